Context: an optimization exercise on an open-source flow, tuned for small area, a short achievable clock period and few clock cycles per item. The choices shown serve that exercise and are no tape-out recipe.
Where RTL was checked, it was by simulation tests only, not by an equivalence proof against the original.
The runs stand in the order in which they began. Some may have run side by side, so a run need not build on the results above it, and the first need not be the original design.
The series may have gaps, and a smaller design here may also do less where the tests do not look.
Only the layout flow was run in run 7; the RTL was not checked for function there.
Power figures rest on the tool's default switching activity, not on a simulated workload.

File: constraint.sdc
create_clock -name core_clock -period 10.0 [get_ports {clk}]
set_input_delay 2.0000 -clock core_clock [delete_from_list [all_inputs] [get_ports {clk}]]
set_output_delay 2.0000 -clock core_clock [all_outputs]
set_load 0.01 [all_outputs]
File: design.v
package macc_pkg;
    localparam int ACC_W = 40;
    localparam int WORD_W = 32;
    localparam int HALF_W = 16;
    localparam int HIGH_W = ACC_W - WORD_W;
    localparam int OUT_DEPTH_DEF = 4;
    localparam logic [1:0] CMD_MAC   = 2'd0;
    localparam logic [1:0] CMD_WRITE = 2'd1;
    localparam logic [1:0] CMD_READ  = 2'd2;
    localparam logic [1:0] KIND_REJECT = 2'd0;
    localparam logic [1:0] KIND_MAC    = 2'd1;
    localparam logic [1:0] KIND_WRITE  = 2'd2;
    localparam logic [1:0] KIND_READ   = 2'd3;
endpackage
module macc_fifo #(
    parameter int WIDTH = 41,
    parameter int DEPTH = 4
) (
    input  logic             clk,
    input  logic             rst_n,
    input  logic             push,
    input  logic [WIDTH-1:0] wr_data,
    output logic             empty,
    input  logic             pop,
    output logic [WIDTH-1:0] rd_data
);
    localparam int PTR_W = $clog2(DEPTH);
    logic [WIDTH-1:0] mem_reg [DEPTH];
    logic [PTR_W:0]   count_reg;
    logic [PTR_W-1:0] wr_ptr_reg, rd_ptr_reg;
    logic             empty_reg;
    logic             rd_en;
    logic [PTR_W:0]   count_next;
    assign empty   = empty_reg;
    assign rd_en   = pop && !empty_reg;
    assign rd_data = mem_reg[rd_ptr_reg];
    assign count_next = count_reg + (PTR_W+1)'(push) - (PTR_W+1)'(rd_en);
    always_ff @(posedge clk or negedge rst_n)
    begin
        if (!rst_n)
        begin
            count_reg  <= '0;
            empty_reg  <= 1'b1;
            wr_ptr_reg <= '0;
            rd_ptr_reg <= '0;
        end
        else
        begin
            count_reg  <= count_next;
            empty_reg  <= (count_next == '0);
            if (push)
                wr_ptr_reg <= wr_ptr_reg + 1'b1;
            if (rd_en)
                rd_ptr_reg <= rd_ptr_reg + 1'b1;
        end
    end
    always_ff @(posedge clk)
    begin
        if (push)
        begin
            mem_reg[wr_ptr_reg] <= wr_data;
        end
    end
endmodule
module macc_front (
    input  logic [145:0] in_word,
    output logic [1:0]   kind,
    output logic         full,
    output logic         wr,
    output logic [31:0]  a,
    output logic [31:0]  b,
    output logic [7:0]   wh
);
    logic [1:0]  command;
    logic [2:0]  op1_field;
    logic        two_flag, mrc_flag;
    logic [3:0]  opcode_field;
    logic [2:0]  acc_select;
    logic [3:0]  access_op;
    logic [31:0] rs, rm, wlo, whi;
    logic        acc_ok, mac_ok;
    logic        f1, f0, xs, ys;
    logic        xy, swap_b, x_lo, y_hi;
    assign {command, op1_field, two_flag, mrc_flag, opcode_field, acc_select, access_op,
            rs, rm, wlo, whi} = in_word;
    assign acc_ok = (acc_select == 3'd0) && (access_op == 4'd0);
    assign mac_ok = (op1_field == 3'd1) && !two_flag && !mrc_flag && (acc_select == 3'd0)
                 && (opcode_field[3:2] != 2'd1);
    always_comb
    begin
        case (command)
            macc_pkg::CMD_MAC:   kind = mac_ok ? macc_pkg::KIND_MAC : macc_pkg::KIND_REJECT;
            macc_pkg::CMD_WRITE: kind = acc_ok ? macc_pkg::KIND_WRITE : macc_pkg::KIND_REJECT;
            macc_pkg::CMD_READ:  kind = acc_ok ? macc_pkg::KIND_READ : macc_pkg::KIND_REJECT;
            default:             kind = macc_pkg::KIND_REJECT;
        endcase
    end
    assign wr     = command[0];
    assign f1     = opcode_field[3];
    assign f0     = opcode_field[2];
    assign xs     = opcode_field[1];
    assign ys     = opcode_field[0];
    assign xy     = f1 & f0;
    assign swap_b = f1 & ~f0;
    assign x_lo   = xy & ~xs;
    assign y_hi   = swap_b | (xy & ys);
    assign full   = wr | ~f1;
    assign a[15:0]  = wr ? wlo[15:0]  : (xy ? 16'h0 : rm[15:0]);
    assign a[31:16] = wr ? wlo[31:16] : (x_lo ? rm[15:0] : rm[31:16]);
    assign b[0]     = wr | (y_hi ? rs[16] : rs[0]);
    assign b[15:1]  = wr ? 15'h0 : (y_hi ? rs[31:17] : rs[15:1]);
    assign b[31:16] = wr ? 16'h0 : (swap_b ? rs[15:0] : rs[31:16]);
    assign wh       = whi[7:0];
endmodule
module macc_back (
    input  logic        clk,
    input  logic        rst_n,
    input  logic        in_valid,
    input  logic [1:0]  in_kind,
    input  logic        in_full,
    input  logic        in_wr,
    input  logic [31:0] in_a,
    input  logic [31:0] in_b,
    input  logic [7:0]  in_wh,
    output logic        res_push,
    output logic [40:0] res
);
    logic        s0_valid_reg;
    logic [1:0]  s0_kind_reg;
    logic        s0_full_reg, s0_wr_reg;
    logic [31:0] s0_a_reg, s0_b_reg;
    logic [7:0]  s0_wh_reg;
    logic        s1_valid_reg;
    logic [1:0]  s1_kind_reg;
    logic [39:0] s1_s_reg, s1_c_reg;
    logic [39:0] acc_reg;
    logic [39:0] ws, wc;
    logic [39:0] acc_in, fs, fc, acc_sum;
    logic        acc_en;
    always_ff @(posedge clk or negedge rst_n)
    begin
        if (!rst_n)
        begin
            s0_valid_reg <= 1'b0;
            s1_valid_reg <= 1'b0;
        end
        else
        begin
            s0_valid_reg <= in_valid;
            s1_valid_reg <= s0_valid_reg;
        end
    end
    always_ff @(posedge clk)
    begin
        s0_kind_reg <= in_kind;
        s0_full_reg <= in_full;
        s0_wr_reg   <= in_wr;
        s0_a_reg    <= in_a;
        s0_b_reg    <= in_b;
        s0_wh_reg   <= in_wh;
        s1_kind_reg <= s0_kind_reg;
        s1_s_reg    <= ws;
        s1_c_reg    <= wc;
    end
    macc_tree u_tree (
        .a    (s0_a_reg),
        .b    (s0_b_reg),
        .wh   (s0_wh_reg),
        .full (s0_full_reg),
        .wr   (s0_wr_reg),
        .ws   (ws),
        .wc   (wc)
    );
    assign acc_in  = (s1_kind_reg == macc_pkg::KIND_WRITE) ? 40'h0 : acc_reg;
    assign fs      = acc_in ^ s1_s_reg ^ s1_c_reg;
    assign fc      = (acc_in & s1_s_reg) | (acc_in & s1_c_reg) | (s1_s_reg & s1_c_reg);
    assign acc_sum = fs + {fc[38:0], 1'b0};
    assign acc_en  = s1_valid_reg && ((s1_kind_reg == macc_pkg::KIND_MAC)
                                   || (s1_kind_reg == macc_pkg::KIND_WRITE));
    always_ff @(posedge clk or negedge rst_n)
    begin
        if (!rst_n)
            acc_reg <= '0;
        else if (acc_en)
            acc_reg <= acc_sum;
    end
    assign res_push = s1_valid_reg;
    assign res[40]   = (s1_kind_reg != macc_pkg::KIND_REJECT);
    assign res[39:8] = (s1_kind_reg == macc_pkg::KIND_READ) ? acc_reg[31:0]  : 32'h0;
    assign res[7:0]  = (s1_kind_reg == macc_pkg::KIND_READ) ? acc_reg[39:32] : 8'h0;
endmodule
module macc_tree (
    input  logic [31:0] a,
    input  logic [31:0] b,
    input  logic [7:0]  wh,
    input  logic        full,
    input  logic        wr,
    output logic [39:0] ws,
    output logic [39:0] wc
);
    logic s;
    logic [15:0] alg;
    logic [7:0] ahg, whg;
    logic [55:0] rs_row, rc_row;
    logic pp_0;
    logic pp_1;
    logic pp_2;
    logic pp_3;
    logic pp_4;
    logic pp_5;
    logic pp_6;
    logic pp_7;
    logic pp_8;
    logic pp_9;
    logic pp_10;
    logic pp_11;
    logic pp_12;
    logic pp_13;
    logic pp_14;
    logic pp_15;
    logic pp_16;
    logic pp_17;
    logic pp_18;
    logic pp_19;
    logic pp_20;
    logic pp_21;
    logic pp_22;
    logic pp_23;
    logic pp_24;
    logic pp_25;
    logic pp_26;
    logic pp_27;
    logic pp_28;
    logic pp_29;
    logic pp_30;
    logic pp_31;
    logic pp_32;
    logic pp_33;
    logic pp_34;
    logic pp_35;
    logic pp_36;
    logic pp_37;
    logic pp_38;
    logic pp_39;
    logic pp_40;
    logic pp_41;
    logic pp_42;
    logic pp_43;
    logic pp_44;
    logic pp_45;
    logic pp_46;
    logic pp_47;
    logic pp_48;
    logic pp_49;
    logic pp_50;
    logic pp_51;
    logic pp_52;
    logic pp_53;
    logic pp_54;
    logic pp_55;
    logic pp_56;
    logic pp_57;
    logic pp_58;
    logic pp_59;
    logic pp_60;
    logic pp_61;
    logic pp_62;
    logic pp_63;
    logic pp_64;
    logic pp_65;
    logic pp_66;
    logic pp_67;
    logic pp_68;
    logic pp_69;
    logic pp_70;
    logic pp_71;
    logic pp_72;
    logic pp_73;
    logic pp_74;
    logic pp_75;
    logic pp_76;
    logic pp_77;
    logic pp_78;
    logic pp_79;
    logic pp_80;
    logic pp_81;
    logic pp_82;
    logic pp_83;
    logic pp_84;
    logic pp_85;
    logic pp_86;
    logic pp_87;
    logic pp_88;
    logic pp_89;
    logic pp_90;
    logic pp_91;
    logic pp_92;
    logic pp_93;
    logic pp_94;
    logic pp_95;
    logic pp_96;
    logic pp_97;
    logic pp_98;
    logic pp_99;
    logic pp_100;
    logic pp_101;
    logic pp_102;
    logic pp_103;
    logic pp_104;
    logic pp_105;
    logic pp_106;
    logic pp_107;
    logic pp_108;
    logic pp_109;
    logic pp_110;
    logic pp_111;
    logic pp_112;
    logic pp_113;
    logic pp_114;
    logic pp_115;
    logic pp_116;
    logic pp_117;
    logic pp_118;
    logic pp_119;
    logic pp_120;
    logic pp_121;
    logic pp_122;
    logic pp_123;
    logic pp_124;
    logic pp_125;
    logic pp_126;
    logic pp_127;
    logic pp_128;
    logic pp_129;
    logic pp_130;
    logic pp_131;
    logic pp_132;
    logic pp_133;
    logic pp_134;
    logic pp_135;
    logic pp_136;
    logic pp_137;
    logic pp_138;
    logic pp_139;
    logic pp_140;
    logic pp_141;
    logic pp_142;
    logic pp_143;
    logic pp_144;
    logic pp_145;
    logic pp_146;
    logic pp_147;
    logic pp_148;
    logic pp_149;
    logic pp_150;
    logic pp_151;
    logic pp_152;
    logic pp_153;
    logic pp_154;
    logic pp_155;
    logic pp_156;
    logic pp_157;
    logic pp_158;
    logic pp_159;
    logic pp_160;
    logic pp_161;
    logic pp_162;
    logic pp_163;
    logic pp_164;
    logic pp_165;
    logic pp_166;
    logic pp_167;
    logic pp_168;
    logic pp_169;
    logic pp_170;
    logic pp_171;
    logic pp_172;
    logic pp_173;
    logic pp_174;
    logic pp_175;
    logic pp_176;
    logic pp_177;
    logic pp_178;
    logic pp_179;
    logic pp_180;
    logic pp_181;
    logic pp_182;
    logic pp_183;
    logic pp_184;
    logic pp_185;
    logic pp_186;
    logic pp_187;
    logic pp_188;
    logic pp_189;
    logic pp_190;
    logic pp_191;
    logic pp_192;
    logic pp_193;
    logic pp_194;
    logic pp_195;
    logic pp_196;
    logic pp_197;
    logic pp_198;
    logic pp_199;
    logic pp_200;
    logic pp_201;
    logic pp_202;
    logic pp_203;
    logic pp_204;
    logic pp_205;
    logic pp_206;
    logic pp_207;
    logic pp_208;
    logic pp_209;
    logic pp_210;
    logic pp_211;
    logic pp_212;
    logic pp_213;
    logic pp_214;
    logic pp_215;
    logic pp_216;
    logic pp_217;
    logic pp_218;
    logic pp_219;
    logic pp_220;
    logic pp_221;
    logic pp_222;
    logic pp_223;
    logic pp_224;
    logic pp_225;
    logic pp_226;
    logic pp_227;
    logic pp_228;
    logic pp_229;
    logic pp_230;
    logic pp_231;
    logic pp_232;
    logic pp_233;
    logic pp_234;
    logic pp_235;
    logic pp_236;
    logic pp_237;
    logic pp_238;
    logic pp_239;
    logic pp_240;
    logic pp_241;
    logic pp_242;
    logic pp_243;
    logic pp_244;
    logic pp_245;
    logic pp_246;
    logic pp_247;
    logic pp_248;
    logic pp_249;
    logic pp_250;
    logic pp_251;
    logic pp_252;
    logic pp_253;
    logic pp_254;
    logic pp_255;
    logic pp_256;
    logic pp_257;
    logic pp_258;
    logic pp_259;
    logic pp_260;
    logic pp_261;
    logic pp_262;
    logic pp_263;
    logic pp_264;
    logic pp_265;
    logic pp_266;
    logic pp_267;
    logic pp_268;
    logic pp_269;
    logic pp_270;
    logic pp_271;
    logic pp_272;
    logic pp_273;
    logic pp_274;
    logic pp_275;
    logic pp_276;
    logic pp_277;
    logic pp_278;
    logic pp_279;
    logic pp_280;
    logic pp_281;
    logic pp_282;
    logic pp_283;
    logic pp_284;
    logic pp_285;
    logic pp_286;
    logic pp_287;
    logic pp_288;
    logic pp_289;
    logic pp_290;
    logic pp_291;
    logic pp_292;
    logic pp_293;
    logic pp_294;
    logic pp_295;
    logic pp_296;
    logic pp_297;
    logic pp_298;
    logic pp_299;
    logic pp_300;
    logic pp_301;
    logic pp_302;
    logic pp_303;
    logic pp_304;
    logic pp_305;
    logic pp_306;
    logic pp_307;
    logic pp_308;
    logic pp_309;
    logic pp_310;
    logic pp_311;
    logic pp_312;
    logic pp_313;
    logic pp_314;
    logic pp_315;
    logic pp_316;
    logic pp_317;
    logic pp_318;
    logic pp_319;
    logic pp_320;
    logic pp_321;
    logic pp_322;
    logic pp_323;
    logic pp_324;
    logic pp_325;
    logic pp_326;
    logic pp_327;
    logic pp_328;
    logic pp_329;
    logic pp_330;
    logic pp_331;
    logic pp_332;
    logic pp_333;
    logic pp_334;
    logic pp_335;
    logic pp_336;
    logic pp_337;
    logic pp_338;
    logic pp_339;
    logic pp_340;
    logic pp_341;
    logic pp_342;
    logic pp_343;
    logic pp_344;
    logic pp_345;
    logic pp_346;
    logic pp_347;
    logic pp_348;
    logic pp_349;
    logic pp_350;
    logic pp_351;
    logic pp_352;
    logic pp_353;
    logic pp_354;
    logic pp_355;
    logic pp_356;
    logic pp_357;
    logic pp_358;
    logic pp_359;
    logic pp_360;
    logic pp_361;
    logic pp_362;
    logic pp_363;
    logic pp_364;
    logic pp_365;
    logic pp_366;
    logic pp_367;
    logic pp_368;
    logic pp_369;
    logic pp_370;
    logic pp_371;
    logic pp_372;
    logic pp_373;
    logic pp_374;
    logic pp_375;
    logic pp_376;
    logic pp_377;
    logic pp_378;
    logic pp_379;
    logic pp_380;
    logic pp_381;
    logic pp_382;
    logic pp_383;
    logic pp_384;
    logic pp_385;
    logic pp_386;
    logic pp_387;
    logic pp_388;
    logic pp_389;
    logic pp_390;
    logic pp_391;
    logic pp_392;
    logic pp_393;
    logic pp_394;
    logic pp_395;
    logic pp_396;
    logic pp_397;
    logic pp_398;
    logic pp_399;
    logic pp_400;
    logic pp_401;
    logic pp_402;
    logic pp_403;
    logic pp_404;
    logic pp_405;
    logic pp_406;
    logic pp_407;
    logic pp_408;
    logic pp_409;
    logic pp_410;
    logic pp_411;
    logic pp_412;
    logic pp_413;
    logic pp_414;
    logic pp_415;
    logic pp_416;
    logic pp_417;
    logic pp_418;
    logic pp_419;
    logic pp_420;
    logic pp_421;
    logic pp_422;
    logic pp_423;
    logic pp_424;
    logic pp_425;
    logic pp_426;
    logic pp_427;
    logic pp_428;
    logic pp_429;
    logic pp_430;
    logic pp_431;
    logic pp_432;
    logic pp_433;
    logic pp_434;
    logic pp_435;
    logic pp_436;
    logic pp_437;
    logic pp_438;
    logic pp_439;
    logic pp_440;
    logic pp_441;
    logic pp_442;
    logic pp_443;
    logic pp_444;
    logic pp_445;
    logic pp_446;
    logic pp_447;
    logic pp_448;
    logic pp_449;
    logic pp_450;
    logic pp_451;
    logic pp_452;
    logic pp_453;
    logic pp_454;
    logic pp_455;
    logic pp_456;
    logic pp_457;
    logic pp_458;
    logic pp_459;
    logic pp_460;
    logic pp_461;
    logic pp_462;
    logic pp_463;
    logic pp_464;
    logic pp_465;
    logic pp_466;
    logic pp_467;
    logic pp_468;
    logic pp_469;
    logic pp_470;
    logic pp_471;
    logic pp_472;
    logic pp_473;
    logic pp_474;
    logic pp_475;
    logic pp_476;
    logic pp_477;
    logic pp_478;
    logic pp_479;
    logic pp_480;
    logic pp_481;
    logic pp_482;
    logic pp_483;
    logic pp_484;
    logic pp_485;
    logic pp_486;
    logic pp_487;
    logic pp_488;
    logic pp_489;
    logic pp_490;
    logic pp_491;
    logic pp_492;
    logic pp_493;
    logic pp_494;
    logic pp_495;
    logic pp_496;
    logic pp_497;
    logic pp_498;
    logic pp_499;
    logic pp_500;
    logic pp_501;
    logic pp_502;
    logic pp_503;
    logic pp_504;
    logic pp_505;
    logic pp_506;
    logic pp_507;
    logic pp_508;
    logic pp_509;
    logic pp_510;
    logic pp_511;
    logic pp_512;
    logic pp_513;
    logic pp_514;
    logic pp_515;
    logic pp_516;
    logic pp_517;
    logic pp_518;
    logic pp_519;
    logic pp_520;
    logic pp_521;
    logic pp_522;
    logic pp_523;
    logic pp_524;
    logic pp_525;
    logic pp_526;
    logic pp_527;
    logic pp_528;
    logic pp_529;
    logic pp_530;
    logic pp_531;
    logic pp_532;
    logic pp_533;
    logic pp_534;
    logic pp_535;
    logic pp_536;
    logic pp_537;
    logic pp_538;
    logic pp_539;
    logic pp_540;
    logic pp_541;
    logic pp_542;
    logic pp_543;
    logic pp_544;
    logic pp_545;
    logic pp_546;
    logic pp_547;
    logic pp_548;
    logic pp_549;
    logic pp_550;
    logic pp_551;
    logic pp_552;
    logic pp_553;
    logic pp_554;
    logic pp_555;
    logic pp_556;
    logic pp_557;
    logic pp_558;
    logic pp_559;
    logic pp_560;
    logic pp_561;
    logic pp_562;
    logic pp_563;
    logic pp_564;
    logic pp_565;
    logic pp_566;
    logic pp_567;
    logic pp_568;
    logic pp_569;
    logic pp_570;
    logic pp_571;
    logic pp_572;
    logic pp_573;
    logic pp_574;
    logic pp_575;
    logic pp_576;
    logic pp_577;
    logic pp_578;
    logic pp_579;
    logic pp_580;
    logic pp_581;
    logic pp_582;
    logic pp_583;
    logic pp_584;
    logic pp_585;
    logic pp_586;
    logic pp_587;
    logic pp_588;
    logic pp_589;
    logic pp_590;
    logic pp_591;
    logic pp_592;
    logic pp_593;
    logic pp_594;
    logic pp_595;
    logic pp_596;
    logic pp_597;
    logic pp_598;
    logic pp_599;
    logic pp_600;
    logic pp_601;
    logic pp_602;
    logic pp_603;
    logic pp_604;
    logic pp_605;
    logic pp_606;
    logic pp_607;
    logic pp_608;
    logic pp_609;
    logic pp_610;
    logic pp_611;
    logic pp_612;
    logic pp_613;
    logic pp_614;
    logic pp_615;
    logic pp_616;
    logic pp_617;
    logic pp_618;
    logic pp_619;
    logic pp_620;
    logic pp_621;
    logic pp_622;
    logic pp_623;
    logic pp_624;
    logic pp_625;
    logic pp_626;
    logic pp_627;
    logic pp_628;
    logic pp_629;
    logic pp_630;
    logic pp_631;
    logic pp_632;
    logic pp_633;
    logic pp_634;
    logic pp_635;
    logic pp_636;
    logic pp_637;
    logic pp_638;
    logic pp_639;
    logic pp_640;
    logic pp_641;
    logic pp_642;
    logic pp_643;
    logic pp_644;
    logic pp_645;
    logic pp_646;
    logic pp_647;
    logic pp_648;
    logic pp_649;
    logic pp_650;
    logic pp_651;
    logic pp_652;
    logic pp_653;
    logic pp_654;
    logic pp_655;
    logic pp_656;
    logic pp_657;
    logic pp_658;
    logic pp_659;
    logic pp_660;
    logic pp_661;
    logic pp_662;
    logic pp_663;
    logic pp_664;
    logic pp_665;
    logic pp_666;
    logic pp_667;
    logic pp_668;
    logic pp_669;
    logic pp_670;
    logic pp_671;
    logic pp_672;
    logic pp_673;
    logic pp_674;
    logic pp_675;
    logic pp_676;
    logic pp_677;
    logic pp_678;
    logic pp_679;
    logic pp_680;
    logic pp_681;
    logic pp_682;
    logic pp_683;
    logic pp_684;
    logic pp_685;
    logic pp_686;
    logic pp_687;
    logic pp_688;
    logic pp_689;
    logic pp_690;
    logic pp_691;
    logic pp_692;
    logic pp_693;
    logic pp_694;
    logic pp_695;
    logic pp_696;
    logic pp_697;
    logic pp_698;
    logic pp_699;
    logic pp_700;
    logic pp_701;
    logic pp_702;
    logic pp_703;
    logic pp_704;
    logic pp_705;
    logic pp_706;
    logic pp_707;
    logic pp_708;
    logic pp_709;
    logic pp_710;
    logic pp_711;
    logic pp_712;
    logic pp_713;
    logic pp_714;
    logic pp_715;
    logic pp_716;
    logic pp_717;
    logic pp_718;
    logic pp_719;
    logic pp_720;
    logic pp_721;
    logic pp_722;
    logic pp_723;
    logic pp_724;
    logic pp_725;
    logic pp_726;
    logic pp_727;
    logic pp_728;
    logic pp_729;
    logic pp_730;
    logic pp_731;
    logic pp_732;
    logic pp_733;
    logic pp_734;
    logic pp_735;
    logic pp_736;
    logic pp_737;
    logic pp_738;
    logic pp_739;
    logic pp_740;
    logic pp_741;
    logic pp_742;
    logic pp_743;
    logic pp_744;
    logic pp_745;
    logic pp_746;
    logic pp_747;
    logic pp_748;
    logic pp_749;
    logic pp_750;
    logic pp_751;
    logic pp_752;
    logic pp_753;
    logic pp_754;
    logic pp_755;
    logic pp_756;
    logic pp_757;
    logic pp_758;
    logic pp_759;
    logic pp_760;
    logic pp_761;
    logic pp_762;
    logic pp_763;
    logic pp_764;
    logic pp_765;
    logic pp_766;
    logic pp_767;
    logic pp_768;
    logic pp_769;
    logic pp_770;
    logic pp_771;
    logic pp_772;
    logic pp_773;
    logic pp_774;
    logic pp_775;
    logic pp_776;
    logic pp_777;
    logic pp_778;
    logic pp_779;
    logic pp_780;
    logic pp_781;
    logic pp_782;
    logic pp_783;
    logic pp_784;
    logic pp_785;
    logic pp_786;
    logic pp_787;
    logic pp_788;
    logic pp_789;
    logic pp_790;
    logic pp_791;
    logic pp_792;
    logic pp_793;
    logic pp_794;
    logic pp_795;
    logic pp_796;
    logic pp_797;
    logic pp_798;
    logic pp_799;
    logic pp_800;
    logic pp_801;
    logic pp_802;
    logic pp_803;
    logic pp_804;
    logic pp_805;
    logic pp_806;
    logic pp_807;
    logic pp_808;
    logic pp_809;
    logic pp_810;
    logic pp_811;
    logic pp_812;
    logic cst_32;
    logic cst_33;
    logic hs_0;
    logic hc_0;
    logic fs_0;
    logic fc_0;
    logic hs_1;
    logic hc_1;
    logic fs_1;
    logic fc_1;
    logic fs_2;
    logic fc_2;
    logic hs_2;
    logic hc_2;
    logic fs_3;
    logic fc_3;
    logic fs_4;
    logic fc_4;
    logic fs_5;
    logic fc_5;
    logic hs_3;
    logic hc_3;
    logic fs_6;
    logic fc_6;
    logic fs_7;
    logic fc_7;
    logic fs_8;
    logic fc_8;
    logic fs_9;
    logic fc_9;
    logic hs_4;
    logic hc_4;
    logic fs_10;
    logic fc_10;
    logic fs_11;
    logic fc_11;
    logic fs_12;
    logic fc_12;
    logic fs_13;
    logic fc_13;
    logic fs_14;
    logic fc_14;
    logic hs_5;
    logic hc_5;
    logic fs_15;
    logic fc_15;
    logic fs_16;
    logic fc_16;
    logic fs_17;
    logic fc_17;
    logic fs_18;
    logic fc_18;
    logic fs_19;
    logic fc_19;
    logic fs_20;
    logic fc_20;
    logic hs_6;
    logic hc_6;
    logic fs_21;
    logic fc_21;
    logic fs_22;
    logic fc_22;
    logic fs_23;
    logic fc_23;
    logic fs_24;
    logic fc_24;
    logic fs_25;
    logic fc_25;
    logic fs_26;
    logic fc_26;
    logic fs_27;
    logic fc_27;
    logic hs_7;
    logic hc_7;
    logic fs_28;
    logic fc_28;
    logic fs_29;
    logic fc_29;
    logic fs_30;
    logic fc_30;
    logic fs_31;
    logic fc_31;
    logic fs_32;
    logic fc_32;
    logic fs_33;
    logic fc_33;
    logic fs_34;
    logic fc_34;
    logic fs_35;
    logic fc_35;
    logic hs_8;
    logic hc_8;
    logic fs_36;
    logic fc_36;
    logic fs_37;
    logic fc_37;
    logic fs_38;
    logic fc_38;
    logic fs_39;
    logic fc_39;
    logic fs_40;
    logic fc_40;
    logic fs_41;
    logic fc_41;
    logic fs_42;
    logic fc_42;
    logic fs_43;
    logic fc_43;
    logic fs_44;
    logic fc_44;
    logic hs_9;
    logic hc_9;
    logic fs_45;
    logic fc_45;
    logic fs_46;
    logic fc_46;
    logic fs_47;
    logic fc_47;
    logic fs_48;
    logic fc_48;
    logic fs_49;
    logic fc_49;
    logic fs_50;
    logic fc_50;
    logic fs_51;
    logic fc_51;
    logic fs_52;
    logic fc_52;
    logic fs_53;
    logic fc_53;
    logic fs_54;
    logic fc_54;
    logic hs_10;
    logic hc_10;
    logic fs_55;
    logic fc_55;
    logic fs_56;
    logic fc_56;
    logic fs_57;
    logic fc_57;
    logic fs_58;
    logic fc_58;
    logic fs_59;
    logic fc_59;
    logic fs_60;
    logic fc_60;
    logic fs_61;
    logic fc_61;
    logic fs_62;
    logic fc_62;
    logic fs_63;
    logic fc_63;
    logic fs_64;
    logic fc_64;
    logic fs_65;
    logic fc_65;
    logic hs_11;
    logic hc_11;
    logic fs_66;
    logic fc_66;
    logic fs_67;
    logic fc_67;
    logic fs_68;
    logic fc_68;
    logic fs_69;
    logic fc_69;
    logic fs_70;
    logic fc_70;
    logic fs_71;
    logic fc_71;
    logic fs_72;
    logic fc_72;
    logic fs_73;
    logic fc_73;
    logic fs_74;
    logic fc_74;
    logic fs_75;
    logic fc_75;
    logic fs_76;
    logic fc_76;
    logic fs_77;
    logic fc_77;
    logic hs_12;
    logic hc_12;
    logic fs_78;
    logic fc_78;
    logic fs_79;
    logic fc_79;
    logic fs_80;
    logic fc_80;
    logic fs_81;
    logic fc_81;
    logic fs_82;
    logic fc_82;
    logic fs_83;
    logic fc_83;
    logic fs_84;
    logic fc_84;
    logic fs_85;
    logic fc_85;
    logic fs_86;
    logic fc_86;
    logic fs_87;
    logic fc_87;
    logic fs_88;
    logic fc_88;
    logic fs_89;
    logic fc_89;
    logic fs_90;
    logic fc_90;
    logic hs_13;
    logic hc_13;
    logic fs_91;
    logic fc_91;
    logic fs_92;
    logic fc_92;
    logic fs_93;
    logic fc_93;
    logic fs_94;
    logic fc_94;
    logic fs_95;
    logic fc_95;
    logic fs_96;
    logic fc_96;
    logic fs_97;
    logic fc_97;
    logic fs_98;
    logic fc_98;
    logic fs_99;
    logic fc_99;
    logic fs_100;
    logic fc_100;
    logic fs_101;
    logic fc_101;
    logic fs_102;
    logic fc_102;
    logic fs_103;
    logic fc_103;
    logic fs_104;
    logic fc_104;
    logic hs_14;
    logic hc_14;
    logic fs_105;
    logic fc_105;
    logic fs_106;
    logic fc_106;
    logic fs_107;
    logic fc_107;
    logic fs_108;
    logic fc_108;
    logic fs_109;
    logic fc_109;
    logic fs_110;
    logic fc_110;
    logic fs_111;
    logic fc_111;
    logic fs_112;
    logic fc_112;
    logic fs_113;
    logic fc_113;
    logic fs_114;
    logic fc_114;
    logic fs_115;
    logic fc_115;
    logic fs_116;
    logic fc_116;
    logic fs_117;
    logic fc_117;
    logic fs_118;
    logic fc_118;
    logic fs_119;
    logic fc_119;
    logic hs_15;
    logic hc_15;
    logic fs_120;
    logic fc_120;
    logic fs_121;
    logic fc_121;
    logic fs_122;
    logic fc_122;
    logic fs_123;
    logic fc_123;
    logic fs_124;
    logic fc_124;
    logic fs_125;
    logic fc_125;
    logic fs_126;
    logic fc_126;
    logic fs_127;
    logic fc_127;
    logic fs_128;
    logic fc_128;
    logic fs_129;
    logic fc_129;
    logic fs_130;
    logic fc_130;
    logic fs_131;
    logic fc_131;
    logic fs_132;
    logic fc_132;
    logic fs_133;
    logic fc_133;
    logic fs_134;
    logic fc_134;
    logic fs_135;
    logic fc_135;
    logic hs_16;
    logic hc_16;
    logic fs_136;
    logic fc_136;
    logic fs_137;
    logic fc_137;
    logic fs_138;
    logic fc_138;
    logic fs_139;
    logic fc_139;
    logic fs_140;
    logic fc_140;
    logic fs_141;
    logic fc_141;
    logic fs_142;
    logic fc_142;
    logic fs_143;
    logic fc_143;
    logic fs_144;
    logic fc_144;
    logic fs_145;
    logic fc_145;
    logic fs_146;
    logic fc_146;
    logic fs_147;
    logic fc_147;
    logic fs_148;
    logic fc_148;
    logic fs_149;
    logic fc_149;
    logic fs_150;
    logic fc_150;
    logic fs_151;
    logic fc_151;
    logic fs_152;
    logic fc_152;
    logic hs_17;
    logic hc_17;
    logic fs_153;
    logic fc_153;
    logic fs_154;
    logic fc_154;
    logic fs_155;
    logic fc_155;
    logic fs_156;
    logic fc_156;
    logic fs_157;
    logic fc_157;
    logic fs_158;
    logic fc_158;
    logic fs_159;
    logic fc_159;
    logic fs_160;
    logic fc_160;
    logic fs_161;
    logic fc_161;
    logic fs_162;
    logic fc_162;
    logic fs_163;
    logic fc_163;
    logic fs_164;
    logic fc_164;
    logic fs_165;
    logic fc_165;
    logic fs_166;
    logic fc_166;
    logic fs_167;
    logic fc_167;
    logic fs_168;
    logic fc_168;
    logic fs_169;
    logic fc_169;
    logic fs_170;
    logic fc_170;
    logic hs_18;
    logic hc_18;
    logic fs_171;
    logic fc_171;
    logic fs_172;
    logic fc_172;
    logic fs_173;
    logic fc_173;
    logic fs_174;
    logic fc_174;
    logic fs_175;
    logic fc_175;
    logic fs_176;
    logic fc_176;
    logic fs_177;
    logic fc_177;
    logic fs_178;
    logic fc_178;
    logic fs_179;
    logic fc_179;
    logic fs_180;
    logic fc_180;
    logic fs_181;
    logic fc_181;
    logic fs_182;
    logic fc_182;
    logic fs_183;
    logic fc_183;
    logic fs_184;
    logic fc_184;
    logic fs_185;
    logic fc_185;
    logic fs_186;
    logic fc_186;
    logic fs_187;
    logic fc_187;
    logic fs_188;
    logic fc_188;
    logic fs_189;
    logic fc_189;
    logic hs_19;
    logic hc_19;
    logic fs_190;
    logic fc_190;
    logic fs_191;
    logic fc_191;
    logic fs_192;
    logic fc_192;
    logic fs_193;
    logic fc_193;
    logic fs_194;
    logic fc_194;
    logic fs_195;
    logic fc_195;
    logic fs_196;
    logic fc_196;
    logic fs_197;
    logic fc_197;
    logic fs_198;
    logic fc_198;
    logic fs_199;
    logic fc_199;
    logic fs_200;
    logic fc_200;
    logic fs_201;
    logic fc_201;
    logic fs_202;
    logic fc_202;
    logic fs_203;
    logic fc_203;
    logic fs_204;
    logic fc_204;
    logic fs_205;
    logic fc_205;
    logic fs_206;
    logic fc_206;
    logic fs_207;
    logic fc_207;
    logic fs_208;
    logic fc_208;
    logic fs_209;
    logic fc_209;
    logic hs_20;
    logic hc_20;
    logic fs_210;
    logic fc_210;
    logic fs_211;
    logic fc_211;
    logic fs_212;
    logic fc_212;
    logic fs_213;
    logic fc_213;
    logic fs_214;
    logic fc_214;
    logic fs_215;
    logic fc_215;
    logic fs_216;
    logic fc_216;
    logic fs_217;
    logic fc_217;
    logic fs_218;
    logic fc_218;
    logic fs_219;
    logic fc_219;
    logic fs_220;
    logic fc_220;
    logic fs_221;
    logic fc_221;
    logic fs_222;
    logic fc_222;
    logic fs_223;
    logic fc_223;
    logic fs_224;
    logic fc_224;
    logic fs_225;
    logic fc_225;
    logic fs_226;
    logic fc_226;
    logic fs_227;
    logic fc_227;
    logic fs_228;
    logic fc_228;
    logic fs_229;
    logic fc_229;
    logic fs_230;
    logic fc_230;
    logic hs_21;
    logic hc_21;
    logic fs_231;
    logic fc_231;
    logic fs_232;
    logic fc_232;
    logic fs_233;
    logic fc_233;
    logic fs_234;
    logic fc_234;
    logic fs_235;
    logic fc_235;
    logic fs_236;
    logic fc_236;
    logic fs_237;
    logic fc_237;
    logic fs_238;
    logic fc_238;
    logic fs_239;
    logic fc_239;
    logic fs_240;
    logic fc_240;
    logic fs_241;
    logic fc_241;
    logic fs_242;
    logic fc_242;
    logic fs_243;
    logic fc_243;
    logic fs_244;
    logic fc_244;
    logic fs_245;
    logic fc_245;
    logic fs_246;
    logic fc_246;
    logic fs_247;
    logic fc_247;
    logic fs_248;
    logic fc_248;
    logic fs_249;
    logic fc_249;
    logic fs_250;
    logic fc_250;
    logic fs_251;
    logic fc_251;
    logic fs_252;
    logic fc_252;
    logic hs_22;
    logic hc_22;
    logic fs_253;
    logic fc_253;
    logic fs_254;
    logic fc_254;
    logic fs_255;
    logic fc_255;
    logic fs_256;
    logic fc_256;
    logic fs_257;
    logic fc_257;
    logic fs_258;
    logic fc_258;
    logic fs_259;
    logic fc_259;
    logic fs_260;
    logic fc_260;
    logic fs_261;
    logic fc_261;
    logic fs_262;
    logic fc_262;
    logic fs_263;
    logic fc_263;
    logic fs_264;
    logic fc_264;
    logic fs_265;
    logic fc_265;
    logic fs_266;
    logic fc_266;
    logic fs_267;
    logic fc_267;
    logic fs_268;
    logic fc_268;
    logic fs_269;
    logic fc_269;
    logic fs_270;
    logic fc_270;
    logic fs_271;
    logic fc_271;
    logic fs_272;
    logic fc_272;
    logic fs_273;
    logic fc_273;
    logic fs_274;
    logic fc_274;
    logic fs_275;
    logic fc_275;
    logic hs_23;
    logic hc_23;
    logic fs_276;
    logic fc_276;
    logic fs_277;
    logic fc_277;
    logic fs_278;
    logic fc_278;
    logic fs_279;
    logic fc_279;
    logic fs_280;
    logic fc_280;
    logic fs_281;
    logic fc_281;
    logic fs_282;
    logic fc_282;
    logic fs_283;
    logic fc_283;
    logic fs_284;
    logic fc_284;
    logic fs_285;
    logic fc_285;
    logic fs_286;
    logic fc_286;
    logic fs_287;
    logic fc_287;
    logic fs_288;
    logic fc_288;
    logic fs_289;
    logic fc_289;
    logic fs_290;
    logic fc_290;
    logic fs_291;
    logic fc_291;
    logic fs_292;
    logic fc_292;
    logic fs_293;
    logic fc_293;
    logic fs_294;
    logic fc_294;
    logic fs_295;
    logic fc_295;
    logic fs_296;
    logic fc_296;
    logic fs_297;
    logic fc_297;
    logic fs_298;
    logic fc_298;
    logic fs_299;
    logic fc_299;
    logic hs_24;
    logic hc_24;
    logic fs_300;
    logic fc_300;
    logic fs_301;
    logic fc_301;
    logic fs_302;
    logic fc_302;
    logic fs_303;
    logic fc_303;
    logic fs_304;
    logic fc_304;
    logic fs_305;
    logic fc_305;
    logic fs_306;
    logic fc_306;
    logic fs_307;
    logic fc_307;
    logic fs_308;
    logic fc_308;
    logic fs_309;
    logic fc_309;
    logic fs_310;
    logic fc_310;
    logic fs_311;
    logic fc_311;
    logic fs_312;
    logic fc_312;
    logic fs_313;
    logic fc_313;
    logic fs_314;
    logic fc_314;
    logic fs_315;
    logic fc_315;
    logic fs_316;
    logic fc_316;
    logic fs_317;
    logic fc_317;
    logic fs_318;
    logic fc_318;
    logic fs_319;
    logic fc_319;
    logic fs_320;
    logic fc_320;
    logic fs_321;
    logic fc_321;
    logic fs_322;
    logic fc_322;
    logic fs_323;
    logic fc_323;
    logic fs_324;
    logic fc_324;
    logic hs_25;
    logic hc_25;
    logic fs_325;
    logic fc_325;
    logic fs_326;
    logic fc_326;
    logic fs_327;
    logic fc_327;
    logic fs_328;
    logic fc_328;
    logic fs_329;
    logic fc_329;
    logic fs_330;
    logic fc_330;
    logic fs_331;
    logic fc_331;
    logic fs_332;
    logic fc_332;
    logic fs_333;
    logic fc_333;
    logic fs_334;
    logic fc_334;
    logic fs_335;
    logic fc_335;
    logic fs_336;
    logic fc_336;
    logic fs_337;
    logic fc_337;
    logic fs_338;
    logic fc_338;
    logic fs_339;
    logic fc_339;
    logic fs_340;
    logic fc_340;
    logic fs_341;
    logic fc_341;
    logic fs_342;
    logic fc_342;
    logic fs_343;
    logic fc_343;
    logic fs_344;
    logic fc_344;
    logic fs_345;
    logic fc_345;
    logic fs_346;
    logic fc_346;
    logic fs_347;
    logic fc_347;
    logic fs_348;
    logic fc_348;
    logic fs_349;
    logic fc_349;
    logic fs_350;
    logic fc_350;
    logic hs_26;
    logic hc_26;
    logic fs_351;
    logic fc_351;
    logic fs_352;
    logic fc_352;
    logic fs_353;
    logic fc_353;
    logic fs_354;
    logic fc_354;
    logic fs_355;
    logic fc_355;
    logic fs_356;
    logic fc_356;
    logic fs_357;
    logic fc_357;
    logic fs_358;
    logic fc_358;
    logic fs_359;
    logic fc_359;
    logic fs_360;
    logic fc_360;
    logic fs_361;
    logic fc_361;
    logic fs_362;
    logic fc_362;
    logic fs_363;
    logic fc_363;
    logic fs_364;
    logic fc_364;
    logic fs_365;
    logic fc_365;
    logic fs_366;
    logic fc_366;
    logic fs_367;
    logic fc_367;
    logic fs_368;
    logic fc_368;
    logic fs_369;
    logic fc_369;
    logic fs_370;
    logic fc_370;
    logic fs_371;
    logic fc_371;
    logic fs_372;
    logic fc_372;
    logic fs_373;
    logic fc_373;
    logic fs_374;
    logic fc_374;
    logic fs_375;
    logic fc_375;
    logic fs_376;
    logic fc_376;
    logic fs_377;
    logic fc_377;
    logic hs_27;
    logic hc_27;
    logic fs_378;
    logic fc_378;
    logic fs_379;
    logic fc_379;
    logic fs_380;
    logic fc_380;
    logic fs_381;
    logic fc_381;
    logic fs_382;
    logic fc_382;
    logic fs_383;
    logic fc_383;
    logic fs_384;
    logic fc_384;
    logic fs_385;
    logic fc_385;
    logic fs_386;
    logic fc_386;
    logic fs_387;
    logic fc_387;
    logic fs_388;
    logic fc_388;
    logic fs_389;
    logic fc_389;
    logic fs_390;
    logic fc_390;
    logic fs_391;
    logic fc_391;
    logic fs_392;
    logic fc_392;
    logic fs_393;
    logic fc_393;
    logic fs_394;
    logic fc_394;
    logic fs_395;
    logic fc_395;
    logic fs_396;
    logic fc_396;
    logic fs_397;
    logic fc_397;
    logic fs_398;
    logic fc_398;
    logic fs_399;
    logic fc_399;
    logic fs_400;
    logic fc_400;
    logic fs_401;
    logic fc_401;
    logic fs_402;
    logic fc_402;
    logic fs_403;
    logic fc_403;
    logic fs_404;
    logic fc_404;
    logic fs_405;
    logic fc_405;
    logic hs_28;
    logic hc_28;
    logic fs_406;
    logic fc_406;
    logic fs_407;
    logic fc_407;
    logic fs_408;
    logic fc_408;
    logic fs_409;
    logic fc_409;
    logic fs_410;
    logic fc_410;
    logic fs_411;
    logic fc_411;
    logic fs_412;
    logic fc_412;
    logic fs_413;
    logic fc_413;
    logic fs_414;
    logic fc_414;
    logic fs_415;
    logic fc_415;
    logic fs_416;
    logic fc_416;
    logic fs_417;
    logic fc_417;
    logic fs_418;
    logic fc_418;
    logic fs_419;
    logic fc_419;
    logic fs_420;
    logic fc_420;
    logic fs_421;
    logic fc_421;
    logic fs_422;
    logic fc_422;
    logic fs_423;
    logic fc_423;
    logic fs_424;
    logic fc_424;
    logic fs_425;
    logic fc_425;
    logic fs_426;
    logic fc_426;
    logic fs_427;
    logic fc_427;
    logic fs_428;
    logic fc_428;
    logic fs_429;
    logic fc_429;
    logic fs_430;
    logic fc_430;
    logic fs_431;
    logic fc_431;
    logic fs_432;
    logic fc_432;
    logic fs_433;
    logic fc_433;
    logic fs_434;
    logic fc_434;
    logic hs_29;
    logic hc_29;
    logic fs_435;
    logic fc_435;
    logic fs_436;
    logic fc_436;
    logic fs_437;
    logic fc_437;
    logic fs_438;
    logic fc_438;
    logic fs_439;
    logic fc_439;
    logic fs_440;
    logic fc_440;
    logic fs_441;
    logic fc_441;
    logic fs_442;
    logic fc_442;
    logic fs_443;
    logic fc_443;
    logic fs_444;
    logic fc_444;
    logic fs_445;
    logic fc_445;
    logic fs_446;
    logic fc_446;
    logic fs_447;
    logic fc_447;
    logic fs_448;
    logic fc_448;
    logic fs_449;
    logic fc_449;
    logic fs_450;
    logic fc_450;
    logic fs_451;
    logic fc_451;
    logic fs_452;
    logic fc_452;
    logic fs_453;
    logic fc_453;
    logic fs_454;
    logic fc_454;
    logic fs_455;
    logic fc_455;
    logic fs_456;
    logic fc_456;
    logic fs_457;
    logic fc_457;
    logic fs_458;
    logic fc_458;
    logic fs_459;
    logic fc_459;
    logic fs_460;
    logic fc_460;
    logic fs_461;
    logic fc_461;
    logic fs_462;
    logic fc_462;
    logic fs_463;
    logic fc_463;
    logic fs_464;
    logic fc_464;
    logic fs_465;
    logic fc_465;
    logic fs_466;
    logic fc_466;
    logic fs_467;
    logic fc_467;
    logic fs_468;
    logic fc_468;
    logic fs_469;
    logic fc_469;
    logic fs_470;
    logic fc_470;
    logic fs_471;
    logic fc_471;
    logic fs_472;
    logic fc_472;
    logic fs_473;
    logic fc_473;
    logic fs_474;
    logic fc_474;
    logic fs_475;
    logic fc_475;
    logic fs_476;
    logic fc_476;
    logic fs_477;
    logic fc_477;
    logic fs_478;
    logic fc_478;
    logic fs_479;
    logic fc_479;
    logic fs_480;
    logic fc_480;
    logic fs_481;
    logic fc_481;
    logic fs_482;
    logic fc_482;
    logic fs_483;
    logic fc_483;
    logic fs_484;
    logic fc_484;
    logic fs_485;
    logic fc_485;
    logic fs_486;
    logic fc_486;
    logic fs_487;
    logic fc_487;
    logic fs_488;
    logic fc_488;
    logic fs_489;
    logic fc_489;
    logic fs_490;
    logic fc_490;
    logic fs_491;
    logic fc_491;
    logic fs_492;
    logic fc_492;
    logic fs_493;
    logic fc_493;
    logic fs_494;
    logic fc_494;
    logic fs_495;
    logic fc_495;
    logic hs_30;
    logic hc_30;
    logic fs_496;
    logic fc_496;
    logic fs_497;
    logic fc_497;
    logic fs_498;
    logic fc_498;
    logic fs_499;
    logic fc_499;
    logic fs_500;
    logic fc_500;
    logic fs_501;
    logic fc_501;
    logic fs_502;
    logic fc_502;
    logic fs_503;
    logic fc_503;
    logic fs_504;
    logic fc_504;
    logic fs_505;
    logic fc_505;
    logic fs_506;
    logic fc_506;
    logic fs_507;
    logic fc_507;
    logic fs_508;
    logic fc_508;
    logic fs_509;
    logic fc_509;
    logic fs_510;
    logic fc_510;
    logic fs_511;
    logic fc_511;
    logic fs_512;
    logic fc_512;
    logic fs_513;
    logic fc_513;
    logic fs_514;
    logic fc_514;
    logic fs_515;
    logic fc_515;
    logic fs_516;
    logic fc_516;
    logic fs_517;
    logic fc_517;
    logic fs_518;
    logic fc_518;
    logic fs_519;
    logic fc_519;
    logic fs_520;
    logic fc_520;
    logic fs_521;
    logic fc_521;
    logic fs_522;
    logic fc_522;
    logic fs_523;
    logic fc_523;
    logic fs_524;
    logic fc_524;
    logic hs_31;
    logic hc_31;
    logic fs_525;
    logic fc_525;
    logic fs_526;
    logic fc_526;
    logic fs_527;
    logic fc_527;
    logic fs_528;
    logic fc_528;
    logic fs_529;
    logic fc_529;
    logic fs_530;
    logic fc_530;
    logic fs_531;
    logic fc_531;
    logic fs_532;
    logic fc_532;
    logic fs_533;
    logic fc_533;
    logic fs_534;
    logic fc_534;
    logic fs_535;
    logic fc_535;
    logic fs_536;
    logic fc_536;
    logic fs_537;
    logic fc_537;
    logic fs_538;
    logic fc_538;
    logic fs_539;
    logic fc_539;
    logic fs_540;
    logic fc_540;
    logic fs_541;
    logic fc_541;
    logic fs_542;
    logic fc_542;
    logic fs_543;
    logic fc_543;
    logic fs_544;
    logic fc_544;
    logic fs_545;
    logic fc_545;
    logic fs_546;
    logic fc_546;
    logic fs_547;
    logic fc_547;
    logic fs_548;
    logic fc_548;
    logic fs_549;
    logic fc_549;
    logic fs_550;
    logic fc_550;
    logic fs_551;
    logic fc_551;
    logic fs_552;
    logic fc_552;
    logic hs_32;
    logic hc_32;
    logic fs_553;
    logic fc_553;
    logic fs_554;
    logic fc_554;
    logic fs_555;
    logic fc_555;
    logic fs_556;
    logic fc_556;
    logic fs_557;
    logic fc_557;
    logic fs_558;
    logic fc_558;
    logic fs_559;
    logic fc_559;
    logic fs_560;
    logic fc_560;
    logic fs_561;
    logic fc_561;
    logic fs_562;
    logic fc_562;
    logic fs_563;
    logic fc_563;
    logic fs_564;
    logic fc_564;
    logic fs_565;
    logic fc_565;
    logic fs_566;
    logic fc_566;
    logic fs_567;
    logic fc_567;
    logic fs_568;
    logic fc_568;
    logic fs_569;
    logic fc_569;
    logic fs_570;
    logic fc_570;
    logic fs_571;
    logic fc_571;
    logic fs_572;
    logic fc_572;
    logic fs_573;
    logic fc_573;
    logic fs_574;
    logic fc_574;
    logic fs_575;
    logic fc_575;
    logic fs_576;
    logic fc_576;
    logic fs_577;
    logic fc_577;
    logic fs_578;
    logic fc_578;
    logic fs_579;
    logic fc_579;
    logic hs_33;
    logic hc_33;
    logic fs_580;
    logic fc_580;
    logic fs_581;
    logic fc_581;
    logic fs_582;
    logic fc_582;
    logic fs_583;
    logic fc_583;
    logic fs_584;
    logic fc_584;
    logic fs_585;
    logic fc_585;
    logic fs_586;
    logic fc_586;
    logic fs_587;
    logic fc_587;
    logic fs_588;
    logic fc_588;
    logic fs_589;
    logic fc_589;
    logic fs_590;
    logic fc_590;
    logic fs_591;
    logic fc_591;
    logic fs_592;
    logic fc_592;
    logic fs_593;
    logic fc_593;
    logic fs_594;
    logic fc_594;
    logic fs_595;
    logic fc_595;
    logic fs_596;
    logic fc_596;
    logic fs_597;
    logic fc_597;
    logic fs_598;
    logic fc_598;
    logic fs_599;
    logic fc_599;
    logic fs_600;
    logic fc_600;
    logic fs_601;
    logic fc_601;
    logic fs_602;
    logic fc_602;
    logic fs_603;
    logic fc_603;
    logic fs_604;
    logic fc_604;
    logic fs_605;
    logic fc_605;
    logic hs_34;
    logic hc_34;
    logic fs_606;
    logic fc_606;
    logic fs_607;
    logic fc_607;
    logic fs_608;
    logic fc_608;
    logic fs_609;
    logic fc_609;
    logic fs_610;
    logic fc_610;
    logic fs_611;
    logic fc_611;
    logic fs_612;
    logic fc_612;
    logic fs_613;
    logic fc_613;
    logic fs_614;
    logic fc_614;
    logic fs_615;
    logic fc_615;
    logic fs_616;
    logic fc_616;
    logic fs_617;
    logic fc_617;
    logic fs_618;
    logic fc_618;
    logic fs_619;
    logic fc_619;
    logic fs_620;
    logic fc_620;
    logic fs_621;
    logic fc_621;
    logic fs_622;
    logic fc_622;
    logic fs_623;
    logic fc_623;
    logic fs_624;
    logic fc_624;
    logic fs_625;
    logic fc_625;
    logic fs_626;
    logic fc_626;
    logic fs_627;
    logic fc_627;
    logic fs_628;
    logic fc_628;
    logic fs_629;
    logic fc_629;
    logic fs_630;
    logic fc_630;
    logic hs_35;
    logic hc_35;
    logic fs_631;
    logic fc_631;
    logic fs_632;
    logic fc_632;
    logic fs_633;
    logic fc_633;
    logic fs_634;
    logic fc_634;
    logic fs_635;
    logic fc_635;
    logic fs_636;
    logic fc_636;
    logic fs_637;
    logic fc_637;
    logic fs_638;
    logic fc_638;
    logic fs_639;
    logic fc_639;
    logic fs_640;
    logic fc_640;
    logic fs_641;
    logic fc_641;
    logic fs_642;
    logic fc_642;
    logic fs_643;
    logic fc_643;
    logic fs_644;
    logic fc_644;
    logic fs_645;
    logic fc_645;
    logic fs_646;
    logic fc_646;
    logic fs_647;
    logic fc_647;
    logic fs_648;
    logic fc_648;
    logic fs_649;
    logic fc_649;
    logic fs_650;
    logic fc_650;
    logic fs_651;
    logic fc_651;
    logic fs_652;
    logic fc_652;
    logic fs_653;
    logic fc_653;
    logic fs_654;
    logic fc_654;
    logic hs_36;
    logic hc_36;
    logic fs_655;
    logic fc_655;
    logic fs_656;
    logic fc_656;
    logic fs_657;
    logic fc_657;
    logic fs_658;
    logic fc_658;
    logic fs_659;
    logic fc_659;
    logic fs_660;
    logic fc_660;
    logic fs_661;
    logic fc_661;
    logic fs_662;
    logic fc_662;
    logic fs_663;
    logic fc_663;
    logic fs_664;
    logic fc_664;
    logic fs_665;
    logic fc_665;
    logic fs_666;
    logic fc_666;
    logic fs_667;
    logic fc_667;
    logic fs_668;
    logic fc_668;
    logic fs_669;
    logic fc_669;
    logic fs_670;
    logic fc_670;
    logic fs_671;
    logic fc_671;
    logic fs_672;
    logic fc_672;
    logic hs_37;
    logic hc_37;
    logic fs_673;
    logic fc_673;
    logic fs_674;
    logic fc_674;
    logic fs_675;
    logic fc_675;
    logic fs_676;
    logic fc_676;
    logic fs_677;
    logic fc_677;
    logic fs_678;
    logic fc_678;
    logic fs_679;
    logic fc_679;
    logic fs_680;
    logic fc_680;
    logic fs_681;
    logic fc_681;
    logic fs_682;
    logic fc_682;
    logic fs_683;
    logic fc_683;
    logic fs_684;
    logic fc_684;
    logic fs_685;
    logic fc_685;
    logic fs_686;
    logic fc_686;
    logic hs_38;
    logic hc_38;
    logic fs_687;
    logic fc_687;
    logic fs_688;
    logic fc_688;
    logic fs_689;
    logic fc_689;
    logic fs_690;
    logic fc_690;
    logic fs_691;
    logic fc_691;
    logic fs_692;
    logic fc_692;
    logic fs_693;
    logic fc_693;
    logic fs_694;
    logic fc_694;
    logic fs_695;
    logic fc_695;
    logic fs_696;
    logic fc_696;
    logic fs_697;
    logic fc_697;
    logic hs_39;
    logic hc_39;
    logic fs_698;
    logic fc_698;
    logic fs_699;
    logic fc_699;
    logic fs_700;
    logic fc_700;
    logic fs_701;
    logic fc_701;
    logic fs_702;
    logic fc_702;
    logic fs_703;
    logic fc_703;
    logic fs_704;
    logic fc_704;
    logic fs_705;
    logic fc_705;
    logic fs_706;
    logic fc_706;
    logic fs_707;
    logic fc_707;
    logic fs_708;
    logic fc_708;
    logic fs_709;
    logic fc_709;
    logic fs_710;
    logic fc_710;
    logic fs_711;
    logic fc_711;
    logic fs_712;
    logic fc_712;
    logic hs_40;
    logic hc_40;
    logic fs_713;
    logic fc_713;
    logic fs_714;
    logic fc_714;
    logic fs_715;
    logic fc_715;
    logic fs_716;
    logic fc_716;
    logic hs_41;
    logic hc_41;
    logic fs_717;
    logic fc_717;
    logic fs_718;
    logic fc_718;
    logic hs_42;
    logic hc_42;
    logic hs_43;
    logic hc_43;
    assign pp_0 = alg[0] & b[0];
    assign pp_1 = alg[0] & b[1];
    assign pp_2 = alg[0] & b[2];
    assign pp_3 = alg[0] & b[3];
    assign pp_4 = alg[0] & b[4];
    assign pp_5 = alg[0] & b[5];
    assign pp_6 = alg[0] & b[6];
    assign pp_7 = alg[0] & b[7];
    assign pp_8 = alg[0] & b[8];
    assign pp_9 = alg[0] & b[9];
    assign pp_10 = alg[0] & b[10];
    assign pp_11 = alg[0] & b[11];
    assign pp_12 = alg[0] & b[12];
    assign pp_13 = alg[0] & b[13];
    assign pp_14 = alg[0] & b[14];
    assign pp_15 = alg[0] & b[15];
    assign pp_16 = alg[1] & b[0];
    assign pp_17 = alg[1] & b[1];
    assign pp_18 = alg[1] & b[2];
    assign pp_19 = alg[1] & b[3];
    assign pp_20 = alg[1] & b[4];
    assign pp_21 = alg[1] & b[5];
    assign pp_22 = alg[1] & b[6];
    assign pp_23 = alg[1] & b[7];
    assign pp_24 = alg[1] & b[8];
    assign pp_25 = alg[1] & b[9];
    assign pp_26 = alg[1] & b[10];
    assign pp_27 = alg[1] & b[11];
    assign pp_28 = alg[1] & b[12];
    assign pp_29 = alg[1] & b[13];
    assign pp_30 = alg[1] & b[14];
    assign pp_31 = alg[1] & b[15];
    assign pp_32 = alg[2] & b[0];
    assign pp_33 = alg[2] & b[1];
    assign pp_34 = alg[2] & b[2];
    assign pp_35 = alg[2] & b[3];
    assign pp_36 = alg[2] & b[4];
    assign pp_37 = alg[2] & b[5];
    assign pp_38 = alg[2] & b[6];
    assign pp_39 = alg[2] & b[7];
    assign pp_40 = alg[2] & b[8];
    assign pp_41 = alg[2] & b[9];
    assign pp_42 = alg[2] & b[10];
    assign pp_43 = alg[2] & b[11];
    assign pp_44 = alg[2] & b[12];
    assign pp_45 = alg[2] & b[13];
    assign pp_46 = alg[2] & b[14];
    assign pp_47 = alg[2] & b[15];
    assign pp_48 = alg[3] & b[0];
    assign pp_49 = alg[3] & b[1];
    assign pp_50 = alg[3] & b[2];
    assign pp_51 = alg[3] & b[3];
    assign pp_52 = alg[3] & b[4];
    assign pp_53 = alg[3] & b[5];
    assign pp_54 = alg[3] & b[6];
    assign pp_55 = alg[3] & b[7];
    assign pp_56 = alg[3] & b[8];
    assign pp_57 = alg[3] & b[9];
    assign pp_58 = alg[3] & b[10];
    assign pp_59 = alg[3] & b[11];
    assign pp_60 = alg[3] & b[12];
    assign pp_61 = alg[3] & b[13];
    assign pp_62 = alg[3] & b[14];
    assign pp_63 = alg[3] & b[15];
    assign pp_64 = alg[4] & b[0];
    assign pp_65 = alg[4] & b[1];
    assign pp_66 = alg[4] & b[2];
    assign pp_67 = alg[4] & b[3];
    assign pp_68 = alg[4] & b[4];
    assign pp_69 = alg[4] & b[5];
    assign pp_70 = alg[4] & b[6];
    assign pp_71 = alg[4] & b[7];
    assign pp_72 = alg[4] & b[8];
    assign pp_73 = alg[4] & b[9];
    assign pp_74 = alg[4] & b[10];
    assign pp_75 = alg[4] & b[11];
    assign pp_76 = alg[4] & b[12];
    assign pp_77 = alg[4] & b[13];
    assign pp_78 = alg[4] & b[14];
    assign pp_79 = alg[4] & b[15];
    assign pp_80 = alg[5] & b[0];
    assign pp_81 = alg[5] & b[1];
    assign pp_82 = alg[5] & b[2];
    assign pp_83 = alg[5] & b[3];
    assign pp_84 = alg[5] & b[4];
    assign pp_85 = alg[5] & b[5];
    assign pp_86 = alg[5] & b[6];
    assign pp_87 = alg[5] & b[7];
    assign pp_88 = alg[5] & b[8];
    assign pp_89 = alg[5] & b[9];
    assign pp_90 = alg[5] & b[10];
    assign pp_91 = alg[5] & b[11];
    assign pp_92 = alg[5] & b[12];
    assign pp_93 = alg[5] & b[13];
    assign pp_94 = alg[5] & b[14];
    assign pp_95 = alg[5] & b[15];
    assign pp_96 = alg[6] & b[0];
    assign pp_97 = alg[6] & b[1];
    assign pp_98 = alg[6] & b[2];
    assign pp_99 = alg[6] & b[3];
    assign pp_100 = alg[6] & b[4];
    assign pp_101 = alg[6] & b[5];
    assign pp_102 = alg[6] & b[6];
    assign pp_103 = alg[6] & b[7];
    assign pp_104 = alg[6] & b[8];
    assign pp_105 = alg[6] & b[9];
    assign pp_106 = alg[6] & b[10];
    assign pp_107 = alg[6] & b[11];
    assign pp_108 = alg[6] & b[12];
    assign pp_109 = alg[6] & b[13];
    assign pp_110 = alg[6] & b[14];
    assign pp_111 = alg[6] & b[15];
    assign pp_112 = alg[7] & b[0];
    assign pp_113 = alg[7] & b[1];
    assign pp_114 = alg[7] & b[2];
    assign pp_115 = alg[7] & b[3];
    assign pp_116 = alg[7] & b[4];
    assign pp_117 = alg[7] & b[5];
    assign pp_118 = alg[7] & b[6];
    assign pp_119 = alg[7] & b[7];
    assign pp_120 = alg[7] & b[8];
    assign pp_121 = alg[7] & b[9];
    assign pp_122 = alg[7] & b[10];
    assign pp_123 = alg[7] & b[11];
    assign pp_124 = alg[7] & b[12];
    assign pp_125 = alg[7] & b[13];
    assign pp_126 = alg[7] & b[14];
    assign pp_127 = alg[7] & b[15];
    assign pp_128 = alg[8] & b[0];
    assign pp_129 = alg[8] & b[1];
    assign pp_130 = alg[8] & b[2];
    assign pp_131 = alg[8] & b[3];
    assign pp_132 = alg[8] & b[4];
    assign pp_133 = alg[8] & b[5];
    assign pp_134 = alg[8] & b[6];
    assign pp_135 = alg[8] & b[7];
    assign pp_136 = alg[8] & b[8];
    assign pp_137 = alg[8] & b[9];
    assign pp_138 = alg[8] & b[10];
    assign pp_139 = alg[8] & b[11];
    assign pp_140 = alg[8] & b[12];
    assign pp_141 = alg[8] & b[13];
    assign pp_142 = alg[8] & b[14];
    assign pp_143 = alg[8] & b[15];
    assign pp_144 = alg[9] & b[0];
    assign pp_145 = alg[9] & b[1];
    assign pp_146 = alg[9] & b[2];
    assign pp_147 = alg[9] & b[3];
    assign pp_148 = alg[9] & b[4];
    assign pp_149 = alg[9] & b[5];
    assign pp_150 = alg[9] & b[6];
    assign pp_151 = alg[9] & b[7];
    assign pp_152 = alg[9] & b[8];
    assign pp_153 = alg[9] & b[9];
    assign pp_154 = alg[9] & b[10];
    assign pp_155 = alg[9] & b[11];
    assign pp_156 = alg[9] & b[12];
    assign pp_157 = alg[9] & b[13];
    assign pp_158 = alg[9] & b[14];
    assign pp_159 = alg[9] & b[15];
    assign pp_160 = alg[10] & b[0];
    assign pp_161 = alg[10] & b[1];
    assign pp_162 = alg[10] & b[2];
    assign pp_163 = alg[10] & b[3];
    assign pp_164 = alg[10] & b[4];
    assign pp_165 = alg[10] & b[5];
    assign pp_166 = alg[10] & b[6];
    assign pp_167 = alg[10] & b[7];
    assign pp_168 = alg[10] & b[8];
    assign pp_169 = alg[10] & b[9];
    assign pp_170 = alg[10] & b[10];
    assign pp_171 = alg[10] & b[11];
    assign pp_172 = alg[10] & b[12];
    assign pp_173 = alg[10] & b[13];
    assign pp_174 = alg[10] & b[14];
    assign pp_175 = alg[10] & b[15];
    assign pp_176 = alg[11] & b[0];
    assign pp_177 = alg[11] & b[1];
    assign pp_178 = alg[11] & b[2];
    assign pp_179 = alg[11] & b[3];
    assign pp_180 = alg[11] & b[4];
    assign pp_181 = alg[11] & b[5];
    assign pp_182 = alg[11] & b[6];
    assign pp_183 = alg[11] & b[7];
    assign pp_184 = alg[11] & b[8];
    assign pp_185 = alg[11] & b[9];
    assign pp_186 = alg[11] & b[10];
    assign pp_187 = alg[11] & b[11];
    assign pp_188 = alg[11] & b[12];
    assign pp_189 = alg[11] & b[13];
    assign pp_190 = alg[11] & b[14];
    assign pp_191 = alg[11] & b[15];
    assign pp_192 = alg[12] & b[0];
    assign pp_193 = alg[12] & b[1];
    assign pp_194 = alg[12] & b[2];
    assign pp_195 = alg[12] & b[3];
    assign pp_196 = alg[12] & b[4];
    assign pp_197 = alg[12] & b[5];
    assign pp_198 = alg[12] & b[6];
    assign pp_199 = alg[12] & b[7];
    assign pp_200 = alg[12] & b[8];
    assign pp_201 = alg[12] & b[9];
    assign pp_202 = alg[12] & b[10];
    assign pp_203 = alg[12] & b[11];
    assign pp_204 = alg[12] & b[12];
    assign pp_205 = alg[12] & b[13];
    assign pp_206 = alg[12] & b[14];
    assign pp_207 = alg[12] & b[15];
    assign pp_208 = alg[13] & b[0];
    assign pp_209 = alg[13] & b[1];
    assign pp_210 = alg[13] & b[2];
    assign pp_211 = alg[13] & b[3];
    assign pp_212 = alg[13] & b[4];
    assign pp_213 = alg[13] & b[5];
    assign pp_214 = alg[13] & b[6];
    assign pp_215 = alg[13] & b[7];
    assign pp_216 = alg[13] & b[8];
    assign pp_217 = alg[13] & b[9];
    assign pp_218 = alg[13] & b[10];
    assign pp_219 = alg[13] & b[11];
    assign pp_220 = alg[13] & b[12];
    assign pp_221 = alg[13] & b[13];
    assign pp_222 = alg[13] & b[14];
    assign pp_223 = alg[13] & b[15];
    assign pp_224 = alg[14] & b[0];
    assign pp_225 = alg[14] & b[1];
    assign pp_226 = alg[14] & b[2];
    assign pp_227 = alg[14] & b[3];
    assign pp_228 = alg[14] & b[4];
    assign pp_229 = alg[14] & b[5];
    assign pp_230 = alg[14] & b[6];
    assign pp_231 = alg[14] & b[7];
    assign pp_232 = alg[14] & b[8];
    assign pp_233 = alg[14] & b[9];
    assign pp_234 = alg[14] & b[10];
    assign pp_235 = alg[14] & b[11];
    assign pp_236 = alg[14] & b[12];
    assign pp_237 = alg[14] & b[13];
    assign pp_238 = alg[14] & b[14];
    assign pp_239 = alg[14] & b[15];
    assign pp_240 = alg[15] & b[0];
    assign pp_241 = alg[15] & b[1];
    assign pp_242 = alg[15] & b[2];
    assign pp_243 = alg[15] & b[3];
    assign pp_244 = alg[15] & b[4];
    assign pp_245 = alg[15] & b[5];
    assign pp_246 = alg[15] & b[6];
    assign pp_247 = alg[15] & b[7];
    assign pp_248 = alg[15] & b[8];
    assign pp_249 = alg[15] & b[9];
    assign pp_250 = alg[15] & b[10];
    assign pp_251 = alg[15] & b[11];
    assign pp_252 = alg[15] & b[12];
    assign pp_253 = alg[15] & b[13];
    assign pp_254 = alg[15] & b[14];
    assign pp_255 = alg[15] & b[15];
    assign pp_256 = a[16] & b[0];
    assign pp_257 = a[16] & b[1];
    assign pp_258 = a[16] & b[2];
    assign pp_259 = a[16] & b[3];
    assign pp_260 = a[16] & b[4];
    assign pp_261 = a[16] & b[5];
    assign pp_262 = a[16] & b[6];
    assign pp_263 = a[16] & b[7];
    assign pp_264 = a[16] & b[8];
    assign pp_265 = a[16] & b[9];
    assign pp_266 = a[16] & b[10];
    assign pp_267 = a[16] & b[11];
    assign pp_268 = a[16] & b[12];
    assign pp_269 = a[16] & b[13];
    assign pp_270 = a[16] & b[14];
    assign pp_271 = (a[16] & b[15]) ^ s;
    assign pp_272 = a[17] & b[0];
    assign pp_273 = a[17] & b[1];
    assign pp_274 = a[17] & b[2];
    assign pp_275 = a[17] & b[3];
    assign pp_276 = a[17] & b[4];
    assign pp_277 = a[17] & b[5];
    assign pp_278 = a[17] & b[6];
    assign pp_279 = a[17] & b[7];
    assign pp_280 = a[17] & b[8];
    assign pp_281 = a[17] & b[9];
    assign pp_282 = a[17] & b[10];
    assign pp_283 = a[17] & b[11];
    assign pp_284 = a[17] & b[12];
    assign pp_285 = a[17] & b[13];
    assign pp_286 = a[17] & b[14];
    assign pp_287 = (a[17] & b[15]) ^ s;
    assign pp_288 = a[18] & b[0];
    assign pp_289 = a[18] & b[1];
    assign pp_290 = a[18] & b[2];
    assign pp_291 = a[18] & b[3];
    assign pp_292 = a[18] & b[4];
    assign pp_293 = a[18] & b[5];
    assign pp_294 = a[18] & b[6];
    assign pp_295 = a[18] & b[7];
    assign pp_296 = a[18] & b[8];
    assign pp_297 = a[18] & b[9];
    assign pp_298 = a[18] & b[10];
    assign pp_299 = a[18] & b[11];
    assign pp_300 = a[18] & b[12];
    assign pp_301 = a[18] & b[13];
    assign pp_302 = a[18] & b[14];
    assign pp_303 = (a[18] & b[15]) ^ s;
    assign pp_304 = a[19] & b[0];
    assign pp_305 = a[19] & b[1];
    assign pp_306 = a[19] & b[2];
    assign pp_307 = a[19] & b[3];
    assign pp_308 = a[19] & b[4];
    assign pp_309 = a[19] & b[5];
    assign pp_310 = a[19] & b[6];
    assign pp_311 = a[19] & b[7];
    assign pp_312 = a[19] & b[8];
    assign pp_313 = a[19] & b[9];
    assign pp_314 = a[19] & b[10];
    assign pp_315 = a[19] & b[11];
    assign pp_316 = a[19] & b[12];
    assign pp_317 = a[19] & b[13];
    assign pp_318 = a[19] & b[14];
    assign pp_319 = (a[19] & b[15]) ^ s;
    assign pp_320 = a[20] & b[0];
    assign pp_321 = a[20] & b[1];
    assign pp_322 = a[20] & b[2];
    assign pp_323 = a[20] & b[3];
    assign pp_324 = a[20] & b[4];
    assign pp_325 = a[20] & b[5];
    assign pp_326 = a[20] & b[6];
    assign pp_327 = a[20] & b[7];
    assign pp_328 = a[20] & b[8];
    assign pp_329 = a[20] & b[9];
    assign pp_330 = a[20] & b[10];
    assign pp_331 = a[20] & b[11];
    assign pp_332 = a[20] & b[12];
    assign pp_333 = a[20] & b[13];
    assign pp_334 = a[20] & b[14];
    assign pp_335 = (a[20] & b[15]) ^ s;
    assign pp_336 = a[21] & b[0];
    assign pp_337 = a[21] & b[1];
    assign pp_338 = a[21] & b[2];
    assign pp_339 = a[21] & b[3];
    assign pp_340 = a[21] & b[4];
    assign pp_341 = a[21] & b[5];
    assign pp_342 = a[21] & b[6];
    assign pp_343 = a[21] & b[7];
    assign pp_344 = a[21] & b[8];
    assign pp_345 = a[21] & b[9];
    assign pp_346 = a[21] & b[10];
    assign pp_347 = a[21] & b[11];
    assign pp_348 = a[21] & b[12];
    assign pp_349 = a[21] & b[13];
    assign pp_350 = a[21] & b[14];
    assign pp_351 = (a[21] & b[15]) ^ s;
    assign pp_352 = a[22] & b[0];
    assign pp_353 = a[22] & b[1];
    assign pp_354 = a[22] & b[2];
    assign pp_355 = a[22] & b[3];
    assign pp_356 = a[22] & b[4];
    assign pp_357 = a[22] & b[5];
    assign pp_358 = a[22] & b[6];
    assign pp_359 = a[22] & b[7];
    assign pp_360 = a[22] & b[8];
    assign pp_361 = a[22] & b[9];
    assign pp_362 = a[22] & b[10];
    assign pp_363 = a[22] & b[11];
    assign pp_364 = a[22] & b[12];
    assign pp_365 = a[22] & b[13];
    assign pp_366 = a[22] & b[14];
    assign pp_367 = (a[22] & b[15]) ^ s;
    assign pp_368 = a[23] & b[0];
    assign pp_369 = a[23] & b[1];
    assign pp_370 = a[23] & b[2];
    assign pp_371 = a[23] & b[3];
    assign pp_372 = a[23] & b[4];
    assign pp_373 = a[23] & b[5];
    assign pp_374 = a[23] & b[6];
    assign pp_375 = a[23] & b[7];
    assign pp_376 = a[23] & b[8];
    assign pp_377 = a[23] & b[9];
    assign pp_378 = a[23] & b[10];
    assign pp_379 = a[23] & b[11];
    assign pp_380 = a[23] & b[12];
    assign pp_381 = a[23] & b[13];
    assign pp_382 = a[23] & b[14];
    assign pp_383 = (a[23] & b[15]) ^ s;
    assign pp_384 = a[24] & b[0];
    assign pp_385 = a[24] & b[1];
    assign pp_386 = a[24] & b[2];
    assign pp_387 = a[24] & b[3];
    assign pp_388 = a[24] & b[4];
    assign pp_389 = a[24] & b[5];
    assign pp_390 = a[24] & b[6];
    assign pp_391 = a[24] & b[7];
    assign pp_392 = a[24] & b[8];
    assign pp_393 = a[24] & b[9];
    assign pp_394 = a[24] & b[10];
    assign pp_395 = a[24] & b[11];
    assign pp_396 = a[24] & b[12];
    assign pp_397 = a[24] & b[13];
    assign pp_398 = a[24] & b[14];
    assign pp_399 = (a[24] & b[15]) ^ s;
    assign pp_400 = a[25] & b[0];
    assign pp_401 = a[25] & b[1];
    assign pp_402 = a[25] & b[2];
    assign pp_403 = a[25] & b[3];
    assign pp_404 = a[25] & b[4];
    assign pp_405 = a[25] & b[5];
    assign pp_406 = a[25] & b[6];
    assign pp_407 = a[25] & b[7];
    assign pp_408 = a[25] & b[8];
    assign pp_409 = a[25] & b[9];
    assign pp_410 = a[25] & b[10];
    assign pp_411 = a[25] & b[11];
    assign pp_412 = a[25] & b[12];
    assign pp_413 = a[25] & b[13];
    assign pp_414 = a[25] & b[14];
    assign pp_415 = (a[25] & b[15]) ^ s;
    assign pp_416 = a[26] & b[0];
    assign pp_417 = a[26] & b[1];
    assign pp_418 = a[26] & b[2];
    assign pp_419 = a[26] & b[3];
    assign pp_420 = a[26] & b[4];
    assign pp_421 = a[26] & b[5];
    assign pp_422 = a[26] & b[6];
    assign pp_423 = a[26] & b[7];
    assign pp_424 = a[26] & b[8];
    assign pp_425 = a[26] & b[9];
    assign pp_426 = a[26] & b[10];
    assign pp_427 = a[26] & b[11];
    assign pp_428 = a[26] & b[12];
    assign pp_429 = a[26] & b[13];
    assign pp_430 = a[26] & b[14];
    assign pp_431 = (a[26] & b[15]) ^ s;
    assign pp_432 = a[27] & b[0];
    assign pp_433 = a[27] & b[1];
    assign pp_434 = a[27] & b[2];
    assign pp_435 = a[27] & b[3];
    assign pp_436 = a[27] & b[4];
    assign pp_437 = a[27] & b[5];
    assign pp_438 = a[27] & b[6];
    assign pp_439 = a[27] & b[7];
    assign pp_440 = a[27] & b[8];
    assign pp_441 = a[27] & b[9];
    assign pp_442 = a[27] & b[10];
    assign pp_443 = a[27] & b[11];
    assign pp_444 = a[27] & b[12];
    assign pp_445 = a[27] & b[13];
    assign pp_446 = a[27] & b[14];
    assign pp_447 = (a[27] & b[15]) ^ s;
    assign pp_448 = a[28] & b[0];
    assign pp_449 = a[28] & b[1];
    assign pp_450 = a[28] & b[2];
    assign pp_451 = a[28] & b[3];
    assign pp_452 = a[28] & b[4];
    assign pp_453 = a[28] & b[5];
    assign pp_454 = a[28] & b[6];
    assign pp_455 = a[28] & b[7];
    assign pp_456 = a[28] & b[8];
    assign pp_457 = a[28] & b[9];
    assign pp_458 = a[28] & b[10];
    assign pp_459 = a[28] & b[11];
    assign pp_460 = a[28] & b[12];
    assign pp_461 = a[28] & b[13];
    assign pp_462 = a[28] & b[14];
    assign pp_463 = (a[28] & b[15]) ^ s;
    assign pp_464 = a[29] & b[0];
    assign pp_465 = a[29] & b[1];
    assign pp_466 = a[29] & b[2];
    assign pp_467 = a[29] & b[3];
    assign pp_468 = a[29] & b[4];
    assign pp_469 = a[29] & b[5];
    assign pp_470 = a[29] & b[6];
    assign pp_471 = a[29] & b[7];
    assign pp_472 = a[29] & b[8];
    assign pp_473 = a[29] & b[9];
    assign pp_474 = a[29] & b[10];
    assign pp_475 = a[29] & b[11];
    assign pp_476 = a[29] & b[12];
    assign pp_477 = a[29] & b[13];
    assign pp_478 = a[29] & b[14];
    assign pp_479 = (a[29] & b[15]) ^ s;
    assign pp_480 = a[30] & b[0];
    assign pp_481 = a[30] & b[1];
    assign pp_482 = a[30] & b[2];
    assign pp_483 = a[30] & b[3];
    assign pp_484 = a[30] & b[4];
    assign pp_485 = a[30] & b[5];
    assign pp_486 = a[30] & b[6];
    assign pp_487 = a[30] & b[7];
    assign pp_488 = a[30] & b[8];
    assign pp_489 = a[30] & b[9];
    assign pp_490 = a[30] & b[10];
    assign pp_491 = a[30] & b[11];
    assign pp_492 = a[30] & b[12];
    assign pp_493 = a[30] & b[13];
    assign pp_494 = a[30] & b[14];
    assign pp_495 = (a[30] & b[15]) ^ s;
    assign pp_496 = ~(a[31] & b[0]);
    assign pp_497 = ~(a[31] & b[1]);
    assign pp_498 = ~(a[31] & b[2]);
    assign pp_499 = ~(a[31] & b[3]);
    assign pp_500 = ~(a[31] & b[4]);
    assign pp_501 = ~(a[31] & b[5]);
    assign pp_502 = ~(a[31] & b[6]);
    assign pp_503 = ~(a[31] & b[7]);
    assign pp_504 = ~(a[31] & b[8]);
    assign pp_505 = ~(a[31] & b[9]);
    assign pp_506 = ~(a[31] & b[10]);
    assign pp_507 = ~(a[31] & b[11]);
    assign pp_508 = ~(a[31] & b[12]);
    assign pp_509 = ~(a[31] & b[13]);
    assign pp_510 = ~(a[31] & b[14]);
    assign pp_511 = (a[31] & b[15]) ^ ~s;
    assign pp_512 = a[0] & b[16];
    assign pp_513 = a[0] & b[17];
    assign pp_514 = a[0] & b[18];
    assign pp_515 = a[0] & b[19];
    assign pp_516 = a[0] & b[20];
    assign pp_517 = a[0] & b[21];
    assign pp_518 = a[0] & b[22];
    assign pp_519 = a[0] & b[23];
    assign pp_520 = a[0] & b[24];
    assign pp_521 = a[0] & b[25];
    assign pp_522 = a[0] & b[26];
    assign pp_523 = a[0] & b[27];
    assign pp_524 = a[0] & b[28];
    assign pp_525 = a[0] & b[29];
    assign pp_526 = a[0] & b[30];
    assign pp_527 = ~(a[0] & b[31]);
    assign pp_528 = a[1] & b[16];
    assign pp_529 = a[1] & b[17];
    assign pp_530 = a[1] & b[18];
    assign pp_531 = a[1] & b[19];
    assign pp_532 = a[1] & b[20];
    assign pp_533 = a[1] & b[21];
    assign pp_534 = a[1] & b[22];
    assign pp_535 = a[1] & b[23];
    assign pp_536 = a[1] & b[24];
    assign pp_537 = a[1] & b[25];
    assign pp_538 = a[1] & b[26];
    assign pp_539 = a[1] & b[27];
    assign pp_540 = a[1] & b[28];
    assign pp_541 = a[1] & b[29];
    assign pp_542 = a[1] & b[30];
    assign pp_543 = ~(a[1] & b[31]);
    assign pp_544 = a[2] & b[16];
    assign pp_545 = a[2] & b[17];
    assign pp_546 = a[2] & b[18];
    assign pp_547 = a[2] & b[19];
    assign pp_548 = a[2] & b[20];
    assign pp_549 = a[2] & b[21];
    assign pp_550 = a[2] & b[22];
    assign pp_551 = a[2] & b[23];
    assign pp_552 = a[2] & b[24];
    assign pp_553 = a[2] & b[25];
    assign pp_554 = a[2] & b[26];
    assign pp_555 = a[2] & b[27];
    assign pp_556 = a[2] & b[28];
    assign pp_557 = a[2] & b[29];
    assign pp_558 = a[2] & b[30];
    assign pp_559 = ~(a[2] & b[31]);
    assign pp_560 = a[3] & b[16];
    assign pp_561 = a[3] & b[17];
    assign pp_562 = a[3] & b[18];
    assign pp_563 = a[3] & b[19];
    assign pp_564 = a[3] & b[20];
    assign pp_565 = a[3] & b[21];
    assign pp_566 = a[3] & b[22];
    assign pp_567 = a[3] & b[23];
    assign pp_568 = a[3] & b[24];
    assign pp_569 = a[3] & b[25];
    assign pp_570 = a[3] & b[26];
    assign pp_571 = a[3] & b[27];
    assign pp_572 = a[3] & b[28];
    assign pp_573 = a[3] & b[29];
    assign pp_574 = a[3] & b[30];
    assign pp_575 = ~(a[3] & b[31]);
    assign pp_576 = a[4] & b[16];
    assign pp_577 = a[4] & b[17];
    assign pp_578 = a[4] & b[18];
    assign pp_579 = a[4] & b[19];
    assign pp_580 = a[4] & b[20];
    assign pp_581 = a[4] & b[21];
    assign pp_582 = a[4] & b[22];
    assign pp_583 = a[4] & b[23];
    assign pp_584 = a[4] & b[24];
    assign pp_585 = a[4] & b[25];
    assign pp_586 = a[4] & b[26];
    assign pp_587 = a[4] & b[27];
    assign pp_588 = a[4] & b[28];
    assign pp_589 = a[4] & b[29];
    assign pp_590 = a[4] & b[30];
    assign pp_591 = ~(a[4] & b[31]);
    assign pp_592 = a[5] & b[16];
    assign pp_593 = a[5] & b[17];
    assign pp_594 = a[5] & b[18];
    assign pp_595 = a[5] & b[19];
    assign pp_596 = a[5] & b[20];
    assign pp_597 = a[5] & b[21];
    assign pp_598 = a[5] & b[22];
    assign pp_599 = a[5] & b[23];
    assign pp_600 = a[5] & b[24];
    assign pp_601 = a[5] & b[25];
    assign pp_602 = a[5] & b[26];
    assign pp_603 = a[5] & b[27];
    assign pp_604 = a[5] & b[28];
    assign pp_605 = a[5] & b[29];
    assign pp_606 = a[5] & b[30];
    assign pp_607 = ~(a[5] & b[31]);
    assign pp_608 = a[6] & b[16];
    assign pp_609 = a[6] & b[17];
    assign pp_610 = a[6] & b[18];
    assign pp_611 = a[6] & b[19];
    assign pp_612 = a[6] & b[20];
    assign pp_613 = a[6] & b[21];
    assign pp_614 = a[6] & b[22];
    assign pp_615 = a[6] & b[23];
    assign pp_616 = a[6] & b[24];
    assign pp_617 = a[6] & b[25];
    assign pp_618 = a[6] & b[26];
    assign pp_619 = a[6] & b[27];
    assign pp_620 = a[6] & b[28];
    assign pp_621 = a[6] & b[29];
    assign pp_622 = a[6] & b[30];
    assign pp_623 = ~(a[6] & b[31]);
    assign pp_624 = a[7] & b[16];
    assign pp_625 = a[7] & b[17];
    assign pp_626 = a[7] & b[18];
    assign pp_627 = a[7] & b[19];
    assign pp_628 = a[7] & b[20];
    assign pp_629 = a[7] & b[21];
    assign pp_630 = a[7] & b[22];
    assign pp_631 = a[7] & b[23];
    assign pp_632 = a[7] & b[24];
    assign pp_633 = a[7] & b[25];
    assign pp_634 = a[7] & b[26];
    assign pp_635 = a[7] & b[27];
    assign pp_636 = a[7] & b[28];
    assign pp_637 = a[7] & b[29];
    assign pp_638 = a[7] & b[30];
    assign pp_639 = ~(a[7] & b[31]);
    assign pp_640 = a[8] & b[16];
    assign pp_641 = a[8] & b[17];
    assign pp_642 = a[8] & b[18];
    assign pp_643 = a[8] & b[19];
    assign pp_644 = a[8] & b[20];
    assign pp_645 = a[8] & b[21];
    assign pp_646 = a[8] & b[22];
    assign pp_647 = a[8] & b[23];
    assign pp_648 = a[8] & b[24];
    assign pp_649 = a[8] & b[25];
    assign pp_650 = a[8] & b[26];
    assign pp_651 = a[8] & b[27];
    assign pp_652 = a[8] & b[28];
    assign pp_653 = a[8] & b[29];
    assign pp_654 = a[8] & b[30];
    assign pp_655 = ~(a[8] & b[31]);
    assign pp_656 = a[9] & b[16];
    assign pp_657 = a[9] & b[17];
    assign pp_658 = a[9] & b[18];
    assign pp_659 = a[9] & b[19];
    assign pp_660 = a[9] & b[20];
    assign pp_661 = a[9] & b[21];
    assign pp_662 = a[9] & b[22];
    assign pp_663 = a[9] & b[23];
    assign pp_664 = a[9] & b[24];
    assign pp_665 = a[9] & b[25];
    assign pp_666 = a[9] & b[26];
    assign pp_667 = a[9] & b[27];
    assign pp_668 = a[9] & b[28];
    assign pp_669 = a[9] & b[29];
    assign pp_670 = a[9] & b[30];
    assign pp_671 = ~(a[9] & b[31]);
    assign pp_672 = a[10] & b[16];
    assign pp_673 = a[10] & b[17];
    assign pp_674 = a[10] & b[18];
    assign pp_675 = a[10] & b[19];
    assign pp_676 = a[10] & b[20];
    assign pp_677 = a[10] & b[21];
    assign pp_678 = a[10] & b[22];
    assign pp_679 = a[10] & b[23];
    assign pp_680 = a[10] & b[24];
    assign pp_681 = a[10] & b[25];
    assign pp_682 = a[10] & b[26];
    assign pp_683 = a[10] & b[27];
    assign pp_684 = a[10] & b[28];
    assign pp_685 = a[10] & b[29];
    assign pp_686 = a[10] & b[30];
    assign pp_687 = ~(a[10] & b[31]);
    assign pp_688 = a[11] & b[16];
    assign pp_689 = a[11] & b[17];
    assign pp_690 = a[11] & b[18];
    assign pp_691 = a[11] & b[19];
    assign pp_692 = a[11] & b[20];
    assign pp_693 = a[11] & b[21];
    assign pp_694 = a[11] & b[22];
    assign pp_695 = a[11] & b[23];
    assign pp_696 = a[11] & b[24];
    assign pp_697 = a[11] & b[25];
    assign pp_698 = a[11] & b[26];
    assign pp_699 = a[11] & b[27];
    assign pp_700 = a[11] & b[28];
    assign pp_701 = a[11] & b[29];
    assign pp_702 = a[11] & b[30];
    assign pp_703 = ~(a[11] & b[31]);
    assign pp_704 = a[12] & b[16];
    assign pp_705 = a[12] & b[17];
    assign pp_706 = a[12] & b[18];
    assign pp_707 = a[12] & b[19];
    assign pp_708 = a[12] & b[20];
    assign pp_709 = a[12] & b[21];
    assign pp_710 = a[12] & b[22];
    assign pp_711 = a[12] & b[23];
    assign pp_712 = a[12] & b[24];
    assign pp_713 = a[12] & b[25];
    assign pp_714 = a[12] & b[26];
    assign pp_715 = a[12] & b[27];
    assign pp_716 = a[12] & b[28];
    assign pp_717 = a[12] & b[29];
    assign pp_718 = a[12] & b[30];
    assign pp_719 = ~(a[12] & b[31]);
    assign pp_720 = a[13] & b[16];
    assign pp_721 = a[13] & b[17];
    assign pp_722 = a[13] & b[18];
    assign pp_723 = a[13] & b[19];
    assign pp_724 = a[13] & b[20];
    assign pp_725 = a[13] & b[21];
    assign pp_726 = a[13] & b[22];
    assign pp_727 = a[13] & b[23];
    assign pp_728 = a[13] & b[24];
    assign pp_729 = a[13] & b[25];
    assign pp_730 = a[13] & b[26];
    assign pp_731 = a[13] & b[27];
    assign pp_732 = a[13] & b[28];
    assign pp_733 = a[13] & b[29];
    assign pp_734 = a[13] & b[30];
    assign pp_735 = ~(a[13] & b[31]);
    assign pp_736 = a[14] & b[16];
    assign pp_737 = a[14] & b[17];
    assign pp_738 = a[14] & b[18];
    assign pp_739 = a[14] & b[19];
    assign pp_740 = a[14] & b[20];
    assign pp_741 = a[14] & b[21];
    assign pp_742 = a[14] & b[22];
    assign pp_743 = a[14] & b[23];
    assign pp_744 = a[14] & b[24];
    assign pp_745 = a[14] & b[25];
    assign pp_746 = a[14] & b[26];
    assign pp_747 = a[14] & b[27];
    assign pp_748 = a[14] & b[28];
    assign pp_749 = a[14] & b[29];
    assign pp_750 = a[14] & b[30];
    assign pp_751 = ~(a[14] & b[31]);
    assign pp_752 = (a[15] & b[16]) ^ s;
    assign pp_753 = (a[15] & b[17]) ^ s;
    assign pp_754 = (a[15] & b[18]) ^ s;
    assign pp_755 = (a[15] & b[19]) ^ s;
    assign pp_756 = (a[15] & b[20]) ^ s;
    assign pp_757 = (a[15] & b[21]) ^ s;
    assign pp_758 = (a[15] & b[22]) ^ s;
    assign pp_759 = (a[15] & b[23]) ^ s;
    assign pp_760 = (a[15] & b[24]) ^ s;
    assign pp_761 = (a[15] & b[25]) ^ s;
    assign pp_762 = (a[15] & b[26]) ^ s;
    assign pp_763 = (a[15] & b[27]) ^ s;
    assign pp_764 = (a[15] & b[28]) ^ s;
    assign pp_765 = (a[15] & b[29]) ^ s;
    assign pp_766 = (a[15] & b[30]) ^ s;
    assign pp_767 = (a[15] & b[31]) ^ ~s;
    assign pp_768 = ahg[0] & b[16];
    assign pp_769 = ahg[0] & b[17];
    assign pp_770 = ahg[0] & b[18];
    assign pp_771 = ahg[0] & b[19];
    assign pp_772 = ahg[0] & b[20];
    assign pp_773 = ahg[0] & b[21];
    assign pp_774 = ahg[0] & b[22];
    assign pp_775 = ahg[0] & b[23];
    assign pp_776 = ahg[1] & b[16];
    assign pp_777 = ahg[1] & b[17];
    assign pp_778 = ahg[1] & b[18];
    assign pp_779 = ahg[1] & b[19];
    assign pp_780 = ahg[1] & b[20];
    assign pp_781 = ahg[1] & b[21];
    assign pp_782 = ahg[1] & b[22];
    assign pp_783 = ahg[2] & b[16];
    assign pp_784 = ahg[2] & b[17];
    assign pp_785 = ahg[2] & b[18];
    assign pp_786 = ahg[2] & b[19];
    assign pp_787 = ahg[2] & b[20];
    assign pp_788 = ahg[2] & b[21];
    assign pp_789 = ahg[3] & b[16];
    assign pp_790 = ahg[3] & b[17];
    assign pp_791 = ahg[3] & b[18];
    assign pp_792 = ahg[3] & b[19];
    assign pp_793 = ahg[3] & b[20];
    assign pp_794 = ahg[4] & b[16];
    assign pp_795 = ahg[4] & b[17];
    assign pp_796 = ahg[4] & b[18];
    assign pp_797 = ahg[4] & b[19];
    assign pp_798 = ahg[5] & b[16];
    assign pp_799 = ahg[5] & b[17];
    assign pp_800 = ahg[5] & b[18];
    assign pp_801 = ahg[6] & b[16];
    assign pp_802 = ahg[6] & b[17];
    assign pp_803 = ahg[7] & b[16];
    assign pp_804 = whg[0];
    assign pp_805 = whg[1];
    assign pp_806 = whg[2];
    assign pp_807 = whg[3];
    assign pp_808 = whg[4];
    assign pp_809 = whg[5];
    assign pp_810 = whg[6];
    assign pp_811 = whg[7];
    assign pp_812 = wr & a[31];
    assign cst_32 = ~s;
    assign cst_33 = s;
    assign hs_0 = pp_17 ^ pp_2;
    assign hc_0 = pp_17 & pp_2;
    assign fs_0 = pp_18 ^ pp_3 ^ pp_33;
    assign fc_0 = (pp_18 & pp_3) | (pp_18 & pp_33) | (pp_3 & pp_33);
    assign hs_1 = pp_48 ^ hc_0;
    assign hc_1 = pp_48 & hc_0;
    assign fs_1 = pp_19 ^ pp_34 ^ pp_4;
    assign fc_1 = (pp_19 & pp_34) | (pp_19 & pp_4) | (pp_34 & pp_4);
    assign fs_2 = pp_49 ^ pp_64 ^ fc_0;
    assign fc_2 = (pp_49 & pp_64) | (pp_49 & fc_0) | (pp_64 & fc_0);
    assign hs_2 = hc_1 ^ fs_1;
    assign hc_2 = hc_1 & fs_1;
    assign fs_3 = pp_20 ^ pp_35 ^ pp_5;
    assign fc_3 = (pp_20 & pp_35) | (pp_20 & pp_5) | (pp_35 & pp_5);
    assign fs_4 = pp_50 ^ pp_65 ^ pp_80;
    assign fc_4 = (pp_50 & pp_65) | (pp_50 & pp_80) | (pp_65 & pp_80);
    assign fs_5 = fc_1 ^ fs_3 ^ fs_4;
    assign fc_5 = (fc_1 & fs_3) | (fc_1 & fs_4) | (fs_3 & fs_4);
    assign hs_3 = hc_2 ^ fc_2;
    assign hc_3 = hc_2 & fc_2;
    assign fs_6 = pp_21 ^ pp_36 ^ pp_51;
    assign fc_6 = (pp_21 & pp_36) | (pp_21 & pp_51) | (pp_36 & pp_51);
    assign fs_7 = pp_6 ^ pp_66 ^ pp_81;
    assign fc_7 = (pp_6 & pp_66) | (pp_6 & pp_81) | (pp_66 & pp_81);
    assign fs_8 = pp_96 ^ fc_3 ^ fc_4;
    assign fc_8 = (pp_96 & fc_3) | (pp_96 & fc_4) | (fc_3 & fc_4);
    assign fs_9 = fs_6 ^ fs_7 ^ fc_5;
    assign fc_9 = (fs_6 & fs_7) | (fs_6 & fc_5) | (fs_7 & fc_5);
    assign hs_4 = fs_8 ^ hc_3;
    assign hc_4 = fs_8 & hc_3;
    assign fs_10 = pp_112 ^ pp_22 ^ pp_37;
    assign fc_10 = (pp_112 & pp_22) | (pp_112 & pp_37) | (pp_22 & pp_37);
    assign fs_11 = pp_52 ^ pp_67 ^ pp_7;
    assign fc_11 = (pp_52 & pp_67) | (pp_52 & pp_7) | (pp_67 & pp_7);
    assign fs_12 = pp_82 ^ pp_97 ^ fc_6;
    assign fc_12 = (pp_82 & pp_97) | (pp_82 & fc_6) | (pp_97 & fc_6);
    assign fs_13 = fc_7 ^ fs_10 ^ fs_11;
    assign fc_13 = (fc_7 & fs_10) | (fc_7 & fs_11) | (fs_10 & fs_11);
    assign fs_14 = fc_8 ^ fs_12 ^ fs_13;
    assign fc_14 = (fc_8 & fs_12) | (fc_8 & fs_13) | (fs_12 & fs_13);
    assign hs_5 = hc_4 ^ fc_9;
    assign hc_5 = hc_4 & fc_9;
    assign fs_15 = pp_113 ^ pp_128 ^ pp_23;
    assign fc_15 = (pp_113 & pp_128) | (pp_113 & pp_23) | (pp_128 & pp_23);
    assign fs_16 = pp_38 ^ pp_53 ^ pp_68;
    assign fc_16 = (pp_38 & pp_53) | (pp_38 & pp_68) | (pp_53 & pp_68);
    assign fs_17 = pp_8 ^ pp_83 ^ pp_98;
    assign fc_17 = (pp_8 & pp_83) | (pp_8 & pp_98) | (pp_83 & pp_98);
    assign fs_18 = fc_10 ^ fc_11 ^ fs_15;
    assign fc_18 = (fc_10 & fc_11) | (fc_10 & fs_15) | (fc_11 & fs_15);
    assign fs_19 = fs_16 ^ fs_17 ^ fc_12;
    assign fc_19 = (fs_16 & fs_17) | (fs_16 & fc_12) | (fs_17 & fc_12);
    assign fs_20 = fc_13 ^ fs_18 ^ fs_19;
    assign fc_20 = (fc_13 & fs_18) | (fc_13 & fs_19) | (fs_18 & fs_19);
    assign hs_6 = fc_14 ^ hc_5;
    assign hc_6 = fc_14 & hc_5;
    assign fs_21 = pp_114 ^ pp_129 ^ pp_144;
    assign fc_21 = (pp_114 & pp_129) | (pp_114 & pp_144) | (pp_129 & pp_144);
    assign fs_22 = pp_24 ^ pp_39 ^ pp_54;
    assign fc_22 = (pp_24 & pp_39) | (pp_24 & pp_54) | (pp_39 & pp_54);
    assign fs_23 = pp_69 ^ pp_84 ^ pp_9;
    assign fc_23 = (pp_69 & pp_84) | (pp_69 & pp_9) | (pp_84 & pp_9);
    assign fs_24 = pp_99 ^ fc_15 ^ fc_16;
    assign fc_24 = (pp_99 & fc_15) | (pp_99 & fc_16) | (fc_15 & fc_16);
    assign fs_25 = fc_17 ^ fs_21 ^ fs_22;
    assign fc_25 = (fc_17 & fs_21) | (fc_17 & fs_22) | (fs_21 & fs_22);
    assign fs_26 = fs_23 ^ fc_18 ^ fs_24;
    assign fc_26 = (fs_23 & fc_18) | (fs_23 & fs_24) | (fc_18 & fs_24);
    assign fs_27 = fs_25 ^ fc_19 ^ fs_26;
    assign fc_27 = (fs_25 & fc_19) | (fs_25 & fs_26) | (fc_19 & fs_26);
    assign hs_7 = fc_20 ^ hc_6;
    assign hc_7 = fc_20 & hc_6;
    assign fs_28 = pp_10 ^ pp_100 ^ pp_115;
    assign fc_28 = (pp_10 & pp_100) | (pp_10 & pp_115) | (pp_100 & pp_115);
    assign fs_29 = pp_130 ^ pp_145 ^ pp_160;
    assign fc_29 = (pp_130 & pp_145) | (pp_130 & pp_160) | (pp_145 & pp_160);
    assign fs_30 = pp_25 ^ pp_40 ^ pp_55;
    assign fc_30 = (pp_25 & pp_40) | (pp_25 & pp_55) | (pp_40 & pp_55);
    assign fs_31 = pp_70 ^ pp_85 ^ fc_21;
    assign fc_31 = (pp_70 & pp_85) | (pp_70 & fc_21) | (pp_85 & fc_21);
    assign fs_32 = fc_22 ^ fc_23 ^ fs_28;
    assign fc_32 = (fc_22 & fc_23) | (fc_22 & fs_28) | (fc_23 & fs_28);
    assign fs_33 = fs_29 ^ fs_30 ^ fc_24;
    assign fc_33 = (fs_29 & fs_30) | (fs_29 & fc_24) | (fs_30 & fc_24);
    assign fs_34 = fc_25 ^ fs_31 ^ fs_32;
    assign fc_34 = (fc_25 & fs_31) | (fc_25 & fs_32) | (fs_31 & fs_32);
    assign fs_35 = fc_26 ^ fs_33 ^ fs_34;
    assign fc_35 = (fc_26 & fs_33) | (fc_26 & fs_34) | (fs_33 & fs_34);
    assign hs_8 = fc_27 ^ hc_7;
    assign hc_8 = fc_27 & hc_7;
    assign fs_36 = pp_101 ^ pp_11 ^ pp_116;
    assign fc_36 = (pp_101 & pp_11) | (pp_101 & pp_116) | (pp_11 & pp_116);
    assign fs_37 = pp_131 ^ pp_146 ^ pp_161;
    assign fc_37 = (pp_131 & pp_146) | (pp_131 & pp_161) | (pp_146 & pp_161);
    assign fs_38 = pp_176 ^ pp_26 ^ pp_41;
    assign fc_38 = (pp_176 & pp_26) | (pp_176 & pp_41) | (pp_26 & pp_41);
    assign fs_39 = pp_56 ^ pp_71 ^ pp_86;
    assign fc_39 = (pp_56 & pp_71) | (pp_56 & pp_86) | (pp_71 & pp_86);
    assign fs_40 = fc_28 ^ fc_29 ^ fc_30;
    assign fc_40 = (fc_28 & fc_29) | (fc_28 & fc_30) | (fc_29 & fc_30);
    assign fs_41 = fs_36 ^ fs_37 ^ fs_38;
    assign fc_41 = (fs_36 & fs_37) | (fs_36 & fs_38) | (fs_37 & fs_38);
    assign fs_42 = fs_39 ^ fc_31 ^ fc_32;
    assign fc_42 = (fs_39 & fc_31) | (fs_39 & fc_32) | (fc_31 & fc_32);
    assign fs_43 = fs_40 ^ fs_41 ^ fc_33;
    assign fc_43 = (fs_40 & fs_41) | (fs_40 & fc_33) | (fs_41 & fc_33);
    assign fs_44 = fc_34 ^ fs_42 ^ fs_43;
    assign fc_44 = (fc_34 & fs_42) | (fc_34 & fs_43) | (fs_42 & fs_43);
    assign hs_9 = fc_35 ^ fs_44;
    assign hc_9 = fc_35 & fs_44;
    assign fs_45 = pp_102 ^ pp_117 ^ pp_12;
    assign fc_45 = (pp_102 & pp_117) | (pp_102 & pp_12) | (pp_117 & pp_12);
    assign fs_46 = pp_132 ^ pp_147 ^ pp_162;
    assign fc_46 = (pp_132 & pp_147) | (pp_132 & pp_162) | (pp_147 & pp_162);
    assign fs_47 = pp_177 ^ pp_192 ^ pp_27;
    assign fc_47 = (pp_177 & pp_192) | (pp_177 & pp_27) | (pp_192 & pp_27);
    assign fs_48 = pp_42 ^ pp_57 ^ pp_72;
    assign fc_48 = (pp_42 & pp_57) | (pp_42 & pp_72) | (pp_57 & pp_72);
    assign fs_49 = pp_87 ^ fc_36 ^ fc_37;
    assign fc_49 = (pp_87 & fc_36) | (pp_87 & fc_37) | (fc_36 & fc_37);
    assign fs_50 = fc_38 ^ fc_39 ^ fs_45;
    assign fc_50 = (fc_38 & fc_39) | (fc_38 & fs_45) | (fc_39 & fs_45);
    assign fs_51 = fs_46 ^ fs_47 ^ fs_48;
    assign fc_51 = (fs_46 & fs_47) | (fs_46 & fs_48) | (fs_47 & fs_48);
    assign fs_52 = fc_40 ^ fc_41 ^ fs_49;
    assign fc_52 = (fc_40 & fc_41) | (fc_40 & fs_49) | (fc_41 & fs_49);
    assign fs_53 = fs_50 ^ fs_51 ^ fc_42;
    assign fc_53 = (fs_50 & fs_51) | (fs_50 & fc_42) | (fs_51 & fc_42);
    assign fs_54 = fs_52 ^ fc_43 ^ fs_53;
    assign fc_54 = (fs_52 & fc_43) | (fs_52 & fs_53) | (fc_43 & fs_53);
    assign hs_10 = fc_44 ^ fs_54;
    assign hc_10 = fc_44 & fs_54;
    assign fs_55 = pp_103 ^ pp_118 ^ pp_13;
    assign fc_55 = (pp_103 & pp_118) | (pp_103 & pp_13) | (pp_118 & pp_13);
    assign fs_56 = pp_133 ^ pp_148 ^ pp_163;
    assign fc_56 = (pp_133 & pp_148) | (pp_133 & pp_163) | (pp_148 & pp_163);
    assign fs_57 = pp_178 ^ pp_193 ^ pp_208;
    assign fc_57 = (pp_178 & pp_193) | (pp_178 & pp_208) | (pp_193 & pp_208);
    assign fs_58 = pp_28 ^ pp_43 ^ pp_58;
    assign fc_58 = (pp_28 & pp_43) | (pp_28 & pp_58) | (pp_43 & pp_58);
    assign fs_59 = pp_73 ^ pp_88 ^ fc_45;
    assign fc_59 = (pp_73 & pp_88) | (pp_73 & fc_45) | (pp_88 & fc_45);
    assign fs_60 = fc_46 ^ fc_47 ^ fc_48;
    assign fc_60 = (fc_46 & fc_47) | (fc_46 & fc_48) | (fc_47 & fc_48);
    assign fs_61 = fs_55 ^ fs_56 ^ fs_57;
    assign fc_61 = (fs_55 & fs_56) | (fs_55 & fs_57) | (fs_56 & fs_57);
    assign fs_62 = fs_58 ^ fc_49 ^ fc_50;
    assign fc_62 = (fs_58 & fc_49) | (fs_58 & fc_50) | (fc_49 & fc_50);
    assign fs_63 = fc_51 ^ fs_59 ^ fs_60;
    assign fc_63 = (fc_51 & fs_59) | (fc_51 & fs_60) | (fs_59 & fs_60);
    assign fs_64 = fs_61 ^ fc_52 ^ fs_62;
    assign fc_64 = (fs_61 & fc_52) | (fs_61 & fs_62) | (fc_52 & fs_62);
    assign fs_65 = fs_63 ^ fc_53 ^ fs_64;
    assign fc_65 = (fs_63 & fc_53) | (fs_63 & fs_64) | (fc_53 & fs_64);
    assign hs_11 = fc_54 ^ fs_65;
    assign hc_11 = fc_54 & fs_65;
    assign fs_66 = pp_104 ^ pp_119 ^ pp_134;
    assign fc_66 = (pp_104 & pp_119) | (pp_104 & pp_134) | (pp_119 & pp_134);
    assign fs_67 = pp_14 ^ pp_149 ^ pp_164;
    assign fc_67 = (pp_14 & pp_149) | (pp_14 & pp_164) | (pp_149 & pp_164);
    assign fs_68 = pp_179 ^ pp_194 ^ pp_209;
    assign fc_68 = (pp_179 & pp_194) | (pp_179 & pp_209) | (pp_194 & pp_209);
    assign fs_69 = pp_224 ^ pp_29 ^ pp_44;
    assign fc_69 = (pp_224 & pp_29) | (pp_224 & pp_44) | (pp_29 & pp_44);
    assign fs_70 = pp_59 ^ pp_74 ^ pp_89;
    assign fc_70 = (pp_59 & pp_74) | (pp_59 & pp_89) | (pp_74 & pp_89);
    assign fs_71 = fc_55 ^ fc_56 ^ fc_57;
    assign fc_71 = (fc_55 & fc_56) | (fc_55 & fc_57) | (fc_56 & fc_57);
    assign fs_72 = fc_58 ^ fs_66 ^ fs_67;
    assign fc_72 = (fc_58 & fs_66) | (fc_58 & fs_67) | (fs_66 & fs_67);
    assign fs_73 = fs_68 ^ fs_69 ^ fs_70;
    assign fc_73 = (fs_68 & fs_69) | (fs_68 & fs_70) | (fs_69 & fs_70);
    assign fs_74 = fc_59 ^ fc_60 ^ fc_61;
    assign fc_74 = (fc_59 & fc_60) | (fc_59 & fc_61) | (fc_60 & fc_61);
    assign fs_75 = fs_71 ^ fs_72 ^ fs_73;
    assign fc_75 = (fs_71 & fs_72) | (fs_71 & fs_73) | (fs_72 & fs_73);
    assign fs_76 = fc_62 ^ fc_63 ^ fs_74;
    assign fc_76 = (fc_62 & fc_63) | (fc_62 & fs_74) | (fc_63 & fs_74);
    assign fs_77 = fs_75 ^ fc_64 ^ fs_76;
    assign fc_77 = (fs_75 & fc_64) | (fs_75 & fs_76) | (fc_64 & fs_76);
    assign hs_12 = fc_65 ^ fs_77;
    assign hc_12 = fc_65 & fs_77;
    assign fs_78 = pp_105 ^ pp_120 ^ pp_135;
    assign fc_78 = (pp_105 & pp_120) | (pp_105 & pp_135) | (pp_120 & pp_135);
    assign fs_79 = pp_15 ^ pp_150 ^ pp_165;
    assign fc_79 = (pp_15 & pp_150) | (pp_15 & pp_165) | (pp_150 & pp_165);
    assign fs_80 = pp_180 ^ pp_195 ^ pp_210;
    assign fc_80 = (pp_180 & pp_195) | (pp_180 & pp_210) | (pp_195 & pp_210);
    assign fs_81 = pp_225 ^ pp_240 ^ pp_30;
    assign fc_81 = (pp_225 & pp_240) | (pp_225 & pp_30) | (pp_240 & pp_30);
    assign fs_82 = pp_45 ^ pp_60 ^ pp_75;
    assign fc_82 = (pp_45 & pp_60) | (pp_45 & pp_75) | (pp_60 & pp_75);
    assign fs_83 = pp_90 ^ fc_66 ^ fc_67;
    assign fc_83 = (pp_90 & fc_66) | (pp_90 & fc_67) | (fc_66 & fc_67);
    assign fs_84 = fc_68 ^ fc_69 ^ fc_70;
    assign fc_84 = (fc_68 & fc_69) | (fc_68 & fc_70) | (fc_69 & fc_70);
    assign fs_85 = fs_78 ^ fs_79 ^ fs_80;
    assign fc_85 = (fs_78 & fs_79) | (fs_78 & fs_80) | (fs_79 & fs_80);
    assign fs_86 = fs_81 ^ fs_82 ^ fc_71;
    assign fc_86 = (fs_81 & fs_82) | (fs_81 & fc_71) | (fs_82 & fc_71);
    assign fs_87 = fc_72 ^ fc_73 ^ fs_83;
    assign fc_87 = (fc_72 & fc_73) | (fc_72 & fs_83) | (fc_73 & fs_83);
    assign fs_88 = fs_84 ^ fs_85 ^ fc_74;
    assign fc_88 = (fs_84 & fs_85) | (fs_84 & fc_74) | (fs_85 & fc_74);
    assign fs_89 = fs_86 ^ fc_75 ^ fs_87;
    assign fc_89 = (fs_86 & fc_75) | (fs_86 & fs_87) | (fc_75 & fs_87);
    assign fs_90 = fc_76 ^ fs_88 ^ fs_89;
    assign fc_90 = (fc_76 & fs_88) | (fc_76 & fs_89) | (fs_88 & fs_89);
    assign hs_13 = fc_77 ^ fs_90;
    assign hc_13 = fc_77 & fs_90;
    assign fs_91 = pp_106 ^ pp_121 ^ pp_136;
    assign fc_91 = (pp_106 & pp_121) | (pp_106 & pp_136) | (pp_121 & pp_136);
    assign fs_92 = pp_151 ^ pp_166 ^ pp_181;
    assign fc_92 = (pp_151 & pp_166) | (pp_151 & pp_181) | (pp_166 & pp_181);
    assign fs_93 = pp_196 ^ pp_211 ^ pp_226;
    assign fc_93 = (pp_196 & pp_211) | (pp_196 & pp_226) | (pp_211 & pp_226);
    assign fs_94 = pp_241 ^ pp_256 ^ pp_31;
    assign fc_94 = (pp_241 & pp_256) | (pp_241 & pp_31) | (pp_256 & pp_31);
    assign fs_95 = pp_46 ^ pp_512 ^ pp_61;
    assign fc_95 = (pp_46 & pp_512) | (pp_46 & pp_61) | (pp_512 & pp_61);
    assign fs_96 = pp_76 ^ pp_91 ^ fc_78;
    assign fc_96 = (pp_76 & pp_91) | (pp_76 & fc_78) | (pp_91 & fc_78);
    assign fs_97 = fc_79 ^ fc_80 ^ fc_81;
    assign fc_97 = (fc_79 & fc_80) | (fc_79 & fc_81) | (fc_80 & fc_81);
    assign fs_98 = fc_82 ^ fs_91 ^ fs_92;
    assign fc_98 = (fc_82 & fs_91) | (fc_82 & fs_92) | (fs_91 & fs_92);
    assign fs_99 = fs_93 ^ fs_94 ^ fs_95;
    assign fc_99 = (fs_93 & fs_94) | (fs_93 & fs_95) | (fs_94 & fs_95);
    assign fs_100 = fc_83 ^ fc_84 ^ fc_85;
    assign fc_100 = (fc_83 & fc_84) | (fc_83 & fc_85) | (fc_84 & fc_85);
    assign fs_101 = fs_96 ^ fs_97 ^ fs_98;
    assign fc_101 = (fs_96 & fs_97) | (fs_96 & fs_98) | (fs_97 & fs_98);
    assign fs_102 = fs_99 ^ fc_86 ^ fc_87;
    assign fc_102 = (fs_99 & fc_86) | (fs_99 & fc_87) | (fc_86 & fc_87);
    assign fs_103 = fs_100 ^ fs_101 ^ fc_88;
    assign fc_103 = (fs_100 & fs_101) | (fs_100 & fc_88) | (fs_101 & fc_88);
    assign fs_104 = fc_89 ^ fs_102 ^ fs_103;
    assign fc_104 = (fc_89 & fs_102) | (fc_89 & fs_103) | (fs_102 & fs_103);
    assign hs_14 = fc_90 ^ hc_13;
    assign hc_14 = fc_90 & hc_13;
    assign fs_105 = pp_107 ^ pp_122 ^ pp_137;
    assign fc_105 = (pp_107 & pp_122) | (pp_107 & pp_137) | (pp_122 & pp_137);
    assign fs_106 = pp_152 ^ pp_167 ^ pp_182;
    assign fc_106 = (pp_152 & pp_167) | (pp_152 & pp_182) | (pp_167 & pp_182);
    assign fs_107 = pp_197 ^ pp_212 ^ pp_227;
    assign fc_107 = (pp_197 & pp_212) | (pp_197 & pp_227) | (pp_212 & pp_227);
    assign fs_108 = pp_242 ^ pp_257 ^ pp_272;
    assign fc_108 = (pp_242 & pp_257) | (pp_242 & pp_272) | (pp_257 & pp_272);
    assign fs_109 = pp_47 ^ pp_513 ^ pp_528;
    assign fc_109 = (pp_47 & pp_513) | (pp_47 & pp_528) | (pp_513 & pp_528);
    assign fs_110 = pp_62 ^ pp_77 ^ pp_92;
    assign fc_110 = (pp_62 & pp_77) | (pp_62 & pp_92) | (pp_77 & pp_92);
    assign fs_111 = fc_91 ^ fc_92 ^ fc_93;
    assign fc_111 = (fc_91 & fc_92) | (fc_91 & fc_93) | (fc_92 & fc_93);
    assign fs_112 = fc_94 ^ fc_95 ^ fs_105;
    assign fc_112 = (fc_94 & fc_95) | (fc_94 & fs_105) | (fc_95 & fs_105);
    assign fs_113 = fs_106 ^ fs_107 ^ fs_108;
    assign fc_113 = (fs_106 & fs_107) | (fs_106 & fs_108) | (fs_107 & fs_108);
    assign fs_114 = fs_109 ^ fs_110 ^ fc_96;
    assign fc_114 = (fs_109 & fs_110) | (fs_109 & fc_96) | (fs_110 & fc_96);
    assign fs_115 = fc_97 ^ fc_98 ^ fc_99;
    assign fc_115 = (fc_97 & fc_98) | (fc_97 & fc_99) | (fc_98 & fc_99);
    assign fs_116 = fs_111 ^ fs_112 ^ fs_113;
    assign fc_116 = (fs_111 & fs_112) | (fs_111 & fs_113) | (fs_112 & fs_113);
    assign fs_117 = fc_100 ^ fs_114 ^ fc_101;
    assign fc_117 = (fc_100 & fs_114) | (fc_100 & fc_101) | (fs_114 & fc_101);
    assign fs_118 = fs_115 ^ fs_116 ^ fc_102;
    assign fc_118 = (fs_115 & fs_116) | (fs_115 & fc_102) | (fs_116 & fc_102);
    assign fs_119 = fs_117 ^ fc_103 ^ fs_118;
    assign fc_119 = (fs_117 & fc_103) | (fs_117 & fs_118) | (fc_103 & fs_118);
    assign hs_15 = fc_104 ^ fs_119;
    assign hc_15 = fc_104 & fs_119;
    assign fs_120 = pp_108 ^ pp_123 ^ pp_138;
    assign fc_120 = (pp_108 & pp_123) | (pp_108 & pp_138) | (pp_123 & pp_138);
    assign fs_121 = pp_153 ^ pp_168 ^ pp_183;
    assign fc_121 = (pp_153 & pp_168) | (pp_153 & pp_183) | (pp_168 & pp_183);
    assign fs_122 = pp_198 ^ pp_213 ^ pp_228;
    assign fc_122 = (pp_198 & pp_213) | (pp_198 & pp_228) | (pp_213 & pp_228);
    assign fs_123 = pp_243 ^ pp_258 ^ pp_273;
    assign fc_123 = (pp_243 & pp_258) | (pp_243 & pp_273) | (pp_258 & pp_273);
    assign fs_124 = pp_288 ^ pp_514 ^ pp_529;
    assign fc_124 = (pp_288 & pp_514) | (pp_288 & pp_529) | (pp_514 & pp_529);
    assign fs_125 = pp_544 ^ pp_63 ^ pp_78;
    assign fc_125 = (pp_544 & pp_63) | (pp_544 & pp_78) | (pp_63 & pp_78);
    assign fs_126 = pp_93 ^ fc_105 ^ fc_106;
    assign fc_126 = (pp_93 & fc_105) | (pp_93 & fc_106) | (fc_105 & fc_106);
    assign fs_127 = fc_107 ^ fc_108 ^ fc_109;
    assign fc_127 = (fc_107 & fc_108) | (fc_107 & fc_109) | (fc_108 & fc_109);
    assign fs_128 = fc_110 ^ fs_120 ^ fs_121;
    assign fc_128 = (fc_110 & fs_120) | (fc_110 & fs_121) | (fs_120 & fs_121);
    assign fs_129 = fs_122 ^ fs_123 ^ fs_124;
    assign fc_129 = (fs_122 & fs_123) | (fs_122 & fs_124) | (fs_123 & fs_124);
    assign fs_130 = fs_125 ^ fc_111 ^ fc_112;
    assign fc_130 = (fs_125 & fc_111) | (fs_125 & fc_112) | (fc_111 & fc_112);
    assign fs_131 = fc_113 ^ fs_126 ^ fs_127;
    assign fc_131 = (fc_113 & fs_126) | (fc_113 & fs_127) | (fs_126 & fs_127);
    assign fs_132 = fs_128 ^ fs_129 ^ fc_114;
    assign fc_132 = (fs_128 & fs_129) | (fs_128 & fc_114) | (fs_129 & fc_114);
    assign fs_133 = fc_115 ^ fc_116 ^ fs_130;
    assign fc_133 = (fc_115 & fc_116) | (fc_115 & fs_130) | (fc_116 & fs_130);
    assign fs_134 = fs_131 ^ fs_132 ^ fc_117;
    assign fc_134 = (fs_131 & fs_132) | (fs_131 & fc_117) | (fs_132 & fc_117);
    assign fs_135 = fs_133 ^ fc_118 ^ fs_134;
    assign fc_135 = (fs_133 & fc_118) | (fs_133 & fs_134) | (fc_118 & fs_134);
    assign hs_16 = fc_119 ^ fs_135;
    assign hc_16 = fc_119 & fs_135;
    assign fs_136 = pp_109 ^ pp_124 ^ pp_139;
    assign fc_136 = (pp_109 & pp_124) | (pp_109 & pp_139) | (pp_124 & pp_139);
    assign fs_137 = pp_154 ^ pp_169 ^ pp_184;
    assign fc_137 = (pp_154 & pp_169) | (pp_154 & pp_184) | (pp_169 & pp_184);
    assign fs_138 = pp_199 ^ pp_214 ^ pp_229;
    assign fc_138 = (pp_199 & pp_214) | (pp_199 & pp_229) | (pp_214 & pp_229);
    assign fs_139 = pp_244 ^ pp_259 ^ pp_274;
    assign fc_139 = (pp_244 & pp_259) | (pp_244 & pp_274) | (pp_259 & pp_274);
    assign fs_140 = pp_289 ^ pp_304 ^ pp_515;
    assign fc_140 = (pp_289 & pp_304) | (pp_289 & pp_515) | (pp_304 & pp_515);
    assign fs_141 = pp_530 ^ pp_545 ^ pp_560;
    assign fc_141 = (pp_530 & pp_545) | (pp_530 & pp_560) | (pp_545 & pp_560);
    assign fs_142 = pp_79 ^ pp_94 ^ fc_120;
    assign fc_142 = (pp_79 & pp_94) | (pp_79 & fc_120) | (pp_94 & fc_120);
    assign fs_143 = fc_121 ^ fc_122 ^ fc_123;
    assign fc_143 = (fc_121 & fc_122) | (fc_121 & fc_123) | (fc_122 & fc_123);
    assign fs_144 = fc_124 ^ fc_125 ^ fs_136;
    assign fc_144 = (fc_124 & fc_125) | (fc_124 & fs_136) | (fc_125 & fs_136);
    assign fs_145 = fs_137 ^ fs_138 ^ fs_139;
    assign fc_145 = (fs_137 & fs_138) | (fs_137 & fs_139) | (fs_138 & fs_139);
    assign fs_146 = fs_140 ^ fs_141 ^ fc_126;
    assign fc_146 = (fs_140 & fs_141) | (fs_140 & fc_126) | (fs_141 & fc_126);
    assign fs_147 = fc_127 ^ fc_128 ^ fc_129;
    assign fc_147 = (fc_127 & fc_128) | (fc_127 & fc_129) | (fc_128 & fc_129);
    assign fs_148 = fs_142 ^ fs_143 ^ fs_144;
    assign fc_148 = (fs_142 & fs_143) | (fs_142 & fs_144) | (fs_143 & fs_144);
    assign fs_149 = fs_145 ^ fc_130 ^ fc_131;
    assign fc_149 = (fs_145 & fc_130) | (fs_145 & fc_131) | (fc_130 & fc_131);
    assign fs_150 = fs_146 ^ fs_147 ^ fs_148;
    assign fc_150 = (fs_146 & fs_147) | (fs_146 & fs_148) | (fs_147 & fs_148);
    assign fs_151 = fc_132 ^ fc_133 ^ fs_149;
    assign fc_151 = (fc_132 & fc_133) | (fc_132 & fs_149) | (fc_133 & fs_149);
    assign fs_152 = fs_150 ^ fc_134 ^ fs_151;
    assign fc_152 = (fs_150 & fc_134) | (fs_150 & fs_151) | (fc_134 & fs_151);
    assign hs_17 = fc_135 ^ fs_152;
    assign hc_17 = fc_135 & fs_152;
    assign fs_153 = pp_110 ^ pp_125 ^ pp_140;
    assign fc_153 = (pp_110 & pp_125) | (pp_110 & pp_140) | (pp_125 & pp_140);
    assign fs_154 = pp_155 ^ pp_170 ^ pp_185;
    assign fc_154 = (pp_155 & pp_170) | (pp_155 & pp_185) | (pp_170 & pp_185);
    assign fs_155 = pp_200 ^ pp_215 ^ pp_230;
    assign fc_155 = (pp_200 & pp_215) | (pp_200 & pp_230) | (pp_215 & pp_230);
    assign fs_156 = pp_245 ^ pp_260 ^ pp_275;
    assign fc_156 = (pp_245 & pp_260) | (pp_245 & pp_275) | (pp_260 & pp_275);
    assign fs_157 = pp_290 ^ pp_305 ^ pp_320;
    assign fc_157 = (pp_290 & pp_305) | (pp_290 & pp_320) | (pp_305 & pp_320);
    assign fs_158 = pp_516 ^ pp_531 ^ pp_546;
    assign fc_158 = (pp_516 & pp_531) | (pp_516 & pp_546) | (pp_531 & pp_546);
    assign fs_159 = pp_561 ^ pp_576 ^ pp_95;
    assign fc_159 = (pp_561 & pp_576) | (pp_561 & pp_95) | (pp_576 & pp_95);
    assign fs_160 = fc_136 ^ fc_137 ^ fc_138;
    assign fc_160 = (fc_136 & fc_137) | (fc_136 & fc_138) | (fc_137 & fc_138);
    assign fs_161 = fc_139 ^ fc_140 ^ fc_141;
    assign fc_161 = (fc_139 & fc_140) | (fc_139 & fc_141) | (fc_140 & fc_141);
    assign fs_162 = fs_153 ^ fs_154 ^ fs_155;
    assign fc_162 = (fs_153 & fs_154) | (fs_153 & fs_155) | (fs_154 & fs_155);
    assign fs_163 = fs_156 ^ fs_157 ^ fs_158;
    assign fc_163 = (fs_156 & fs_157) | (fs_156 & fs_158) | (fs_157 & fs_158);
    assign fs_164 = fs_159 ^ fc_142 ^ fc_143;
    assign fc_164 = (fs_159 & fc_142) | (fs_159 & fc_143) | (fc_142 & fc_143);
    assign fs_165 = fc_144 ^ fc_145 ^ fs_160;
    assign fc_165 = (fc_144 & fc_145) | (fc_144 & fs_160) | (fc_145 & fs_160);
    assign fs_166 = fs_161 ^ fs_162 ^ fs_163;
    assign fc_166 = (fs_161 & fs_162) | (fs_161 & fs_163) | (fs_162 & fs_163);
    assign fs_167 = fc_146 ^ fc_147 ^ fs_164;
    assign fc_167 = (fc_146 & fc_147) | (fc_146 & fs_164) | (fc_147 & fs_164);
    assign fs_168 = fc_148 ^ fs_165 ^ fs_166;
    assign fc_168 = (fc_148 & fs_165) | (fc_148 & fs_166) | (fs_165 & fs_166);
    assign fs_169 = fc_149 ^ fs_167 ^ fc_150;
    assign fc_169 = (fc_149 & fs_167) | (fc_149 & fc_150) | (fs_167 & fc_150);
    assign fs_170 = fs_168 ^ fc_151 ^ fs_169;
    assign fc_170 = (fs_168 & fc_151) | (fs_168 & fs_169) | (fc_151 & fs_169);
    assign hs_18 = fc_152 ^ fs_170;
    assign hc_18 = fc_152 & fs_170;
    assign fs_171 = pp_111 ^ pp_126 ^ pp_141;
    assign fc_171 = (pp_111 & pp_126) | (pp_111 & pp_141) | (pp_126 & pp_141);
    assign fs_172 = pp_156 ^ pp_171 ^ pp_186;
    assign fc_172 = (pp_156 & pp_171) | (pp_156 & pp_186) | (pp_171 & pp_186);
    assign fs_173 = pp_201 ^ pp_216 ^ pp_231;
    assign fc_173 = (pp_201 & pp_216) | (pp_201 & pp_231) | (pp_216 & pp_231);
    assign fs_174 = pp_246 ^ pp_261 ^ pp_276;
    assign fc_174 = (pp_246 & pp_261) | (pp_246 & pp_276) | (pp_261 & pp_276);
    assign fs_175 = pp_291 ^ pp_306 ^ pp_321;
    assign fc_175 = (pp_291 & pp_306) | (pp_291 & pp_321) | (pp_306 & pp_321);
    assign fs_176 = pp_336 ^ pp_517 ^ pp_532;
    assign fc_176 = (pp_336 & pp_517) | (pp_336 & pp_532) | (pp_517 & pp_532);
    assign fs_177 = pp_547 ^ pp_562 ^ pp_577;
    assign fc_177 = (pp_547 & pp_562) | (pp_547 & pp_577) | (pp_562 & pp_577);
    assign fs_178 = pp_592 ^ fc_153 ^ fc_154;
    assign fc_178 = (pp_592 & fc_153) | (pp_592 & fc_154) | (fc_153 & fc_154);
    assign fs_179 = fc_155 ^ fc_156 ^ fc_157;
    assign fc_179 = (fc_155 & fc_156) | (fc_155 & fc_157) | (fc_156 & fc_157);
    assign fs_180 = fc_158 ^ fc_159 ^ fs_171;
    assign fc_180 = (fc_158 & fc_159) | (fc_158 & fs_171) | (fc_159 & fs_171);
    assign fs_181 = fs_172 ^ fs_173 ^ fs_174;
    assign fc_181 = (fs_172 & fs_173) | (fs_172 & fs_174) | (fs_173 & fs_174);
    assign fs_182 = fs_175 ^ fs_176 ^ fs_177;
    assign fc_182 = (fs_175 & fs_176) | (fs_175 & fs_177) | (fs_176 & fs_177);
    assign fs_183 = fc_160 ^ fc_161 ^ fc_162;
    assign fc_183 = (fc_160 & fc_161) | (fc_160 & fc_162) | (fc_161 & fc_162);
    assign fs_184 = fc_163 ^ fs_178 ^ fs_179;
    assign fc_184 = (fc_163 & fs_178) | (fc_163 & fs_179) | (fs_178 & fs_179);
    assign fs_185 = fs_180 ^ fs_181 ^ fs_182;
    assign fc_185 = (fs_180 & fs_181) | (fs_180 & fs_182) | (fs_181 & fs_182);
    assign fs_186 = fc_164 ^ fc_165 ^ fc_166;
    assign fc_186 = (fc_164 & fc_165) | (fc_164 & fc_166) | (fc_165 & fc_166);
    assign fs_187 = fs_183 ^ fs_184 ^ fs_185;
    assign fc_187 = (fs_183 & fs_184) | (fs_183 & fs_185) | (fs_184 & fs_185);
    assign fs_188 = fc_167 ^ fc_168 ^ fs_186;
    assign fc_188 = (fc_167 & fc_168) | (fc_167 & fs_186) | (fc_168 & fs_186);
    assign fs_189 = fs_187 ^ fc_169 ^ fs_188;
    assign fc_189 = (fs_187 & fc_169) | (fs_187 & fs_188) | (fc_169 & fs_188);
    assign hs_19 = fc_170 ^ fs_189;
    assign hc_19 = fc_170 & fs_189;
    assign fs_190 = pp_127 ^ pp_142 ^ pp_157;
    assign fc_190 = (pp_127 & pp_142) | (pp_127 & pp_157) | (pp_142 & pp_157);
    assign fs_191 = pp_172 ^ pp_187 ^ pp_202;
    assign fc_191 = (pp_172 & pp_187) | (pp_172 & pp_202) | (pp_187 & pp_202);
    assign fs_192 = pp_217 ^ pp_232 ^ pp_247;
    assign fc_192 = (pp_217 & pp_232) | (pp_217 & pp_247) | (pp_232 & pp_247);
    assign fs_193 = pp_262 ^ pp_277 ^ pp_292;
    assign fc_193 = (pp_262 & pp_277) | (pp_262 & pp_292) | (pp_277 & pp_292);
    assign fs_194 = pp_307 ^ pp_322 ^ pp_337;
    assign fc_194 = (pp_307 & pp_322) | (pp_307 & pp_337) | (pp_322 & pp_337);
    assign fs_195 = pp_352 ^ pp_518 ^ pp_533;
    assign fc_195 = (pp_352 & pp_518) | (pp_352 & pp_533) | (pp_518 & pp_533);
    assign fs_196 = pp_548 ^ pp_563 ^ pp_578;
    assign fc_196 = (pp_548 & pp_563) | (pp_548 & pp_578) | (pp_563 & pp_578);
    assign fs_197 = pp_593 ^ pp_608 ^ fc_171;
    assign fc_197 = (pp_593 & pp_608) | (pp_593 & fc_171) | (pp_608 & fc_171);
    assign fs_198 = fc_172 ^ fc_173 ^ fc_174;
    assign fc_198 = (fc_172 & fc_173) | (fc_172 & fc_174) | (fc_173 & fc_174);
    assign fs_199 = fc_175 ^ fc_176 ^ fc_177;
    assign fc_199 = (fc_175 & fc_176) | (fc_175 & fc_177) | (fc_176 & fc_177);
    assign fs_200 = fs_190 ^ fs_191 ^ fs_192;
    assign fc_200 = (fs_190 & fs_191) | (fs_190 & fs_192) | (fs_191 & fs_192);
    assign fs_201 = fs_193 ^ fs_194 ^ fs_195;
    assign fc_201 = (fs_193 & fs_194) | (fs_193 & fs_195) | (fs_194 & fs_195);
    assign fs_202 = fs_196 ^ fc_178 ^ fc_179;
    assign fc_202 = (fs_196 & fc_178) | (fs_196 & fc_179) | (fc_178 & fc_179);
    assign fs_203 = fc_180 ^ fc_181 ^ fc_182;
    assign fc_203 = (fc_180 & fc_181) | (fc_180 & fc_182) | (fc_181 & fc_182);
    assign fs_204 = fs_197 ^ fs_198 ^ fs_199;
    assign fc_204 = (fs_197 & fs_198) | (fs_197 & fs_199) | (fs_198 & fs_199);
    assign fs_205 = fs_200 ^ fs_201 ^ fc_183;
    assign fc_205 = (fs_200 & fs_201) | (fs_200 & fc_183) | (fs_201 & fc_183);
    assign fs_206 = fc_184 ^ fs_202 ^ fc_185;
    assign fc_206 = (fc_184 & fs_202) | (fc_184 & fc_185) | (fs_202 & fc_185);
    assign fs_207 = fs_203 ^ fs_204 ^ fc_186;
    assign fc_207 = (fs_203 & fs_204) | (fs_203 & fc_186) | (fs_204 & fc_186);
    assign fs_208 = fs_205 ^ fc_187 ^ fs_206;
    assign fc_208 = (fs_205 & fc_187) | (fs_205 & fs_206) | (fc_187 & fs_206);
    assign fs_209 = fc_188 ^ fs_207 ^ fs_208;
    assign fc_209 = (fc_188 & fs_207) | (fc_188 & fs_208) | (fs_207 & fs_208);
    assign hs_20 = fc_189 ^ fs_209;
    assign hc_20 = fc_189 & fs_209;
    assign fs_210 = pp_143 ^ pp_158 ^ pp_173;
    assign fc_210 = (pp_143 & pp_158) | (pp_143 & pp_173) | (pp_158 & pp_173);
    assign fs_211 = pp_188 ^ pp_203 ^ pp_218;
    assign fc_211 = (pp_188 & pp_203) | (pp_188 & pp_218) | (pp_203 & pp_218);
    assign fs_212 = pp_233 ^ pp_248 ^ pp_263;
    assign fc_212 = (pp_233 & pp_248) | (pp_233 & pp_263) | (pp_248 & pp_263);
    assign fs_213 = pp_278 ^ pp_293 ^ pp_308;
    assign fc_213 = (pp_278 & pp_293) | (pp_278 & pp_308) | (pp_293 & pp_308);
    assign fs_214 = pp_323 ^ pp_338 ^ pp_353;
    assign fc_214 = (pp_323 & pp_338) | (pp_323 & pp_353) | (pp_338 & pp_353);
    assign fs_215 = pp_368 ^ pp_519 ^ pp_534;
    assign fc_215 = (pp_368 & pp_519) | (pp_368 & pp_534) | (pp_519 & pp_534);
    assign fs_216 = pp_549 ^ pp_564 ^ pp_579;
    assign fc_216 = (pp_549 & pp_564) | (pp_549 & pp_579) | (pp_564 & pp_579);
    assign fs_217 = pp_594 ^ pp_609 ^ pp_624;
    assign fc_217 = (pp_594 & pp_609) | (pp_594 & pp_624) | (pp_609 & pp_624);
    assign fs_218 = fc_190 ^ fc_191 ^ fc_192;
    assign fc_218 = (fc_190 & fc_191) | (fc_190 & fc_192) | (fc_191 & fc_192);
    assign fs_219 = fc_193 ^ fc_194 ^ fc_195;
    assign fc_219 = (fc_193 & fc_194) | (fc_193 & fc_195) | (fc_194 & fc_195);
    assign fs_220 = fc_196 ^ fs_210 ^ fs_211;
    assign fc_220 = (fc_196 & fs_210) | (fc_196 & fs_211) | (fs_210 & fs_211);
    assign fs_221 = fs_212 ^ fs_213 ^ fs_214;
    assign fc_221 = (fs_212 & fs_213) | (fs_212 & fs_214) | (fs_213 & fs_214);
    assign fs_222 = fs_215 ^ fs_216 ^ fs_217;
    assign fc_222 = (fs_215 & fs_216) | (fs_215 & fs_217) | (fs_216 & fs_217);
    assign fs_223 = fc_197 ^ fc_198 ^ fc_199;
    assign fc_223 = (fc_197 & fc_198) | (fc_197 & fc_199) | (fc_198 & fc_199);
    assign fs_224 = fc_200 ^ fc_201 ^ fs_218;
    assign fc_224 = (fc_200 & fc_201) | (fc_200 & fs_218) | (fc_201 & fs_218);
    assign fs_225 = fs_219 ^ fs_220 ^ fs_221;
    assign fc_225 = (fs_219 & fs_220) | (fs_219 & fs_221) | (fs_220 & fs_221);
    assign fs_226 = fs_222 ^ fc_202 ^ fc_203;
    assign fc_226 = (fs_222 & fc_202) | (fs_222 & fc_203) | (fc_202 & fc_203);
    assign fs_227 = fc_204 ^ fs_223 ^ fs_224;
    assign fc_227 = (fc_204 & fs_223) | (fc_204 & fs_224) | (fs_223 & fs_224);
    assign fs_228 = fs_225 ^ fc_205 ^ fc_206;
    assign fc_228 = (fs_225 & fc_205) | (fs_225 & fc_206) | (fc_205 & fc_206);
    assign fs_229 = fs_226 ^ fs_227 ^ fc_207;
    assign fc_229 = (fs_226 & fs_227) | (fs_226 & fc_207) | (fs_227 & fc_207);
    assign fs_230 = fc_208 ^ fs_228 ^ fs_229;
    assign fc_230 = (fc_208 & fs_228) | (fc_208 & fs_229) | (fs_228 & fs_229);
    assign hs_21 = fc_209 ^ hc_20;
    assign hc_21 = fc_209 & hc_20;
    assign fs_231 = pp_159 ^ pp_174 ^ pp_189;
    assign fc_231 = (pp_159 & pp_174) | (pp_159 & pp_189) | (pp_174 & pp_189);
    assign fs_232 = pp_204 ^ pp_219 ^ pp_234;
    assign fc_232 = (pp_204 & pp_219) | (pp_204 & pp_234) | (pp_219 & pp_234);
    assign fs_233 = pp_249 ^ pp_264 ^ pp_279;
    assign fc_233 = (pp_249 & pp_264) | (pp_249 & pp_279) | (pp_264 & pp_279);
    assign fs_234 = pp_294 ^ pp_309 ^ pp_324;
    assign fc_234 = (pp_294 & pp_309) | (pp_294 & pp_324) | (pp_309 & pp_324);
    assign fs_235 = pp_339 ^ pp_354 ^ pp_369;
    assign fc_235 = (pp_339 & pp_354) | (pp_339 & pp_369) | (pp_354 & pp_369);
    assign fs_236 = pp_384 ^ pp_520 ^ pp_535;
    assign fc_236 = (pp_384 & pp_520) | (pp_384 & pp_535) | (pp_520 & pp_535);
    assign fs_237 = pp_550 ^ pp_565 ^ pp_580;
    assign fc_237 = (pp_550 & pp_565) | (pp_550 & pp_580) | (pp_565 & pp_580);
    assign fs_238 = pp_595 ^ pp_610 ^ pp_625;
    assign fc_238 = (pp_595 & pp_610) | (pp_595 & pp_625) | (pp_610 & pp_625);
    assign fs_239 = pp_640 ^ fc_210 ^ fc_211;
    assign fc_239 = (pp_640 & fc_210) | (pp_640 & fc_211) | (fc_210 & fc_211);
    assign fs_240 = fc_212 ^ fc_213 ^ fc_214;
    assign fc_240 = (fc_212 & fc_213) | (fc_212 & fc_214) | (fc_213 & fc_214);
    assign fs_241 = fc_215 ^ fc_216 ^ fc_217;
    assign fc_241 = (fc_215 & fc_216) | (fc_215 & fc_217) | (fc_216 & fc_217);
    assign fs_242 = fs_231 ^ fs_232 ^ fs_233;
    assign fc_242 = (fs_231 & fs_232) | (fs_231 & fs_233) | (fs_232 & fs_233);
    assign fs_243 = fs_234 ^ fs_235 ^ fs_236;
    assign fc_243 = (fs_234 & fs_235) | (fs_234 & fs_236) | (fs_235 & fs_236);
    assign fs_244 = fs_237 ^ fs_238 ^ fc_218;
    assign fc_244 = (fs_237 & fs_238) | (fs_237 & fc_218) | (fs_238 & fc_218);
    assign fs_245 = fc_219 ^ fc_220 ^ fc_221;
    assign fc_245 = (fc_219 & fc_220) | (fc_219 & fc_221) | (fc_220 & fc_221);
    assign fs_246 = fc_222 ^ fs_239 ^ fs_240;
    assign fc_246 = (fc_222 & fs_239) | (fc_222 & fs_240) | (fs_239 & fs_240);
    assign fs_247 = fs_241 ^ fs_242 ^ fs_243;
    assign fc_247 = (fs_241 & fs_242) | (fs_241 & fs_243) | (fs_242 & fs_243);
    assign fs_248 = fc_223 ^ fc_224 ^ fs_244;
    assign fc_248 = (fc_223 & fc_224) | (fc_223 & fs_244) | (fc_224 & fs_244);
    assign fs_249 = fc_225 ^ fs_245 ^ fs_246;
    assign fc_249 = (fc_225 & fs_245) | (fc_225 & fs_246) | (fs_245 & fs_246);
    assign fs_250 = fs_247 ^ fc_226 ^ fc_227;
    assign fc_250 = (fs_247 & fc_226) | (fs_247 & fc_227) | (fc_226 & fc_227);
    assign fs_251 = fs_248 ^ fs_249 ^ fc_228;
    assign fc_251 = (fs_248 & fs_249) | (fs_248 & fc_228) | (fs_249 & fc_228);
    assign fs_252 = fs_250 ^ fc_229 ^ fs_251;
    assign fc_252 = (fs_250 & fc_229) | (fs_250 & fs_251) | (fc_229 & fs_251);
    assign hs_22 = fc_230 ^ fs_252;
    assign hc_22 = fc_230 & fs_252;
    assign fs_253 = pp_175 ^ pp_190 ^ pp_205;
    assign fc_253 = (pp_175 & pp_190) | (pp_175 & pp_205) | (pp_190 & pp_205);
    assign fs_254 = pp_220 ^ pp_235 ^ pp_250;
    assign fc_254 = (pp_220 & pp_235) | (pp_220 & pp_250) | (pp_235 & pp_250);
    assign fs_255 = pp_265 ^ pp_280 ^ pp_295;
    assign fc_255 = (pp_265 & pp_280) | (pp_265 & pp_295) | (pp_280 & pp_295);
    assign fs_256 = pp_310 ^ pp_325 ^ pp_340;
    assign fc_256 = (pp_310 & pp_325) | (pp_310 & pp_340) | (pp_325 & pp_340);
    assign fs_257 = pp_355 ^ pp_370 ^ pp_385;
    assign fc_257 = (pp_355 & pp_370) | (pp_355 & pp_385) | (pp_370 & pp_385);
    assign fs_258 = pp_400 ^ pp_521 ^ pp_536;
    assign fc_258 = (pp_400 & pp_521) | (pp_400 & pp_536) | (pp_521 & pp_536);
    assign fs_259 = pp_551 ^ pp_566 ^ pp_581;
    assign fc_259 = (pp_551 & pp_566) | (pp_551 & pp_581) | (pp_566 & pp_581);
    assign fs_260 = pp_596 ^ pp_611 ^ pp_626;
    assign fc_260 = (pp_596 & pp_611) | (pp_596 & pp_626) | (pp_611 & pp_626);
    assign fs_261 = pp_641 ^ pp_656 ^ fc_231;
    assign fc_261 = (pp_641 & pp_656) | (pp_641 & fc_231) | (pp_656 & fc_231);
    assign fs_262 = fc_232 ^ fc_233 ^ fc_234;
    assign fc_262 = (fc_232 & fc_233) | (fc_232 & fc_234) | (fc_233 & fc_234);
    assign fs_263 = fc_235 ^ fc_236 ^ fc_237;
    assign fc_263 = (fc_235 & fc_236) | (fc_235 & fc_237) | (fc_236 & fc_237);
    assign fs_264 = fc_238 ^ fs_253 ^ fs_254;
    assign fc_264 = (fc_238 & fs_253) | (fc_238 & fs_254) | (fs_253 & fs_254);
    assign fs_265 = fs_255 ^ fs_256 ^ fs_257;
    assign fc_265 = (fs_255 & fs_256) | (fs_255 & fs_257) | (fs_256 & fs_257);
    assign fs_266 = fs_258 ^ fs_259 ^ fs_260;
    assign fc_266 = (fs_258 & fs_259) | (fs_258 & fs_260) | (fs_259 & fs_260);
    assign fs_267 = fc_239 ^ fc_240 ^ fc_241;
    assign fc_267 = (fc_239 & fc_240) | (fc_239 & fc_241) | (fc_240 & fc_241);
    assign fs_268 = fc_242 ^ fc_243 ^ fs_261;
    assign fc_268 = (fc_242 & fc_243) | (fc_242 & fs_261) | (fc_243 & fs_261);
    assign fs_269 = fs_262 ^ fs_263 ^ fs_264;
    assign fc_269 = (fs_262 & fs_263) | (fs_262 & fs_264) | (fs_263 & fs_264);
    assign fs_270 = fs_265 ^ fs_266 ^ fc_244;
    assign fc_270 = (fs_265 & fs_266) | (fs_265 & fc_244) | (fs_266 & fc_244);
    assign fs_271 = fc_245 ^ fc_246 ^ fs_267;
    assign fc_271 = (fc_245 & fc_246) | (fc_245 & fs_267) | (fc_246 & fs_267);
    assign fs_272 = fc_247 ^ fs_268 ^ fs_269;
    assign fc_272 = (fc_247 & fs_268) | (fc_247 & fs_269) | (fs_268 & fs_269);
    assign fs_273 = fc_248 ^ fs_270 ^ fc_249;
    assign fc_273 = (fc_248 & fs_270) | (fc_248 & fc_249) | (fs_270 & fc_249);
    assign fs_274 = fs_271 ^ fs_272 ^ fc_250;
    assign fc_274 = (fs_271 & fs_272) | (fs_271 & fc_250) | (fs_272 & fc_250);
    assign fs_275 = fs_273 ^ fc_251 ^ fs_274;
    assign fc_275 = (fs_273 & fc_251) | (fs_273 & fs_274) | (fc_251 & fs_274);
    assign hs_23 = fc_252 ^ fs_275;
    assign hc_23 = fc_252 & fs_275;
    assign fs_276 = pp_191 ^ pp_206 ^ pp_221;
    assign fc_276 = (pp_191 & pp_206) | (pp_191 & pp_221) | (pp_206 & pp_221);
    assign fs_277 = pp_236 ^ pp_251 ^ pp_266;
    assign fc_277 = (pp_236 & pp_251) | (pp_236 & pp_266) | (pp_251 & pp_266);
    assign fs_278 = pp_281 ^ pp_296 ^ pp_311;
    assign fc_278 = (pp_281 & pp_296) | (pp_281 & pp_311) | (pp_296 & pp_311);
    assign fs_279 = pp_326 ^ pp_341 ^ pp_356;
    assign fc_279 = (pp_326 & pp_341) | (pp_326 & pp_356) | (pp_341 & pp_356);
    assign fs_280 = pp_371 ^ pp_386 ^ pp_401;
    assign fc_280 = (pp_371 & pp_386) | (pp_371 & pp_401) | (pp_386 & pp_401);
    assign fs_281 = pp_416 ^ pp_522 ^ pp_537;
    assign fc_281 = (pp_416 & pp_522) | (pp_416 & pp_537) | (pp_522 & pp_537);
    assign fs_282 = pp_552 ^ pp_567 ^ pp_582;
    assign fc_282 = (pp_552 & pp_567) | (pp_552 & pp_582) | (pp_567 & pp_582);
    assign fs_283 = pp_597 ^ pp_612 ^ pp_627;
    assign fc_283 = (pp_597 & pp_612) | (pp_597 & pp_627) | (pp_612 & pp_627);
    assign fs_284 = pp_642 ^ pp_657 ^ pp_672;
    assign fc_284 = (pp_642 & pp_657) | (pp_642 & pp_672) | (pp_657 & pp_672);
    assign fs_285 = fc_253 ^ fc_254 ^ fc_255;
    assign fc_285 = (fc_253 & fc_254) | (fc_253 & fc_255) | (fc_254 & fc_255);
    assign fs_286 = fc_256 ^ fc_257 ^ fc_258;
    assign fc_286 = (fc_256 & fc_257) | (fc_256 & fc_258) | (fc_257 & fc_258);
    assign fs_287 = fc_259 ^ fc_260 ^ fs_276;
    assign fc_287 = (fc_259 & fc_260) | (fc_259 & fs_276) | (fc_260 & fs_276);
    assign fs_288 = fs_277 ^ fs_278 ^ fs_279;
    assign fc_288 = (fs_277 & fs_278) | (fs_277 & fs_279) | (fs_278 & fs_279);
    assign fs_289 = fs_280 ^ fs_281 ^ fs_282;
    assign fc_289 = (fs_280 & fs_281) | (fs_280 & fs_282) | (fs_281 & fs_282);
    assign fs_290 = fs_283 ^ fs_284 ^ fc_261;
    assign fc_290 = (fs_283 & fs_284) | (fs_283 & fc_261) | (fs_284 & fc_261);
    assign fs_291 = fc_262 ^ fc_263 ^ fc_264;
    assign fc_291 = (fc_262 & fc_263) | (fc_262 & fc_264) | (fc_263 & fc_264);
    assign fs_292 = fc_265 ^ fc_266 ^ fs_285;
    assign fc_292 = (fc_265 & fc_266) | (fc_265 & fs_285) | (fc_266 & fs_285);
    assign fs_293 = fs_286 ^ fs_287 ^ fs_288;
    assign fc_293 = (fs_286 & fs_287) | (fs_286 & fs_288) | (fs_287 & fs_288);
    assign fs_294 = fs_289 ^ fc_267 ^ fc_268;
    assign fc_294 = (fs_289 & fc_267) | (fs_289 & fc_268) | (fc_267 & fc_268);
    assign fs_295 = fs_290 ^ fc_269 ^ fs_291;
    assign fc_295 = (fs_290 & fc_269) | (fs_290 & fs_291) | (fc_269 & fs_291);
    assign fs_296 = fs_292 ^ fs_293 ^ fc_270;
    assign fc_296 = (fs_292 & fs_293) | (fs_292 & fc_270) | (fs_293 & fc_270);
    assign fs_297 = fc_271 ^ fs_294 ^ fc_272;
    assign fc_297 = (fc_271 & fs_294) | (fc_271 & fc_272) | (fs_294 & fc_272);
    assign fs_298 = fs_295 ^ fs_296 ^ fc_273;
    assign fc_298 = (fs_295 & fs_296) | (fs_295 & fc_273) | (fs_296 & fc_273);
    assign fs_299 = fs_297 ^ fc_274 ^ fs_298;
    assign fc_299 = (fs_297 & fc_274) | (fs_297 & fs_298) | (fc_274 & fs_298);
    assign hs_24 = fc_275 ^ fs_299;
    assign hc_24 = fc_275 & fs_299;
    assign fs_300 = pp_207 ^ pp_222 ^ pp_237;
    assign fc_300 = (pp_207 & pp_222) | (pp_207 & pp_237) | (pp_222 & pp_237);
    assign fs_301 = pp_252 ^ pp_267 ^ pp_282;
    assign fc_301 = (pp_252 & pp_267) | (pp_252 & pp_282) | (pp_267 & pp_282);
    assign fs_302 = pp_297 ^ pp_312 ^ pp_327;
    assign fc_302 = (pp_297 & pp_312) | (pp_297 & pp_327) | (pp_312 & pp_327);
    assign fs_303 = pp_342 ^ pp_357 ^ pp_372;
    assign fc_303 = (pp_342 & pp_357) | (pp_342 & pp_372) | (pp_357 & pp_372);
    assign fs_304 = pp_387 ^ pp_402 ^ pp_417;
    assign fc_304 = (pp_387 & pp_402) | (pp_387 & pp_417) | (pp_402 & pp_417);
    assign fs_305 = pp_432 ^ pp_523 ^ pp_538;
    assign fc_305 = (pp_432 & pp_523) | (pp_432 & pp_538) | (pp_523 & pp_538);
    assign fs_306 = pp_553 ^ pp_568 ^ pp_583;
    assign fc_306 = (pp_553 & pp_568) | (pp_553 & pp_583) | (pp_568 & pp_583);
    assign fs_307 = pp_598 ^ pp_613 ^ pp_628;
    assign fc_307 = (pp_598 & pp_613) | (pp_598 & pp_628) | (pp_613 & pp_628);
    assign fs_308 = pp_643 ^ pp_658 ^ pp_673;
    assign fc_308 = (pp_643 & pp_658) | (pp_643 & pp_673) | (pp_658 & pp_673);
    assign fs_309 = pp_688 ^ fc_276 ^ fc_277;
    assign fc_309 = (pp_688 & fc_276) | (pp_688 & fc_277) | (fc_276 & fc_277);
    assign fs_310 = fc_278 ^ fc_279 ^ fc_280;
    assign fc_310 = (fc_278 & fc_279) | (fc_278 & fc_280) | (fc_279 & fc_280);
    assign fs_311 = fc_281 ^ fc_282 ^ fc_283;
    assign fc_311 = (fc_281 & fc_282) | (fc_281 & fc_283) | (fc_282 & fc_283);
    assign fs_312 = fc_284 ^ fs_300 ^ fs_301;
    assign fc_312 = (fc_284 & fs_300) | (fc_284 & fs_301) | (fs_300 & fs_301);
    assign fs_313 = fs_302 ^ fs_303 ^ fs_304;
    assign fc_313 = (fs_302 & fs_303) | (fs_302 & fs_304) | (fs_303 & fs_304);
    assign fs_314 = fs_305 ^ fs_306 ^ fs_307;
    assign fc_314 = (fs_305 & fs_306) | (fs_305 & fs_307) | (fs_306 & fs_307);
    assign fs_315 = fs_308 ^ fc_285 ^ fc_286;
    assign fc_315 = (fs_308 & fc_285) | (fs_308 & fc_286) | (fc_285 & fc_286);
    assign fs_316 = fc_287 ^ fc_288 ^ fc_289;
    assign fc_316 = (fc_287 & fc_288) | (fc_287 & fc_289) | (fc_288 & fc_289);
    assign fs_317 = fs_309 ^ fs_310 ^ fs_311;
    assign fc_317 = (fs_309 & fs_310) | (fs_309 & fs_311) | (fs_310 & fs_311);
    assign fs_318 = fs_312 ^ fs_313 ^ fs_314;
    assign fc_318 = (fs_312 & fs_313) | (fs_312 & fs_314) | (fs_313 & fs_314);
    assign fs_319 = fc_290 ^ fc_291 ^ fc_292;
    assign fc_319 = (fc_290 & fc_291) | (fc_290 & fc_292) | (fc_291 & fc_292);
    assign fs_320 = fs_315 ^ fc_293 ^ fs_316;
    assign fc_320 = (fs_315 & fc_293) | (fs_315 & fs_316) | (fc_293 & fs_316);
    assign fs_321 = fs_317 ^ fs_318 ^ fc_294;
    assign fc_321 = (fs_317 & fs_318) | (fs_317 & fc_294) | (fs_318 & fc_294);
    assign fs_322 = fc_295 ^ fs_319 ^ fs_320;
    assign fc_322 = (fc_295 & fs_319) | (fc_295 & fs_320) | (fs_319 & fs_320);
    assign fs_323 = fc_296 ^ fs_321 ^ fc_297;
    assign fc_323 = (fc_296 & fs_321) | (fc_296 & fc_297) | (fs_321 & fc_297);
    assign fs_324 = fs_322 ^ fc_298 ^ fs_323;
    assign fc_324 = (fs_322 & fc_298) | (fs_322 & fs_323) | (fc_298 & fs_323);
    assign hs_25 = fc_299 ^ fs_324;
    assign hc_25 = fc_299 & fs_324;
    assign fs_325 = pp_223 ^ pp_238 ^ pp_253;
    assign fc_325 = (pp_223 & pp_238) | (pp_223 & pp_253) | (pp_238 & pp_253);
    assign fs_326 = pp_268 ^ pp_283 ^ pp_298;
    assign fc_326 = (pp_268 & pp_283) | (pp_268 & pp_298) | (pp_283 & pp_298);
    assign fs_327 = pp_313 ^ pp_328 ^ pp_343;
    assign fc_327 = (pp_313 & pp_328) | (pp_313 & pp_343) | (pp_328 & pp_343);
    assign fs_328 = pp_358 ^ pp_373 ^ pp_388;
    assign fc_328 = (pp_358 & pp_373) | (pp_358 & pp_388) | (pp_373 & pp_388);
    assign fs_329 = pp_403 ^ pp_418 ^ pp_433;
    assign fc_329 = (pp_403 & pp_418) | (pp_403 & pp_433) | (pp_418 & pp_433);
    assign fs_330 = pp_448 ^ pp_524 ^ pp_539;
    assign fc_330 = (pp_448 & pp_524) | (pp_448 & pp_539) | (pp_524 & pp_539);
    assign fs_331 = pp_554 ^ pp_569 ^ pp_584;
    assign fc_331 = (pp_554 & pp_569) | (pp_554 & pp_584) | (pp_569 & pp_584);
    assign fs_332 = pp_599 ^ pp_614 ^ pp_629;
    assign fc_332 = (pp_599 & pp_614) | (pp_599 & pp_629) | (pp_614 & pp_629);
    assign fs_333 = pp_644 ^ pp_659 ^ pp_674;
    assign fc_333 = (pp_644 & pp_659) | (pp_644 & pp_674) | (pp_659 & pp_674);
    assign fs_334 = pp_689 ^ pp_704 ^ fc_300;
    assign fc_334 = (pp_689 & pp_704) | (pp_689 & fc_300) | (pp_704 & fc_300);
    assign fs_335 = fc_301 ^ fc_302 ^ fc_303;
    assign fc_335 = (fc_301 & fc_302) | (fc_301 & fc_303) | (fc_302 & fc_303);
    assign fs_336 = fc_304 ^ fc_305 ^ fc_306;
    assign fc_336 = (fc_304 & fc_305) | (fc_304 & fc_306) | (fc_305 & fc_306);
    assign fs_337 = fc_307 ^ fc_308 ^ fs_325;
    assign fc_337 = (fc_307 & fc_308) | (fc_307 & fs_325) | (fc_308 & fs_325);
    assign fs_338 = fs_326 ^ fs_327 ^ fs_328;
    assign fc_338 = (fs_326 & fs_327) | (fs_326 & fs_328) | (fs_327 & fs_328);
    assign fs_339 = fs_329 ^ fs_330 ^ fs_331;
    assign fc_339 = (fs_329 & fs_330) | (fs_329 & fs_331) | (fs_330 & fs_331);
    assign fs_340 = fs_332 ^ fs_333 ^ fc_309;
    assign fc_340 = (fs_332 & fs_333) | (fs_332 & fc_309) | (fs_333 & fc_309);
    assign fs_341 = fc_310 ^ fc_311 ^ fc_312;
    assign fc_341 = (fc_310 & fc_311) | (fc_310 & fc_312) | (fc_311 & fc_312);
    assign fs_342 = fc_313 ^ fc_314 ^ fs_334;
    assign fc_342 = (fc_313 & fc_314) | (fc_313 & fs_334) | (fc_314 & fs_334);
    assign fs_343 = fs_335 ^ fs_336 ^ fs_337;
    assign fc_343 = (fs_335 & fs_336) | (fs_335 & fs_337) | (fs_336 & fs_337);
    assign fs_344 = fs_338 ^ fs_339 ^ fc_315;
    assign fc_344 = (fs_338 & fs_339) | (fs_338 & fc_315) | (fs_339 & fc_315);
    assign fs_345 = fc_316 ^ fc_317 ^ fs_340;
    assign fc_345 = (fc_316 & fc_317) | (fc_316 & fs_340) | (fc_317 & fs_340);
    assign fs_346 = fc_318 ^ fs_341 ^ fs_342;
    assign fc_346 = (fc_318 & fs_341) | (fc_318 & fs_342) | (fs_341 & fs_342);
    assign fs_347 = fs_343 ^ fc_319 ^ fs_344;
    assign fc_347 = (fs_343 & fc_319) | (fs_343 & fs_344) | (fc_319 & fs_344);
    assign fs_348 = fc_320 ^ fs_345 ^ fs_346;
    assign fc_348 = (fc_320 & fs_345) | (fc_320 & fs_346) | (fs_345 & fs_346);
    assign fs_349 = fc_321 ^ fs_347 ^ fc_322;
    assign fc_349 = (fc_321 & fs_347) | (fc_321 & fc_322) | (fs_347 & fc_322);
    assign fs_350 = fs_348 ^ fc_323 ^ fs_349;
    assign fc_350 = (fs_348 & fc_323) | (fs_348 & fs_349) | (fc_323 & fs_349);
    assign hs_26 = fc_324 ^ fs_350;
    assign hc_26 = fc_324 & fs_350;
    assign fs_351 = pp_239 ^ pp_254 ^ pp_269;
    assign fc_351 = (pp_239 & pp_254) | (pp_239 & pp_269) | (pp_254 & pp_269);
    assign fs_352 = pp_284 ^ pp_299 ^ pp_314;
    assign fc_352 = (pp_284 & pp_299) | (pp_284 & pp_314) | (pp_299 & pp_314);
    assign fs_353 = pp_329 ^ pp_344 ^ pp_359;
    assign fc_353 = (pp_329 & pp_344) | (pp_329 & pp_359) | (pp_344 & pp_359);
    assign fs_354 = pp_374 ^ pp_389 ^ pp_404;
    assign fc_354 = (pp_374 & pp_389) | (pp_374 & pp_404) | (pp_389 & pp_404);
    assign fs_355 = pp_419 ^ pp_434 ^ pp_449;
    assign fc_355 = (pp_419 & pp_434) | (pp_419 & pp_449) | (pp_434 & pp_449);
    assign fs_356 = pp_464 ^ pp_525 ^ pp_540;
    assign fc_356 = (pp_464 & pp_525) | (pp_464 & pp_540) | (pp_525 & pp_540);
    assign fs_357 = pp_555 ^ pp_570 ^ pp_585;
    assign fc_357 = (pp_555 & pp_570) | (pp_555 & pp_585) | (pp_570 & pp_585);
    assign fs_358 = pp_600 ^ pp_615 ^ pp_630;
    assign fc_358 = (pp_600 & pp_615) | (pp_600 & pp_630) | (pp_615 & pp_630);
    assign fs_359 = pp_645 ^ pp_660 ^ pp_675;
    assign fc_359 = (pp_645 & pp_660) | (pp_645 & pp_675) | (pp_660 & pp_675);
    assign fs_360 = pp_690 ^ pp_705 ^ pp_720;
    assign fc_360 = (pp_690 & pp_705) | (pp_690 & pp_720) | (pp_705 & pp_720);
    assign fs_361 = fc_325 ^ fc_326 ^ fc_327;
    assign fc_361 = (fc_325 & fc_326) | (fc_325 & fc_327) | (fc_326 & fc_327);
    assign fs_362 = fc_328 ^ fc_329 ^ fc_330;
    assign fc_362 = (fc_328 & fc_329) | (fc_328 & fc_330) | (fc_329 & fc_330);
    assign fs_363 = fc_331 ^ fc_332 ^ fc_333;
    assign fc_363 = (fc_331 & fc_332) | (fc_331 & fc_333) | (fc_332 & fc_333);
    assign fs_364 = fs_351 ^ fs_352 ^ fs_353;
    assign fc_364 = (fs_351 & fs_352) | (fs_351 & fs_353) | (fs_352 & fs_353);
    assign fs_365 = fs_354 ^ fs_355 ^ fs_356;
    assign fc_365 = (fs_354 & fs_355) | (fs_354 & fs_356) | (fs_355 & fs_356);
    assign fs_366 = fs_357 ^ fs_358 ^ fs_359;
    assign fc_366 = (fs_357 & fs_358) | (fs_357 & fs_359) | (fs_358 & fs_359);
    assign fs_367 = fs_360 ^ fc_334 ^ fc_335;
    assign fc_367 = (fs_360 & fc_334) | (fs_360 & fc_335) | (fc_334 & fc_335);
    assign fs_368 = fc_336 ^ fc_337 ^ fc_338;
    assign fc_368 = (fc_336 & fc_337) | (fc_336 & fc_338) | (fc_337 & fc_338);
    assign fs_369 = fc_339 ^ fs_361 ^ fs_362;
    assign fc_369 = (fc_339 & fs_361) | (fc_339 & fs_362) | (fs_361 & fs_362);
    assign fs_370 = fs_363 ^ fs_364 ^ fs_365;
    assign fc_370 = (fs_363 & fs_364) | (fs_363 & fs_365) | (fs_364 & fs_365);
    assign fs_371 = fs_366 ^ fc_340 ^ fc_341;
    assign fc_371 = (fs_366 & fc_340) | (fs_366 & fc_341) | (fc_340 & fc_341);
    assign fs_372 = fc_342 ^ fs_367 ^ fc_343;
    assign fc_372 = (fc_342 & fs_367) | (fc_342 & fc_343) | (fs_367 & fc_343);
    assign fs_373 = fs_368 ^ fs_369 ^ fs_370;
    assign fc_373 = (fs_368 & fs_369) | (fs_368 & fs_370) | (fs_369 & fs_370);
    assign fs_374 = fc_344 ^ fc_345 ^ fc_346;
    assign fc_374 = (fc_344 & fc_345) | (fc_344 & fc_346) | (fc_345 & fc_346);
    assign fs_375 = fs_371 ^ fs_372 ^ fs_373;
    assign fc_375 = (fs_371 & fs_372) | (fs_371 & fs_373) | (fs_372 & fs_373);
    assign fs_376 = fc_347 ^ fc_348 ^ fs_374;
    assign fc_376 = (fc_347 & fc_348) | (fc_347 & fs_374) | (fc_348 & fs_374);
    assign fs_377 = fs_375 ^ fc_349 ^ fs_376;
    assign fc_377 = (fs_375 & fc_349) | (fs_375 & fs_376) | (fc_349 & fs_376);
    assign hs_27 = fc_350 ^ fs_377;
    assign hc_27 = fc_350 & fs_377;
    assign fs_378 = pp_255 ^ pp_270 ^ pp_285;
    assign fc_378 = (pp_255 & pp_270) | (pp_255 & pp_285) | (pp_270 & pp_285);
    assign fs_379 = pp_300 ^ pp_315 ^ pp_330;
    assign fc_379 = (pp_300 & pp_315) | (pp_300 & pp_330) | (pp_315 & pp_330);
    assign fs_380 = pp_345 ^ pp_360 ^ pp_375;
    assign fc_380 = (pp_345 & pp_360) | (pp_345 & pp_375) | (pp_360 & pp_375);
    assign fs_381 = pp_390 ^ pp_405 ^ pp_420;
    assign fc_381 = (pp_390 & pp_405) | (pp_390 & pp_420) | (pp_405 & pp_420);
    assign fs_382 = pp_435 ^ pp_450 ^ pp_465;
    assign fc_382 = (pp_435 & pp_450) | (pp_435 & pp_465) | (pp_450 & pp_465);
    assign fs_383 = pp_480 ^ pp_526 ^ pp_541;
    assign fc_383 = (pp_480 & pp_526) | (pp_480 & pp_541) | (pp_526 & pp_541);
    assign fs_384 = pp_556 ^ pp_571 ^ pp_586;
    assign fc_384 = (pp_556 & pp_571) | (pp_556 & pp_586) | (pp_571 & pp_586);
    assign fs_385 = pp_601 ^ pp_616 ^ pp_631;
    assign fc_385 = (pp_601 & pp_616) | (pp_601 & pp_631) | (pp_616 & pp_631);
    assign fs_386 = pp_646 ^ pp_661 ^ pp_676;
    assign fc_386 = (pp_646 & pp_661) | (pp_646 & pp_676) | (pp_661 & pp_676);
    assign fs_387 = pp_691 ^ pp_706 ^ pp_721;
    assign fc_387 = (pp_691 & pp_706) | (pp_691 & pp_721) | (pp_706 & pp_721);
    assign fs_388 = pp_736 ^ fc_351 ^ fc_352;
    assign fc_388 = (pp_736 & fc_351) | (pp_736 & fc_352) | (fc_351 & fc_352);
    assign fs_389 = fc_353 ^ fc_354 ^ fc_355;
    assign fc_389 = (fc_353 & fc_354) | (fc_353 & fc_355) | (fc_354 & fc_355);
    assign fs_390 = fc_356 ^ fc_357 ^ fc_358;
    assign fc_390 = (fc_356 & fc_357) | (fc_356 & fc_358) | (fc_357 & fc_358);
    assign fs_391 = fc_359 ^ fc_360 ^ fs_378;
    assign fc_391 = (fc_359 & fc_360) | (fc_359 & fs_378) | (fc_360 & fs_378);
    assign fs_392 = fs_379 ^ fs_380 ^ fs_381;
    assign fc_392 = (fs_379 & fs_380) | (fs_379 & fs_381) | (fs_380 & fs_381);
    assign fs_393 = fs_382 ^ fs_383 ^ fs_384;
    assign fc_393 = (fs_382 & fs_383) | (fs_382 & fs_384) | (fs_383 & fs_384);
    assign fs_394 = fs_385 ^ fs_386 ^ fs_387;
    assign fc_394 = (fs_385 & fs_386) | (fs_385 & fs_387) | (fs_386 & fs_387);
    assign fs_395 = fc_361 ^ fc_362 ^ fc_363;
    assign fc_395 = (fc_361 & fc_362) | (fc_361 & fc_363) | (fc_362 & fc_363);
    assign fs_396 = fc_364 ^ fc_365 ^ fc_366;
    assign fc_396 = (fc_364 & fc_365) | (fc_364 & fc_366) | (fc_365 & fc_366);
    assign fs_397 = fs_388 ^ fs_389 ^ fs_390;
    assign fc_397 = (fs_388 & fs_389) | (fs_388 & fs_390) | (fs_389 & fs_390);
    assign fs_398 = fs_391 ^ fs_392 ^ fs_393;
    assign fc_398 = (fs_391 & fs_392) | (fs_391 & fs_393) | (fs_392 & fs_393);
    assign fs_399 = fs_394 ^ fc_367 ^ fc_368;
    assign fc_399 = (fs_394 & fc_367) | (fs_394 & fc_368) | (fc_367 & fc_368);
    assign fs_400 = fc_369 ^ fs_395 ^ fc_370;
    assign fc_400 = (fc_369 & fs_395) | (fc_369 & fc_370) | (fs_395 & fc_370);
    assign fs_401 = fs_396 ^ fs_397 ^ fs_398;
    assign fc_401 = (fs_396 & fs_397) | (fs_396 & fs_398) | (fs_397 & fs_398);
    assign fs_402 = fc_371 ^ fc_372 ^ fs_399;
    assign fc_402 = (fc_371 & fc_372) | (fc_371 & fs_399) | (fc_372 & fs_399);
    assign fs_403 = fc_373 ^ fs_400 ^ fs_401;
    assign fc_403 = (fc_373 & fs_400) | (fc_373 & fs_401) | (fs_400 & fs_401);
    assign fs_404 = fc_374 ^ fs_402 ^ fc_375;
    assign fc_404 = (fc_374 & fs_402) | (fc_374 & fc_375) | (fs_402 & fc_375);
    assign fs_405 = fs_403 ^ fc_376 ^ fs_404;
    assign fc_405 = (fs_403 & fc_376) | (fs_403 & fs_404) | (fc_376 & fs_404);
    assign hs_28 = fc_377 ^ fs_405;
    assign hc_28 = fc_377 & fs_405;
    assign fs_406 = pp_286 ^ pp_301 ^ pp_316;
    assign fc_406 = (pp_286 & pp_301) | (pp_286 & pp_316) | (pp_301 & pp_316);
    assign fs_407 = pp_331 ^ pp_346 ^ pp_361;
    assign fc_407 = (pp_331 & pp_346) | (pp_331 & pp_361) | (pp_346 & pp_361);
    assign fs_408 = pp_376 ^ pp_391 ^ pp_406;
    assign fc_408 = (pp_376 & pp_391) | (pp_376 & pp_406) | (pp_391 & pp_406);
    assign fs_409 = pp_421 ^ pp_436 ^ pp_451;
    assign fc_409 = (pp_421 & pp_436) | (pp_421 & pp_451) | (pp_436 & pp_451);
    assign fs_410 = pp_466 ^ pp_481 ^ pp_542;
    assign fc_410 = (pp_466 & pp_481) | (pp_466 & pp_542) | (pp_481 & pp_542);
    assign fs_411 = pp_557 ^ pp_572 ^ pp_587;
    assign fc_411 = (pp_557 & pp_572) | (pp_557 & pp_587) | (pp_572 & pp_587);
    assign fs_412 = pp_602 ^ pp_617 ^ pp_632;
    assign fc_412 = (pp_602 & pp_617) | (pp_602 & pp_632) | (pp_617 & pp_632);
    assign fs_413 = pp_647 ^ pp_662 ^ pp_677;
    assign fc_413 = (pp_647 & pp_662) | (pp_647 & pp_677) | (pp_662 & pp_677);
    assign fs_414 = pp_692 ^ pp_707 ^ pp_722;
    assign fc_414 = (pp_692 & pp_707) | (pp_692 & pp_722) | (pp_707 & pp_722);
    assign fs_415 = pp_737 ^ pp_496 ^ pp_527;
    assign fc_415 = (pp_737 & pp_496) | (pp_737 & pp_527) | (pp_496 & pp_527);
    assign fs_416 = pp_271 ^ pp_752 ^ fc_378;
    assign fc_416 = (pp_271 & pp_752) | (pp_271 & fc_378) | (pp_752 & fc_378);
    assign fs_417 = fc_379 ^ fc_380 ^ fc_381;
    assign fc_417 = (fc_379 & fc_380) | (fc_379 & fc_381) | (fc_380 & fc_381);
    assign fs_418 = fc_382 ^ fc_383 ^ fc_384;
    assign fc_418 = (fc_382 & fc_383) | (fc_382 & fc_384) | (fc_383 & fc_384);
    assign fs_419 = fc_385 ^ fc_386 ^ fc_387;
    assign fc_419 = (fc_385 & fc_386) | (fc_385 & fc_387) | (fc_386 & fc_387);
    assign fs_420 = fs_406 ^ fs_407 ^ fs_408;
    assign fc_420 = (fs_406 & fs_407) | (fs_406 & fs_408) | (fs_407 & fs_408);
    assign fs_421 = fs_409 ^ fs_410 ^ fs_411;
    assign fc_421 = (fs_409 & fs_410) | (fs_409 & fs_411) | (fs_410 & fs_411);
    assign fs_422 = fs_412 ^ fs_413 ^ fs_414;
    assign fc_422 = (fs_412 & fs_413) | (fs_412 & fs_414) | (fs_413 & fs_414);
    assign fs_423 = fs_415 ^ fc_388 ^ fc_389;
    assign fc_423 = (fs_415 & fc_388) | (fs_415 & fc_389) | (fc_388 & fc_389);
    assign fs_424 = fc_390 ^ fc_391 ^ fc_392;
    assign fc_424 = (fc_390 & fc_391) | (fc_390 & fc_392) | (fc_391 & fc_392);
    assign fs_425 = fc_393 ^ fc_394 ^ fs_416;
    assign fc_425 = (fc_393 & fc_394) | (fc_393 & fs_416) | (fc_394 & fs_416);
    assign fs_426 = fs_417 ^ fs_418 ^ fs_419;
    assign fc_426 = (fs_417 & fs_418) | (fs_417 & fs_419) | (fs_418 & fs_419);
    assign fs_427 = fs_420 ^ fs_421 ^ fs_422;
    assign fc_427 = (fs_420 & fs_421) | (fs_420 & fs_422) | (fs_421 & fs_422);
    assign fs_428 = fc_395 ^ fc_396 ^ fc_397;
    assign fc_428 = (fc_395 & fc_396) | (fc_395 & fc_397) | (fc_396 & fc_397);
    assign fs_429 = fs_423 ^ fc_398 ^ fs_424;
    assign fc_429 = (fs_423 & fc_398) | (fs_423 & fs_424) | (fc_398 & fs_424);
    assign fs_430 = fs_425 ^ fs_426 ^ fs_427;
    assign fc_430 = (fs_425 & fs_426) | (fs_425 & fs_427) | (fs_426 & fs_427);
    assign fs_431 = fc_399 ^ fc_400 ^ fs_428;
    assign fc_431 = (fc_399 & fc_400) | (fc_399 & fs_428) | (fc_400 & fs_428);
    assign fs_432 = fc_401 ^ fs_429 ^ fs_430;
    assign fc_432 = (fc_401 & fs_429) | (fc_401 & fs_430) | (fs_429 & fs_430);
    assign fs_433 = fc_402 ^ fs_431 ^ fc_403;
    assign fc_433 = (fc_402 & fs_431) | (fc_402 & fc_403) | (fs_431 & fc_403);
    assign fs_434 = fs_432 ^ fc_404 ^ fs_433;
    assign fc_434 = (fs_432 & fc_404) | (fs_432 & fs_433) | (fc_404 & fs_433);
    assign hs_29 = fc_405 ^ fs_434;
    assign hc_29 = fc_405 & fs_434;
    assign fs_435 = cst_32 ^ pp_804 ^ pp_812;
    assign fc_435 = (cst_32 & pp_804) | (cst_32 & pp_812) | (pp_804 & pp_812);
    assign fs_436 = pp_302 ^ pp_317 ^ pp_332;
    assign fc_436 = (pp_302 & pp_317) | (pp_302 & pp_332) | (pp_317 & pp_332);
    assign fs_437 = pp_347 ^ pp_362 ^ pp_377;
    assign fc_437 = (pp_347 & pp_362) | (pp_347 & pp_377) | (pp_362 & pp_377);
    assign fs_438 = pp_392 ^ pp_407 ^ pp_422;
    assign fc_438 = (pp_392 & pp_407) | (pp_392 & pp_422) | (pp_407 & pp_422);
    assign fs_439 = pp_437 ^ pp_452 ^ pp_467;
    assign fc_439 = (pp_437 & pp_452) | (pp_437 & pp_467) | (pp_452 & pp_467);
    assign fs_440 = pp_482 ^ pp_558 ^ pp_573;
    assign fc_440 = (pp_482 & pp_558) | (pp_482 & pp_573) | (pp_558 & pp_573);
    assign fs_441 = pp_588 ^ pp_603 ^ pp_618;
    assign fc_441 = (pp_588 & pp_603) | (pp_588 & pp_618) | (pp_603 & pp_618);
    assign fs_442 = pp_633 ^ pp_648 ^ pp_663;
    assign fc_442 = (pp_633 & pp_648) | (pp_633 & pp_663) | (pp_648 & pp_663);
    assign fs_443 = pp_678 ^ pp_693 ^ pp_708;
    assign fc_443 = (pp_678 & pp_693) | (pp_678 & pp_708) | (pp_693 & pp_708);
    assign fs_444 = pp_723 ^ pp_738 ^ pp_768;
    assign fc_444 = (pp_723 & pp_738) | (pp_723 & pp_768) | (pp_738 & pp_768);
    assign fs_445 = pp_497 ^ pp_543 ^ fs_435;
    assign fc_445 = (pp_497 & pp_543) | (pp_497 & fs_435) | (pp_543 & fs_435);
    assign fs_446 = pp_287 ^ pp_753 ^ fc_406;
    assign fc_446 = (pp_287 & pp_753) | (pp_287 & fc_406) | (pp_753 & fc_406);
    assign fs_447 = fc_407 ^ fc_408 ^ fc_409;
    assign fc_447 = (fc_407 & fc_408) | (fc_407 & fc_409) | (fc_408 & fc_409);
    assign fs_448 = fc_410 ^ fc_411 ^ fc_412;
    assign fc_448 = (fc_410 & fc_411) | (fc_410 & fc_412) | (fc_411 & fc_412);
    assign fs_449 = fc_413 ^ fc_414 ^ fc_415;
    assign fc_449 = (fc_413 & fc_414) | (fc_413 & fc_415) | (fc_414 & fc_415);
    assign fs_450 = fs_436 ^ fs_437 ^ fs_438;
    assign fc_450 = (fs_436 & fs_437) | (fs_436 & fs_438) | (fs_437 & fs_438);
    assign fs_451 = fs_439 ^ fs_440 ^ fs_441;
    assign fc_451 = (fs_439 & fs_440) | (fs_439 & fs_441) | (fs_440 & fs_441);
    assign fs_452 = fs_442 ^ fs_443 ^ fs_444;
    assign fc_452 = (fs_442 & fs_443) | (fs_442 & fs_444) | (fs_443 & fs_444);
    assign fs_453 = fs_445 ^ fc_416 ^ fc_417;
    assign fc_453 = (fs_445 & fc_416) | (fs_445 & fc_417) | (fc_416 & fc_417);
    assign fs_454 = fc_418 ^ fc_419 ^ fc_420;
    assign fc_454 = (fc_418 & fc_419) | (fc_418 & fc_420) | (fc_419 & fc_420);
    assign fs_455 = fc_421 ^ fc_422 ^ fs_446;
    assign fc_455 = (fc_421 & fc_422) | (fc_421 & fs_446) | (fc_422 & fs_446);
    assign fs_456 = fs_447 ^ fs_448 ^ fs_449;
    assign fc_456 = (fs_447 & fs_448) | (fs_447 & fs_449) | (fs_448 & fs_449);
    assign fs_457 = fs_450 ^ fs_451 ^ fs_452;
    assign fc_457 = (fs_450 & fs_451) | (fs_450 & fs_452) | (fs_451 & fs_452);
    assign fs_458 = fc_423 ^ fc_424 ^ fc_425;
    assign fc_458 = (fc_423 & fc_424) | (fc_423 & fc_425) | (fc_424 & fc_425);
    assign fs_459 = fc_426 ^ fs_453 ^ fc_427;
    assign fc_459 = (fc_426 & fs_453) | (fc_426 & fc_427) | (fs_453 & fc_427);
    assign fs_460 = fs_454 ^ fs_455 ^ fs_456;
    assign fc_460 = (fs_454 & fs_455) | (fs_454 & fs_456) | (fs_455 & fs_456);
    assign fs_461 = fs_457 ^ fc_428 ^ fc_429;
    assign fc_461 = (fs_457 & fc_428) | (fs_457 & fc_429) | (fc_428 & fc_429);
    assign fs_462 = fs_458 ^ fc_430 ^ fs_459;
    assign fc_462 = (fs_458 & fc_430) | (fs_458 & fs_459) | (fc_430 & fs_459);
    assign fs_463 = fs_460 ^ fc_431 ^ fs_461;
    assign fc_463 = (fs_460 & fc_431) | (fs_460 & fs_461) | (fc_431 & fs_461);
    assign fs_464 = fc_432 ^ fs_462 ^ fc_433;
    assign fc_464 = (fc_432 & fs_462) | (fc_432 & fc_433) | (fs_462 & fc_433);
    assign fs_465 = fs_463 ^ fc_434 ^ fs_464;
    assign fc_465 = (fs_463 & fc_434) | (fs_463 & fs_464) | (fc_434 & fs_464);
    assign fs_466 = cst_33 ^ pp_805 ^ pp_318;
    assign fc_466 = (cst_33 & pp_805) | (cst_33 & pp_318) | (pp_805 & pp_318);
    assign fs_467 = pp_333 ^ pp_348 ^ pp_363;
    assign fc_467 = (pp_333 & pp_348) | (pp_333 & pp_363) | (pp_348 & pp_363);
    assign fs_468 = pp_378 ^ pp_393 ^ pp_408;
    assign fc_468 = (pp_378 & pp_393) | (pp_378 & pp_408) | (pp_393 & pp_408);
    assign fs_469 = pp_423 ^ pp_438 ^ pp_453;
    assign fc_469 = (pp_423 & pp_438) | (pp_423 & pp_453) | (pp_438 & pp_453);
    assign fs_470 = pp_468 ^ pp_483 ^ pp_574;
    assign fc_470 = (pp_468 & pp_483) | (pp_468 & pp_574) | (pp_483 & pp_574);
    assign fs_471 = pp_589 ^ pp_604 ^ pp_619;
    assign fc_471 = (pp_589 & pp_604) | (pp_589 & pp_619) | (pp_604 & pp_619);
    assign fs_472 = pp_634 ^ pp_649 ^ pp_664;
    assign fc_472 = (pp_634 & pp_649) | (pp_634 & pp_664) | (pp_649 & pp_664);
    assign fs_473 = pp_679 ^ pp_694 ^ pp_709;
    assign fc_473 = (pp_679 & pp_694) | (pp_679 & pp_709) | (pp_694 & pp_709);
    assign fs_474 = pp_724 ^ pp_739 ^ pp_769;
    assign fc_474 = (pp_724 & pp_739) | (pp_724 & pp_769) | (pp_739 & pp_769);
    assign fs_475 = pp_776 ^ pp_498 ^ pp_559;
    assign fc_475 = (pp_776 & pp_498) | (pp_776 & pp_559) | (pp_498 & pp_559);
    assign fs_476 = fc_435 ^ pp_303 ^ pp_754;
    assign fc_476 = (fc_435 & pp_303) | (fc_435 & pp_754) | (pp_303 & pp_754);
    assign fs_477 = fc_436 ^ fc_437 ^ fc_438;
    assign fc_477 = (fc_436 & fc_437) | (fc_436 & fc_438) | (fc_437 & fc_438);
    assign fs_478 = fc_439 ^ fc_440 ^ fc_441;
    assign fc_478 = (fc_439 & fc_440) | (fc_439 & fc_441) | (fc_440 & fc_441);
    assign fs_479 = fc_442 ^ fc_443 ^ fc_444;
    assign fc_479 = (fc_442 & fc_443) | (fc_442 & fc_444) | (fc_443 & fc_444);
    assign fs_480 = fs_466 ^ fs_467 ^ fs_468;
    assign fc_480 = (fs_466 & fs_467) | (fs_466 & fs_468) | (fs_467 & fs_468);
    assign fs_481 = fs_469 ^ fs_470 ^ fs_471;
    assign fc_481 = (fs_469 & fs_470) | (fs_469 & fs_471) | (fs_470 & fs_471);
    assign fs_482 = fs_472 ^ fs_473 ^ fs_474;
    assign fc_482 = (fs_472 & fs_473) | (fs_472 & fs_474) | (fs_473 & fs_474);
    assign fs_483 = fs_475 ^ fc_445 ^ fs_476;
    assign fc_483 = (fs_475 & fc_445) | (fs_475 & fs_476) | (fc_445 & fs_476);
    assign fs_484 = fc_446 ^ fc_447 ^ fc_448;
    assign fc_484 = (fc_446 & fc_447) | (fc_446 & fc_448) | (fc_447 & fc_448);
    assign fs_485 = fc_449 ^ fc_450 ^ fc_451;
    assign fc_485 = (fc_449 & fc_450) | (fc_449 & fc_451) | (fc_450 & fc_451);
    assign fs_486 = fc_452 ^ fs_477 ^ fs_478;
    assign fc_486 = (fc_452 & fs_477) | (fc_452 & fs_478) | (fs_477 & fs_478);
    assign fs_487 = fs_479 ^ fs_480 ^ fs_481;
    assign fc_487 = (fs_479 & fs_480) | (fs_479 & fs_481) | (fs_480 & fs_481);
    assign fs_488 = fs_482 ^ fc_453 ^ fs_483;
    assign fc_488 = (fs_482 & fc_453) | (fs_482 & fs_483) | (fc_453 & fs_483);
    assign fs_489 = fc_454 ^ fc_455 ^ fs_484;
    assign fc_489 = (fc_454 & fc_455) | (fc_454 & fs_484) | (fc_455 & fs_484);
    assign fs_490 = fc_456 ^ fc_457 ^ fs_485;
    assign fc_490 = (fc_456 & fc_457) | (fc_456 & fs_485) | (fc_457 & fs_485);
    assign fs_491 = fs_486 ^ fs_487 ^ fc_458;
    assign fc_491 = (fs_486 & fs_487) | (fs_486 & fc_458) | (fs_487 & fc_458);
    assign fs_492 = fs_488 ^ fc_459 ^ fs_489;
    assign fc_492 = (fs_488 & fc_459) | (fs_488 & fs_489) | (fc_459 & fs_489);
    assign fs_493 = fc_460 ^ fs_490 ^ fc_461;
    assign fc_493 = (fc_460 & fs_490) | (fc_460 & fc_461) | (fs_490 & fc_461);
    assign fs_494 = fs_491 ^ fc_462 ^ fs_492;
    assign fc_494 = (fs_491 & fc_462) | (fs_491 & fs_492) | (fc_462 & fs_492);
    assign fs_495 = fc_463 ^ fs_493 ^ fs_494;
    assign fc_495 = (fc_463 & fs_493) | (fc_463 & fs_494) | (fs_493 & fs_494);
    assign hs_30 = fc_464 ^ fs_495;
    assign hc_30 = fc_464 & fs_495;
    assign fs_496 = pp_806 ^ pp_334 ^ pp_349;
    assign fc_496 = (pp_806 & pp_334) | (pp_806 & pp_349) | (pp_334 & pp_349);
    assign fs_497 = pp_364 ^ pp_379 ^ pp_394;
    assign fc_497 = (pp_364 & pp_379) | (pp_364 & pp_394) | (pp_379 & pp_394);
    assign fs_498 = pp_409 ^ pp_424 ^ pp_439;
    assign fc_498 = (pp_409 & pp_424) | (pp_409 & pp_439) | (pp_424 & pp_439);
    assign fs_499 = pp_454 ^ pp_469 ^ pp_484;
    assign fc_499 = (pp_454 & pp_469) | (pp_454 & pp_484) | (pp_469 & pp_484);
    assign fs_500 = pp_590 ^ pp_605 ^ pp_620;
    assign fc_500 = (pp_590 & pp_605) | (pp_590 & pp_620) | (pp_605 & pp_620);
    assign fs_501 = pp_635 ^ pp_650 ^ pp_665;
    assign fc_501 = (pp_635 & pp_650) | (pp_635 & pp_665) | (pp_650 & pp_665);
    assign fs_502 = pp_680 ^ pp_695 ^ pp_710;
    assign fc_502 = (pp_680 & pp_695) | (pp_680 & pp_710) | (pp_695 & pp_710);
    assign fs_503 = pp_725 ^ pp_740 ^ pp_770;
    assign fc_503 = (pp_725 & pp_740) | (pp_725 & pp_770) | (pp_740 & pp_770);
    assign fs_504 = pp_777 ^ pp_783 ^ pp_499;
    assign fc_504 = (pp_777 & pp_783) | (pp_777 & pp_499) | (pp_783 & pp_499);
    assign fs_505 = pp_575 ^ pp_319 ^ pp_755;
    assign fc_505 = (pp_575 & pp_319) | (pp_575 & pp_755) | (pp_319 & pp_755);
    assign fs_506 = fc_466 ^ fc_467 ^ fc_468;
    assign fc_506 = (fc_466 & fc_467) | (fc_466 & fc_468) | (fc_467 & fc_468);
    assign fs_507 = fc_469 ^ fc_470 ^ fc_471;
    assign fc_507 = (fc_469 & fc_470) | (fc_469 & fc_471) | (fc_470 & fc_471);
    assign fs_508 = fc_472 ^ fc_473 ^ fc_474;
    assign fc_508 = (fc_472 & fc_473) | (fc_472 & fc_474) | (fc_473 & fc_474);
    assign fs_509 = fc_475 ^ fs_496 ^ fs_497;
    assign fc_509 = (fc_475 & fs_496) | (fc_475 & fs_497) | (fs_496 & fs_497);
    assign fs_510 = fs_498 ^ fs_499 ^ fs_500;
    assign fc_510 = (fs_498 & fs_499) | (fs_498 & fs_500) | (fs_499 & fs_500);
    assign fs_511 = fs_501 ^ fs_502 ^ fs_503;
    assign fc_511 = (fs_501 & fs_502) | (fs_501 & fs_503) | (fs_502 & fs_503);
    assign fs_512 = fs_504 ^ fc_476 ^ fs_505;
    assign fc_512 = (fs_504 & fc_476) | (fs_504 & fs_505) | (fc_476 & fs_505);
    assign fs_513 = fc_477 ^ fc_478 ^ fc_479;
    assign fc_513 = (fc_477 & fc_478) | (fc_477 & fc_479) | (fc_478 & fc_479);
    assign fs_514 = fc_480 ^ fc_481 ^ fc_482;
    assign fc_514 = (fc_480 & fc_481) | (fc_480 & fc_482) | (fc_481 & fc_482);
    assign fs_515 = fs_506 ^ fs_507 ^ fs_508;
    assign fc_515 = (fs_506 & fs_507) | (fs_506 & fs_508) | (fs_507 & fs_508);
    assign fs_516 = fs_509 ^ fs_510 ^ fs_511;
    assign fc_516 = (fs_509 & fs_510) | (fs_509 & fs_511) | (fs_510 & fs_511);
    assign fs_517 = fc_483 ^ fc_484 ^ fs_512;
    assign fc_517 = (fc_483 & fc_484) | (fc_483 & fs_512) | (fc_484 & fs_512);
    assign fs_518 = fc_485 ^ fc_486 ^ fs_513;
    assign fc_518 = (fc_485 & fc_486) | (fc_485 & fs_513) | (fc_486 & fs_513);
    assign fs_519 = fc_487 ^ fs_514 ^ fs_515;
    assign fc_519 = (fc_487 & fs_514) | (fc_487 & fs_515) | (fs_514 & fs_515);
    assign fs_520 = fs_516 ^ fc_488 ^ fc_489;
    assign fc_520 = (fs_516 & fc_488) | (fs_516 & fc_489) | (fc_488 & fc_489);
    assign fs_521 = fs_517 ^ fc_490 ^ fs_518;
    assign fc_521 = (fs_517 & fc_490) | (fs_517 & fs_518) | (fc_490 & fs_518);
    assign fs_522 = fs_519 ^ fc_491 ^ fc_492;
    assign fc_522 = (fs_519 & fc_491) | (fs_519 & fc_492) | (fc_491 & fc_492);
    assign fs_523 = fs_520 ^ fs_521 ^ fc_493;
    assign fc_523 = (fs_520 & fs_521) | (fs_520 & fc_493) | (fs_521 & fc_493);
    assign fs_524 = fc_494 ^ fs_522 ^ fs_523;
    assign fc_524 = (fc_494 & fs_522) | (fc_494 & fs_523) | (fs_522 & fs_523);
    assign hs_31 = fc_495 ^ hc_30;
    assign hc_31 = fc_495 & hc_30;
    assign fs_525 = pp_807 ^ pp_350 ^ pp_365;
    assign fc_525 = (pp_807 & pp_350) | (pp_807 & pp_365) | (pp_350 & pp_365);
    assign fs_526 = pp_380 ^ pp_395 ^ pp_410;
    assign fc_526 = (pp_380 & pp_395) | (pp_380 & pp_410) | (pp_395 & pp_410);
    assign fs_527 = pp_425 ^ pp_440 ^ pp_455;
    assign fc_527 = (pp_425 & pp_440) | (pp_425 & pp_455) | (pp_440 & pp_455);
    assign fs_528 = pp_470 ^ pp_485 ^ pp_606;
    assign fc_528 = (pp_470 & pp_485) | (pp_470 & pp_606) | (pp_485 & pp_606);
    assign fs_529 = pp_621 ^ pp_636 ^ pp_651;
    assign fc_529 = (pp_621 & pp_636) | (pp_621 & pp_651) | (pp_636 & pp_651);
    assign fs_530 = pp_666 ^ pp_681 ^ pp_696;
    assign fc_530 = (pp_666 & pp_681) | (pp_666 & pp_696) | (pp_681 & pp_696);
    assign fs_531 = pp_711 ^ pp_726 ^ pp_741;
    assign fc_531 = (pp_711 & pp_726) | (pp_711 & pp_741) | (pp_726 & pp_741);
    assign fs_532 = pp_771 ^ pp_778 ^ pp_784;
    assign fc_532 = (pp_771 & pp_778) | (pp_771 & pp_784) | (pp_778 & pp_784);
    assign fs_533 = pp_789 ^ pp_500 ^ pp_591;
    assign fc_533 = (pp_789 & pp_500) | (pp_789 & pp_591) | (pp_500 & pp_591);
    assign fs_534 = pp_335 ^ pp_756 ^ fc_496;
    assign fc_534 = (pp_335 & pp_756) | (pp_335 & fc_496) | (pp_756 & fc_496);
    assign fs_535 = fc_497 ^ fc_498 ^ fc_499;
    assign fc_535 = (fc_497 & fc_498) | (fc_497 & fc_499) | (fc_498 & fc_499);
    assign fs_536 = fc_500 ^ fc_501 ^ fc_502;
    assign fc_536 = (fc_500 & fc_501) | (fc_500 & fc_502) | (fc_501 & fc_502);
    assign fs_537 = fc_503 ^ fc_504 ^ fs_525;
    assign fc_537 = (fc_503 & fc_504) | (fc_503 & fs_525) | (fc_504 & fs_525);
    assign fs_538 = fs_526 ^ fs_527 ^ fs_528;
    assign fc_538 = (fs_526 & fs_527) | (fs_526 & fs_528) | (fs_527 & fs_528);
    assign fs_539 = fs_529 ^ fs_530 ^ fs_531;
    assign fc_539 = (fs_529 & fs_530) | (fs_529 & fs_531) | (fs_530 & fs_531);
    assign fs_540 = fs_532 ^ fs_533 ^ fc_505;
    assign fc_540 = (fs_532 & fs_533) | (fs_532 & fc_505) | (fs_533 & fc_505);
    assign fs_541 = fc_506 ^ fc_507 ^ fc_508;
    assign fc_541 = (fc_506 & fc_507) | (fc_506 & fc_508) | (fc_507 & fc_508);
    assign fs_542 = fc_509 ^ fc_510 ^ fc_511;
    assign fc_542 = (fc_509 & fc_510) | (fc_509 & fc_511) | (fc_510 & fc_511);
    assign fs_543 = fs_534 ^ fs_535 ^ fs_536;
    assign fc_543 = (fs_534 & fs_535) | (fs_534 & fs_536) | (fs_535 & fs_536);
    assign fs_544 = fs_537 ^ fs_538 ^ fs_539;
    assign fc_544 = (fs_537 & fs_538) | (fs_537 & fs_539) | (fs_538 & fs_539);
    assign fs_545 = fc_512 ^ fs_540 ^ fc_513;
    assign fc_545 = (fc_512 & fs_540) | (fc_512 & fc_513) | (fs_540 & fc_513);
    assign fs_546 = fc_514 ^ fc_515 ^ fs_541;
    assign fc_546 = (fc_514 & fc_515) | (fc_514 & fs_541) | (fc_515 & fs_541);
    assign fs_547 = fc_516 ^ fs_542 ^ fs_543;
    assign fc_547 = (fc_516 & fs_542) | (fc_516 & fs_543) | (fs_542 & fs_543);
    assign fs_548 = fs_544 ^ fc_517 ^ fc_518;
    assign fc_548 = (fs_544 & fc_517) | (fs_544 & fc_518) | (fc_517 & fc_518);
    assign fs_549 = fs_545 ^ fc_519 ^ fs_546;
    assign fc_549 = (fs_545 & fc_519) | (fs_545 & fs_546) | (fc_519 & fs_546);
    assign fs_550 = fs_547 ^ fc_520 ^ fc_521;
    assign fc_550 = (fs_547 & fc_520) | (fs_547 & fc_521) | (fc_520 & fc_521);
    assign fs_551 = fs_548 ^ fs_549 ^ fc_522;
    assign fc_551 = (fs_548 & fs_549) | (fs_548 & fc_522) | (fs_549 & fc_522);
    assign fs_552 = fs_550 ^ fc_523 ^ fs_551;
    assign fc_552 = (fs_550 & fc_523) | (fs_550 & fs_551) | (fc_523 & fs_551);
    assign hs_32 = fc_524 ^ fs_552;
    assign hc_32 = fc_524 & fs_552;
    assign fs_553 = pp_808 ^ pp_366 ^ pp_381;
    assign fc_553 = (pp_808 & pp_366) | (pp_808 & pp_381) | (pp_366 & pp_381);
    assign fs_554 = pp_396 ^ pp_411 ^ pp_426;
    assign fc_554 = (pp_396 & pp_411) | (pp_396 & pp_426) | (pp_411 & pp_426);
    assign fs_555 = pp_441 ^ pp_456 ^ pp_471;
    assign fc_555 = (pp_441 & pp_456) | (pp_441 & pp_471) | (pp_456 & pp_471);
    assign fs_556 = pp_486 ^ pp_622 ^ pp_637;
    assign fc_556 = (pp_486 & pp_622) | (pp_486 & pp_637) | (pp_622 & pp_637);
    assign fs_557 = pp_652 ^ pp_667 ^ pp_682;
    assign fc_557 = (pp_652 & pp_667) | (pp_652 & pp_682) | (pp_667 & pp_682);
    assign fs_558 = pp_697 ^ pp_712 ^ pp_727;
    assign fc_558 = (pp_697 & pp_712) | (pp_697 & pp_727) | (pp_712 & pp_727);
    assign fs_559 = pp_742 ^ pp_772 ^ pp_779;
    assign fc_559 = (pp_742 & pp_772) | (pp_742 & pp_779) | (pp_772 & pp_779);
    assign fs_560 = pp_785 ^ pp_790 ^ pp_794;
    assign fc_560 = (pp_785 & pp_790) | (pp_785 & pp_794) | (pp_790 & pp_794);
    assign fs_561 = pp_501 ^ pp_607 ^ pp_351;
    assign fc_561 = (pp_501 & pp_607) | (pp_501 & pp_351) | (pp_607 & pp_351);
    assign fs_562 = pp_757 ^ fc_525 ^ fc_526;
    assign fc_562 = (pp_757 & fc_525) | (pp_757 & fc_526) | (fc_525 & fc_526);
    assign fs_563 = fc_527 ^ fc_528 ^ fc_529;
    assign fc_563 = (fc_527 & fc_528) | (fc_527 & fc_529) | (fc_528 & fc_529);
    assign fs_564 = fc_530 ^ fc_531 ^ fc_532;
    assign fc_564 = (fc_530 & fc_531) | (fc_530 & fc_532) | (fc_531 & fc_532);
    assign fs_565 = fc_533 ^ fs_553 ^ fs_554;
    assign fc_565 = (fc_533 & fs_553) | (fc_533 & fs_554) | (fs_553 & fs_554);
    assign fs_566 = fs_555 ^ fs_556 ^ fs_557;
    assign fc_566 = (fs_555 & fs_556) | (fs_555 & fs_557) | (fs_556 & fs_557);
    assign fs_567 = fs_558 ^ fs_559 ^ fs_560;
    assign fc_567 = (fs_558 & fs_559) | (fs_558 & fs_560) | (fs_559 & fs_560);
    assign fs_568 = fs_561 ^ fc_534 ^ fc_535;
    assign fc_568 = (fs_561 & fc_534) | (fs_561 & fc_535) | (fc_534 & fc_535);
    assign fs_569 = fc_536 ^ fc_537 ^ fc_538;
    assign fc_569 = (fc_536 & fc_537) | (fc_536 & fc_538) | (fc_537 & fc_538);
    assign fs_570 = fc_539 ^ fs_562 ^ fs_563;
    assign fc_570 = (fc_539 & fs_562) | (fc_539 & fs_563) | (fs_562 & fs_563);
    assign fs_571 = fs_564 ^ fs_565 ^ fs_566;
    assign fc_571 = (fs_564 & fs_565) | (fs_564 & fs_566) | (fs_565 & fs_566);
    assign fs_572 = fs_567 ^ fc_540 ^ fc_541;
    assign fc_572 = (fs_567 & fc_540) | (fs_567 & fc_541) | (fc_540 & fc_541);
    assign fs_573 = fc_542 ^ fc_543 ^ fs_568;
    assign fc_573 = (fc_542 & fc_543) | (fc_542 & fs_568) | (fc_543 & fs_568);
    assign fs_574 = fc_544 ^ fs_569 ^ fs_570;
    assign fc_574 = (fc_544 & fs_569) | (fc_544 & fs_570) | (fs_569 & fs_570);
    assign fs_575 = fs_571 ^ fc_545 ^ fc_546;
    assign fc_575 = (fs_571 & fc_545) | (fs_571 & fc_546) | (fc_545 & fc_546);
    assign fs_576 = fs_572 ^ fc_547 ^ fs_573;
    assign fc_576 = (fs_572 & fc_547) | (fs_572 & fs_573) | (fc_547 & fs_573);
    assign fs_577 = fs_574 ^ fc_548 ^ fc_549;
    assign fc_577 = (fs_574 & fc_548) | (fs_574 & fc_549) | (fc_548 & fc_549);
    assign fs_578 = fs_575 ^ fs_576 ^ fc_550;
    assign fc_578 = (fs_575 & fs_576) | (fs_575 & fc_550) | (fs_576 & fc_550);
    assign fs_579 = fs_577 ^ fc_551 ^ fs_578;
    assign fc_579 = (fs_577 & fc_551) | (fs_577 & fs_578) | (fc_551 & fs_578);
    assign hs_33 = fc_552 ^ fs_579;
    assign hc_33 = fc_552 & fs_579;
    assign fs_580 = pp_809 ^ pp_382 ^ pp_397;
    assign fc_580 = (pp_809 & pp_382) | (pp_809 & pp_397) | (pp_382 & pp_397);
    assign fs_581 = pp_412 ^ pp_427 ^ pp_442;
    assign fc_581 = (pp_412 & pp_427) | (pp_412 & pp_442) | (pp_427 & pp_442);
    assign fs_582 = pp_457 ^ pp_472 ^ pp_487;
    assign fc_582 = (pp_457 & pp_472) | (pp_457 & pp_487) | (pp_472 & pp_487);
    assign fs_583 = pp_638 ^ pp_653 ^ pp_668;
    assign fc_583 = (pp_638 & pp_653) | (pp_638 & pp_668) | (pp_653 & pp_668);
    assign fs_584 = pp_683 ^ pp_698 ^ pp_713;
    assign fc_584 = (pp_683 & pp_698) | (pp_683 & pp_713) | (pp_698 & pp_713);
    assign fs_585 = pp_728 ^ pp_743 ^ pp_773;
    assign fc_585 = (pp_728 & pp_743) | (pp_728 & pp_773) | (pp_743 & pp_773);
    assign fs_586 = pp_780 ^ pp_786 ^ pp_791;
    assign fc_586 = (pp_780 & pp_786) | (pp_780 & pp_791) | (pp_786 & pp_791);
    assign fs_587 = pp_795 ^ pp_798 ^ pp_502;
    assign fc_587 = (pp_795 & pp_798) | (pp_795 & pp_502) | (pp_798 & pp_502);
    assign fs_588 = pp_623 ^ pp_367 ^ pp_758;
    assign fc_588 = (pp_623 & pp_367) | (pp_623 & pp_758) | (pp_367 & pp_758);
    assign fs_589 = fc_553 ^ fc_554 ^ fc_555;
    assign fc_589 = (fc_553 & fc_554) | (fc_553 & fc_555) | (fc_554 & fc_555);
    assign fs_590 = fc_556 ^ fc_557 ^ fc_558;
    assign fc_590 = (fc_556 & fc_557) | (fc_556 & fc_558) | (fc_557 & fc_558);
    assign fs_591 = fc_559 ^ fc_560 ^ fs_580;
    assign fc_591 = (fc_559 & fc_560) | (fc_559 & fs_580) | (fc_560 & fs_580);
    assign fs_592 = fs_581 ^ fs_582 ^ fs_583;
    assign fc_592 = (fs_581 & fs_582) | (fs_581 & fs_583) | (fs_582 & fs_583);
    assign fs_593 = fs_584 ^ fs_585 ^ fs_586;
    assign fc_593 = (fs_584 & fs_585) | (fs_584 & fs_586) | (fs_585 & fs_586);
    assign fs_594 = fs_587 ^ fc_561 ^ fs_588;
    assign fc_594 = (fs_587 & fc_561) | (fs_587 & fs_588) | (fc_561 & fs_588);
    assign fs_595 = fc_562 ^ fc_563 ^ fc_564;
    assign fc_595 = (fc_562 & fc_563) | (fc_562 & fc_564) | (fc_563 & fc_564);
    assign fs_596 = fc_565 ^ fc_566 ^ fc_567;
    assign fc_596 = (fc_565 & fc_566) | (fc_565 & fc_567) | (fc_566 & fc_567);
    assign fs_597 = fs_589 ^ fs_590 ^ fs_591;
    assign fc_597 = (fs_589 & fs_590) | (fs_589 & fs_591) | (fs_590 & fs_591);
    assign fs_598 = fs_592 ^ fs_593 ^ fc_568;
    assign fc_598 = (fs_592 & fs_593) | (fs_592 & fc_568) | (fs_593 & fc_568);
    assign fs_599 = fs_594 ^ fc_569 ^ fc_570;
    assign fc_599 = (fs_594 & fc_569) | (fs_594 & fc_570) | (fc_569 & fc_570);
    assign fs_600 = fs_595 ^ fc_571 ^ fs_596;
    assign fc_600 = (fs_595 & fc_571) | (fs_595 & fs_596) | (fc_571 & fs_596);
    assign fs_601 = fs_597 ^ fc_572 ^ fc_573;
    assign fc_601 = (fs_597 & fc_572) | (fs_597 & fc_573) | (fc_572 & fc_573);
    assign fs_602 = fs_598 ^ fc_574 ^ fs_599;
    assign fc_602 = (fs_598 & fc_574) | (fs_598 & fs_599) | (fc_574 & fs_599);
    assign fs_603 = fs_600 ^ fc_575 ^ fc_576;
    assign fc_603 = (fs_600 & fc_575) | (fs_600 & fc_576) | (fc_575 & fc_576);
    assign fs_604 = fs_601 ^ fs_602 ^ fc_577;
    assign fc_604 = (fs_601 & fs_602) | (fs_601 & fc_577) | (fs_602 & fc_577);
    assign fs_605 = fs_603 ^ fc_578 ^ fs_604;
    assign fc_605 = (fs_603 & fc_578) | (fs_603 & fs_604) | (fc_578 & fs_604);
    assign hs_34 = fc_579 ^ fs_605;
    assign hc_34 = fc_579 & fs_605;
    assign fs_606 = pp_810 ^ pp_398 ^ pp_413;
    assign fc_606 = (pp_810 & pp_398) | (pp_810 & pp_413) | (pp_398 & pp_413);
    assign fs_607 = pp_428 ^ pp_443 ^ pp_458;
    assign fc_607 = (pp_428 & pp_443) | (pp_428 & pp_458) | (pp_443 & pp_458);
    assign fs_608 = pp_473 ^ pp_488 ^ pp_654;
    assign fc_608 = (pp_473 & pp_488) | (pp_473 & pp_654) | (pp_488 & pp_654);
    assign fs_609 = pp_669 ^ pp_684 ^ pp_699;
    assign fc_609 = (pp_669 & pp_684) | (pp_669 & pp_699) | (pp_684 & pp_699);
    assign fs_610 = pp_714 ^ pp_729 ^ pp_744;
    assign fc_610 = (pp_714 & pp_729) | (pp_714 & pp_744) | (pp_729 & pp_744);
    assign fs_611 = pp_774 ^ pp_781 ^ pp_787;
    assign fc_611 = (pp_774 & pp_781) | (pp_774 & pp_787) | (pp_781 & pp_787);
    assign fs_612 = pp_792 ^ pp_796 ^ pp_799;
    assign fc_612 = (pp_792 & pp_796) | (pp_792 & pp_799) | (pp_796 & pp_799);
    assign fs_613 = pp_801 ^ pp_503 ^ pp_639;
    assign fc_613 = (pp_801 & pp_503) | (pp_801 & pp_639) | (pp_503 & pp_639);
    assign fs_614 = pp_383 ^ pp_759 ^ fc_580;
    assign fc_614 = (pp_383 & pp_759) | (pp_383 & fc_580) | (pp_759 & fc_580);
    assign fs_615 = fc_581 ^ fc_582 ^ fc_583;
    assign fc_615 = (fc_581 & fc_582) | (fc_581 & fc_583) | (fc_582 & fc_583);
    assign fs_616 = fc_584 ^ fc_585 ^ fc_586;
    assign fc_616 = (fc_584 & fc_585) | (fc_584 & fc_586) | (fc_585 & fc_586);
    assign fs_617 = fc_587 ^ fs_606 ^ fs_607;
    assign fc_617 = (fc_587 & fs_606) | (fc_587 & fs_607) | (fs_606 & fs_607);
    assign fs_618 = fs_608 ^ fs_609 ^ fs_610;
    assign fc_618 = (fs_608 & fs_609) | (fs_608 & fs_610) | (fs_609 & fs_610);
    assign fs_619 = fs_611 ^ fs_612 ^ fs_613;
    assign fc_619 = (fs_611 & fs_612) | (fs_611 & fs_613) | (fs_612 & fs_613);
    assign fs_620 = fc_588 ^ fc_589 ^ fc_590;
    assign fc_620 = (fc_588 & fc_589) | (fc_588 & fc_590) | (fc_589 & fc_590);
    assign fs_621 = fc_591 ^ fc_592 ^ fc_593;
    assign fc_621 = (fc_591 & fc_592) | (fc_591 & fc_593) | (fc_592 & fc_593);
    assign fs_622 = fs_614 ^ fs_615 ^ fs_616;
    assign fc_622 = (fs_614 & fs_615) | (fs_614 & fs_616) | (fs_615 & fs_616);
    assign fs_623 = fs_617 ^ fs_618 ^ fs_619;
    assign fc_623 = (fs_617 & fs_618) | (fs_617 & fs_619) | (fs_618 & fs_619);
    assign fs_624 = fc_594 ^ fc_595 ^ fc_596;
    assign fc_624 = (fc_594 & fc_595) | (fc_594 & fc_596) | (fc_595 & fc_596);
    assign fs_625 = fs_620 ^ fc_597 ^ fs_621;
    assign fc_625 = (fs_620 & fc_597) | (fs_620 & fs_621) | (fc_597 & fs_621);
    assign fs_626 = fs_622 ^ fc_598 ^ fs_623;
    assign fc_626 = (fs_622 & fc_598) | (fs_622 & fs_623) | (fc_598 & fs_623);
    assign fs_627 = fc_599 ^ fc_600 ^ fs_624;
    assign fc_627 = (fc_599 & fc_600) | (fc_599 & fs_624) | (fc_600 & fs_624);
    assign fs_628 = fs_625 ^ fc_601 ^ fs_626;
    assign fc_628 = (fs_625 & fc_601) | (fs_625 & fs_626) | (fc_601 & fs_626);
    assign fs_629 = fc_602 ^ fs_627 ^ fc_603;
    assign fc_629 = (fc_602 & fs_627) | (fc_602 & fc_603) | (fs_627 & fc_603);
    assign fs_630 = fs_628 ^ fc_604 ^ fs_629;
    assign fc_630 = (fs_628 & fc_604) | (fs_628 & fs_629) | (fc_604 & fs_629);
    assign hs_35 = fc_605 ^ fs_630;
    assign hc_35 = fc_605 & fs_630;
    assign fs_631 = pp_811 ^ pp_414 ^ pp_429;
    assign fc_631 = (pp_811 & pp_414) | (pp_811 & pp_429) | (pp_414 & pp_429);
    assign fs_632 = pp_444 ^ pp_459 ^ pp_474;
    assign fc_632 = (pp_444 & pp_459) | (pp_444 & pp_474) | (pp_459 & pp_474);
    assign fs_633 = pp_489 ^ pp_670 ^ pp_685;
    assign fc_633 = (pp_489 & pp_670) | (pp_489 & pp_685) | (pp_670 & pp_685);
    assign fs_634 = pp_700 ^ pp_715 ^ pp_730;
    assign fc_634 = (pp_700 & pp_715) | (pp_700 & pp_730) | (pp_715 & pp_730);
    assign fs_635 = pp_745 ^ pp_775 ^ pp_782;
    assign fc_635 = (pp_745 & pp_775) | (pp_745 & pp_782) | (pp_775 & pp_782);
    assign fs_636 = pp_788 ^ pp_793 ^ pp_797;
    assign fc_636 = (pp_788 & pp_793) | (pp_788 & pp_797) | (pp_793 & pp_797);
    assign fs_637 = pp_800 ^ pp_802 ^ pp_803;
    assign fc_637 = (pp_800 & pp_802) | (pp_800 & pp_803) | (pp_802 & pp_803);
    assign fs_638 = pp_504 ^ pp_655 ^ pp_399;
    assign fc_638 = (pp_504 & pp_655) | (pp_504 & pp_399) | (pp_655 & pp_399);
    assign fs_639 = pp_760 ^ fc_606 ^ fc_607;
    assign fc_639 = (pp_760 & fc_606) | (pp_760 & fc_607) | (fc_606 & fc_607);
    assign fs_640 = fc_608 ^ fc_609 ^ fc_610;
    assign fc_640 = (fc_608 & fc_609) | (fc_608 & fc_610) | (fc_609 & fc_610);
    assign fs_641 = fc_611 ^ fc_612 ^ fc_613;
    assign fc_641 = (fc_611 & fc_612) | (fc_611 & fc_613) | (fc_612 & fc_613);
    assign fs_642 = fs_631 ^ fs_632 ^ fs_633;
    assign fc_642 = (fs_631 & fs_632) | (fs_631 & fs_633) | (fs_632 & fs_633);
    assign fs_643 = fs_634 ^ fs_635 ^ fs_636;
    assign fc_643 = (fs_634 & fs_635) | (fs_634 & fs_636) | (fs_635 & fs_636);
    assign fs_644 = fs_637 ^ fs_638 ^ fc_614;
    assign fc_644 = (fs_637 & fs_638) | (fs_637 & fc_614) | (fs_638 & fc_614);
    assign fs_645 = fc_615 ^ fc_616 ^ fc_617;
    assign fc_645 = (fc_615 & fc_616) | (fc_615 & fc_617) | (fc_616 & fc_617);
    assign fs_646 = fc_618 ^ fs_639 ^ fs_640;
    assign fc_646 = (fc_618 & fs_639) | (fc_618 & fs_640) | (fs_639 & fs_640);
    assign fs_647 = fc_619 ^ fs_641 ^ fs_642;
    assign fc_647 = (fc_619 & fs_641) | (fc_619 & fs_642) | (fs_641 & fs_642);
    assign fs_648 = fs_643 ^ fc_620 ^ fc_621;
    assign fc_648 = (fs_643 & fc_620) | (fs_643 & fc_621) | (fc_620 & fc_621);
    assign fs_649 = fc_622 ^ fs_644 ^ fs_645;
    assign fc_649 = (fc_622 & fs_644) | (fc_622 & fs_645) | (fs_644 & fs_645);
    assign fs_650 = fs_646 ^ fc_623 ^ fs_647;
    assign fc_650 = (fs_646 & fc_623) | (fs_646 & fs_647) | (fc_623 & fs_647);
    assign fs_651 = fc_624 ^ fc_625 ^ fs_648;
    assign fc_651 = (fc_624 & fc_625) | (fc_624 & fs_648) | (fc_625 & fs_648);
    assign fs_652 = fs_649 ^ fc_626 ^ fs_650;
    assign fc_652 = (fs_649 & fc_626) | (fs_649 & fs_650) | (fc_626 & fs_650);
    assign fs_653 = fc_627 ^ fs_651 ^ fc_628;
    assign fc_653 = (fc_627 & fs_651) | (fc_627 & fc_628) | (fs_651 & fc_628);
    assign fs_654 = fs_652 ^ fc_629 ^ fs_653;
    assign fc_654 = (fs_652 & fc_629) | (fs_652 & fs_653) | (fc_629 & fs_653);
    assign hs_36 = fc_630 ^ fs_654;
    assign hc_36 = fc_630 & fs_654;
    assign fs_655 = pp_430 ^ pp_445 ^ pp_460;
    assign fc_655 = (pp_430 & pp_445) | (pp_430 & pp_460) | (pp_445 & pp_460);
    assign fs_656 = pp_475 ^ pp_490 ^ pp_686;
    assign fc_656 = (pp_475 & pp_490) | (pp_475 & pp_686) | (pp_490 & pp_686);
    assign fs_657 = pp_701 ^ pp_716 ^ pp_731;
    assign fc_657 = (pp_701 & pp_716) | (pp_701 & pp_731) | (pp_716 & pp_731);
    assign fs_658 = pp_746 ^ pp_505 ^ pp_671;
    assign fc_658 = (pp_746 & pp_505) | (pp_746 & pp_671) | (pp_505 & pp_671);
    assign fs_659 = pp_415 ^ pp_761 ^ fc_631;
    assign fc_659 = (pp_415 & pp_761) | (pp_415 & fc_631) | (pp_761 & fc_631);
    assign fs_660 = fc_632 ^ fc_633 ^ fc_634;
    assign fc_660 = (fc_632 & fc_633) | (fc_632 & fc_634) | (fc_633 & fc_634);
    assign fs_661 = fc_635 ^ fc_636 ^ fc_637;
    assign fc_661 = (fc_635 & fc_636) | (fc_635 & fc_637) | (fc_636 & fc_637);
    assign fs_662 = fs_655 ^ fs_656 ^ fs_657;
    assign fc_662 = (fs_655 & fs_656) | (fs_655 & fs_657) | (fs_656 & fs_657);
    assign fs_663 = fs_658 ^ fc_638 ^ fc_639;
    assign fc_663 = (fs_658 & fc_638) | (fs_658 & fc_639) | (fc_638 & fc_639);
    assign fs_664 = fc_640 ^ fc_641 ^ fc_642;
    assign fc_664 = (fc_640 & fc_641) | (fc_640 & fc_642) | (fc_641 & fc_642);
    assign fs_665 = fc_643 ^ fs_659 ^ fs_660;
    assign fc_665 = (fc_643 & fs_659) | (fc_643 & fs_660) | (fs_659 & fs_660);
    assign fs_666 = fs_661 ^ fs_662 ^ fc_644;
    assign fc_666 = (fs_661 & fs_662) | (fs_661 & fc_644) | (fs_662 & fc_644);
    assign fs_667 = fc_645 ^ fc_646 ^ fs_663;
    assign fc_667 = (fc_645 & fc_646) | (fc_645 & fs_663) | (fc_646 & fs_663);
    assign fs_668 = fc_647 ^ fs_664 ^ fs_665;
    assign fc_668 = (fc_647 & fs_664) | (fc_647 & fs_665) | (fs_664 & fs_665);
    assign fs_669 = fc_648 ^ fs_666 ^ fc_649;
    assign fc_669 = (fc_648 & fs_666) | (fc_648 & fc_649) | (fs_666 & fc_649);
    assign fs_670 = fs_667 ^ fc_650 ^ fs_668;
    assign fc_670 = (fs_667 & fc_650) | (fs_667 & fs_668) | (fc_650 & fs_668);
    assign fs_671 = fc_651 ^ fs_669 ^ fc_652;
    assign fc_671 = (fc_651 & fs_669) | (fc_651 & fc_652) | (fs_669 & fc_652);
    assign fs_672 = fs_670 ^ fc_653 ^ fs_671;
    assign fc_672 = (fs_670 & fc_653) | (fs_670 & fs_671) | (fc_653 & fs_671);
    assign hs_37 = fc_654 ^ fs_672;
    assign hc_37 = fc_654 & fs_672;
    assign fs_673 = pp_446 ^ pp_461 ^ pp_476;
    assign fc_673 = (pp_446 & pp_461) | (pp_446 & pp_476) | (pp_461 & pp_476);
    assign fs_674 = pp_491 ^ pp_702 ^ pp_717;
    assign fc_674 = (pp_491 & pp_702) | (pp_491 & pp_717) | (pp_702 & pp_717);
    assign fs_675 = pp_732 ^ pp_747 ^ pp_506;
    assign fc_675 = (pp_732 & pp_747) | (pp_732 & pp_506) | (pp_747 & pp_506);
    assign fs_676 = pp_687 ^ pp_431 ^ pp_762;
    assign fc_676 = (pp_687 & pp_431) | (pp_687 & pp_762) | (pp_431 & pp_762);
    assign fs_677 = fc_655 ^ fc_656 ^ fc_657;
    assign fc_677 = (fc_655 & fc_656) | (fc_655 & fc_657) | (fc_656 & fc_657);
    assign fs_678 = fc_658 ^ fs_673 ^ fs_674;
    assign fc_678 = (fc_658 & fs_673) | (fc_658 & fs_674) | (fs_673 & fs_674);
    assign fs_679 = fs_675 ^ fs_676 ^ fc_659;
    assign fc_679 = (fs_675 & fs_676) | (fs_675 & fc_659) | (fs_676 & fc_659);
    assign fs_680 = fc_660 ^ fc_661 ^ fc_662;
    assign fc_680 = (fc_660 & fc_661) | (fc_660 & fc_662) | (fc_661 & fc_662);
    assign fs_681 = fs_677 ^ fs_678 ^ fc_663;
    assign fc_681 = (fs_677 & fs_678) | (fs_677 & fc_663) | (fs_678 & fc_663);
    assign fs_682 = fc_664 ^ fc_665 ^ fs_679;
    assign fc_682 = (fc_664 & fc_665) | (fc_664 & fs_679) | (fc_665 & fs_679);
    assign fs_683 = fs_680 ^ fc_666 ^ fc_667;
    assign fc_683 = (fs_680 & fc_666) | (fs_680 & fc_667) | (fc_666 & fc_667);
    assign fs_684 = fs_681 ^ fc_668 ^ fs_682;
    assign fc_684 = (fs_681 & fc_668) | (fs_681 & fs_682) | (fc_668 & fs_682);
    assign fs_685 = fc_669 ^ fs_683 ^ fc_670;
    assign fc_685 = (fc_669 & fs_683) | (fc_669 & fc_670) | (fs_683 & fc_670);
    assign fs_686 = fs_684 ^ fc_671 ^ fs_685;
    assign fc_686 = (fs_684 & fc_671) | (fs_684 & fs_685) | (fc_671 & fs_685);
    assign hs_38 = fc_672 ^ fs_686;
    assign hc_38 = fc_672 & fs_686;
    assign fs_687 = pp_462 ^ pp_477 ^ pp_492;
    assign fc_687 = (pp_462 & pp_477) | (pp_462 & pp_492) | (pp_477 & pp_492);
    assign fs_688 = pp_718 ^ pp_733 ^ pp_748;
    assign fc_688 = (pp_718 & pp_733) | (pp_718 & pp_748) | (pp_733 & pp_748);
    assign fs_689 = pp_507 ^ pp_703 ^ pp_447;
    assign fc_689 = (pp_507 & pp_703) | (pp_507 & pp_447) | (pp_703 & pp_447);
    assign fs_690 = pp_763 ^ fc_673 ^ fc_674;
    assign fc_690 = (pp_763 & fc_673) | (pp_763 & fc_674) | (fc_673 & fc_674);
    assign fs_691 = fc_675 ^ fs_687 ^ fs_688;
    assign fc_691 = (fc_675 & fs_687) | (fc_675 & fs_688) | (fs_687 & fs_688);
    assign fs_692 = fc_676 ^ fs_689 ^ fc_677;
    assign fc_692 = (fc_676 & fs_689) | (fc_676 & fc_677) | (fs_689 & fc_677);
    assign fs_693 = fc_678 ^ fs_690 ^ fs_691;
    assign fc_693 = (fc_678 & fs_690) | (fc_678 & fs_691) | (fs_690 & fs_691);
    assign fs_694 = fc_679 ^ fc_680 ^ fs_692;
    assign fc_694 = (fc_679 & fc_680) | (fc_679 & fs_692) | (fc_680 & fs_692);
    assign fs_695 = fs_693 ^ fc_681 ^ fc_682;
    assign fc_695 = (fs_693 & fc_681) | (fs_693 & fc_682) | (fc_681 & fc_682);
    assign fs_696 = fs_694 ^ fc_683 ^ fc_684;
    assign fc_696 = (fs_694 & fc_683) | (fs_694 & fc_684) | (fc_683 & fc_684);
    assign fs_697 = fs_695 ^ fc_685 ^ fs_696;
    assign fc_697 = (fs_695 & fc_685) | (fs_695 & fs_696) | (fc_685 & fs_696);
    assign hs_39 = fc_686 ^ fs_697;
    assign hc_39 = fc_686 & fs_697;
    assign fs_698 = pp_478 ^ pp_493 ^ pp_734;
    assign fc_698 = (pp_478 & pp_493) | (pp_478 & pp_734) | (pp_493 & pp_734);
    assign fs_699 = pp_749 ^ pp_508 ^ pp_719;
    assign fc_699 = (pp_749 & pp_508) | (pp_749 & pp_719) | (pp_508 & pp_719);
    assign fs_700 = pp_463 ^ pp_764 ^ fc_687;
    assign fc_700 = (pp_463 & pp_764) | (pp_463 & fc_687) | (pp_764 & fc_687);
    assign fs_701 = fc_688 ^ fs_698 ^ fs_699;
    assign fc_701 = (fc_688 & fs_698) | (fc_688 & fs_699) | (fs_698 & fs_699);
    assign fs_702 = fc_689 ^ fc_690 ^ fc_691;
    assign fc_702 = (fc_689 & fc_690) | (fc_689 & fc_691) | (fc_690 & fc_691);
    assign fs_703 = fs_700 ^ fs_701 ^ fc_692;
    assign fc_703 = (fs_700 & fs_701) | (fs_700 & fc_692) | (fs_701 & fc_692);
    assign fs_704 = fc_693 ^ fs_702 ^ fc_694;
    assign fc_704 = (fc_693 & fs_702) | (fc_693 & fc_694) | (fs_702 & fc_694);
    assign fs_705 = fs_703 ^ fc_695 ^ fs_704;
    assign fc_705 = (fs_703 & fc_695) | (fs_703 & fs_704) | (fc_695 & fs_704);
    assign fs_706 = fc_696 ^ fs_705 ^ fc_697;
    assign fc_706 = (fc_696 & fs_705) | (fc_696 & fc_697) | (fs_705 & fc_697);
    assign fs_707 = pp_494 ^ pp_750 ^ pp_509;
    assign fc_707 = (pp_494 & pp_750) | (pp_494 & pp_509) | (pp_750 & pp_509);
    assign fs_708 = pp_735 ^ pp_479 ^ pp_765;
    assign fc_708 = (pp_735 & pp_479) | (pp_735 & pp_765) | (pp_479 & pp_765);
    assign fs_709 = fc_698 ^ fc_699 ^ fs_707;
    assign fc_709 = (fc_698 & fc_699) | (fc_698 & fs_707) | (fc_699 & fs_707);
    assign fs_710 = fs_708 ^ fc_700 ^ fc_701;
    assign fc_710 = (fs_708 & fc_700) | (fs_708 & fc_701) | (fc_700 & fc_701);
    assign fs_711 = fs_709 ^ fc_702 ^ fs_710;
    assign fc_711 = (fs_709 & fc_702) | (fs_709 & fs_710) | (fc_702 & fs_710);
    assign fs_712 = fc_703 ^ fs_711 ^ fc_704;
    assign fc_712 = (fc_703 & fs_711) | (fc_703 & fc_704) | (fs_711 & fc_704);
    assign hs_40 = fc_705 ^ fs_712;
    assign hc_40 = fc_705 & fs_712;
    assign fs_713 = pp_510 ^ pp_751 ^ pp_495;
    assign fc_713 = (pp_510 & pp_751) | (pp_510 & pp_495) | (pp_751 & pp_495);
    assign fs_714 = pp_766 ^ fc_707 ^ fc_708;
    assign fc_714 = (pp_766 & fc_707) | (pp_766 & fc_708) | (fc_707 & fc_708);
    assign fs_715 = fs_713 ^ fc_709 ^ fs_714;
    assign fc_715 = (fs_713 & fc_709) | (fs_713 & fs_714) | (fc_709 & fs_714);
    assign fs_716 = fc_710 ^ fs_715 ^ fc_711;
    assign fc_716 = (fc_710 & fs_715) | (fc_710 & fc_711) | (fs_715 & fc_711);
    assign hs_41 = fs_716 ^ fc_712;
    assign hc_41 = fs_716 & fc_712;
    assign fs_717 = pp_511 ^ pp_767 ^ fc_713;
    assign fc_717 = (pp_511 & pp_767) | (pp_511 & fc_713) | (pp_767 & fc_713);
    assign fs_718 = fc_714 ^ fs_717 ^ fc_715;
    assign fc_718 = (fc_714 & fs_717) | (fc_714 & fc_715) | (fs_717 & fc_715);
    assign hs_42 = fs_718 ^ fc_716;
    assign hc_42 = fs_718 & fc_716;
    assign hs_43 = fc_717 ^ fc_718;
    assign hc_43 = fc_717 & fc_718;
    assign s = ~full;
    assign alg = a[15:0] & {16{full}};
    assign ahg = a[23:16] & {8{full}};
    assign whg = wh & {8{wr}};
    assign rs_row[0] = pp_0;
    assign rc_row[0] = 1'b0;
    assign rs_row[1] = pp_1;
    assign rc_row[1] = pp_16;
    assign rs_row[2] = pp_32;
    assign rc_row[2] = hs_0;
    assign rs_row[3] = fs_0;
    assign rc_row[3] = hs_1;
    assign rs_row[4] = hs_2;
    assign rc_row[4] = fs_2;
    assign rs_row[5] = fs_5;
    assign rc_row[5] = hs_3;
    assign rs_row[6] = hs_4;
    assign rc_row[6] = fs_9;
    assign rs_row[7] = fs_14;
    assign rc_row[7] = hs_5;
    assign rs_row[8] = fs_20;
    assign rc_row[8] = hs_6;
    assign rs_row[9] = fs_27;
    assign rc_row[9] = hs_7;
    assign rs_row[10] = fs_35;
    assign rc_row[10] = hs_8;
    assign rs_row[11] = hc_8;
    assign rc_row[11] = hs_9;
    assign rs_row[12] = hc_9;
    assign rc_row[12] = hs_10;
    assign rs_row[13] = hc_10;
    assign rc_row[13] = hs_11;
    assign rs_row[14] = hc_11;
    assign rc_row[14] = hs_12;
    assign rs_row[15] = hc_12;
    assign rc_row[15] = hs_13;
    assign rs_row[16] = fs_104;
    assign rc_row[16] = hs_14;
    assign rs_row[17] = hc_14;
    assign rc_row[17] = hs_15;
    assign rs_row[18] = hc_15;
    assign rc_row[18] = hs_16;
    assign rs_row[19] = hc_16;
    assign rc_row[19] = hs_17;
    assign rs_row[20] = hc_17;
    assign rc_row[20] = hs_18;
    assign rs_row[21] = hc_18;
    assign rc_row[21] = hs_19;
    assign rs_row[22] = hc_19;
    assign rc_row[22] = hs_20;
    assign rs_row[23] = fs_230;
    assign rc_row[23] = hs_21;
    assign rs_row[24] = hc_21;
    assign rc_row[24] = hs_22;
    assign rs_row[25] = hc_22;
    assign rc_row[25] = hs_23;
    assign rs_row[26] = hc_23;
    assign rc_row[26] = hs_24;
    assign rs_row[27] = hc_24;
    assign rc_row[27] = hs_25;
    assign rs_row[28] = hc_25;
    assign rc_row[28] = hs_26;
    assign rs_row[29] = hc_26;
    assign rc_row[29] = hs_27;
    assign rs_row[30] = hc_27;
    assign rc_row[30] = hs_28;
    assign rs_row[31] = hc_28;
    assign rc_row[31] = hs_29;
    assign rs_row[32] = hc_29;
    assign rc_row[32] = fs_465;
    assign rs_row[33] = hs_30;
    assign rc_row[33] = fc_465;
    assign rs_row[34] = fs_524;
    assign rc_row[34] = hs_31;
    assign rs_row[35] = hc_31;
    assign rc_row[35] = hs_32;
    assign rs_row[36] = hc_32;
    assign rc_row[36] = hs_33;
    assign rs_row[37] = hc_33;
    assign rc_row[37] = hs_34;
    assign rs_row[38] = hc_34;
    assign rc_row[38] = hs_35;
    assign rs_row[39] = hs_36;
    assign rc_row[39] = hc_35;
    assign rs_row[40] = hs_37;
    assign rc_row[40] = hc_36;
    assign rs_row[41] = hs_38;
    assign rc_row[41] = hc_37;
    assign rs_row[42] = hs_39;
    assign rc_row[42] = hc_38;
    assign rs_row[43] = hc_39;
    assign rc_row[43] = fs_706;
    assign rs_row[44] = hs_40;
    assign rc_row[44] = fc_706;
    assign rs_row[45] = hs_41;
    assign rc_row[45] = hc_40;
    assign rs_row[46] = hs_42;
    assign rc_row[46] = hc_41;
    assign rs_row[47] = hs_43;
    assign rc_row[47] = hc_42;
    assign rs_row[48] = 1'b1;
    assign rc_row[48] = hc_43;
    assign rs_row[49] = 1'b1;
    assign rc_row[49] = 1'b0;
    assign rs_row[50] = 1'b1;
    assign rc_row[50] = 1'b0;
    assign rs_row[51] = 1'b1;
    assign rc_row[51] = 1'b0;
    assign rs_row[52] = 1'b1;
    assign rc_row[52] = 1'b0;
    assign rs_row[53] = 1'b1;
    assign rc_row[53] = 1'b0;
    assign rs_row[54] = 1'b1;
    assign rc_row[54] = 1'b0;
    assign rs_row[55] = 1'b1;
    assign rc_row[55] = 1'b0;
    assign ws = full ? rs_row[39:0] : rs_row[55:16];
    assign wc = full ? rc_row[39:0] : rc_row[55:16];
endmodule
module mac_accumulator_coprocessor_top #(
    parameter int OUT_DEPTH = macc_pkg::OUT_DEPTH_DEF
) (
    input  logic                clk,
    input  logic                rst_n,
    input  logic                push,
    output logic                full,
    input  logic [145:0]        in_word,
    output logic                empty,
    input  logic                pop,
    output logic [40:0]         out_word
);
    localparam int CNT_W = $clog2(OUT_DEPTH + 1);
    logic [1:0]  f_kind;
    logic        f_full, f_wr;
    logic [31:0] f_a, f_b;
    logic [7:0]  f_wh;
    logic             take;
    logic             res_push;
    logic [40:0]      res;
    logic [CNT_W-1:0] out_cnt_reg, out_cnt_next;
    logic             full_reg;
    macc_front u_front (
        .in_word (in_word),
        .kind    (f_kind),
        .full    (f_full),
        .wr      (f_wr),
        .a       (f_a),
        .b       (f_b),
        .wh      (f_wh)
    );
    assign take = push && !full_reg;
    assign full = full_reg;
    macc_back u_back (
        .clk      (clk),
        .rst_n    (rst_n),
        .in_valid (take),
        .in_kind  (f_kind),
        .in_full  (f_full),
        .in_wr    (f_wr),
        .in_a     (f_a),
        .in_b     (f_b),
        .in_wh    (f_wh),
        .res_push (res_push),
        .res      (res)
    );
    macc_fifo #(
        .WIDTH  (41),
        .DEPTH  (OUT_DEPTH)
    ) u_out_q (
        .clk     (clk),
        .rst_n   (rst_n),
        .push    (res_push),
        .wr_data (res),
        .empty   (empty),
        .pop     (pop),
        .rd_data (out_word)
    );
    assign out_cnt_next = out_cnt_reg + CNT_W'(take) - CNT_W'(pop && !empty);
    always_ff @(posedge clk or negedge rst_n)
    begin
        if (!rst_n)
        begin
            out_cnt_reg <= '0;
            full_reg    <= 1'b0;
        end
        else
        begin
            out_cnt_reg <= out_cnt_next;
            full_reg    <= (out_cnt_next == CNT_W'(OUT_DEPTH));
        end
    end
endmodule
File: config.mk
export PLATFORM = sky130hd
export DESIGN_NAME = mac_accumulator_coprocessor_top
export DESIGN_NICKNAME = mac_accumulator_coprocessor_top
export VERILOG_FILES = /design/flow/design.v
export SDC_FILE = /design/flow/constraint.sdc
export NUM_CORES = 4
export LEC_CHECK = 0
export CAP_MARGIN = 20
export CORE_MARGIN = 2
export CORE_UTILIZATION = 40
export SLEW_MARGIN = 20
File: run.sh
#!/bin/bash
# synth_recipe.tcl (not shown) runs the flow's synth.tcl, then flattens the netlist and writes it again
# the make line also repeats each setting of config.mk as NAME=value (left out here)
make -C /OpenROAD-flow-scripts/flow DESIGN_CONFIG=/design/flow/config.mk WORK_HOME=/design/flow/orfs CLKGATE_MAP_FILE= SYNTH_SCRIPT=/design/flow/synth_recipe.tcl finish
==> results of run 1 <==
## stage by stage
step                utilization  setup slack (ns)
floorplan                     -              4.58
global placement          0.432              3.56
detailed placement        0.432              3.49
CTS                       0.446              3.47
global route              0.446              3.16
finish                    0.446              3.44
## cell usage in the layout, fill, tap and decap left out, types with 73 or more instances in the layout
master	synthesis	final
a21oi_1	73	73
edfxtp_1	164	164
and3_1	185	185
clkdlybuf4s50_1	0	166
inv_1	770	770
and2_1	342	338
dfxtp_1	158	144
ha_1	93	93
nand2_1	487	486
fa_1	761	761
## routing by layer
layer	GRT usage	share of wire	up-vias
li1	-	-	11700
met3	0.0557	0.10	341
met1	0.318	0.40	13700
met2	0.376	0.45	1456
met5	0	0.00010	-
met4	0.0928	0.046	2
## synthesized netlist by cell type (2+ instances only)
cell type / instances / share of area
a2111o_1: 2 / 0.00057
a2111oi_0: 2 / 0.00044
a211o_1: 4 / 0.00089
a211oi_1: 4 / 0.00076
a21boi_1: 2 / 0.00038
a21o_1: 12 / 0.0023
a21oi_1: 73 / 0.0092
a21oi_2: 4 / 0.00089
a221oi_1: 3 / 0.00066
a22o_1: 16 / 0.0035
a31oi_1: 7 / 0.0011
a41oi_1: 3 / 0.00066
and2_1: 342 / 0.054
and3_1: 185 / 0.029
buf_1: 11 / 0.0010
buf_2: 4 / 0.00051
clkbuf_1: 219 / 0.021
dfrtp_1: 53 / 0.034
dfxtp_1: 158 / 0.080
edfxtp_1: 164 / 0.12
fa_1: 761 / 0.39
ha_1: 93 / 0.029
inv_1: 770 / 0.073
mux2_2: 57 / 0.016
mux2i_1: 18 / 0.0046
mux4_2: 41 / 0.023
nand2_1: 487 / 0.046
nand2b_1: 15 / 0.0024
nand3_1: 43 / 0.0054
nand4_1: 11 / 0.0017
nor2_1: 25 / 0.0024
nor2b_1: 45 / 0.0071
nor3_1: 8 / 0.0010
nor3b_1: 2 / 0.00038
o211ai_1: 3 / 0.00057
o21a_1: 5 / 0.00095
o21ai_0: 45 / 0.0057
o21ai_1: 44 / 0.0056
o21bai_1: 5 / 0.00095
o31ai_1: 2 / 0.00038
or3_1: 2 / 0.00032
xnor2_1: 56 / 0.012
xor2_1: 21 / 0.0047
## worst min path at each step
stage,from,end,slack [ns],depth (start not counted)
3_3_place_gp,u_back.s0_valid_reg,u_back.s1_valid_reg,0.34,0
6_report,u_back.s0_valid_reg,u_back.s1_valid_reg,0.35,0
5_1_grt,u_back.s0_valid_reg,u_back.s1_valid_reg,0.36,0
3_5_place_dp,u_back.s0_valid_reg,u_back.s1_valid_reg,0.35,0
2_1_floorplan,u_back.s0_kind_reg[0],u_back.s1_kind_reg[0],0.31,0
4_1_cts,u_back.s0_valid_reg,u_back.s1_valid_reg,0.36,0
## critical path: stages, from the launching register on
cell     delay (ns)
dfxtp_4        0.77
buf_12         0.70
and2_1         0.62
nand2_1        0.16
fa_1           0.57
inv_1          0.06
fa_1           0.49
fa_1           0.52
inv_1          0.05
fa_1           0.38
fa_1           0.45
fa_1           0.59
inv_1          0.06
ha_1           0.18
ha_1           0.34
mux2_2         0.29
## power groups by stage
stage | Sequential, uW | Combinational (uW) | Clock (uW)
after global placement | 2290 | 8370 | 0
after global routing | 2300 | 9250 | 1620
after detailed placement | 2300 | 8430 | 0
after floorplan | 2190 | 4920 | 0
after CTS | 2270 | 8490 | 1560
final | 2270 | 8520 | 1520
## final cells by class
class / count / area (um^2) / area share
clock inverters: 23 / 308 / 0.00703
diodes: 3 / 7.51 / 0.000171
clock buffers: 50 / 1050 / 0.0239
inverters: 770 / 2890 / 0.0660
multi-input cells: 2461 / 26300 / 0.601
flip-flops and latches: 376 / 9460 / 0.216
repair buffers: 232 / 2160 / 0.0494
well taps: 1287 / 1610 / 0.0368
## logic make-up (layout without fill, tap and decap cells)
| family | Yosys count | in the layout |
|---|---|---|
| other | 0 | 3 |
| adders and majority gates | 854 | 854 |
| AOI/OAI and AO/OA | 244 | 244 |
| buffers and inverters | 1005 | 1075 |
| muxes | 116 | 116 |
| xor gates and xnor gates | 77 | 77 |
| and+or+nand+nor | 1170 | 1170 |
| DFF | 376 | 376 |
==> out/results.txt, run 1 <==
max-cap check violation count: 0
minimum clock period: 6.56 ns
Sink Count: 376
GRT Overall Usage: 0.238
Seq cells post-synth: 376
worst min-delay path class: reg2reg
Placed Area: 0.0424 mm^2
initial DRC count: 2184
sequential fraction of design power: 0.184
H-tree depth: 2
xor/xnor cell area share of the yosys netlist: 0.0171
Yosys Warn Count: 4
Avg Inst Size Synth: 10.3 um^2
Critical Path End: u_back.s1_c_reg[7]
Max VDD drop: 0.280 mV
hold buffer count at CTS: 0
Port Buffers: 168
cts bufs inserted: 40
worst reg2reg endpoint: u_back.s1_c_reg[7]
Final period util: 0.656
Rel. slew slack: 0.108
Distinct cells, synth: 58
post-synthesis sequential area ratio: 0.239
leak pwr: 0.0200 uW
ys flop type: edfxtp_1
largest family of logic cells by synthesized area: adder cells
first-pass GRT wire length: 180000 um
Layout fillers: 9404
R2R cell count: 15
status: finished clean
worst setup path startpoint: u_back.s0_full_reg
post-CTS resize count: 0
# rows: 115
Root Driver: clkbuf_16
R2R setup slack: 3.44 ns
Post-Syn Instances: 3842
Clk pin slew, worst setup/hold paths: 0.06 ns
Total Power: 12300 uW
largest net degree at the start of global routing: 259
clk buf depth: 3
Clock Power Share: 0.124
drt total wl: 119000 um
crit start category: register
fin. max-slew vios: 0
simple-gate portion of the synthesized area: 0.151
hpwl dp: 80500 um
Pint: 6400 uW
fin area: 0.0438 mm^2
max reg flops: 164
initial antenna violation count: 3
wire length per cell: 22.9 um
switching pwr: 5900 uW
Setup violations, final: 0
P per Cell Area: 281 mW/mm^2
Area Overhead vs Synth: 10.8%
Initial Util: 0.403
CP required: 10.46 ns
Critical Path Sink Type: register
EDFF count, synth: 164
Clk Latency, worst-skew pair: 0.61 ns
Setup TNS: 0 ns
vias in the first global route: 29000
critical path type: reg2reg
endpoints failing hold: 0
Worst EP arrival: 7.02 ns
core area: 0.0981 mm^2
Compound-Gate Fraction of Synth Area: 0.0377
CTS tree: done
DRT Pass-1 Iters: 6
maximum fanout along the worst path: 258
I/O pin total: 193
Netlist Area Pre-Place: 0.0395 mm^2
RSZ-0062 raised after global routing: no
ratio of cells with drive above 1 in the final layout: 0.0647
die area: 0.101 mm^2
hold slack final: 0.352 ns
Die Wd: 318 um
switching part of the total: 0.480
count of non-filler cells in the finished layout: 5202
ys async rst share: 0.144
GRT Residual Overflow: 0
Via density: 5.24
worst slew pin tran: 1.34 ns
ANT nets after route: 0
Clock Skews: 0.0500 ns
DRC viols: 0
adder-cell share of the synthesized area: 0.415
achievable clock frequency: 152 MHz
placed insts: 5126
Post-CTS Setup Bufs: 0
post-synthesis mux area share: 0.0442
Reg2Reg Launch Point: u_back.s0_full_reg
GP Congestion: 0.885
Logic pwr share: 0.692
Die H: 318 um
Final #Nets: 4885
vias: 27300
Testbench counts, summed over its fixed seeds: cycles 24,024, items 24,000.
--- run 2: outline of the changes from run 1 ---
design.v: 5078 -> 4734 lines; modules unchanged: 0
  macc_fifo: edited, 50 -> 59 lines
  macc_front: edited, 50 -> 56 lines
  macc_back: edited, 77 -> 107 lines
  macc_tree_a: new, 3766 lines, shown in part
  macc_tree_b: new, 651 lines, not shown
  mac_accumulator_coprocessor_top: edited, 73 -> 81 lines
  removed: macc_tree
==> module macc_fifo as of run 2 <==
module macc_fifo #(
    parameter int WIDTH = 41,
    parameter int DEPTH = 4
) (
    input  logic             clk,
    input  logic             rst_n,
    input  logic             push,
    input  logic [WIDTH-1:0] wr_data,
    output logic             empty,
    input  logic             pop,
    output logic [WIDTH-1:0] rd_data
);
    localparam int BD    = DEPTH - 1;
    localparam int PTR_W = (BD > 1) ? $clog2(BD) : 1;
    localparam int CNT_W = $clog2(BD + 1);
    logic [WIDTH-1:0] head_reg;
    logic             head_valid_reg;
    logic [WIDTH-1:0] mem_reg [BD];
    logic [CNT_W-1:0] count_reg;
    logic             waiting_reg;           
    logic [PTR_W-1:0] wr_ptr_reg, rd_ptr_reg;
    logic             head_take, buf_push, buf_pop;
    logic [CNT_W-1:0] count_next;
    assign empty   = !head_valid_reg;
    assign rd_data = head_reg;
    assign head_take  = !head_valid_reg || pop;
    assign buf_pop    = head_take && waiting_reg;
    assign buf_push   = push && !(head_take && !waiting_reg);
    assign count_next = count_reg + CNT_W'(buf_push) - CNT_W'(buf_pop);
    always_ff @(posedge clk or negedge rst_n)
    begin
        if (!rst_n)
        begin
            head_valid_reg <= 1'b0;
            count_reg      <= '0;
            waiting_reg    <= 1'b0;
            wr_ptr_reg     <= '0;
            rd_ptr_reg     <= '0;
        end
        else
        begin
            if (head_take)
                head_valid_reg <= waiting_reg || push;
            count_reg   <= count_next;
            waiting_reg <= (count_next != '0);
            if (buf_push)
                wr_ptr_reg <= (wr_ptr_reg == PTR_W'(BD - 1)) ? '0 : wr_ptr_reg + 1'b1;
            if (buf_pop)
                rd_ptr_reg <= (rd_ptr_reg == PTR_W'(BD - 1)) ? '0 : rd_ptr_reg + 1'b1;
        end
    end
    always_ff @(posedge clk)
    begin
        if (head_take)
            head_reg <= waiting_reg ? mem_reg[rd_ptr_reg] : wr_data;
        if (buf_push)
            mem_reg[wr_ptr_reg] <= wr_data;
    end
endmodule
==> module macc_front, changes in run 2 <==
@@ -2,10 +2,12 @@
     input  logic [145:0] in_word,
     output logic [1:0]   kind,
     output logic         full,
-    output logic         wr,
     output logic [31:0]  a,
     output logic [31:0]  b,
-    output logic [7:0]   wh
+    output logic [15:0]  alg,
+    output logic [7:0]   ahg,
+    output logic [7:0]   whg,
+    output logic         wa31
 );
     logic [1:0]  command;
     logic [2:0]  op1_field;
@@ -31,6 +33,7 @@
             default:             kind = macc_pkg::KIND_REJECT;
         endcase
     end
+    logic wr;
     assign wr     = command[0];
     assign f1     = opcode_field[3];
     assign f0     = opcode_field[2];
@@ -46,5 +49,8 @@
     assign b[0]     = wr | (y_hi ? rs[16] : rs[0]);
     assign b[15:1]  = wr ? 15'h0 : (y_hi ? rs[31:17] : rs[15:1]);
     assign b[31:16] = wr ? 16'h0 : (swap_b ? rs[15:0] : rs[31:16]);
-    assign wh       = whi[7:0];
+    assign alg      = wr ? wlo[15:0] : (f1 ? 16'h0 : rm[15:0]);
+    assign ahg      = f1 ? 8'h0 : rm[23:16];
+    assign whg      = wr ? whi[7:0] : 8'h0;
+    assign wa31     = wr & wlo[31];
 endmodule
==> module macc_back as of run 2 <==
module macc_back (
    input  logic        clk,
    input  logic        rst_n,
    input  logic        in_valid,
    input  logic [1:0]  in_kind,
    input  logic        in_full,
    input  logic [31:0] in_a,
    input  logic [31:0] in_b,
    input  logic [15:0] in_alg,
    input  logic [7:0]  in_ahg,
    input  logic [7:0]  in_whg,
    input  logic        in_wa31,
    output logic        res_push,
    output logic [40:0] res
);
    localparam int NCUT = 272;
    logic            s0_valid_reg;
    logic [1:0]      s0_kind_reg;
    logic            s0_full_reg, s0_wa31_reg;
    logic [31:0]     s0_a_reg, s0_b_reg;
    logic [15:0]     s0_alg_reg;
    logic [7:0]      s0_ahg_reg, s0_whg_reg;
    logic            s1_valid_reg;
    logic [NCUT-1:0] s1_cut_reg;
    logic            s1_sel_full_reg, s1_sel_half_reg, s1_clear_reg;
    logic            s1_accepted_reg, s1_read_reg;
    logic [39:0]     acc_s_reg, acc_c_reg;
    logic [NCUT-1:0] cut;
    logic            s0_mac, s0_write;
    logic [39:0]     ws, wc, ks, kc, f1s, f1c, f1cin, acc_value;
    always_ff @(posedge clk or negedge rst_n)
    begin
        if (!rst_n)
        begin
            s0_valid_reg <= 1'b0;
            s1_valid_reg <= 1'b0;
        end
        else
        begin
            s0_valid_reg <= in_valid;
            s1_valid_reg <= s0_valid_reg;
        end
    end
    assign s0_mac   = s0_valid_reg && (s0_kind_reg == macc_pkg::KIND_MAC);
    assign s0_write = s0_valid_reg && (s0_kind_reg == macc_pkg::KIND_WRITE);
    always_ff @(posedge clk)
    begin
        s0_kind_reg     <= in_kind;
        s0_full_reg     <= in_full;
        s0_a_reg        <= in_a;
        s0_b_reg        <= in_b;
        s0_alg_reg      <= in_alg;
        s0_ahg_reg      <= in_ahg;
        s0_whg_reg      <= in_whg;
        s0_wa31_reg     <= in_wa31;
        s1_cut_reg      <= cut;
        s1_sel_full_reg <= (s0_mac && s0_full_reg) || s0_write;
        s1_sel_half_reg <= s0_mac && !s0_full_reg;
        s1_clear_reg    <= s0_write;
        s1_accepted_reg <= (s0_kind_reg != macc_pkg::KIND_REJECT);
        s1_read_reg     <= (s0_kind_reg == macc_pkg::KIND_READ);
    end
    macc_tree_a u_tree_a (
        .a    (s0_a_reg),
        .b    (s0_b_reg),
        .alg  (s0_alg_reg),
        .ahg  (s0_ahg_reg),
        .whg  (s0_whg_reg),
        .wa31 (s0_wa31_reg),
        .full (s0_full_reg),
        .cut  (cut)
    );
    macc_tree_b u_tree_b (
        .cut      (s1_cut_reg),
        .sel_full (s1_sel_full_reg),
        .sel_half (s1_sel_half_reg),
        .ws       (ws),
        .wc       (wc)
    );
    assign ks    = acc_s_reg & {40{!s1_clear_reg}};
    assign kc    = acc_c_reg & {40{!s1_clear_reg}};
    logic [39:0] f2s, f2c;
    for (genvar i = 0; i < 40; i++)
    begin : g_acc
        assign {f1c[i], f1s[i]} = {1'b0, ks[i]} + {1'b0, kc[i]} + {1'b0, ws[i]};
        assign {f2c[i], f2s[i]} = {1'b0, f1s[i]} + {1'b0, f1cin[i]} + {1'b0, wc[i]};
    end
    assign f1cin = {f1c[38:0], 1'b0};
    always_ff @(posedge clk or negedge rst_n)
    begin
        if (!rst_n)
        begin
            acc_s_reg <= '0;
            acc_c_reg <= '0;
        end
        else
        begin
            acc_s_reg <= f2s;
            acc_c_reg <= {f2c[38:0], 1'b0};
        end
    end
    assign acc_value = acc_s_reg + acc_c_reg;
    assign res_push  = s1_valid_reg;
    assign res[40]   = s1_accepted_reg;
    assign res[39:8] = s1_read_reg ? acc_value[31:0]  : 32'h0;
    assign res[7:0]  = s1_read_reg ? acc_value[39:32] : 8'h0;
endmodule
==> module macc_tree_a as of run 2, first 101 of 3766 lines <==
module macc_tree_a (
    input  logic [31:0] a,
    input  logic [31:0] b,
    input  logic [15:0] alg,
    input  logic [7:0]  ahg,
    input  logic [7:0]  whg,
    input  logic        wa31,
    input  logic        full,
    output logic [271:0] cut
);
    logic g1, g2;
    logic pp_0;
    logic pp_1;
    logic pp_2;
    logic pp_3;
    logic pp_4;
    logic pp_5;
    logic pp_6;
    logic pp_7;
    logic pp_8;
    logic pp_9;
    logic pp_10;
    logic pp_11;
    logic pp_12;
    logic pp_13;
    logic pp_14;
    logic pp_15;
    logic pp_16;
    logic pp_17;
    logic pp_18;
    logic pp_19;
    logic pp_20;
    logic pp_21;
    logic pp_22;
    logic pp_23;
    logic pp_24;
    logic pp_25;
    logic pp_26;
    logic pp_27;
    logic pp_28;
    logic pp_29;
    logic pp_30;
    logic pp_31;
    logic pp_32;
    logic pp_33;
    logic pp_34;
    logic pp_35;
    logic pp_36;
    logic pp_37;
    logic pp_38;
    logic pp_39;
    logic pp_40;
    logic pp_41;
    logic pp_42;
    logic pp_43;
    logic pp_44;
    logic pp_45;
    logic pp_46;
    logic pp_47;
    logic pp_48;
    logic pp_49;
    logic pp_50;
    logic pp_51;
    logic pp_52;
    logic pp_53;
    logic pp_54;
    logic pp_55;
    logic pp_56;
    logic pp_57;
    logic pp_58;
    logic pp_59;
    logic pp_60;
    logic pp_61;
    logic pp_62;
    logic pp_63;
    logic pp_64;
    logic pp_65;
    logic pp_66;
    logic pp_67;
    logic pp_68;
    logic pp_69;
    logic pp_70;
    logic pp_71;
    logic pp_72;
    logic pp_73;
    logic pp_74;
    logic pp_75;
    logic pp_76;
    logic pp_77;
    logic pp_78;
    logic pp_79;
    logic pp_80;
    logic pp_81;
    logic pp_82;
    logic pp_83;
    logic pp_84;
    logic pp_85;
    logic pp_86;
    logic pp_87;
    logic pp_88;
    logic pp_89;
==> module mac_accumulator_coprocessor_top as of run 2 <==
module mac_accumulator_coprocessor_top #(
    parameter int OUT_DEPTH = macc_pkg::OUT_DEPTH_DEF
) (
    input  logic                clk,
    input  logic                rst_n,
    input  logic                push,
    output logic                full,
    input  logic [145:0]        in_word,
    output logic                empty,
    input  logic                pop,
    output logic [40:0]         out_word
);
    localparam int CNT_W = $clog2(OUT_DEPTH + 1);
    logic [1:0]  f_kind;
    logic        f_full, f_wa31;
    logic [31:0] f_a, f_b;
    logic [15:0] f_alg;
    logic [7:0]  f_ahg, f_whg;
    logic             take;
    logic             res_push;
    logic [40:0]      res;
    logic [CNT_W-1:0] out_cnt_reg, out_cnt_next;
    logic             full_reg;
    logic             popped;
    macc_front u_front (
        .in_word (in_word),
        .kind    (f_kind),
        .full    (f_full),
        .a       (f_a),
        .b       (f_b),
        .alg     (f_alg),
        .ahg     (f_ahg),
        .whg     (f_whg),
        .wa31    (f_wa31)
    );
    assign take = push && !full_reg;
    assign full = full_reg;
    macc_back u_back (
        .clk      (clk),
        .rst_n    (rst_n),
        .in_valid (take),
        .in_kind  (f_kind),
        .in_full  (f_full),
        .in_a     (f_a),
        .in_b     (f_b),
        .in_alg   (f_alg),
        .in_ahg   (f_ahg),
        .in_whg   (f_whg),
        .in_wa31  (f_wa31),
        .res_push (res_push),
        .res      (res)
    );
    macc_fifo #(
        .WIDTH  (41),
        .DEPTH  (OUT_DEPTH)
    ) u_out_q (
        .clk     (clk),
        .rst_n   (rst_n),
        .push    (res_push),
        .wr_data (res),
        .empty   (empty),
        .pop     (pop),
        .rd_data (out_word)
    );
    assign popped       = pop && !empty;
    assign out_cnt_next = out_cnt_reg + CNT_W'(take) - CNT_W'(popped);
    always_ff @(posedge clk or negedge rst_n)
    begin
        if (!rst_n)
        begin
            out_cnt_reg <= '0;
            full_reg    <= 1'b0;
        end
        else
        begin
            out_cnt_reg <= out_cnt_next;
            full_reg    <= !popped && ((out_cnt_reg == CNT_W'(OUT_DEPTH))
                                       || ((out_cnt_reg == CNT_W'(OUT_DEPTH - 1)) && take));
        end
    end
endmodule
==> out/results.txt, run 2 <==
initial DRC count: 2442
ys async rst share: 0.149
hpwl dp: 92300 um
Placed Area: 0.0489 mm^2
Die H: 342 um
Rel. slew slack: 0.146
slowest stage delay, CP: 0.54 ns
leak pwr: 0.0223 uW
sequential fraction of design power: 0.305
Util after Layout: 0.456
# rows: 123
largest net degree at the start of global routing: 85
Max VDD drop: 0.310 mV
CP required: 10.51 ns
EDFF count, synth: 164
Initial Util: 0.404
Post-Syn Instances: 4245
Setup TNS: 0 ns
post-synthesis mux area share: 0.0172
worst slack, placed: 5.35 ns
post-synthesis sequential area ratio: 0.321
achievable clock frequency: 247 MHz
ratio of cells with drive above 1 in the final layout: 0.0534
max-cap check violation count: 0
DRT Pass-1 Iters: 6
crit path cell chain: buf_4 -> and2_1 -> nand2_1 -> fa_1 -> fa_1 -> fa_1 -> inv_1 -> fa_1 -> fa_1
Top delay family on crit path: adder cells
I/O pin total: 193
Most common cell on crit path: fa_1
top post-synthesis cells by area: fa_1 (36%), dfxtp_1 (16%), edfxtp_1 (11%), and2_1 (7.1%), inv_1 (6.4%)
Final period util: 0.404
Area Overhead vs Synth: 12.9%
Distinct cells, synth: 69
drt total wl: 136000 um
ANT nets after route: 0
initial antenna violation count: 3
switching part of the total: 0.416
Die Wd: 342 um
CP bufs+invs: 2
Clk Latency, worst-skew pair: 0.65 ns
max reg flops: 264
Clk pin slew, worst setup/hold paths: 0.07 ns
H-tree depth: 3
Port Buffers: 168
switching pwr: 4870 uW
status: finished clean
fin area: 0.0515 mm^2
Yosys Warn Count: 4
endpoints failing hold: 0
worst setup path startpoint: u_back.s0_b_reg[15]
top-area cell type share of the netlist area: 0.356
Setup violations, final: 0
worst min-delay path class: reg2reg
Via density: 5.10
Seq cells post-synth: 626
P per Cell Area: 227 mW/mm^2
RSZ-0062 raised after global routing: no
simple-gate portion of the synthesized area: 0.143
Clock Power Share: 0.243
GP Congestion: 0.855
Clock Skews: 0.0225 ns
DRC viols: 0
worst slew pin tran: 1.28 ns
Synth top cells by count: fa_1 (811), inv_1 (773), nand2_1 (517)
crit start category: register
ys flop type: dfxtp_1
Critical Path Sink Type: register
post-CTS resize count: 0
clk buf depth: 3
Pint: 6830 uW
Post-CTS Setup Bufs: 0
vias in the first global route: 32700
Compound-Gate Fraction of Synth Area: 0.0530
xor/xnor cell area share of the yosys netlist: 0.00596
most frequent cells in the layout: fa_1 (811), inv_1 (772), nand2_1 (517)
Yosys top cell by area: fa_1
GRT Residual Overflow: 0
Reg2Reg Launch Point: u_back.s0_b_reg[15]
die area: 0.117 mm^2
setup ws final: 5.96 ns
fin. max-slew vios: 0
vias: 30100
critical path type: reg2reg
Sink Count: 626
core area: 0.113 mm^2
most common library cell in the layout ignoring fill and taps: fa_1
Final #Nets: 5389
adder-cell share of the synthesized area: 0.379
Worst EP arrival: 4.55 ns
top-count cell post-synth: fa_1
maximum fanout along the worst path: 33
first-pass GRT wire length: 206000 um
minimum clock period: 4.04 ns
Root Driver: clkbuf_16
wire length per cell: 23.0 um
largest family of logic cells by synthesized area: adder cells
CTS tree: done
cts bufs inserted: 74
Logic pwr share: 0.452
hold buffer count at CTS: 0
worst hold start: u_back.s0_valid_reg
Netlist Area Pre-Place: 0.0456 mm^2
GRT Overall Usage: 0.238
Total Power: 11700 uW
Avg Inst Size Synth: 10.7 um^2
CP max stage cell: and2_1
## run 2: cell count changes in the layout (fill, tap and decap cells not counted), moves of 40 or more
cell and change:
and3_1 -181, and2_1 +176, nand2b_1 +70, fa_1 +50, mux4_2 -41, o21ai_0 +44, mux2i_1 +41, mux2_2 -40
dfxtp_1 +220, o21ai_1 -43
## run 2: per-layer routing
metal / track usage / wire length (um) / share of wire / up-vias
met5: 0 / 0 / 0 / -
met4: 0.0903 / 5630 / 0.041 / 0
met3: 0.0564 / 12600 / 0.093 / 340
met2: 0.372 / 60700 / 0.45 / 1452
met1: 0.323 / 56900 / 0.42 / 15300
li1: - / - / - / 13100
## run 2: area by class of cell
type	instances	area (um^2)
timing repair buffer	236	2190
inverter	774	2910
antenna	5	12.5
clock inverter	39	537
tap	1500	1880
fill	10500	61300
clock buffer	95	2050
multi-input combinational	2634	27300
sequential	626	14700
## run 2: worst paths after layout
check	end	slack [ns]	depth (start not counted)
worst max-delay path	u_back.s1_cut_reg[206]	5.96	9
worst min-delay path	u_back.s1_valid_reg	0.41	0
worst max register to register	u_back.s1_cut_reg[206]	5.96	9
worst min register to register	u_back.s1_valid_reg	0.41	0
max in group asynchronous	u_back.acc_c_reg[39]	7.50	2
min in group asynchronous	u_out_q.rd_ptr_reg[0]	1.25	1
## run 2: metrics by stage
stage / hold slack (ns) / cells
6_report: 0.414 / 5909
5_1_grt: 0.449 / 5904
4_1_cts: 0.430 / 5904
3_5_place_dp: 0.412 / 5770
3_3_place_gp: 0.414 / 5769
2_1_floorplan: 0.354 / 4245
## run 2: power groups by stage
stage                     registers [uW]  clock network (uW)  logic [uW]
after global placement              3610                   0        5220
after detailed placement            3630                   0        5300
after global routing                3630                2990        5830
final                               3580                2840        5290
after CTS                           3570                2890        5340
after floorplan                     3530                   0        2900
## run 2: cell families (layout without fill, tap and decap cells)
group | after synthesis | in the layout
and+or+nand+nor | 1270 | 1270
buffers and inverters | 985 | 1144
adders and majority gates | 893 | 893
DFF | 626 | 626
AOI/OAI and AO/OA | 364 | 364
muxes | 76 | 76
xor gates and xnor gates | 31 | 31
other | 0 | 5
## run 2: worst reg2reg max path, delay by kind of cell, from the launching register on
| kind | cells | cell delay [ns] |
|---|---|---|
| DFF | 1 | 0.31 |
| buffers and inverters | 2 | 0.55 |
| and+or+nand+nor | 2 | 0.75 |
| adders and majority gates | 5 | 2.30 |
Testbench counts for the RTL of run 2, summed over its fixed seeds: cycles 24,024, items 24,000.
==> inputs of run 3 (changes only) <==
==> flow/run.sh (new file) <==
#!/bin/bash
# Standard layout, with timing repair asked to leave a setup margin so that
# the achieved clock period, not just the 10 ns constraint, is optimised.
set -euo pipefail
bash standard.sh SETUP_SLACK_MARGIN=6.8 finish > make_finish.log 2>&1
==> standard.sh (new file) <==
#!/bin/bash
# synth_recipe.tcl (not shown) runs the flow's synth.tcl, then flattens the netlist and writes it again
# the make line also repeats each setting of config.mk as NAME=value (left out here)
make -C /OpenROAD-flow-scripts/flow DESIGN_CONFIG=/design/flow/config.mk WORK_HOME=/design/flow/orfs CLKGATE_MAP_FILE= SYNTH_SCRIPT=/design/flow/synth_recipe.tcl "${@:-finish}"
removed: run.sh
==> out/results.txt, run 3 <==
Synth top cells by count: fa_1 (811), inv_1 (773), nand2_1 (517)
Netlist Area Pre-Place: 0.0456 mm^2
Setup violations, final: 0
Compound-Gate Fraction of Synth Area: 0.0530
Distinct cells, synth: 69
wire length per cell: 23.7 um
post-synthesis sequential area ratio: 0.321
largest family of logic cells by synthesized area: adder cells
achievable clock frequency: 308 MHz
slowest stage delay, CP: 0.54 ns
simple-gate portion of the synthesized area: 0.143
Die Wd: 342 um
Final period util: 0.325
xor/xnor cell area share of the yosys netlist: 0.00596
Critical Path Sink Type: register
GRT Residual Overflow: 0
max reg flops: 264
CP max stage cell: fa_2
ANT nets after route: 0
vias: 31400
hold path depth: 0
max-cap check violation count: 0
Area Overhead vs Synth: 19.2%
Util after Layout: 0.482
clk buf depth: 3
die area: 0.117 mm^2
# rows: 123
ys flop type: dfxtp_1
most common library cell in the layout ignoring fill and taps: fa_1
Via density: 5.17
GRT Overall Usage: 0.248
Clock Skews: 0.0245 ns
minimum clock period: 3.25 ns
Root Driver: clkbuf_16
critical path type: reg2reg
core area: 0.113 mm^2
worst slew pin tran: 1.03 ns
Yosys top cell by area: fa_1
ratio of cells with drive above 1 in the final layout: 0.149
Port Buffers: 168
Clk Latency, worst-skew pair: 0.65 ns
fin. max-slew vios: 0
first-pass GRT wire length: 212000 um
EDFF count, synth: 164
Rel. slew slack: 0.314
I/O pin total: 193
Final #Nets: 5543
worst reg2reg endpoint: u_back.s1_cut_reg[206]
drt total wl: 143000 um
CTS tree: done
hpwl dp: 92200 um
Most common cell on crit path: fa_2
Yosys Warn Count: 4
top post-synthesis cells by area: fa_1 (36%), dfxtp_1 (16%), edfxtp_1 (11%), and2_1 (7.1%), inv_1 (6.4%)
ys async rst share: 0.149
Die H: 342 um
DRT Pass-1 Iters: 6
post-synthesis mux area share: 0.0172
Setup TNS: 0 ns
CP required: 10.58 ns
hold endpoint: u_back.s1_valid_reg
Initial Util: 0.404
most frequent cells in the layout: fa_1 (731), inv_1 (729), nand2_1 (513)
GP Congestion: 0.861
P per Cell Area: 227 mW/mm^2
top-count cell post-synth: fa_1
initial antenna violation count: 5
RSZ-0062 raised after global routing: yes
Sink Count: 626
Post-Syn Instances: 4245
top-area cell type share of the netlist area: 0.356
vias in the first global route: 33000
crit path cell chain: buf_12 -> buf_4 -> and2_1 -> fa_1 -> inv_1 -> fa_2 -> fa_1 -> inv_2 -> fa_2 -> fa_2
R2R setup slack: 6.75 ns
adder-cell share of the synthesized area: 0.379
maximum fanout along the worst path: 7
Clk pin slew, worst setup/hold paths: 0.06 ns
DRC viols: 0
H-tree depth: 3
worst min-delay path class: reg2reg
status: finished clean
initial DRC count: 2598
R2R cell count: 10
cts bufs inserted: 72
worst hold start: u_back.s0_valid_reg
endpoints failing hold: 0
Worst EP arrival: 3.83 ns
Avg Inst Size Synth: 10.7 um^2
Reg2Reg Launch Point: u_back.s0_b_reg[10]
crit start category: register
Max VDD drop: 0.186 mV
leak pwr: 0.0236 uW
largest net degree at the start of global routing: 85
Seq cells post-synth: 626
run 3: final cells by class:
cell class,instances,area [um^2]
diodes,4,10.0
clock buffers,94,2050
clock inverters,36,455
fillers,10200,58500
inverters,774,2970
multi-input cells,2634,27900
flip-flops and latches,626,14800
well taps,1500,1880
repair buffers,390,4300
repair inverters,2,12.5
run 3: kinds of logic (layout without fill, tap and decap cells):
kind of cell / Yosys count / count (layout)
simple gates: 1270 / 1270
buf+inv: 985 / 1296
fa+ha+maj: 893 / 893
flops: 626 / 626
compound gates: 364 / 364
mux: 76 / 76
xor+xnor: 31 / 31
other cells: 0 / 4
run 3: timing repair:
| item | in CTS | in global routing |
|---|---|---|
| gates resized for setup | 458 | 160 |
| gates cloned | 19 | 6 |
| setup buffers | 69 | 62 |
| hold buffers | 0 | 0 |
| pin swaps | 61 | 152 |
| setup endpoints to repair | 447 | 271 |
run 3: worst max-delay path by stage:
stage                                    from                     end  slack (ns)  cells after the start
after floorplan                           pop     u_out_q.waiting_reg        5.98                     10
after global placement                    pop     u_out_q.waiting_reg        5.16                     11
after detailed placement                  pop     u_out_q.waiting_reg        5.12                     11
after CTS                                 pop     u_out_q.waiting_reg        6.70                     11
after global routing      u_back.acc_c_reg[5]     u_out_q.head_reg[0]        6.65                      8
final                     u_back.s0_b_reg[10]  u_back.s1_cut_reg[206]        6.75                     10
run 3: per-stage QoR:
stage	area (um^2)	total power (uW)	cells	setup WS, ns	hold slack, ns
floorplan	45700	6460	4245	5.98	0.354
global placement	49000	8880	5770	5.16	0.427
detailed placement	49000	8980	5770	5.12	0.428
CTS	53200	12100	5988	6.70	0.447
global route	54300	13000	6057	6.65	0.455
finish	54400	12300	6060	6.75	0.417
run 3: critical path, delay by kind of cell, from the launching register on:
family        cells  cell delay [ns]
fa+ha+maj         5             2.25
buf+inv           4             0.40
flops             1             0.39
simple gates      1             0.15
run 3: power by group:
group          switching [uW]  internal, uW  total (uW)
Clock                    1120          1670        2790
Sequential                357          3220        3580
Combinational            3600          2370        5970
Total                    5080          7260       12300
run 3: routing by layer:
metal | vias to the layer above | part of all wire | track usage | routed length (um)
li1 | 13400 | - | - | -
met4 | 4 | 0.054 | 0.112 | 7740
met5 | - | 0.00019 | 0 | 27
met3 | 461 | 0.11 | 0.0659 | 15700
met2 | 1766 | 0.44 | 0.382 | 62700
met1 | 15700 | 0.40 | 0.328 | 57200
## Run 4: large edit since run 3, in outline
design.v: 4734 -> 4717 lines; modules unchanged: 0
  macc_fifo: edited, 59 -> 59 lines
  macc_front: edited, 56 -> 60 lines
  macc_back: edited, 107 -> 4493 lines, shown in part
  macc_fa: new, 3 lines
  macc_ha: new, 3 lines
  mac_accumulator_coprocessor_top: edited, 81 -> 85 lines
  removed: macc_tree_a, macc_tree_b
==> module macc_fifo, changes in run 4 <==
@@ -53,7 +53,7 @@
     begin
         if (head_take)
             head_reg <= waiting_reg ? mem_reg[rd_ptr_reg] : wr_data;
-        if (buf_push)
+        if (push)
             mem_reg[wr_ptr_reg] <= wr_data;
     end
 endmodule
==> module macc_front, changes in run 4 <==
@@ -7,7 +7,9 @@
     output logic [15:0]  alg,
     output logic [7:0]   ahg,
     output logic [7:0]   whg,
-    output logic         wa31
+    output logic         wa31,
+    output logic         g1,
+    output logic         g2
 );
     logic [1:0]  command;
     logic [2:0]  op1_field;
@@ -53,4 +55,6 @@
     assign ahg      = f1 ? 8'h0 : rm[23:16];
     assign whg      = wr ? whi[7:0] : 8'h0;
     assign wa31     = wr & wlo[31];
+    assign g1       = ~wr & ~f1 & rs[15];
+    assign g2       = ~wr & ~f1 & rm[15];
 endmodule
==> module macc_back, changes in run 4, first 55 of 4459 lines <==
@@ -10,13 +10,15 @@
     input  logic [7:0]  in_ahg,
     input  logic [7:0]  in_whg,
     input  logic        in_wa31,
+    input  logic        in_g1,
+    input  logic        in_g2,
     output logic        res_push,
     output logic [40:0] res
 );
-    localparam int NCUT = 272;
+    localparam int NCUT = 264;
     logic            s0_valid_reg;
     logic [1:0]      s0_kind_reg;
-    logic            s0_full_reg, s0_wa31_reg;
+    logic            s0_full_reg, s0_wa31_reg, s0_g1_reg, s0_g2_reg;
     logic [31:0]     s0_a_reg, s0_b_reg;
     logic [15:0]     s0_alg_reg;
     logic [7:0]      s0_ahg_reg, s0_whg_reg;
@@ -53,6 +55,8 @@
         s0_ahg_reg      <= in_ahg;
         s0_whg_reg      <= in_whg;
         s0_wa31_reg     <= in_wa31;
+        s0_g1_reg       <= in_g1;
+        s0_g2_reg       <= in_g2;
         s1_cut_reg      <= cut;
         s1_sel_full_reg <= (s0_mac && s0_full_reg) || s0_write;
         s1_sel_half_reg <= s0_mac && !s0_full_reg;
@@ -60,30 +64,4412 @@
         s1_accepted_reg <= (s0_kind_reg != macc_pkg::KIND_REJECT);
         s1_read_reg     <= (s0_kind_reg == macc_pkg::KIND_READ);
     end
-    macc_tree_a u_tree_a (
-        .a    (s0_a_reg),
-        .b    (s0_b_reg),
-        .alg  (s0_alg_reg),
-        .ahg  (s0_ahg_reg),
-        .whg  (s0_whg_reg),
-        .wa31 (s0_wa31_reg),
-        .full (s0_full_reg),
-        .cut  (cut)
-    );
-    macc_tree_b u_tree_b (
-        .cut      (s1_cut_reg),
-        .sel_full (s1_sel_full_reg),
-        .sel_half (s1_sel_half_reg),
-        .ws       (ws),
-        .wc       (wc)
-    );
+    logic [31:0] a, b;
+    logic [15:0] alg;
+    logic [7:0]  ahg, whg;
+    logic        wa31, g1, g2;
+    assign a    = s0_a_reg;
+    assign b    = s0_b_reg;
+    assign alg  = s0_alg_reg;
==> module macc_fa as of run 4 <==
module macc_fa (input logic a, input logic b, input logic c, output logic s, output logic co);
    assign {co, s} = {1'b0, a} + {1'b0, b} + {1'b0, c};
endmodule
==> module macc_ha as of run 4 <==
module macc_ha (input logic a, input logic b, output logic s, output logic co);
    assign {co, s} = {1'b0, a} + {1'b0, b};
endmodule
==> module mac_accumulator_coprocessor_top, changes in run 4 <==
@@ -12,7 +12,7 @@
 );
     localparam int CNT_W = $clog2(OUT_DEPTH + 1);
     logic [1:0]  f_kind;
-    logic        f_full, f_wa31;
+    logic        f_full, f_wa31, f_g1, f_g2;
     logic [31:0] f_a, f_b;
     logic [15:0] f_alg;
     logic [7:0]  f_ahg, f_whg;
@@ -31,7 +31,9 @@
         .alg     (f_alg),
         .ahg     (f_ahg),
         .whg     (f_whg),
-        .wa31    (f_wa31)
+        .wa31    (f_wa31),
+        .g1      (f_g1),
+        .g2      (f_g2)
     );
     assign take = push && !full_reg;
     assign full = full_reg;
@@ -47,6 +49,8 @@
         .in_ahg   (f_ahg),
         .in_whg   (f_whg),
         .in_wa31  (f_wa31),
+        .in_g1    (f_g1),
+        .in_g2    (f_g2),
         .res_push (res_push),
         .res      (res)
     );
==> flow/run.sh (replaced) <==
#!/bin/bash
# Standard layout (standard synthesis included), with timing repair asked to
# keep a setup margin, so that it works on the clock period the design
# achieves rather than stopping at the 10 ns constraint.
set -euo pipefail
bash standard.sh SETUP_SLACK_MARGIN=6.8 finish > make_finish.log 2>&1
--- a/config.mk
+++ b/config.mk
@@ -9,3 +9,4 @@
 export CORE_MARGIN = 2
 export CORE_UTILIZATION = 40
 export SLEW_MARGIN = 20
+export SYNTH_HIERARCHICAL = 1
==> out/results.txt, run 4 <==
Logic pwr share: 0.476
Synth top cells by count: nand2_1 (857), fa_1 (815), dfxtp_1 (371)
status: finished clean
CP bufs+invs: 1
Port Buffers: 168
Die H: 329 um
Yosys top cell by area: fa_1
Netlist Area Pre-Place: 0.0422 mm^2
core area: 0.105 mm^2
GRT Overall Usage: 0.252
fin. max-slew vios: 0
R2R setup slack: 6.77 ns
Die Wd: 329 um
Distinct cells, synth: 76
Critical Path Sink Type: register
Compound-Gate Fraction of Synth Area: 0.0600
initial antenna violation count: 2
CTS tree: done
top post-synthesis cells by area: fa_1 (39%), dfxtp_1 (18%), edfxtp_1 (12%), nand2_1 (7.6%), dfrtp_1 (5.5%)
Layout fillers: 9396
P per Cell Area: 238 mW/mm^2
cts bufs inserted: 73
largest net degree at the start of global routing: 94
Top delay family on crit path: adder cells
worst slew pin tran: 1.11 ns
DRT Pass-1 Iters: 8
leak pwr: 0.0179 uW
slowest stage delay, CP: 0.51 ns
minimum clock period: 3.23 ns
achievable clock frequency: 309 MHz
top-area cell type share of the netlist area: 0.387
Post-Syn Instances: 3582
CP required: 10.51 ns
largest family of logic cells by synthesized area: adder cells
DRC viols: 0
Clock Skews: 0.0297 ns
Rel. slew slack: 0.259
max reg flops: 264
hold buffer count at CTS: 0
most common library cell in the layout ignoring fill and taps: nand2_1
Clk Latency, worst-skew pair: 0.65 ns
adder-cell share of the synthesized area: 0.410
Initial Util: 0.402
vias in the first global route: 30900
die area: 0.108 mm^2
sequential cell area: 0.0148 mm^2
xor/xnor cell area share of the yosys netlist: 0.00560
ys async rst share: 0.148
critical path type: reg2reg
first-pass GRT wire length: 199000 um
switching part of the total: 0.407
Final period util: 0.323
maximum fanout along the worst path: 23
Pint: 7110 uW
ratio of cells with drive above 1 in the final layout: 0.159
hpwl dp: 85600 um
sequential fraction of design power: 0.299
vias: 29000
simple-gate portion of the synthesized area: 0.128
Clk pin slew, worst setup/hold paths: 0.07 ns
crit path cell chain: buf_6 -> nand2_1 -> fa_1 -> fa_1 -> fa_1 -> fa_1 -> fa_1
Most common cell on crit path: fa_1
wire length per cell: 25.9 um
GP Congestion: 0.870
Final #Nets: 4876
Worst EP arrival: 3.75 ns
clk buf depth: 3
initial DRC count: 2904
Clock Power Share: 0.225
worst min-delay path class: reg2reg
Setup violations, final: 0
H-tree depth: 3
Yosys Warn Count: 10
post-synthesis sequential area ratio: 0.348
I/O pin total: 193
Multi-input gate area: 0.0265 mm^2
# rows: 119
ANT nets after route: 0
post-synthesis mux area share: 0.0117
Via density: 5.49
max-cap check violation count: 0
Avg Inst Size Synth: 11.8 um^2
switching pwr: 4880 uW
RSZ-0062 raised after global routing: yes
ys flop type: dfxtp_1
Sink Count: 628
endpoints failing hold: 0
count of non-filler cells in the finished layout: 5281
EDFF count, synth: 164
Seq cells post-synth: 628
GRT Residual Overflow: 0
crit start category: register
Root Driver: clkbuf_16
Setup TNS: 0 ns
top-count cell post-synth: nand2_1
drt total wl: 137000 um
Max VDD drop: 0.311 mV
Area Overhead vs Synth: 19.6%
placed insts: 4988
most frequent cells in the layout: nand2_1 (856), fa_1 (748), dfxtp_1 (327)
CP max stage cell: fa_1
[run 4: cell count changes after synthesis, sizes merged, moves of 15 or more]
| cell | before | now |
|---|---|---|
| nor3 | 27 | 9 |
| o22ai | 26 | 55 |
| a21oi | 86 | 136 |
| nand2b | 85 | 10 |
| nor2b | 14 | 138 |
| a22oi | 16 | 1 |
| inv | 774 | 153 |
| buf | 15 | 36 |
| nand2 | 517 | 857 |
| and2 | 514 | 87 |
[run 4: logic make-up after synthesis]
family	count (synthesis)
flops	628
compound gates	391
other cells	1
simple gates	1217
mux	49
buf+inv	374
xor+xnor	27
fa+ha+maj	895
[run 4: final cells by class]
cell class	instances	area share
repair buffers	390	0.0860
diodes	1	0.0000496
multi-input cells	2581	0.526
inverters	155	0.0119
clock inverters	31	0.00674
clock buffers	102	0.0412
well taps	1391	0.0345
repair inverters	2	0.000347
flip-flops and latches	628	0.294
[run 4: layer usage]
| metal | global-route usage | vias up | wire, um |
|---|---|---|---|
| met2 | 0.382 | 1973 | 60600 |
| met1 | 0.327 | 14600 | 52100 |
| li1 | - | 11900 | - |
| met3 | 0.0833 | 477 | 16400 |
| met5 | 0 | - | 60 |
| met4 | 0.120 | 2 | 7630 |
[run 4: path summary, 6_finish.rpt]
kind	from	endpoint	cells past startpoint
min	u_back.s0_valid_reg	u_back.s1_valid_reg	0
max in group asynchronous	rst_n	u_back.acc_c_reg[34]	2
max	u_back.s0_b_reg[18]	u_back.s1_cut_reg[187]	7
min in group asynchronous	rst_n	u_back.acc_c_reg[4]	1
min reg2reg	u_back.s0_valid_reg	u_back.s1_valid_reg	0
max reg2reg	u_back.s0_b_reg[18]	u_back.s1_cut_reg[187]	7
[run 4: worst register-to-register path, stage by stage (launching register included)]
cell and delay, ns:
dfxtp_1 0.32, buf_6 0.28, nand2_1 0.16, fa_1 0.51
fa_1 0.46, fa_1 0.45, fa_1 0.43, fa_1 0.48
[run 4: stage by stage]
step	worst slack [ns]	total power, uW	hold slack [ns]	area, um^2	util
2_1_floorplan	6.56	6270	0.354	42300	-
3_3_place_gp	5.86	8740	0.413	45200	0.431
3_5_place_dp	5.83	8830	0.421	45200	0.431
4_1_cts	6.71	11800	0.438	49300	0.470
5_1_grt	6.72	12500	0.444	50500	0.481
6_report	6.77	12000	0.415	50500	0.481
[run 4: power by group through the flow]
stage	Combinational (uW)	Clock [uW]	Sequential, uW
after floorplan	2710	0	3550
after global placement	5120	0	3620
after detailed placement	5190	0	3640
after CTS	5430	2760	3590
after global routing	6030	2860	3640
final	5710	2700	3590
[run 4: repair_timing]
action / in CTS / in global routing
pin swaps: 4 / 34
hold endpoints to repair: 0 / 0
gates resized for setup: 396 / 123
cloned: 17 / 7
setup buffers: 67 / 68
setup endpoints to repair: 217 / 117
[run 4: per-module statistics from Yosys, one instance, submodules excluded, a selection]
module | cell area (um^2) | cells | flops+latches
macc_fa | 20.0 | 1 | 0
macc_back | 17600 | 2126 | 452
mac_accumulator_coprocessor_top | 214 | 19 | 4
macc_front | 1420 | 242 | 0
macc_ha | 12.5 | 1 | 0
Testbench counts for the RTL of run 4, summed over its fixed seeds: cycles 24,024, items 24,000.
==> inputs of run 5 (changes only) <==
--- a/config.mk
+++ b/config.mk
@@ -8,5 +8,6 @@
 export CAP_MARGIN = 20
 export CORE_MARGIN = 2
 export CORE_UTILIZATION = 40
+export CTS_BUF_LIST = sky130_fd_sc_hd__clkbuf_8
 export SLEW_MARGIN = 20
 export SYNTH_HIERARCHICAL = 1
==> out/results.txt, run 5 <==
initial DRC count: 2996
ANT nets after route: 0
hpwl dp: 85600 um
most common library cell in the layout ignoring fill and taps: nand2_1
Worst EP arrival: 1.34 ns
Critical Path End: empty
cts bufs inserted: 111
Port Buffers: 168
die area: 0.108 mm^2
# rows: 119
Critical Path Sink Type: output pin
first-pass GRT wire length: 199000 um
Clk pin slew, worst setup/hold paths: 0.06 ns
Die H: 329 um
worst setup path startpoint: u_out_q.head_valid_reg
CTS tree: done
hold buffer count at CTS: 0
Distinct cells, synth: 76
worst min-delay path class: reg2reg
Rel. slew slack: 0.238
CP required: 8.00 ns
Synth top cells by count: nand2_1 (857), fa_1 (815), dfxtp_1 (371)
Area Overhead vs Synth: 19.3%
RSZ-0062 raised after global routing: yes
drt total wl: 137000 um
GRT Overall Usage: 0.252
R2R cell count: 11
crit start category: register
switching pwr: 4880 uW
switching part of the total: 0.415
ratio of cells with drive above 1 in the final layout: 0.169
minimum clock period: 3.34 ns
fin. max-slew vios: 0
GRT Residual Overflow: 0
Sink Count: 628
Logic pwr share: 0.484
P per Cell Area: 234 mW/mm^2
Root Driver: clkbuf_8
I/O pin total: 193
DRC viols: 0
R2R setup slack: 6.81 ns
Max VDD drop: 0.304 mV
max reg flops: 264
Setup TNS: 0 ns
critical path type: reg2out
ys flop type: dfxtp_1
Via density: 5.49
worst slack, placed: 5.83 ns
Netlist Area Pre-Place: 0.0422 mm^2
Setup violations, final: 0
maximum fanout along the worst path: 2
GP Congestion: 0.870
vias: 29300
worst reg2reg endpoint: u_back.s1_cut_reg[162]
H-tree depth: 3
top post-synthesis cells by area: fa_1 (39%), dfxtp_1 (18%), edfxtp_1 (12%), nand2_1 (7.6%), dfrtp_1 (5.5%)
post-synthesis sequential area ratio: 0.348
Seq cells post-synth: 628
Final period util: 0.334
Post-Syn Instances: 3582
Yosys top cell by area: fa_1
Clk Latency, worst-skew pair: 0.78 ns
top-count cell post-synth: nand2_1
core area: 0.105 mm^2
initial antenna violation count: 4
Avg Inst Size Synth: 11.8 um^2
clk buf depth: 3
worst hold start: u_back.s0_valid_reg
max-cap check violation count: 0
Pint: 6880 uW
Yosys Warn Count: 10
sequential fraction of design power: 0.305
Layout fillers: 9424
setup ws final: 6.66 ns
Clock Skews: 0.0374 ns
wire length per cell: 25.6 um
DRT Pass-1 Iters: 6
leak pwr: 0.0180 uW
Die Wd: 329 um
endpoints failing hold: 0
Reg2Reg Launch Point: u_back.s0_b_reg[12]
worst slew pin tran: 1.13 ns
Final #Nets: 4908
ys async rst share: 0.148
vias in the first global route: 31200
Initial Util: 0.402
achievable clock frequency: 299 MHz
top-area cell type share of the netlist area: 0.387
largest net degree at the start of global routing: 94
Clock Power Share: 0.211
most frequent cells in the layout: nand2_1 (856), fa_1 (743), dfxtp_1 (325)
status: finished clean
EDFF count, synth: 164
## run 5: cell counts after synthesis
Identical to the previous run, type by type.
## run 5: critical path, cell delays in order, from the launching register on
cell and delay [ns]:
dfrtp_1 0.38, inv_2 0.08, buf_6 0.10
## run 5: layout make-up
cell class	count	area (um^2)	area share
inverters	155	589	0.0117
clock inverters	71	463	0.00920
repair buffers	386	4370	0.0867
clock buffers	135	1860	0.0369
multi-input cells	2581	26500	0.526
diodes	3	7.51	0.000149
flip-flops and latches	628	14800	0.295
well taps	1391	1740	0.0346
## run 5: worst min path at each step
stage                                to  slack, ns  depth (start not counted)
CTS                 u_back.s1_valid_reg       0.44                          0
finish              u_back.s1_valid_reg       0.43                          0
detailed placement  u_back.s1_valid_reg       0.42                          0
global placement    u_back.s1_valid_reg       0.41                          0
floorplan           u_back.s1_valid_reg       0.35                          0
global route        u_back.s1_valid_reg       0.45                          0
## run 5: per-layer routing
layer | vias up | global-route usage | part of all wire
li1 | 12000 | - | -
met1 | 14700 | 0.327 | 0.38
met2 | 2084 | 0.384 | 0.44
met3 | 538 | 0.0775 | 0.12
met4 | 4 | 0.122 | 0.063
met5 | - | 0.00133 | 0.00017
## run 5: cells by family after synthesis
group / share of synthesized area
compound gates: 0.0600
xor+xnor: 0.00560
fa+ha+maj: 0.410
buf+inv: 0.0364
flops: 0.348
mux: 0.0117
other cells: 0.0000889
simple gates: 0.128
## run 5: per-module statistics from Yosys (local to each module, per instance), a selection
module | cell area [um^2] | flops+latches | cells | copies in the design
mac_accumulator_coprocessor_top | 214 | 4 | 19 | 1
macc_ha | 12.5 | 0 | 1 | 1
macc_fa | 20.0 | 0 | 1 | 813
macc_back | 17600 | 452 | 2126 | 1
macc_front | 1420 | 0 | 242 | 1
## run 5: power by group through the flow
stage	logic, uW	clock network (uW)	registers (uW)
floorplan	2710	0	3550
global route	5990	2640	3640
detailed placement	5190	0	3640
global placement	5120	0	3620
finish	5690	2480	3590
CTS	5380	2540	3600
## run 5: what timing repair did
item / CTS / global route
setup buffers: 60 / 69
cloned: 17 / 7
endpoints found under the setup margin: 208 / 128
gates resized for setup: 381 / 135
pin swaps: 12 / 31
## run 5: metrics by stage
stage	std cells	utilization	hold slack (ns)	power, uW	area (um^2)
floorplan	3583	-	0.354	6270	42300
global placement	4988	0.431	0.413	8740	45200
detailed placement	4988	0.431	0.421	8830	45200
CTS	5271	0.467	0.440	11500	49000
global route	5349	0.480	0.448	12300	50300
finish	5350	0.480	0.429	11800	50300
==> inputs of run 6 (changes only) <==
--- a/config.mk
+++ b/config.mk
@@ -7,7 +7,6 @@
 export LEC_CHECK = 0
 export CAP_MARGIN = 20
 export CORE_MARGIN = 2
-export CORE_UTILIZATION = 40
-export CTS_BUF_LIST = sky130_fd_sc_hd__clkbuf_8
+export CORE_UTILIZATION = 55
 export SLEW_MARGIN = 20
 export SYNTH_HIERARCHICAL = 1
==> out/results.txt, run 6 <==
clk buf depth: 3
minimum clock period: 3.23 ns
hold slack final: 0.383 ns
worst slew pin tran: 0.940 ns
Root Driver: clkbuf_16
max-cap check violation count: 0
GP Congestion: 0.907
largest net degree at the start of global routing: 94
ys async rst share: 0.148
Logic pwr share: 0.472
Setup TNS: 0 ns
DRC viols: 0
ratio of cells with drive above 1 in the final layout: 0.152
Final period util: 0.323
max reg flops: 264
Clock Power Share: 0.225
hold path depth: 0
RSZ-0062 raised after global routing: yes
Avg Inst Size Synth: 11.8 um^2
Clk pin slew, worst setup/hold paths: 0.06 ns
most frequent cells in the layout: nand2_1 (856), fa_1 (762), dfxtp_1 (318)
worst reg2reg endpoint: u_back.s1_cut_reg[158]
top post-synthesis cells by area: fa_1 (39%), dfxtp_1 (18%), edfxtp_1 (12%), nand2_1 (7.6%), dfrtp_1 (5.5%)
R2R setup slack: 6.77 ns
Clk Latency, worst-skew pair: 0.64 ns
Distinct cells, synth: 76
Initial Util: 0.556
ANT nets after route: 0
I/O pin total: 193
post-synthesis sequential area ratio: 0.348
Setup violations, final: 0
first-pass GRT wire length: 203000 um
drt total wl: 140000 um
DRT Pass-1 Iters: 6
Clock Skews: 0.0320 ns
status: finished clean
Sink Count: 628
initial DRC count: 3201
P per Cell Area: 239 mW/mm^2
achievable clock frequency: 310 MHz
Area Overhead vs Synth: 18.0%
Reg2Reg Launch Point: u_back.s0_b_reg[9]
Seq cells post-synth: 628
wire length per cell: 28.6 um
fin. max-slew vios: 0
vias: 29300
sequential cell area: 0.0149 mm^2
initial antenna violation count: 3
Netlist Area Pre-Place: 0.0422 mm^2
top-area cell type share of the netlist area: 0.387
switching pwr: 4820 uW
ys flop type: dfxtp_1
crit start category: register
leak pwr: 0.0178 uW
Pint: 7060 uW
vias in the first global route: 32200
Rel. slew slack: 0.365
Synth top cells by count: nand2_1 (857), fa_1 (815), dfxtp_1 (371)
maximum fanout along the worst path: 7
endpoints failing hold: 0
H-tree depth: 3
CP required: 10.59 ns
Worst EP arrival: 3.82 ns
Max VDD drop: 0.213 mV
R2R cell count: 10
Yosys Warn Count: 10
Multi-input gate area: 0.0266 mm^2
most common library cell in the layout ignoring fill and taps: nand2_1
worst min-delay path class: reg2reg
GRT Overall Usage: 0.359
die area: 0.0789 mm^2
top-count cell post-synth: nand2_1
Critical Path Sink Type: register
GRT Residual Overflow: 0
# rows: 101
Via density: 6.00
hpwl dp: 89100 um
switching part of the total: 0.406
Post-Syn Instances: 3582
sequential fraction of design power: 0.303
Layout fillers: 5725
Final #Nets: 4843
Total Power: 11900 uW
Critical Path End: u_back.s1_cut_reg[158]
CTS tree: done
Die Wd: 281 um
Die H: 281 um
Yosys top cell by area: fa_1
critical path type: reg2reg
count of non-filler cells in the finished layout: 4888
core area: 0.0759 mm^2
worst setup path startpoint: u_back.s0_b_reg[9]
cts bufs inserted: 71
EDFF count, synth: 164
Port Buffers: 168
placed insts: 4625
## run 6: how the worst min path moves through the flow
stage / startpoint / to
2_1_floorplan: u_back.s0_valid_reg / u_back.s1_valid_reg
3_3_place_gp: u_back.s0_valid_reg / u_back.s1_valid_reg
3_5_place_dp: u_back.s0_valid_reg / u_back.s1_valid_reg
4_1_cts: u_back.s0_valid_reg / u_back.s1_valid_reg
5_1_grt: u_back.s0_valid_reg / u_back.s1_valid_reg
6_report: u_back.s0_valid_reg / u_back.s1_valid_reg
## run 6: cell families after synthesis
group	after synthesis	synth area share
mux	49	0.0117
buf+inv	374	0.0364
other cells	1	0.0000889
xor+xnor	27	0.00560
simple gates	1217	0.128
fa+ha+maj	895	0.410
compound gates	391	0.0600
flops	628	0.348
## run 6: layer usage
metal  routed length (um)  up-vias  track usage  part of all wire
li1                     -    11900            -                 -
met2                64500     2098        0.560              0.46
met4                 8910        6        0.217             0.064
met5                  102        -            0           0.00073
met1                49700    14800        0.435              0.36
met3                16600      591        0.120              0.12
## run 6: stage by stage
step | util | setup WS [ns] | instance area (um^2)
after floorplan | - | 6.56 | 42300
after global placement | 0.589 | 5.86 | 44800
after detailed placement | 0.589 | 5.83 | 44800
after CTS | 0.639 | 6.76 | 48600
after global routing | 0.656 | 6.70 | 49800
final | 0.656 | 6.77 | 49800
## run 6: power groups by stage
stage	registers, uW	clock network, uW	logic, uW
2_1_floorplan	3550	0	2710
3_3_place_gp	3630	0	5070
3_5_place_dp	3650	0	5140
4_1_cts	3610	2720	5330
5_1_grt	3650	2820	5910
6_report	3600	2680	5600
## run 6: area by class of cell
| class | instances | area share |
|---|---|---|
| inverter | 155 | 0.0120 |
| tap | 1030 | 0.0259 |
| timing repair buffer | 360 | 0.0820 |
| multi-input combinational | 2581 | 0.533 |
| antenna | 3 | 0.000151 |
| clock inverter | 35 | 0.00912 |
| timing repair inverter | 1 | 0.000176 |
| sequential | 628 | 0.298 |
| clock buffer | 95 | 0.0391 |
## run 6: worst max-delay path: stages (launching register included)
cell	delay (ns)
dfxtp_4	0.46
buf_12	0.19
buf_4	0.14
nand2_1	0.08
fa_1	0.46
fa_1	0.48
fa_1	0.52
fa_1	0.48
inv_1	0.10
ha_1	0.23
inv_1	0.05
## run 6: Yosys stat by module, one instance, submodules excluded, a selection
module	area, um^2	flip-flops and latches
macc_front	1420	0
macc_back	17600	452
macc_fa	20.0	0
macc_ha	12.5	0
mac_accumulator_coprocessor_top	214	4
## run 6: what timing repair did
item,in CTS,in global routing
hold buffers,0,0
setup endpoints to repair,254,110
setup buffers,48,57
pin swaps,11,46
resized for setup,399,127
cloned,18,7
==> inputs of run 7 (changes only) <==
--- a/design.v
+++ b/design.v
@@ -26,37 +26,41 @@
 );
     localparam int BD    = DEPTH - 1;
     localparam int PTR_W = (BD > 1) ? $clog2(BD) : 1;
-    localparam int CNT_W = $clog2(BD + 1);
     logic [WIDTH-1:0] head_reg;
-    logic             head_valid_reg;
+    logic             head_valid_reg, empty_reg;
     logic [WIDTH-1:0] mem_reg [BD];
-    logic [CNT_W-1:0] count_reg;
-    logic             waiting_reg;           
+    logic [BD:1]      level_reg;             
     logic [PTR_W-1:0] wr_ptr_reg, rd_ptr_reg;
-    logic             head_take, buf_push, buf_pop;
-    logic [CNT_W-1:0] count_next;
-    assign empty   = !head_valid_reg;
-    assign rd_data = head_reg;
-    assign head_take  = !head_valid_reg || pop;
-    assign buf_pop    = head_take && waiting_reg;
-    assign buf_push   = push && !(head_take && !waiting_reg);
-    assign count_next = count_reg + CNT_W'(buf_push) - CNT_W'(buf_pop);
+    logic             waiting, head_take, buf_push, buf_pop;
+    logic [BD:1]      level_up, level_down, level_pop, level_hold;
+    logic             head_valid_pop, head_valid_hold;
+    assign empty    = empty_reg;
+    assign rd_data  = head_reg;
+    assign waiting  = level_reg[1];
+    assign head_take = !head_valid_reg || pop;
+    assign buf_pop   = head_take && waiting;
+    assign buf_push  = push && (waiting || !head_take);
+    assign level_up   = {level_reg[BD-1:1], 1'b1};
+    assign level_down = {1'b0, level_reg[BD:2]};
+    assign level_pop  = (waiting && !push) ? level_down : level_reg;
+    assign level_hold = (head_valid_reg && push) ? level_up : level_reg;
+    assign head_valid_pop  = waiting || push;
+    assign head_valid_hold = head_valid_reg || push;
     always_ff @(posedge clk or negedge rst_n)
     begin
         if (!rst_n)
         begin
             head_valid_reg <= 1'b0;
-            count_reg      <= '0;
-            waiting_reg    <= 1'b0;
+            empty_reg      <= 1'b1;
+            level_reg      <= '0;
             wr_ptr_reg     <= '0;
             rd_ptr_reg     <= '0;
         end
         else
         begin
-            if (head_take)
-                head_valid_reg <= waiting_reg || push;
-            count_reg   <= count_next;
-            waiting_reg <= (count_next != '0);
+            head_valid_reg <= pop ? head_valid_pop : head_valid_hold;
+            empty_reg      <= !(pop ? head_valid_pop : head_valid_hold);
+            level_reg      <= pop ? level_pop : level_hold;
             if (buf_push)
                 wr_ptr_reg <= (wr_ptr_reg == PTR_W'(BD - 1)) ? '0 : wr_ptr_reg + 1'b1;
             if (buf_pop)
@@ -66,7 +70,7 @@
     always_ff @(posedge clk)
     begin
         if (head_take)
-            head_reg <= waiting_reg ? mem_reg[rd_ptr_reg] : wr_data;
+            head_reg <= waiting ? mem_reg[rd_ptr_reg] : wr_data;
         if (push)
             mem_reg[wr_ptr_reg] <= wr_data;
     end
@@ -4642,7 +4646,6 @@
     input  logic                pop,
     output logic [40:0]         out_word
 );
-    localparam int CNT_W = $clog2(OUT_DEPTH + 1);
     logic [1:0]  f_kind;
     logic        f_full, f_wa31, f_g1, f_g2;
     logic [31:0] f_a, f_b;
@@ -4651,9 +4654,8 @@
     logic             take;
     logic             res_push;
     logic [40:0]      res;
-    logic [CNT_W-1:0] out_cnt_reg, out_cnt_next;
-    logic             full_reg;
-    logic             popped;
+    logic [OUT_DEPTH:1] out_lvl_reg, out_up, out_down, out_taken, out_kept;
+    logic               popped;
     macc_front u_front (
         .in_word (in_word),
         .kind    (f_kind),
@@ -4667,8 +4669,8 @@
         .g1      (f_g1),
         .g2      (f_g2)
     );
-    assign take = push && !full_reg;
-    assign full = full_reg;
+    assign take = push && !out_lvl_reg[OUT_DEPTH];
+    assign full = out_lvl_reg[OUT_DEPTH];
     macc_back u_back (
         .clk      (clk),
         .rst_n    (rst_n),
@@ -4698,20 +4700,16 @@
         .pop     (pop),
         .rd_data (out_word)
     );
-    assign popped       = pop && !empty;
-    assign out_cnt_next = out_cnt_reg + CNT_W'(take) - CNT_W'(popped);
+    assign popped    = pop && !empty;
+    assign out_up    = {out_lvl_reg[OUT_DEPTH-1:1], 1'b1};
+    assign out_down  = {1'b0, out_lvl_reg[OUT_DEPTH:2]};
+    assign out_taken = take ? out_up : out_lvl_reg;
+    assign out_kept  = take ? out_lvl_reg : out_down;
     always_ff @(posedge clk or negedge rst_n)
     begin
         if (!rst_n)
-        begin
-            out_cnt_reg <= '0;
-            full_reg    <= 1'b0;
-        end
+            out_lvl_reg <= '0;
         else
-        begin
-            out_cnt_reg <= out_cnt_next;
-            full_reg    <= !popped && ((out_cnt_reg == CNT_W'(OUT_DEPTH))
-                                       || ((out_cnt_reg == CNT_W'(OUT_DEPTH - 1)) && take));
-        end
+            out_lvl_reg <= popped ? out_kept : out_taken;
     end
 endmodule
--- a/config.mk
+++ b/config.mk
@@ -7,6 +7,6 @@
 export LEC_CHECK = 0
 export CAP_MARGIN = 20
 export CORE_MARGIN = 2
-export CORE_UTILIZATION = 55
+export CORE_UTILIZATION = 60
 export SLEW_MARGIN = 20
 export SYNTH_HIERARCHICAL = 1
==> out/results.txt, run 7 <==
Yosys Warn Count: 10
EDFF count, synth: 164
Sink Count: 629
CP bufs+invs: 1
maximum fanout along the worst path: 2
slowest stage delay, CP: 0.54 ns
I/O pin total: 193
top-area cell type share of the netlist area: 0.384
hold buffer count at CTS: 0
drt total wl: 137000 um
count of non-filler cells in the finished layout: 4856
DRT Pass-1 Iters: 6
vias: 30300
Netlist Area Pre-Place: 0.0424 mm^2
GRT Residual Overflow: 0
GP Congestion: 0.930
crit path cell chain: buf_6
most common library cell in the layout ignoring fill and taps: nand2_1
worst setup path startpoint: u_out_q.empty_reg
Post-Syn Instances: 3640
Max VDD drop: 0.296 mV
worst hold start: u_back.s0_valid_reg
ys flop type: dfxtp_1
worst min-delay path class: reg2reg
RSZ-0062 raised after global routing: yes
critical path type: reg2out
leak pwr: 0.0177 uW
initial DRC count: 3379
most frequent cells in the layout: nand2_1 (857), fa_1 (760), dfxtp_1 (301)
DRC viols: 0
Via density: 6.23
first-pass GRT wire length: 202000 um
ratio of cells with drive above 1 in the final layout: 0.153
Die H: 270 um
ys async rst share: 0.149
post-synthesis mux area share: 0.00242
top post-synthesis cells by area: fa_1 (38%), dfxtp_1 (18%), edfxtp_1 (12%), nand2_1 (7.6%), dfrtp_1 (5.5%)
Avg Inst Size Synth: 11.7 um^2
Compound-Gate Fraction of Synth Area: 0.0713
largest family of logic cells by synthesized area: adder cells
Final period util: 0.326
Clk pin slew, worst setup/hold paths: 0.06 ns
initial antenna violation count: 6
Area Overhead vs Synth: 16.8%
top-count cell post-synth: nand2_1
clk buf depth: 3
xor/xnor cell area share of the yosys netlist: 0.00475
Reg2Reg Launch Point: u_back.s0_b_reg[3]
Top delay family on crit path: flip-flops
Setup violations, final: 0
CP max stage cell: dfstp_2
Layout fillers: 4984
core area: 0.0700 mm^2
Yosys top cell by area: fa_1
cts bufs inserted: 70
post-synthesis sequential area ratio: 0.347
crit start category: register
minimum clock period: 3.26 ns
Critical Path Sink Type: output pin
vias in the first global route: 32700
Root Driver: clkbuf_16
Setup TNS: 0 ns
ANT nets after route: 0
Rel. slew slack: 0.264
# rows: 97
Synth top cells by count: nand2_1 (857), fa_1 (814), dfxtp_1 (371)
GRT Overall Usage: 0.379
achievable clock frequency: 307 MHz
Clock Skews: 0.0292 ns
die area: 0.0729 mm^2
max reg flops: 264
adder-cell share of the synthesized area: 0.406
Final #Nets: 4898
Util after Layout: 0.708
Distinct cells, synth: 79
simple-gate portion of the synthesized area: 0.128
Clk Latency, worst-skew pair: 0.63 ns
placed insts: 4569
largest net degree at the start of global routing: 94
setup ws final: 6.74 ns
CTS tree: done
max-cap check violation count: 0
Initial Util: 0.606
fin. max-slew vios: 0
P per Cell Area: 239 mW/mm^2
H-tree depth: 3
CP required: 8.00 ns
Seq cells post-synth: 629
worst slack, placed: 5.79 ns
hpwl dp: 89300 um
fin area: 0.0496 mm^2
Die Wd: 270 um
status: finished clean
wire length per cell: 28.3 um
worst slew pin tran: 1.10 ns
endpoints failing hold: 0
Worst EP arrival: 1.26 ns
Placed Area: 0.0447 mm^2
Port Buffers: 168
-- run 7: cell types whose count changed after synthesis, moves of 6 or more --
cell	previous run	this run
a211oi_2	1	40
a21oi_1	95	101
a21oi_2	41	1
and2b_1	1	15
buf_2	18	26
clkbuf_1	180	188
inv_1	151	186
mux2i_1	46	8
nor2b_1	137	123
o21ai_0	47	89
o21ai_1	54	14
o22ai_1	55	97
-- run 7: stage by stage --
step	hold WS (ns)	total power, uW
floorplan	0.354	6330
global placement	0.466	8670
detailed placement	0.476	8820
CTS	0.492	11600
global route	0.487	12300
finish	0.470	11800
-- run 7: cell type report --
class / instances / area, um^2 / area share
repair buffers: 375 / 3970 / 0.0800
flip-flops and latches: 629 / 14900 / 0.301
well taps: 940 / 1180 / 0.0237
clock inverters: 31 / 270 / 0.00545
multi-input cells: 2590 / 26500 / 0.534
diodes: 2 / 5.00 / 0.000101
clock buffers: 97 / 2050 / 0.0414
inverters: 192 / 723 / 0.0146
-- run 7: timing repair --
action	4_1_cts	5_1_grt
pin swaps	3	27
cloned	16	2
hold endpoints to repair	0	0
setup endpoints to repair	277	112
setup buffers	76	63
gates resized for setup	391	103
-- run 7: power by group --
group          total [uW]  leakage [uW]  switching (uW)  internal [uW]
sequential           3640       0.00595             395           3250
clock                2590       0.00114            1110           1480
combinational        5610        0.0106            3340           2270
total               11800        0.0177            4850           7000
-- run 7: kinds of logic (layout without fill, tap and decap cells) --
logic type	after synthesis	count (layout)
and+or+nand+nor	1218	1218
adders and majority gates	890	890
DFF	629	629
AOI/OAI and AO/OA	447	447
buffers and inverters	422	695
xor gates and xnor gates	23	23
muxes	10	10
other	1	4
-- run 7: modules after synthesis (local to each module, per instance), a selection --
module / times used / flops+latches / cells
macc_front: 1 / 0 / 242
mac_accumulator_coprocessor_top: 1 / 4 / 18
macc_back: 1 / 452 / 2126
macc_ha: 1 / 0 / 1
macc_fa: 813 / 0 / 1
-- run 7: worst paths after layout --
| kind | endpoint | slack [ns] | depth (start not counted) |
|---|---|---|---|
| worst max-delay path | empty | 6.74 | 1 |
| worst min-delay path | u_back.s1_valid_reg | 0.47 | 0 |
| worst max register to register | u_back.s1_cut_reg[170] | 6.75 | 10 |
| worst min register to register | u_back.s1_valid_reg | 0.47 | 0 |
| max in group asynchronous | u_back.acc_c_reg[27] | 7.51 | 2 |
| min in group asynchronous | out_lvl_reg[4] | 1.31 | 1 |
-- run 7: per-layer routing --
| metal | track usage | vias up | wire length [um] |
|---|---|---|---|
| li1 | - | 12100 | - |
| met1 | 0.459 | 15100 | 48000 |
| met2 | 0.598 | 2343 | 62500 |
| met3 | 0.123 | 745 | 16600 |
| met4 | 0.223 | 8 | 10100 |
| met5 | 0.0171 | - | 198 |
## Run 8: large edit since run 7, in outline
design.v: 4715 -> 4642 lines; modules unchanged: 5
  macc_back: edited, 4493 -> 4420 lines, shown in part
==> module macc_back, changes in run 8, first 94 of 3097 lines <==
@@ -15,7 +15,7 @@
     output logic        res_push,
     output logic [40:0] res
 );
-    localparam int NCUT = 264;
+    localparam int NCUT = 177;
     logic            s0_valid_reg;
     logic [1:0]      s0_kind_reg;
     logic            s0_full_reg, s0_wa31_reg, s0_g1_reg, s0_g2_reg;
@@ -905,26 +905,22 @@
     logic pp_826;
     logic pp_827;
     logic pp_828;
-    logic hs_0;
-    logic hc_0;
     logic fs_0;
     logic fc_0;
-    logic hs_1;
-    logic hc_1;
     logic fs_1;
     logic fc_1;
     logic fs_2;
     logic fc_2;
-    logic hs_2;
-    logic hc_2;
+    logic hs_0;
+    logic hc_0;
     logic fs_3;
     logic fc_3;
     logic fs_4;
     logic fc_4;
     logic fs_5;
     logic fc_5;
-    logic hs_3;
-    logic hc_3;
+    logic hs_1;
+    logic hc_1;
     logic fs_6;
     logic fc_6;
     logic fs_7;
@@ -933,8 +929,8 @@
     logic fc_8;
     logic fs_9;
     logic fc_9;
-    logic hs_4;
-    logic hc_4;
+    logic hs_2;
+    logic hc_2;
     logic fs_10;
     logic fc_10;
     logic fs_11;
@@ -945,8 +941,8 @@
     logic fc_13;
     logic fs_14;
     logic fc_14;
-    logic hs_5;
-    logic hc_5;
+    logic hs_3;
+    logic hc_3;
     logic fs_15;
     logic fc_15;
     logic fs_16;
@@ -959,8 +955,8 @@
     logic fc_19;
     logic fs_20;
     logic fc_20;
-    logic hs_6;
-    logic hc_6;
+    logic hs_4;
+    logic hc_4;
     logic fs_21;
     logic fc_21;
     logic fs_22;
@@ -975,8 +971,8 @@
     logic fc_26;
     logic fs_27;
     logic fc_27;
-    logic hs_7;
-    logic hc_7;
+    logic hs_5;
+    logic hc_5;
     logic fs_28;
     logic fc_28;
     logic fs_29;
@@ -993,8 +989,8 @@
     logic fc_34;
     logic fs_35;
     logic fc_35;
-    logic hs_8;
-    logic hc_8;
+    logic hs_6;
+    logic hc_6;
     logic fs_36;
     logic fc_36;
==> flow/run.sh (replaced) <==
#!/bin/bash
# Standard layout (standard synthesis included), with timing repair asked to
# keep a setup margin, so that it works on the clock period the design
# achieves rather than stopping at the 10 ns constraint.
set -euo pipefail
bash standard.sh SETUP_SLACK_MARGIN=6.4 finish > make_finish.log 2>&1
--- a/config.mk
+++ b/config.mk
@@ -7,6 +7,6 @@
 export LEC_CHECK = 0
 export CAP_MARGIN = 20
 export CORE_MARGIN = 2
-export CORE_UTILIZATION = 60
+export CORE_UTILIZATION = 55
 export SLEW_MARGIN = 20
 export SYNTH_HIERARCHICAL = 1
==> out/results.txt, run 8 <==
crit start category: register
Critical Path Sink Type: register
Yosys Warn Count: 10
Multi-input gate area: 0.0262 mm^2
Post-Syn Instances: 3564
GRT Overall Usage: 0.336
worst slew pin tran: 1.01 ns
Root Driver: clkbuf_16
ratio of cells with drive above 1 in the final layout: 0.0750
cts bufs inserted: 61
CP max stage cell: dfxtp_1
max reg flops: 177
CTS tree: done
Final #Nets: 4647
Sink Count: 542
clk buf depth: 3
crit path cell chain: and2_1 -> fa_1 -> fa_1 -> fa_1 -> fa_1 -> fa_1
DRC viols: 0
CP required: 10.51 ns
top-count cell post-synth: nand2_1
sequential cell area: 0.0131 mm^2
I/O pin total: 193
hold buffer count at CTS: 0
Setup violations, final: 0
most common library cell in the layout ignoring fill and taps: nand2_1
Clock Skews: 0.0216 ns
Via density: 6.06
Area Overhead vs Synth: 11.3%
DRT Pass-1 Iters: 8
vias: 27900
hpwl dp: 87300 um
Avg Inst Size Synth: 11.4 um^2
setup ws final: 6.36 ns
largest net degree at the start of global routing: 94
H-tree depth: 2
initial antenna violation count: 1
worst slack, placed: 5.96 ns
Most common cell on crit path: fa_1
count of non-filler cells in the finished layout: 4613
ANT nets after route: 0
endpoints failing hold: 0
Netlist Area Pre-Place: 0.0408 mm^2
top post-synthesis cells by area: fa_1 (40%), dfxtp_1 (14%), edfxtp_1 (12%), nand2_1 (8.0%), dfrtp_1 (5.7%)
wire length per cell: 27.9 um
status: finished clean
max-cap check violation count: 0
maximum fanout along the worst path: 16
initial DRC count: 2506
Initial Util: 0.557
drt total wl: 129000 um
R2R setup slack: 6.36 ns
placed insts: 4490
top-area cell type share of the netlist area: 0.400
critical path type: reg2reg
die area: 0.0764 mm^2
core area: 0.0732 mm^2
RSZ-0062 raised after global routing: yes
worst min-delay path class: reg2reg
Final period util: 0.364
# rows: 99
slowest stage delay, CP: 0.93 ns
EDFF count, synth: 164
fin. max-slew vios: 0
Layout fillers: 5716
Distinct cells, synth: 79
achievable clock frequency: 275 MHz
post-synthesis sequential area ratio: 0.318
vias in the first global route: 30900
Seq cells post-synth: 542
GP Congestion: 1.01
Setup TNS: 0 ns
Die Wd: 276 um
minimum clock period: 3.64 ns
Synth top cells by count: nand2_1 (865), fa_1 (816), dfxtp_1 (284)
Yosys top cell by area: fa_1
Port Buffers: 168
most frequent cells in the layout: nand2_1 (865), fa_1 (816), dfxtp_1 (219)
Clk Latency, worst-skew pair: 0.65 ns
Die H: 276 um
leak pwr: 0.0156 uW
first-pass GRT wire length: 190000 um
Clk pin slew, worst setup/hold paths: 0.06 ns
P per Cell Area: 238 mW/mm^2
ys async rst share: 0.173
Worst EP arrival: 4.15 ns
ys flop type: dfxtp_1
Rel. slew slack: 0.325
Max VDD drop: 0.172 mV
GRT Residual Overflow: 0
[run 8: worst paths after layout]
| kind | startpoint | endpoint | depth (start not counted) |
|---|---|---|---|
| max | u_back.s0_a_reg[31] | u_back.s1_cut_reg[160] | 6 |
| min | u_back.s0_full_reg | u_back.s1_sel_half_reg | 1 |
| max reg2reg | u_back.s0_a_reg[31] | u_back.s1_cut_reg[160] | 6 |
| min reg2reg | u_back.s0_full_reg | u_back.s1_sel_half_reg | 1 |
| max in group asynchronous | rst_n | u_back.acc_s_reg[39] | 2 |
| min in group asynchronous | rst_n | u_back.acc_c_reg[4] | 1 |
[run 8: cell type report]
cell class	instances	share of cell area
antenna	1	0.0000551
clock buffer	80	0.0365
clock inverter	33	0.0104
inverter	191	0.0159
multi-input combinational	2601	0.577
sequential	542	0.289
tap	959	0.0264
timing repair buffer	206	0.0455
[run 8: cell families after synthesis]
| kind of cell | share of synthesized area |
|---|---|
| compound gates | 0.0743 |
| xor+xnor | 0.00451 |
| fa+ha+maj | 0.424 |
| buf+inv | 0.0420 |
| flops | 0.318 |
| mux | 0.00251 |
| other cells | 0.0000919 |
| simple gates | 0.135 |
[run 8: power breakdown]
| part | leakage (uW) | internal, uW | switching [uW] |
|---|---|---|---|
| Combinational | 0.00935 | 2020 | 3010 |
| Clock | 0.00103 | 1450 | 933 |
| Sequential | 0.00523 | 2910 | 490 |
[run 8: critical path: cells and delay by family (launching register included)]
| kind | cells | cell delay, ns |
|---|---|---|
| DFF | 1 | 0.93 |
| and+or+nand+nor | 1 | 0.29 |
| adders and majority gates | 5 | 2.29 |
[run 8: through the flow]
| stage | utilization | power [uW] | hold slack (ns) | area [um^2] |
|---|---|---|---|---|
| global route | 0.621 | 11400 | 0.451 | 45400 |
| global placement | 0.587 | 8200 | 0.410 | 43000 |
| detailed placement | 0.587 | 8320 | 0.416 | 43000 |
| finish | 0.621 | 10800 | 0.430 | 45400 |
| CTS | 0.617 | 10700 | 0.425 | 45200 |
| floorplan | - | 5940 | 0.354 | 40800 |
[run 8: layer usage]
metal	track usage	wire length, um
met3	0.101	14400
met4	0.171	8230
met1	0.421	47500
met2	0.531	58600
met5	0	0
[run 8: Yosys stat by module (local to each module, per instance), excerpt]
module                           cells  flops+latches  cell area [um^2]  times used
macc_ha                              1              0              12.5           1
macc_front                         242              0              1420           1
macc_fa                              1              0              20.0         815
macc_back                         2048            365             15900           1
mac_accumulator_coprocessor_top     18              4               211           1
[run 8: timing repair]
| action | 4_1_cts | 5_1_grt |
|---|---|---|
| setup buffers | 1 | 8 |
| pin swaps | 0 | 0 |
| endpoints found under the setup margin | 73 | 29 |
| hold endpoints to repair | 0 | 0 |
| resized for setup | 59 | 24 |
Testbench counts for the RTL of run 8, summed over its fixed seeds: cycles 24,024, items 24,000.
==> inputs of run 9 (changes only) <==
==> flow/run.sh (replaced) <==
#!/bin/bash
# Standard layout (standard synthesis included), with timing repair asked to
# keep a setup margin, so that it works on the clock period the design
# achieves rather than stopping at the 10 ns constraint.
set -euo pipefail
bash standard.sh SETUP_SLACK_MARGIN=6.7 finish > make_finish.log 2>&1
==> out/results.txt, run 9 <==
status: finished clean
vias: 29200
vias in the first global route: 31700
Root Driver: clkbuf_16
critical path type: reg2reg
Distinct cells, synth: 79
ANT nets after route: 0
max-cap check violation count: 0
Layout fillers: 5612
die area: 0.0764 mm^2
CP bufs+invs: 1
most common library cell in the layout ignoring fill and taps: nand2_1
GRT Overall Usage: 0.355
Sink Count: 542
Synth top cells by count: nand2_1 (865), fa_1 (816), dfxtp_1 (284)
GRT Residual Overflow: 0
worst min-delay path class: reg2reg
crit start category: register
cts bufs inserted: 61
core area: 0.0732 mm^2
sequential fraction of design power: 0.299
RSZ-0062 raised after global routing: yes
DRT Pass-1 Iters: 6
Logic pwr share: 0.472
Yosys Warn Count: 10
CP required: 10.53 ns
hpwl dp: 88300 um
switching part of the total: 0.410
Seq cells post-synth: 542
P per Cell Area: 235 mW/mm^2
DRC viols: 0
Final period util: 0.334
Via density: 6.18
ys async rst share: 0.173
top post-synthesis cells by area: fa_1 (40%), dfxtp_1 (14%), edfxtp_1 (12%), nand2_1 (8.0%), dfrtp_1 (5.7%)
Netlist Area Pre-Place: 0.0408 mm^2
Setup TNS: 0 ns
wire length per cell: 28.9 um
ratio of cells with drive above 1 in the final layout: 0.130
minimum clock period: 3.34 ns
Multi-input gate area: 0.0264 mm^2
EDFF count, synth: 164
Final #Nets: 4759
clk buf depth: 3
CP max stage cell: fa_1
# rows: 99
Initial Util: 0.557
switching pwr: 4580 uW
achievable clock frequency: 300 MHz
first-pass GRT wire length: 199000 um
slowest stage delay, CP: 0.57 ns
Clk Latency, worst-skew pair: 0.66 ns
Critical Path Sink Type: register
Total Power: 11200 uW
sequential cell area: 0.0132 mm^2
R2R cell count: 7
hold buffer count at CTS: 0
initial antenna violation count: 4
top-count cell post-synth: nand2_1
hold path depth: 1
Top delay family on crit path: adder cells
Avg Inst Size Synth: 11.4 um^2
top-area cell type share of the netlist area: 0.400
Worst EP arrival: 3.86 ns
most frequent cells in the layout: nand2_1 (865), fa_1 (771), dfxtp_1 (211)
Yosys top cell by area: fa_1
max reg flops: 177
post-synthesis sequential area ratio: 0.318
Area Overhead vs Synth: 16.5%
Rel. slew slack: 0.369
Clk pin slew, worst setup/hold paths: 0.06 ns
worst slew pin tran: 0.947 ns
crit path cell chain: buf_6 -> nand2_1 -> fa_1 -> fa_1 -> fa_1 -> fa_1 -> fa_1
CTS tree: done
drt total wl: 137000 um
Max VDD drop: 0.206 mV
fin. max-slew vios: 0
Pint: 6580 uW
Crit path depth: 7
count of non-filler cells in the finished layout: 4727
Util after Layout: 0.649
I/O pin total: 193
leak pwr: 0.0166 uW
Post-Syn Instances: 3564
Placed Area: 0.0430 mm^2
H-tree depth: 2
Setup violations, final: 0
Port Buffers: 168
Die H: 276 um
fin area: 0.0475 mm^2
Clock Power Share: 0.229
initial DRC count: 3257
largest net degree at the start of global routing: 94
placed insts: 4489
Die Wd: 276 um
endpoints failing hold: 0
Clock Skews: 0.0243 ns
GP Congestion: 1.01
Most common cell on crit path: fa_1
ys flop type: dfxtp_1
maximum fanout along the worst path: 10
-- run 9: per-stage QoR --
stage	hold slack, ns	setup WS, ns
after floorplan	0.354	6.71
after detailed placement	0.415	5.96
after CTS	0.415	6.66
after global placement	0.411	5.79
after global routing	0.441	6.61
final	0.439	6.66
-- run 9: kinds of logic after synthesis --
| logic type | count (synthesis) | share of synthesized area |
|---|---|---|
| fa+ha+maj | 894 | 0.424 |
| compound gates | 445 | 0.0743 |
| flops | 542 | 0.318 |
| other cells | 1 | 0.0000919 |
| simple gates | 1229 | 0.135 |
| xor+xnor | 21 | 0.00451 |
| buf+inv | 422 | 0.0420 |
| mux | 10 | 0.00251 |
-- run 9: worst paths after layout --
path / startpoint / endpoint / slack, ns
setup / recovery: u_back.s0_b_reg[23] / u_back.s1_cut_reg[144] / 6.66
hold / removal: u_back.s0_full_reg / u_back.s1_sel_half_reg / 0.44
setup reg to reg: u_back.s0_b_reg[23] / u_back.s1_cut_reg[144] / 6.66
hold reg to reg: u_back.s0_full_reg / u_back.s1_sel_half_reg / 0.44
max in group asynchronous: rst_n / u_back.acc_c_reg[39] / 7.50
min in group asynchronous: rst_n / u_back.s0_valid_reg / 1.29
-- run 9: what timing repair did --
| action | 4_1_cts | 5_1_grt |
|---|---|---|
| setup endpoints to repair | 214 | 98 |
| pin swaps | 4 | 14 |
| setup buffers | 60 | 57 |
| gates cloned | 2 | 3 |
| hold endpoints to repair | 0 | 0 |
| resized for setup | 253 | 86 |
-- run 9: cell type report --
type                    count  area share
diodes                      2    0.000105
multi-input cells        2601       0.555
clock buffers              73      0.0360
repair buffers            318      0.0768
flip-flops and latches    542       0.278
clock inverters            41      0.0132
inverters                 191      0.0151
well taps                 959      0.0252
-- run 9: Yosys stat by module, one instance, submodules excluded, excerpt --
| module | flip-flops and latches | times used | area, um^2 |
|---|---|---|---|
| macc_back | 365 | 1 | 15900 |
| macc_fa | 0 | 815 | 20.0 |
| macc_front | 0 | 1 | 1420 |
| mac_accumulator_coprocessor_top | 4 | 1 | 211 |
| macc_ha | 0 | 1 | 12.5 |
-- run 9: metal layers --
| metal | up-vias | track usage | share of wire |
|---|---|---|---|
| met1 | 14700 | 0.437 | 0.36 |
| met4 | 4 | 0.215 | 0.077 |
| met2 | 2164 | 0.553 | 0.45 |
| met3 | 705 | 0.112 | 0.12 |
| met5 | - | 0 | 0.00018 |
| li1 | 11700 | - | - |
-- run 9: power groups by stage --
stage,registers (uW),logic [uW],clock network (uW)
after global routing,3390,5590,2690
after floorplan,3220,2730,0
after detailed placement,3450,4930,0
after CTS,3350,5050,2600
after global placement,3430,4810,0
final,3340,5270,2560
==> run 10: too many edits to list; what changed since run 9 <==
design.v: 4642 -> 4596 lines; modules unchanged: 3
  macc_front: edited, 60 -> 59 lines
  macc_back: edited, 4420 -> 4377 lines, shown in part
  mac_accumulator_coprocessor_top: edited, 79 -> 77 lines
==> module macc_front, changes in run 10 <==
@@ -6,7 +6,6 @@
     output logic [31:0]  b,
     output logic [15:0]  alg,
     output logic [7:0]   ahg,
-    output logic [7:0]   whg,
     output logic         wa31,
     output logic         g1,
     output logic         g2
@@ -46,15 +45,15 @@
     assign x_lo   = xy & ~xs;
     assign y_hi   = swap_b | (xy & ys);
     assign full   = wr | ~f1;
-    assign a[15:0]  = wr ? wlo[15:0]  : (xy ? 16'h0 : rm[15:0]);
+    assign a[15:0]  = (wr | xy) ? 16'h0 : rm[15:0];
     assign a[31:16] = wr ? wlo[31:16] : (x_lo ? rm[15:0] : rm[31:16]);
     assign b[0]     = wr | (y_hi ? rs[16] : rs[0]);
     assign b[15:1]  = wr ? 15'h0 : (y_hi ? rs[31:17] : rs[15:1]);
-    assign b[31:16] = wr ? 16'h0 : (swap_b ? rs[15:0] : rs[31:16]);
+    assign b[23:16] = wr ? whi[7:0] : (swap_b ? rs[7:0] : rs[23:16]);
+    assign b[31:24] = swap_b ? rs[15:8] : rs[31:24];
     assign alg      = wr ? wlo[15:0] : (f1 ? 16'h0 : rm[15:0]);
-    assign ahg      = f1 ? 8'h0 : rm[23:16];
-    assign whg      = wr ? whi[7:0] : 8'h0;
+    assign ahg      = (f1 | wr) ? 8'h0 : rm[23:16];
     assign wa31     = wr & wlo[31];
     assign g1       = ~wr & ~f1 & rs[15];
-    assign g2       = ~wr & ~f1 & rm[15];
+    assign g2       = wr | (~f1 & rm[15]);
 endmodule
==> module macc_back, changes in run 10, first 66 of 1315 lines <==
@@ -8,7 +8,6 @@
     input  logic [31:0] in_b,
     input  logic [15:0] in_alg,
     input  logic [7:0]  in_ahg,
-    input  logic [7:0]  in_whg,
     input  logic        in_wa31,
     input  logic        in_g1,
     input  logic        in_g2,
@@ -21,7 +20,7 @@
     logic            s0_full_reg, s0_wa31_reg, s0_g1_reg, s0_g2_reg;
     logic [31:0]     s0_a_reg, s0_b_reg;
     logic [15:0]     s0_alg_reg;
-    logic [7:0]      s0_ahg_reg, s0_whg_reg;
+    logic [7:0]      s0_ahg_reg;
     logic            s1_valid_reg;
     logic [NCUT-1:0] s1_cut_reg;
     logic            s1_sel_full_reg, s1_sel_half_reg, s1_clear_reg;
@@ -53,7 +52,6 @@
         s0_b_reg        <= in_b;
         s0_alg_reg      <= in_alg;
         s0_ahg_reg      <= in_ahg;
-        s0_whg_reg      <= in_whg;
         s0_wa31_reg     <= in_wa31;
         s0_g1_reg       <= in_g1;
         s0_g2_reg       <= in_g2;
@@ -66,13 +64,12 @@
     end
     logic [31:0] a, b;
     logic [15:0] alg;
-    logic [7:0]  ahg, whg;
+    logic [7:0]  ahg;
     logic        wa31, g1, g2;
     assign a    = s0_a_reg;
     assign b    = s0_b_reg;
     assign alg  = s0_alg_reg;
     assign ahg  = s0_ahg_reg;
-    assign whg  = s0_whg_reg;
     assign wa31 = s0_wa31_reg;
     assign g1   = s0_g1_reg;
     assign g2   = s0_g2_reg;
@@ -897,14 +894,6 @@
     logic pp_818;
     logic pp_819;
     logic pp_820;
-    logic pp_821;
-    logic pp_822;
-    logic pp_823;
-    logic pp_824;
-    logic pp_825;
-    logic pp_826;
-    logic pp_827;
-    logic pp_828;
     logic fs_0;
     logic fc_0;
     logic fs_1;
@@ -1797,8 +1786,6 @@
     logic fc_422;
     logic fs_423;
     logic fc_423;
-    logic hs_22;
-    logic hc_22;
     logic fs_424;
     logic fc_424;
     logic fs_425;
@@ -2095,6 +2082,8 @@
     logic fc_570;
==> module mac_accumulator_coprocessor_top, changes in run 10 <==
@@ -14,7 +14,7 @@
     logic        f_full, f_wa31, f_g1, f_g2;
     logic [31:0] f_a, f_b;
     logic [15:0] f_alg;
-    logic [7:0]  f_ahg, f_whg;
+    logic [7:0]  f_ahg;
     logic             take;
     logic             res_push;
     logic [40:0]      res;
@@ -28,7 +28,6 @@
         .b       (f_b),
         .alg     (f_alg),
         .ahg     (f_ahg),
-        .whg     (f_whg),
         .wa31    (f_wa31),
         .g1      (f_g1),
         .g2      (f_g2)
@@ -45,7 +44,6 @@
         .in_b     (f_b),
         .in_alg   (f_alg),
         .in_ahg   (f_ahg),
-        .in_whg   (f_whg),
         .in_wa31  (f_wa31),
         .in_g1    (f_g1),
         .in_g2    (f_g2),
==> flow/run.sh (replaced) <==
#!/bin/bash
# Standard layout (standard synthesis included), with timing repair asked to
# keep a setup margin, so that it works on the clock period the design
# achieves rather than stopping at the 10 ns constraint.
set -euo pipefail
bash standard.sh SETUP_SLACK_MARGIN=6.75 finish > make_finish.log 2>&1
==> out/results.txt, run 10 <==
drt total wl: 142000 um
wire length per cell: 29.9 um
Worst EP arrival: 1.29 ns
top post-synthesis cells by area: fa_1 (40%), dfxtp_1 (14%), edfxtp_1 (12%), nand2_1 (7.9%), dfrtp_1 (5.8%)
Clk pin slew, worst setup/hold paths: 0.06 ns
fin area: 0.0476 mm^2
largest net degree at the start of global routing: 92
Area Overhead vs Synth: 17.8%
most common library cell in the layout ignoring fill and taps: nand2_1
Synth top cells by count: nand2_1 (846), fa_1 (808), dfxtp_1 (276)
DRC viols: 0
maximum fanout along the worst path: 2
Via density: 6.20
Critical Path Sink Type: output pin
Die Wd: 275 um
Distinct cells, synth: 78
ys flop type: dfxtp_1
slowest stage delay, CP: 0.54 ns
vias: 29400
worst min-delay path class: reg2reg
cts bufs inserted: 60
Post-Syn Instances: 3513
ys async rst share: 0.176
Setup TNS: 0 ns
RSZ-0062 raised after global routing: yes
# rows: 99
Setup violations, final: 0
fin. max-slew vios: 0
post-synthesis sequential area ratio: 0.317
Clock Skews: 0.0241 ns
P per Cell Area: 226 mW/mm^2
vias in the first global route: 31700
Avg Inst Size Synth: 11.5 um^2
endpoints failing hold: 0
initial antenna violation count: 4
Clk Latency, worst-skew pair: 0.66 ns
top-area cell type share of the netlist area: 0.401
ANT nets after route: 0
leak pwr: 0.0167 uW
Final period util: 0.329
Placed Area: 0.0425 mm^2
crit start category: register
core area: 0.0728 mm^2
first-pass GRT wire length: 202000 um
Port Buffers: 168
max reg flops: 177
CTS tree: done
achievable clock frequency: 304 MHz
CP bufs+invs: 1
max-cap check violation count: 0
Yosys Warn Count: 10
GRT Residual Overflow: 0
Die H: 275 um
ratio of cells with drive above 1 in the final layout: 0.160
CP required: 8.00 ns
H-tree depth: 2
Max VDD drop: 0.224 mV
clk buf depth: 3
GRT Overall Usage: 0.372
Root Driver: clkbuf_16
initial DRC count: 3048
EDFF count, synth: 164
Seq cells post-synth: 534
status: finished clean
Rel. slew slack: 0.327
hpwl dp: 87800 um
critical path type: reg2out
DRT Pass-1 Iters: 6
minimum clock period: 3.29 ns
most frequent cells in the layout: nand2_1 (846), fa_1 (752), dfxtp_1 (197)
Netlist Area Pre-Place: 0.0404 mm^2
I/O pin total: 193
Yosys top cell by area: fa_1
crit path cell chain: buf_6
worst slew pin tran: 1.01 ns
Initial Util: 0.554
Top delay family on crit path: flip-flops
Final #Nets: 4759
top-count cell post-synth: nand2_1
Sink Count: 534
CP max stage cell: dfstp_2
die area: 0.0756 mm^2
GP Congestion: 0.925
Layout fillers: 5482
## run 10: cell count changes after synthesis, moves of 2 or more
cell / before / now
fa_1: 816 / 808
dfxtp_1: 284 / 276
a22o_1: 37 / 21
inv_1: 186 / 177
a21oi_1: 98 / 82
and2_1: 85 / 100
clkbuf_2: 3 / 1
clkbuf_1: 190 / 187
o21ai_1: 6 / 14
mux2i_1: 8 / 16
mux2_2: 0 / 8
nor2b_1: 123 / 115
nand2_1: 865 / 846
## run 10: cell type report
type,instances,area [um^2],share of cell area
Timing Repair Buffer,373,4270,0.0898
Sequential cell,534,13100,0.275
Clock buffer,80,1710,0.0359
Antenna cell,3,7.51,0.000158
Inverter,183,696,0.0146
Clock inverter,32,285,0.00600
Tap cell,959,1200,0.0252
Multi-Input combinational cell,2571,26300,0.553
## run 10: final timing paths
check / depth (start not counted) / slack [ns] / start / to
min in group asynchronous: 1 / 1.33 / rst_n / out_lvl_reg[3]
hold / removal: 0 / 0.45 / u_back.s0_valid_reg / u_back.s1_valid_reg
max in group asynchronous: 2 / 7.52 / rst_n / u_back.acc_s_reg[36]
setup reg to reg: 7 / 6.72 / u_back.s0_b_reg[6] / u_back.s1_cut_reg[92]
setup / recovery: 1 / 6.71 / u_out_q.empty_reg / empty
hold reg to reg: 0 / 0.45 / u_back.s0_valid_reg / u_back.s1_valid_reg
## run 10: power by group
group	switching [uW]	total, uW	internal, uW
registers	395	3260	2870
logic	3150	5260	2110
clock network	972	2230	1260
## run 10: Yosys stat by module (local to each module, per instance), a selection
module                           flip-flops and latches  cell area (um^2)  copies in the design  cells
macc_front                                            0              1340                     1    215
macc_ha                                               0              12.5                     1      1
macc_back                                           357             15700                     1   2032
mac_accumulator_coprocessor_top                       4               211                     1     18
macc_fa                                               0              20.0                   807      1
## run 10: stage by stage
step	hold WS, ns	instances	setup WS (ns)	power, uW	utilization
after global placement	0.430	4440	5.83	8160	0.584
after CTS	0.456	4648	6.68	10500	0.634
after global routing	0.460	4732	6.68	11300	0.653
after floorplan	0.354	3514	6.76	5860	-
final	0.455	4735	6.71	10800	0.653
after detailed placement	0.443	4441	5.82	8260	0.584
## run 10: what timing repair did
item                                    4_1_cts  5_1_grt
gates cloned                                  1        9
resized for setup                           346      114
setup buffers                                94       75
hold buffers                                  0        0
endpoints found under the setup margin      308      160
pin swaps                                     3       23
## run 10: per-layer routing
metal,track usage,share of wire
met4,0.235,0.088
met2,0.591,0.45
met1,0.442,0.34
met3,0.117,0.12
met5,0,0.00089
## run 10: kinds of logic (layout without fill, tap and decap cells)
family	after synthesis	in the layout	share of synthesized area
other	1	5	0.0000929
AO/OA/AOI/OAI	420	420	0.0704
XOR/XNOR	21	21	0.00456
adder cells (fa/ha/maj)	886	886	0.425
AND/OR/NAND/NOR	1216	1216	0.135
multiplexers	26	26	0.00676
buffers and inverters	409	668	0.0412
flip-flops	534	534	0.317
Testbench counts for the RTL of run 10, summed over its fixed seeds: cycles 24,024, items 24,000.
==> inputs of run 11 (changes only) <==
==> flow/run.sh (replaced) <==
#!/bin/bash
# Standard layout (standard synthesis included), with timing repair asked to
# keep a setup margin, so that it works on the clock period the design
# achieves rather than stopping at the 10 ns constraint. Every port still
# gets a buffer, of a smaller cell than the default pick.
set -euo pipefail
bash standard.sh "BUFFER_PORTS_ARGS=-buffer_cell sky130_fd_sc_hd__buf_2" SETUP_SLACK_MARGIN=6.75 finish > make_finish.log 2>&1
==> out/results.txt, run 11 <==
status: finished clean
worst reg2reg endpoint: u_back.s1_cut_reg[128]
Yosys Warn Count: 10
max reg flops: 177
ys async rst share: 0.176
hold path depth: 0
Netlist Area Pre-Place: 0.0404 mm^2
worst hold start: u_back.s0_valid_reg
R2R cell count: 8
most common library cell in the layout ignoring fill and taps: nand2_1
ys flop type: dfxtp_1
GRT Residual Overflow: 0
Clock Power Share: 0.217
achievable clock frequency: 302 MHz
critical path type: reg2reg
sequential fraction of design power: 0.301
count of non-filler cells in the finished layout: 4747
Compound-Gate Fraction of Synth Area: 0.0704
largest family of logic cells by synthesized area: adder cells
Initial Util: 0.554
ratio of cells with drive above 1 in the final layout: 0.196
GP Congestion: 0.922
Avg Inst Size Synth: 11.5 um^2
CP required: 10.51 ns
top-area cell type share of the netlist area: 0.401
core area: 0.0728 mm^2
post-synthesis sequential area ratio: 0.317
switching part of the total: 0.415
P per Cell Area: 229 mW/mm^2
max-cap check violation count: 0
post-synthesis mux area share: 0.00676
Via density: 6.17
maximum fanout along the worst path: 8
clk buf depth: 3
adder-cell share of the synthesized area: 0.425
worst min-delay path class: reg2reg
Layout fillers: 5516
top post-synthesis cells by area: fa_1 (40%), dfxtp_1 (14%), edfxtp_1 (12%), nand2_1 (7.9%), dfrtp_1 (5.8%)
DRT Pass-1 Iters: 6
Area Overhead vs Synth: 16.9%
worst slew pin tran: 1.04 ns
die area: 0.0756 mm^2
Yosys top cell by area: fa_1
wire length per cell: 29.8 um
Clk pin slew, worst setup/hold paths: 0.06 ns
Reg2Reg Launch Point: u_back.s0_b_reg[12]
Setup violations, final: 0
initial antenna violation count: 4
Die Wd: 275 um
Setup TNS: 0 ns
CTS tree: done
endpoints failing hold: 0
worst slack, placed: 6.03 ns
R2R setup slack: 6.69 ns
drt total wl: 141000 um
DRC viols: 0
Final period util: 0.331
Critical Path Sink Type: register
cts bufs inserted: 59
minimum clock period: 3.31 ns
leak pwr: 0.0168 uW
Max VDD drop: 0.227 mV
vias in the first global route: 31700
Worst EP arrival: 3.82 ns
ANT nets after route: 0
Synth top cells by count: nand2_1 (846), fa_1 (808), dfxtp_1 (276)
hpwl dp: 87400 um
fin. max-slew vios: 0
Port Buffers: 168
initial DRC count: 3838
placed insts: 4444
switching pwr: 4480 uW
hold endpoint: u_back.s1_valid_reg
setup ws final: 6.69 ns
Seq cells post-synth: 534
# rows: 99
Root Driver: clkbuf_16
largest net degree at the start of global routing: 92
Post-Syn Instances: 3513
RSZ-0062 raised after global routing: yes
top-count cell post-synth: nand2_1
first-pass GRT wire length: 201000 um
Total Power: 10800 uW
H-tree depth: 2
Final #Nets: 4767
EDFF count, synth: 164
Distinct cells, synth: 78
crit start category: register
most frequent cells in the layout: nand2_1 (846), fa_1 (736), dfxtp_1 (204)
vias: 29300
hold slack final: 0.449 ns
hold buffer count at CTS: 0
Die H: 275 um
GRT Overall Usage: 0.370
Clock Skews: 0.0390 ns
xor/xnor cell area share of the yosys netlist: 0.00456
Clk Latency, worst-skew pair: 0.66 ns
I/O pin total: 193
Pint: 6310 uW
simple-gate portion of the synthesized area: 0.135
Logic pwr share: 0.482
Rel. slew slack: 0.308
Sink Count: 534
## run 11: cell counts after synthesis
No cell type changed its count.
## run 11: per-module statistics from Yosys (local to each module, per instance), a selection
module	flip-flops and latches	cells	times used	cell area, um^2
mac_accumulator_coprocessor_top	4	18	1	211
macc_back	357	2032	1	15700
macc_fa	0	1	807	20.0
macc_front	0	215	1	1340
macc_ha	0	1	1	12.5
## run 11: area by class of cell
cell class / count / area, um^2 / share of cell area
multi-input combinational: 2571 / 26300 / 0.557
sequential: 534 / 13100 / 0.277
timing repair buffer: 382 / 3820 / 0.0810
clock buffer: 68 / 1590 / 0.0337
tap: 959 / 1200 / 0.0254
inverter: 183 / 691 / 0.0146
clock inverter: 44 / 512 / 0.0108
antenna: 6 / 15.0 / 0.000318
## run 11: how the worst max path moves through the flow
stage	depth (start not counted)	slack [ns]	start	endpoint
2_1_floorplan	8	6.76	u_back.s0_alg_reg[11]	u_back.s1_cut_reg[34]
3_3_place_gp	6	6.04	u_back.s0_a_reg[22]	u_back.s1_cut_reg[110]
5_1_grt	10	6.67	u_back.s0_b_reg[12]	u_back.s1_cut_reg[66]
4_1_cts	7	6.69	u_back.s0_b_reg[14]	u_back.s1_cut_reg[66]
6_report	8	6.69	u_back.s0_b_reg[12]	u_back.s1_cut_reg[128]
3_5_place_dp	6	6.03	u_back.s0_b_reg[12]	u_back.s1_cut_reg[66]
## run 11: per-layer routing
metal  vias to the layer above  track usage  share of wire
met5                         -            0        0.00021
met4                         4        0.228          0.081
met3                       667        0.107           0.12
met2                      2199        0.584           0.45
met1                     14800        0.452           0.35
li1                      11600            -              -
## run 11: through the flow
stage          cell area [um^2]   util
6_report                  47200  0.648
5_1_grt                   47200  0.648
4_1_cts                   45600  0.626
3_5_place_dp              41700  0.573
3_3_place_gp              41700  0.573
2_1_floorplan             40400      -
## run 11: worst max-delay path, stage by stage, from the launching register on
cell	delay, ns
dfxtp_4	0.49
buf_12	0.14
buf_12	0.11
nand2_1	0.08
fa_1	0.52
fa_1	0.46
fa_1	0.49
fa_2	0.39
fa_1	0.47
## run 11: what timing repair did
item	CTS	global route
pin swaps	6	25
setup buffers	84	92
gates cloned	2	7
setup endpoints to repair	215	118
gates resized for setup	178	101
## run 11: logic make-up (layout without fill, tap and decap cells)
logic type	after synthesis	after routing
mux	26	26
compound gates	420	420
buf+inv	409	677
xor+xnor	21	21
flops	534	534
fa+ha+maj	886	886
simple gates	1216	1216
other cells	1	8
## run 11: power by group through the flow
stage	Clock (uW)	Sequential, uW	Combinational (uW)
2_1_floorplan	0	3170	2690
3_3_place_gp	0	3360	4620
3_5_place_dp	0	3380	4720
4_1_cts	2370	3270	4950
5_1_grt	2460	3300	5550
6_report	2350	3240	5200
==> inputs of run 12 (changes only) <==
--- a/design.v
+++ b/design.v
@@ -4505,7 +4505,265 @@
             acc_c_reg <= {f2c[38:0], 1'b0};
         end
     end
-    assign acc_value = acc_s_reg + acc_c_reg;
+    logic [39:0] rd_p, rd_g;
+    assign rd_p = acc_s_reg ^ acc_c_reg;
+    assign rd_g = acc_s_reg & acc_c_reg;
+    logic bk_g0, bk_p0;
+    assign bk_g0 = rd_g[1] | (rd_p[1] & rd_g[0]);
+    assign bk_p0 = rd_p[1] & rd_p[0];
+    logic bk_g1, bk_p1;
+    assign bk_g1 = rd_g[3] | (rd_p[3] & rd_g[2]);
+    assign bk_p1 = rd_p[3] & rd_p[2];
+    logic bk_g2, bk_p2;
+    assign bk_g2 = rd_g[5] | (rd_p[5] & rd_g[4]);
+    assign bk_p2 = rd_p[5] & rd_p[4];
+    logic bk_g3, bk_p3;
+    assign bk_g3 = rd_g[7] | (rd_p[7] & rd_g[6]);
+    assign bk_p3 = rd_p[7] & rd_p[6];
+    logic bk_g4, bk_p4;
+    assign bk_g4 = rd_g[9] | (rd_p[9] & rd_g[8]);
+    assign bk_p4 = rd_p[9] & rd_p[8];
+    logic bk_g5, bk_p5;
+    assign bk_g5 = rd_g[11] | (rd_p[11] & rd_g[10]);
+    assign bk_p5 = rd_p[11] & rd_p[10];
+    logic bk_g6, bk_p6;
+    assign bk_g6 = rd_g[13] | (rd_p[13] & rd_g[12]);
+    assign bk_p6 = rd_p[13] & rd_p[12];
+    logic bk_g7, bk_p7;
+    assign bk_g7 = rd_g[15] | (rd_p[15] & rd_g[14]);
+    assign bk_p7 = rd_p[15] & rd_p[14];
+    logic bk_g8, bk_p8;
+    assign bk_g8 = rd_g[17] | (rd_p[17] & rd_g[16]);
+    assign bk_p8 = rd_p[17] & rd_p[16];
+    logic bk_g9, bk_p9;
+    assign bk_g9 = rd_g[19] | (rd_p[19] & rd_g[18]);
+    assign bk_p9 = rd_p[19] & rd_p[18];
+    logic bk_g10, bk_p10;
+    assign bk_g10 = rd_g[21] | (rd_p[21] & rd_g[20]);
+    assign bk_p10 = rd_p[21] & rd_p[20];
+    logic bk_g11, bk_p11;
+    assign bk_g11 = rd_g[23] | (rd_p[23] & rd_g[22]);
+    assign bk_p11 = rd_p[23] & rd_p[22];
+    logic bk_g12, bk_p12;
+    assign bk_g12 = rd_g[25] | (rd_p[25] & rd_g[24]);
+    assign bk_p12 = rd_p[25] & rd_p[24];
+    logic bk_g13, bk_p13;
+    assign bk_g13 = rd_g[27] | (rd_p[27] & rd_g[26]);
+    assign bk_p13 = rd_p[27] & rd_p[26];
+    logic bk_g14, bk_p14;
+    assign bk_g14 = rd_g[29] | (rd_p[29] & rd_g[28]);
+    assign bk_p14 = rd_p[29] & rd_p[28];
+    logic bk_g15, bk_p15;
+    assign bk_g15 = rd_g[31] | (rd_p[31] & rd_g[30]);
+    assign bk_p15 = rd_p[31] & rd_p[30];
+    logic bk_g16, bk_p16;
+    assign bk_g16 = rd_g[33] | (rd_p[33] & rd_g[32]);
+    assign bk_p16 = rd_p[33] & rd_p[32];
+    logic bk_g17, bk_p17;
+    assign bk_g17 = rd_g[35] | (rd_p[35] & rd_g[34]);
+    assign bk_p17 = rd_p[35] & rd_p[34];
+    logic bk_g18, bk_p18;
+    assign bk_g18 = rd_g[37] | (rd_p[37] & rd_g[36]);
+    assign bk_p18 = rd_p[37] & rd_p[36];
+    logic bk_g19, bk_p19;
+    assign bk_g19 = rd_g[39] | (rd_p[39] & rd_g[38]);
+    assign bk_p19 = rd_p[39] & rd_p[38];
+    logic bk_g20, bk_p20;
+    assign bk_g20 = bk_g1 | (bk_p1 & bk_g0);
+    assign bk_p20 = bk_p1 & bk_p0;
+    logic bk_g21, bk_p21;
+    assign bk_g21 = bk_g3 | (bk_p3 & bk_g2);
+    assign bk_p21 = bk_p3 & bk_p2;
+    logic bk_g22, bk_p22;
+    assign bk_g22 = bk_g5 | (bk_p5 & bk_g4);
+    assign bk_p22 = bk_p5 & bk_p4;
+    logic bk_g23, bk_p23;
+    assign bk_g23 = bk_g7 | (bk_p7 & bk_g6);
+    assign bk_p23 = bk_p7 & bk_p6;
+    logic bk_g24, bk_p24;
+    assign bk_g24 = bk_g9 | (bk_p9 & bk_g8);
+    assign bk_p24 = bk_p9 & bk_p8;
+    logic bk_g25, bk_p25;
+    assign bk_g25 = bk_g11 | (bk_p11 & bk_g10);
+    assign bk_p25 = bk_p11 & bk_p10;
+    logic bk_g26, bk_p26;
+    assign bk_g26 = bk_g13 | (bk_p13 & bk_g12);
+    assign bk_p26 = bk_p13 & bk_p12;
+    logic bk_g27, bk_p27;
+    assign bk_g27 = bk_g15 | (bk_p15 & bk_g14);
+    assign bk_p27 = bk_p15 & bk_p14;
+    logic bk_g28, bk_p28;
+    assign bk_g28 = bk_g17 | (bk_p17 & bk_g16);
+    assign bk_p28 = bk_p17 & bk_p16;
+    logic bk_g29, bk_p29;
+    assign bk_g29 = bk_g19 | (bk_p19 & bk_g18);
+    assign bk_p29 = bk_p19 & bk_p18;
+    logic bk_g30, bk_p30;
+    assign bk_g30 = bk_g21 | (bk_p21 & bk_g20);
+    assign bk_p30 = bk_p21 & bk_p20;
+    logic bk_g31, bk_p31;
+    assign bk_g31 = bk_g23 | (bk_p23 & bk_g22);
+    assign bk_p31 = bk_p23 & bk_p22;
+    logic bk_g32, bk_p32;
+    assign bk_g32 = bk_g25 | (bk_p25 & bk_g24);
+    assign bk_p32 = bk_p25 & bk_p24;
+    logic bk_g33, bk_p33;
+    assign bk_g33 = bk_g27 | (bk_p27 & bk_g26);
+    assign bk_p33 = bk_p27 & bk_p26;
+    logic bk_g34, bk_p34;
+    assign bk_g34 = bk_g29 | (bk_p29 & bk_g28);
+    assign bk_p34 = bk_p29 & bk_p28;
+    logic bk_g35, bk_p35;
+    assign bk_g35 = bk_g31 | (bk_p31 & bk_g30);
+    assign bk_p35 = bk_p31 & bk_p30;
+    logic bk_g36, bk_p36;
+    assign bk_g36 = bk_g33 | (bk_p33 & bk_g32);
+    assign bk_p36 = bk_p33 & bk_p32;
+    logic bk_g37, bk_p37;
+    assign bk_g37 = bk_g36 | (bk_p36 & bk_g35);
+    assign bk_p37 = bk_p36 & bk_p35;
+    logic bk_g38, bk_p38;
+    assign bk_g38 = bk_g32 | (bk_p32 & bk_g35);
+    assign bk_p38 = bk_p32 & bk_p35;
+    logic bk_g39, bk_p39;
+    assign bk_g39 = bk_g34 | (bk_p34 & bk_g37);
+    assign bk_p39 = bk_p34 & bk_p37;
+    logic bk_g40, bk_p40;
+    assign bk_g40 = bk_g22 | (bk_p22 & bk_g30);
+    assign bk_p40 = bk_p22 & bk_p30;
+    logic bk_g41, bk_p41;
+    assign bk_g41 = bk_g24 | (bk_p24 & bk_g35);
+    assign bk_p41 = bk_p24 & bk_p35;
+    logic bk_g42, bk_p42;
+    assign bk_g42 = bk_g26 | (bk_p26 & bk_g38);
+    assign bk_p42 = bk_p26 & bk_p38;
+    logic bk_g43, bk_p43;
+    assign bk_g43 = bk_g28 | (bk_p28 & bk_g37);
+    assign bk_p43 = bk_p28 & bk_p37;
+    logic bk_g44, bk_p44;
+    assign bk_g44 = bk_g2 | (bk_p2 & bk_g20);
+    assign bk_p44 = bk_p2 & bk_p20;
+    logic bk_g45, bk_p45;
+    assign bk_g45 = bk_g4 | (bk_p4 & bk_g30);
+    assign bk_p45 = bk_p4 & bk_p30;
+    logic bk_g46, bk_p46;
+    assign bk_g46 = bk_g6 | (bk_p6 & bk_g40);
+    assign bk_p46 = bk_p6 & bk_p40;
+    logic bk_g47, bk_p47;
+    assign bk_g47 = bk_g8 | (bk_p8 & bk_g35);
+    assign bk_p47 = bk_p8 & bk_p35;
+    logic bk_g48, bk_p48;
+    assign bk_g48 = bk_g10 | (bk_p10 & bk_g41);
+    assign bk_p48 = bk_p10 & bk_p41;
+    logic bk_g49, bk_p49;
+    assign bk_g49 = bk_g12 | (bk_p12 & bk_g38);
+    assign bk_p49 = bk_p12 & bk_p38;
+    logic bk_g50, bk_p50;
+    assign bk_g50 = bk_g14 | (bk_p14 & bk_g42);
+    assign bk_p50 = bk_p14 & bk_p42;
+    logic bk_g51, bk_p51;
+    assign bk_g51 = bk_g16 | (bk_p16 & bk_g37);
+    assign bk_p51 = bk_p16 & bk_p37;
+    logic bk_g52, bk_p52;
+    assign bk_g52 = bk_g18 | (bk_p18 & bk_g43);
+    assign bk_p52 = bk_p18 & bk_p43;
+    logic bk_g53, bk_p53;
+    assign bk_g53 = rd_g[2] | (rd_p[2] & bk_g0);
+    assign bk_p53 = rd_p[2] & bk_p0;
+    logic bk_g54, bk_p54;
+    assign bk_g54 = rd_g[4] | (rd_p[4] & bk_g20);
+    assign bk_p54 = rd_p[4] & bk_p20;
+    logic bk_g55, bk_p55;
+    assign bk_g55 = rd_g[6] | (rd_p[6] & bk_g44);
+    assign bk_p55 = rd_p[6] & bk_p44;
+    logic bk_g56, bk_p56;
+    assign bk_g56 = rd_g[8] | (rd_p[8] & bk_g30);
+    assign bk_p56 = rd_p[8] & bk_p30;
+    logic bk_g57, bk_p57;
+    assign bk_g57 = rd_g[10] | (rd_p[10] & bk_g45);
+    assign bk_p57 = rd_p[10] & bk_p45;
+    logic bk_g58, bk_p58;
+    assign bk_g58 = rd_g[12] | (rd_p[12] & bk_g40);
+    assign bk_p58 = rd_p[12] & bk_p40;
+    logic bk_g59, bk_p59;
+    assign bk_g59 = rd_g[14] | (rd_p[14] & bk_g46);
+    assign bk_p59 = rd_p[14] & bk_p46;
+    logic bk_g60, bk_p60;
+    assign bk_g60 = rd_g[16] | (rd_p[16] & bk_g35);
+    assign bk_p60 = rd_p[16] & bk_p35;
+    logic bk_g61, bk_p61;
+    assign bk_g61 = rd_g[18] | (rd_p[18] & bk_g47);
+    assign bk_p61 = rd_p[18] & bk_p47;
+    logic bk_g62, bk_p62;
+    assign bk_g62 = rd_g[20] | (rd_p[20] & bk_g41);
+    assign bk_p62 = rd_p[20] & bk_p41;
+    logic bk_g63, bk_p63;
+    assign bk_g63 = rd_g[22] | (rd_p[22] & bk_g48);
+    assign bk_p63 = rd_p[22] & bk_p48;
+    logic bk_g64, bk_p64;
+    assign bk_g64 = rd_g[24] | (rd_p[24] & bk_g38);
+    assign bk_p64 = rd_p[24] & bk_p38;
+    logic bk_g65, bk_p65;
+    assign bk_g65 = rd_g[26] | (rd_p[26] & bk_g49);
+    assign bk_p65 = rd_p[26] & bk_p49;
+    logic bk_g66, bk_p66;
+    assign bk_g66 = rd_g[28] | (rd_p[28] & bk_g42);
+    assign bk_p66 = rd_p[28] & bk_p42;
+    logic bk_g67, bk_p67;
+    assign bk_g67 = rd_g[30] | (rd_p[30] & bk_g50);
+    assign bk_p67 = rd_p[30] & bk_p50;
+    logic bk_g68, bk_p68;
+    assign bk_g68 = rd_g[32] | (rd_p[32] & bk_g37);
+    assign bk_p68 = rd_p[32] & bk_p37;
+    logic bk_g69, bk_p69;
+    assign bk_g69 = rd_g[34] | (rd_p[34] & bk_g51);
+    assign bk_p69 = rd_p[34] & bk_p51;
+    logic bk_g70, bk_p70;
+    assign bk_g70 = rd_g[36] | (rd_p[36] & bk_g43);
+    assign bk_p70 = rd_p[36] & bk_p43;
+    logic bk_g71, bk_p71;
+    assign bk_g71 = rd_g[38] | (rd_p[38] & bk_g52);
+    assign bk_p71 = rd_p[38] & bk_p52;
+    assign acc_value[0] = rd_p[0];
+    assign acc_value[1] = rd_p[1] ^ rd_g[0];
+    assign acc_value[2] = rd_p[2] ^ bk_g0;
+    assign acc_value[3] = rd_p[3] ^ bk_g53;
+    assign acc_value[4] = rd_p[4] ^ bk_g20;
+    assign acc_value[5] = rd_p[5] ^ bk_g54;
+    assign acc_value[6] = rd_p[6] ^ bk_g44;
+    assign acc_value[7] = rd_p[7] ^ bk_g55;
+    assign acc_value[8] = rd_p[8] ^ bk_g30;
+    assign acc_value[9] = rd_p[9] ^ bk_g56;
+    assign acc_value[10] = rd_p[10] ^ bk_g45;
+    assign acc_value[11] = rd_p[11] ^ bk_g57;
+    assign acc_value[12] = rd_p[12] ^ bk_g40;
+    assign acc_value[13] = rd_p[13] ^ bk_g58;
+    assign acc_value[14] = rd_p[14] ^ bk_g46;
+    assign acc_value[15] = rd_p[15] ^ bk_g59;
+    assign acc_value[16] = rd_p[16] ^ bk_g35;
+    assign acc_value[17] = rd_p[17] ^ bk_g60;
+    assign acc_value[18] = rd_p[18] ^ bk_g47;
+    assign acc_value[19] = rd_p[19] ^ bk_g61;
+    assign acc_value[20] = rd_p[20] ^ bk_g41;
+    assign acc_value[21] = rd_p[21] ^ bk_g62;
+    assign acc_value[22] = rd_p[22] ^ bk_g48;
+    assign acc_value[23] = rd_p[23] ^ bk_g63;
+    assign acc_value[24] = rd_p[24] ^ bk_g38;
+    assign acc_value[25] = rd_p[25] ^ bk_g64;
+    assign acc_value[26] = rd_p[26] ^ bk_g49;
+    assign acc_value[27] = rd_p[27] ^ bk_g65;
+    assign acc_value[28] = rd_p[28] ^ bk_g42;
+    assign acc_value[29] = rd_p[29] ^ bk_g66;
+    assign acc_value[30] = rd_p[30] ^ bk_g50;
+    assign acc_value[31] = rd_p[31] ^ bk_g67;
+    assign acc_value[32] = rd_p[32] ^ bk_g37;
+    assign acc_value[33] = rd_p[33] ^ bk_g68;
+    assign acc_value[34] = rd_p[34] ^ bk_g51;
+    assign acc_value[35] = rd_p[35] ^ bk_g69;
+    assign acc_value[36] = rd_p[36] ^ bk_g43;
+    assign acc_value[37] = rd_p[37] ^ bk_g70;
+    assign acc_value[38] = rd_p[38] ^ bk_g52;
+    assign acc_value[39] = rd_p[39] ^ bk_g71;
     assign res_push  = s1_valid_reg;
     assign res[40]   = s1_accepted_reg;
     assign res[39:8] = s1_read_reg ? acc_value[31:0]  : 32'h0;
==> flow/run.sh (replaced) <==
#!/bin/bash
# Standard layout (standard synthesis included), with timing repair asked to
# keep a setup margin, so that it works on the clock period the design
# achieves rather than stopping at the 10 ns constraint.
set -euo pipefail
bash standard.sh SETUP_SLACK_MARGIN=6.75 finish > make_finish.log 2>&1
==> out/results.txt, run 12 <==
H-tree depth: 2
fin area: 0.0473 mm^2
most common library cell in the layout ignoring fill and taps: nand2_1
hold path depth: 0
Util after Layout: 0.659
Initial Util: 0.558
core area: 0.0719 mm^2
Via density: 6.08
CTS tree: done
Worst EP arrival: 3.83 ns
Placed Area: 0.0423 mm^2
ys async rst share: 0.176
Rel. slew slack: 0.409
ratio of cells with drive above 1 in the final layout: 0.182
initial antenna violation count: 3
max reg flops: 177
clk buf depth: 3
leak pwr: 0.0165 uW
EDFF count, synth: 164
CP required: 10.55 ns
Netlist Area Pre-Place: 0.0401 mm^2
setup ws final: 6.72 ns
fin. max-slew vios: 0
status: finished clean
Max VDD drop: 0.246 mV
post-synthesis sequential area ratio: 0.319
GP Congestion: 0.920
Die H: 274 um
cts bufs inserted: 56
max-cap check violation count: 0
worst slack, placed: 5.77 ns
wire length per cell: 28.9 um
DRC viols: 0
Root Driver: clkbuf_16
# rows: 98
Final #Nets: 4686
most frequent cells in the layout: nand2_1 (807), fa_1 (713), dfxtp_1 (202)
I/O pin total: 193
DRT Pass-1 Iters: 6
GRT Overall Usage: 0.353
ANT nets after route: 0
Seq cells post-synth: 534
Post-Syn Instances: 3429
Clk Latency, worst-skew pair: 0.65 ns
worst min-delay path class: reg2reg
Clk pin slew, worst setup/hold paths: 0.06 ns
maximum fanout along the worst path: 8
Die Wd: 274 um
top-area cell type share of the netlist area: 0.412
die area: 0.0751 mm^2
critical path type: reg2reg
Setup violations, final: 0
worst slew pin tran: 0.886 ns
RSZ-0062 raised after global routing: yes
minimum clock period: 3.28 ns
top-count cell post-synth: fa_1
largest net degree at the start of global routing: 87
top post-synthesis cells by area: fa_1 (41%), dfxtp_1 (14%), edfxtp_1 (12%), nand2_1 (7.6%), dfrtp_1 (5.8%)
endpoints failing hold: 0
Port Buffers: 168
Yosys top cell by area: fa_1
Sink Count: 534
achievable clock frequency: 305 MHz
Synth top cells by count: fa_1 (826), nand2_1 (815), dfxtp_1 (276)
Critical Path Sink Type: register
vias in the first global route: 30700
drt total wl: 134000 um
hold buffer count at CTS: 0
first-pass GRT wire length: 192000 um
hold slack final: 0.383 ns
Yosys Warn Count: 10
initial DRC count: 3197
P per Cell Area: 219 mW/mm^2
Avg Inst Size Synth: 11.7 um^2
ys flop type: dfxtp_1
crit start category: register
GRT Residual Overflow: 0
Setup TNS: 0 ns
Clock Skews: 0.0359 ns
hpwl dp: 83000 um
R2R cell count: 7
vias: 28200
Distinct cells, synth: 76
Final period util: 0.328
Layout fillers: 5469
Area Overhead vs Synth: 18.0%
-- run 12: worst paths after layout --
| path | start | to | slack (ns) |
|---|---|---|---|
| hold reg to reg | u_back.s0_valid_reg | u_back.s1_valid_reg | 0.38 |
| max in group asynchronous | rst_n | u_back.acc_c_reg[6] | 7.49 |
| setup / recovery | u_back.s0_b_reg[7] | u_back.s1_cut_reg[156] | 6.72 |
| hold / removal | u_back.s0_valid_reg | u_back.s1_valid_reg | 0.38 |
| setup reg to reg | u_back.s0_b_reg[7] | u_back.s1_cut_reg[156] | 6.72 |
| min in group asynchronous | rst_n | u_back.acc_s_reg[32] | 1.29 |
-- run 12: stage by stage --
step / std cells / total power [uW]
after detailed placement: 4357 / 7960
final: 4634 / 10400
after global routing: 4627 / 10900
after CTS: 4550 / 10200
after global placement: 4356 / 7850
after floorplan: 3430 / 5830
-- run 12: where the power goes --
part / switching [uW] / total, uW / internal [uW]
logic: 2930 / 4960 / 2030
clock network: 907 / 2110 / 1210
registers: 413 / 3280 / 2870
-- run 12: what timing repair did --
action / 4_1_cts / 5_1_grt
pin swaps: 31 / 75
setup buffers: 84 / 67
gates cloned: 7 / 10
setup endpoints to repair: 277 / 129
gates resized for setup: 394 / 143
-- run 12: critical path: stages (launching register included) --
cell,delay (ns)
dfxtp_4,0.48
buf_12,0.21
nand2_1,0.10
fa_1,0.50
fa_1,0.48
fa_1,0.44
fa_2,0.38
fa_2,0.58
-- run 12: cell type report --
| cell class | instances | area, um^2 | share of cell area |
|---|---|---|---|
| diodes | 7 | 17.5 | 0.000370 |
| clock buffers | 84 | 1670 | 0.0352 |
| clock inverters | 18 | 195 | 0.00412 |
| inverters | 211 | 798 | 0.0169 |
| multi-input cells | 2461 | 26200 | 0.554 |
| flip-flops and latches | 534 | 13100 | 0.276 |
| well taps | 950 | 1190 | 0.0251 |
| repair buffers | 369 | 4170 | 0.0880 |
-- run 12: per-module statistics from Yosys, one instance, submodules excluded, a selection --
module                           area (um^2)  times used
macc_back                              15400           1
macc_front                              1340           1
mac_accumulator_coprocessor_top          211           1
macc_fa                                 20.0         807
macc_ha                                 12.5           1
-- run 12: cell families (layout without fill, tap and decap cells) --
family,after synthesis,after routing,share of synthesized area
DFF,534,534,0.319
adders and majority gates,903,903,0.437
other,1,9,0.0000935
xor gates and xnor gates,21,21,0.00459
muxes,21,21,0.00556
and+or+nand+nor,1162,1162,0.129
buffers and inverters,435,682,0.0437
AOI/OAI and AO/OA,352,352,0.0611
-- run 12: routing by layer --
metal	global-route usage	vias up	part of all wire
li1	-	11200	-
met1	0.439	14300	0.36
met2	0.546	2041	0.44
met3	0.115	624	0.13
met4	0.204	6	0.075
met5	0.00578	-	0.00068
Testbench counts for the RTL of run 12, summed over its fixed seeds: cycles 24,024, items 24,000.
==> inputs of run 13 (changes only) <==
--- a/config.mk
+++ b/config.mk
@@ -8,5 +8,7 @@
 export CAP_MARGIN = 20
 export CORE_MARGIN = 2
 export CORE_UTILIZATION = 55
+export CTS_CLUSTER_DIAMETER = 80
+export CTS_CLUSTER_SIZE = 40
 export SLEW_MARGIN = 20
 export SYNTH_HIERARCHICAL = 1
==> out/results.txt, run 13 <==
RSZ-0062 raised after global routing: yes
P per Cell Area: 210 mW/mm^2
max-cap check violation count: 0
wire length per cell: 29.3 um
Die Wd: 274 um
Logic pwr share: 0.510
worst slew pin tran: 0.898 ns
vias: 28000
worst hold start: u_back.s0_valid_reg
Area Overhead vs Synth: 17.0%
switching pwr: 4270 uW
slowest stage delay, CP: 0.55 ns
achievable clock frequency: 302 MHz
Post-Syn Instances: 3429
most common library cell in the layout ignoring fill and taps: nand2_1
crit start category: register
die area: 0.0751 mm^2
Pint: 5570 uW
CP max stage cell: dfstp_2
GRT Overall Usage: 0.350
Clock Power Share: 0.158
Worst EP arrival: 1.31 ns
# rows: 98
drt total wl: 135000 um
Rel. slew slack: 0.401
worst setup path startpoint: u_out_q.empty_reg
post-synthesis sequential area ratio: 0.319
GP Congestion: 0.920
Port Buffers: 168
Max VDD drop: 0.264 mV
Initial Util: 0.558
switching part of the total: 0.434
GRT Residual Overflow: 0
fin. max-slew vios: 0
R2R setup slack: 6.71 ns
DRC viols: 0
DRT Pass-1 Iters: 8
ratio of cells with drive above 1 in the final layout: 0.189
sequential fraction of design power: 0.332
Avg Inst Size Synth: 11.7 um^2
CP bufs+invs: 1
Synth top cells by count: fa_1 (826), nand2_1 (815), dfxtp_1 (276)
Multi-input gate area: 0.0263 mm^2
hold endpoint: u_back.s1_valid_reg
Root Driver: clkbuf_16
worst reg2reg endpoint: u_back.s1_cut_reg[160]
core area: 0.0719 mm^2
hold path depth: 0
Sink Count: 534
Setup TNS: 0 ns
minimum clock period: 3.31 ns
max reg flops: 177
H-tree depth: 1
Via density: 6.09
CTS tree: done
maximum fanout along the worst path: 2
Seq cells post-synth: 534
initial antenna violation count: 6
top post-synthesis cells by area: fa_1 (41%), dfxtp_1 (14%), edfxtp_1 (12%), nand2_1 (7.6%), dfrtp_1 (5.8%)
Layout fillers: 5436
Distinct cells, synth: 76
I/O pin total: 193
Final period util: 0.331
Yosys top cell by area: fa_1
ANT nets after route: 0
sequential cell area: 0.0131 mm^2
crit path cell chain: buf_6
EDFF count, synth: 164
Top delay family on crit path: flip-flops
first-pass GRT wire length: 190000 um
hpwl dp: 83000 um
Netlist Area Pre-Place: 0.0401 mm^2
most frequent cells in the layout: nand2_1 (798), fa_1 (677), dfxtp_1 (203)
R2R cell count: 11
Reg2Reg Launch Point: u_back.s0_b_reg[11]
top-area cell type share of the netlist area: 0.412
fin area: 0.0469 mm^2
clk buf depth: 3
Clock Skews: 0.0515 ns
Die H: 274 um
endpoints failing hold: 0
initial DRC count: 3222
cts bufs inserted: 31
status: finished clean
leak pwr: 0.0163 uW
Final #Nets: 4674
Yosys Warn Count: 10
vias in the first global route: 30300
Placed Area: 0.0423 mm^2
top-count cell post-synth: fa_1
Setup violations, final: 0
Clk pin slew, worst setup/hold paths: 0.12 ns
worst min-delay path class: reg2reg
Clk Latency, worst-skew pair: 0.68 ns
ys async rst share: 0.176
CP required: 8.00 ns
ys flop type: dfxtp_1
Critical Path Sink Type: output pin
largest net degree at the start of global routing: 87
critical path type: reg2out
-- run 13: modules after synthesis (local to each module, per instance), a selection --
module	cells	cell area, um^2	copies in the design	flip-flops and latches
macc_ha	1	12.5	1	0
mac_accumulator_coprocessor_top	18	211	1	4
macc_front	215	1340	1	0
macc_back	1948	15400	1	357
macc_fa	1	20.0	807	0
-- run 13: how the worst max path moves through the flow --
stage | cells past startpoint | end | slack [ns]
floorplan | 8 | u_back.s1_cut_reg[34] | 6.76
global placement | 5 | u_back.s0_b_reg[19] | 5.76
detailed placement | 5 | u_back.s0_b_reg[19] | 5.77
CTS | 1 | empty | 6.65
global route | 1 | empty | 6.64
finish | 1 | empty | 6.69
-- run 13: kinds of logic after synthesis --
logic type,Yosys count,share of synthesized area
buffers and inverters,435,0.0437
other,1,0.0000935
adder cells (fa/ha/maj),903,0.437
AO/OA/AOI/OAI,352,0.0611
multiplexers,21,0.00556
XOR/XNOR,21,0.00459
AND/OR/NAND/NOR,1162,0.129
flip-flops,534,0.319
-- run 13: power groups by stage --
stage / Combinational [uW] / Clock [uW] / Sequential, uW
after CTS: 4730 / 1580 / 3270
after global routing: 5400 / 1660 / 3310
after global placement: 4510 / 0 / 3340
final: 5020 / 1560 / 3270
after floorplan: 2660 / 0 / 3170
after detailed placement: 4600 / 0 / 3360
-- run 13: stage by stage --
step                instances  utilization  hold WS, ns  power [uW]  setup WS, ns
global route             4596        0.653        0.416       10400          6.64
finish                   4603        0.653        0.394        9840          6.69
floorplan                3430            -        0.354        5830          6.76
CTS                      4501        0.629        0.395        9590          6.65
global placement         4356        0.589        0.366        7850          5.76
detailed placement       4357        0.589        0.367        7960          5.77
-- run 13: metal layers --
layer	vias to the layer above	wire, um	track usage
met5	-	26	0
met4	4	10900	0.199
met3	688	17300	0.104
met1	14100	47400	0.443
li1	11200	-	-
met2	2084	59100	0.543
-- run 13: layout make-up --
type | count | share of cell area
multi-input combinational | 2461 | 0.561
inverter | 211 | 0.0170
clock inverter | 25 | 0.00869
timing repair buffer | 382 | 0.0923
sequential | 534 | 0.279
clock buffer | 33 | 0.0167
antenna | 7 | 0.000373
tap | 950 | 0.0253
-- run 13: timing repair --
action | 4_1_cts | 5_1_grt
cloned | 9 | 11
setup buffers | 77 | 84
pin swaps | 39 | 105
gates resized for setup | 406 | 191
endpoints found under the setup margin | 260 | 122
hold buffers | 0 | 0
==> inputs of run 14 (changes only) <==
==> flow/run.sh (replaced) <==
#!/bin/bash
# Standard layout (standard synthesis included), with timing repair asked to
# keep a setup margin, so that it works on the clock period the design
# achieves rather than stopping at the 10 ns constraint.
set -euo pipefail
bash standard.sh SETUP_SLACK_MARGIN=6.6 finish > make_finish.log 2>&1
--- a/config.mk
+++ b/config.mk
@@ -8,7 +8,5 @@
 export CAP_MARGIN = 20
 export CORE_MARGIN = 2
 export CORE_UTILIZATION = 55
-export CTS_CLUSTER_DIAMETER = 80
-export CTS_CLUSTER_SIZE = 40
 export SLEW_MARGIN = 20
 export SYNTH_HIERARCHICAL = 1
==> out/results.txt, run 14 <==
status: finished clean
minimum clock period: 3.39 ns
largest net degree at the start of global routing: 86
Via density: 6.06
most frequent cells in the layout: fa_1 (823), nand2_1 (815), dfxtp_1 (208)
endpoints failing hold: 0
worst reg2reg endpoint: u_back.s1_cut_reg[85]
Clk pin slew, worst setup/hold paths: 0.06 ns
Critical Path Sink Type: register
switching pwr: 4240 uW
worst slew pin tran: 0.962 ns
I/O pin total: 193
Die H: 274 um
Layout fillers: 5671
Distinct cells, synth: 76
Netlist Area Pre-Place: 0.0401 mm^2
Clk Latency, worst-skew pair: 0.65 ns
placed insts: 4356
die area: 0.0751 mm^2
DRT Pass-1 Iters: 6
drt total wl: 129000 um
Port Buffers: 168
CTS tree: done
vias in the first global route: 30100
count of non-filler cells in the finished layout: 4516
clk buf depth: 3
Sink Count: 534
GP Congestion: 0.926
top-area cell type share of the netlist area: 0.412
Reg2Reg Launch Point: u_back.s0_b_reg[10]
Final period util: 0.339
Rel. slew slack: 0.359
top-count cell post-synth: fa_1
Worst EP arrival: 3.91 ns
max reg flops: 177
Multi-input gate area: 0.0257 mm^2
first-pass GRT wire length: 188000 um
fin area: 0.0455 mm^2
worst hold start: u_back.s0_valid_reg
switching part of the total: 0.410
maximum fanout along the worst path: 32
initial DRC count: 2809
achievable clock frequency: 295 MHz
max-cap check violation count: 0
Die Wd: 274 um
ys async rst share: 0.176
R2R setup slack: 6.61 ns
cts bufs inserted: 59
fin. max-slew vios: 0
Yosys Warn Count: 10
crit start category: register
ratio of cells with drive above 1 in the final layout: 0.0990
post-synthesis sequential area ratio: 0.319
initial antenna violation count: 0
Synth top cells by count: fa_1 (826), nand2_1 (815), dfxtp_1 (276)
Max VDD drop: 0.168 mV
Placed Area: 0.0423 mm^2
Setup TNS: 0 ns
RSZ-0062 raised after global routing: yes
Final #Nets: 4569
critical path type: reg2reg
P per Cell Area: 227 mW/mm^2
Logic pwr share: 0.461
ANT nets after route: 0
Post-Syn Instances: 3429
Initial Util: 0.558
DRC viols: 0
GRT Residual Overflow: 0
ant diodes: 0
top post-synthesis cells by area: fa_1 (41%), dfxtp_1 (14%), edfxtp_1 (12%), nand2_1 (7.6%), dfrtp_1 (5.8%)
# rows: 98
hold endpoint: u_back.s1_valid_reg
Seq cells post-synth: 534
Root Driver: clkbuf_16
Yosys top cell by area: fa_1
H-tree depth: 2
hold path depth: 0
hpwl dp: 83600 um
CP required: 10.52 ns
GRT Overall Usage: 0.346
Pint: 6110 uW
ys flop type: dfxtp_1
sequential cell area: 0.0130 mm^2
hold buffer count at CTS: 0
Clock Skews: 0.0238 ns
sequential fraction of design power: 0.321
wire length per cell: 28.6 um
leak pwr: 0.0158 uW
Avg Inst Size Synth: 11.7 um^2
worst min-delay path class: reg2reg
core area: 0.0719 mm^2
vias: 27400
most common library cell in the layout ignoring fill and taps: fa_1
EDFF count, synth: 164
Setup violations, final: 0
Clock Power Share: 0.218
R2R cell count: 7
Area Overhead vs Synth: 13.6%
run 14: cell counts after synthesis:
No cell type changed its count.
run 14: routing by layer:
metal | vias up | GRT usage | part of all wire
li1 | 11000 | - | -
met1 | 13900 | 0.429 | 0.36
met4 | 0 | 0.177 | 0.066
met3 | 548 | 0.105 | 0.12
met2 | 1914 | 0.554 | 0.46
met5 | - | 0.00193 | 0
run 14: final cells by class:
cell class	instances	area share
multi-input cells	2461	0.565
flip-flops and latches	534	0.286
inverters	211	0.0174
well taps	950	0.0261
repair buffers	249	0.0605
clock inverters	30	0.00830
clock buffers	81	0.0360
run 14: logic make-up after synthesis:
kind of cell    after synthesis  share of synthesized area
simple gates               1162                      0.129
fa+ha+maj                   903                      0.437
buf+inv                     435                     0.0437
other cells                   1                  0.0000935
flops                       534                      0.319
xor+xnor                     21                    0.00459
compound gates              352                     0.0611
mux                          21                    0.00556
run 14: worst max-delay path, cell delays in order, from the launching register on:
cell and delay [ns]:
dfxtp_1 0.35, buf_12 0.24, nand2_1 0.13, fa_1 0.44, fa_1 0.51, fa_1 0.52
fa_1 0.56, fa_1 0.42
run 14: Yosys stat by module, one instance, submodules excluded, excerpt:
module	flip-flops and latches	cell area (um^2)	cells inside
macc_back	357	15400	1948
macc_front	0	1340	215
mac_accumulator_coprocessor_top	4	211	18
macc_fa	0	20.0	1
macc_ha	0	12.5	1
run 14: worst max-delay path by stage:
stage	start	endpoint	slack (ns)	cells after the start
6_report	u_back.s0_b_reg[10]	u_back.s1_cut_reg[85]	6.61	7
5_1_grt	u_back.acc_c_reg[13]	u_out_q.head_reg[7]	6.53	13
4_1_cts	u_back.s0_b_reg[16]	u_back.s1_cut_reg[160]	6.58	6
3_5_place_dp	in_word[138]	u_back.s0_b_reg[24]	5.91	5
3_3_place_gp	in_word[138]	u_back.s0_b_reg[24]	5.89	5
2_1_floorplan	u_back.s0_b_reg[23]	u_back.s1_cut_reg[86]	6.64	8
run 14: power groups by stage:
stage	Combinational (uW)	Sequential, uW	Clock, uW
global route	5170	3370	2380
CTS	4650	3320	2300
finish	4770	3320	2260
floorplan	2660	3170	0
detailed placement	4640	3390	0
global placement	4550	3360	0
run 14: what timing repair did:
| item | CTS | global route |
|---|---|---|
| resized for setup | 149 | 70 |
| pin swaps | 1 | 13 |
| setup buffers | 21 | 22 |
| cloned | 0 | 6 |
| setup endpoints to repair | 162 | 54 |
run 14: metrics by stage:
step            util  worst slack, ns  hold slack [ns]  power, uW
6_report       0.634             6.61            0.372      10300
3_5_place_dp   0.589             5.91            0.361       8020
5_1_grt        0.634             6.53            0.378      10900
3_3_place_gp   0.589             5.89            0.366       7910
4_1_cts        0.624             6.58            0.374      10300
2_1_floorplan      -             6.64            0.354       5830
--- run 15: outline of the changes from run 14 ---
design.v: 4854 -> 4869 lines; modules unchanged: 5
  macc_back: edited, 4635 -> 4650 lines, shown in part
==> module macc_back, changes in run 15, first 93 of 2777 lines <==
@@ -14,7 +14,7 @@
     output logic        res_push,
     output logic [40:0] res
 );
-    localparam int NCUT = 177;
+    localparam int NCUT = 206;
     logic            s0_valid_reg;
     logic [1:0]      s0_kind_reg;
     logic            s0_full_reg, s0_wa31_reg, s0_g1_reg, s0_g2_reg;
@@ -900,16 +900,12 @@
     logic fc_1;
     logic fs_2;
     logic fc_2;
-    logic hs_0;
-    logic hc_0;
     logic fs_3;
     logic fc_3;
     logic fs_4;
     logic fc_4;
     logic fs_5;
     logic fc_5;
-    logic hs_1;
-    logic hc_1;
     logic fs_6;
     logic fc_6;
     logic fs_7;
@@ -918,8 +914,6 @@
     logic fc_8;
     logic fs_9;
     logic fc_9;
-    logic hs_2;
-    logic hc_2;
     logic fs_10;
     logic fc_10;
     logic fs_11;
@@ -930,10 +924,10 @@
     logic fc_13;
     logic fs_14;
     logic fc_14;
-    logic hs_3;
-    logic hc_3;
     logic fs_15;
     logic fc_15;
+    logic hs_0;
+    logic hc_0;
     logic fs_16;
     logic fc_16;
     logic fs_17;
@@ -944,8 +938,6 @@
     logic fc_19;
     logic fs_20;
     logic fc_20;
-    logic hs_4;
-    logic hc_4;
     logic fs_21;
     logic fc_21;
     logic fs_22;
@@ -960,10 +952,10 @@
     logic fc_26;
     logic fs_27;
     logic fc_27;
-    logic hs_5;
-    logic hc_5;
     logic fs_28;
     logic fc_28;
+    logic hs_1;
+    logic hc_1;
     logic fs_29;
     logic fc_29;
     logic fs_30;
@@ -978,8 +970,6 @@
     logic fc_34;
     logic fs_35;
     logic fc_35;
-    logic hs_6;
-    logic hc_6;
     logic fs_36;
     logic fc_36;
     logic fs_37;
@@ -998,10 +988,10 @@
     logic fc_43;
     logic fs_44;
     logic fc_44;
-    logic hs_7;
-    logic hc_7;
     logic fs_45;
     logic fc_45;
+    logic hs_2;
+    logic hc_2;
     logic fs_46;
     logic fc_46;
     logic fs_47;
@@ -1020,8 +1010,8 @@
==> flow/run.sh (replaced) <==
#!/bin/bash
# Standard layout (standard synthesis included), with timing repair asked to
# keep a setup margin, so that it works on the clock period the design
# achieves rather than stopping at the 10 ns constraint.
set -euo pipefail
bash standard.sh SETUP_SLACK_MARGIN=6.7 finish > make_finish.log 2>&1
==> out/results.txt, run 15 <==
worst min-delay path class: reg2reg
placed insts: 4389
Critical Path Sink Type: register
Compound-Gate Fraction of Synth Area: 0.0587
simple-gate portion of the synthesized area: 0.128
CP required: 10.59 ns
Util after Layout: 0.629
Worst EP arrival: 4.10 ns
wire length per cell: 27.4 um
initial DRC count: 2356
leak pwr: 0.0158 uW
endpoints failing hold: 0
Clk pin slew, worst setup/hold paths: 0.06 ns
Avg Inst Size Synth: 11.8 um^2
Sink Count: 563
Seq cells post-synth: 563
Rel. slew slack: 0.270
initial antenna violation count: 1
# rows: 99
Port Buffers: 168
ANT nets after route: 0
clk buf depth: 3
Area Overhead vs Synth: 13.1%
first-pass GRT wire length: 187000 um
Post-Syn Instances: 3451
vias: 27200
fin. max-slew vios: 0
status: finished clean
post-synthesis mux area share: 0.00549
top post-synthesis cells by area: fa_1 (41%), dfxtp_1 (15%), edfxtp_1 (12%), nand2_1 (7.6%), dfrtp_1 (5.7%)
core area: 0.0730 mm^2
Clock Skews: 0.0317 ns
minimum clock period: 3.51 ns
Setup TNS: 0 ns
Max VDD drop: 0.273 mV
GRT Residual Overflow: 0
max reg flops: 206
Distinct cells, synth: 74
largest family of logic cells by synthesized area: adder cells
critical path type: reg2reg
top-count cell post-synth: fa_1
R2R setup slack: 6.49 ns
I/O pin total: 193
Final period util: 0.351
Yosys Warn Count: 10
Via density: 6.02
largest net degree at the start of global routing: 92
worst slack, placed: 5.68 ns
drt total wl: 124000 um
max-cap check violation count: 0
ys async rst share: 0.167
post-synthesis sequential area ratio: 0.330
Synth top cells by count: fa_1 (828), nand2_1 (823), dfxtp_1 (305)
most common library cell in the layout ignoring fill and taps: nand2_1
Yosys top cell by area: fa_1
Final #Nets: 4567
ratio of cells with drive above 1 in the final layout: 0.132
die area: 0.0760 mm^2
most frequent cells in the layout: nand2_1 (821), fa_1 (769), dfxtp_1 (237)
hpwl dp: 84800 um
setup ws final: 6.49 ns
ys flop type: dfxtp_1
Die H: 276 um
adder-cell share of the synthesized area: 0.431
maximum fanout along the worst path: 2
P per Cell Area: 241 mW/mm^2
Setup violations, final: 0
Die Wd: 276 um
worst slew pin tran: 1.09 ns
achievable clock frequency: 285 MHz
Clk Latency, worst-skew pair: 0.65 ns
Initial Util: 0.556
H-tree depth: 2
CTS tree: done
vias in the first global route: 30500
count of non-filler cells in the finished layout: 4525
crit start category: register
top-area cell type share of the netlist area: 0.409
ant diodes: 0
RSZ-0062 raised after global routing: yes
GP Congestion: 0.933
GRT Overall Usage: 0.339
cts bufs inserted: 61
xor/xnor cell area share of the yosys netlist: 0.00453
DRT Pass-1 Iters: 6
DRC viols: 0
Netlist Area Pre-Place: 0.0406 mm^2
Root Driver: clkbuf_16
EDFF count, synth: 164
[run 15: repair_timing]
action,in CTS,in global routing
setup buffers,15,9
pin swaps,55,32
endpoints found under the setup margin,298,162
hold buffers,0,0
resized for setup,281,89
[run 15: worst paths after layout]
check                                 startpoint  cells after the start                    to
setup / recovery           u_back.s1_cut_reg[95]                      7  u_back.acc_s_reg[30]
hold / removal               u_back.s0_valid_reg                      0   u_back.s1_valid_reg
setup reg to reg           u_back.s1_cut_reg[95]                      7  u_back.acc_s_reg[30]
hold reg to reg              u_back.s0_valid_reg                      0   u_back.s1_valid_reg
max in group asynchronous                  rst_n                      2  u_back.acc_s_reg[15]
min in group asynchronous                  rst_n                      1  u_out_q.level_reg[3]
[run 15: per-layer routing]
layer | vias up | track usage | share of wire
met5 | - | 0 | 0.00027
met4 | 4 | 0.182 | 0.063
met3 | 505 | 0.0843 | 0.098
met2 | 1720 | 0.544 | 0.47
met1 | 14000 | 0.429 | 0.37
li1 | 11000 | - | -
[run 15: Yosys stat by module, one instance, submodules excluded, excerpt]
module,flip-flops and latches,area [um^2],cells
mac_accumulator_coprocessor_top,4,211,18
macc_fa,0,20.0,1
macc_ha,0,12.5,1
macc_back,386,15900,1968
macc_front,0,1340,215
[run 15: critical path, cell delays in order (launching register included)]
cell     delay [ns]
dfxtp_2        0.32
fa_2           0.58
fa_2           0.45
fa_2           0.35
fa_2           0.49
o21ai_2        0.22
fa_1           0.48
fa_2           0.57
[run 15: area by class of cell]
class / instances / area, um^2
fill: 5662 / 27100
multi-input combinational: 2463 / 26200
sequential: 563 / 13500
timing repair buffer: 230 / 2140
clock buffer: 93 / 1920
tap: 959 / 1200
inverter: 198 / 752
clock inverter: 19 / 226
[run 15: power breakdown]
group          internal [uW]  leakage [uW]  switching, uW
registers               3000       0.00540            472
logic                   2130       0.00935           3090
clock network           1400       0.00106            957
total                   6530        0.0158           4520
[run 15: cells by family after synthesis]
group / count (synthesis)
buffers and inverters: 426
AOI/OAI and AO/OA: 349
and+or+nand+nor: 1170
muxes: 21
other: 1
adders and majority gates: 900
xor gates and xnor gates: 21
DFF: 563
[run 15: metrics by stage]
stage	total power (uW)	cell area [um^2]	hold slack (ns)
floorplan	6040	40600	0.354
CTS	11000	45600	0.391
detailed placement	8410	42800	0.376
global placement	8300	42800	0.370
global route	11600	45900	0.411
finish	11100	45900	0.394
Testbench counts for the RTL of run 15, summed over its fixed seeds: cycles 24,024, items 24,000.

-- port drivers added, routing unchanged --
Ports are ideal in the flow. The routed layouts listed here were re-timed in OpenROAD.
Step 1: set_driving_cell puts a clkbuf_16 on clk and a buf_2 on each other input, an assumption about the parent block.
Step 2 times the ports against the registers' clock, not the clock port: input delays grow and output delays shrink by t, the midpoint of the rising clock arrivals with the driver on.
a / b / c = no drivers / after step 1 / after step 2; a / b = the first two.
run | shift t [ns] | setup WS [ns] | worst hold slack (ns) | latest minus earliest clock arrival (ns) | worst data-port slew with drivers (ns)
run 1 | 0.648 | 3.439 / 3.439 / 3.439 | 0.352 / 0.352 / 0.352 | 0.051 / 0.050 | 0.06
run 2 | 0.716 | 5.959 / 5.959 / 5.399 | 0.414 / 0.414 / 0.414 | 0.026 / 0.027 | 0.07
run 3 | 0.714 | 6.750 / 6.724 / 6.179 | 0.417 / 0.417 / 0.417 | 0.026 / 0.025 | 0.07
run 4 | 0.702 | 6.768 / 6.737 / 6.192 | 0.415 / 0.415 / 0.415 | 0.029 / 0.029 | 0.06
run 5 | 0.829 | 6.658 / 6.592 / 6.145 | 0.429 / 0.429 / 0.429 | 0.039 / 0.039 | 0.06
run 6 | 0.698 | 6.770 / 6.748 / 6.173 | 0.383 / 0.383 / 0.383 | 0.033 / 0.034 | 0.08
run 7 | 0.686 | 6.738 / 6.665 / 6.212 | 0.470 / 0.470 / 0.470 | 0.030 / 0.030 | 0.07
run 8 | 0.710 | 6.361 / 6.361 / 5.988 | 0.430 / 0.430 / 0.430 | 0.021 / 0.022 | 0.06
run 9 | 0.725 | 6.664 / 6.632 / 6.163 | 0.439 / 0.439 / 0.439 | 0.026 / 0.026 | 0.07
run 10 | 0.717 | 6.712 / 6.646 / 6.097 | 0.455 / 0.455 / 0.455 | 0.027 / 0.026 | 0.07
run 11 | 0.703 | 6.693 / 6.670 / 6.272 | 0.449 / 0.449 / 0.449 | 0.039 / 0.039 | 0.06
run 12 | 0.704 | 6.722 / 6.683 / 6.278 | 0.383 / 0.383 / 0.383 | 0.037 / 0.036 | 0.06
run 13 | 0.727 | 6.691 / 6.618 / 6.271 | 0.394 / 0.394 / 0.394 | 0.052 / 0.052 | 0.05
run 14 | 0.702 | 6.607 / 6.607 / 6.076 | 0.372 / 0.372 / 0.372 | 0.026 / 0.025 | 0.06
run 15 | 0.710 | 6.491 / 6.491 / 6.034 | 0.394 / 0.394 / 0.394 | 0.032 / 0.032 | 0.07
After both steps setup and hold are still met in every run listed. The setup slack of run 10, which loses most, moves by -0.066 ns with the drivers and by -0.615 ns with both steps.
